Source: an optimization exercise on an open RTL-to-GDS flow (aim: small area). Production flows keep margins and buffers that such runs may drop.
At most, simulation tests tie the RTL to the original design; equivalence was not proved.
Runs are listed by start time; runs that overlapped did not see each other's results, and the first one shown may already differ from the original design.
Some runs may be left out. An edit can pass the tests and still lose a function that they never use.
Function not checked in run 23: the RTL went through the layout flow alone.

`run.sh`:
```
#!/bin/bash
# synth_recipe.tcl (not shown) runs the flow's synth.tcl, then flattens the netlist and writes it again
# the make line also repeats each setting of config.mk as NAME=value (left out here)
make -C /OpenROAD-flow-scripts/flow DESIGN_CONFIG=/design/flow/config.mk WORK_HOME=/design/flow/orfs CLKGATE_MAP_FILE= SYNTH_SCRIPT=/design/flow/synth_recipe.tcl finish
```
`config.mk`:
```
export PLATFORM = sky130hd
export DESIGN_NAME = correlator_top
export DESIGN_NICKNAME = correlator_top
export VERILOG_FILES = /design/flow/design.v
export SDC_FILE = /design/flow/constraint.sdc
export NUM_CORES = 4
export LEC_CHECK = 0
export CAP_MARGIN = 20
export CORE_MARGIN = 2
export CORE_UTILIZATION = 40
export SLEW_MARGIN = 20
```
`constraint.sdc`:
```
create_clock -name core_clock -period 20.0 [get_ports {clk_in}]
set_input_delay 4.0000 -clock core_clock [delete_from_list [all_inputs] [get_ports {clk_in}]]
set_output_delay 4.0000 -clock core_clock [all_outputs]
set_load 0.01 [all_outputs]
```
`design.v`:
```
`timescale 1ns/1ns
module correlator_top
(
  input  logic                 clk_in,
  input  logic                 i_rst,
  input  logic                 i_pdm_valid,
  input  logic [3-1:0] i_pdm_bits,
  output logic                 o_acc_valid,
  output logic [(((3 * (3 - 1) / 2) > 1) ? $clog2((3 * (3 - 1) / 2)) : 1)-1:0]              o_acc_bl,
  output logic [((8 > 1) ? $clog2(8) : 1)-1:0]             o_acc_lag,
  output logic signed [48-1:0]                 o_acc_data,
  output logic                 o_acc_last
);
  function automatic logic [19:0] hrom0(input logic [3:0] r);
    case (r)
      4'd0: hrom0 = 20'd3876;
      4'd1: hrom0 = 20'd3060;
      4'd2: hrom0 = 20'd2380;
      4'd3: hrom0 = 20'd1820;
      4'd4: hrom0 = 20'd1365;
      4'd5: hrom0 = 20'd1001;
      4'd6: hrom0 = 20'd715;
      4'd7: hrom0 = 20'd495;
      4'd8: hrom0 = 20'd330;
      4'd9: hrom0 = 20'd210;
      4'd10: hrom0 = 20'd126;
      4'd11: hrom0 = 20'd70;
      4'd12: hrom0 = 20'd35;
      4'd13: hrom0 = 20'd15;
      4'd14: hrom0 = 20'd5;
      4'd15: hrom0 = 20'd4840;
      default: hrom0 = '0;
    endcase
  endfunction
  function automatic logic [19:0] hrom1(input logic [3:0] r);
    case (r)
      4'd0: hrom1 = 20'd32980;
      4'd1: hrom1 = 20'd31076;
      4'd2: hrom1 = 20'd29020;
      4'd3: hrom1 = 20'd26860;
      4'd4: hrom1 = 20'd24640;
      4'd5: hrom1 = 20'd22400;
      4'd6: hrom1 = 20'd20176;
      4'd7: hrom1 = 20'd18000;
      4'd8: hrom1 = 20'd15900;
      4'd9: hrom1 = 20'd13900;
      4'd10: hrom1 = 20'd12020;
      4'd11: hrom1 = 20'd10276;
      4'd12: hrom1 = 20'd8680;
      4'd13: hrom1 = 20'd7240;
      4'd14: hrom1 = 20'd5960;
      4'd15: hrom1 = 20'd34690;
      default: hrom1 = '0;
    endcase
  endfunction
  function automatic logic [19:0] hrom2(input logic [3:0] r);
    case (r)
      4'd0: hrom2 = 20'd26860;
      4'd1: hrom2 = 20'd29020;
      4'd2: hrom2 = 20'd31076;
      4'd3: hrom2 = 20'd32980;
      4'd4: hrom2 = 20'd34690;
      4'd5: hrom2 = 20'd36170;
      4'd6: hrom2 = 20'd37390;
      4'd7: hrom2 = 20'd38326;
      4'd8: hrom2 = 20'd38960;
      4'd9: hrom2 = 20'd39280;
      4'd10: hrom2 = 20'd39280;
      4'd11: hrom2 = 20'd38960;
      4'd12: hrom2 = 20'd38326;
      4'd13: hrom2 = 20'd37390;
      4'd14: hrom2 = 20'd36170;
      4'd15: hrom2 = 20'd24640;
      default: hrom2 = '0;
    endcase
  endfunction
  function automatic logic [17:0] hrom3(input logic [3:0] r);
    case (r)
      4'd0: hrom3 = 18'd1820;
      4'd1: hrom3 = 18'd2380;
      4'd2: hrom3 = 18'd3060;
      4'd3: hrom3 = 18'd3876;
      4'd4: hrom3 = 18'd4840;
      4'd5: hrom3 = 18'd5960;
      4'd6: hrom3 = 18'd7240;
      4'd7: hrom3 = 18'd8680;
      4'd8: hrom3 = 18'd10276;
      4'd9: hrom3 = 18'd12020;
      4'd10: hrom3 = 18'd13900;
      4'd11: hrom3 = 18'd15900;
      4'd12: hrom3 = 18'd18000;
      4'd13: hrom3 = 18'd20176;
      4'd14: hrom3 = 18'd22400;
      4'd15: hrom3 = 18'd1365;
      default: hrom3 = '0;
    endcase
  endfunction
  function automatic logic [11:0] hrom4(input logic [3:0] r);
    case (r)
      4'd0: hrom4 = 12'd0;
      4'd1: hrom4 = 12'd0;
      4'd2: hrom4 = 12'd0;
      4'd3: hrom4 = 12'd0;
      4'd4: hrom4 = 12'd1;
      4'd5: hrom4 = 12'd5;
      4'd6: hrom4 = 12'd15;
      4'd7: hrom4 = 12'd35;
      4'd8: hrom4 = 12'd70;
      4'd9: hrom4 = 12'd126;
      4'd10: hrom4 = 12'd210;
      4'd11: hrom4 = 12'd330;
      4'd12: hrom4 = 12'd495;
      4'd13: hrom4 = 12'd715;
      4'd14: hrom4 = 12'd1001;
      4'd15: hrom4 = 12'd0;
      default: hrom4 = '0;
    endcase
  endfunction
  logic [1:0]  phase;       
  logic [1:0]  pend;        
  logic [2:0]  bits_q;
  logic [3:0]  r_cnt;       
  logic [3:0]  r_proc;      
  logic [1:0]  s_cnt;       
  logic [19:0] a0 [3];
  logic [19:0] a1 [3];
  logic [19:0] a2 [3];
  logic [17:0] a3 [3];
  logic [11:0] a4 [3];
  logic        busy, b, last;
  logic [19:0] n0, n1, n2;
  logic [17:0] n3;
  logic [11:0] n4;
  logic [20:0] y;
  logic [17:0] smp;
  assign busy = (pend != 2'd0);
  assign b    = busy & bits_q[phase];
  assign last = busy && (r_proc == 4'd15);
  always_comb begin
    n0 = (last ? a1[0] : a0[0]) + (b ? hrom0(r_proc) : 20'd0);
    n1 = (last ? a2[0] : a1[0]) + (b ? hrom1(r_proc) : 20'd0);
    n2 = (last ? 20'(a3[0]) : a2[0]) + (b ? hrom2(r_proc) : 20'd0);
    n3 = (last ? 18'(a4[0]) : a3[0]) + (b ? hrom3(r_proc) : 18'd0);
    n4 = (last ? 12'd0 : a4[0]) + (b ? hrom4(r_proc) : 12'd0);
    y  = 21'(a0[0]) + 21'(b);
    smp = {y[20:19] - 2'd1, y[18:3]};
  end
  logic push;
  assign push = busy & last;
  always_ff @(posedge clk_in) begin
    if (i_rst) begin
      phase  <= 2'd0;
      pend   <= 2'd0;
      r_cnt  <= 4'd0;
      s_cnt  <= 2'd0;
      for (int m = 0; m < 3; m++) begin
        a0[m] <= 20'd516536;
        a1[m] <= 20'd374552;
        a2[m] <= 20'd89768;
        a3[m] <= 18'd2184;
        a4[m] <= 12'd0;
      end
    end else begin
      phase <= (phase == 2'd2) ? 2'd0 : phase + 2'd1;
      a0[0] <= a0[1]; a0[1] <= a0[2]; a0[2] <= n0;
      a1[0] <= a1[1]; a1[1] <= a1[2]; a1[2] <= n1;
      a2[0] <= a2[1]; a2[1] <= a2[2]; a2[2] <= n2;
      a3[0] <= a3[1]; a3[1] <= a3[2]; a3[2] <= n3;
      a4[0] <= a4[1]; a4[1] <= a4[2]; a4[2] <= n4;
      if (i_pdm_valid) begin
        pend  <= 2'd3;
        r_cnt <= r_cnt + 4'd1;
        if (r_cnt == 4'd15) s_cnt <= s_cnt + 2'd1;
      end else if (busy) begin
        pend <= pend - 2'd1;
      end
    end
  end
  always_ff @(posedge clk_in) begin
    if (i_pdm_valid) begin
      bits_q <= i_pdm_bits;
      r_proc <= r_cnt;
    end
  end
  logic signed [17:0] h0 [5];
  logic signed [17:0] h1 [11];
  logic signed [17:0] h2 [12];
  always_ff @(posedge clk_in) begin
    if (push && phase == 2'd0) begin
      h0[0] <= smp;
      for (int k = 1; k < 5; k++) h0[k] <= h0[k-1];
    end
    if (push && phase == 2'd1) begin
      h1[0] <= smp;
      for (int k = 1; k < 11; k++) h1[k] <= h1[k-1];
    end
    if (push && phase == 2'd2) begin
      h2[0] <= smp;
      for (int k = 1; k < 12; k++) h2[k] <= h2[k-1];
    end
  end
  logic        act;
  logic [1:0]  t;
  logic [2:0]  lag;
  logic [1:0]  bl;
  logic [1:0]  pc;           
  logic [1:0]  d0, d1, d2;   
  logic signed [35:0] acc;
  logic        start;
  assign start = i_pdm_valid && (r_cnt == 4'd15) && (s_cnt == 2'd3);
  always_ff @(posedge clk_in) begin
    if (i_rst) begin
      act <= 1'b0;
      t   <= 2'd0;
      lag <= 3'd0;
      bl  <= 2'd0;
      pc  <= 2'd0;
    end else begin
      if (start) begin
        act <= 1'b1;
        if (pc != 2'd3) pc <= pc + 2'd1;
      end else if (act) begin
        t <= t + 2'd1;
        if (t == 2'd3) begin
          lag <= lag + 3'd1;
          if (lag == 3'd7) begin
            if (bl == 2'd2) begin
              bl  <= 2'd0;
              act <= 1'b0;
            end else begin
              bl <= bl + 2'd1;
            end
          end
        end
      end
    end
  end
  always_ff @(posedge clk_in) begin
    if (start) begin
      d0 <= 2'd0;
      d1 <= 2'd0;
      d2 <= 2'd0;
    end else begin
      if (push && phase == 2'd0) d0 <= d0 + 2'd1;
      if (push && phase == 2'd1) d1 <= d1 + 2'd1;
      if (push && phase == 2'd2) d2 <= d2 + 2'd1;
    end
  end
  logic [2:0] pos_a;
  logic [3:0] pos_b;
  logic signed [17:0] op_a, op_b;
  logic       neg;
  logic signed [35:0] prod;
  logic signed [35:0] sum;
  always_comb begin
    pos_a = 3'd2 - 3'(t) + ((bl == 2'd2) ? 3'(d1) : 3'(d0));
    pos_b = 4'd2 + 4'(lag) - 4'(t) + ((bl == 2'd0) ? 4'(d1) : 4'(d2));
    op_a  = (bl == 2'd2) ? h1[pos_a] : h0[pos_a];
    op_b  = (bl == 2'd0) ? h1[pos_b] : h2[pos_b];
    neg   = ((pc == 2'd1) && (3'(t) < lag)) || ((pc == 2'd2) && (3'(t) + 3'd4 < lag) && (lag > 3'd4));
    if (neg) op_b = '0;
    prod  = op_a * op_b;
    sum   = ((t == 2'd0) ? 36'sd0 : acc) + prod;
  end
  always_ff @(posedge clk_in) begin
    acc <= sum;
  end
  assign o_acc_valid = act && (t == 2'd3);
  assign o_acc_bl    = bl;
  assign o_acc_lag   = lag;
  assign o_acc_last  = (bl == 2'd2) && (lag == 3'd7);
  assign o_acc_data  = {{(48-36){sum[35]}}, sum};
endmodule
```
==> results of run 1 <==
layout make-up:
cell class	instances	area share
Antenna cell	3	0.000136
Inverter	442	0.0301
Sequential cell	905	0.421
Timing Repair Buffer	131	0.0206
Clock buffer	123	0.0474
Clock inverter	56	0.00939
Multi-Input combinational cell	2923	0.434
Tap cell	1637	0.0371
sequential cells by signal (all words and copies together), names as in the netlist, 3 cells and up, named ones only:
signal  cells
h2        216
h1        198
h0         90
a0         60
a1         60
a2         60
a3         54
a4         36
acc        36
r_cnt       4
r_proc      4
bits_q      3
lag         3
critical path, delay by kind of cell, from the launching register on:
family | cells | cell delay, ps
adder cells (fa/ha/maj) | 12 | 4890
buffers and inverters | 8 | 1030
XOR/XNOR | 1 | 730
AND/OR/NAND/NOR | 9 | 2480
flip-flops | 1 | 360
multiplexers | 1 | 200
AO/OA/AOI/OAI | 8 | 3380
routing by layer:
layer | wire (um) | part of all wire | up-vias | track usage
met5 | 0 | 0 | - | 0
met4 | 3790 | 0.031 | 0 | 0.0608
met3 | 8430 | 0.069 | 233 | 0.0320
met2 | 57700 | 0.47 | 1126 | 0.321
met1 | 52500 | 0.43 | 16400 | 0.261
li1 | - | - | 15200 | -
kinds of logic (layout without fill, tap and decap cells):
| group | count (synthesis) | after routing | synth area share |
|---|---|---|---|
| XOR/XNOR | 138 | 138 | 0.0250 |
| AND/OR/NAND/NOR | 1453 | 1453 | 0.142 |
| AO/OA/AOI/OAI | 686 | 686 | 0.0954 |
| other | 0 | 3 | 0 |
| buffers and inverters | 651 | 752 | 0.0544 |
| multiplexers | 67 | 67 | 0.0157 |
| adder cells (fa/ha/maj) | 579 | 579 | 0.201 |
| flip-flops | 905 | 905 | 0.467 |
cells in the final DEF (no fill, tap or decap), types with 73 or more instances in the layout:
master	Yosys	layout
ha_1	211	209
and2_1	126	123
edfxtp_1	511	511
nand2_1	544	544
or2_2	73	73
a21oi_1	159	158
o21ai_0	112	112
nor2b_1	173	173
inv_1	437	437
fa_1	368	368
dfxtp_1	394	394
clkbuf_16	0	97
xnor2_1	90	89
a22oi_1	100	100
nor2_1	265	263
worst min-delay path by stage:
stage	from	endpoint	slack [ps]	cells after the start
4_1_cts	a2[1][7]	a2[0][7]	390	1
3_5_place_dp	a0[1][7]	a0[0][7]	390	1
6_report	a2[1][7]	a2[0][7]	400	1
2_1_floorplan	a0[1][13]	a0[0][13]	390	1
3_3_place_gp	a1[2][10]	a1[1][10]	390	1
5_1_grt	a2[2][5]	a2[1][5]	410	1
metrics by stage:
| stage | instances | util |
|---|---|---|
| after global routing | 6217 | 0.446 |
| after global placement | 6038 | 0.421 |
| after CTS | 6217 | 0.446 |
| final | 6220 | 0.446 |
| after detailed placement | 6038 | 0.421 |
| after floorplan | 4479 | - |
==> results.txt, run 1 <==
outcome complete, no violations; Largest stage delay, worst path approximately 980 ps; share of cells above drive strength 1 0.0836; Via-to-Cell Ratio 5.29; crit share post-route 0.892; Post-layout nets 5083; routed wire length 122 mm; global-route wire length before repair 192 mm; Setup crit end o_acc_data[42]; Post-DRT Antenna Nets 0; worst r2r src bl[1]; Design Area, Final approximately 55000 um^2; min cycle time layout between 15000 and 20000 ps; Mapped Avg Cell Area 11.1 um^2; EDFF count, synth 511; Setup WS post-layout 2160 ps; Yosys top cell area share 0.308; Place WS 2650 ps; Slew @ Worst Pin ~1100 ps; routed length per placed instance 19.7 um; Yosys warnings 9; number of fill cells 11500; startpoint types register; Yosys cell types 96; RSZ-0062 raised after global routing no; Layout area overhead 10.8%; most numerous cell in the Yosys netlist nand2_1; Final Hold Fails 0; clk slew on worst S/H paths approximately 60 ps; Setup CP Type reg -> out; most used cell along the critical path inv_1; Die Span Y about 360 um; initial antenna violation count 2; Root Driver clkbuf_16; setup bufs post-CTS 0; Top FF cell, synth edfxtp_1; PostCTS Resize Cnt 0; Async S/R FF share, synth 0; max-slew violation count 0; slew margin rel. 0.261; WP data arrival about 14000 ps; Hold WC Path Type reg -> reg; first drt pass iteration count 6; fmax 56.0 MHz; sequential area share after synthesis 0.467; largest area contributor in the netlist edfxtp_1; Worst Path Max Fanout 20; TritonCTS clock tree done; Synth Register Bits roughly 900; via count 32900; GRT Residual Overflow 0; DIE AREA 127000 um^2; Rows 129; WHS 398 ps; dpl cell area 52000 um^2; critical path launch point bl[1]; Post-Synthesis Cell Area 49800 um^2; Clock Latency Late Sink 710 ps; Synth top cells by count nand2_1, edfxtp_1, inv_1; Reg2Reg Setup Slack 7350 ps; Worst EP required around 16000 ps; CTS H-tree depth 3; chip width 357 um; Setup TNS Final 0 ps; Crit. End Element primary output; max-cap check violation count 0; syn nets 5064; vias in the first global route 33100; largest net degree at the start of global routing 99; Register Area 23200 um^2; Detailed Place HPWL 84.8 mm; clock skew 33.5 ps; hold_buf cts 0; worst r2r dst acc[35]; IO Count 61; Reg2Reg Depth 38; slowest CP cell a311oi_4; area occupied by multi-input gates 24000 um^2; Detailed Route Iter0 Violations 2754; IO Port Bufs 60; gpl congestion 0.874; clk buf depth 3; Starting Density 0.403; total CTS buffers between 90 and 100; Synth Instances 4479; DRC viols 0; number of endpoints failing setup at the final stage 0; GR Util All Layers 0.194; synth top area cells edfxtp_1, dfxtp_1, fa_1, ha_1, nand2_1; clock sink total 905; core box area 124000 um^2
Power of run 1 is not shown: default switching activity piles up to over one toggle a cycle in this logic, so the estimate is an artifact.
==> run 2: changes to the inputs <==
--- a/design.v
+++ b/design.v
@@ -1,4 +1,445 @@
 `timescale 1ns/1ns
+module corr_mac
+(
+  input  logic [17:0] a,
+  input  logic [17:0] b,
+  input  logic [35:0] acc_in,
+  output logic [35:0] sum
+);
+  logic [18:0] b_ext;
+  logic [18:0] pp [9];
+  logic [8:0]  ng;
+  always_comb begin
+    b_ext = {b, 1'b0};
+    for (int i = 0; i < 9; i++) begin
+      logic q0, q1, q2, one, two;
+      q0    = b_ext[2*i];
+      q1    = b_ext[2*i+1];
+      q2    = b_ext[2*i+2];
+      ng[i] = q2 & ~(q1 & q0);
+      one   = q1 ^ q0;
+      two   = (q2 & ~q1 & ~q0) | (~q2 & q1 & q0);
+      for (int j = 0; j < 19; j++) begin
+        pp[i][j] = ((one & ((j < 18) ? a[j] : a[17])) | (two & ((j > 0) ? a[j-1] : 1'b0))) ^ ng[i];
+      end
+    end
+  end
+  logic [411:0] w;
+  assign w[0] = acc_in[14] ^ pp[0][14];
+  assign w[1] = acc_in[14] & pp[0][14];
+  assign w[2] = acc_in[15] ^ pp[0][15];
+  assign w[3] = acc_in[15] & pp[0][15];
+  assign w[4] = acc_in[16] ^ pp[0][16] ^ pp[1][14];
+  assign w[5] = (acc_in[16] & pp[0][16]) | (acc_in[16] & pp[1][14]) | (pp[0][16] & pp[1][14]);
+  assign w[6] = pp[2][12] ^ pp[3][10];
+  assign w[7] = pp[2][12] & pp[3][10];
+  assign w[8] = acc_in[17] ^ pp[0][17] ^ pp[1][15];
+  assign w[9] = (acc_in[17] & pp[0][17]) | (acc_in[17] & pp[1][15]) | (pp[0][17] & pp[1][15]);
+  assign w[10] = pp[2][13] ^ pp[3][11];
+  assign w[11] = pp[2][13] & pp[3][11];
+  assign w[12] = acc_in[18] ^ ~pp[0][18] ^ pp[1][16];
+  assign w[13] = (acc_in[18] & ~pp[0][18]) | (acc_in[18] & pp[1][16]) | (~pp[0][18] & pp[1][16]);
+  assign w[14] = pp[2][14] ^ pp[3][12];
+  assign w[15] = pp[2][14] & pp[3][12];
+  assign w[16] = acc_in[19] ^ pp[1][17] ^ pp[2][15];
+  assign w[17] = (acc_in[19] & pp[1][17]) | (acc_in[19] & pp[2][15]) | (pp[1][17] & pp[2][15]);
+  assign w[18] = acc_in[20] ^ ~pp[1][18];
+  assign w[19] = acc_in[20] & ~pp[1][18];
+  assign w[20] = acc_in[8] ^ pp[0][8];
+  assign w[21] = acc_in[8] & pp[0][8];
+  assign w[22] = acc_in[9] ^ pp[0][9];
+  assign w[23] = acc_in[9] & pp[0][9];
+  assign w[24] = acc_in[10] ^ pp[0][10] ^ pp[1][8];
+  assign w[25] = (acc_in[10] & pp[0][10]) | (acc_in[10] & pp[1][8]) | (pp[0][10] & pp[1][8]);
+  assign w[26] = pp[2][6] ^ pp[3][4];
+  assign w[27] = pp[2][6] & pp[3][4];
+  assign w[28] = acc_in[11] ^ pp[0][11] ^ pp[1][9];
+  assign w[29] = (acc_in[11] & pp[0][11]) | (acc_in[11] & pp[1][9]) | (pp[0][11] & pp[1][9]);
+  assign w[30] = pp[2][7] ^ pp[3][5];
+  assign w[31] = pp[2][7] & pp[3][5];
+  assign w[32] = acc_in[12] ^ pp[0][12] ^ pp[1][10];
+  assign w[33] = (acc_in[12] & pp[0][12]) | (acc_in[12] & pp[1][10]) | (pp[0][12] & pp[1][10]);
+  assign w[34] = pp[2][8] ^ pp[3][6] ^ pp[4][4];
+  assign w[35] = (pp[2][8] & pp[3][6]) | (pp[2][8] & pp[4][4]) | (pp[3][6] & pp[4][4]);
+  assign w[36] = pp[5][2] ^ pp[6][0];
+  assign w[37] = pp[5][2] & pp[6][0];
+  assign w[38] = acc_in[13] ^ pp[0][13] ^ pp[1][11];
+  assign w[39] = (acc_in[13] & pp[0][13]) | (acc_in[13] & pp[1][11]) | (pp[0][13] & pp[1][11]);
+  assign w[40] = pp[2][9] ^ pp[3][7] ^ pp[4][5];
+  assign w[41] = (pp[2][9] & pp[3][7]) | (pp[2][9] & pp[4][5]) | (pp[3][7] & pp[4][5]);
+  assign w[42] = pp[5][3] ^ pp[6][1];
+  assign w[43] = pp[5][3] & pp[6][1];
+  assign w[44] = w[0] ^ pp[1][12] ^ pp[2][10];
+  assign w[45] = (w[0] & pp[1][12]) | (w[0] & pp[2][10]) | (pp[1][12] & pp[2][10]);
+  assign w[46] = pp[3][8] ^ pp[4][6] ^ pp[5][4];
+  assign w[47] = (pp[3][8] & pp[4][6]) | (pp[3][8] & pp[5][4]) | (pp[4][6] & pp[5][4]);
+  assign w[48] = pp[6][2] ^ pp[7][0] ^ ng[7];
+  assign w[49] = (pp[6][2] & pp[7][0]) | (pp[6][2] & ng[7]) | (pp[7][0] & ng[7]);
+  assign w[50] = w[1] ^ w[2] ^ pp[1][13];
+  assign w[51] = (w[1] & w[2]) | (w[1] & pp[1][13]) | (w[2] & pp[1][13]);
+  assign w[52] = pp[2][11] ^ pp[3][9] ^ pp[4][7];
+  assign w[53] = (pp[2][11] & pp[3][9]) | (pp[2][11] & pp[4][7]) | (pp[3][9] & pp[4][7]);
+  assign w[54] = pp[5][5] ^ pp[6][3] ^ pp[7][1];
+  assign w[55] = (pp[5][5] & pp[6][3]) | (pp[5][5] & pp[7][1]) | (pp[6][3] & pp[7][1]);
+  assign w[56] = w[3] ^ w[4] ^ w[6];
+  assign w[57] = (w[3] & w[4]) | (w[3] & w[6]) | (w[4] & w[6]);
+  assign w[58] = pp[4][8] ^ pp[5][6] ^ pp[6][4];
+  assign w[59] = (pp[4][8] & pp[5][6]) | (pp[4][8] & pp[6][4]) | (pp[5][6] & pp[6][4]);
+  assign w[60] = pp[7][2] ^ pp[8][0] ^ ng[8];
+  assign w[61] = (pp[7][2] & pp[8][0]) | (pp[7][2] & ng[8]) | (pp[8][0] & ng[8]);
+  assign w[62] = w[5] ^ w[7] ^ w[8];
+  assign w[63] = (w[5] & w[7]) | (w[5] & w[8]) | (w[7] & w[8]);
+  assign w[64] = w[10] ^ pp[4][9] ^ pp[5][7];
+  assign w[65] = (w[10] & pp[4][9]) | (w[10] & pp[5][7]) | (pp[4][9] & pp[5][7]);
+  assign w[66] = pp[6][5] ^ pp[7][3] ^ pp[8][1];
+  assign w[67] = (pp[6][5] & pp[7][3]) | (pp[6][5] & pp[8][1]) | (pp[7][3] & pp[8][1]);
+  assign w[68] = w[9] ^ w[11] ^ w[12];
+  assign w[69] = (w[9] & w[11]) | (w[9] & w[12]) | (w[11] & w[12]);
+  assign w[70] = w[14] ^ pp[4][10] ^ pp[5][8];
+  assign w[71] = (w[14] & pp[4][10]) | (w[14] & pp[5][8]) | (pp[4][10] & pp[5][8]);
+  assign w[72] = pp[6][6] ^ pp[7][4] ^ pp[8][2];
+  assign w[73] = (pp[6][6] & pp[7][4]) | (pp[6][6] & pp[8][2]) | (pp[7][4] & pp[8][2]);
+  assign w[74] = w[13] ^ w[15] ^ w[16];
+  assign w[75] = (w[13] & w[15]) | (w[13] & w[16]) | (w[15] & w[16]);
+  assign w[76] = pp[3][13] ^ pp[4][11] ^ pp[5][9];
+  assign w[77] = (pp[3][13] & pp[4][11]) | (pp[3][13] & pp[5][9]) | (pp[4][11] & pp[5][9]);
+  assign w[78] = pp[6][7] ^ pp[7][5] ^ pp[8][3];
+  assign w[79] = (pp[6][7] & pp[7][5]) | (pp[6][7] & pp[8][3]) | (pp[7][5] & pp[8][3]);
+  assign w[80] = w[17] ^ w[18] ^ pp[2][16];
+  assign w[81] = (w[17] & w[18]) | (w[17] & pp[2][16]) | (w[18] & pp[2][16]);
+  assign w[82] = pp[3][14] ^ pp[4][12] ^ pp[5][10];
+  assign w[83] = (pp[3][14] & pp[4][12]) | (pp[3][14] & pp[5][10]) | (pp[4][12] & pp[5][10]);
+  assign w[84] = pp[6][8] ^ pp[7][6] ^ pp[8][4];
+  assign w[85] = (pp[6][8] & pp[7][6]) | (pp[6][8] & pp[8][4]) | (pp[7][6] & pp[8][4]);
+  assign w[86] = w[19] ^ acc_in[21] ^ pp[2][17];
+  assign w[87] = (w[19] & acc_in[21]) | (w[19] & pp[2][17]) | (acc_in[21] & pp[2][17]);
+  assign w[88] = pp[3][15] ^ pp[4][13] ^ pp[5][11];
+  assign w[89] = (pp[3][15] & pp[4][13]) | (pp[3][15] & pp[5][11]) | (pp[4][13] & pp[5][11]);
+  assign w[90] = pp[6][9] ^ pp[7][7] ^ pp[8][5];
+  assign w[91] = (pp[6][9] & pp[7][7]) | (pp[6][9] & pp[8][5]) | (pp[7][7] & pp[8][5]);
+  assign w[92] = acc_in[22] ^ ~pp[2][18] ^ pp[3][16];
+  assign w[93] = (acc_in[22] & ~pp[2][18]) | (acc_in[22] & pp[3][16]) | (~pp[2][18] & pp[3][16]);
+  assign w[94] = pp[4][14] ^ pp[5][12] ^ pp[6][10];
+  assign w[95] = (pp[4][14] & pp[5][12]) | (pp[4][14] & pp[6][10]) | (pp[5][12] & pp[6][10]);
+  assign w[96] = pp[7][8] ^ pp[8][6];
+  assign w[97] = pp[7][8] & pp[8][6];
+  assign w[98] = acc_in[23] ^ pp[3][17] ^ pp[4][15];
+  assign w[99] = (acc_in[23] & pp[3][17]) | (acc_in[23] & pp[4][15]) | (pp[3][17] & pp[4][15]);
+  assign w[100] = pp[5][13] ^ pp[6][11] ^ pp[7][9];
+  assign w[101] = (pp[5][13] & pp[6][11]) | (pp[5][13] & pp[7][9]) | (pp[6][11] & pp[7][9]);
+  assign w[102] = acc_in[24] ^ ~pp[3][18] ^ pp[4][16];
+  assign w[103] = (acc_in[24] & ~pp[3][18]) | (acc_in[24] & pp[4][16]) | (~pp[3][18] & pp[4][16]);
+  assign w[104] = pp[5][14] ^ pp[6][12];
+  assign w[105] = pp[5][14] & pp[6][12];
+  assign w[106] = acc_in[25] ^ pp[4][17] ^ pp[5][15];
+  assign w[107] = (acc_in[25] & pp[4][17]) | (acc_in[25] & pp[5][15]) | (pp[4][17] & pp[5][15]);
+  assign w[108] = acc_in[26] ^ ~pp[4][18];
+  assign w[109] = acc_in[26] & ~pp[4][18];
+  assign w[110] = acc_in[4] ^ pp[0][4];
+  assign w[111] = acc_in[4] & pp[0][4];
+  assign w[112] = acc_in[5] ^ pp[0][5];
+  assign w[113] = acc_in[5] & pp[0][5];
+  assign w[114] = acc_in[6] ^ pp[0][6] ^ pp[1][4];
+  assign w[115] = (acc_in[6] & pp[0][6]) | (acc_in[6] & pp[1][4]) | (pp[0][6] & pp[1][4]);
+  assign w[116] = pp[2][2] ^ pp[3][0];
+  assign w[117] = pp[2][2] & pp[3][0];
+  assign w[118] = acc_in[7] ^ pp[0][7] ^ pp[1][5];
+  assign w[119] = (acc_in[7] & pp[0][7]) | (acc_in[7] & pp[1][5]) | (pp[0][7] & pp[1][5]);
+  assign w[120] = pp[2][3] ^ pp[3][1];
+  assign w[121] = pp[2][3] & pp[3][1];
+  assign w[122] = w[20] ^ pp[1][6] ^ pp[2][4];
+  assign w[123] = (w[20] & pp[1][6]) | (w[20] & pp[2][4]) | (pp[1][6] & pp[2][4]);
+  assign w[124] = pp[3][2] ^ pp[4][0] ^ ng[4];
+  assign w[125] = (pp[3][2] & pp[4][0]) | (pp[3][2] & ng[4]) | (pp[4][0] & ng[4]);
+  assign w[126] = w[21] ^ w[22] ^ pp[1][7];
+  assign w[127] = (w[21] & w[22]) | (w[21] & pp[1][7]) | (w[22] & pp[1][7]);
+  assign w[128] = pp[2][5] ^ pp[3][3] ^ pp[4][1];
+  assign w[129] = (pp[2][5] & pp[3][3]) | (pp[2][5] & pp[4][1]) | (pp[3][3] & pp[4][1]);
+  assign w[130] = w[23] ^ w[24] ^ w[26];
+  assign w[131] = (w[23] & w[24]) | (w[23] & w[26]) | (w[24] & w[26]);
+  assign w[132] = pp[4][2] ^ pp[5][0] ^ ng[5];
+  assign w[133] = (pp[4][2] & pp[5][0]) | (pp[4][2] & ng[5]) | (pp[5][0] & ng[5]);
+  assign w[134] = w[25] ^ w[27] ^ w[28];
+  assign w[135] = (w[25] & w[27]) | (w[25] & w[28]) | (w[27] & w[28]);
+  assign w[136] = w[30] ^ pp[4][3] ^ pp[5][1];
+  assign w[137] = (w[30] & pp[4][3]) | (w[30] & pp[5][1]) | (pp[4][3] & pp[5][1]);
+  assign w[138] = w[29] ^ w[31] ^ w[32];
+  assign w[139] = (w[29] & w[31]) | (w[29] & w[32]) | (w[31] & w[32]);
+  assign w[140] = w[34] ^ w[36] ^ ng[6];
+  assign w[141] = (w[34] & w[36]) | (w[34] & ng[6]) | (w[36] & ng[6]);
+  assign w[142] = w[33] ^ w[35] ^ w[37];
+  assign w[143] = (w[33] & w[35]) | (w[33] & w[37]) | (w[35] & w[37]);
+  assign w[144] = w[38] ^ w[40] ^ w[42];
+  assign w[145] = (w[38] & w[40]) | (w[38] & w[42]) | (w[40] & w[42]);
+  assign w[146] = w[39] ^ w[41] ^ w[43];
+  assign w[147] = (w[39] & w[41]) | (w[39] & w[43]) | (w[41] & w[43]);
+  assign w[148] = w[44] ^ w[46] ^ w[48];
+  assign w[149] = (w[44] & w[46]) | (w[44] & w[48]) | (w[46] & w[48]);
+  assign w[150] = w[45] ^ w[47] ^ w[49];
+  assign w[151] = (w[45] & w[47]) | (w[45] & w[49]) | (w[47] & w[49]);
+  assign w[152] = w[50] ^ w[52] ^ w[54];
+  assign w[153] = (w[50] & w[52]) | (w[50] & w[54]) | (w[52] & w[54]);
+  assign w[154] = w[51] ^ w[53] ^ w[55];
+  assign w[155] = (w[51] & w[53]) | (w[51] & w[55]) | (w[53] & w[55]);
+  assign w[156] = w[56] ^ w[58] ^ w[60];
+  assign w[157] = (w[56] & w[58]) | (w[56] & w[60]) | (w[58] & w[60]);
+  assign w[158] = w[57] ^ w[59] ^ w[61];
+  assign w[159] = (w[57] & w[59]) | (w[57] & w[61]) | (w[59] & w[61]);
+  assign w[160] = w[62] ^ w[64] ^ w[66];
+  assign w[161] = (w[62] & w[64]) | (w[62] & w[66]) | (w[64] & w[66]);
+  assign w[162] = w[63] ^ w[65] ^ w[67];
+  assign w[163] = (w[63] & w[65]) | (w[63] & w[67]) | (w[65] & w[67]);
+  assign w[164] = w[68] ^ w[70] ^ w[72];
+  assign w[165] = (w[68] & w[70]) | (w[68] & w[72]) | (w[70] & w[72]);
+  assign w[166] = w[69] ^ w[71] ^ w[73];
+  assign w[167] = (w[69] & w[71]) | (w[69] & w[73]) | (w[71] & w[73]);
+  assign w[168] = w[74] ^ w[76] ^ w[78];
+  assign w[169] = (w[74] & w[76]) | (w[74] & w[78]) | (w[76] & w[78]);
+  assign w[170] = w[75] ^ w[77] ^ w[79];
+  assign w[171] = (w[75] & w[77]) | (w[75] & w[79]) | (w[77] & w[79]);
+  assign w[172] = w[80] ^ w[82] ^ w[84];
+  assign w[173] = (w[80] & w[82]) | (w[80] & w[84]) | (w[82] & w[84]);
+  assign w[174] = w[81] ^ w[83] ^ w[85];
+  assign w[175] = (w[81] & w[83]) | (w[81] & w[85]) | (w[83] & w[85]);
+  assign w[176] = w[86] ^ w[88] ^ w[90];
+  assign w[177] = (w[86] & w[88]) | (w[86] & w[90]) | (w[88] & w[90]);
+  assign w[178] = w[87] ^ w[89] ^ w[91];
+  assign w[179] = (w[87] & w[89]) | (w[87] & w[91]) | (w[89] & w[91]);
+  assign w[180] = w[92] ^ w[94] ^ w[96];
+  assign w[181] = (w[92] & w[94]) | (w[92] & w[96]) | (w[94] & w[96]);
+  assign w[182] = w[93] ^ w[95] ^ w[97];
+  assign w[183] = (w[93] & w[95]) | (w[93] & w[97]) | (w[95] & w[97]);
+  assign w[184] = w[98] ^ w[100] ^ pp[8][7];
+  assign w[185] = (w[98] & w[100]) | (w[98] & pp[8][7]) | (w[100] & pp[8][7]);
+  assign w[186] = w[99] ^ w[101] ^ w[102];
+  assign w[187] = (w[99] & w[101]) | (w[99] & w[102]) | (w[101] & w[102]);
+  assign w[188] = w[104] ^ pp[7][10] ^ pp[8][8];
+  assign w[189] = (w[104] & pp[7][10]) | (w[104] & pp[8][8]) | (pp[7][10] & pp[8][8]);
+  assign w[190] = w[103] ^ w[105] ^ w[106];
+  assign w[191] = (w[103] & w[105]) | (w[103] & w[106]) | (w[105] & w[106]);
+  assign w[192] = pp[6][13] ^ pp[7][11] ^ pp[8][9];
+  assign w[193] = (pp[6][13] & pp[7][11]) | (pp[6][13] & pp[8][9]) | (pp[7][11] & pp[8][9]);
+  assign w[194] = w[107] ^ w[108] ^ pp[5][16];
+  assign w[195] = (w[107] & w[108]) | (w[107] & pp[5][16]) | (w[108] & pp[5][16]);
+  assign w[196] = pp[6][14] ^ pp[7][12] ^ pp[8][10];
+  assign w[197] = (pp[6][14] & pp[7][12]) | (pp[6][14] & pp[8][10]) | (pp[7][12] & pp[8][10]);
+  assign w[198] = w[109] ^ acc_in[27] ^ pp[5][17];
+  assign w[199] = (w[109] & acc_in[27]) | (w[109] & pp[5][17]) | (acc_in[27] & pp[5][17]);
+  assign w[200] = pp[6][15] ^ pp[7][13] ^ pp[8][11];
+  assign w[201] = (pp[6][15] & pp[7][13]) | (pp[6][15] & pp[8][11]) | (pp[7][13] & pp[8][11]);
+  assign w[202] = acc_in[28] ^ ~pp[5][18] ^ pp[6][16];
+  assign w[203] = (acc_in[28] & ~pp[5][18]) | (acc_in[28] & pp[6][16]) | (~pp[5][18] & pp[6][16]);
+  assign w[204] = pp[7][14] ^ pp[8][12];
+  assign w[205] = pp[7][14] & pp[8][12];
+  assign w[206] = acc_in[29] ^ pp[6][17] ^ pp[7][15];
+  assign w[207] = (acc_in[29] & pp[6][17]) | (acc_in[29] & pp[7][15]) | (pp[6][17] & pp[7][15]);
+  assign w[208] = acc_in[30] ^ ~pp[6][18];
+  assign w[209] = acc_in[30] & ~pp[6][18];
+  assign w[210] = acc_in[2] ^ pp[0][2];
+  assign w[211] = acc_in[2] & pp[0][2];
+  assign w[212] = acc_in[3] ^ pp[0][3];
+  assign w[213] = acc_in[3] & pp[0][3];
+  assign w[214] = w[110] ^ pp[1][2] ^ pp[2][0];
+  assign w[215] = (w[110] & pp[1][2]) | (w[110] & pp[2][0]) | (pp[1][2] & pp[2][0]);
+  assign w[216] = w[111] ^ w[112] ^ pp[1][3];
+  assign w[217] = (w[111] & w[112]) | (w[111] & pp[1][3]) | (w[112] & pp[1][3]);
+  assign w[218] = w[113] ^ w[114] ^ w[116];
+  assign w[219] = (w[113] & w[114]) | (w[113] & w[116]) | (w[114] & w[116]);
+  assign w[220] = w[115] ^ w[117] ^ w[118];
+  assign w[221] = (w[115] & w[117]) | (w[115] & w[118]) | (w[117] & w[118]);
+  assign w[222] = w[119] ^ w[121] ^ w[122];
+  assign w[223] = (w[119] & w[121]) | (w[119] & w[122]) | (w[121] & w[122]);
+  assign w[224] = w[123] ^ w[125] ^ w[126];
+  assign w[225] = (w[123] & w[125]) | (w[123] & w[126]) | (w[125] & w[126]);
+  assign w[226] = w[127] ^ w[129] ^ w[130];
+  assign w[227] = (w[127] & w[129]) | (w[127] & w[130]) | (w[129] & w[130]);
+  assign w[228] = w[131] ^ w[133] ^ w[134];
+  assign w[229] = (w[131] & w[133]) | (w[131] & w[134]) | (w[133] & w[134]);
+  assign w[230] = w[135] ^ w[137] ^ w[138];
+  assign w[231] = (w[135] & w[137]) | (w[135] & w[138]) | (w[137] & w[138]);
+  assign w[232] = w[139] ^ w[141] ^ w[142];
+  assign w[233] = (w[139] & w[141]) | (w[139] & w[142]) | (w[141] & w[142]);
+  assign w[234] = w[143] ^ w[145] ^ w[146];
+  assign w[235] = (w[143] & w[145]) | (w[143] & w[146]) | (w[145] & w[146]);
+  assign w[236] = w[147] ^ w[149] ^ w[150];
+  assign w[237] = (w[147] & w[149]) | (w[147] & w[150]) | (w[149] & w[150]);
+  assign w[238] = w[151] ^ w[153] ^ w[154];
+  assign w[239] = (w[151] & w[153]) | (w[151] & w[154]) | (w[153] & w[154]);
+  assign w[240] = w[155] ^ w[157] ^ w[158];
+  assign w[241] = (w[155] & w[157]) | (w[155] & w[158]) | (w[157] & w[158]);
+  assign w[242] = w[159] ^ w[161] ^ w[162];
+  assign w[243] = (w[159] & w[161]) | (w[159] & w[162]) | (w[161] & w[162]);
+  assign w[244] = w[163] ^ w[165] ^ w[166];
+  assign w[245] = (w[163] & w[165]) | (w[163] & w[166]) | (w[165] & w[166]);
+  assign w[246] = w[167] ^ w[169] ^ w[170];
+  assign w[247] = (w[167] & w[169]) | (w[167] & w[170]) | (w[169] & w[170]);
+  assign w[248] = w[171] ^ w[173] ^ w[174];
+  assign w[249] = (w[171] & w[173]) | (w[171] & w[174]) | (w[173] & w[174]);
+  assign w[250] = w[175] ^ w[177] ^ w[178];
+  assign w[251] = (w[175] & w[177]) | (w[175] & w[178]) | (w[177] & w[178]);
+  assign w[252] = w[179] ^ w[181] ^ w[182];
+  assign w[253] = (w[179] & w[181]) | (w[179] & w[182]) | (w[181] & w[182]);
+  assign w[254] = w[183] ^ w[185] ^ w[186];
+  assign w[255] = (w[183] & w[185]) | (w[183] & w[186]) | (w[185] & w[186]);
+  assign w[256] = w[187] ^ w[189] ^ w[190];
+  assign w[257] = (w[187] & w[189]) | (w[187] & w[190]) | (w[189] & w[190]);
+  assign w[258] = w[191] ^ w[193] ^ w[194];
+  assign w[259] = (w[191] & w[193]) | (w[191] & w[194]) | (w[193] & w[194]);
+  assign w[260] = w[195] ^ w[197] ^ w[198];
+  assign w[261] = (w[195] & w[197]) | (w[195] & w[198]) | (w[197] & w[198]);
+  assign w[262] = w[199] ^ w[201] ^ w[202];
+  assign w[263] = (w[199] & w[201]) | (w[199] & w[202]) | (w[201] & w[202]);
+  assign w[264] = w[203] ^ w[205] ^ w[206];
+  assign w[265] = (w[203] & w[205]) | (w[203] & w[206]) | (w[205] & w[206]);
+  assign w[266] = w[207] ^ w[208] ^ pp[7][16];
+  assign w[267] = (w[207] & w[208]) | (w[207] & pp[7][16]) | (w[208] & pp[7][16]);
+  assign w[268] = w[209] ^ acc_in[31] ^ pp[7][17];
+  assign w[269] = (w[209] & acc_in[31]) | (w[209] & pp[7][17]) | (acc_in[31] & pp[7][17]);
+  assign w[270] = acc_in[32] ^ ~pp[7][18];
+  assign w[271] = acc_in[32] & ~pp[7][18];
+  assign w[272] = acc_in[0] ^ pp[0][0];
+  assign w[273] = acc_in[0] & pp[0][0];
+  assign w[274] = acc_in[1] ^ pp[0][1];
+  assign w[275] = acc_in[1] & pp[0][1];
+  assign w[276] = w[210] ^ pp[1][0] ^ ng[1];
+  assign w[277] = (w[210] & pp[1][0]) | (w[210] & ng[1]) | (pp[1][0] & ng[1]);
+  assign w[278] = w[211] ^ w[212] ^ pp[1][1];
+  assign w[279] = (w[211] & w[212]) | (w[211] & pp[1][1]) | (w[212] & pp[1][1]);
+  assign w[280] = w[213] ^ w[214] ^ ng[2];
+  assign w[281] = (w[213] & w[214]) | (w[213] & ng[2]) | (w[214] & ng[2]);
+  assign w[282] = w[215] ^ w[216] ^ pp[2][1];
+  assign w[283] = (w[215] & w[216]) | (w[215] & pp[2][1]) | (w[216] & pp[2][1]);
+  assign w[284] = w[217] ^ w[218] ^ ng[3];
+  assign w[285] = (w[217] & w[218]) | (w[217] & ng[3]) | (w[218] & ng[3]);
+  assign w[286] = w[219] ^ w[220] ^ w[120];
+  assign w[287] = (w[219] & w[220]) | (w[219] & w[120]) | (w[220] & w[120]);
+  assign w[288] = w[221] ^ w[222] ^ w[124];
+  assign w[289] = (w[221] & w[222]) | (w[221] & w[124]) | (w[222] & w[124]);
+  assign w[290] = w[223] ^ w[224] ^ w[128];
+  assign w[291] = (w[223] & w[224]) | (w[223] & w[128]) | (w[224] & w[128]);
+  assign w[292] = w[225] ^ w[226] ^ w[132];
+  assign w[293] = (w[225] & w[226]) | (w[225] & w[132]) | (w[226] & w[132]);
+  assign w[294] = w[227] ^ w[228] ^ w[136];
+  assign w[295] = (w[227] & w[228]) | (w[227] & w[136]) | (w[228] & w[136]);
+  assign w[296] = w[229] ^ w[230] ^ w[140];
+  assign w[297] = (w[229] & w[230]) | (w[229] & w[140]) | (w[230] & w[140]);
+  assign w[298] = w[231] ^ w[232] ^ w[144];
+  assign w[299] = (w[231] & w[232]) | (w[231] & w[144]) | (w[232] & w[144]);
+  assign w[300] = w[233] ^ w[234] ^ w[148];
+  assign w[301] = (w[233] & w[234]) | (w[233] & w[148]) | (w[234] & w[148]);
+  assign w[302] = w[235] ^ w[236] ^ w[152];
+  assign w[303] = (w[235] & w[236]) | (w[235] & w[152]) | (w[236] & w[152]);
+  assign w[304] = w[237] ^ w[238] ^ w[156];
+  assign w[305] = (w[237] & w[238]) | (w[237] & w[156]) | (w[238] & w[156]);
+  assign w[306] = w[239] ^ w[240] ^ w[160];
+  assign w[307] = (w[239] & w[240]) | (w[239] & w[160]) | (w[240] & w[160]);
+  assign w[308] = w[241] ^ w[242] ^ w[164];
+  assign w[309] = (w[241] & w[242]) | (w[241] & w[164]) | (w[242] & w[164]);
+  assign w[310] = w[243] ^ w[244] ^ w[168];
+  assign w[311] = (w[243] & w[244]) | (w[243] & w[168]) | (w[244] & w[168]);
+  assign w[312] = w[245] ^ w[246] ^ w[172];
+  assign w[313] = (w[245] & w[246]) | (w[245] & w[172]) | (w[246] & w[172]);
+  assign w[314] = w[247] ^ w[248] ^ w[176];
+  assign w[315] = (w[247] & w[248]) | (w[247] & w[176]) | (w[248] & w[176]);
+  assign w[316] = w[249] ^ w[250] ^ w[180];
+  assign w[317] = (w[249] & w[250]) | (w[249] & w[180]) | (w[250] & w[180]);
+  assign w[318] = w[251] ^ w[252] ^ w[184];
+  assign w[319] = (w[251] & w[252]) | (w[251] & w[184]) | (w[252] & w[184]);
+  assign w[320] = w[253] ^ w[254] ^ w[188];
+  assign w[321] = (w[253] & w[254]) | (w[253] & w[188]) | (w[254] & w[188]);
+  assign w[322] = w[255] ^ w[256] ^ w[192];
+  assign w[323] = (w[255] & w[256]) | (w[255] & w[192]) | (w[256] & w[192]);
+  assign w[324] = w[257] ^ w[258] ^ w[196];
+  assign w[325] = (w[257] & w[258]) | (w[257] & w[196]) | (w[258] & w[196]);
+  assign w[326] = w[259] ^ w[260] ^ w[200];
+  assign w[327] = (w[259] & w[260]) | (w[259] & w[200]) | (w[260] & w[200]);
+  assign w[328] = w[261] ^ w[262] ^ w[204];
+  assign w[329] = (w[261] & w[262]) | (w[261] & w[204]) | (w[262] & w[204]);
+  assign w[330] = w[263] ^ w[264] ^ pp[8][13];
+  assign w[331] = (w[263] & w[264]) | (w[263] & pp[8][13]) | (w[264] & pp[8][13]);
+  assign w[332] = w[265] ^ w[266] ^ pp[8][14];
+  assign w[333] = (w[265] & w[266]) | (w[265] & pp[8][14]) | (w[266] & pp[8][14]);
+  assign w[334] = w[267] ^ w[268] ^ pp[8][15];
+  assign w[335] = (w[267] & w[268]) | (w[267] & pp[8][15]) | (w[268] & pp[8][15]);
+  assign w[336] = w[269] ^ w[270] ^ pp[8][16];
+  assign w[337] = (w[269] & w[270]) | (w[269] & pp[8][16]) | (w[270] & pp[8][16]);
+  assign w[338] = w[271] ^ acc_in[33] ^ pp[8][17];
+  assign w[339] = (w[271] & acc_in[33]) | (w[271] & pp[8][17]) | (acc_in[33] & pp[8][17]);
+  assign w[340] = acc_in[34] ^ ~pp[8][18];
+  assign w[341] = acc_in[34] & ~pp[8][18];
+  assign w[342] = w[272] ^ ng[0];
+  assign w[343] = w[272] & ng[0];
+  assign w[344] = w[273] ^ w[274] ^ w[343];
+  assign w[345] = (w[273] & w[274]) | (w[273] & w[343]) | (w[274] & w[343]);
+  assign w[346] = w[275] ^ w[276] ^ w[345];
+  assign w[347] = (w[275] & w[276]) | (w[275] & w[345]) | (w[276] & w[345]);
+  assign w[348] = w[277] ^ w[278] ^ w[347];
+  assign w[349] = (w[277] & w[278]) | (w[277] & w[347]) | (w[278] & w[347]);
+  assign w[350] = w[279] ^ w[280] ^ w[349];
+  assign w[351] = (w[279] & w[280]) | (w[279] & w[349]) | (w[280] & w[349]);
+  assign w[352] = w[281] ^ w[282] ^ w[351];
+  assign w[353] = (w[281] & w[282]) | (w[281] & w[351]) | (w[282] & w[351]);
+  assign w[354] = w[283] ^ w[284] ^ w[353];
+  assign w[355] = (w[283] & w[284]) | (w[283] & w[353]) | (w[284] & w[353]);
+  assign w[356] = w[285] ^ w[286] ^ w[355];
+  assign w[357] = (w[285] & w[286]) | (w[285] & w[355]) | (w[286] & w[355]);
+  assign w[358] = w[287] ^ w[288] ^ w[357];
+  assign w[359] = (w[287] & w[288]) | (w[287] & w[357]) | (w[288] & w[357]);
+  assign w[360] = w[289] ^ w[290] ^ w[359];
+  assign w[361] = (w[289] & w[290]) | (w[289] & w[359]) | (w[290] & w[359]);
+  assign w[362] = w[291] ^ w[292] ^ w[361];
+  assign w[363] = (w[291] & w[292]) | (w[291] & w[361]) | (w[292] & w[361]);
+  assign w[364] = w[293] ^ w[294] ^ w[363];
+  assign w[365] = (w[293] & w[294]) | (w[293] & w[363]) | (w[294] & w[363]);
+  assign w[366] = w[295] ^ w[296] ^ w[365];
+  assign w[367] = (w[295] & w[296]) | (w[295] & w[365]) | (w[296] & w[365]);
+  assign w[368] = w[297] ^ w[298] ^ w[367];
+  assign w[369] = (w[297] & w[298]) | (w[297] & w[367]) | (w[298] & w[367]);
+  assign w[370] = w[299] ^ w[300] ^ w[369];
+  assign w[371] = (w[299] & w[300]) | (w[299] & w[369]) | (w[300] & w[369]);
+  assign w[372] = w[301] ^ w[302] ^ w[371];
+  assign w[373] = (w[301] & w[302]) | (w[301] & w[371]) | (w[302] & w[371]);
+  assign w[374] = w[303] ^ w[304] ^ w[373];
+  assign w[375] = (w[303] & w[304]) | (w[303] & w[373]) | (w[304] & w[373]);
+  assign w[376] = w[305] ^ w[306] ^ w[375];
+  assign w[377] = (w[305] & w[306]) | (w[305] & w[375]) | (w[306] & w[375]);
+  assign w[378] = w[307] ^ w[308] ^ w[377];
+  assign w[379] = (w[307] & w[308]) | (w[307] & w[377]) | (w[308] & w[377]);
+  assign w[380] = w[309] ^ w[310] ^ w[379];
+  assign w[381] = (w[309] & w[310]) | (w[309] & w[379]) | (w[310] & w[379]);
+  assign w[382] = w[311] ^ w[312] ^ w[381];
+  assign w[383] = (w[311] & w[312]) | (w[311] & w[381]) | (w[312] & w[381]);
+  assign w[384] = w[313] ^ w[314] ^ w[383];
+  assign w[385] = (w[313] & w[314]) | (w[313] & w[383]) | (w[314] & w[383]);
+  assign w[386] = w[315] ^ w[316] ^ w[385];
+  assign w[387] = (w[315] & w[316]) | (w[315] & w[385]) | (w[316] & w[385]);
+  assign w[388] = w[317] ^ w[318] ^ w[387];
+  assign w[389] = (w[317] & w[318]) | (w[317] & w[387]) | (w[318] & w[387]);
+  assign w[390] = w[319] ^ w[320] ^ w[389];
+  assign w[391] = (w[319] & w[320]) | (w[319] & w[389]) | (w[320] & w[389]);
+  assign w[392] = w[321] ^ w[322] ^ w[391];
+  assign w[393] = (w[321] & w[322]) | (w[321] & w[391]) | (w[322] & w[391]);
+  assign w[394] = w[323] ^ w[324] ^ w[393];
+  assign w[395] = (w[323] & w[324]) | (w[323] & w[393]) | (w[324] & w[393]);
+  assign w[396] = w[325] ^ w[326] ^ w[395];
+  assign w[397] = (w[325] & w[326]) | (w[325] & w[395]) | (w[326] & w[395]);
+  assign w[398] = w[327] ^ w[328] ^ w[397];
+  assign w[399] = (w[327] & w[328]) | (w[327] & w[397]) | (w[328] & w[397]);
+  assign w[400] = w[329] ^ w[330] ^ w[399];
+  assign w[401] = (w[329] & w[330]) | (w[329] & w[399]) | (w[330] & w[399]);
+  assign w[402] = w[331] ^ w[332] ^ w[401];
+  assign w[403] = (w[331] & w[332]) | (w[331] & w[401]) | (w[332] & w[401]);
+  assign w[404] = w[333] ^ w[334] ^ w[403];
+  assign w[405] = (w[333] & w[334]) | (w[333] & w[403]) | (w[334] & w[403]);
+  assign w[406] = w[335] ^ w[336] ^ w[405];
+  assign w[407] = (w[335] & w[336]) | (w[335] & w[405]) | (w[336] & w[405]);
+  assign w[408] = w[337] ^ w[338] ^ w[407];
+  assign w[409] = (w[337] & w[338]) | (w[337] & w[407]) | (w[338] & w[407]);
+  assign w[410] = w[339] ^ w[340] ^ w[409];
+  assign w[411] = (w[339] & w[340]) | (w[339] & w[409]) | (w[340] & w[409]);
+  assign sum = {(w[341] ^ acc_in[35] ^ w[411]), w[410], w[408], w[406], w[404], w[402], w[400], w[398], w[396], w[394], w[392], w[390], w[388], w[386], w[384], w[382], w[380], w[378], w[376], w[374], w[372], w[370], w[368], w[366], w[364], w[362], w[360], w[358], w[356], w[354], w[352], w[350], w[348], w[346], w[344], w[342]};
+endmodule
+`timescale 1ns/1ns
 module correlator_top
 (
   input  logic                 clk_in,
@@ -128,25 +569,33 @@
   logic [17:0] a3 [3];
   logic [11:0] a4 [3];
   logic        busy, b, last;
+  logic [3:0]  r_sel;
   logic [19:0] n0, n1, n2;
   logic [17:0] n3;
   logic [11:0] n4;
   logic [20:0] y;
   logic [17:0] smp;
-  assign busy = (pend != 2'd0);
-  assign b    = busy & bits_q[phase];
-  assign last = busy && (r_proc == 4'd15);
+  assign busy  = i_pdm_valid || (pend != 2'd0);
+  assign b     = i_pdm_valid ? i_pdm_bits[phase] : (busy & bits_q[phase]);
+  assign r_sel = i_pdm_valid ? r_cnt : r_proc;
+  assign last  = busy && (r_sel == 4'd15);
+  function automatic logic [19:0] rca20(input logic [19:0] x, input logic [19:0] z);
+    logic c;
+    c = 1'b0;
+    for (int i = 0; i < 20; i++) begin
+      rca20[i] = x[i] ^ z[i] ^ c;
+      c = (x[i] & z[i]) | (c & (x[i] ^ z[i]));
+    end
+  endfunction
   always_comb begin
-    n0 = (last ? a1[0] : a0[0]) + (b ? hrom0(r_proc) : 20'd0);
-    n1 = (last ? a2[0] : a1[0]) + (b ? hrom1(r_proc) : 20'd0);
-    n2 = (last ? 20'(a3[0]) : a2[0]) + (b ? hrom2(r_proc) : 20'd0);
-    n3 = (last ? 18'(a4[0]) : a3[0]) + (b ? hrom3(r_proc) : 18'd0);
-    n4 = (last ? 12'd0 : a4[0]) + (b ? hrom4(r_proc) : 12'd0);
+    n0 = rca20(last ? a1[0] : a0[0], b ? hrom0(r_sel) : 20'd0);
+    n1 = rca20(last ? a2[0] : a1[0], b ? hrom1(r_sel) : 20'd0);
+    n2 = rca20(last ? 20'(a3[0]) : a2[0], b ? hrom2(r_sel) : 20'd0);
+    n3 = 18'(rca20(20'(last ? 18'(a4[0]) : a3[0]), b ? 20'(hrom3(r_sel)) : 20'd0));
+    n4 = 12'(rca20(20'(last ? 12'd0 : a4[0]), b ? 20'(hrom4(r_sel)) : 20'd0));
     y  = 21'(a0[0]) + 21'(b);
     smp = {y[20:19] - 2'd1, y[18:3]};
   end
-  logic push;
-  assign push = busy & last;
   always_ff @(posedge clk_in) begin
     if (i_rst) begin
       phase  <= 2'd0;
@@ -168,10 +617,10 @@
       a3[0] <= a3[1]; a3[1] <= a3[2]; a3[2] <= n3;
       a4[0] <= a4[1]; a4[1] <= a4[2]; a4[2] <= n4;
       if (i_pdm_valid) begin
-        pend  <= 2'd3;
+        pend  <= 2'd2;
         r_cnt <= r_cnt + 4'd1;
         if (r_cnt == 4'd15) s_cnt <= s_cnt + 2'd1;
-      end else if (busy) begin
+      end else if (pend != 2'd0) begin
         pend <= pend - 2'd1;
       end
     end
@@ -185,41 +634,49 @@
   logic signed [17:0] h0 [5];
   logic signed [17:0] h1 [11];
   logic signed [17:0] h2 [12];
+  logic        push0, push1, push2;
+  assign push0 = last && (phase == 2'd0);
+  assign push1 = last && (phase == 2'd1);
+  assign push2 = last && (phase == 2'd2);
   always_ff @(posedge clk_in) begin
-    if (push && phase == 2'd0) begin
+    if (push0) begin
       h0[0] <= smp;
       for (int k = 1; k < 5; k++) h0[k] <= h0[k-1];
     end
-    if (push && phase == 2'd1) begin
+    if (push1) begin
       h1[0] <= smp;
       for (int k = 1; k < 11; k++) h1[k] <= h1[k-1];
     end
-    if (push && phase == 2'd2) begin
+    if (push2) begin
       h2[0] <= smp;
       for (int k = 1; k < 12; k++) h2[k] <= h2[k-1];
     end
   end
-  logic        act;
+  logic        act, run, vld;
   logic [1:0]  t;
   logic [2:0]  lag;
   logic [1:0]  bl;
   logic [1:0]  pc;           
   logic [1:0]  d0, d1, d2;   
-  logic signed [35:0] acc;
+  logic [35:0] acc;
   logic        start;
   assign start = i_pdm_valid && (r_cnt == 4'd15) && (s_cnt == 2'd3);
+  assign run   = act || start;
   always_ff @(posedge clk_in) begin
     if (i_rst) begin
       act <= 1'b0;
+      vld <= 1'b0;
       t   <= 2'd0;
       lag <= 3'd0;
       bl  <= 2'd0;
       pc  <= 2'd0;
     end else begin
+      vld <= run && (t == 2'd3);
       if (start) begin
         act <= 1'b1;
         if (pc != 2'd3) pc <= pc + 2'd1;
-      end else if (act) begin
+      end
+      if (run) begin
         t <= t + 2'd1;
         if (t == 2'd3) begin
           lag <= lag + 3'd1;
@@ -236,38 +693,42 @@
     end
   end
   always_ff @(posedge clk_in) begin
-    if (start) begin
+    if (run) begin
+      d0 <= d0 + 2'(push0);
+      d1 <= d1 + 2'(push1);
+      d2 <= d2 + 2'(push2);
+    end else begin
       d0 <= 2'd0;
       d1 <= 2'd0;
       d2 <= 2'd0;
-    end else begin
-      if (push && phase == 2'd0) d0 <= d0 + 2'd1;
-      if (push && phase == 2'd1) d1 <= d1 + 2'd1;
-      if (push && phase == 2'd2) d2 <= d2 + 2'd1;
     end
   end
   logic [2:0] pos_a;
   logic [3:0] pos_b;
   logic signed [17:0] op_a, op_b;
   logic       neg;
-  logic signed [35:0] prod;
-  logic signed [35:0] sum;
   always_comb begin
     pos_a = 3'd2 - 3'(t) + ((bl == 2'd2) ? 3'(d1) : 3'(d0));
     pos_b = 4'd2 + 4'(lag) - 4'(t) + ((bl == 2'd0) ? 4'(d1) : 4'(d2));
     op_a  = (bl == 2'd2) ? h1[pos_a] : h0[pos_a];
     op_b  = (bl == 2'd0) ? h1[pos_b] : h2[pos_b];
-    neg   = ((pc == 2'd1) && (3'(t) < lag)) || ((pc == 2'd2) && (3'(t) + 3'd4 < lag) && (lag > 3'd4));
+    neg   = ((pc == 2'd1) && (3'(t) < lag)) || ((pc == 2'd2) && (3'(t) + 3'd4 < lag));
     if (neg) op_b = '0;
-    prod  = op_a * op_b;
-    sum   = ((t == 2'd0) ? 36'sd0 : acc) + prod;
   end
+  localparam logic [35:0] K4 = 36'd45813334016;
+  logic [35:0] sum;
+  corr_mac mac_i (
+    .a      (op_a),
+    .b      (op_b),
+    .acc_in ((t == 2'd0) ? K4 : acc),
+    .sum    (sum)
+  );
   always_ff @(posedge clk_in) begin
     acc <= sum;
   end
-  assign o_acc_valid = act && (t == 2'd3);
-  assign o_acc_bl    = bl;
-  assign o_acc_lag   = lag;
-  assign o_acc_last  = (bl == 2'd2) && (lag == 3'd7);
-  assign o_acc_data  = {{(48-36){sum[35]}}, sum};
+  assign o_acc_valid = vld;
+  assign o_acc_lag   = lag - 3'd1;
+  assign o_acc_bl    = (lag != 3'd0) ? bl : ((bl == 2'd0) ? 2'd2 : bl - 2'd1);
+  assign o_acc_last  = (lag == 3'd0) && (bl == 2'd0);
+  assign o_acc_data  = {{(48-36){acc[35]}}, acc};
 endmodule
==> run 2 against run 1 <==
Effect of this change: area after synthesis down 9.6%; worst hold slack worse by 9.5 ps; clock-buffer cell count is 6 higher; non-clock buffer count increased by 73; synthesized cell count shrank 11%; via count is 3.7% lower; fmax shrank 7.6%; wire length rose by 6.7%; final cell count decreased by 11%; highest routed layer unchanged.
==> results.txt, run 2 <==
Reg2Reg Depth 58 (+53%); Final Hold Fails 0 (unchanged); sequential area share after synthesis 0.488 (+0.0217); Synth Register Bits 844 (-6.7%); Top FF cell, synth edfxtp_1; Die Span Y 339 um (-4.9%); DRC viols 0 (unchanged); hold_buf cts 0 (unchanged); slew margin rel. 0.154 (-0.107); Yosys cell types 101 (+5.2%); startpoint types register; Worst EP required 20560 ps (+4560 ps); biggest regs h2: 216 flops, h1: 198 flops, h0: 90 flops; syn nets 4305 (-15%); Largest register FFs 216 (unchanged); largest family of logic cells by synthesized area compound AO/OA/AOI/OAI gates; post-synthesis compound-gate area fraction 0.133 (+0.0377); largest net degree at the start of global routing 198 (+100%); hold depth 1 (unchanged); most used cell along the critical path fa_1; Post-layout nets 4305 (-15%); crit share post-route 0.966 (+0.0735); clk buf depth 3 (unchanged); Adder-Cell Fraction of Synth Area 0.132 (-0.0694); CTS H-tree depth 3 (unchanged); synth top area cells edfxtp_1, dfxtp_1, fa_1, mux2i_1, ha_1; Rows 123 (-4.7%); Hold WC Path Type reg -> reg; Clock Latency Late Sink 680 ps (-30 ps); GR Util All Layers 0.224 (+0.0299); initial antenna violation count 1 (-1); gpl congestion 0.996 (+14%); Yosys warnings 11 (+2); Post-Synthesis Cell Area 45000 um^2 (-9.6%); max-cap check violation count 0 (unchanged); Reg2Reg Setup Slack 690 ps (-6660 ps); final cell count without fillers 5546 (-11%); most common cell after layout, fill and taps aside edfxtp_1; clock sink total 844 (-6.7%); global-route wire length before repair 197 mm (+2.6%); Via-to-Cell Ratio 5.72 (+8.1%); most numerous cell in the Yosys netlist edfxtp_1; Design Area, Final 50400 um^2 (-8.7%); XOR/XNOR share of the synthesized area 0.0266 (+0.00168); WP data arrival 19870 ps (+6030 ps); routed wire length 131 mm (+6.7%); Root Driver clkbuf_16; max-slew violation count 0 (unchanged); largest register by flop count h2; Hold EP a0[0][17]; outcome complete, no violations; Largest stage delay, worst path 620 ps (-360 ps); dpl cell area 47300 um^2 (-9.0%); worst r2r src bl[0]; Yosys top cell area share 0.338 (+0.0302); slowest CP cell nor3_1; core box area 112000 um^2 (-9.4%); Synth top cells by count edfxtp_1, dfxtp_1, nand2_1; Ant. Diodes 0 (-3); RSZ-0062 raised after global routing no; clk slew on worst S/H paths 60 ps (about the same); IO Port Bufs 60 (unchanged); Worst Path Max Fanout 37 (+85%); Register Area 22000 um^2 (-5.4%); Layout area overhead 12.0%; Detailed Place HPWL 91.8 mm (+8.3%); Setup CP Type reg -> reg; cell total after placement 5371 (-11%); number of fill cells 10500 (-8.9%); area occupied by multi-input gates 20900 um^2 (-13%); Synth Instances 3968 (-11%); fmax 51.8 MHz (-7.6%); first drt pass iteration count 6 (unchanged); clock skew 33.5 ps (-0.0739 ps); Mapped Avg Cell Area 11.3 um^2 (+2.0%); post-synthesis simple-gate area fraction 0.117 (-0.0254); total CTS buffers 93 (-2.1%); GRT Residual Overflow 0 (unchanged); Crit. End Element register; Starting Density 0.402 (-0.00108); Hold Startpoint a0[1][17]; Slew @ Worst Pin 1240 ps (+128 ps); EDFF count, synth 507 (-0.78%); vias in the first global route 30700 (-7.3%); post-synthesis mux area share 0.0500 (+0.0343); via count 31700 (-3.7%); Post-DRT Antenna Nets 0 (unchanged); share of cells above drive strength 1 0.130 (+0.0459); worst r2r dst acc[35]; most frequent cells in the layout edfxtp_1, dfxtp_1, nand2_1; IO Count 61 (unchanged); number of endpoints failing setup at the final stage 0 (unchanged); Async S/R FF share, synth 0 (unchanged); Setup TNS Final 0 ps (unchanged); Detailed Route Iter0 Violations 3984 (+45%); DIE AREA 115000 um^2 (-9.5%); largest area contributor in the netlist edfxtp_1; TritonCTS clock tree done; chip width 339 um (-4.9%); routed length per placed instance 23.6 um (+20%); min cycle time layout 19310 ps (+1470 ps)
-- run 2: changes by cell type after synthesis, moves of 67 or more --
cell | previous run | this run
clkbuf_1 | 103 | 187
inv_1 | 437 | 239
o21ai_0 | 112 | 179
and2_1 | 126 | 32
ha_1 | 211 | 94
nand2_1 | 544 | 310
fa_1 | 368 | 237
mux2i_1 | 42 | 134
-- run 2: how the worst max path moves through the flow --
stage	start	to	slack (ps)	cells past startpoint
floorplan	bl[0]	acc[35]	980	62
detailed placement	bl[0]	acc[35]	440	56
global placement	bl[0]	acc[35]	670	58
finish	bl[0]	acc[35]	690	58
global route	bl[0]	acc[35]	70	58
CTS	bl[0]	acc[35]	460	56
-- run 2: timing repair --
item / CTS / global route
resized for setup: 0 / 1
endpoints found under the hold margin: 0 / 0
endpoints found under the setup margin: 0 / 1
setup buffers: 0 / 1
-- run 2: layer usage --
metal	track usage	up-vias	wire length, um
li1	-	14100	-
met1	0.323	15700	56200
met2	0.338	1647	56800
met3	0.0419	290	12600
met4	0.0774	0	4980
met5	0	-	0
-- run 2: kinds of logic after synthesis --
family	count (synthesis)
AO/OA/AOI/OAI	849
XOR/XNOR	136
adder cells (fa/ha/maj)	331
buffers and inverters	550
flip-flops	844
multiplexers	207
AND/OR/NAND/NOR	1051
-- run 2: per-stage QoR --
step                      hold slack [ps]   util  worst slack (ps)
after floorplan                       389      -               978
after global placement                390  0.422               668
after detailed placement              392  0.422               438
after CTS                             394  0.449               462
after global routing                  406  0.450              67.7
final                                 388  0.450               686
-- run 2: final cells by class --
class / count / area share
inverter: 250 / 0.0186
clock inverter: 44 / 0.00790
timing repair buffer: 204 / 0.0339
sequential: 844 / 0.436
multi-input combinational: 2575 / 0.414
clock buffer: 129 / 0.0521
tap: 1500 / 0.0373
-- run 2: critical path: cells and delay by family, from the launching register on --
kind                       cells  cell delay [ps]
and+or+nand+nor                5             1180
adders and majority gates     38            14980
AOI/OAI and AO/OA              4              900
muxes                          1              250
DFF                            1              330
xor gates and xnor gates       2              300
buffers and inverters          8             1200
Power of run 2 is not shown: the default activity estimate is doubtful for this run.
==> run 3: changes to the inputs <==
--- a/design.v
+++ b/design.v
@@ -587,12 +587,23 @@
       c = (x[i] & z[i]) | (c & (x[i] ^ z[i]));
     end
   endfunction
+  logic [2:0]  fresh;
+  logic        fr;
+  logic [19:0] s0, s1, s2;
+  logic [17:0] s3;
+  logic [11:0] s4;
+  assign fr = fresh[phase];
   always_comb begin
-    n0 = rca20(last ? a1[0] : a0[0], b ? hrom0(r_sel) : 20'd0);
-    n1 = rca20(last ? a2[0] : a1[0], b ? hrom1(r_sel) : 20'd0);
-    n2 = rca20(last ? 20'(a3[0]) : a2[0], b ? hrom2(r_sel) : 20'd0);
-    n3 = 18'(rca20(20'(last ? 18'(a4[0]) : a3[0]), b ? 20'(hrom3(r_sel)) : 20'd0));
-    n4 = 12'(rca20(20'(last ? 12'd0 : a4[0]), b ? 20'(hrom4(r_sel)) : 20'd0));
+    s0 = fr ? 20'd516536 : (last ? a1[0] : a0[0]);
+    s1 = fr ? 20'd374552 : (last ? a2[0] : a1[0]);
+    s2 = fr ? 20'd89768  : (last ? 20'(a3[0]) : a2[0]);
+    s3 = fr ? 18'd2184   : (last ? 18'(a4[0]) : a3[0]);
+    s4 = (fr || last) ? 12'd0 : a4[0];
+    n0 = rca20(s0, b ? hrom0(r_sel) : 20'd0);
+    n1 = rca20(s1, b ? hrom1(r_sel) : 20'd0);
+    n2 = rca20(s2, b ? hrom2(r_sel) : 20'd0);
+    n3 = 18'(rca20(20'(s3), b ? 20'(hrom3(r_sel)) : 20'd0));
+    n4 = 12'(rca20(20'(s4), b ? 20'(hrom4(r_sel)) : 20'd0));
     y  = 21'(a0[0]) + 21'(b);
     smp = {y[20:19] - 2'd1, y[18:3]};
   end
@@ -602,20 +613,10 @@
       pend   <= 2'd0;
       r_cnt  <= 4'd0;
       s_cnt  <= 2'd0;
-      for (int m = 0; m < 3; m++) begin
-        a0[m] <= 20'd516536;
-        a1[m] <= 20'd374552;
-        a2[m] <= 20'd89768;
-        a3[m] <= 18'd2184;
-        a4[m] <= 12'd0;
-      end
+      fresh  <= 3'b111;
     end else begin
       phase <= (phase == 2'd2) ? 2'd0 : phase + 2'd1;
-      a0[0] <= a0[1]; a0[1] <= a0[2]; a0[2] <= n0;
-      a1[0] <= a1[1]; a1[1] <= a1[2]; a1[2] <= n1;
-      a2[0] <= a2[1]; a2[1] <= a2[2]; a2[2] <= n2;
-      a3[0] <= a3[1]; a3[1] <= a3[2]; a3[2] <= n3;
-      a4[0] <= a4[1]; a4[1] <= a4[2]; a4[2] <= n4;
+      if (busy) fresh[phase] <= 1'b0;
       if (i_pdm_valid) begin
         pend  <= 2'd2;
         r_cnt <= r_cnt + 4'd1;
@@ -626,6 +627,13 @@
     end
   end
   always_ff @(posedge clk_in) begin
+    a0[0] <= a0[1]; a0[1] <= a0[2]; a0[2] <= n0;
+    a1[0] <= a1[1]; a1[1] <= a1[2]; a1[2] <= n1;
+    a2[0] <= a2[1]; a2[1] <= a2[2]; a2[2] <= n2;
+    a3[0] <= a3[1]; a3[1] <= a3[2]; a3[2] <= n3;
+    a4[0] <= a4[1]; a4[1] <= a4[2]; a4[2] <= n4;
+  end
+  always_ff @(posedge clk_in) begin
     if (i_pdm_valid) begin
       bits_q <= i_pdm_bits;
       r_proc <= r_cnt;
--- a/config.mk
+++ b/config.mk
@@ -7,5 +7,7 @@
 export LEC_CHECK = 0
 export CAP_MARGIN = 20
 export CORE_MARGIN = 2
-export CORE_UTILIZATION = 40
+export CORE_UTILIZATION = 55
+export CTS_BUF_LIST = sky130_fd_sc_hd__clkbuf_4
+export CTS_CLUSTER_SIZE = 20
 export SLEW_MARGIN = 20
==> run 3 against run 2 <==
Effect of this change: clock skew up 62 ps; global-route usage up 10 points; largest cell class unchanged; utilization up 16 points; sequential cell count up 3; clock-buffer cell count up 188; worst hold slack worse by 110 ps; worst setup slack better by 35 ps; critical path depth unchanged; final area down 4.3%; first-iteration DRC count down 14%; non-clock buffer count down 3; fmax up 0.18%.
==> results.txt, run 3 <==
syn nets 4084 (-5.1%); most used cell along the critical path fa_1; most numerous cell in the Yosys netlist edfxtp_1; Hold WC Path Type reg -> reg; DRC viols 0 (unchanged); Mapped Avg Cell Area 11.6 um^2 (+2.4%); largest area contributor in the netlist edfxtp_1; synth top area cells edfxtp_1, dfxtp_1, fa_1, nand2_1, ha_1; Yosys cell types 110 (+8.9%); max-slew violation count 0 (unchanged); EDFF count, synth 507 (unchanged); clock sink total 847 (+0.36%); Worst EP required 20990 ps (+430 ps); RSZ-0062 raised after global routing no; hold_buf cts 0 (unchanged); Synth top cells by count edfxtp_1, nand2_1, dfxtp_1; crit share post-route 0.964 (-0.00174); gpl congestion 0.921 (-7.6%); top cell family by delay on the critical path adder cells; first drt pass iteration count 7 (+1); share of cells above drive strength 1 0.161 (+0.0312); Yosys warnings 11 (unchanged); Post-DRT Antenna Nets 0 (unchanged); Clock Latency Late Sink 1170 ps (+490 ps); initial antenna violation count 7 (+6); most common cell after layout, fill and taps aside edfxtp_1; slowest CP cell fa_4; min cycle time layout 19280 ps (-34.8 ps); Via-to-Cell Ratio 6.09 (+6.5%); clk buf depth 3 (unchanged); core box area 78600 um^2 (-30%); Top FF cell, synth edfxtp_1; vias in the first global route 31400 (+2.4%); GR Util All Layers 0.326 (+0.102); Die Span Y 285 um (-16%); IO Port Bufs 60 (unchanged); Yosys top cell area share 0.350 (+0.0117); chip width 285 um (-16%); Detailed Route Iter0 Violations 3409 (-14%); CTS H-tree depth 4 (+1); sequential area share after synthesis 0.507 (+0.0182); largest register by flop count h2; number of endpoints failing setup at the final stage 0 (unchanged); outcome complete, no violations; DIE AREA 81300 um^2 (-29%); TritonCTS clock tree done; global-route wire length before repair 199 mm (+0.84%); GRT Residual Overflow 0 (unchanged); Largest register FFs 216 (unchanged); Layout area overhead 10.8%; Root Driver clkbuf_4; worst path bufs/invs 8 (unchanged); Setup CP Type reg -> reg; startpoint types register; Largest stage delay, worst path 1040 ps (+420 ps); Rows 103 (-16%); routed length per placed instance 25.7 um (+9.2%); Synth Instances 3746 (-5.6%); Post-Synthesis Cell Area 43500 um^2 (-3.3%); routed wire length 132 mm (+0.75%); total CTS buffers 216 (+130%); biggest regs h2: 216 flops, h1: 198 flops, h0: 90 flops; via count 31200 (-1.8%); fmax 51.9 MHz (+0.18%); max-cap check violation count 0 (unchanged); clk slew on worst S/H paths 70 ps (about the same); Slew @ Worst Pin 1120 ps (-117 ps); Setup TNS Final 0 ps (unchanged); largest net degree at the start of global routing 90 (-55%); Worst Path Max Fanout 32 (-14%); Final Hold Fails 0 (unchanged); clock skew 95.5 ps (+62.1 ps); slew margin rel. 0.253 (+0.0991); Starting Density 0.553 (+0.152); Detailed Place HPWL 91.0 mm (-0.93%); IO Count 61 (unchanged); Crit. End Element register; Post-layout nets 4235 (-1.6%); WP data arrival 20270 ps (+400 ps); Synth Register Bits 847 (+0.36%); most frequent cells in the layout edfxtp_1, nand2_1, dfxtp_1; Async S/R FF share, synth 0 (unchanged)
==> run 3: changes by cell type after synthesis, sizes merged, moves of 32 or more <==
cell	previous run	this run
nand2b	67	25
or2	83	11
mux2i	137	86
clkbuf	188	122
mux2	64	31
nand3	72	104
nand2	310	409
inv	246	296
nor2	201	139
nor2b	177	48
buf	112	146
==> run 3: what timing repair did <==
| item | 4_1_cts | 5_1_grt |
|---|---|---|
| gates resized for setup | 0 | 1 |
| setup buffers | 0 | 1 |
| setup endpoints to repair | 0 | 1 |
==> run 3: final timing paths <==
path | slack, ps | startpoint | end | depth (start not counted)
worst min-delay path | 280 | a4[1][2] | a4[0][2] | 0
worst max register to register | 720 | bl[0] | acc[35] | 58
worst max-delay path | 720 | bl[0] | acc[35] | 58
worst min register to register | 280 | a4[1][2] | a4[0][2] | 0
==> run 3: metal layers <==
metal  routed length (um)  track usage  vias up
met2                61000        0.507     1581
li1                     -            -    13700
met4                 4310        0.121        0
met5                    0            0        -
met3                12500       0.0783      224
met1                53800        0.448    15600
==> run 3: layout make-up <==
| type | instances | area [um^2] |
|---|---|---|
| Antenna cell | 4 | 10.0 |
| Clock inverter | 67 | 387 |
| Sequential cell | 847 | 22000 |
| Fill cell | 6529 | 30400 |
| Tap cell | 1050 | 1310 |
| Clock buffer | 317 | 2380 |
| Inverter | 298 | 1120 |
| Timing Repair Buffer | 201 | 1740 |
| Multi-Input combinational cell | 2333 | 19200 |
==> run 3: per-stage QoR <==
step	cell area [um^2]	utilization	instances	hold slack (ps)	setup WS [ps]
final	48200	0.613	5117	275	721
after global routing	48200	0.613	5117	281	68.0
after CTS	48100	0.612	5111	284	505
after detailed placement	45400	0.577	4727	312	447
after global placement	45400	0.577	4727	310	777
after floorplan	43500	-	3746	310	1520
==> run 3: cells by family (layout without fill, tap and decap cells) <==
kind of cell               after synthesis  in the layout  synth area share
DFF                                    847            847             0.507
xor gates and xnor gates               161            161            0.0328
other                                    0              4                 0
and+or+nand+nor                        926            926             0.101
adders and majority gates              332            332             0.136
muxes                                  131            131            0.0360
AOI/OAI and AO/OA                      783            783             0.129
buffers and inverters                  566            883            0.0580
Power of run 3 is not shown: the default activity estimate is doubtful for this run.
==> run 4: changes to the inputs <==
==> flow/run.sh (new file) <==
#!/bin/bash
# Standard layout, with a clock tree of fewer, fuller leaf clusters and no
# dummy loads. Each tool's output goes to a log file in this folder.
set -euo pipefail
CTS="-sink_clustering_enable -repair_clock_nets -dont_use_dummy_load -sink_clustering_size 24 -sink_clustering_max_diameter 150"
bash standard.sh "CTS_ARGS=$CTS" finish > make_finish.log 2>&1
==> standard.sh (new file) <==
#!/bin/bash
# synth_recipe.tcl (not shown) runs the flow's synth.tcl, then flattens the netlist and writes it again
# the make line also repeats each setting of config.mk as NAME=value (left out here)
make -C /OpenROAD-flow-scripts/flow DESIGN_CONFIG=/design/flow/config.mk WORK_HOME=/design/flow/orfs CLKGATE_MAP_FILE= SYNTH_SCRIPT=/design/flow/synth_recipe.tcl "${@:-finish}"
--- a/config.mk
+++ b/config.mk
@@ -8,6 +8,4 @@
 export CAP_MARGIN = 20
 export CORE_MARGIN = 2
 export CORE_UTILIZATION = 55
-export CTS_BUF_LIST = sky130_fd_sc_hd__clkbuf_4
-export CTS_CLUSTER_SIZE = 20
 export SLEW_MARGIN = 20
removed: run.sh
==> run 4 against run 3 <==
Effect of this change: area after synthesis did not move; sequential share of layout area rose by 1.7 points; final area fell by 3.6%; clock skew fell by 42 ps; die area did not move; global-route usage fell by 1.0 points; sequential cell count did not move; final cell count fell by 6.7%; register-to-register slack improved by 50 ps; worst setup slack improved by 54 ps; wire length fell by 2.1%; largest cell class unchanged; highest routed layer unchanged.
==> results.txt, run 4 <==
most used cell along the critical path fa_1; Detailed Place HPWL 91.0 mm (unchanged); largest register by flop count h2; Post-Synthesis Cell Area 43500 um^2 (unchanged); hold depth 0 (unchanged); Setup CP Type reg -> reg; Yosys top cell area share 0.350 (unchanged); clk buf depth 3 (unchanged); hold_buf cts 0 (unchanged); Worst Path Max Fanout 32 (unchanged); GRT Residual Overflow 0 (unchanged); routed wire length 129 mm (-2.1%); chip width 285 um (unchanged); Starting Density 0.553 (unchanged); top cell family by delay on the critical path adder cells; TritonCTS clock tree done; Synth Instances 3746 (unchanged); outcome complete, no violations; Yosys cell types 110 (unchanged); Hold WC Path Type reg -> reg; EDFF count, synth 507 (unchanged); Post-layout nets 4061 (-4.1%); Post-DRT Antenna Nets 0 (unchanged); routed length per placed instance 27.0 um (+4.9%); Largest register FFs 216 (unchanged); global-route wire length before repair 194 mm (-2.7%); Synth Register Bits 847 (unchanged); Synth top cells by count edfxtp_1, nand2_1, dfxtp_1; sequential area share after synthesis 0.507 (unchanged); total CTS buffers 41 (-81%); IO Count 61 (unchanged); clock skew 53.5 ps (-42.1 ps); Clock Latency Late Sink 630 ps (-540 ps); worst r2r dst acc[35]; IO Port Bufs 60 (unchanged); gpl congestion 0.921 (unchanged); worst r2r src bl[0]; share of cells above drive strength 1 0.0957 (-0.0650); Final Hold Fails 0 (unchanged); Hold EP a4[0][4]; Largest stage delay, worst path 1030 ps (about the same); max-cap check violation count 0 (unchanged); Place WS 447 ps (unchanged); clk slew on worst S/H paths 90 ps (+20 ps); Setup TNS Final 0 ps (unchanged); WP data arrival 19720 ps (-550 ps); most numerous cell in the Yosys netlist edfxtp_1; first drt pass iteration count 7 (unchanged); RSZ-0062 raised after global routing no; Worst EP required 20500 ps (-490 ps); min cycle time layout 19220 ps (-54.4 ps); vias in the first global route 29500 (-5.9%); Yosys warnings 11 (unchanged); most frequent cells in the layout edfxtp_1, nand2_1, dfxtp_1; Via-to-Cell Ratio 6.26 (+2.8%); fmax 52.0 MHz (+0.28%); core box area 78600 um^2 (unchanged); GR Util All Layers 0.316 (-0.0102); Detailed Route Iter0 Violations 3260 (-4.4%); worst path bufs/invs 8 (unchanged); slowest CP cell fa_4; largest net degree at the start of global routing 90 (unchanged); Async S/R FF share, synth 0 (unchanged); Mapped Avg Cell Area 11.6 um^2 (unchanged); DRC viols 0 (unchanged); initial antenna violation count 3 (-4); slew margin rel. 0.255 (+0.00257); largest area contributor in the netlist edfxtp_1; Die Span Y 285 um (unchanged); Root Driver clkbuf_16; syn nets 4084 (unchanged); via count 29900 (-4.1%); Reg2Reg Depth 58 (unchanged); Reg2Reg Setup Slack 780 ps (+50 ps); clock sink total 847 (unchanged); Hold Startpoint a4[1][4]; Setup WS post-layout 775 ps (+54.4 ps); Top FF cell, synth edfxtp_1; WHS 306 ps (+30.4 ps); synth top area cells edfxtp_1, dfxtp_1, fa_1, nand2_1, ha_1; Layout area overhead 6.88%; crit share post-route 0.961 (-0.00272); Rows 103 (unchanged); Crit. End Element register; Slew @ Worst Pin 1120 ps (-3.85 ps); max-slew violation count 0 (unchanged); most common cell after layout, fill and taps aside edfxtp_1; number of endpoints failing setup at the final stage 0 (unchanged); DIE AREA 81300 um^2 (unchanged); biggest regs h2: 216 flops, h1: 198 flops, h0: 90 flops; Final Util 0.591 (-0.0219); CTS H-tree depth 2 (-2); startpoint types register
[run 4: cell counts after synthesis]
Identical to the previous run, type by type.
[run 4: area by class of cell]
class	instances	area (um^2)
fillers	6520	32100
flip-flops and latches	847	22000
multi-input cells	2333	19200
repair buffers	202	1770
well taps	1050	1310
inverters	298	1120
clock buffers	41	1030
diodes	1	2.50
[run 4: per-layer routing]
metal / routed length [um] / share of wire / vias to the layer above / GRT usage
li1: - / - / 13200 / -
met1: 53600 / 0.42 / 15100 / 0.451
met2: 59700 / 0.46 / 1403 / 0.501
met3: 11400 / 0.088 / 211 / 0.0558
met4: 4220 / 0.033 / 0 / 0.0887
met5: 0 / 0 / - / 0
[run 4: worst max path at each step]
| stage | startpoint | end | slack (ps) | depth (start not counted) |
|---|---|---|---|---|
| finish | bl[0] | acc[35] | 780 | 58 |
| global route | bl[0] | acc[35] | 70 | 58 |
| CTS | bl[0] | acc[35] | 510 | 59 |
| detailed placement | bl[1] | acc[35] | 450 | 57 |
| global placement | bl[0] | acc[35] | 780 | 59 |
| floorplan | bl[0] | acc[35] | 1520 | 63 |
[run 4: kinds of logic (layout without fill, tap and decap cells)]
family	Yosys count	count (layout)	share of synthesized area
muxes	131	131	0.0360
xor gates and xnor gates	161	161	0.0328
buffers and inverters	566	541	0.0580
AOI/OAI and AO/OA	783	783	0.129
DFF	847	847	0.507
adders and majority gates	332	332	0.136
other	0	1	0
and+or+nand+nor	926	926	0.101
[run 4: timing repair]
| item | in CTS | in global routing |
|---|---|---|
| setup endpoints to repair | 0 | 1 |
| setup buffers | 0 | 1 |
| resized for setup | 0 | 1 |
[run 4: through the flow]
stage	instance area (um^2)	instances
after global routing	46500	4771
after global placement	45400	4727
final	46500	4772
after detailed placement	45400	4727
after floorplan	43500	3746
after CTS	46400	4768
Power of run 4 is not shown: the default activity estimate is doubtful for this run.
==> run 5: changes to the inputs <==
==> flow/run.sh (replaced) <==
#!/bin/bash
# Standard layout, with a clock tree of fewer, fuller leaf clusters and no
# dummy loads. Each tool's output goes to a log file in this folder.
set -euo pipefail
CTS="-sink_clustering_enable -repair_clock_nets -dont_use_dummy_load -sink_clustering_size 16 -sink_clustering_max_diameter 150 -buf_list sky130_fd_sc_hd__clkbuf_8"
bash standard.sh "CTS_ARGS=$CTS" finish > make_finish.log 2>&1
==> run 5 against run 4 <==
Effect of this change: utilization decreased by 0.32 points; critical path depth unchanged; wire length increased by 0.19%; fmax decreased by 0.11%; register-to-register slack got worse by 20 ps; still clean on timing, DRC and antenna; via count increased by 0.26%; worst setup slack got worse by 22 ps; critical endpoint unchanged; first-iteration DRC count increased by 0.92%; final area decreased by 0.54%; clock skew increased by 57 ps; area after synthesis unchanged.
==> results.txt, run 5 <==
outcome complete, no violations; Yosys top cell area share 0.350 (unchanged); routed wire length 129 mm (+0.19%); Slew @ Worst Pin 1110 ps (-5.69 ps); most frequent cells in the layout edfxtp_1, nand2_1, dfxtp_1; synth top area cells edfxtp_1, dfxtp_1, fa_1, nand2_1, ha_1; share of cells above drive strength 1 0.0995 (+0.00387); Mapped Avg Cell Area 11.6 um^2 (unchanged); clk buf depth 3 (unchanged); Worst EP required 20630 ps (+130 ps); startpoint types register; Via-to-Cell Ratio 6.26 (about the same); TritonCTS clock tree done; Crit. End Element register; Die Span Y 285 um (unchanged); Detailed Place HPWL 91.0 mm (unchanged); Largest stage delay, worst path 1020 ps (about the same); syn nets 4084 (unchanged); Layout area overhead 6.31%; Setup WS post-layout 753 ps (-21.9 ps); most used cell along the critical path fa_1; GRT Residual Overflow 0 (unchanged); routed length per placed instance 26.9 um (-0.17%); fmax 52.0 MHz (-0.11%); Starting Density 0.553 (unchanged); largest area contributor in the netlist edfxtp_1; slew margin rel. 0.259 (+0.00380); Yosys cell types 110 (unchanged); largest net degree at the start of global routing 90 (unchanged); Top FF cell, synth edfxtp_1; via count 30000 (+0.26%); chip width 285 um (unchanged); Synth Instances 3746 (unchanged); max-cap check violation count 0 (unchanged); number of endpoints failing setup at the final stage 0 (unchanged); IO Port Bufs 60 (unchanged); Synth top cells by count edfxtp_1, nand2_1, dfxtp_1; IO Count 61 (unchanged); Clock Latency Late Sink 750 ps (+120 ps); Hold WC Path Type reg -> reg; global-route wire length before repair 194 mm (+0.31%); RSZ-0062 raised after global routing no; Yosys warnings 11 (unchanged); Largest register FFs 216 (unchanged); first drt pass iteration count 8 (+1); largest register by flop count h2; Post-layout nets 4077 (+0.39%); crit share post-route 0.962 (+0.00109); DRC viols 0 (unchanged); Final Hold Fails 0 (unchanged); GR Util All Layers 0.317 (+0.000616); Post-Synthesis Cell Area 43500 um^2 (unchanged); Setup CP Type reg -> reg; most common cell after layout, fill and taps aside edfxtp_1; max-slew violation count 0 (unchanged); hold_buf cts 0 (unchanged); gpl congestion 0.921 (unchanged); Detailed Route Iter0 Violations 3290 (+0.92%); EDFF count, synth 507 (unchanged); DIE AREA 81300 um^2 (unchanged); Setup TNS Final 0 ps (unchanged); clk slew on worst S/H paths 100 ps (about the same); most numerous cell in the Yosys netlist edfxtp_1; WP data arrival 19880 ps (+160 ps); min cycle time layout 19250 ps (+21.9 ps); sequential area share after synthesis 0.507 (unchanged); slowest CP cell fa_4; Synth Register Bits 847 (unchanged); clock skew 110 ps (+57.0 ps); vias in the first global route 29800 (+0.99%); core box area 78600 um^2 (unchanged); total CTS buffers 58 (+41%); CTS H-tree depth 2 (unchanged); Rows 103 (unchanged); clock sink total 847 (unchanged); Post-DRT Antenna Nets 0 (unchanged); Async S/R FF share, synth 0 (unchanged); cell total after placement 4727 (unchanged); Root Driver clkbuf_8; biggest regs h2: 216 flops, h1: 198 flops, h0: 90 flops; final cell count without fillers 4789 (+0.36%); Place WS 447 ps (unchanged); Worst Path Max Fanout 32 (unchanged); initial antenna violation count 5 (+2)
[run 5: stage by stage]
step / cell area, um^2 / utilization / hold WS, ps
after CTS: 46200 / 0.587 / 312
after global routing: 46200 / 0.588 / 317
after global placement: 45400 / 0.577 / 310
after detailed placement: 45400 / 0.577 / 312
after floorplan: 43500 / - / 310
final: 46200 / 0.588 / 317
[run 5: timing repair]
| action | in CTS | in global routing |
|---|---|---|
| setup buffers | 0 | 1 |
| gates resized for setup | 0 | 1 |
| endpoints found under the setup margin | 0 | 1 |
[run 5: worst paths after layout]
path              endpoint  cells past startpoint  slack (ps)     start
setup / recovery   acc[35]                     58         750     bl[0]
hold / removal    a0[0][1]                      0         320  a0[1][1]
setup reg to reg   acc[35]                     58         750     bl[0]
hold reg to reg   a0[0][1]                      0         320  a0[1][1]
[run 5: routing by layer]
layer | part of all wire | track usage | vias up
li1 | - | - | 13200
met1 | 0.42 | 0.449 | 15100
met2 | 0.46 | 0.503 | 1418
met3 | 0.088 | 0.0566 | 203
met4 | 0.033 | 0.0929 | 0
met5 | 0 | 0 | -
[run 5: critical path: cells and delay by family, from the launching register on]
| kind | cells | cell delay [ps] |
|---|---|---|
| compound gates | 3 | 470 |
| xor+xnor | 2 | 280 |
| fa+ha+maj | 38 | 15190 |
| buf+inv | 8 | 900 |
| flops | 1 | 390 |
| mux | 2 | 540 |
| simple gates | 5 | 1400 |
[run 5: layout make-up]
type	instances	area, um^2
Clock buffer	58	798
Multi-Input combinational cell	2333	19200
Tap cell	1050	1310
Antenna cell	2	5.00
Inverter	298	1120
Sequential cell	847	22000
Timing Repair Buffer	201	1740
Fill cell	6572	32400
[run 5: cells by family (layout without fill, tap and decap cells)]
| family | count (synthesis) | count (layout) | synth area share |
|---|---|---|---|
| compound gates | 783 | 783 | 0.129 |
| xor+xnor | 161 | 161 | 0.0328 |
| fa+ha+maj | 332 | 332 | 0.136 |
| buf+inv | 566 | 557 | 0.0580 |
| flops | 847 | 847 | 0.507 |
| mux | 131 | 131 | 0.0360 |
| other cells | 0 | 2 | 0 |
| simple gates | 926 | 926 | 0.101 |
Power of run 5 is not shown: the default activity estimate is doubtful for this run.
==> run 6: changes to the inputs <==
==> flow/run.sh (replaced) <==
#!/bin/bash
# Standard layout, with a clock tree of fewer, fuller leaf clusters and no
# dummy loads. Each tool's output goes to a log file in this folder.
set -euo pipefail
CTS="-sink_clustering_enable -repair_clock_nets -dont_use_dummy_load -sink_clustering_size 14 -sink_clustering_max_diameter 120 -buf_list sky130_fd_sc_hd__clkbuf_8"
bash standard.sh "CTS_ARGS=$CTS" finish > make_finish.log 2>&1
--- a/config.mk
+++ b/config.mk
@@ -5,6 +5,7 @@
 export SDC_FILE = /design/flow/constraint.sdc
 export NUM_CORES = 4
 export LEC_CHECK = 0
+export ABC_AREA = 1
 export CAP_MARGIN = 20
 export CORE_MARGIN = 2
 export CORE_UTILIZATION = 55
==> run 6 against run 5 <==
Effect of this change: still clean on timing, DRC and antenna; die area fell by 1.4%; utilization shrank 0.085 points; first-iteration DRC count shrank 1.1%; worst hold slack worse by 27 ps; worst setup slack worse by 3.8 ps; final area decreased by 1.8%; non-clock buffer count fell by 52; clock-buffer cell count up 12; critical endpoint unchanged.
==> results.txt, run 6 <==
Rows 102 (-0.97%); share of cells above drive strength 1 0.0710 (-0.0285); largest area contributor in the netlist edfxtp_1; Hold Startpoint a0[2][19]; Clock Latency Late Sink 710 ps (-40 ps); RSZ-0062 raised after global routing no; min cycle time layout 19250 ps (+3.76 ps); largest register by flop count h2; most numerous cell in the Yosys netlist nand2_1; IO Count 61 (unchanged); Hold EP a0[1][19]; Post-DRT Antenna Nets 0 (unchanged); max-cap check violation count 0 (unchanged); Starting Density 0.555 (+0.00125); Reg2Reg Depth 65 (+12%); Detailed Place HPWL 81.1 mm (-11%); hold depth 0 (unchanged); fmax 51.9 MHz (about the same); most used cell along the critical path fa_1; Yosys cell types 60 (-45%); Root Driver clkbuf_8; Final Util 0.587 (-0.000846); GRT Residual Overflow 0 (unchanged); vias in the first global route 29000 (-2.9%); number of endpoints failing setup at the final stage 0 (unchanged); clk slew on worst S/H paths 100 ps (about the same); most common cell after layout, fill and taps aside nand2_1; Post-Synthesis Cell Area 42900 um^2 (-1.4%); slew margin rel. 0.278 (+0.0192); Reg2Reg Setup Slack 750 ps (about the same); outcome complete, no violations; DRC viols 0 (unchanged); met3 wire len 8.35 mm (-27%); Yosys top cell area share 0.355 (+0.00496); Hold WC Path Type reg -> reg; Slew @ Worst Pin 1080 ps (-32.4 ps); core box area 77300 um^2 (-1.6%); Mapped Avg Cell Area 9.86 um^2 (-15%); EDFF count, synth 507 (unchanged); Top FF cell, synth edfxtp_1; Layout area overhead 5.91%; Via-to-Cell Ratio 5.54 (-11%); IO Port Bufs 60 (unchanged); largest net degree at the start of global routing 176 (+96%); clock skew 97.7 ps (-12.7 ps); DIE AREA 80200 um^2 (-1.4%); Crit. End Element register; chip width 283 um (-0.69%); TritonCTS clock tree done; routed length on met2 51.2 mm (-14%); Post-layout nets 4704 (+15%); worst path bufs/invs 11 (+3); Synth top cells by count nand2_1, inv_1, edfxtp_1; worst r2r src bl[0]; WP data arrival 19800 ps (-80 ps); clk buf depth 3 (unchanged); Worst Path Max Fanout 35 (+9.4%); global-route wire length before repair 178 mm (-8.4%); Synth Register Bits 847 (unchanged); Setup TNS Final 0 ps (unchanged); routed length per placed instance 21.2 um (-21%); initial antenna violation count 1 (-4); Largest register FFs 216 (unchanged); most frequent cells in the layout nand2_1, inv_1, edfxtp_1; sequential area share after synthesis 0.514 (+0.00718); routed wire length 115 mm (-11%); Async S/R FF share, synth 0 (unchanged); Final Hold Fails 0 (unchanged); first drt pass iteration count 6 (-2); max-slew violation count 0 (unchanged); clock sink total 847 (unchanged); Synth Instances 4348 (+16%); Detailed Route Iter0 Violations 3253 (-1.1%); Met1 Wirelength 51.8 mm (-3.4%); top cell family by delay on the critical path adder cells; worst r2r dst acc[35]; GR Util All Layers 0.288 (-0.0290); crit share post-route 0.963 (about the same); Setup CP Type reg -> reg; via count 29900 (-0.057%); total CTS buffers 70 (+21%); Die Span Y 283 um (-0.69%); critical path launch point bl[0]; slowest CP cell fa_1; synth top area cells edfxtp_1, dfxtp_1, fa_1, nand2_1, inv_1; CTS H-tree depth 3 (+1); Worst EP required 20550 ps (-80 ps); biggest regs h2: 216 flops, h1: 198 flops, h0: 90 flops; Largest stage delay, worst path 490 ps (-530 ps); startpoint types register; gpl congestion 0.952 (+3.4%); Top Metal Used met4; Yosys warnings 11 (unchanged); syn nets 4686 (+15%)
==> run 6: cell count changes after synthesis, moves of 44 or more <==
cell / delta
mux2i_1: -82
nand2_1: +612
nand4_1: +56
a22oi_1: -119
and3_1: -44
clkbuf_1: -60
xnor2_1: -87
nor2b_1: -48
nand3_1: +272
nor2_1: +118
inv_1: +230
==> run 6: repair_timing <==
| action | CTS | global route |
|---|---|---|
| setup buffers | 0 | 0 |
| gates resized for setup | 0 | 3 |
| setup endpoints to repair | 0 | 1 |
| hold buffers | 0 | 0 |
==> run 6: worst max path at each step <==
stage               to  slack, ps  cells past startpoint
6_report       acc[35]        750                     65
5_1_grt        acc[35]         40                     65
4_1_cts        acc[35]        400                     63
3_5_place_dp   acc[35]        410                     63
3_3_place_gp   acc[35]        650                     63
2_1_floorplan  acc[35]       1940                     69
==> run 6: area by class of cell <==
type                            instances  area, um^2
Timing Repair Buffer                  149        1290
Inverter                              545        2050
Antenna cell                            3        7.51
Sequential cell                       847       22000
Tap cell                             1040        1300
Clock buffer                           70         963
Fill cell                            6760       31900
Multi-Input combinational cell       2753       17800
==> run 6: per-stage QoR <==
stage	instances	worst slack (ps)	hold slack [ps]	instance area, um^2
detailed placement	5334	413	312	44400
floorplan	4348	1940	310	42900
global route	5406	41.8	295	45400
finish	5407	750	291	45400
CTS	5404	397	296	45400
global placement	5334	646	310	44400
==> run 6: routing by layer <==
| layer | track usage | vias up |
|---|---|---|
| met5 | 0 | - |
| met1 | 0.428 | 14400 |
| li1 | - | 14200 |
| met3 | 0.0399 | 183 |
| met4 | 0.0853 | 0 |
| met2 | 0.441 | 1166 |
==> run 6: kinds of logic after synthesis <==
group / count (synthesis) / synth area share
mux: 1 / 0.000263
fa+ha+maj: 332 / 0.138
xor+xnor: 99 / 0.0202
buf+inv: 748 / 0.0731
compound gates: 466 / 0.0654
flops: 847 / 0.514
simple gates: 1855 / 0.189
Power of run 6 is not shown: the default activity estimate is doubtful for this run.
==> run 7: changes to the inputs <==
==> flow/run.sh (replaced) <==
#!/bin/bash
# Standard layout with two changes to how it is made:
#  - synthesis maps logic with an area-oriented ABC script (flow/abc_area.script,
#    used through ABC_AREA=1) from a copy of the ORFS scripts folder;
#  - the clock tree uses fuller leaf clusters of clkbuf_8 and no dummy loads.
# Each tool's output goes to a log file in this folder.
set -euo pipefail
HERE=$(pwd)
rm -rf "$HERE/scripts_mod"
cp -r "$FLOW_HOME/scripts" "$HERE/scripts_mod"
cp "$HERE/flow/abc_area.script" "$HERE/scripts_mod/abc_area.script"
CTS="-sink_clustering_enable -repair_clock_nets -dont_use_dummy_load -sink_clustering_size 14 -sink_clustering_max_diameter 120 -buf_list sky130_fd_sc_hd__clkbuf_8"
bash standard.sh "SCRIPTS_DIR=$HERE/scripts_mod" "CTS_ARGS=$CTS" finish > make_finish.log 2>&1
==> flow/abc_area.script (new file) <==
strash
dch
map -a
strash
dch
map -a
topo
==> run 7 against run 6 <==
Effect of this change: global-route usage increased by 1.0 points; sequential share of layout area increased by 3.4 points; via count decreased by 13%; wire length decreased by 7.0%; critical path type unchanged; critical endpoint unchanged.
==> results.txt, run 7 <==
outcome complete, no violations; final cell count without fillers 4338 (-20%); Worst Path Max Fanout 17 (-51%); largest area contributor in the netlist edfxtp_1; hold_buf cts 0 (unchanged); dpl cell area 41300 um^2 (-7.0%); Crit. End Element register; largest register by flop count h2; core box area 69800 um^2 (-9.8%); Post-Synthesis Cell Area 38700 um^2 (-9.8%); first drt pass iteration count 6 (unchanged); syn nets 3498 (-25%); gpl congestion 0.939 (-1.4%); Setup CP Type reg -> reg; sequential area share after synthesis 0.570 (+0.0559); largest net degree at the start of global routing 199 (+13%); chip width 269 um (-5.0%); Yosys warnings 11 (unchanged); share of cells above drive strength 1 0.0701 (-0.000953); Hold Startpoint a1[2][1]; clk slew on worst S/H paths 100 ps (about the same); Worst EP required 20580 ps (+30 ps); fmax 52.4 MHz (+0.88%); Starting Density 0.554 (about the same); Mapped Avg Cell Area 12.2 um^2 (+24%); total CTS buffers 70 (unchanged); startpoint types register; Yosys cell types 41 (-32%); IO Port Bufs 60 (unchanged); Largest stage delay, worst path 550 ps (+60 ps); most frequent cells in the layout edfxtp_1, clkinv_1, dfxtp_1; DIE AREA 72500 um^2 (-9.7%); Post-DRT Antenna Nets 0 (unchanged); Clock Latency Late Sink 700 ps (about the same); Final Util 0.608 (+0.0204); Detailed Place HPWL 75.4 mm (-7.1%); slew margin rel. 0.198 (-0.0799); DRC viols 0 (unchanged); clock sink total 847 (unchanged); clk buf depth 3 (unchanged); GR Util All Layers 0.298 (+0.00998); Hold WC Path Type reg -> reg; crit share post-route 0.954 (-0.00842); Synth Instances 3160 (-27%); synth top area cells edfxtp_1, dfxtp_1, fa_1, clkinv_1, a22oi_1; min cycle time layout 19080 ps (-168 ps); Detailed Route Iter0 Violations 2581 (-21%); Yosys top cell area share 0.394 (+0.0386); Synth Register Bits 847 (unchanged); RSZ-0062 raised after global routing no; Die Span Y 269 um (-5.0%); most numerous cell in the Yosys netlist edfxtp_1; most used cell along the critical path fa_1; Via-to-Cell Ratio 6.03 (+9.0%); number of endpoints failing setup at the final stage 0 (unchanged); global-route wire length before repair 164 mm (-7.5%); clock skew 105 ps (+6.81 ps); routed length per placed instance 24.6 um (+16%); Final Hold Fails 0 (unchanged); Slew @ Worst Pin 1200 ps (+120 ps); slowest CP cell fa_1; Synth top cells by count edfxtp_1, clkinv_1, dfxtp_1; via count 26200 (-13%); max-slew violation count 0 (unchanged); IO Count 61 (unchanged); Top FF cell, synth edfxtp_1; most common cell after layout, fill and taps aside edfxtp_1; initial antenna violation count 1 (unchanged); EDFF count, synth 507 (unchanged); critical path launch point bl[0]; cell total after placement 4257 (-20%); vias in the first global route 26800 (-7.4%); TritonCTS clock tree done; GRT Residual Overflow 0 (unchanged); biggest regs h2: 216 flops, h1: 198 flops, h0: 90 flops; Rows 97 (-4.9%); WP data arrival 19660 ps (-140 ps); Layout area overhead 9.65%; worst r2r src bl[0]; routed wire length 107 mm (-7.0%); Root Driver clkbuf_8; Post-layout nets 3736 (-21%); Design Area, Final 42400 um^2 (-6.6%); CTS H-tree depth 3 (unchanged); Largest register FFs 216 (unchanged); max-cap check violation count 0 (unchanged); Async S/R FF share, synth 0 (unchanged)
[run 7: cell count changes after synthesis, moves of 118 or more]
| cell | before | now |
|---|---|---|
| a22oi_1 | 4 | 175 |
| clkinv_1 | 8 | 450 |
| inv_1 | 517 | 0 |
| nand2_1 | 1020 | 220 |
| nand3_1 | 376 | 48 |
| o22ai_1 | 45 | 163 |
[run 7: critical path, delay by kind of cell, from the launching register on]
kind	cells	cell delay (ps)
compound gates	5	1120
xor+xnor	3	540
fa+ha+maj	39	15090
flops	1	390
simple gates	8	1060
buf+inv	7	860
[run 7: per-stage QoR]
stage,TNS [ps],setup slack (ps),hold WS (ps)
floorplan,-192,-192,310
global placement,0,581,310
detailed placement,0,305,312
CTS,0,358,286
global route,0,38.4,300
finish,0,918,296
[run 7: path summary, 6_finish.rpt]
path	to	cells past startpoint	slack, ps
setup reg to reg	acc[35]	62	920
setup / recovery	acc[35]	62	920
hold reg to reg	a1[1][1]	0	300
hold / removal	a1[1][1]	0	300
[run 7: cell families after synthesis]
group / synth area share
compound gates: 0.128
xor+xnor: 0.0421
fa+ha+maj: 0.153
buf+inv: 0.0460
flops: 0.570
simple gates: 0.0610
[run 7: what timing repair did]
item / in CTS / in global routing
setup buffers: 0 / 8
gates resized for setup: 0 / 14
setup endpoints to repair: 0 / 2
[run 7: metal layers]
metal,up-vias,GRT usage,part of all wire
met1,13100,0.406,0.40
met3,230,0.0462,0.078
met5,-,0,0
li1,11600,-,-
met2,1193,0.485,0.48
met4,0,0.113,0.043
[run 7: final cells by class]
cell class | instances | area [um^2]
clock buffers | 70 | 963
well taps | 940 | 1180
flip-flops and latches | 847 | 22000
fillers | 5617 | 27400
repair buffers | 178 | 1550
inverters | 450 | 1690
multi-input cells | 1851 | 15000
diodes | 2 | 5.00
Power of run 7 is not shown: the default activity estimate is doubtful for this run.
==> run 8: changes to the inputs <==
==> flow/run.sh (replaced) <==
#!/bin/bash
# Standard layout with two changes to how it is made:
#  - synthesis maps logic with an area-oriented ABC script (flow/abc_area.script,
#    used through ABC_AREA=1) from a copy of the ORFS scripts folder;
#  - the clock tree uses fuller leaf clusters of clkbuf_8 and no dummy loads;
#  - ports are buffered with buf_1.
# Each tool's output goes to a log file in this folder.
set -euo pipefail
HERE=$(pwd)
rm -rf "$HERE/scripts_mod"
cp -r "$FLOW_HOME/scripts" "$HERE/scripts_mod"
cp "$HERE/flow/abc_area.script" "$HERE/scripts_mod/abc_area.script"
CTS="-sink_clustering_enable -repair_clock_nets -dont_use_dummy_load -sink_clustering_size 14 -sink_clustering_max_diameter 120 -buf_list sky130_fd_sc_hd__clkbuf_8"
bash standard.sh "SCRIPTS_DIR=$HERE/scripts_mod" "CTS_ARGS=$CTS" "BUFFER_PORTS_ARGS=-buffer_cell sky130_fd_sc_hd__buf_1" finish > make_finish.log 2>&1
--- a/config.mk
+++ b/config.mk
@@ -6,7 +6,7 @@
 export NUM_CORES = 4
 export LEC_CHECK = 0
 export ABC_AREA = 1
-export CAP_MARGIN = 20
+export CAP_MARGIN = 10
 export CORE_MARGIN = 2
 export CORE_UTILIZATION = 55
-export SLEW_MARGIN = 20
+export SLEW_MARGIN = 10
==> run 8 against run 7 <==
Effect of this change: still clean; sequential share of layout area up 0.56 points; clock-buffer cell count unchanged; global-route usage down 0.24 points; sequential cell count unchanged; synthesized cell count unchanged; final area down 1.0%; worst setup slack worse by 140 ps; die area unchanged.
==> results.txt, run 8 <==
slowest CP cell fa_2; Register Area 22000 um^2 (about the same); Via-to-Cell Ratio 6.04 (about the same); synth top area cells edfxtp_1, dfxtp_1, fa_1, clkinv_1, a22oi_1; biggest regs h2: 216 flops, h1: 198 flops, h0: 90 flops; chip width 269 um (unchanged); share of cells above drive strength 1 0.0711 (+0.00101); Async S/R FF share, synth 0 (unchanged); Clock Latency Late Sink 700 ps (about the same); Synth Register Bits 847 (unchanged); Rows 97 (unchanged); max-slew violation count 0 (unchanged); WP data arrival 19810 ps (+150 ps); Layout area overhead 8.50%; largest register by flop count h2; min cycle time layout 19220 ps (+141 ps); Yosys warnings 11 (unchanged); total CTS buffers 70 (unchanged); slew margin rel. 0.203 (+0.00443); Post-layout nets 3730 (-0.16%); startpoint types register; outcome complete, no violations; clk buf depth 3 (unchanged); EDFF count, synth 507 (unchanged); area occupied by multi-input gates 15000 um^2 (+0.20%); Root Driver clkbuf_8; hold_buf cts 0 (unchanged); Final Hold Fails 0 (unchanged); Yosys cell types 41 (unchanged); DRC viols 0 (unchanged); most frequent cells in the layout edfxtp_1, clkinv_1, dfxtp_1; Synth top cells by count edfxtp_1, clkinv_1, dfxtp_1; CTS H-tree depth 3 (unchanged); Top FF cell, synth edfxtp_1; routed length per placed instance 24.5 um (-0.39%); syn nets 3498 (unchanged); first drt pass iteration count 6 (unchanged); vias in the first global route 26800 (-0.13%); via count 26200 (-0.073%); clock sink total 847 (unchanged); core box area 69800 um^2 (unchanged); GR Util All Layers 0.295 (-0.00244); IO Count 61 (unchanged); TritonCTS clock tree done; max-cap check violation count 0 (unchanged); fmax 52.0 MHz (-0.73%); Worst EP required 20580 ps (about the same); Largest register FFs 216 (unchanged); largest net degree at the start of global routing 199 (unchanged); largest area contributor in the netlist edfxtp_1; sequential area share after synthesis 0.570 (unchanged); Setup CP Type reg -> reg; crit share post-route 0.961 (+0.00703); Starting Density 0.554 (unchanged); Mapped Avg Cell Area 12.2 um^2 (unchanged); number of fill cells 5710 (+1.7%); Hold WC Path Type reg -> reg; number of endpoints failing setup at the final stage 0 (unchanged); most numerous cell in the Yosys netlist edfxtp_1; gpl congestion 0.948 (+0.97%); Detailed Route Iter0 Violations 2699 (+4.6%); initial antenna violation count 2 (+1); most common cell after layout, fill and taps aside edfxtp_1; Die Span Y 269 um (unchanged); Slew @ Worst Pin 1200 ps (-2.59 ps); Yosys top cell area share 0.394 (unchanged); global-route wire length before repair 163 mm (-0.82%); Post-DRT Antenna Nets 0 (unchanged); WHS 282 ps (-14.5 ps); Worst Path Max Fanout 18 (+1); Largest stage delay, worst path 660 ps (+110 ps); Synth Instances 3160 (unchanged); routed wire length 106 mm (-0.53%); Detailed Place HPWL 75.3 mm (about the same); GRT Residual Overflow 0 (unchanged); IO Port Bufs 60 (unchanged); most used cell along the critical path fa_1; clock skew 72.2 ps (-32.4 ps); Crit. End Element register; DIE AREA 72500 um^2 (unchanged); Post-Synthesis Cell Area 38700 um^2 (unchanged); clk slew on worst S/H paths 100 ps (about the same)
run 8: worst max-delay path, delay by kind of cell (launching register included):
kind                     cells  cell delay [ps]
AO/OA/AOI/OAI                4              850
XOR/XNOR                     2              330
adder cells (fa/ha/maj)     37            14760
buffers and inverters       10             1780
flip-flops                   1              370
AND/OR/NAND/NOR              6             1050
run 8: what timing repair did:
item	4_1_cts	5_1_grt
setup buffers	0	4
resized for setup	0	21
endpoints found under the hold margin	0	0
setup endpoints to repair	0	3
run 8: cells by family after synthesis:
group / after synthesis / share of synthesized area
DFF: 847 / 0.570
AOI/OAI and AO/OA: 763 / 0.128
and+or+nand+nor: 570 / 0.0610
buffers and inverters: 462 / 0.0460
adders and majority gates: 332 / 0.153
xor gates and xnor gates: 186 / 0.0421
run 8: layout make-up:
cell class | count | share of cell area
antenna | 2 | 0.000119
timing repair buffer | 172 | 0.0257
multi-input combinational | 1851 | 0.358
tap | 940 | 0.0280
clock buffer | 70 | 0.0230
inverter | 450 | 0.0403
sequential | 847 | 0.525
run 8: per-stage QoR:
stage	utilization	area (um^2)	worst slack (ps)	setup TNS, ps	instances
finish	0.601	42000	777	0	4332
CTS	0.600	41900	59.5	0	4326
detailed placement	0.586	40900	89.5	0	4256
floorplan	-	38700	-192	-192	3160
global route	0.601	42000	-35.3	-35.3	4332
global placement	0.586	40900	463	0	4256
run 8: final timing paths:
path / startpoint / to / slack [ps] / depth (start not counted)
max: bl[0] / acc[35] / 780 / 59
min: a1[2][8] / a1[1][8] / 280 / 0
max reg2reg: bl[0] / acc[35] / 780 / 59
min reg2reg: a1[2][8] / a1[1][8] / 280 / 0
run 8: metal layers:
layer,wire (um),share of wire,global-route usage,vias up
li1,-,-,-,11700
met1,42500,0.40,0.406,12900
met2,49200,0.46,0.466,1310
met3,8780,0.083,0.0448,285
met4,5470,0.052,0.138,0
met5,0,0,0,-
Power of run 8 is not shown: the default activity estimate is doubtful for this run.
==> run 9: changes to the inputs <==
==> flow/run.sh (replaced) <==
#!/bin/bash
# Standard layout with two changes to how it is made:
#  - synthesis maps logic with an area-oriented ABC script (flow/abc_area.script,
#    used through ABC_AREA=1) from a copy of the ORFS scripts folder;
#  - the clock tree uses small leaf clusters of clkbuf_4 and no dummy loads;
#  - ports are buffered with buf_1.
# Each tool's output goes to a log file in this folder.
set -euo pipefail
HERE=$(pwd)
rm -rf "$HERE/scripts_mod"
cp -r "$FLOW_HOME/scripts" "$HERE/scripts_mod"
cp "$HERE/flow/abc_area.script" "$HERE/scripts_mod/abc_area.script"
CTS="-sink_clustering_enable -repair_clock_nets -dont_use_dummy_load -sink_clustering_size 8 -sink_clustering_max_diameter 80 -buf_list sky130_fd_sc_hd__clkbuf_4"
bash standard.sh "SCRIPTS_DIR=$HERE/scripts_mod" "CTS_ARGS=$CTS" "BUFFER_PORTS_ARGS=-buffer_cell sky130_fd_sc_hd__buf_1" finish > make_finish.log 2>&1
==> run 9 against run 8 <==
Effect of this change: register-to-register slack hardly changed; worst setup slack worse by 15 ps; synthesized cell count stayed put; wire length is 0.74% higher; final area is 0.25% lower; utilization is 0.15 points lower; final cell count is 1.0% higher; sequential cell count stayed put; non-clock buffer count stayed put; die area stayed put; largest cell class unchanged.
==> results.txt, run 9 <==
Worst EP required 20810 ps (+230 ps); Slew @ Worst Pin 1160 ps (-32.1 ps); Rows 97 (unchanged); Yosys cell types 41 (unchanged); Root Driver clkbuf_4; Largest register FFs 216 (unchanged); EDFF count, synth 507 (unchanged); via count 26500 (+1.4%); most common cell after layout, fill and taps aside edfxtp_1; Yosys warnings 11 (unchanged); min cycle time layout 19240 ps (+14.8 ps); vias in the first global route 27100 (+1.1%); DRC viols 0 (unchanged); startpoint types register; clk buf depth 3 (unchanged); Worst Path Max Fanout 16 (-2); Crit. End Element register; Setup TNS Final 0 ps (unchanged); critical path launch point bl[0]; largest area contributor in the netlist edfxtp_1; core box area 69800 um^2 (unchanged); Via-to-Cell Ratio 6.06 (+0.34%); slowest CP cell fa_1; first drt pass iteration count 8 (+2); outcome complete, no violations; Detailed Place HPWL 75.3 mm (unchanged); hold_buf cts 0 (unchanged); initial antenna violation count 2 (unchanged); Detailed Route Iter0 Violations 2737 (+1.4%); Synth Register Bits 847 (unchanged); DIE AREA 72500 um^2 (unchanged); clk slew on worst S/H paths 90 ps (about the same); Hold Startpoint a2[1][5]; max-slew violation count 0 (unchanged); biggest regs h2: 216 flops, h1: 198 flops, h0: 90 flops; final cell count without fillers 4377 (+1.0%); synth top area cells edfxtp_1, dfxtp_1, fa_1, clkinv_1, a22oi_1; largest register by flop count h2; IO Count 61 (unchanged); Synth top cells by count edfxtp_1, clkinv_1, dfxtp_1; Post-Synthesis Cell Area 38700 um^2 (unchanged); total CTS buffers 116 (+66%); cell total after placement 4256 (unchanged); number of endpoints failing setup at the final stage 0 (unchanged); worst r2r src bl[0]; syn nets 3498 (unchanged); number of fill cells 5789 (+1.4%); GRT Residual Overflow 0 (unchanged); Hold WC Path Type reg -> reg; most frequent cells in the layout edfxtp_1, clkinv_1, dfxtp_1; Die Span Y 269 um (unchanged); Top FF cell, synth edfxtp_1; Largest stage delay, worst path 560 ps (-100 ps); routed wire length 107 mm (+0.74%); Starting Density 0.554 (unchanged); global-route wire length before repair 165 mm (+0.85%); clock skew 108 ps (+35.7 ps); max-cap check violation count 0 (unchanged); Synth Instances 3160 (unchanged); Final Hold Fails 0 (unchanged); TritonCTS clock tree done; sequential area share after synthesis 0.570 (unchanged); most numerous cell in the Yosys netlist edfxtp_1; Yosys top cell area share 0.394 (unchanged); routed length per placed instance 24.4 um (-0.30%); clock sink total 847 (unchanged); gpl congestion 0.948 (unchanged); slew margin rel. 0.224 (+0.0214); largest net degree at the start of global routing 199 (unchanged); Setup CP Type reg -> reg; IO Port Bufs 60 (unchanged); GR Util All Layers 0.297 (+0.00203); most used cell along the critical path fa_1; Layout area overhead 8.23%; Async S/R FF share, synth 0 (unchanged); Post-layout nets 3776 (+1.2%); fmax 52.0 MHz (about the same); chip width 269 um (unchanged); WP data arrival 20040 ps (+230 ps); share of cells above drive strength 1 0.0832 (+0.0121); Post-DRT Antenna Nets 0 (unchanged); CTS H-tree depth 3 (unchanged); Clock Latency Late Sink 940 ps (+240 ps); crit share post-route 0.962 (about the same); Mapped Avg Cell Area 12.2 um^2 (unchanged)
==> run 9: cell counts after synthesis <==
No cell type changed its count.
==> run 9: worst max-delay path, delay by kind of cell (launching register included) <==
kind                       cells  cell delay, ps
buffers and inverters         13            1530
xor gates and xnor gates       3             500
adders and majority gates     39           15190
DFF                            1             360
and+or+nand+nor                8            1020
AOI/OAI and AO/OA              4             570
==> run 9: layer usage <==
metal | wire (um) | global-route usage | up-vias
met5 | 0 | 0 | -
met4 | 5620 | 0.145 | 0
met3 | 8610 | 0.0482 | 296
met2 | 49500 | 0.467 | 1355
met1 | 42900 | 0.407 | 13100
li1 | - | - | 11800
==> run 9: layout make-up <==
type                    count  area (um^2)  share of cell area
flip-flops and latches    847        22000               0.526
repair buffers            172         1080              0.0258
multi-input cells        1851        15000               0.359
diodes                      1         2.50           0.0000598
inverters                 450         1690              0.0404
clock buffers             116          871              0.0208
well taps                 940         1180              0.0281
==> run 9: worst paths after layout <==
check        slack [ps]  depth (start not counted)        to
max                 760                         67   acc[35]
min                 300                          0  a2[0][5]
max reg2reg         760                         67   acc[35]
min reg2reg         300                          0  a2[0][5]
==> run 9: logic make-up (layout without fill, tap and decap cells) <==
kind of cell	after synthesis	in the layout	synth area share
DFF	847	847	0.570
AOI/OAI and AO/OA	763	763	0.128
and+or+nand+nor	570	570	0.0610
buffers and inverters	462	738	0.0460
adders and majority gates	332	332	0.153
xor gates and xnor gates	186	186	0.0421
other	0	1	0
==> run 9: repair_timing <==
item	4_1_cts	5_1_grt
setup endpoints to repair	0	3
gates resized for setup	0	20
setup buffers	0	4
==> run 9: through the flow <==
step | area [um^2] | util | setup WS, ps | hold WS [ps]
CTS | 41800 | 0.599 | 52.9 | 291
finish | 41900 | 0.600 | 763 | 296
floorplan | 38700 | - | -192 | 310
detailed placement | 40900 | 0.586 | 89.5 | 312
global placement | 40900 | 0.586 | 463 | 310
global route | 41900 | 0.600 | -54.7 | 296
Power of run 9 is not shown: the default activity estimate is doubtful for this run.
==> run 10: changes to the inputs <==
==> flow/run.sh (replaced) <==
#!/bin/bash
# Standard layout with two changes to how it is made:
#  - synthesis maps logic with an area-oriented ABC script (flow/abc_area.script,
#    used through ABC_AREA=1) from a copy of the ORFS scripts folder;
#  - the clock tree uses fuller leaf clusters of clkbuf_8 and no dummy loads;
#  - ports are buffered with buf_1.
# Each tool's output goes to a log file in this folder.
set -euo pipefail
HERE=$(pwd)
rm -rf "$HERE/scripts_mod"
cp -r "$FLOW_HOME/scripts" "$HERE/scripts_mod"
cp "$HERE/flow/abc_area.script" "$HERE/scripts_mod/abc_area.script"
CTS="-sink_clustering_enable -repair_clock_nets -dont_use_dummy_load -sink_clustering_size 14 -sink_clustering_max_diameter 120 -buf_list sky130_fd_sc_hd__clkbuf_8"
bash standard.sh "SCRIPTS_DIR=$HERE/scripts_mod" "CTS_ARGS=$CTS" "BUFFER_PORTS_ARGS=-buffer_cell sky130_fd_sc_hd__buf_1" finish > make_finish.log 2>&1
--- a/config.mk
+++ b/config.mk
@@ -8,5 +8,5 @@
 export ABC_AREA = 1
 export CAP_MARGIN = 10
 export CORE_MARGIN = 2
-export CORE_UTILIZATION = 55
+export CORE_UTILIZATION = 70
 export SLEW_MARGIN = 10
==> run 10 against run 9 <==
Effect of this change: highest routed layer is now met5; sequential share of layout area grew 0.12 points; clock-buffer cell count shrank 46; critical endpoint unchanged; utilization grew 16 points; still clean on timing, DRC and antenna; global-route usage grew 7.4 points.
==> results.txt, run 10 <==
outcome complete, no violations; GRT Residual Overflow 0 (unchanged); Mapped Avg Cell Area 12.2 um^2 (unchanged); chip width 239 um (-11%); Root Driver clkbuf_8; cell total after placement 4007 (-5.9%); syn nets 3498 (unchanged); Post-Synthesis Cell Area 38700 um^2 (unchanged); hold depth 0 (unchanged); Reg2Reg Setup Slack 660 ps (-100 ps); slowest CP cell fa_1; Synth Instances 3160 (unchanged); most common cell after layout, fill and taps aside edfxtp_1; Synth top cells by count edfxtp_1, clkinv_1, dfxtp_1; Worst EP required 20590 ps (-220 ps); routed length per placed instance 25.5 um (+4.4%); Final Util 0.761 (+0.161); clock skew 123 ps (+14.7 ps); Detailed Route Iter0 Violations 3954 (+44%); most frequent cells in the layout edfxtp_1, clkinv_1, dfxtp_1; Detailed Place HPWL 73.5 mm (-2.4%); synth top area cells edfxtp_1, dfxtp_1, fa_1, clkinv_1, a22oi_1; DIE AREA 57100 um^2 (-21%); Hold EP a0[1][10]; Post-DRT Antenna Nets 0 (unchanged); WP data arrival 19930 ps (-110 ps); TritonCTS clock tree done; total CTS buffers 70 (-40%); min cycle time layout 19340 ps (+102 ps); Largest register FFs 216 (unchanged); Rows 86 (-11%); gpl congestion 1.02 (+7.5%); largest area contributor in the netlist edfxtp_1; hold_buf cts 0 (unchanged); slew margin rel. 0.198 (-0.0259); largest register by flop count h2; largest net degree at the start of global routing 200 (+0.50%); first drt pass iteration count 8 (unchanged); DRC viols 0 (unchanged); Slew @ Worst Pin 1200 ps (+36.0 ps); vias in the first global route 27000 (-0.41%); EDFF count, synth 507 (unchanged); share of cells above drive strength 1 0.0730 (-0.0103); Yosys top cell area share 0.394 (unchanged); IO Port Bufs 60 (unchanged); clk buf depth 3 (unchanged); Final Hold Fails 0 (unchanged); clock sink total 847 (unchanged); dpl cell area 40500 um^2 (-0.99%); Top FF cell, synth edfxtp_1; Setup CP Type reg -> reg; number of fill cells 3523 (-39%); most numerous cell in the Yosys netlist edfxtp_1; sequential area share after synthesis 0.570 (unchanged); Layout area overhead 7.97%; clk slew on worst S/H paths 90 ps (about the same); worst r2r src bl[1]; Yosys warnings 11 (unchanged); IO Count 61 (unchanged); Hold WC Path Type reg -> reg; global-route wire length before repair 159 mm (-3.6%); Largest stage delay, worst path 540 ps (-20 ps); max-cap check violation count 0 (unchanged); Worst Path Max Fanout 18 (+2); Reg2Reg Depth 68 (+1.5%); biggest regs h2: 216 flops, h1: 198 flops, h0: 90 flops; Async S/R FF share, synth 0 (unchanged); Design Area, Final 41800 um^2 (-0.24%); routed wire length 104 mm (-2.1%); most used cell along the critical path fa_1; worst r2r dst acc[35]; Hold Startpoint a0[2][10]; Starting Density 0.705 (+0.151); GR Util All Layers 0.372 (+0.0740); max-slew violation count 0 (unchanged); Yosys cell types 41 (unchanged); Crit. End Element register; Clock Latency Late Sink 730 ps (-210 ps); final cell count without fillers 4103 (-6.3%); startpoint types register; fmax 51.7 MHz (-0.53%); core box area 54900 um^2 (-21%); crit share post-route 0.967 (+0.00510); initial antenna violation count 2 (unchanged); Post-layout nets 3738 (-1.0%); number of endpoints failing setup at the final stage 0 (unchanged); Die Span Y 239 um (-11%); Via-to-Cell Ratio 6.60 (+9.0%); via count 27100 (+2.2%); Synth Register Bits 847 (unchanged); CTS H-tree depth 3 (unchanged)
[run 10: cell counts after synthesis]
No cell type changed its count.
[run 10: critical path, delay by kind of cell, from the launching register on]
family	cells	cell delay (ps)
flip-flops	1	350
adder cells (fa/ha/maj)	39	14950
AO/OA/AOI/OAI	4	430
XOR/XNOR	3	550
buffers and inverters	15	1930
AND/OR/NAND/NOR	7	1040
[run 10: what timing repair did]
item	in CTS	in global routing
resized for setup	0	27
setup buffers	0	24
endpoints found under the setup margin	0	3
[run 10: how the worst max path moves through the flow]
stage,from,to,slack [ps],cells past startpoint
global placement,bl[0],acc[35],530,67
detailed placement,bl[1],acc[35],160,67
CTS,bl[0],acc[35],120,67
finish,bl[1],acc[35],660,68
floorplan,bl[0],acc[35],-190,64
global route,bl[0],acc[35],-40,63
[run 10: logic make-up after synthesis]
logic type / count (synthesis) / synth area share
AND/OR/NAND/NOR: 570 / 0.0610
adder cells (fa/ha/maj): 332 / 0.153
AO/OA/AOI/OAI: 763 / 0.128
XOR/XNOR: 186 / 0.0421
buffers and inverters: 462 / 0.0460
flip-flops: 847 / 0.570
[run 10: area by class of cell]
| class | count | area [um^2] | area share |
|---|---|---|---|
| Tap cell | 704 | 881 | 0.0211 |
| Sequential cell | 847 | 22000 | 0.528 |
| Inverter | 450 | 1710 | 0.0409 |
| Multi-Input combinational cell | 1851 | 15000 | 0.359 |
| Antenna cell | 1 | 2.50 | 0.0000599 |
| Clock buffer | 70 | 963 | 0.0231 |
| Timing Repair inverter | 1 | 5.00 | 0.000120 |
| Timing Repair Buffer | 179 | 1160 | 0.0278 |
[run 10: per-stage QoR]
stage	setup slack [ps]	hold slack, ps	TNS (ps)
2_1_floorplan	-192	310	-192
3_3_place_gp	530	310	0
3_5_place_dp	159	312	0
4_1_cts	119	263	0
5_1_grt	-39.8	268	-39.8
6_report	661	269	0
[run 10: metal layers]
layer	GRT usage	up-vias	wire length, um
met4	0.197	2	6370
met1	0.497	13300	38300
met5	0	-	13
met3	0.0783	377	11300
met2	0.578	1782	48500
li1	-	11700	-
Power of run 10 is not shown: the default activity estimate is doubtful for this run.
==> run 11: changes to the inputs <==
==> flow/run.sh (replaced) <==
#!/bin/bash
# Standard layout with these changes to how it is made:
#  - synthesis maps logic with an area-oriented ABC script (flow/abc_area.script,
#    used through ABC_AREA=1) from a copy of the ORFS scripts folder;
#  - after synthesis, flow/postsynth.py maps the combinational logic again
#    (registers, adders and their names untouched) and keeps the smaller netlist;
#  - the clock tree uses small leaf clusters of clkbuf_4 and no dummy loads;
#  - ports are buffered with buf_1.
# Each tool's output goes to a log file in this folder.
set -euo pipefail
HERE=$(pwd)
rm -rf "$HERE/scripts_mod" "$HERE/post"
cp -r "$FLOW_HOME/scripts" "$HERE/scripts_mod"
cp "$HERE/flow/abc_area.script" "$HERE/scripts_mod/abc_area.script"
CTS="-sink_clustering_enable -repair_clock_nets -dont_use_dummy_load -sink_clustering_size 8 -sink_clustering_max_diameter 80 -buf_list sky130_fd_sc_hd__clkbuf_4"
ARGS=("SCRIPTS_DIR=$HERE/scripts_mod" "CTS_ARGS=$CTS" "BUFFER_PORTS_ARGS=-buffer_cell sky130_fd_sc_hd__buf_1")
bash standard.sh "${ARGS[@]}" synth > make_synth.log 2>&1
RES="$HERE/orfs/results/$FLOW_PLATFORM/correlator_top/base"
LIB="$FLOW_HOME/platforms/$FLOW_PLATFORM/lib/sky130_fd_sc_hd__tt_025C_1v80.lib"
if [[ -x "$FLOW_HOME/../tools/install/yosys/bin/yosys" ]]; then
  export YOSYS_BIN="$FLOW_HOME/../tools/install/yosys/bin/yosys"
fi
cp "$RES/1_2_yosys.v" "$HERE/1_2_yosys.std.v"
python3 "$HERE/flow/postsynth.py" "$LIB" "$FLOW_TOP" "$HERE/1_2_yosys.std.v" "$HERE/1_2_yosys.post.v" \
  "$HERE/post" 6 "$HERE/flow/reabc1.script,$HERE/flow/reabc2.script,$HERE/flow/reabc3.script" \
  > postsynth.log 2>&1
cp "$HERE/1_2_yosys.post.v" "$RES/1_2_yosys.v"
rm -f "$RES/1_synth.odb" "$RES/1_synth.sdc"
bash standard.sh "${ARGS[@]}" finish > make_finish.log 2>&1
==> flow/fa_polarity.py (new file) <==
#!/usr/bin/env python3
"""Rewrite a mapped sky130hd netlist so fewer inverters sit between full adders.

A full adder is self-dual: inverting its three inputs inverts both outputs. For
every sky130_fd_sc_hd__fa_* cell this chooses whether to use it in inverted
form, so that as few nets as possible need an inverter, and then rebuilds the
inverters: at most one per net, shared by all loads that need the complement.
The logic function of every port and register input is unchanged; no register
or port is touched.

usage: fa_polarity.py LIBERTY IN.v OUT.v
"""
import re, sys, random

lib, src, dst = sys.argv[1:4]

# Output pins of every cell, from the liberty file
outs = {}
cell = None
for line in open(lib):
    m = re.match(r'\s*cell\s*\(\s*"?([\w]+)"?\s*\)', line)
    if m:
        cell = m.group(1); outs[cell] = set(); continue
    m = re.match(r'\s*pin\s*\(\s*"?(\w+)"?\s*\)', line)
    if m:
        pin = m.group(1); continue
    if re.match(r'\s*direction\s*:\s*"?output', line) and cell:
        outs[cell].add(pin)

text = open(src).read()
mstart = text.index('module ')
header_end = text.index(';', mstart) + 1
body = text[header_end:text.rindex('endmodule')]

inst_re = re.compile(r'\s*(sky130_fd_sc_hd__\w+)\s+(\S+)\s*\((.*?)\);', re.S)
pin_re = re.compile(r'\.(\w+)\(\s*(.*?)\s*\)(?=\s*,|\s*$)', re.S)

decls = []
cells = []   # [type, name, {pin: net}]
pos = 0
for stmt in re.finditer(r'[^;]*;', body, re.S):
    s = stmt.group(0)
    m = inst_re.match(s)
    if m:
        typ, name, pins = m.group(1), m.group(2), m.group(3)
        conn = {}
        for p, n in pin_re.findall(pins):
            conn[p] = n.strip()
        cells.append([typ, name, conn])
    else:
        decls.append(s)

ports = set()
for d in decls:
    m = re.match(r'\s*(input|output|inout)\s*(\[[^\]]*\])?\s*(.*);', d, re.S)
    if m:
        nm = m.group(3).strip()
        if m.group(2):
            hi, lo = [int(x) for x in m.group(2)[1:-1].split(':')]
            for i in range(min(hi, lo), max(hi, lo) + 1):
                ports.add(f'{nm}[{i}]')
        ports.add(nm)

def is_inv(t):
    return re.match(r'sky130_fd_sc_hd__(clk)?inv_\d+$', t) is not None
def is_fa(t):
    return re.match(r'sky130_fd_sc_hd__fa_\d+$', t) is not None

driver = {}
for ci, (t, n, conn) in enumerate(cells):
    for p, net in conn.items():
        if p in outs[t]:
            driver[net] = (ci, p)

def key(net):
    return net.replace(' ', '')

# Inverters we may remove: input and output are plain internal nets
removable = set()
for ci, (t, n, conn) in enumerate(cells):
    if is_inv(t) and key(conn['Y']) not in ports and key(conn['A']) not in ports \
            and not conn['A'].startswith("1'") :
        removable.add(ci)

def base_of(net):
    """(base net, parity) looking through removable inverters."""
    par = 0
    seen = 0
    while net in driver and driver[net][0] in removable and seen < 8:
        net = cells[driver[net][0]][2]['A']
        par ^= 1
        seen += 1
    return net, par

fa_ids = [ci for ci, c in enumerate(cells) if is_fa(c[0])]
fa_index = {ci: k for k, ci in enumerate(fa_ids)}
FA_IN = ('A', 'B', 'CIN')

# Loads: every input pin of a kept cell, as (cell, pin, base, parity)
loads = {}   # base -> list of (ci, pin, r)
for ci, (t, n, conn) in enumerate(cells):
    if ci in removable:
        continue
    for p, net in conn.items():
        if p in outs[t]:
            continue
        b, r = base_of(net)
        loads.setdefault(b, []).append((ci, p, r))
# Output ports read nets too
port_loads = {}
for net in list(driver.keys()):
    if key(net) in ports:
        pass
for net in ports:
    pass

def drv_fa(b):
    d = driver.get(b)
    if d and d[0] in fa_index:
        return fa_index[d[0]]
    return None

flip = [0] * len(fa_ids)

def need_inv(b):
    df = drv_fa(b)
    fd = flip[df] if df is not None else 0
    for ci, p, r in loads.get(b, []):
        g = fa_index.get(ci)
        fg = flip[g] if g is not None else 0
        if r ^ fg ^ fd:
            return 1
    return 0

def need_true(b):
    """A flipped FA output still has to give the true value to any port it drives."""
    return 0

# Nets touched by each FA
touch = []
for ci in fa_ids:
    conn = cells[ci][2]
    s = set()
    for p in FA_IN:
        s.add(base_of(conn[p])[0])
    for p in ('SUM', 'COUT'):
        if p in conn:
            s.add(conn[p])
    touch.append(s)

# A flipped FA must not drive a port or be read through a net we cannot invert
fixed = set()
for k, ci in enumerate(fa_ids):
    conn = cells[ci][2]
    for p in ('SUM', 'COUT'):
        if p in conn and key(conn[p]) in ports:
            fixed.add(k)

def cost_of(nets):
    return sum(need_inv(b) for b in nets)

before = sum(need_inv(b) for b in loads)
improved = True
it = 0
while improved and it < 50:
    improved = False
    it += 1
    for k in range(len(fa_ids)):
        if k in fixed:
            continue
        c0 = cost_of(touch[k])
        flip[k] ^= 1
        c1 = cost_of(touch[k])
        if c1 < c0:
            improved = True
        else:
            flip[k] ^= 1
after = sum(need_inv(b) for b in loads)
n_old_inv = sum(1 for ci in removable)
sys.stderr.write(f"fa cells {len(fa_ids)}, flipped {sum(flip)}, removable inverters {n_old_inv}, "
                 f"nets needing an inverter: {before} -> {after}\n")

# Rebuild: every load of base b that needs the complement reads b's inverter
inv_net = {}
# A prefix no existing name starts with
k = 0
while f"_fapol{k}_" in text:
    k += 1
PFX = f"_fapol{k}_"
new_decls = []
new_cells = []
cnt = 0
def inv_for(b):
    global cnt
    if b not in inv_net:
        cnt += 1
        nn = f"{PFX}{cnt}_"
        inv_net[b] = nn
        new_decls.append(f"\n  wire {nn};")
        new_cells.append(["sky130_fd_sc_hd__inv_1", f"{PFX}inv_{cnt}_", {"A": b, "Y": nn}])
    return inv_net[b]

for b, lst in loads.items():
    df = drv_fa(b)
    fd = flip[df] if df is not None else 0
    for ci, p, r in lst:
        g = fa_index.get(ci)
        fg = flip[g] if g is not None else 0
        if r ^ fg ^ fd:
            cells[ci][2][p] = inv_for(b)
        else:
            cells[ci][2][p] = b

out = [text[:header_end]]
out.extend(decls)
out.extend(new_decls)
def emit(t, n, conn):
    ps = ",\n".join(f"    .{p}({net + ' ' if net.startswith(chr(92)) else net})" for p, net in conn.items())
    return f"\n  {t} {n} (\n{ps}\n  );"
for ci, (t, n, conn) in enumerate(cells):
    if ci in removable:
        continue
    out.append(emit(t, n, conn))
for t, n, conn in new_cells:
    out.append(emit(t, n, conn))
out.append("\nendmodule\n")
open(dst, 'w').write("".join(out))
==> flow/gen_cells.py (new file) <==
#!/usr/bin/env python3
"""Write Verilog models of the single-output combinational cells of a liberty
file (from their function attributes), so Yosys can re-map them.
Cells with flip-flops, latches, several outputs or no function are left out.
usage: gen_cells.py LIBERTY OUT.v"""
import re, sys
lib, dst = sys.argv[1:3]
txt = open(lib).read()
out = []
for m in re.finditer(r'\n\s*cell\s*\(\s*"?(\w+)"?\s*\)\s*\{', txt):
    name = m.group(1)
    # body: up to the next cell
    start = m.end()
    nxt = re.search(r'\n\s*cell\s*\(', txt[start:])
    body = txt[start:start + nxt.start()] if nxt else txt[start:]
    if re.search(r'\b(ff|latch|statetable|clock_gating_integrated_cell)\s*\(', body) or 'clock_gate' in body:
        continue
    pins = re.findall(r'\n\s*pin\s*\(\s*"?(\w+)"?\s*\)\s*\{(.*?)\n\s*\}', body, re.S)
    ins, outs = [], []
    for pn, pb in pins:
        d = re.search(r'direction\s*:\s*"?(\w+)', pb)
        if not d:
            continue
        if d.group(1) == 'input':
            ins.append(pn)
        elif d.group(1) == 'output':
            f = re.search(r'function\s*:\s*"([^"]*)"', pb)
            outs.append((pn, f.group(1) if f else None))
    if len(outs) != 1 or outs[0][1] is None or not ins:
        continue
    on, fn = outs[0]
    if re.search(r'VPWR|VGND|KAPWR|VPB|VNB', fn):
        continue
    expr = fn.replace('!', '~').replace('*', '&').replace('+', '|')
    ports = ", ".join([f"input {p}" for p in ins] + [f"output {on}"])
    out.append(f"module {name}({ports});\n  assign {on} = {expr};\nendmodule\n")
open(dst, 'w').write("\n".join(out))
print(len(out), "cells")
==> flow/postsynth.py (new file) <==
#!/usr/bin/env python3
"""Re-map the combinational logic of a synthesized sky130hd netlist.

1. fa_polarity.py flips full adders so fewer inverters sit between them.
2. Yosys reads the netlist with models of the single-output combinational
   cells (flip-flops, adders, buffers and tie cells stay black boxes, so every
   register keeps its instance name and cell type), flattens those cells to
   gates and maps them again with ABC. Steps 1-2 repeat; the smallest result
   is kept, or the input if none is smaller.

usage: postsynth.py LIBERTY TOP IN.v OUT.v WORKDIR ROUNDS ABC_SCRIPT[,ABC_SCRIPT...]
(round r uses the scripts in turn)
"""
import os, re, shutil, subprocess, sys

lib, top, src, dst, work, rounds, abc = sys.argv[1:8]
rounds = int(rounds)
abcs = abc.split(",")
here = os.path.dirname(os.path.abspath(__file__))
os.makedirs(work, exist_ok=True)
yosys = os.environ.get("YOSYS_BIN", "yosys")

DONTUSE = ("probe_p_8 probec_p_8 lpflow_bleeder_1 lpflow_clkbufkapwr_1 lpflow_clkbufkapwr_16 "
           "lpflow_clkbufkapwr_2 lpflow_clkbufkapwr_4 lpflow_clkbufkapwr_8 lpflow_clkinvkapwr_1 "
           "lpflow_clkinvkapwr_16 lpflow_clkinvkapwr_2 lpflow_clkinvkapwr_4 lpflow_clkinvkapwr_8 "
           "lpflow_decapkapwr_12 lpflow_decapkapwr_3 lpflow_decapkapwr_4 lpflow_decapkapwr_6 "
           "lpflow_decapkapwr_8 lpflow_inputiso0n_1 lpflow_inputiso0p_1 lpflow_inputiso1n_1 "
           "lpflow_inputiso1p_1 lpflow_inputisolatch_1 lpflow_isobufsrc_1 lpflow_isobufsrc_16 "
           "lpflow_isobufsrc_2 lpflow_isobufsrc_4 lpflow_isobufsrc_8 lpflow_isobufsrckapwr_16 "
           "lpflow_lsbuf_lh_hl_isowell_tap_1 lpflow_lsbuf_lh_hl_isowell_tap_2 "
           "lpflow_lsbuf_lh_hl_isowell_tap_4 lpflow_lsbuf_lh_isowell_4 lpflow_lsbuf_lh_isowell_tap_1 "
           "lpflow_lsbuf_lh_isowell_tap_2 lpflow_lsbuf_lh_isowell_tap_4").split()
dontuse = " ".join(f"-dont_use sky130_fd_sc_hd__{c}" for c in DONTUSE)

def area_of(netlist, tag):
    """Area of a netlist by Yosys stat."""
    ys = os.path.join(work, f"{tag}_stat.ys")
    st = os.path.join(work, f"{tag}_stat.txt")
    open(ys, "w").write(f"read_liberty -lib {lib}\nread_verilog {netlist}\nhierarchy -top {top}\n"
                        f"tee -o {st} stat -liberty {lib}\n")
    subprocess.run([yosys, "-q", "-l", os.path.join(work, f"{tag}_stat.log"), ys], check=True)
    return float(re.search(r"Chip area for module .*?: ([\d.]+)", open(st).read()).group(1))

cells_all = os.path.join(work, "cells_all.v")
subprocess.run([sys.executable, os.path.join(here, "gen_cells.py"), lib, cells_all], check=True)
mods = open(cells_all).read().split("endmodule\n")
keep = [m for m in mods if m.strip() and not re.search(
    r"module sky130_fd_sc_hd__(buf|clkbuf|dlygate|clkdlybuf|dlymetal|bufbuf|lpflow)", m)]
cells = os.path.join(work, "cells_comb.v")
open(cells, "w").write("endmodule\n".join(keep) + "endmodule\n")
tpl = open(os.path.join(here, "reabc.ys.tpl")).read()

best = src
best_area = area_of(src, "r0")
print(f"input area {best_area:.1f}", flush=True)
cur = src
for r in range(1, rounds + 1):
    pol = os.path.join(work, f"r{r}_pol.v")
    subprocess.run([sys.executable, os.path.join(here, "fa_polarity.py"), lib, cur, pol], check=True)
    out = os.path.join(work, f"r{r}_out.v")
    ys = os.path.join(work, f"r{r}.ys")
    open(ys, "w").write(tpl.replace("@LIB@", lib).replace("@CELLS@", cells).replace("@IN@", pol)
                        .replace("@TOP@", top).replace("@SCRIPT@", abcs[(r - 1) % len(abcs)]).replace("@DONTUSE@", dontuse)
                        .replace("@STAT@", os.path.join(work, f"r{r}_abcstat.txt")).replace("@OUT@", out))
    subprocess.run([yosys, "-q", "-l", os.path.join(work, f"r{r}.log"), ys], check=True)
    a = area_of(out, f"r{r}")
    print(f"round {r}: area {a:.1f}", flush=True)
    if a < best_area:
        best, best_area = out, a
    cur = out
shutil.copyfile(best, dst)
print(f"kept {best} ({best_area:.1f})")
==> flow/reabc.ys.tpl (new file) <==
read_liberty -lib @LIB@
read_verilog -overwrite @CELLS@
read_verilog @IN@
hierarchy -top @TOP@
flatten
techmap
opt -fast
opt_clean -purge
abc -script @SCRIPT@ -liberty @LIB@ @DONTUSE@
opt_clean -purge
hilomap -singleton -hicell sky130_fd_sc_hd__conb_1 HI -locell sky130_fd_sc_hd__conb_1 LO
splitnets
opt_clean -purge
insbuf -buf sky130_fd_sc_hd__buf_4 A X
opt_clean -purge
rename -hide w:*.*
tee -o @STAT@ stat -liberty @LIB@
write_verilog -noattr -nohex -nodec @OUT@
==> flow/reabc1.script (new file) <==
strash
dch
map -a
strash
dch
map -a
topo
==> flow/reabc2.script (new file) <==
strash
&get -n
&st
&dch
&nf -a
&put
strash
&get -n
&st
&dch
&nf -a
&put
topo
==> flow/reabc3.script (new file) <==
strash
dch
amap
strash
dch
map -a
topo
--- a/config.mk
+++ b/config.mk
@@ -8,5 +8,5 @@
 export ABC_AREA = 1
 export CAP_MARGIN = 10
 export CORE_MARGIN = 2
-export CORE_UTILIZATION = 70
+export CORE_UTILIZATION = 55
 export SLEW_MARGIN = 10
==> run 11 against run 10 <==
Effect of this change: still clean on timing, DRC and antenna; register-to-register slack improved by 40 ps; fmax increased by 0.23%; non-clock buffer count decreased by 10; synthesized cell count decreased by 4.5%; critical path depth decreased by 9; first-iteration DRC count decreased by 26%; final cell count increased by 2.0%; global-route usage decreased by 6.6 points; utilization decreased by 16 points; wire length increased by 2.6%; largest cell class unchanged.
==> results.txt, run 11 <==
Detailed Route Iter0 Violations 2934 (-26%); Final Hold Fails 0 (unchanged); hold_buf cts 0 (unchanged); Detailed Place HPWL 75.2 mm (+2.3%); Layout area overhead 7.62%; Post-Synthesis Cell Area 38200 um^2 (-1.1%); clock skew 124 ps (+1.17 ps); initial antenna violation count 3 (+1); fmax 51.8 MHz (+0.23%); routed wire length 107 mm (+2.6%); IO Count 61 (unchanged); Synth Instances 3017 (-4.5%); min cycle time layout 19300 ps (-44.0 ps); syn nets 3355 (-4.1%); first drt pass iteration count 6 (-2); startpoint types register; Mapped Avg Cell Area 12.7 um^2 (+3.6%); Post-DRT Antenna Nets 0 (unchanged); routed length per placed instance 25.6 um (+0.54%); WP data arrival 20130 ps (+200 ps); number of fill cells 5647 (+60%); clock sink total 847 (unchanged); Yosys warnings 11 (unchanged); total CTS buffers 117 (+67%); core box area 68700 um^2 (+25%); max-slew violation count 0 (unchanged); via count 25700 (-5.0%); Starting Density 0.557 (-0.148); CTS H-tree depth 3 (unchanged); global-route wire length before repair 163 mm (+2.7%); Hold WC Path Type reg -> reg; most used cell along the critical path fa_1; Setup CP Type reg -> reg; biggest regs h2: 216 flops, h1: 198 flops, h0: 90 flops; crit share post-route 0.965 (-0.00220); GRT Residual Overflow 0 (unchanged); dpl cell area 40200 um^2 (-0.79%); Design Area, Final 41200 um^2 (-1.4%); Largest register FFs 216 (unchanged); Largest stage delay, worst path 490 ps (-50 ps); Worst Path Max Fanout 11 (-7); most common cell after layout, fill and taps aside edfxtp_1; slowest CP cell a221oi_1; largest register by flop count h2; Slew @ Worst Pin 1170 ps (-32.7 ps); vias in the first global route 26300 (-2.5%); number of endpoints failing setup at the final stage 0 (unchanged); Root Driver clkbuf_4; Via-to-Cell Ratio 6.15 (-6.9%); DRC viols 0 (unchanged); RSZ-0062 raised after global routing no; DIE AREA 71700 um^2 (+25%); slew margin rel. 0.222 (+0.0237); Post-layout nets 3595 (-3.8%); most frequent cells in the layout edfxtp_1, clkinv_1, dfxtp_1; max-cap check violation count 0 (unchanged); Rows 96 (+12%); Die Span Y 268 um (+12%); largest net degree at the start of global routing 209 (+4.5%); clk slew on worst S/H paths 100 ps (about the same); TritonCTS clock tree done; Crit. End Element register; gpl congestion 0.924 (-9.3%); Clock Latency Late Sink 960 ps (+230 ps); outcome complete, no violations; share of cells above drive strength 1 0.0836 (+0.0106); GR Util All Layers 0.306 (-0.0659); Worst EP required 20830 ps (+240 ps); clk buf depth 3 (unchanged); chip width 268 um (+12%); IO Port Bufs 60 (unchanged)
[run 11: metal layers]
layer  wire, um  GRT usage
met4       5280      0.142
met2      50300      0.488
met5         45          0
met3       9210     0.0563
met1      42300      0.408
[run 11: through the flow]
step	TNS, ps	hold slack [ps]	util	std cells	setup WS, ps
after floorplan	0	310	-	3017	59.4
after CTS	0	231	0.598	4181	18.7
after global routing	0	206	0.599	4187	2.24
after global placement	0	310	0.585	4064	287
final	0	227	0.599	4187	705
after detailed placement	-46.6	312	0.585	4064	-46.6
[run 11: path summary, 6_finish.rpt]
check | start | endpoint | slack, ps | cells after the start
hold / removal | a0[2][11] | a0[1][11] | 230 | 0
setup reg to reg | bl[0] | acc[35] | 700 | 59
hold reg to reg | a0[2][11] | a0[1][11] | 230 | 0
setup / recovery | bl[0] | acc[35] | 700 | 59
[run 11: area by class of cell]
| type | instances | area (um^2) | share of cell area |
|---|---|---|---|
| Multi-Input combinational cell | 1772 | 14700 | 0.357 |
| Timing Repair Buffer | 169 | 1060 | 0.0257 |
| Clock buffer | 117 | 878 | 0.0213 |
| Inverter | 350 | 1320 | 0.0321 |
| Antenna cell | 1 | 2.50 | 0.0000608 |
| Tap cell | 931 | 1160 | 0.0283 |
| Sequential cell | 847 | 22000 | 0.535 |
[run 11: repair_timing]
| item | CTS | global route |
|---|---|---|
| setup buffers | 0 | 5 |
| endpoints found under the setup margin | 0 | 3 |
| resized for setup | 0 | 15 |
[run 11: critical path: cells and delay by family (launching register included)]
kind                     cells  cell delay, ps
flip-flops                   1             370
AO/OA/AOI/OAI                4             750
AND/OR/NAND/NOR              5             770
adder cells (fa/ha/maj)     41           15580
XOR/XNOR                     3             670
buffers and inverters        6            1100
Power of run 11 is not shown: the default activity estimate is doubtful for this run.
==> run 12: changes to the inputs <==
--- a/design.v
+++ b/design.v
@@ -639,25 +639,48 @@
       r_proc <= r_cnt;
     end
   end
-  logic signed [17:0] h0 [5];
-  logic signed [17:0] h1 [11];
-  logic signed [17:0] h2 [12];
+  localparam int N0 = 4;
+  localparam int N1 = 10;
+  localparam int N2 = 12;
+  logic signed [17:0] r0 [N0];
+  logic signed [17:0] r1 [N1];
+  logic signed [17:0] r2 [N2];
+  logic signed [17:0] hold0, hold1, hold2;
+  logic        pend0, pend1, pend2;
+  logic [3:0]  q0, q1, q2;
+  logic        wr0, wr1, wr2;
   logic        push0, push1, push2;
   assign push0 = last && (phase == 2'd0);
   assign push1 = last && (phase == 2'd1);
   assign push2 = last && (phase == 2'd2);
   always_ff @(posedge clk_in) begin
-    if (push0) begin
-      h0[0] <= smp;
-      for (int k = 1; k < 5; k++) h0[k] <= h0[k-1];
-    end
-    if (push1) begin
-      h1[0] <= smp;
-      for (int k = 1; k < 11; k++) h1[k] <= h1[k-1];
-    end
-    if (push2) begin
-      h2[0] <= smp;
-      for (int k = 1; k < 12; k++) h2[k] <= h2[k-1];
+    if (push0) hold0 <= smp;
+    if (push1) hold1 <= smp;
+    if (push2) hold2 <= smp;
+  end
+  always_ff @(posedge clk_in) begin
+    for (int k = 0; k < N0 - 1; k++) r0[k] <= r0[k+1];
+    r0[N0-1] <= wr0 ? hold0 : r0[0];
+    for (int k = 0; k < N1 - 1; k++) r1[k] <= r1[k+1];
+    r1[N1-1] <= wr1 ? hold1 : r1[0];
+    for (int k = 0; k < N2 - 1; k++) r2[k] <= r2[k+1];
+    r2[N2-1] <= wr2 ? hold2 : r2[0];
+  end
+  always_ff @(posedge clk_in) begin
+    if (i_rst) begin
+      pend0 <= 1'b0;
+      pend1 <= 1'b0;
+      pend2 <= 1'b0;
+      q0    <= 4'(N0 - 1);
+      q1    <= 4'(N1 - 1);
+      q2    <= 4'(N2 - 1);
+    end else begin
+      pend0 <= push0 || (pend0 && !wr0);
+      pend1 <= push1 || (pend1 && !wr1);
+      pend2 <= push2 || (pend2 && !wr2);
+      q0    <= (wr0 || q0 == 4'd0) ? 4'(N0 - 1) : q0 - 4'd1;
+      q1    <= (wr1 || q1 == 4'd0) ? 4'(N1 - 1) : q1 - 4'd1;
+      q2    <= (wr2 || q2 == 4'd0) ? 4'(N2 - 1) : q2 - 4'd1;
     end
   end
   logic        act, run, vld;
@@ -670,6 +693,9 @@
   logic        start;
   assign start = i_pdm_valid && (r_cnt == 4'd15) && (s_cnt == 2'd3);
   assign run   = act || start;
+  assign wr0 = pend0 && (q0 == 4'(N0 - 1)) && !(run && d0 == 2'd2 && bl != 2'd2);
+  assign wr1 = pend1 && (q1 == 4'(N1 - 1)) && !(run && bl == 2'd0);
+  assign wr2 = pend2 && (q2 == 4'(N2 - 1));
   always_ff @(posedge clk_in) begin
     if (i_rst) begin
       act <= 1'b0;
@@ -711,15 +737,28 @@
       d2 <= 2'd0;
     end
   end
-  logic [2:0] pos_a;
-  logic [3:0] pos_b;
+  logic [3:0] si0, si1, si2;
+  logic signed [5:0] pp0, pp1, pp2;
+  logic [1:0] ad0;
+  logic [3:0] ad1, ad2;
+  logic signed [17:0] rd0, rd1, rd2;
   logic signed [17:0] op_a, op_b;
   logic       neg;
   always_comb begin
-    pos_a = 3'd2 - 3'(t) + ((bl == 2'd2) ? 3'(d1) : 3'(d0));
-    pos_b = 4'd2 + 4'(lag) - 4'(t) + ((bl == 2'd0) ? 4'(d1) : 4'(d2));
-    op_a  = (bl == 2'd2) ? h1[pos_a] : h0[pos_a];
-    op_b  = (bl == 2'd0) ? h1[pos_b] : h2[pos_b];
+    si0   = 4'd2 - 4'(t) + 4'(d0);
+    si1   = 4'd2 - 4'(t) + 4'(d1) + ((bl == 2'd0) ? 4'(lag) : 4'd0);
+    si2   = 4'd2 - 4'(t) + 4'(d2) + 4'(lag);
+    pp0   = 6'(q0) - 6'(si0) + 6'(pend0);
+    pp1   = 6'(q1) - 6'(si1) + 6'(pend1);
+    pp2   = 6'(q2) - 6'(si2) + 6'(pend2);
+    ad0   = 2'(pp0);
+    ad1   = (pp1 < 0) ? 4'(pp1 + 6'(N1)) : 4'(pp1);
+    ad2   = (pp2 < 0) ? 4'(pp2 + 6'(N2)) : 4'(pp2);
+    rd0   = (pend0 && si0 == 4'd0) ? hold0 : r0[ad0];
+    rd1   = (pend1 && si1 == 4'd0) ? hold1 : r1[ad1];
+    rd2   = (pend2 && si2 == 4'd0) ? hold2 : r2[ad2];
+    op_a  = (bl == 2'd2) ? rd1 : rd0;
+    op_b  = (bl == 2'd0) ? rd1 : rd2;
     neg   = ((pc == 2'd1) && (3'(t) < lag)) || ((pc == 2'd2) && (3'(t) + 3'd4 < lag));
     if (neg) op_b = '0;
   end
==> run 12 against run 11 <==
Effect of this change: area after synthesis decreased by 7.3%; fmax about the same; first-iteration DRC count fell by 29%; clock-buffer cell count increased by 4; wire length down 11%; worst hold slack better by 26 ps; die area down 7.2%; utilization up 0.96 points; non-clock buffer count increased by 71; via count is 6.5% lower; critical endpoint unchanged; largest cell class unchanged; highest routed layer unchanged.
==> results.txt, run 12 <==
outcome complete, no violations; Final Hold Fails 0 (unchanged); max-slew violation count 0 (unchanged); largest net degree at the start of global routing 53 (-75%); CTS H-tree depth 3 (unchanged); routed length per placed instance 23.3 um (-8.8%); Root Driver clkbuf_4; IO Port Bufs 60 (unchanged); slowest CP cell fa_1; Crit. End Element register; cell total after placement 3958 (-2.6%); Setup CP Type reg -> reg; Mapped Avg Cell Area 12.1 um^2 (-4.6%); crit share post-route 0.964 (about the same); dpl cell area 37800 um^2 (-6.0%); Rows 93 (-3.1%); final cell count without fillers 4105 (-2.0%); via count 24100 (-6.5%); DIE AREA 66500 um^2 (-7.2%); Largest register FFs 216 (unchanged); min cycle time layout 19290 ps (-8.35 ps); Worst Path Max Fanout 16 (+5); clock sink total 880 (+3.9%); Slew @ Worst Pin 1020 ps (-151 ps); Post-DRT Antenna Nets 0 (unchanged); startpoint types register; Hold WC Path Type reg -> reg; number of endpoints failing setup at the final stage 0 (unchanged); hold_buf cts 0 (unchanged); Layout area overhead 10.1%; clk slew on worst S/H paths 90 ps (about the same); routed wire length 95.8 mm (-11%); initial antenna violation count 4 (+1); Synth Instances 2931 (-2.9%); share of cells above drive strength 1 0.113 (+0.0293); Largest stage delay, worst path 530 ps (+40 ps); total CTS buffers 121 (+3.4%); Clock Latency Late Sink 950 ps (about the same); Post-layout nets 3612 (+0.47%); most frequent cells in the layout dfxtp_1, fa_1, a22oi_1; most common cell after layout, fill and taps aside dfxtp_1; first drt pass iteration count 6 (unchanged); core box area 64100 um^2 (-6.7%); clock skew 137 ps (+13.1 ps); max-cap check violation count 0 (unchanged); gpl congestion 0.929 (+0.55%); Detailed Place HPWL 68.0 mm (-9.6%); DRC viols 0 (unchanged); vias in the first global route 25300 (-3.8%); chip width 258 um (-3.7%); clk buf depth 3 (unchanged); global-route wire length before repair 150 mm (-8.0%); Starting Density 0.553 (-0.00376); IO Count 61 (unchanged); Yosys warnings 11 (unchanged); Detailed Route Iter0 Violations 2074 (-29%); biggest regs r2: 216 flops, r1: 180 flops, r0: 72 flops; GR Util All Layers 0.292 (-0.0133); Die Span Y 258 um (-3.7%); Worst EP required 20750 ps (-80 ps); largest register by flop count r2; Via-to-Cell Ratio 5.86 (-4.6%); Post-Synthesis Cell Area 35400 um^2 (-7.3%); WP data arrival 20030 ps (-100 ps); TritonCTS clock tree done; slew margin rel. 0.318 (+0.0955); most used cell along the critical path fa_1; GRT Residual Overflow 0 (unchanged); Design Area, Final 39000 um^2 (-5.2%); fmax 51.8 MHz (about the same); syn nets 3297 (-1.7%)
==> run 12: worst paths after layout <==
kind                            slack (ps)  cells past startpoint        to  startpoint
worst max register to register         710                     60   acc[35]        t[1]
worst max-delay path                   710                     60   acc[35]        t[1]
worst min-delay path                   250                      0  a2[1][8]    a2[2][8]
worst min register to register         250                      0  a2[1][8]    a2[2][8]
==> run 12: layout make-up <==
cell class / instances / area, um^2
Inverter: 189 / 709
Sequential cell: 880 / 18200
Clock buffer: 121 / 908
Fill cell: 5261 / 25100
Timing Repair Buffer: 240 / 1600
Multi-Input combinational cell: 1814 / 16500
Tap cell: 855 / 1070
Antenna cell: 6 / 15.0
==> run 12: repair_timing <==
item / in CTS / in global routing
resized for setup: 14 / 35
endpoints found under the setup margin: 2 / 3
pin swaps: 1 / 14
setup buffers: 1 / 19
gates cloned: 0 / 0
hold endpoints to repair: 0 / 0
==> run 12: critical path, delay by kind of cell (launching register included) <==
kind,cells,cell delay [ps]
mux,1,260
xor+xnor,3,460
simple gates,7,1830
buf+inv,8,1120
fa+ha+maj,37,14450
compound gates,4,630
flops,1,400
==> run 12: routing by layer <==
metal / track usage / share of wire / vias to the layer above
met3: 0.0511 / 0.061 / 189
met2: 0.479 / 0.48 / 792
met4: 0.102 / 0.030 / 4
met1: 0.394 / 0.43 / 12000
li1: - / - / 11100
met5: 0 / 0.00027 / -
==> run 12: stage by stage <==
step,setup WS (ps),utilization,TNS (ps),hold WS (ps)
after detailed placement,-507,0.589,-780,312
after global routing,-45.7,0.608,-45.7,236
after floorplan,50.7,-,0,310
after global placement,-108,0.589,-108,310
final,713,0.609,0,253
after CTS,14.4,0.604,0,231
Power of run 12 is not shown: the default activity estimate is doubtful for this run.
==> run 13: changes to the inputs <==
==> flow/run.sh (replaced) <==
#!/bin/bash
# Standard layout with two changes to how it is made:
#  - synthesis maps logic with an area-oriented ABC script (flow/abc_area.script,
#    used through ABC_AREA=1) from a copy of the ORFS scripts folder;
#  - the clock tree uses small leaf clusters of clkbuf_4 and no dummy loads;
#  - ports are buffered with buf_1.
# Each tool's output goes to a log file in this folder.
set -euo pipefail
HERE=$(pwd)
rm -rf "$HERE/scripts_mod"
cp -r "$FLOW_HOME/scripts" "$HERE/scripts_mod"
cp "$HERE/flow/abc_area.script" "$HERE/scripts_mod/abc_area.script"
CTS="-sink_clustering_enable -repair_clock_nets -dont_use_dummy_load -sink_clustering_size 8 -sink_clustering_max_diameter 80 -buf_list sky130_fd_sc_hd__clkbuf_4"
bash standard.sh "SCRIPTS_DIR=$HERE/scripts_mod" "CTS_ARGS=$CTS" "BUFFER_PORTS_ARGS=-buffer_cell sky130_fd_sc_hd__buf_1" finish > make_finish.log 2>&1
removed: flow/fa_polarity.py
removed: flow/gen_cells.py
removed: flow/postsynth.py
removed: flow/reabc.ys.tpl
removed: flow/reabc1.script
removed: flow/reabc2.script
removed: flow/reabc3.script
==> run 13 against run 12 <==
Effect of this change: critical path depth rose by 15; die area is 1.4% higher; sequential cell count stayed put; still clean on timing, DRC and antenna; highest routed layer unchanged; clock-buffer cell count is the same; non-clock buffer count fell by 38; register-to-register slack improved by 30 ps; area after synthesis grew 1.4%; fmax grew 0.18%; utilization increased by 0.20 points; via count grew 8.4%; worst hold slack better by 12 ps.
==> results.txt, run 13 <==
Layout area overhead 9.74%; TritonCTS clock tree done; clock skew 100 ps (-36.7 ps); Setup CP Type reg -> reg; share of cells above drive strength 1 0.0987 (-0.0141); Top Usage Layer GRT met2; Detailed Route Iter0 Violations 1975 (-4.8%); crit share post-route 0.963 (-0.00172); Detailed Place HPWL 67.9 mm (-0.11%); setup bufs post-CTS 0 (-1); routed length per placed instance 21.0 um (-9.9%); sequential area share after synthesis 0.506; vias in the first global route 27300 (+7.8%); most numerous cell in the Yosys netlist dfxtp_1; Hold EP a2[1][6]; Post-DRT Antenna Nets 0 (unchanged); Synth Instances 3428 (+17%); most used cell along the critical path fa_1; largest net degree at the start of global routing 48 (-9.4%); slew margin rel. 0.160 (-0.157); Synth Register Bits 880; Largest stage delay, worst path 560 ps (+30 ps); Post-Synthesis Cell Area 35900 um^2 (+1.4%); gpl congestion 0.907 (-2.4%); GR Layer Usage met2 0.480 (+0.00165); Clock Latency Late Sink 940 ps (about the same); worst r2r dst acc[35]; Crit path depth 75 (+25%); slowest CP cell fa_1; max-slew violation count 0 (unchanged); Crit. End Element register; Worst EP required 20780 ps (+30 ps); largest register by flop count r2; startpoint types register; worst path bufs/invs 14 (+6); Reg2Reg Depth 75 (+25%); number of endpoints failing setup at the final stage 0 (unchanged); synth top area cells dfxtp_1, fa_1, clkinv_1, edfxtp_1, nand2_1; largest area contributor in the netlist dfxtp_1; worst r2r src bl[1]; WP data arrival 20030 ps (about the same); most frequent cells in the layout dfxtp_1, clkinv_1, nand2_1; Hold WC Path Type reg -> reg; Hold Startpoint a2[2][6]; final cell count without fillers 4595 (+12%); Place WS -251 ps (+256 ps); hold depth 0 (unchanged); core box area 64600 um^2 (+0.73%); Yosys cell types 42; chip width 260 um (+0.68%); cell total after placement 4473 (+13%); Top FF cell, synth dfxtp_1; met1 capacity usage during global routing 0.398 (+0.00386); DIE AREA 67400 um^2 (+1.4%); IO Count 61 (unchanged); Largest register FFs 216 (unchanged); Worst Path Max Fanout 13 (-3); top cell family by delay on the critical path adder cells; clk buf depth 3 (unchanged); IO Port Bufs 60 (unchanged); GR Util All Layers 0.294 (+0.00128); Root Driver clkbuf_4; DRC viols 0 (unchanged); Via-to-Cell Ratio 5.68 (-3.2%); Rows 93 (unchanged); min cycle time layout 19250 ps (-34.5 ps); WHS 265 ps (+11.8 ps); Setup WS post-layout 747 ps (+34.5 ps); initial antenna violation count 3 (-1); Die Span Y 260 um (+0.68%); first drt pass iteration count 6 (unchanged); fmax 51.9 MHz (+0.18%); EDFF count, synth between 50 and 60; routed wire length 96.7 mm (+0.91%); max-cap check violation count 0 (unchanged); Synth top cells by count dfxtp_1, clkinv_1, nand2_1; Setup TNS Final 0 ps (unchanged); met3 Resource Use GR 0.0433 (-0.00786); total CTS buffers 121 (unchanged); Slew @ Worst Pin 1250 ps (+238 ps); Reg2Reg Setup Slack 750 ps (+30 ps); clock sink total 880 (unchanged); Final Hold Fails 0 (unchanged); hold_buf cts 0 (unchanged); global-route wire length before repair 153 mm (+2.0%); outcome complete, no violations; GRT Residual Overflow 0 (unchanged); biggest regs r2: 216 flops, r1: 180 flops, r0: 72 flops; Yosys warnings 11 (unchanged); via count 26100 (+8.4%); CTS H-tree depth 3 (unchanged); Mapped Avg Cell Area 10.5 um^2 (-13%); Post-layout nets 4107 (+14%); Async S/R FF share, synth 0; most common cell after layout, fill and taps aside dfxtp_1; syn nets 3794 (+15%); Yosys top cell area share 0.458; Starting Density 0.556 (+0.00359); clk slew on worst S/H paths 90 ps (about the same)
-- run 13: worst reg2reg max path: cells and delay by family (launching register included) --
kind / cells / cell delay (ps)
XOR/XNOR: 5 / 660
buffers and inverters: 14 / 1500
flip-flops: 1 / 360
AO/OA/AOI/OAI: 6 / 840
adder cells (fa/ha/maj): 39 / 14520
AND/OR/NAND/NOR: 11 / 1220
-- run 13: cell families (layout without fill, tap and decap cells) --
group	count (synthesis)	after routing	share of synthesized area
adder cells (fa/ha/maj)	360	360	0.176
AO/OA/AOI/OAI	757	757	0.134
XOR/XNOR	200	200	0.0487
other	0	1	0
flip-flops	880	880	0.506
buffers and inverters	481	792	0.0515
AND/OR/NAND/NOR	750	750	0.0839
-- run 13: area by class of cell --
type                       instances  area, um^2
antenna                            1        2.50
clock buffer                     121         908
fill                            5522       25100
inverter                         469        1770
multi-input combinational       2067       16200
sequential                       880       18200
tap                              855        1070
timing repair buffer             202        1290
-- run 13: worst max-delay path by stage --
stage | slack, ps | endpoint | start
2_1_floorplan | 50 | acc[35] | t[0]
3_3_place_gp | 100 | acc[35] | bl[0]
3_5_place_dp | -250 | acc[35] | bl[1]
4_1_cts | 50 | acc[35] | bl[1]
5_1_grt | -40 | acc[35] | bl[0]
6_report | 750 | acc[35] | bl[1]
-- run 13: layer usage --
| layer | part of all wire | vias to the layer above |
|---|---|---|
| li1 | - | 12100 |
| met1 | 0.43 | 12800 |
| met2 | 0.47 | 991 |
| met3 | 0.063 | 214 |
| met4 | 0.033 | 2 |
| met5 | 0.00011 | - |
-- run 13: stage by stage --
step,area (um^2),utilization
floorplan,36000,-
global placement,38300,0.593
detailed placement,38300,0.593
CTS,39300,0.608
global route,39400,0.611
finish,39400,0.611
-- run 13: repair_timing --
item | 4_1_cts | 5_1_grt
setup endpoints to repair | 2 | 3
gates resized for setup | 12 | 44
cloned | 0 | 0
pin swaps | 1 | 6
Power of run 13 is not shown: the default activity estimate is doubtful for this run.
==> run 14: changes to the inputs <==
--- a/config.mk
+++ b/config.mk
@@ -9,4 +9,5 @@
 export CAP_MARGIN = 10
 export CORE_MARGIN = 2
 export CORE_UTILIZATION = 55
+export GPL_TIMING_DRIVEN = 0
 export SLEW_MARGIN = 10
==> run 14 against run 13 <==
Effect of this change: fmax shrank 1.2%; global-route usage grew 0.052 points; final area is 1.3% higher; synthesized cell count stayed put; wire length grew 1.1%; utilization grew 0.82 points; via count grew 0.21%; critical path depth decreased by 11; sequential share of layout area fell by 0.59 points.
==> results.txt, run 14 <==
Detailed Place HPWL 66.1 mm (-2.6%); IO Count 61 (unchanged); fmax 51.3 MHz (-1.2%); TritonCTS clock tree done; most common cell after layout, fill and taps aside dfxtp_1; biggest regs r2: 216 flops, r1: 180 flops, r0: 72 flops; Final Hold Fails 0 (unchanged); hold depth 0 (unchanged); sequential area share after synthesis 0.506 (unchanged); total CTS buffers 120 (-0.83%); synth top area cells dfxtp_1, fa_1, clkinv_1, edfxtp_1, nand2_1; clk buf depth 3 (unchanged); slew margin rel. 0.237 (+0.0762); Yosys top cell area share 0.458 (unchanged); Synth top cells by count dfxtp_1, clkinv_1, nand2_1; Register Area 18200 um^2 (about the same); Hold EP a2[0][6]; WP data arrival 20240 ps (+210 ps); Detailed Route Iter0 Violations 2034 (+3.0%); Worst Path Max Fanout 13 (unchanged); Top FF cell, synth dfxtp_1; hold_buf cts 0 (unchanged); most frequent cells in the layout dfxtp_1, clkinv_1, nand2_1; Clock Latency Late Sink 920 ps (-20 ps); EDFF count, synth 57 (unchanged); Layout area overhead 11.2%; Synth Instances 3428 (unchanged); Largest stage delay, worst path 630 ps (+70 ps); first drt pass iteration count 8 (+2); min cycle time layout 19490 ps (+239 ps); Hold Startpoint a2[1][6]; GRT Residual Overflow 0 (unchanged); Crit. End Element register; Post-Synthesis Cell Area 35900 um^2 (unchanged); Die Span Y 260 um (unchanged); slowest CP cell fa_2; gpl congestion 0.881 (-2.9%); max-slew violation count 0 (unchanged); DRC viols 0 (unchanged); Post-DRT Antenna Nets 0 (unchanged); area occupied by multi-input gates 16600 um^2 (+2.3%); clock skew 92.1 ps (-8.01 ps); cell total after placement 4384 (-2.0%); routed wire length 97.7 mm (+1.1%); Starting Density 0.556 (unchanged); Yosys cell types 42 (unchanged); global-route wire length before repair 153 mm (+0.14%); Worst EP required 20750 ps (-30 ps); share of cells above drive strength 1 0.108 (+0.00912); Root Driver clkbuf_4; worst r2r dst acc[35]; Synth Register Bits 880 (unchanged); Mapped Avg Cell Area 10.5 um^2 (unchanged); Setup TNS Final 0 ps (unchanged); via count 26100 (+0.21%); vias in the first global route 26900 (-1.5%); IO Port Bufs 60 (unchanged); Slew @ Worst Pin 1150 ps (-110 ps); routed length per placed instance 21.4 um (+1.8%); core box area 64600 um^2 (unchanged); most used cell along the critical path fa_1; Rows 93 (unchanged); Via-to-Cell Ratio 5.73 (+0.95%); clk slew on worst S/H paths 100 ps (about the same); Setup CP Type reg -> reg; startpoint types register; number of endpoints failing setup at the final stage 0 (unchanged); largest register by flop count r2; Post-layout nets 4069 (-0.93%); Async S/R FF share, synth 0 (unchanged); outcome complete, no violations; most numerous cell in the Yosys netlist dfxtp_1; max-cap check violation count 0 (unchanged); Reg2Reg Setup Slack 510 ps (-240 ps); DIE AREA 67400 um^2 (unchanged); chip width 260 um (unchanged); syn nets 3794 (unchanged); clock sink total 880 (unchanged); Largest register FFs 216 (unchanged); initial antenna violation count 4 (+1); Reg2Reg Depth 64 (-15%); number of fill cells 5528 (+0.11%); largest area contributor in the netlist dfxtp_1; CTS H-tree depth 3 (unchanged); Yosys warnings 11 (unchanged); worst r2r src t[0]; crit share post-route 0.975 (+0.0120); final cell count without fillers 4561 (-0.74%); Hold WC Path Type reg -> reg; WHS 263 ps (-2.44 ps); GR Util All Layers 0.294 (+0.000521); largest net degree at the start of global routing 52 (+8.3%)
-- run 14: changes by cell type in the layout (fill, tap and decap cells not counted), sizes merged --
cell      change
clkbuf        -1
nand2         +2
nor2          +1
inv           +4
diode         +4
clkinvlp      -1
buf          -40
clkinv        -3
-- run 14: logic make-up after synthesis --
family	count (synthesis)	share of synthesized area
flops	880	0.506
compound gates	757	0.134
simple gates	750	0.0839
buf+inv	481	0.0515
fa+ha+maj	360	0.176
xor+xnor	200	0.0487
-- run 14: how the worst max path moves through the flow --
stage | start | to | slack [ps] | cells after the start
after detailed placement | bl[0] | acc[35] | -3280 | 74
final | t[0] | acc[35] | 510 | 64
after CTS | bl[1] | acc[35] | 2 | 70
after global placement | bl[0] | acc[35] | -3280 | 67
after global routing | bl[0] | acc[35] | -10 | 69
after floorplan | t[0] | acc[35] | 50 | 64
-- run 14: metal layers --
layer | global-route usage | up-vias | part of all wire
met3 | 0.0472 | 222 | 0.069
met5 | 0 | - | 0
met4 | 0.113 | 0 | 0.037
li1 | - | 12100 | -
met2 | 0.480 | 1014 | 0.47
met1 | 0.395 | 12800 | 0.43
-- run 14: final cells by class --
type | count | share of cell area
Antenna cell | 5 | 0.000313
Buffer | 12 | 0.00225
Clock buffer | 120 | 0.0225
Inverter | 469 | 0.0467
Multi-Input combinational cell | 2070 | 0.415
Sequential cell | 880 | 0.455
Tap cell | 855 | 0.0268
Timing Repair Buffer | 150 | 0.0314
-- run 14: metrics by stage --
stage	cell area, um^2	util	worst slack, ps
CTS	39800	0.616	2.04
global route	40000	0.619	-11.1
global placement	37300	0.577	-3280
detailed placement	38000	0.589	-3280
floorplan	36000	-	51.3
finish	40000	0.619	508
-- run 14: what timing repair did --
item,CTS,global route
gates resized for setup,117,36
endpoints found under the setup margin,9,3
setup buffers,40,8
pin swaps,27,11
cloned,3,0
-- run 14: critical path, delay by kind of cell, from the launching register on --
family,cells,cell delay [ps]
XOR/XNOR,4,650
AO/OA/AOI/OAI,8,1230
flip-flops,1,410
adder cells (fa/ha/maj),39,14850
buffers and inverters,7,860
AND/OR/NAND/NOR,6,1310
Power of run 14 is not shown: the default activity estimate is doubtful for this run.
==> run 15: changes to the inputs <==
--- a/design.v
+++ b/design.v
@@ -18,7 +18,7 @@
       q2    = b_ext[2*i+2];
       ng[i] = q2 & ~(q1 & q0);
       one   = q1 ^ q0;
-      two   = (q2 & ~q1 & ~q0) | (~q2 & q1 & q0);
+      two   = (i == 8) ? 1'b0 : ((q2 & ~q1 & ~q0) | (~q2 & q1 & q0));
       for (int j = 0; j < 19; j++) begin
         pp[i][j] = ((one & ((j < 18) ? a[j] : a[17])) | (two & ((j > 0) ? a[j-1] : 1'b0))) ^ ng[i];
       end
@@ -561,7 +561,6 @@
   logic [1:0]  pend;        
   logic [2:0]  bits_q;
   logic [3:0]  r_cnt;       
-  logic [3:0]  r_proc;      
   logic [1:0]  s_cnt;       
   logic [19:0] a0 [3];
   logic [19:0] a1 [3];
@@ -577,7 +576,7 @@
   logic [17:0] smp;
   assign busy  = i_pdm_valid || (pend != 2'd0);
   assign b     = i_pdm_valid ? i_pdm_bits[phase] : (busy & bits_q[phase]);
-  assign r_sel = i_pdm_valid ? r_cnt : r_proc;
+  assign r_sel = i_pdm_valid ? r_cnt : r_cnt - 4'd1;
   assign last  = busy && (r_sel == 4'd15);
   function automatic logic [19:0] rca20(input logic [19:0] x, input logic [19:0] z);
     logic c;
@@ -636,7 +635,6 @@
   always_ff @(posedge clk_in) begin
     if (i_pdm_valid) begin
       bits_q <= i_pdm_bits;
-      r_proc <= r_cnt;
     end
   end
   localparam int N0 = 4;
==> flow/run.sh (replaced) <==
#!/bin/bash
# Standard layout with these changes to how it is made:
#  - synthesis maps logic with an area-oriented ABC script (flow/abc_area.script,
#    used through ABC_AREA=1) from a copy of the ORFS scripts folder;
#  - after synthesis, flow/postsynth.py maps the combinational logic again
#    (registers, adders and their names untouched) and keeps the smaller netlist;
#  - the clock tree uses small leaf clusters of clkbuf_4 and no dummy loads;
#  - ports are buffered with buf_1.
# Each tool's output goes to a log file in this folder.
set -euo pipefail
HERE=$(pwd)
rm -rf "$HERE/scripts_mod" "$HERE/post"
cp -r "$FLOW_HOME/scripts" "$HERE/scripts_mod"
cp "$HERE/flow/abc_area.script" "$HERE/scripts_mod/abc_area.script"
CTS="-sink_clustering_enable -repair_clock_nets -dont_use_dummy_load -sink_clustering_size 8 -sink_clustering_max_diameter 80 -buf_list sky130_fd_sc_hd__clkbuf_4"
ARGS=("SCRIPTS_DIR=$HERE/scripts_mod" "CTS_ARGS=$CTS" "BUFFER_PORTS_ARGS=-buffer_cell sky130_fd_sc_hd__buf_1")
bash standard.sh "${ARGS[@]}" synth > make_synth.log 2>&1
RES="$HERE/orfs/results/$FLOW_PLATFORM/correlator_top/base"
LIB="$FLOW_HOME/platforms/$FLOW_PLATFORM/lib/sky130_fd_sc_hd__tt_025C_1v80.lib"
if [[ -x "$FLOW_HOME/../tools/install/yosys/bin/yosys" ]]; then
  export YOSYS_BIN="$FLOW_HOME/../tools/install/yosys/bin/yosys"
fi
cp "$RES/1_2_yosys.v" "$HERE/1_2_yosys.std.v"
python3 "$HERE/flow/postsynth.py" "$LIB" "$FLOW_TOP" "$HERE/1_2_yosys.std.v" "$HERE/1_2_yosys.post.v" \
  "$HERE/post" 6 "$HERE/flow/reabc1.script,$HERE/flow/reabc2.script,$HERE/flow/reabc3.script" \
  > postsynth.log 2>&1
cp "$HERE/1_2_yosys.post.v" "$RES/1_2_yosys.v"
rm -f "$RES/1_synth.odb" "$RES/1_synth.sdc"
bash standard.sh "${ARGS[@]}" finish > make_finish.log 2>&1
==> flow/fa_polarity.py: back to that of run 11 <==
==> flow/gen_cells.py (new file) <==
#!/usr/bin/env python3
"""Write Verilog models of the single-output combinational cells of a liberty
file (from their function attributes), so Yosys can re-map them.
Cells with flip-flops, latches, several outputs or no function are left out.
usage: gen_cells.py LIBERTY OUT.v"""
import re, sys
lib, dst = sys.argv[1:3]
txt = open(lib).read()
out = []
for m in re.finditer(r'\n\s*cell\s*\(\s*"?(\w+)"?\s*\)\s*\{', txt):
    name = m.group(1)
    # body: up to the next cell
    start = m.end()
    nxt = re.search(r'\n\s*cell\s*\(', txt[start:])
    body = txt[start:start + nxt.start()] if nxt else txt[start:]
    if re.search(r'\b(ff|latch|statetable|clock_gating_integrated_cell)\s*\(', body) or 'clock_gate' in body:
        continue
    pins = re.findall(r'\n\s*pin\s*\(\s*"?(\w+)"?\s*\)\s*\{(.*?)\n\s*\}', body, re.S)
    ins, outs = [], []
    for pn, pb in pins:
        d = re.search(r'direction\s*:\s*"?(\w+)', pb)
        if not d:
            continue
        if d.group(1) == 'input':
            ins.append(pn)
        elif d.group(1) == 'output':
            f = re.search(r'function\s*:\s*"([^"]*)"', pb)
            outs.append((pn, f.group(1) if f else None))
    if len(outs) != 1 or outs[0][1] is None or not ins:
        continue
    on, fn = outs[0]
    if re.search(r'VPWR|VGND|KAPWR|VPB|VNB', fn):
        continue
    expr = fn.replace('!', '~').replace('*', '&').replace('+', '|')
    ports = ", ".join([f"input {p}" for p in ins] + [f"output {on}"])
    out.append(f"module {name}({ports});\n  assign {on} = {expr};\nendmodule\n")
open(dst, 'w').write("\n".join(out))
print(len(out), "cells")
==> flow/postsynth.py: back to that of run 11 <==
==> flow/reabc.ys.tpl (new file) <==
read_liberty -lib @LIB@
read_verilog -overwrite @CELLS@
read_verilog @IN@
hierarchy -top @TOP@
flatten
techmap
opt -fast
opt_clean -purge
abc -script @SCRIPT@ -liberty @LIB@ @DONTUSE@
opt_clean -purge
hilomap -singleton -hicell sky130_fd_sc_hd__conb_1 HI -locell sky130_fd_sc_hd__conb_1 LO
splitnets
opt_clean -purge
insbuf -buf sky130_fd_sc_hd__buf_4 A X
opt_clean -purge
rename -hide w:*.*
tee -o @STAT@ stat -liberty @LIB@
write_verilog -noattr -nohex -nodec @OUT@
==> flow/reabc1.script (new file) <==
strash
dch
map -a
strash
dch
map -a
topo
==> flow/reabc2.script (new file) <==
strash
&get -n
&st
&dch
&nf -a
&put
strash
&get -n
&st
&dch
&nf -a
&put
topo
==> flow/reabc3.script (new file) <==
strash
dch
amap
strash
dch
map -a
topo
--- a/config.mk
+++ b/config.mk
@@ -9,5 +9,4 @@
 export CAP_MARGIN = 10
 export CORE_MARGIN = 2
 export CORE_UTILIZATION = 55
-export GPL_TIMING_DRIVEN = 0
 export SLEW_MARGIN = 10
==> run 15 against run 14 <==
Effect of this change: clock-buffer cell count fell by 1; wire length fell by 3.8%; worst hold slack improved by 25 ps; highest routed layer unchanged.
==> results.txt, run 15 <==
initial antenna violation count 4 (unchanged); Worst Path Max Fanout 4 (-9); Layout area overhead 9.48%; Final Hold Fails 0 (unchanged); Clock Latency Late Sink 970 ps (+50 ps); first drt pass iteration count 6 (-2); Worst EP required 20790 ps (+40 ps); max-cap check violation count 0 (unchanged); DIE AREA 66000 um^2 (-2.1%); share of cells above drive strength 1 0.106 (-0.00195); clk slew on worst S/H paths 100 ps (about the same); chip width 257 um (-1.1%); biggest regs r2: 216 flops, r1: 180 flops, r0: 72 flops; Detailed Place HPWL 65.6 mm (-0.71%); GR Util All Layers 0.287 (-0.00669); most common cell after layout, fill and taps aside dfxtp_1; Mapped Avg Cell Area 12.1 um^2 (+16%); Die Span Y 257 um (-1.1%); via count 23900 (-8.4%); Rows 92 (-1.1%); routed length per placed instance 23.3 um (+8.9%); global-route wire length before repair 146 mm (-4.4%); fmax 51.7 MHz (+0.84%); Crit. End Element register; IO Port Bufs 60 (unchanged); vias in the first global route 24800 (-7.7%); Largest register FFs 216 (unchanged); gpl congestion 0.946 (+7.4%); slew margin rel. 0.243 (+0.00690); largest net degree at the start of global routing 58 (+12%); worst path bufs/invs 4 (-3); cell total after placement 3899 (-11%); Post-DRT Antenna Nets 0 (unchanged); slowest CP cell fa_1; core box area 63200 um^2 (-2.1%); Setup TNS Final 0 ps (unchanged); DRC viols 0 (unchanged); CTS H-tree depth 3 (unchanged); min cycle time layout 19330 ps (-162 ps); Synth Instances 2901 (-15%); number of endpoints failing setup at the final stage 0 (unchanged); outcome complete, no violations; Root Driver clkbuf_4; Detailed Route Iter0 Violations 2297 (+13%); top cell family by delay on the critical path adder cells; routed wire length 94.0 mm (-3.8%); GRT Residual Overflow 0 (unchanged); crit share post-route 0.966 (-0.00809); Yosys warnings 11 (unchanged); most used cell along the critical path fa_1; largest register by flop count r2; syn nets 3268 (-14%); WHS 288 ps (+25.4 ps); Slew @ Worst Pin 1130 ps (-14.2 ps); Hold WC Path Type reg -> reg; max-slew violation count 0 (unchanged); Starting Density 0.556 (about the same); Post-layout nets 3543 (-13%); Post-Synthesis Cell Area 35200 um^2 (-2.1%); startpoint types register; total CTS buffers 119 (-0.83%); most frequent cells in the layout dfxtp_1, fa_1, a22oi_1; TritonCTS clock tree done; Largest stage delay, worst path 560 ps (-70 ps); Via-to-Cell Ratio 5.95 (+3.7%); clock sink total 876 (-0.45%); clk buf depth 3 (unchanged); dpl cell area 37300 um^2 (-1.8%); IO Count 61 (unchanged); WP data arrival 20120 ps (-120 ps); Setup CP Type reg -> reg; Design Area, Final 38500 um^2 (-3.7%); final cell count without fillers 4027 (-12%); clock skew 137 ps (+44.9 ps)
-- run 15: cell types whose count changed in the layout (fill, tap and decap cells not counted), sizes merged, moves of 60 or more --
cell,change
clkinv,-270
nand2,-216
o22ai,-120
a22oi,+60
nor2,-138
xor2,-60
a222oi,+69
o21ai,-83
a21oi,-77
-- run 15: path summary, 6_finish.rpt --
kind | cells past startpoint | end | slack, ps | from
worst min-delay path | 0 | r2[3][0] | 290 | r2[4][0]
worst max register to register | 63 | acc[35] | 670 | bl[1]
worst max-delay path | 63 | acc[35] | 670 | bl[1]
worst min register to register | 0 | r2[3][0] | 290 | r2[4][0]
-- run 15: stage by stage --
stage          worst slack (ps)   util
2_1_floorplan              43.0      -
3_3_place_gp              -24.3  0.591
3_5_place_dp               -353  0.591
4_1_cts                    28.4  0.606
5_1_grt                   -12.7  0.609
6_report                    670  0.609
-- run 15: layer usage --
| layer | vias to the layer above | share of wire | GRT usage |
|---|---|---|---|
| li1 | 10900 | - | - |
| met1 | 12000 | 0.44 | 0.403 |
| met2 | 957 | 0.46 | 0.452 |
| met3 | 174 | 0.076 | 0.0520 |
| met4 | 0 | 0.028 | 0.0977 |
| met5 | - | 0 | 0 |
-- run 15: final cells by class --
type | count | area [um^2]
Clock buffer | 119 | 893
Multi-Input combinational cell | 1787 | 16400
Inverter | 190 | 716
Fill cell | 5196 | 24700
Tap cell | 846 | 1060
Sequential cell | 876 | 18100
Antenna cell | 7 | 17.5
Timing Repair Buffer | 202 | 1310
-- run 15: repair_timing --
action,in CTS,in global routing
hold buffers,0,0
endpoints found under the setup margin,2,3
endpoints found under the hold margin,0,0
resized for setup,21,39
pin swaps,5,5
setup buffers,1,1
Power of run 15 is not shown: the default activity estimate is doubtful for this run.
==> run 16: changes to the inputs <==
--- a/design.v
+++ b/design.v
@@ -469,7 +469,7 @@
       4'd12: hrom0 = 20'd35;
       4'd13: hrom0 = 20'd15;
       4'd14: hrom0 = 20'd5;
-      4'd15: hrom0 = 20'd4840;
+      4'd15: hrom0 = 20'd1;
       default: hrom0 = '0;
     endcase
   endfunction
@@ -490,7 +490,7 @@
       4'd12: hrom1 = 20'd8680;
       4'd13: hrom1 = 20'd7240;
       4'd14: hrom1 = 20'd5960;
-      4'd15: hrom1 = 20'd34690;
+      4'd15: hrom1 = 20'd4840;
       default: hrom1 = '0;
     endcase
   endfunction
@@ -511,7 +511,7 @@
       4'd12: hrom2 = 20'd38326;
       4'd13: hrom2 = 20'd37390;
       4'd14: hrom2 = 20'd36170;
-      4'd15: hrom2 = 20'd24640;
+      4'd15: hrom2 = 20'd34690;
       default: hrom2 = '0;
     endcase
   endfunction
@@ -532,28 +532,28 @@
       4'd12: hrom3 = 18'd18000;
       4'd13: hrom3 = 18'd20176;
       4'd14: hrom3 = 18'd22400;
-      4'd15: hrom3 = 18'd1365;
+      4'd15: hrom3 = 18'd24640;
       default: hrom3 = '0;
     endcase
   endfunction
-  function automatic logic [11:0] hrom4(input logic [3:0] r);
+  function automatic logic [12:0] hrom4(input logic [3:0] r);
     case (r)
-      4'd0: hrom4 = 12'd0;
-      4'd1: hrom4 = 12'd0;
-      4'd2: hrom4 = 12'd0;
-      4'd3: hrom4 = 12'd0;
-      4'd4: hrom4 = 12'd1;
-      4'd5: hrom4 = 12'd5;
-      4'd6: hrom4 = 12'd15;
-      4'd7: hrom4 = 12'd35;
-      4'd8: hrom4 = 12'd70;
-      4'd9: hrom4 = 12'd126;
-      4'd10: hrom4 = 12'd210;
-      4'd11: hrom4 = 12'd330;
-      4'd12: hrom4 = 12'd495;
-      4'd13: hrom4 = 12'd715;
-      4'd14: hrom4 = 12'd1001;
-      4'd15: hrom4 = 12'd0;
+      4'd0: hrom4 = 13'd0;
+      4'd1: hrom4 = 13'd0;
+      4'd2: hrom4 = 13'd0;
+      4'd3: hrom4 = 13'd0;
+      4'd4: hrom4 = 13'd1;
+      4'd5: hrom4 = 13'd5;
+      4'd6: hrom4 = 13'd15;
+      4'd7: hrom4 = 13'd35;
+      4'd8: hrom4 = 13'd70;
+      4'd9: hrom4 = 13'd126;
+      4'd10: hrom4 = 13'd210;
+      4'd11: hrom4 = 13'd330;
+      4'd12: hrom4 = 13'd495;
+      4'd13: hrom4 = 13'd715;
+      4'd14: hrom4 = 13'd1001;
+      4'd15: hrom4 = 13'd1365;
       default: hrom4 = '0;
     endcase
   endfunction
@@ -566,44 +566,46 @@
   logic [19:0] a1 [3];
   logic [19:0] a2 [3];
   logic [17:0] a3 [3];
-  logic [11:0] a4 [3];
-  logic        busy, b, last;
+  logic [12:0] a4 [3];
+  logic        busy, b, first, last;
   logic [3:0]  r_sel;
   logic [19:0] n0, n1, n2;
   logic [17:0] n3;
-  logic [11:0] n4;
+  logic [12:0] n4;
   logic [20:0] y;
   logic [17:0] smp;
   assign busy  = i_pdm_valid || (pend != 2'd0);
   assign b     = i_pdm_valid ? i_pdm_bits[phase] : (busy & bits_q[phase]);
   assign r_sel = i_pdm_valid ? r_cnt : r_cnt - 4'd1;
+  assign first = busy && (r_sel == 4'd0);
   assign last  = busy && (r_sel == 4'd15);
-  function automatic logic [19:0] rca20(input logic [19:0] x, input logic [19:0] z);
+  function automatic logic [20:0] rca20(input logic [19:0] x, input logic [19:0] z);
     logic c;
     c = 1'b0;
     for (int i = 0; i < 20; i++) begin
       rca20[i] = x[i] ^ z[i] ^ c;
       c = (x[i] & z[i]) | (c & (x[i] ^ z[i]));
     end
+    rca20[20] = c;
   endfunction
   logic [2:0]  fresh;
   logic        fr;
   logic [19:0] s0, s1, s2;
   logic [17:0] s3;
-  logic [11:0] s4;
+  logic [12:0] s4;
   assign fr = fresh[phase];
   always_comb begin
-    s0 = fr ? 20'd516536 : (last ? a1[0] : a0[0]);
-    s1 = fr ? 20'd374552 : (last ? a2[0] : a1[0]);
-    s2 = fr ? 20'd89768  : (last ? 20'(a3[0]) : a2[0]);
-    s3 = fr ? 18'd2184   : (last ? 18'(a4[0]) : a3[0]);
-    s4 = (fr || last) ? 12'd0 : a4[0];
-    n0 = rca20(s0, b ? hrom0(r_sel) : 20'd0);
-    n1 = rca20(s1, b ? hrom1(r_sel) : 20'd0);
-    n2 = rca20(s2, b ? hrom2(r_sel) : 20'd0);
+    s0 = fr ? 20'd516536 : (first ? a1[0] : a0[0]);
+    s1 = fr ? 20'd374552 : (first ? a2[0] : a1[0]);
+    s2 = fr ? 20'd89768  : (first ? 20'(a3[0]) : a2[0]);
+    s3 = fr ? 18'd2184   : (first ? 18'(a4[0]) : a3[0]);
+    s4 = (fr || first) ? 13'd0 : a4[0];
+    y  = rca20(s0, b ? hrom0(r_sel) : 20'd0);
+    n0 = y[19:0];
+    n1 = 20'(rca20(s1, b ? hrom1(r_sel) : 20'd0));
+    n2 = 20'(rca20(s2, b ? hrom2(r_sel) : 20'd0));
     n3 = 18'(rca20(20'(s3), b ? 20'(hrom3(r_sel)) : 20'd0));
-    n4 = 12'(rca20(20'(s4), b ? 20'(hrom4(r_sel)) : 20'd0));
-    y  = 21'(a0[0]) + 21'(b);
+    n4 = 13'(rca20(20'(s4), b ? 20'(hrom4(r_sel)) : 20'd0));
     smp = {y[20:19] - 2'd1, y[18:3]};
   end
   always_ff @(posedge clk_in) begin
--- a/flow/run.sh
+++ b/flow/run.sh
@@ -22,7 +22,7 @@
 fi
 cp "$RES/1_2_yosys.v" "$HERE/1_2_yosys.std.v"
 python3 "$HERE/flow/postsynth.py" "$LIB" "$FLOW_TOP" "$HERE/1_2_yosys.std.v" "$HERE/1_2_yosys.post.v" \
-  "$HERE/post" 6 "$HERE/flow/reabc1.script,$HERE/flow/reabc2.script,$HERE/flow/reabc3.script" \
+  "$HERE/post" 10 "$HERE/flow/reabc1.script,$HERE/flow/reabc2.script,$HERE/flow/reabc3.script" \
   > postsynth.log 2>&1
 cp "$HERE/1_2_yosys.post.v" "$RES/1_2_yosys.v"
 rm -f "$RES/1_synth.odb" "$RES/1_synth.sdc"
==> run 16 against run 15 <==
Effect of this change: critical endpoint unchanged; register-to-register slack improved by 30 ps; final cell count rose by 7.1%; sequential cell count is 3 higher; first-iteration DRC count down 23%; wire length up 0.75%; worst setup slack gained 30 ps; highest routed layer unchanged; area after synthesis shrank 0.32%; via count increased by 2.3%; worst hold slack lost 19 ps; utilization is 0.68 points lower.
==> results.txt, run 16 <==
worst path bufs/invs 9 (+5); TritonCTS clock tree done; Layout area overhead 8.41%; Worst EP required 20760 ps (-30 ps); core box area 63100 um^2 (-0.18%); number of endpoints failing setup at the final stage 0 (unchanged); Via-to-Cell Ratio 5.68 (-4.5%); biggest regs r2: 216 flops, r1: 180 flops, r0: 72 flops; Clock Latency Late Sink 940 ps (-30 ps); Detailed Route Iter0 Violations 1765 (-23%); clock sink total 879 (+0.34%); first drt pass iteration count 6 (unchanged); startpoint types register; hold_buf cts 0 (unchanged); gpl congestion 0.927 (-2.1%); routed wire length 94.7 mm (+0.75%); Rows 92 (unchanged); Mapped Avg Cell Area 10.9 um^2 (-10%); most frequent cells in the layout dfxtp_1, nand2_1, clkinv_1; Yosys warnings 11 (unchanged); chip width 256 um (-0.16%); share of cells above drive strength 1 0.0967 (-0.00921); IO Port Bufs 60 (unchanged); fmax 51.8 MHz (+0.16%); DIE AREA 65800 um^2 (-0.31%); routed length per placed instance 22.0 um (-6.0%); Reg2Reg Setup Slack 700 ps (+30 ps); IO Count 61 (unchanged); Slew @ Worst Pin 1040 ps (-93.4 ps); top cell family by delay on the critical path adder cells; min cycle time layout 19300 ps (-30.3 ps); max-slew violation count 0 (unchanged); largest net degree at the start of global routing 51 (-12%); GRT Residual Overflow 0 (unchanged); via count 24500 (+2.3%); Die Span Y 256 um (-0.16%); final cell count without fillers 4314 (+7.1%); Setup CP Type reg -> reg; slew margin rel. 0.304 (+0.0602); clk slew on worst S/H paths 90 ps (about the same); Largest register FFs 216 (unchanged); Hold WC Path Type reg -> reg; Post-layout nets 3834 (+8.2%); cell total after placement 4190 (+7.5%); WP data arrival 20060 ps (-60 ps); Crit. End Element register; Place WS -273 ps (+80.5 ps); DRC viols 0 (unchanged); Final Util 0.602 (-0.00678); crit share post-route 0.965 (-0.00151); Synth Instances 3216 (+11%); Detailed Place HPWL 66.6 mm (+1.4%); outcome complete, no violations; dpl cell area 36900 um^2 (-1.1%); CTS H-tree depth 3 (unchanged); largest register by flop count r2; Post-Synthesis Cell Area 35100 um^2 (-0.32%); Final Hold Fails 0 (unchanged); Design Area, Final 38000 um^2 (-1.3%); slowest CP cell fa_1; vias in the first global route 25600 (+3.2%); initial antenna violation count 2 (-2); Starting Density 0.556 (-0.000750); total CTS buffers 120 (+0.84%); most used cell along the critical path fa_1; global-route wire length before repair 148 mm (+1.1%); most common cell after layout, fill and taps aside dfxtp_1; Largest stage delay, worst path 530 ps (-30 ps); Post-DRT Antenna Nets 0 (unchanged); Root Driver clkbuf_4; Worst Path Max Fanout 5 (+1); clk buf depth 3 (unchanged); Setup WS post-layout 700 ps (+30.3 ps); syn nets 3582 (+9.6%); clock skew 102 ps (-35.1 ps); GR Util All Layers 0.290 (+0.00280); max-cap check violation count 0 (unchanged)
[run 16: changes by cell type in the layout (fill, tap and decap cells not counted), sizes merged, moves of 23 or more]
cell    before  now
a222oi      69    0
o21ai       58  122
nor2       109  262
xnor2      126   53
buf        201  178
o22ai       39  159
and3        26    1
nand2      180  359
mux2        53    0
xor2        72  122
nor2b       32    0
clkinv     190  349
a22oi      220  149
[run 16: metal layers]
| layer | global-route usage | vias up | routed length (um) |
|---|---|---|---|
| met1 | 0.389 | 12000 | 41000 |
| li1 | - | 11400 | - |
| met4 | 0.104 | 0 | 3420 |
| met3 | 0.0491 | 213 | 5680 |
| met5 | 0 | - | 0 |
| met2 | 0.476 | 866 | 44600 |
[run 16: what timing repair did]
| item | CTS | global route |
|---|---|---|
| setup endpoints to repair | 2 | 3 |
| gates resized for setup | 20 | 32 |
| setup buffers | 0 | 2 |
| pin swaps | 2 | 7 |
[run 16: layout make-up]
type                    instances  area, um^2
well taps                     846        1060
flip-flops and latches        879       18200
inverters                     354        1330
repair buffers                178        1120
fillers                      5425       25100
clock buffers                 120         901
diodes                          2        5.00
multi-input cells            1935       15400
[run 16: worst paths after layout]
path / cells after the start / start / end
max: 74 / bl[0] / acc[35]
min reg2reg: 0 / r2[10][3] / r2[9][3]
min: 0 / r2[10][3] / r2[9][3]
max reg2reg: 74 / bl[0] / acc[35]
[run 16: worst register-to-register path, delay by kind of cell, from the launching register on]
| family | cells | cell delay (ps) |
|---|---|---|
| DFF | 1 | 360 |
| and+or+nand+nor | 15 | 1710 |
| buffers and inverters | 9 | 890 |
| xor gates and xnor gates | 4 | 630 |
| adders and majority gates | 41 | 14960 |
| AOI/OAI and AO/OA | 5 | 630 |
[run 16: stage by stage]
step	setup TNS, ps	hold WS (ps)
floorplan	0	310
global placement	0	310
detailed placement	-310	312
CTS	0	268
global route	-32.0	242
finish	0	269
Power of run 16 is not shown: the default activity estimate is doubtful for this run.
==> run 17: changes to the inputs <==
--- a/config.mk
+++ b/config.mk
@@ -6,7 +6,7 @@
 export NUM_CORES = 4
 export LEC_CHECK = 0
 export ABC_AREA = 1
-export CAP_MARGIN = 10
+export CAP_MARGIN = 5
 export CORE_MARGIN = 2
-export CORE_UTILIZATION = 55
-export SLEW_MARGIN = 10
+export CORE_UTILIZATION = 45
+export SLEW_MARGIN = 5
==> run 17 against run 16 <==
Effect of this change: still clean on timing, DRC and antenna; worst setup slack gained 130 ps; clock skew grew 2.0 ps; fmax grew 0.66%; final area grew 0.91%; synthesized cell count is the same; sequential cell count is the same; non-clock buffer count grew 18; clock-buffer cell count is the same; global-route usage shrank 6.2 points; critical path type unchanged; critical endpoint unchanged; largest cell class unchanged.
==> results.txt, run 17 <==
outcome complete, no violations; cell total after placement 4399 (+5.0%); TritonCTS clock tree done; worst path bufs/invs 10 (+1); max-slew violation count 0 (unchanged); worst r2r src bl[0]; clk slew on worst S/H paths 90 ps (about the same); Post-Synthesis Cell Area 35100 um^2 (unchanged); Largest register FFs 216 (unchanged); Detailed Place HPWL 64.2 mm (-3.5%); global-route wire length before repair 143 mm (-3.2%); Largest stage delay, worst path 580 ps (+50 ps); Slew @ Worst Pin 1010 ps (-32.1 ps); fmax 52.2 MHz (+0.66%); Starting Density 0.453 (-0.102); CTS H-tree depth 3 (unchanged); core box area 77300 um^2 (+23%); Setup CP Type reg -> reg; min cycle time layout 19170 ps (-127 ps); number of endpoints failing setup at the final stage 0 (unchanged); crit share post-route 0.959 (-0.00636); Mapped Avg Cell Area 10.9 um^2 (unchanged); total CTS buffers 120 (unchanged); Final Hold Fails 0 (unchanged); Rows 102 (+11%); met1 capacity usage during global routing 0.315 (-0.0742); DIE AREA 80200 um^2 (+22%); Clock Latency Late Sink 950 ps (about the same); gpl congestion 0.892 (-3.7%); most frequent cells in the layout dfxtp_1, nand2_1, clkinv_1; share of cells above drive strength 1 0.101 (+0.00467); syn nets 3582 (unchanged); clk buf depth 3 (unchanged); Synth Instances 3216 (unchanged); top cell family by delay on the critical path adder cells; clock sink total 879 (unchanged); Worst EP required 20880 ps (+120 ps); Yosys warnings 11 (unchanged); largest register by flop count r2; Top Usage Layer GRT met2; Via-to-Cell Ratio 5.36 (-5.5%); max-cap check violation count 0 (unchanged); biggest regs r2: 216 flops, r1: 180 flops, r0: 72 flops; Hold Startpoint a1[1][6]; routed wire length 90.0 mm (-4.9%); WP data arrival 20050 ps (about the same); Detailed Route Iter0 Violations 2116 (+20%); WHS 252 ps (-16.3 ps); Final Util 0.496 (-0.107); Layout area overhead 9.39%; critical path launch point bl[0]; initial antenna violation count 3 (+1); routed length per placed instance 19.9 um (-9.4%); most used cell along the critical path fa_1; IO Count 61 (unchanged); slew margin rel. 0.325 (+0.0216); clock skew 104 ps (+2.02 ps); Crit. End Element register; GR Util All Layers 0.228 (-0.0620); via count 24300 (-0.82%); IO Port Bufs 60 (unchanged); GR Layer Usage met2 0.367 (-0.109); DRC viols 0 (unchanged); first drt pass iteration count 9 (+3); GRT Residual Overflow 0 (unchanged); vias in the first global route 24700 (-3.5%); largest net degree at the start of global routing 51 (unchanged); Root Driver clkbuf_4; slowest CP cell fa_1; final cell count without fillers 4528 (+5.0%); Post-DRT Antenna Nets 0 (unchanged); chip width 283 um (+10%); Worst Path Max Fanout 5 (unchanged); met3 Resource Use GR 0.0353 (-0.0138); Post-layout nets 3852 (+0.47%); most common cell after layout, fill and taps aside dfxtp_1; Hold WC Path Type reg -> reg; startpoint types register; Die Span Y 283 um (+10%)
run 17: cell count changes in the layout (fill, tap and decap cells not counted), moves of 3 or more:
| cell | change |
|---|---|
| clkinvlp_4 | +4 |
| clkinv_1 | -5 |
| fa_1 | +4 |
| buf_4 | +18 |
| inv_2 | +3 |
| fa_2 | -4 |
run 17: path summary, 6_finish.rpt:
path / endpoint / slack, ps / cells after the start
setup reg to reg: acc[35] / 830 / 74
hold / removal: a1[0][6] / 250 / 0
setup / recovery: acc[35] / 830 / 74
hold reg to reg: a1[0][6] / 250 / 0
run 17: final cells by class:
type | instances | area [um^2]
Antenna cell | 4 | 10.0
Tap cell | 1040 | 1300
Inverter | 354 | 1340
Clock buffer | 120 | 901
Multi-Input combinational cell | 1935 | 15400
Timing Repair Buffer | 196 | 1250
Sequential cell | 879 | 18200
Fill cell | 7177 | 39000
run 17: metal layers:
| layer | share of wire | vias up |
|---|---|---|
| li1 | - | 11400 |
| met1 | 0.44 | 11700 |
| met2 | 0.46 | 896 |
| met3 | 0.065 | 211 |
| met4 | 0.034 | 0 |
| met5 | 0 | - |
run 17: repair_timing:
item / CTS / global route
setup buffers: 0 / 5
resized for setup: 0 / 51
endpoints found under the setup margin: 0 / 3
hold buffers: 0 / 0
run 17: through the flow:
step	TNS [ps]	setup slack, ps	instance area, um^2
CTS	0	11.2	38200
floorplan	0	191	35100
detailed placement	-56.0	-56.0	37300
global route	-20.7	-20.7	38300
global placement	0	221	37300
finish	0	828	38300
Power of run 17 is not shown: the default activity estimate is doubtful for this run.
==> run 18: changes to the inputs <==
--- a/flow/run.sh
+++ b/flow/run.sh
@@ -22,7 +22,7 @@
 fi
 cp "$RES/1_2_yosys.v" "$HERE/1_2_yosys.std.v"
 python3 "$HERE/flow/postsynth.py" "$LIB" "$FLOW_TOP" "$HERE/1_2_yosys.std.v" "$HERE/1_2_yosys.post.v" \
-  "$HERE/post" 10 "$HERE/flow/reabc1.script,$HERE/flow/reabc2.script,$HERE/flow/reabc3.script" \
+  "$HERE/post" 12 "$HERE/flow/reabc1.script,$HERE/flow/reabc2.script,$HERE/flow/reabc3.script,$HERE/flow/reabc4.script" \
   > postsynth.log 2>&1
 cp "$HERE/1_2_yosys.post.v" "$RES/1_2_yosys.v"
 rm -f "$RES/1_synth.odb" "$RES/1_synth.sdc"
==> flow/reabc2.script (replaced) <==
strash
dch -f
amap
topo
==> flow/reabc3.script (replaced) <==
strash
&get -n
&st
&dch
&nf -a
&put
strash
&get -n
&st
&dch
&nf -a
&put
topo
==> flow/reabc4.script (new file) <==
strash
&get -n
&deepsyn -T 30
&put
dch
map -a
topo
--- a/config.mk
+++ b/config.mk
@@ -6,7 +6,7 @@
 export NUM_CORES = 4
 export LEC_CHECK = 0
 export ABC_AREA = 1
-export CAP_MARGIN = 5
+export CAP_MARGIN = 10
 export CORE_MARGIN = 2
-export CORE_UTILIZATION = 45
-export SLEW_MARGIN = 5
+export CORE_UTILIZATION = 55
+export SLEW_MARGIN = 10
==> run 18 against run 17 <==
Effect of this change: sequential share of layout area increased by 0.35 points; wire length up 8.0%; final cell count is 7.1% lower; largest cell class unchanged.
==> results.txt, run 18 <==
max-cap check violation count 0 (unchanged); Via-to-Cell Ratio 5.97 (+11%); fmax 51.9 MHz (-0.47%); Clock Latency Late Sink 950 ps (about the same); max-slew violation count 0 (unchanged); Detailed Route Iter0 Violations 2443 (+15%); TritonCTS clock tree done; outcome complete, no violations; Die Span Y 254 um (-10%); core box area 61800 um^2 (-20%); IO Count 61 (unchanged); clk slew on worst S/H paths 110 ps (+20 ps); slowest CP cell fa_1; routed wire length 97.2 mm (+8.0%); Worst EP required 20810 ps (-70 ps); syn nets 3406 (-4.9%); largest register by flop count r2; Root Driver clkbuf_4; CTS H-tree depth 3 (unchanged); routed length per placed instance 23.1 um (+16%); cell total after placement 4082 (-7.2%); IO Port Bufs 60 (unchanged); critical path launch point bl[0]; most frequent cells in the layout dfxtp_1, clkinv_1, nand2_1; Synth Instances 3040 (-5.5%); Layout area overhead 10.4%; initial antenna violation count 2 (-1); clk buf depth 3 (unchanged); Worst Path Max Fanout 4 (-1); Crit. End Element register; DIE AREA 64700 um^2 (-19%); most common cell after layout, fill and taps aside dfxtp_1; Largest stage delay, worst path 570 ps (about the same); final cell count without fillers 4206 (-7.1%); GRT Residual Overflow 0 (unchanged); Largest register FFs 216 (unchanged); Starting Density 0.557 (+0.104); Post-DRT Antenna Nets 0 (unchanged); vias in the first global route 25200 (+1.9%); Reg2Reg Depth 71 (-4.1%); worst r2r dst acc[35]; Slew @ Worst Pin 1070 ps (+62.5 ps); share of cells above drive strength 1 0.112 (+0.0109); total CTS buffers 120 (unchanged); most used cell along the critical path fa_1; first drt pass iteration count 8 (-1); worst r2r src bl[0]; biggest regs r2: 216 flops, r1: 180 flops, r0: 72 flops; Detailed Place HPWL 70.0 mm (+9.0%); crit share post-route 0.963 (+0.00456); gpl congestion 0.974 (+9.2%); Rows 91 (-11%); DRC viols 0 (unchanged); Hold WC Path Type reg -> reg; via count 25100 (+3.4%); Setup CP Type reg -> reg; clock skew 138 ps (+34.0 ps); chip width 254 um (-10%); Post-layout nets 3736 (-3.0%); WP data arrival 20070 ps (+20 ps); Setup crit end acc[35]; clock sink total 879 (unchanged); GR Util All Layers 0.305 (+0.0769); largest net degree at the start of global routing 37 (-27%); Final Hold Fails 0 (unchanged); number of endpoints failing setup at the final stage 0 (unchanged); Mapped Avg Cell Area 11.3 um^2 (+4.0%); min cycle time layout 19260 ps (+91.2 ps); Yosys warnings 11 (unchanged); startpoint types register; Reg2Reg Setup Slack 740 ps (-90 ps); global-route wire length before repair 150 mm (+4.5%); slew margin rel. 0.288 (-0.0371); Post-Synthesis Cell Area 34500 um^2 (-1.7%)
==> run 18: metrics by stage <==
step                setup TNS, ps  cell area [um^2]  hold WS, ps  setup slack [ps]  utilization
finish                          0             38100          281               737        0.616
global route                -4.53             38100          276             -4.53        0.616
CTS                             0             37900          279              8.53        0.614
detailed placement           -268             37000          312              -260        0.598
global placement            -65.5             37000          310             -65.5        0.598
floorplan                       0             34500          310             0.467            -
==> run 18: metal layers <==
metal / vias up / share of wire / global-route usage
li1: 11600 / - / -
met1: 12300 / 0.44 / 0.424
met2: 1047 / 0.46 / 0.488
met3: 219 / 0.068 / 0.0492
met4: 0 / 0.037 / 0.105
met5: - / 0 / 0
==> run 18: worst min path at each step <==
| stage | start | to | cells past startpoint |
|---|---|---|---|
| global placement | a4[2][9] | a4[1][9] | 0 |
| floorplan | a0[1][0] | a0[0][0] | 0 |
| finish | r2[5][8] | r2[4][8] | 0 |
| detailed placement | a1[2][2] | a1[1][2] | 0 |
| CTS | r2[8][0] | r2[7][0] | 0 |
| global route | r2[8][0] | r2[7][0] | 0 |
==> run 18: critical path: cells and delay by family (launching register included) <==
kind,cells,cell delay (ps)
adders and majority gates,40,14610
buffers and inverters,13,1620
AOI/OAI and AO/OA,10,1610
and+or+nand+nor,8,950
DFF,1,350
==> run 18: layout make-up <==
type	count	area, um^2
diodes	1	2.50
clock buffers	120	901
fillers	5126	23800
inverters	292	1100
multi-input cells	1821	15100
flip-flops and latches	879	18200
well taps	837	1050
repair buffers	256	1730
==> run 18: repair_timing <==
item / CTS / global route
pin swaps: 3 / 7
setup endpoints to repair: 2 / 3
setup buffers: 2 / 1
hold buffers: 0 / 0
hold endpoints to repair: 0 / 0
resized for setup: 16 / 39
Power of run 18 is not shown: the default activity estimate is doubtful for this run.
==> run 19: changes to the inputs <==
==> flow/run.sh (replaced) <==
#!/bin/bash
# Standard layout with these changes to how it is made:
#  - synthesis maps logic with an area-oriented ABC script (flow/abc_area.script,
#    used through ABC_AREA=1) from a copy of the ORFS scripts folder;
#  - after synthesis, flow/postsynth.py maps the combinational logic again
#    (registers, adders and their names untouched) and keeps the smaller netlist;
#  - the clock tree uses fuller leaf clusters of clkbuf_8 and no dummy loads;
#  - ports are buffered with buf_1.
# Each tool's output goes to a log file in this folder.
set -euo pipefail
HERE=$(pwd)
rm -rf "$HERE/scripts_mod" "$HERE/post"
cp -r "$FLOW_HOME/scripts" "$HERE/scripts_mod"
cp "$HERE/flow/abc_area.script" "$HERE/scripts_mod/abc_area.script"
CTS="-sink_clustering_enable -repair_clock_nets -dont_use_dummy_load -sink_clustering_size 14 -sink_clustering_max_diameter 120 -buf_list sky130_fd_sc_hd__clkbuf_8"
ARGS=("SCRIPTS_DIR=$HERE/scripts_mod" "CTS_ARGS=$CTS" "BUFFER_PORTS_ARGS=-buffer_cell sky130_fd_sc_hd__buf_1")
bash standard.sh "${ARGS[@]}" synth > make_synth.log 2>&1
RES="$HERE/orfs/results/$FLOW_PLATFORM/correlator_top/base"
LIB="$FLOW_HOME/platforms/$FLOW_PLATFORM/lib/sky130_fd_sc_hd__tt_025C_1v80.lib"
if [[ -x "$FLOW_HOME/../tools/install/yosys/bin/yosys" ]]; then
  export YOSYS_BIN="$FLOW_HOME/../tools/install/yosys/bin/yosys"
fi
cp "$RES/1_2_yosys.v" "$HERE/1_2_yosys.std.v"
python3 "$HERE/flow/postsynth.py" "$LIB" "$FLOW_TOP" "$HERE/1_2_yosys.std.v" "$HERE/1_2_yosys.post.v" \
  "$HERE/post" 10 "$HERE/flow/reabc1.script,$HERE/flow/reabc2.script,$HERE/flow/reabc3.script" \
  > postsynth.log 2>&1
cp "$HERE/1_2_yosys.post.v" "$RES/1_2_yosys.v"
rm -f "$RES/1_synth.odb" "$RES/1_synth.sdc"
bash standard.sh "${ARGS[@]}" finish > make_finish.log 2>&1
==> flow/reabc2.script (replaced) <==
strash
&get -n
&st
&dch
&nf -a
&put
strash
&get -n
&st
&dch
&nf -a
&put
topo
==> flow/reabc3.script (replaced) <==
strash
dch
amap
strash
dch
map -a
topo
removed: flow/reabc4.script
==> run 19 against run 18 <==
Effect of this change: worst hold slack is essentially flat; area after synthesis grew 1.7%; final area is essentially flat; non-clock buffer count shrank 78; critical endpoint unchanged; clock skew shrank 86 ps; utilization shrank 1.2 points; final cell count grew 1.4%; still clean on timing, DRC and antenna; fmax shrank 0.58%; highest routed layer unchanged; synthesized cell count grew 5.8%.
==> results.txt, run 19 <==
global-route wire length before repair 147 mm (-2.0%); biggest regs r2: 216 flops, r1: 180 flops, r0: 72 flops; Post-Synthesis Cell Area 35100 um^2 (+1.7%); chip width 256 um (+0.84%); Via-to-Cell Ratio 5.68 (-4.9%); Reg2Reg Setup Slack 620 ps (-110 ps); startpoint types register; core box area 63100 um^2 (+2.0%); Largest stage delay, worst path 530 ps (-40 ps); Starting Density 0.556 (-0.00175); initial antenna violation count 1 (-1); first drt pass iteration count 6 (-2); WP data arrival 19950 ps (-120 ps); Yosys warnings 11 (unchanged); Detailed Route Iter0 Violations 2004 (-18%); CTS H-tree depth 3 (unchanged); clock sink total 879 (unchanged); Die Span Y 256 um (+0.84%); clk buf depth 3 (unchanged); Final Hold Fails 0 (unchanged); area occupied by multi-input gates 15400 um^2 (+1.8%); Worst Path Max Fanout 5 (+1); Setup CP Type reg -> reg; outcome complete, no violations; syn nets 3582 (+5.2%); Worst EP required 20580 ps (-230 ps); crit share post-route 0.969 (+0.00559); Largest register FFs 216 (unchanged); Reg2Reg Depth 70 (-1.4%); IO Port Bufs 60 (unchanged); via count 24200 (-3.6%); largest register by flop count r2; Root Driver clkbuf_8; GR Util All Layers 0.288 (-0.0169); routed wire length 94.1 mm (-3.2%); max-cap check violation count 0 (unchanged); Synth Instances 3216 (+5.8%); critical path launch point bl[0]; Rows 92 (+1.1%); share of cells above drive strength 1 0.0825 (-0.0297); most common cell after layout, fill and taps aside dfxtp_1; Post-DRT Antenna Nets 0 (unchanged); IO Count 61 (unchanged); routed length per placed instance 22.1 um (-4.6%); vias in the first global route 25100 (-0.17%); Detailed Place HPWL 66.6 mm (-4.9%); Post-layout nets 3786 (+1.3%); total CTS buffers 72 (-40%); most used cell along the critical path fa_1; Layout area overhead 8.59%; slew margin rel. 0.321 (+0.0327); Hold WC Path Type reg -> reg; DIE AREA 65800 um^2 (+1.7%); GRT Residual Overflow 0 (unchanged); Slew @ Worst Pin 1010 ps (-55.3 ps); clk slew on worst S/H paths 90 ps (-20 ps); number of endpoints failing setup at the final stage 0 (unchanged); gpl congestion 0.927 (-4.8%); min cycle time layout 19380 ps (+112 ps); TritonCTS clock tree done; worst r2r src bl[0]; slowest CP cell fa_1; Setup TNS Final 0 ps (unchanged); largest net degree at the start of global routing 51 (+38%); worst r2r dst acc[35]; Crit. End Element register; Setup crit end acc[35]; max-slew violation count 0 (unchanged); Clock Latency Late Sink 690 ps (-260 ps); Mapped Avg Cell Area 10.9 um^2 (-3.9%); Register Area 18200 um^2 (about the same); clock skew 52.2 ps (-85.7 ps); most frequent cells in the layout dfxtp_1, nand2_1, clkinv_1; DRC viols 0 (unchanged); number of fill cells 5380 (+5.0%); hold_buf cts 0 (unchanged); fmax 51.6 MHz (-0.58%)
==> run 19: metal layers <==
layer	GRT usage	share of wire	vias to the layer above	wire (um)
met2	0.476	0.47	809	44300
met4	0.101	0.035	0	3310
met1	0.388	0.43	12000	40900
li1	-	-	11200	-
met3	0.0446	0.060	186	5600
met5	0	0	-	0
==> run 19: layout make-up <==
cell class / instances / share of cell area
clock buffers: 72 / 0.0260
repair buffers: 178 / 0.0295
inverters: 354 / 0.0350
flip-flops and latches: 879 / 0.477
well taps: 846 / 0.0278
multi-input cells: 1935 / 0.404
diodes: 1 / 0.0000657
==> run 19: how the worst min path moves through the flow <==
stage | from | end | depth (start not counted)
after floorplan | a0[1][0] | a0[0][0] | 0
after global placement | a2[1][8] | a2[0][8] | 0
after detailed placement | a0[2][6] | a0[1][6] | 0
after CTS | a3[1][16] | a3[0][16] | 0
after global routing | a3[1][16] | a3[0][16] | 0
final | a3[1][16] | a3[0][16] | 0
==> run 19: worst max-delay path, delay by kind of cell, from the launching register on <==
kind	cells	cell delay [ps]
XOR/XNOR	5	780
AO/OA/AOI/OAI	5	660
adder cells (fa/ha/maj)	42	15300
buffers and inverters	6	610
flip-flops	1	350
AND/OR/NAND/NOR	12	1570
==> run 19: repair_timing <==
| item | in CTS | in global routing |
|---|---|---|
| setup endpoints to repair | 2 | 3 |
| pin swaps | 2 | 7 |
| setup buffers | 0 | 2 |
| resized for setup | 17 | 30 |
==> run 19: metrics by stage <==
stage / area [um^2] / std cells / util / setup slack, ps / hold WS (ps)
global route: 38100 / 4265 / 0.603 / -16.7 / 291
detailed placement: 36900 / 4190 / 0.585 / -273 / 312
global placement: 36900 / 4190 / 0.585 / 92.5 / 310
floorplan: 35100 / 3216 / - / 191 / 310
finish: 38100 / 4265 / 0.603 / 625 / 281
CTS: 38000 / 4262 / 0.602 / 23.8 / 287
Power of run 19 is not shown: the default activity estimate is doubtful for this run.
==> run 20: changes to the inputs <==
--- a/flow/run.sh
+++ b/flow/run.sh
@@ -4,15 +4,17 @@
 #    used through ABC_AREA=1) from a copy of the ORFS scripts folder;
 #  - after synthesis, flow/postsynth.py maps the combinational logic again
 #    (registers, adders and their names untouched) and keeps the smaller netlist;
-#  - the clock tree uses fuller leaf clusters of clkbuf_8 and no dummy loads;
+#  - the clock tree uses small leaf clusters of clkbuf_4 and no dummy loads;
 #  - ports are buffered with buf_1.
 # Each tool's output goes to a log file in this folder.
 set -euo pipefail
+# Timing-driven placement steers by its trial repairs but keeps none of them
+export GPL_KEEP_OVERFLOW=0
 HERE=$(pwd)
 rm -rf "$HERE/scripts_mod" "$HERE/post"
 cp -r "$FLOW_HOME/scripts" "$HERE/scripts_mod"
 cp "$HERE/flow/abc_area.script" "$HERE/scripts_mod/abc_area.script"
-CTS="-sink_clustering_enable -repair_clock_nets -dont_use_dummy_load -sink_clustering_size 14 -sink_clustering_max_diameter 120 -buf_list sky130_fd_sc_hd__clkbuf_8"
+CTS="-sink_clustering_enable -repair_clock_nets -dont_use_dummy_load -sink_clustering_size 8 -sink_clustering_max_diameter 80 -buf_list sky130_fd_sc_hd__clkbuf_4"
 ARGS=("SCRIPTS_DIR=$HERE/scripts_mod" "CTS_ARGS=$CTS" "BUFFER_PORTS_ARGS=-buffer_cell sky130_fd_sc_hd__buf_1")
 bash standard.sh "${ARGS[@]}" synth > make_synth.log 2>&1
 RES="$HERE/orfs/results/$FLOW_PLATFORM/correlator_top/base"
==> run 20 against run 19 <==
Effect of this change: still clean; clock-buffer cell count up 47; worst hold slack got worse by 3.7 ps; final area grew 1.4%; area after synthesis stayed put; fmax fell by 0.24%; final cell count grew 0.66%; sequential share of layout area shrank 0.63 points; first-iteration DRC count down 4.2%; synthesized cell count unchanged; critical endpoint unchanged; largest cell class unchanged.
==> results.txt, run 20 <==
Root Driver clkbuf_4; Place WS -2480 ps (-2210 ps); TritonCTS clock tree done; outcome complete, no violations; global-route wire length before repair 150 mm (+2.5%); Synth Instances 3216 (unchanged); max-cap check violation count 0 (unchanged); gpl congestion 0.921 (-0.58%); clk buf depth 3 (unchanged); Yosys warnings 11 (unchanged); via count 24600 (+1.7%); GR Util All Layers 0.295 (+0.00691); Worst Path Max Fanout 13 (+8); WP data arrival 20210 ps (+260 ps); slowest CP cell fa_1; Worst EP required 20780 ps (+200 ps); WHS 277 ps (-3.74 ps); most frequent cells in the layout dfxtp_1, nand2_1, clkinv_1; DRC viols 0 (unchanged); chip width 256 um (unchanged); largest register by flop count r2; IO Count 61 (unchanged); clock skew 94.9 ps (+42.7 ps); DIE AREA 65800 um^2 (unchanged); most used cell along the critical path fa_1; routed wire length 95.8 mm (+1.9%); vias in the first global route 25700 (+2.3%); Starting Density 0.556 (unchanged); clk slew on worst S/H paths 110 ps (+20 ps); initial antenna violation count 2 (+1); Post-Synthesis Cell Area 35100 um^2 (unchanged); Setup CP Type reg -> reg; IO Port Bufs 60 (unchanged); Rows 92 (unchanged); total CTS buffers 119 (+65%); share of cells above drive strength 1 0.115 (+0.0322); Clock Latency Late Sink 950 ps (+260 ps); routed length per placed instance 22.3 um (+1.2%); max-slew violation count 0 (unchanged); Mapped Avg Cell Area 10.9 um^2 (unchanged); Via-to-Cell Ratio 5.73 (+1.0%); crit share post-route 0.971 (+0.00236); Die Span Y 256 um (unchanged); Detailed Place HPWL 67.0 mm (+0.69%); Layout area overhead 10.1%; Final Hold Fails 0 (unchanged); Detailed Route Iter0 Violations 1920 (-4.2%); Post-layout nets 3812 (+0.69%); startpoint types register; Post-DRT Antenna Nets 0 (unchanged); GRT Residual Overflow 0 (unchanged); CTS H-tree depth 3 (unchanged); Slew @ Worst Pin 1300 ps (+290 ps); core box area 63100 um^2 (unchanged); Largest stage delay, worst path 560 ps (+30 ps); number of endpoints failing setup at the final stage 0 (unchanged); largest net degree at the start of global routing 43 (-16%); Hold WC Path Type reg -> reg; Largest register FFs 216 (unchanged); slew margin rel. 0.129 (-0.192); first drt pass iteration count 5 (-1); Setup WS post-layout 577 ps (-47.2 ps); fmax 51.5 MHz (-0.24%); clock sink total 879 (unchanged); biggest regs r2: 216 flops, r1: 180 flops, r0: 72 flops; syn nets 3582 (unchanged); Crit. End Element register; most common cell after layout, fill and taps aside dfxtp_1; min cycle time layout 19420 ps (+47.2 ps)
run 20: area by class of cell:
class	count	area, um^2
clock buffer	119	893
multi-input combinational	1936	15900
tap	846	1060
timing repair buffer	156	1180
antenna	3	7.51
sequential	879	18200
inverter	354	1410
fill	5371	24500
run 20: metal layers:
metal,GRT usage,vias up,routed length (um)
li1,-,11300,-
met1,0.392,12100,40100
met2,0.486,952,45600
met3,0.0434,244,5910
met4,0.124,0,4160
met5,0,-,0
run 20: through the flow:
stage	setup TNS [ps]	instance area, um^2	instances	utilization
2_1_floorplan	0	35100	3216	-
3_3_place_gp	-127900	36000	4074	0.570
3_5_place_dp	-10110	36700	4113	0.582
4_1_cts	0	38200	4271	0.606
5_1_grt	-78.5	38600	4293	0.612
6_report	0	38600	4293	0.612
run 20: timing repair:
item | 4_1_cts | 5_1_grt
resized for setup | 96 | 55
pin swaps | 22 | 18
setup endpoints to repair | 7 | 3
hold buffers | 0 | 0
gates cloned | 1 | 0
setup buffers | 38 | 18
run 20: path summary, 6_finish.rpt:
path | start | to | slack, ps | depth (start not counted)
setup / recovery | bl[1] | acc[35] | 580 | 72
hold / removal | r2[9][4] | r2[8][4] | 280 | 0
setup reg to reg | bl[1] | acc[35] | 580 | 72
hold reg to reg | r2[9][4] | r2[8][4] | 280 | 0
run 20: worst max-delay path, delay by kind of cell, from the launching register on:
kind | cells | cell delay [ps]
AOI/OAI and AO/OA | 6 | 710
xor gates and xnor gates | 4 | 620
and+or+nand+nor | 13 | 1840
buffers and inverters | 10 | 1090
DFF | 1 | 360
adders and majority gates | 39 | 14620
Power of run 20 is not shown: the default activity estimate is doubtful for this run.
==> run 21: changes to the inputs <==
--- a/flow/run.sh
+++ b/flow/run.sh
@@ -8,8 +8,6 @@
 #  - ports are buffered with buf_1.
 # Each tool's output goes to a log file in this folder.
 set -euo pipefail
-# Timing-driven placement steers by its trial repairs but keeps none of them
-export GPL_KEEP_OVERFLOW=0
 HERE=$(pwd)
 rm -rf "$HERE/scripts_mod" "$HERE/post"
 cp -r "$FLOW_HOME/scripts" "$HERE/scripts_mod"
@@ -24,7 +22,7 @@
 fi
 cp "$RES/1_2_yosys.v" "$HERE/1_2_yosys.std.v"
 python3 "$HERE/flow/postsynth.py" "$LIB" "$FLOW_TOP" "$HERE/1_2_yosys.std.v" "$HERE/1_2_yosys.post.v" \
-  "$HERE/post" 10 "$HERE/flow/reabc1.script,$HERE/flow/reabc2.script,$HERE/flow/reabc3.script" \
+  "$HERE/post" 16 "$HERE/flow/reabc1.script,$HERE/flow/reabc2.script,$HERE/flow/reabc3.script" \
   > postsynth.log 2>&1
 cp "$HERE/1_2_yosys.post.v" "$RES/1_2_yosys.v"
 rm -f "$RES/1_synth.odb" "$RES/1_synth.sdc"
==> run 21 against run 20 <==
Effect of this change: critical path depth decreased by 10; utilization down 0.36 points; first-iteration DRC count is 12% higher; synthesized cell count decreased by 12%; area after synthesis decreased by 0.14%; register-to-register slack better by 170 ps; final area fell by 0.77%; final cell count shrank 7.3%; critical endpoint unchanged; largest cell class unchanged.
==> results.txt, run 21 <==
outcome complete, no violations; number of endpoints failing setup at the final stage 0 (unchanged); Post-layout nets 3500 (-8.2%); Die Span Y 256 um (about the same); Post-DRT Antenna Nets 0 (unchanged); slew margin rel. 0.328 (+0.199); max-cap check violation count 0 (unchanged); Worst EP required 20790 ps (about the same); number of fill cells 5238 (-2.5%); Setup WS post-layout 747 ps (+169 ps); Reg2Reg Depth 62 (-14%); largest register by flop count r2; Detailed Route Iter0 Violations 2156 (+12%); global-route wire length before repair 148 mm (-1.5%); WP data arrival 20050 ps (-160 ps); first drt pass iteration count 6 (+1); routed wire length 94.7 mm (-1.1%); CTS H-tree depth 3 (unchanged); startpoint types register; Starting Density 0.556 (about the same); Synth Instances 2842 (-12%); most used cell along the critical path fa_1; Crit. End Element register; Register Area 18200 um^2 (about the same); most frequent cells in the layout dfxtp_1, fa_1, a22oi_1; via count 23600 (-4.2%); hold_buf cts 0 (unchanged); clk slew on worst S/H paths 100 ps (about the same); Worst Path Max Fanout 6 (-7); crit share post-route 0.963 (-0.00847); Hold Startpoint r2[4][15]; worst r2r src bl[0]; initial antenna violation count 3 (+1); IO Port Bufs 60 (unchanged); clk buf depth 3 (unchanged); routed length per placed instance 23.8 um (+6.7%); slowest CP cell fa_1; IO Count 61 (unchanged); fmax 51.9 MHz (+0.88%); Detailed Place HPWL 67.5 mm (+0.69%); clock skew 106 ps (+11.0 ps); clock sink total 879 (unchanged); min cycle time layout 19250 ps (-169 ps); biggest regs r2: 216 flops, r1: 180 flops, r0: 72 flops; Hold WC Path Type reg -> reg; worst r2r dst acc[35]; Setup CP Type reg -> reg; GRT Residual Overflow 0 (unchanged); area occupied by multi-input gates 16100 um^2 (+1.6%); largest net degree at the start of global routing 37 (-14%); vias in the first global route 24900 (-3.3%); DIE AREA 65700 um^2 (-0.14%); syn nets 3208 (-10%); max-slew violation count 0 (unchanged); Final Hold Fails 0 (unchanged); GR Util All Layers 0.293 (-0.00198); Post-Synthesis Cell Area 35000 um^2 (-0.14%); WHS 270 ps (-6.99 ps); chip width 256 um (about the same); DRC viols 0 (unchanged); Layout area overhead 9.37%; Hold EP r2[3][15]; Mapped Avg Cell Area 12.3 um^2 (+13%); Place WS -365 ps (+2120 ps); Slew @ Worst Pin 998 ps (-305 ps); share of cells above drive strength 1 0.106 (-0.00837); Via-to-Cell Ratio 5.93 (+3.4%); total CTS buffers 120 (+0.84%); core box area 63000 um^2 (-0.18%); Root Driver clkbuf_4; Rows 92 (unchanged); hold depth 0 (unchanged); Final Util 0.608 (-0.00361); most common cell after layout, fill and taps aside dfxtp_1; Clock Latency Late Sink 920 ps (-30 ps); gpl congestion 0.925 (+0.45%); Yosys warnings 11 (unchanged); Largest register FFs 216 (unchanged); Reg2Reg Setup Slack 750 ps (+170 ps); TritonCTS clock tree done; Largest stage delay, worst path 580 ps (+20 ps)
-- run 21: per-layer routing --
metal | track usage | vias to the layer above | routed length [um]
met5 | 0 | - | 0
met4 | 0.110 | 0 | 3350
met3 | 0.0425 | 221 | 6000
met2 | 0.495 | 931 | 46300
met1 | 0.384 | 11700 | 39100
li1 | - | 10800 | -
-- run 21: what timing repair did --
item                                    4_1_cts  5_1_grt
pin swaps                                     4       10
endpoints found under the setup margin        2        3
resized for setup                            12       24
setup buffers                                 3        0
endpoints found under the hold margin         0        0
-- run 21: area by class of cell --
type,count,area share
sequential,879,0.475
multi-input combinational,1747,0.421
timing repair buffer,218,0.0371
tap,846,0.0276
clock buffer,120,0.0235
inverter,168,0.0165
antenna,1,0.0000654
-- run 21: worst max path at each step --
stage / endpoint / cells after the start / from / slack (ps)
5_1_grt: acc[35] / 62 / bl[0] / -0.2
3_3_place_gp: acc[35] / 63 / bl[0] / 50
2_1_floorplan: acc[35] / 56 / t[0] / 6
3_5_place_dp: acc[35] / 63 / bl[0] / -360
6_report: acc[35] / 62 / bl[0] / 750
4_1_cts: acc[35] / 63 / bl[0] / 50
-- run 21: critical path: cells and delay by family, from the launching register on --
| kind | cells | cell delay [ps] |
|---|---|---|
| xor gates and xnor gates | 6 | 1010 |
| AOI/OAI and AO/OA | 6 | 1380 |
| and+or+nand+nor | 4 | 700 |
| DFF | 1 | 340 |
| buffers and inverters | 6 | 670 |
| adders and majority gates | 40 | 15080 |
-- run 21: per-stage QoR --
| stage | cell area [um^2] | setup TNS, ps | std cells |
|---|---|---|---|
| 6_report | 38300 | 0 | 3979 |
| 5_1_grt | 38300 | -0.213 | 3979 |
| 4_1_cts | 38200 | 0 | 3978 |
| 3_5_place_dp | 37200 | -514 | 3855 |
| 3_3_place_gp | 37200 | 0 | 3855 |
| 2_1_floorplan | 35000 | 0 | 2842 |
Power of run 21 is not shown: the default activity estimate is doubtful for this run.
==> run 22: changes to the inputs <==
--- a/design.v
+++ b/design.v
@@ -666,23 +666,32 @@
     for (int k = 0; k < N2 - 1; k++) r2[k] <= r2[k+1];
     r2[N2-1] <= wr2 ? hold2 : r2[0];
   end
-  always_ff @(posedge clk_in) begin
+  logic        pend0_n, pend1_n, pend2_n;
+  logic [3:0]  q0_n, q1_n, q2_n;
+  always_comb begin
+    pend0_n = push0 || (pend0 && !wr0);
+    pend1_n = push1 || (pend1 && !wr1);
+    pend2_n = push2 || (pend2 && !wr2);
+    q0_n    = (wr0 || q0 == 4'd0) ? 4'(N0 - 1) : q0 - 4'd1;
+    q1_n    = (wr1 || q1 == 4'd0) ? 4'(N1 - 1) : q1 - 4'd1;
+    q2_n    = (wr2 || q2 == 4'd0) ? 4'(N2 - 1) : q2 - 4'd1;
     if (i_rst) begin
-      pend0 <= 1'b0;
-      pend1 <= 1'b0;
-      pend2 <= 1'b0;
-      q0    <= 4'(N0 - 1);
-      q1    <= 4'(N1 - 1);
-      q2    <= 4'(N2 - 1);
-    end else begin
-      pend0 <= push0 || (pend0 && !wr0);
-      pend1 <= push1 || (pend1 && !wr1);
-      pend2 <= push2 || (pend2 && !wr2);
-      q0    <= (wr0 || q0 == 4'd0) ? 4'(N0 - 1) : q0 - 4'd1;
-      q1    <= (wr1 || q1 == 4'd0) ? 4'(N1 - 1) : q1 - 4'd1;
-      q2    <= (wr2 || q2 == 4'd0) ? 4'(N2 - 1) : q2 - 4'd1;
+      pend0_n = 1'b0;
+      pend1_n = 1'b0;
+      pend2_n = 1'b0;
+      q0_n    = 4'(N0 - 1);
+      q1_n    = 4'(N1 - 1);
+      q2_n    = 4'(N2 - 1);
     end
   end
+  always_ff @(posedge clk_in) begin
+    pend0 <= pend0_n;
+    pend1 <= pend1_n;
+    pend2 <= pend2_n;
+    q0    <= q0_n;
+    q1    <= q1_n;
+    q2    <= q2_n;
+  end
   logic        act, run, vld;
   logic [1:0]  t;
   logic [2:0]  lag;
@@ -696,67 +705,89 @@
   assign wr0 = pend0 && (q0 == 4'(N0 - 1)) && !(run && d0 == 2'd2 && bl != 2'd2);
   assign wr1 = pend1 && (q1 == 4'(N1 - 1)) && !(run && bl == 2'd0);
   assign wr2 = pend2 && (q2 == 4'(N2 - 1));
-  always_ff @(posedge clk_in) begin
-    if (i_rst) begin
-      act <= 1'b0;
-      vld <= 1'b0;
-      t   <= 2'd0;
-      lag <= 3'd0;
-      bl  <= 2'd0;
-      pc  <= 2'd0;
-    end else begin
-      vld <= run && (t == 2'd3);
-      if (start) begin
-        act <= 1'b1;
-        if (pc != 2'd3) pc <= pc + 2'd1;
-      end
-      if (run) begin
-        t <= t + 2'd1;
-        if (t == 2'd3) begin
-          lag <= lag + 3'd1;
-          if (lag == 3'd7) begin
-            if (bl == 2'd2) begin
-              bl  <= 2'd0;
-              act <= 1'b0;
-            end else begin
-              bl <= bl + 2'd1;
-            end
+  logic        act_n;
+  logic [1:0]  t_n, bl_n, pc_n, d0_n, d1_n, d2_n;
+  logic [2:0]  lag_n;
+  always_comb begin
+    act_n = act;
+    t_n   = t;
+    lag_n = lag;
+    bl_n  = bl;
+    pc_n  = pc;
+    if (start) begin
+      act_n = 1'b1;
+      if (pc != 2'd3) pc_n = pc + 2'd1;
+    end
+    if (run) begin
+      t_n = t + 2'd1;
+      if (t == 2'd3) begin
+        lag_n = lag + 3'd1;
+        if (lag == 3'd7) begin
+          if (bl == 2'd2) begin
+            bl_n  = 2'd0;
+            act_n = 1'b0;
+          end else begin
+            bl_n = bl + 2'd1;
           end
         end
       end
     end
+    if (i_rst) begin
+      act_n = 1'b0;
+      t_n   = 2'd0;
+      lag_n = 3'd0;
+      bl_n  = 2'd0;
+      pc_n  = 2'd0;
+    end
+    d0_n = run ? d0 + 2'(push0) : 2'd0;
+    d1_n = run ? d1 + 2'(push1) : 2'd0;
+    d2_n = run ? d2 + 2'(push2) : 2'd0;
   end
   always_ff @(posedge clk_in) begin
-    if (run) begin
-      d0 <= d0 + 2'(push0);
-      d1 <= d1 + 2'(push1);
-      d2 <= d2 + 2'(push2);
-    end else begin
-      d0 <= 2'd0;
-      d1 <= 2'd0;
-      d2 <= 2'd0;
-    end
+    act <= act_n;
+    t   <= t_n;
+    lag <= lag_n;
+    bl  <= bl_n;
+    pc  <= pc_n;
+    d0  <= d0_n;
+    d1  <= d1_n;
+    d2  <= d2_n;
+    vld <= !i_rst && run && (t == 2'd3);
   end
   logic [3:0] si0, si1, si2;
   logic signed [5:0] pp0, pp1, pp2;
-  logic [1:0] ad0;
-  logic [3:0] ad1, ad2;
+  logic [1:0] ad0, ad0_n;
+  logic [3:0] ad1, ad2, ad1_n, ad2_n;
+  logic       hs0, hs1, hs2, hs0_n, hs1_n, hs2_n;
   logic signed [17:0] rd0, rd1, rd2;
   logic signed [17:0] op_a, op_b;
   logic       neg;
   always_comb begin
-    si0   = 4'd2 - 4'(t) + 4'(d0);
-    si1   = 4'd2 - 4'(t) + 4'(d1) + ((bl == 2'd0) ? 4'(lag) : 4'd0);
-    si2   = 4'd2 - 4'(t) + 4'(d2) + 4'(lag);
-    pp0   = 6'(q0) - 6'(si0) + 6'(pend0);
-    pp1   = 6'(q1) - 6'(si1) + 6'(pend1);
-    pp2   = 6'(q2) - 6'(si2) + 6'(pend2);
-    ad0   = 2'(pp0);
-    ad1   = (pp1 < 0) ? 4'(pp1 + 6'(N1)) : 4'(pp1);
-    ad2   = (pp2 < 0) ? 4'(pp2 + 6'(N2)) : 4'(pp2);
-    rd0   = (pend0 && si0 == 4'd0) ? hold0 : r0[ad0];
-    rd1   = (pend1 && si1 == 4'd0) ? hold1 : r1[ad1];
-    rd2   = (pend2 && si2 == 4'd0) ? hold2 : r2[ad2];
+    si0   = 4'd2 - 4'(t_n) + 4'(d0_n);
+    si1   = 4'd2 - 4'(t_n) + 4'(d1_n) + ((bl_n == 2'd0) ? 4'(lag_n) : 4'd0);
+    si2   = 4'd2 - 4'(t_n) + 4'(d2_n) + 4'(lag_n);
+    pp0   = 6'(q0_n) - 6'(si0) + 6'(pend0_n);
+    pp1   = 6'(q1_n) - 6'(si1) + 6'(pend1_n);
+    pp2   = 6'(q2_n) - 6'(si2) + 6'(pend2_n);
+    ad0_n = 2'(pp0);
+    ad1_n = (pp1 < 0) ? 4'(pp1 + 6'(N1)) : 4'(pp1);
+    ad2_n = (pp2 < 0) ? 4'(pp2 + 6'(N2)) : 4'(pp2);
+    hs0_n = pend0_n && (si0 == 4'd0);
+    hs1_n = pend1_n && (si1 == 4'd0);
+    hs2_n = pend2_n && (si2 == 4'd0);
+  end
+  always_ff @(posedge clk_in) begin
+    ad0 <= ad0_n;
+    ad1 <= ad1_n;
+    ad2 <= ad2_n;
+    hs0 <= hs0_n;
+    hs1 <= hs1_n;
+    hs2 <= hs2_n;
+  end
+  always_comb begin
+    rd0   = hs0 ? hold0 : r0[ad0];
+    rd1   = hs1 ? hold1 : r1[ad1];
+    rd2   = hs2 ? hold2 : r2[ad2];
     op_a  = (bl == 2'd2) ? rd1 : rd0;
     op_b  = (bl == 2'd0) ? rd1 : rd2;
     neg   = ((pc == 2'd1) && (3'(t) < lag)) || ((pc == 2'd2) && (3'(t) + 3'd4 < lag));
--- a/flow/run.sh
+++ b/flow/run.sh
@@ -22,7 +22,7 @@
 fi
 cp "$RES/1_2_yosys.v" "$HERE/1_2_yosys.std.v"
 python3 "$HERE/flow/postsynth.py" "$LIB" "$FLOW_TOP" "$HERE/1_2_yosys.std.v" "$HERE/1_2_yosys.post.v" \
-  "$HERE/post" 16 "$HERE/flow/reabc1.script,$HERE/flow/reabc2.script,$HERE/flow/reabc3.script" \
+  "$HERE/post" 10 "$HERE/flow/reabc1.script,$HERE/flow/reabc2.script,$HERE/flow/reabc3.script" \
   > postsynth.log 2>&1
 cp "$HERE/1_2_yosys.post.v" "$RES/1_2_yosys.v"
 rm -f "$RES/1_synth.odb" "$RES/1_synth.sdc"
==> run 22 against run 21 <==
Effect of this change: still clean; via count shrank 0.60%; global-route usage shrank 0.60 points; wire length down 1.5%; synthesized cell count is 1.0% higher; final cell count is 0.90% lower; register-to-register slack gained 1000 ps; sequential share of layout area up 1.2 points.
==> results.txt, run 22 <==
GRT Residual Overflow 0 (unchanged); Detailed Place HPWL 64.9 mm (-3.9%); crit share post-route 0.912 (-0.0504); clk slew on worst S/H paths 100 ps (about the same); WP data arrival 19080 ps (-970 ps); global-route wire length before repair 145 mm (-1.9%); initial antenna violation count 5 (+2); slew margin rel. 0.161 (-0.167); CTS H-tree depth 4 (+1); share of cells above drive strength 1 0.0740 (-0.0323); Met1 Wirelength 43.1 mm (+10%); clk buf depth 3 (unchanged); Worst Path Max Fanout 14 (+8); Via-to-Cell Ratio 5.95 (+0.31%); Largest stage delay, worst path 870 ps (+290 ps); Top Metal Used met5; area occupied by multi-input gates 15800 um^2 (-1.8%); via count 23400 (-0.60%); Setup TNS Final 0 ps (unchanged); Hold Startpoint a2[1][15]; Setup CP Type reg -> reg; most common cell after layout, fill and taps aside dfxtp_1; gpl congestion 0.935 (+0.99%); biggest regs r2: 216 flops, r1: 180 flops, r0: 72 flops; clock sink total 892 (+1.5%); Largest register FFs 216 (unchanged); Yosys warnings 11 (unchanged); min cycle time layout 18240 ps (-1010 ps); vias in the first global route 24100 (-3.0%); worst r2r src ad1[2]; critical path launch point ad1[2]; max-cap check violation count 0 (unchanged); Final Hold Fails 0 (unchanged); PostCTS Resize Cnt 0 (-12); number of endpoints failing setup at the final stage 0 (unchanged); setup bufs post-CTS 0 (-3); Rows 92 (unchanged); Layout area overhead 7.53%; DRC viols 0 (unchanged); Die Span Y 257 um (+0.28%); Slew @ Worst Pin 1250 ps (+257 ps); Register Area 18400 um^2 (+1.4%); Post-Synthesis Cell Area 35200 um^2 (+0.58%); Detailed Route Iter0 Violations 2406 (+12%); Mapped Avg Cell Area 12.3 um^2 (-0.44%); Crit. End Element register; GR Util All Layers 0.287 (-0.00603); most used cell along the critical path fa_1; hold_buf cts 0 (unchanged); largest net degree at the start of global routing 39 (+5.4%); TritonCTS clock tree done; max-slew violation count 0 (unchanged); syn nets 3244 (+1.1%); total CTS buffers 130 (+8.3%); Place WS 1770 ps (+2140 ps); first drt pass iteration count 13 (+7); Setup WS post-layout 1760 ps (+1010 ps); Hold WC Path Type reg -> reg; Post-DRT Antenna Nets 0 (unchanged); most frequent cells in the layout dfxtp_1, fa_1, clkinv_1; startpoint types register; Post-layout nets 3468 (-0.91%); IO Count 61 (unchanged); Starting Density 0.557 (+0.00118); routed length on met2 41.5 mm (-10%); RSZ-0062 raised after global routing no; Root Driver clkbuf_4; core box area 63200 um^2 (+0.37%); fmax 54.8 MHz (+5.5%); routed wire length 93.3 mm (-1.5%); Worst EP required 20840 ps (+50 ps); chip width 257 um (+0.28%); slowest CP cell nor4b_2; Clock Latency Late Sink 980 ps (+60 ps); outcome complete, no violations; clock skew 111 ps (+4.68 ps); IO Port Bufs 60 (unchanged); routed length per placed instance 23.7 um (-0.64%); met3 wire len 6.41 mm (+6.9%); number of fill cells 5195 (-0.82%); largest register by flop count r2; DIE AREA 66100 um^2 (+0.57%); Synth Instances 2871 (+1.0%)
-- run 22: worst paths after layout --
check | end | slack (ps) | cells past startpoint
max reg2reg | acc[35] | 1760 | 48
min | a2[0][15] | 240 | 0
min reg2reg | a2[0][15] | 240 | 0
max | acc[35] | 1760 | 48
-- run 22: metal layers --
metal	vias up	track usage
met5	-	0
met4	4	0.0954
met3	182	0.0473
met2	961	0.432
met1	11700	0.423
li1	10600	-
-- run 22: area by class of cell --
class,instances,share of cell area
inverter,198,0.0196
multi-input combinational,1733,0.418
tap,846,0.0280
sequential,892,0.487
timing repair buffer,140,0.0218
clock buffer,130,0.0258
antenna,4,0.000264
-- run 22: critical path, delay by kind of cell (launching register included) --
| kind | cells | cell delay (ps) |
|---|---|---|
| XOR/XNOR | 2 | 280 |
| flip-flops | 1 | 690 |
| buffers and inverters | 2 | 620 |
| AND/OR/NAND/NOR | 5 | 1810 |
| AO/OA/AOI/OAI | 4 | 760 |
| adder cells (fa/ha/maj) | 35 | 13980 |
-- run 22: stage by stage --
step / util / cell area, um^2 / instances / hold WS (ps)
after detailed placement: 0.583 / 36900 / 3809 / 312
final: 0.599 / 37900 / 3943 / 236
after floorplan: - / 35200 / 2871 / 310
after global placement: 0.583 / 36900 / 3809 / 310
after CTS: 0.599 / 37800 / 3939 / 231
after global routing: 0.599 / 37900 / 3942 / 238
Power of run 22 is not shown: the default activity estimate is doubtful for this run.
==> run 23: changes to the inputs <==
--- a/design.v
+++ b/design.v
@@ -25,14 +25,14 @@
     end
   end
   logic [411:0] w;
-  assign w[0] = acc_in[14] ^ pp[0][14];
-  assign w[1] = acc_in[14] & pp[0][14];
+  assign w[0] = acc_in[14] ^ ng[7];
+  assign w[1] = acc_in[14] & ng[7];
   assign w[2] = acc_in[15] ^ pp[0][15];
   assign w[3] = acc_in[15] & pp[0][15];
-  assign w[4] = acc_in[16] ^ pp[0][16] ^ pp[1][14];
-  assign w[5] = (acc_in[16] & pp[0][16]) | (acc_in[16] & pp[1][14]) | (pp[0][16] & pp[1][14]);
-  assign w[6] = pp[2][12] ^ pp[3][10];
-  assign w[7] = pp[2][12] & pp[3][10];
+  assign w[4] = acc_in[16] ^ ng[8] ^ pp[0][16];
+  assign w[5] = (acc_in[16] & ng[8]) | (acc_in[16] & pp[0][16]) | (ng[8] & pp[0][16]);
+  assign w[6] = pp[1][14] ^ pp[2][12];
+  assign w[7] = pp[1][14] & pp[2][12];
   assign w[8] = acc_in[17] ^ pp[0][17] ^ pp[1][15];
   assign w[9] = (acc_in[17] & pp[0][17]) | (acc_in[17] & pp[1][15]) | (pp[0][17] & pp[1][15]);
   assign w[10] = pp[2][13] ^ pp[3][11];
@@ -45,78 +45,78 @@
   assign w[17] = (acc_in[19] & pp[1][17]) | (acc_in[19] & pp[2][15]) | (pp[1][17] & pp[2][15]);
   assign w[18] = acc_in[20] ^ ~pp[1][18];
   assign w[19] = acc_in[20] & ~pp[1][18];
-  assign w[20] = acc_in[8] ^ pp[0][8];
-  assign w[21] = acc_in[8] & pp[0][8];
+  assign w[20] = acc_in[8] ^ ng[4];
+  assign w[21] = acc_in[8] & ng[4];
   assign w[22] = acc_in[9] ^ pp[0][9];
   assign w[23] = acc_in[9] & pp[0][9];
-  assign w[24] = acc_in[10] ^ pp[0][10] ^ pp[1][8];
-  assign w[25] = (acc_in[10] & pp[0][10]) | (acc_in[10] & pp[1][8]) | (pp[0][10] & pp[1][8]);
-  assign w[26] = pp[2][6] ^ pp[3][4];
-  assign w[27] = pp[2][6] & pp[3][4];
+  assign w[24] = acc_in[10] ^ ng[5] ^ pp[0][10];
+  assign w[25] = (acc_in[10] & ng[5]) | (acc_in[10] & pp[0][10]) | (ng[5] & pp[0][10]);
+  assign w[26] = pp[1][8] ^ pp[2][6];
+  assign w[27] = pp[1][8] & pp[2][6];
   assign w[28] = acc_in[11] ^ pp[0][11] ^ pp[1][9];
   assign w[29] = (acc_in[11] & pp[0][11]) | (acc_in[11] & pp[1][9]) | (pp[0][11] & pp[1][9]);
   assign w[30] = pp[2][7] ^ pp[3][5];
   assign w[31] = pp[2][7] & pp[3][5];
-  assign w[32] = acc_in[12] ^ pp[0][12] ^ pp[1][10];
-  assign w[33] = (acc_in[12] & pp[0][12]) | (acc_in[12] & pp[1][10]) | (pp[0][12] & pp[1][10]);
-  assign w[34] = pp[2][8] ^ pp[3][6] ^ pp[4][4];
-  assign w[35] = (pp[2][8] & pp[3][6]) | (pp[2][8] & pp[4][4]) | (pp[3][6] & pp[4][4]);
-  assign w[36] = pp[5][2] ^ pp[6][0];
-  assign w[37] = pp[5][2] & pp[6][0];
+  assign w[32] = acc_in[12] ^ ng[6] ^ pp[0][12];
+  assign w[33] = (acc_in[12] & ng[6]) | (acc_in[12] & pp[0][12]) | (ng[6] & pp[0][12]);
+  assign w[34] = pp[1][10] ^ pp[2][8] ^ pp[3][6];
+  assign w[35] = (pp[1][10] & pp[2][8]) | (pp[1][10] & pp[3][6]) | (pp[2][8] & pp[3][6]);
+  assign w[36] = pp[4][4] ^ pp[5][2];
+  assign w[37] = pp[4][4] & pp[5][2];
   assign w[38] = acc_in[13] ^ pp[0][13] ^ pp[1][11];
   assign w[39] = (acc_in[13] & pp[0][13]) | (acc_in[13] & pp[1][11]) | (pp[0][13] & pp[1][11]);
   assign w[40] = pp[2][9] ^ pp[3][7] ^ pp[4][5];
   assign w[41] = (pp[2][9] & pp[3][7]) | (pp[2][9] & pp[4][5]) | (pp[3][7] & pp[4][5]);
   assign w[42] = pp[5][3] ^ pp[6][1];
   assign w[43] = pp[5][3] & pp[6][1];
-  assign w[44] = w[0] ^ pp[1][12] ^ pp[2][10];
-  assign w[45] = (w[0] & pp[1][12]) | (w[0] & pp[2][10]) | (pp[1][12] & pp[2][10]);
+  assign w[44] = pp[0][14] ^ pp[1][12] ^ pp[2][10];
+  assign w[45] = (pp[0][14] & pp[1][12]) | (pp[0][14] & pp[2][10]) | (pp[1][12] & pp[2][10]);
   assign w[46] = pp[3][8] ^ pp[4][6] ^ pp[5][4];
   assign w[47] = (pp[3][8] & pp[4][6]) | (pp[3][8] & pp[5][4]) | (pp[4][6] & pp[5][4]);
-  assign w[48] = pp[6][2] ^ pp[7][0] ^ ng[7];
-  assign w[49] = (pp[6][2] & pp[7][0]) | (pp[6][2] & ng[7]) | (pp[7][0] & ng[7]);
-  assign w[50] = w[1] ^ w[2] ^ pp[1][13];
-  assign w[51] = (w[1] & w[2]) | (w[1] & pp[1][13]) | (w[2] & pp[1][13]);
-  assign w[52] = pp[2][11] ^ pp[3][9] ^ pp[4][7];
-  assign w[53] = (pp[2][11] & pp[3][9]) | (pp[2][11] & pp[4][7]) | (pp[3][9] & pp[4][7]);
-  assign w[54] = pp[5][5] ^ pp[6][3] ^ pp[7][1];
-  assign w[55] = (pp[5][5] & pp[6][3]) | (pp[5][5] & pp[7][1]) | (pp[6][3] & pp[7][1]);
-  assign w[56] = w[3] ^ w[4] ^ w[6];
-  assign w[57] = (w[3] & w[4]) | (w[3] & w[6]) | (w[4] & w[6]);
-  assign w[58] = pp[4][8] ^ pp[5][6] ^ pp[6][4];
-  assign w[59] = (pp[4][8] & pp[5][6]) | (pp[4][8] & pp[6][4]) | (pp[5][6] & pp[6][4]);
-  assign w[60] = pp[7][2] ^ pp[8][0] ^ ng[8];
-  assign w[61] = (pp[7][2] & pp[8][0]) | (pp[7][2] & ng[8]) | (pp[8][0] & ng[8]);
-  assign w[62] = w[5] ^ w[7] ^ w[8];
-  assign w[63] = (w[5] & w[7]) | (w[5] & w[8]) | (w[7] & w[8]);
-  assign w[64] = w[10] ^ pp[4][9] ^ pp[5][7];
-  assign w[65] = (w[10] & pp[4][9]) | (w[10] & pp[5][7]) | (pp[4][9] & pp[5][7]);
-  assign w[66] = pp[6][5] ^ pp[7][3] ^ pp[8][1];
-  assign w[67] = (pp[6][5] & pp[7][3]) | (pp[6][5] & pp[8][1]) | (pp[7][3] & pp[8][1]);
-  assign w[68] = w[9] ^ w[11] ^ w[12];
-  assign w[69] = (w[9] & w[11]) | (w[9] & w[12]) | (w[11] & w[12]);
-  assign w[70] = w[14] ^ pp[4][10] ^ pp[5][8];
-  assign w[71] = (w[14] & pp[4][10]) | (w[14] & pp[5][8]) | (pp[4][10] & pp[5][8]);
-  assign w[72] = pp[6][6] ^ pp[7][4] ^ pp[8][2];
-  assign w[73] = (pp[6][6] & pp[7][4]) | (pp[6][6] & pp[8][2]) | (pp[7][4] & pp[8][2]);
-  assign w[74] = w[13] ^ w[15] ^ w[16];
-  assign w[75] = (w[13] & w[15]) | (w[13] & w[16]) | (w[15] & w[16]);
-  assign w[76] = pp[3][13] ^ pp[4][11] ^ pp[5][9];
-  assign w[77] = (pp[3][13] & pp[4][11]) | (pp[3][13] & pp[5][9]) | (pp[4][11] & pp[5][9]);
-  assign w[78] = pp[6][7] ^ pp[7][5] ^ pp[8][3];
-  assign w[79] = (pp[6][7] & pp[7][5]) | (pp[6][7] & pp[8][3]) | (pp[7][5] & pp[8][3]);
-  assign w[80] = w[17] ^ w[18] ^ pp[2][16];
-  assign w[81] = (w[17] & w[18]) | (w[17] & pp[2][16]) | (w[18] & pp[2][16]);
-  assign w[82] = pp[3][14] ^ pp[4][12] ^ pp[5][10];
-  assign w[83] = (pp[3][14] & pp[4][12]) | (pp[3][14] & pp[5][10]) | (pp[4][12] & pp[5][10]);
-  assign w[84] = pp[6][8] ^ pp[7][6] ^ pp[8][4];
-  assign w[85] = (pp[6][8] & pp[7][6]) | (pp[6][8] & pp[8][4]) | (pp[7][6] & pp[8][4]);
-  assign w[86] = w[19] ^ acc_in[21] ^ pp[2][17];
-  assign w[87] = (w[19] & acc_in[21]) | (w[19] & pp[2][17]) | (acc_in[21] & pp[2][17]);
-  assign w[88] = pp[3][15] ^ pp[4][13] ^ pp[5][11];
-  assign w[89] = (pp[3][15] & pp[4][13]) | (pp[3][15] & pp[5][11]) | (pp[4][13] & pp[5][11]);
-  assign w[90] = pp[6][9] ^ pp[7][7] ^ pp[8][5];
-  assign w[91] = (pp[6][9] & pp[7][7]) | (pp[6][9] & pp[8][5]) | (pp[7][7] & pp[8][5]);
+  assign w[48] = pp[6][2] ^ pp[7][0] ^ w[0];
+  assign w[49] = (pp[6][2] & pp[7][0]) | (pp[6][2] & w[0]) | (pp[7][0] & w[0]);
+  assign w[50] = w[1] ^ pp[1][13] ^ pp[2][11];
+  assign w[51] = (w[1] & pp[1][13]) | (w[1] & pp[2][11]) | (pp[1][13] & pp[2][11]);
+  assign w[52] = pp[3][9] ^ pp[4][7] ^ pp[5][5];
+  assign w[53] = (pp[3][9] & pp[4][7]) | (pp[3][9] & pp[5][5]) | (pp[4][7] & pp[5][5]);
+  assign w[54] = pp[6][3] ^ pp[7][1] ^ w[2];
+  assign w[55] = (pp[6][3] & pp[7][1]) | (pp[6][3] & w[2]) | (pp[7][1] & w[2]);
+  assign w[56] = pp[3][10] ^ pp[4][8] ^ pp[5][6];
+  assign w[57] = (pp[3][10] & pp[4][8]) | (pp[3][10] & pp[5][6]) | (pp[4][8] & pp[5][6]);
+  assign w[58] = pp[6][4] ^ pp[7][2] ^ pp[8][0];
+  assign w[59] = (pp[6][4] & pp[7][2]) | (pp[6][4] & pp[8][0]) | (pp[7][2] & pp[8][0]);
+  assign w[60] = w[3] ^ w[6] ^ w[4];
+  assign w[61] = (w[3] & w[6]) | (w[3] & w[4]) | (w[6] & w[4]);
+  assign w[62] = pp[4][9] ^ pp[5][7] ^ pp[6][5];
+  assign w[63] = (pp[4][9] & pp[5][7]) | (pp[4][9] & pp[6][5]) | (pp[5][7] & pp[6][5]);
+  assign w[64] = pp[7][3] ^ pp[8][1] ^ w[7];
+  assign w[65] = (pp[7][3] & pp[8][1]) | (pp[7][3] & w[7]) | (pp[8][1] & w[7]);
+  assign w[66] = w[10] ^ w[5] ^ w[8];
+  assign w[67] = (w[10] & w[5]) | (w[10] & w[8]) | (w[5] & w[8]);
+  assign w[68] = pp[4][10] ^ pp[5][8] ^ pp[6][6];
+  assign w[69] = (pp[4][10] & pp[5][8]) | (pp[4][10] & pp[6][6]) | (pp[5][8] & pp[6][6]);
+  assign w[70] = pp[7][4] ^ pp[8][2] ^ w[11];
+  assign w[71] = (pp[7][4] & pp[8][2]) | (pp[7][4] & w[11]) | (pp[8][2] & w[11]);
+  assign w[72] = w[14] ^ w[9] ^ w[12];
+  assign w[73] = (w[14] & w[9]) | (w[14] & w[12]) | (w[9] & w[12]);
+  assign w[74] = pp[3][13] ^ pp[4][11] ^ pp[5][9];
+  assign w[75] = (pp[3][13] & pp[4][11]) | (pp[3][13] & pp[5][9]) | (pp[4][11] & pp[5][9]);
+  assign w[76] = pp[6][7] ^ pp[7][5] ^ pp[8][3];
+  assign w[77] = (pp[6][7] & pp[7][5]) | (pp[6][7] & pp[8][3]) | (pp[7][5] & pp[8][3]);
+  assign w[78] = w[15] ^ w[13] ^ w[16];
+  assign w[79] = (w[15] & w[13]) | (w[15] & w[16]) | (w[13] & w[16]);
+  assign w[80] = pp[2][16] ^ pp[3][14] ^ pp[4][12];
+  assign w[81] = (pp[2][16] & pp[3][14]) | (pp[2][16] & pp[4][12]) | (pp[3][14] & pp[4][12]);
+  assign w[82] = pp[5][10] ^ pp[6][8] ^ pp[7][6];
+  assign w[83] = (pp[5][10] & pp[6][8]) | (pp[5][10] & pp[7][6]) | (pp[6][8] & pp[7][6]);
+  assign w[84] = pp[8][4] ^ w[18] ^ w[17];
+  assign w[85] = (pp[8][4] & w[18]) | (pp[8][4] & w[17]) | (w[18] & w[17]);
+  assign w[86] = acc_in[21] ^ pp[2][17] ^ pp[3][15];
+  assign w[87] = (acc_in[21] & pp[2][17]) | (acc_in[21] & pp[3][15]) | (pp[2][17] & pp[3][15]);
+  assign w[88] = pp[4][13] ^ pp[5][11] ^ pp[6][9];
+  assign w[89] = (pp[4][13] & pp[5][11]) | (pp[4][13] & pp[6][9]) | (pp[5][11] & pp[6][9]);
+  assign w[90] = pp[7][7] ^ pp[8][5] ^ w[19];
+  assign w[91] = (pp[7][7] & pp[8][5]) | (pp[7][7] & w[19]) | (pp[8][5] & w[19]);
   assign w[92] = acc_in[22] ^ ~pp[2][18] ^ pp[3][16];
   assign w[93] = (acc_in[22] & ~pp[2][18]) | (acc_in[22] & pp[3][16]) | (~pp[2][18] & pp[3][16]);
   assign w[94] = pp[4][14] ^ pp[5][12] ^ pp[6][10];
@@ -135,98 +135,98 @@
   assign w[107] = (acc_in[25] & pp[4][17]) | (acc_in[25] & pp[5][15]) | (pp[4][17] & pp[5][15]);
   assign w[108] = acc_in[26] ^ ~pp[4][18];
   assign w[109] = acc_in[26] & ~pp[4][18];
-  assign w[110] = acc_in[4] ^ pp[0][4];
-  assign w[111] = acc_in[4] & pp[0][4];
+  assign w[110] = acc_in[4] ^ ng[2];
+  assign w[111] = acc_in[4] & ng[2];
   assign w[112] = acc_in[5] ^ pp[0][5];
   assign w[113] = acc_in[5] & pp[0][5];
-  assign w[114] = acc_in[6] ^ pp[0][6] ^ pp[1][4];
-  assign w[115] = (acc_in[6] & pp[0][6]) | (acc_in[6] & pp[1][4]) | (pp[0][6] & pp[1][4]);
-  assign w[116] = pp[2][2] ^ pp[3][0];
-  assign w[117] = pp[2][2] & pp[3][0];
+  assign w[114] = acc_in[6] ^ ng[3] ^ pp[0][6];
+  assign w[115] = (acc_in[6] & ng[3]) | (acc_in[6] & pp[0][6]) | (ng[3] & pp[0][6]);
+  assign w[116] = pp[1][4] ^ pp[2][2];
+  assign w[117] = pp[1][4] & pp[2][2];
   assign w[118] = acc_in[7] ^ pp[0][7] ^ pp[1][5];
   assign w[119] = (acc_in[7] & pp[0][7]) | (acc_in[7] & pp[1][5]) | (pp[0][7] & pp[1][5]);
   assign w[120] = pp[2][3] ^ pp[3][1];
   assign w[121] = pp[2][3] & pp[3][1];
-  assign w[122] = w[20] ^ pp[1][6] ^ pp[2][4];
-  assign w[123] = (w[20] & pp[1][6]) | (w[20] & pp[2][4]) | (pp[1][6] & pp[2][4]);
-  assign w[124] = pp[3][2] ^ pp[4][0] ^ ng[4];
-  assign w[125] = (pp[3][2] & pp[4][0]) | (pp[3][2] & ng[4]) | (pp[4][0] & ng[4]);
-  assign w[126] = w[21] ^ w[22] ^ pp[1][7];
-  assign w[127] = (w[21] & w[22]) | (w[21] & pp[1][7]) | (w[22] & pp[1][7]);
-  assign w[128] = pp[2][5] ^ pp[3][3] ^ pp[4][1];
-  assign w[129] = (pp[2][5] & pp[3][3]) | (pp[2][5] & pp[4][1]) | (pp[3][3] & pp[4][1]);
-  assign w[130] = w[23] ^ w[24] ^ w[26];
-  assign w[131] = (w[23] & w[24]) | (w[23] & w[26]) | (w[24] & w[26]);
-  assign w[132] = pp[4][2] ^ pp[5][0] ^ ng[5];
-  assign w[133] = (pp[4][2] & pp[5][0]) | (pp[4][2] & ng[5]) | (pp[5][0] & ng[5]);
-  assign w[134] = w[25] ^ w[27] ^ w[28];
-  assign w[135] = (w[25] & w[27]) | (w[25] & w[28]) | (w[27] & w[28]);
-  assign w[136] = w[30] ^ pp[4][3] ^ pp[5][1];
-  assign w[137] = (w[30] & pp[4][3]) | (w[30] & pp[5][1]) | (pp[4][3] & pp[5][1]);
-  assign w[138] = w[29] ^ w[31] ^ w[32];
-  assign w[139] = (w[29] & w[31]) | (w[29] & w[32]) | (w[31] & w[32]);
-  assign w[140] = w[34] ^ w[36] ^ ng[6];
-  assign w[141] = (w[34] & w[36]) | (w[34] & ng[6]) | (w[36] & ng[6]);
-  assign w[142] = w[33] ^ w[35] ^ w[37];
-  assign w[143] = (w[33] & w[35]) | (w[33] & w[37]) | (w[35] & w[37]);
-  assign w[144] = w[38] ^ w[40] ^ w[42];
-  assign w[145] = (w[38] & w[40]) | (w[38] & w[42]) | (w[40] & w[42]);
-  assign w[146] = w[39] ^ w[41] ^ w[43];
-  assign w[147] = (w[39] & w[41]) | (w[39] & w[43]) | (w[41] & w[43]);
+  assign w[122] = pp[0][8] ^ pp[1][6] ^ pp[2][4];
+  assign w[123] = (pp[0][8] & pp[1][6]) | (pp[0][8] & pp[2][4]) | (pp[1][6] & pp[2][4]);
+  assign w[124] = pp[3][2] ^ pp[4][0] ^ w[20];
+  assign w[125] = (pp[3][2] & pp[4][0]) | (pp[3][2] & w[20]) | (pp[4][0] & w[20]);
+  assign w[126] = w[21] ^ pp[1][7] ^ pp[2][5];
+  assign w[127] = (w[21] & pp[1][7]) | (w[21] & pp[2][5]) | (pp[1][7] & pp[2][5]);
+  assign w[128] = pp[3][3] ^ pp[4][1] ^ w[22];
+  assign w[129] = (pp[3][3] & pp[4][1]) | (pp[3][3] & w[22]) | (pp[4][1] & w[22]);
+  assign w[130] = pp[3][4] ^ pp[4][2] ^ pp[5][0];
+  assign w[131] = (pp[3][4] & pp[4][2]) | (pp[3][4] & pp[5][0]) | (pp[4][2] & pp[5][0]);
+  assign w[132] = w[23] ^ w[26] ^ w[24];
+  assign w[133] = (w[23] & w[26]) | (w[23] & w[24]) | (w[26] & w[24]);
+  assign w[134] = pp[4][3] ^ pp[5][1] ^ w[27];
+  assign w[135] = (pp[4][3] & pp[5][1]) | (pp[4][3] & w[27]) | (pp[5][1] & w[27]);
+  assign w[136] = w[30] ^ w[25] ^ w[28];
+  assign w[137] = (w[30] & w[25]) | (w[30] & w[28]) | (w[25] & w[28]);
+  assign w[138] = pp[6][0] ^ w[31] ^ w[36];
+  assign w[139] = (pp[6][0] & w[31]) | (pp[6][0] & w[36]) | (w[31] & w[36]);
+  assign w[140] = w[29] ^ w[32] ^ w[34];
+  assign w[141] = (w[29] & w[32]) | (w[29] & w[34]) | (w[32] & w[34]);
+  assign w[142] = w[37] ^ w[42] ^ w[33];
+  assign w[143] = (w[37] & w[42]) | (w[37] & w[33]) | (w[42] & w[33]);
+  assign w[144] = w[35] ^ w[38] ^ w[40];
+  assign w[145] = (w[35] & w[38]) | (w[35] & w[40]) | (w[38] & w[40]);
+  assign w[146] = w[43] ^ w[39] ^ w[41];
+  assign w[147] = (w[43] & w[39]) | (w[43] & w[41]) | (w[39] & w[41]);
   assign w[148] = w[44] ^ w[46] ^ w[48];
   assign w[149] = (w[44] & w[46]) | (w[44] & w[48]) | (w[46] & w[48]);
   assign w[150] = w[45] ^ w[47] ^ w[49];
   assign w[151] = (w[45] & w[47]) | (w[45] & w[49]) | (w[47] & w[49]);
   assign w[152] = w[50] ^ w[52] ^ w[54];
   assign w[153] = (w[50] & w[52]) | (w[50] & w[54]) | (w[52] & w[54]);
-  assign w[154] = w[51] ^ w[53] ^ w[55];
-  assign w[155] = (w[51] & w[53]) | (w[51] & w[55]) | (w[53] & w[55]);
-  assign w[156] = w[56] ^ w[58] ^ w[60];
-  assign w[157] = (w[56] & w[58]) | (w[56] & w[60]) | (w[58] & w[60]);
-  assign w[158] = w[57] ^ w[59] ^ w[61];
-  assign w[159] = (w[57] & w[59]) | (w[57] & w[61]) | (w[59] & w[61]);
-  assign w[160] = w[62] ^ w[64] ^ w[66];
-  assign w[161] = (w[62] & w[64]) | (w[62] & w[66]) | (w[64] & w[66]);
-  assign w[162] = w[63] ^ w[65] ^ w[67];
-  assign w[163] = (w[63] & w[65]) | (w[63] & w[67]) | (w[65] & w[67]);
-  assign w[164] = w[68] ^ w[70] ^ w[72];
-  assign w[165] = (w[68] & w[70]) | (w[68] & w[72]) | (w[70] & w[72]);
-  assign w[166] = w[69] ^ w[71] ^ w[73];
-  assign w[167] = (w[69] & w[71]) | (w[69] & w[73]) | (w[71] & w[73]);
-  assign w[168] = w[74] ^ w[76] ^ w[78];
-  assign w[169] = (w[74] & w[76]) | (w[74] & w[78]) | (w[76] & w[78]);
-  assign w[170] = w[75] ^ w[77] ^ w[79];
-  assign w[171] = (w[75] & w[77]) | (w[75] & w[79]) | (w[77] & w[79]);
-  assign w[172] = w[80] ^ w[82] ^ w[84];
-  assign w[173] = (w[80] & w[82]) | (w[80] & w[84]) | (w[82] & w[84]);
-  assign w[174] = w[81] ^ w[83] ^ w[85];
-  assign w[175] = (w[81] & w[83]) | (w[81] & w[85]) | (w[83] & w[85]);
-  assign w[176] = w[86] ^ w[88] ^ w[90];
-  assign w[177] = (w[86] & w[88]) | (w[86] & w[90]) | (w[88] & w[90]);
-  assign w[178] = w[87] ^ w[89] ^ w[91];
-  assign w[179] = (w[87] & w[89]) | (w[87] & w[91]) | (w[89] & w[91]);
-  assign w[180] = w[92] ^ w[94] ^ w[96];
-  assign w[181] = (w[92] & w[94]) | (w[92] & w[96]) | (w[94] & w[96]);
-  assign w[182] = w[93] ^ w[95] ^ w[97];
-  assign w[183] = (w[93] & w[95]) | (w[93] & w[97]) | (w[95] & w[97]);
-  assign w[184] = w[98] ^ w[100] ^ pp[8][7];
-  assign w[185] = (w[98] & w[100]) | (w[98] & pp[8][7]) | (w[100] & pp[8][7]);
-  assign w[186] = w[99] ^ w[101] ^ w[102];
-  assign w[187] = (w[99] & w[101]) | (w[99] & w[102]) | (w[101] & w[102]);
-  assign w[188] = w[104] ^ pp[7][10] ^ pp[8][8];
-  assign w[189] = (w[104] & pp[7][10]) | (w[104] & pp[8][8]) | (pp[7][10] & pp[8][8]);
-  assign w[190] = w[103] ^ w[105] ^ w[106];
-  assign w[191] = (w[103] & w[105]) | (w[103] & w[106]) | (w[105] & w[106]);
-  assign w[192] = pp[6][13] ^ pp[7][11] ^ pp[8][9];
-  assign w[193] = (pp[6][13] & pp[7][11]) | (pp[6][13] & pp[8][9]) | (pp[7][11] & pp[8][9]);
-  assign w[194] = w[107] ^ w[108] ^ pp[5][16];
-  assign w[195] = (w[107] & w[108]) | (w[107] & pp[5][16]) | (w[108] & pp[5][16]);
-  assign w[196] = pp[6][14] ^ pp[7][12] ^ pp[8][10];
-  assign w[197] = (pp[6][14] & pp[7][12]) | (pp[6][14] & pp[8][10]) | (pp[7][12] & pp[8][10]);
-  assign w[198] = w[109] ^ acc_in[27] ^ pp[5][17];
-  assign w[199] = (w[109] & acc_in[27]) | (w[109] & pp[5][17]) | (acc_in[27] & pp[5][17]);
-  assign w[200] = pp[6][15] ^ pp[7][13] ^ pp[8][11];
-  assign w[201] = (pp[6][15] & pp[7][13]) | (pp[6][15] & pp[8][11]) | (pp[7][13] & pp[8][11]);
+  assign w[154] = w[51] ^ w[53] ^ w[56];
+  assign w[155] = (w[51] & w[53]) | (w[51] & w[56]) | (w[53] & w[56]);
+  assign w[156] = w[58] ^ w[55] ^ w[60];
+  assign w[157] = (w[58] & w[55]) | (w[58] & w[60]) | (w[55] & w[60]);
+  assign w[158] = w[57] ^ w[59] ^ w[62];
+  assign w[159] = (w[57] & w[59]) | (w[57] & w[62]) | (w[59] & w[62]);
+  assign w[160] = w[64] ^ w[61] ^ w[66];
+  assign w[161] = (w[64] & w[61]) | (w[64] & w[66]) | (w[61] & w[66]);
+  assign w[162] = w[63] ^ w[68] ^ w[65];
+  assign w[163] = (w[63] & w[68]) | (w[63] & w[65]) | (w[68] & w[65]);
+  assign w[164] = w[70] ^ w[67] ^ w[72];
+  assign w[165] = (w[70] & w[67]) | (w[70] & w[72]) | (w[67] & w[72]);
+  assign w[166] = w[69] ^ w[74] ^ w[76];
+  assign w[167] = (w[69] & w[74]) | (w[69] & w[76]) | (w[74] & w[76]);
+  assign w[168] = w[71] ^ w[73] ^ w[78];
+  assign w[169] = (w[71] & w[73]) | (w[71] & w[78]) | (w[73] & w[78]);
+  assign w[170] = w[75] ^ w[77] ^ w[80];
+  assign w[171] = (w[75] & w[77]) | (w[75] & w[80]) | (w[77] & w[80]);
+  assign w[172] = w[82] ^ w[79] ^ w[84];
+  assign w[173] = (w[82] & w[79]) | (w[82] & w[84]) | (w[79] & w[84]);
+  assign w[174] = w[81] ^ w[83] ^ w[86];
+  assign w[175] = (w[81] & w[83]) | (w[81] & w[86]) | (w[83] & w[86]);
+  assign w[176] = w[88] ^ w[90] ^ w[85];
+  assign w[177] = (w[88] & w[90]) | (w[88] & w[85]) | (w[90] & w[85]);
+  assign w[178] = w[96] ^ w[87] ^ w[89];
+  assign w[179] = (w[96] & w[87]) | (w[96] & w[89]) | (w[87] & w[89]);
+  assign w[180] = w[92] ^ w[94] ^ w[91];
+  assign w[181] = (w[92] & w[94]) | (w[92] & w[91]) | (w[94] & w[91]);
+  assign w[182] = pp[8][7] ^ w[97] ^ w[93];
+  assign w[183] = (pp[8][7] & w[97]) | (pp[8][7] & w[93]) | (w[97] & w[93]);
+  assign w[184] = w[95] ^ w[98] ^ w[100];
+  assign w[185] = (w[95] & w[98]) | (w[95] & w[100]) | (w[98] & w[100]);
+  assign w[186] = pp[7][10] ^ pp[8][8] ^ w[104];
+  assign w[187] = (pp[7][10] & pp[8][8]) | (pp[7][10] & w[104]) | (pp[8][8] & w[104]);
+  assign w[188] = w[99] ^ w[101] ^ w[102];
+  assign w[189] = (w[99] & w[101]) | (w[99] & w[102]) | (w[101] & w[102]);
+  assign w[190] = pp[6][13] ^ pp[7][11] ^ pp[8][9];
+  assign w[191] = (pp[6][13] & pp[7][11]) | (pp[6][13] & pp[8][9]) | (pp[7][11] & pp[8][9]);
+  assign w[192] = w[105] ^ w[103] ^ w[106];
+  assign w[193] = (w[105] & w[103]) | (w[105] & w[106]) | (w[103] & w[106]);
+  assign w[194] = pp[5][16] ^ pp[6][14] ^ pp[7][12];
+  assign w[195] = (pp[5][16] & pp[6][14]) | (pp[5][16] & pp[7][12]) | (pp[6][14] & pp[7][12]);
+  assign w[196] = pp[8][10] ^ w[108] ^ w[107];
+  assign w[197] = (pp[8][10] & w[108]) | (pp[8][10] & w[107]) | (w[108] & w[107]);
+  assign w[198] = acc_in[27] ^ pp[5][17] ^ pp[6][15];
+  assign w[199] = (acc_in[27] & pp[5][17]) | (acc_in[27] & pp[6][15]) | (pp[5][17] & pp[6][15]);
+  assign w[200] = pp[7][13] ^ pp[8][11] ^ w[109];
+  assign w[201] = (pp[7][13] & pp[8][11]) | (pp[7][13] & w[109]) | (pp[8][11] & w[109]);
   assign w[202] = acc_in[28] ^ ~pp[5][18] ^ pp[6][16];
   assign w[203] = (acc_in[28] & ~pp[5][18]) | (acc_in[28] & pp[6][16]) | (~pp[5][18] & pp[6][16]);
   assign w[204] = pp[7][14] ^ pp[8][12];
@@ -235,140 +235,140 @@
   assign w[207] = (acc_in[29] & pp[6][17]) | (acc_in[29] & pp[7][15]) | (pp[6][17] & pp[7][15]);
   assign w[208] = acc_in[30] ^ ~pp[6][18];
   assign w[209] = acc_in[30] & ~pp[6][18];
-  assign w[210] = acc_in[2] ^ pp[0][2];
-  assign w[211] = acc_in[2] & pp[0][2];
+  assign w[210] = acc_in[2] ^ ng[1];
+  assign w[211] = acc_in[2] & ng[1];
   assign w[212] = acc_in[3] ^ pp[0][3];
   assign w[213] = acc_in[3] & pp[0][3];
-  assign w[214] = w[110] ^ pp[1][2] ^ pp[2][0];
-  assign w[215] = (w[110] & pp[1][2]) | (w[110] & pp[2][0]) | (pp[1][2] & pp[2][0]);
-  assign w[216] = w[111] ^ w[112] ^ pp[1][3];
-  assign w[217] = (w[111] & w[112]) | (w[111] & pp[1][3]) | (w[112] & pp[1][3]);
-  assign w[218] = w[113] ^ w[114] ^ w[116];
-  assign w[219] = (w[113] & w[114]) | (w[113] & w[116]) | (w[114] & w[116]);
-  assign w[220] = w[115] ^ w[117] ^ w[118];
-  assign w[221] = (w[115] & w[117]) | (w[115] & w[118]) | (w[117] & w[118]);
-  assign w[222] = w[119] ^ w[121] ^ w[122];
-  assign w[223] = (w[119] & w[121]) | (w[119] & w[122]) | (w[121] & w[122]);
+  assign w[214] = pp[0][4] ^ pp[1][2] ^ pp[2][0];
+  assign w[215] = (pp[0][4] & pp[1][2]) | (pp[0][4] & pp[2][0]) | (pp[1][2] & pp[2][0]);
+  assign w[216] = w[111] ^ pp[1][3] ^ pp[2][1];
+  assign w[217] = (w[111] & pp[1][3]) | (w[111] & pp[2][1]) | (pp[1][3] & pp[2][1]);
+  assign w[218] = pp[3][0] ^ w[113] ^ w[116];
+  assign w[219] = (pp[3][0] & w[113]) | (pp[3][0] & w[116]) | (w[113] & w[116]);
+  assign w[220] = w[117] ^ w[120] ^ w[115];
+  assign w[221] = (w[117] & w[120]) | (w[117] & w[115]) | (w[120] & w[115]);
+  assign w[222] = w[121] ^ w[119] ^ w[122];
+  assign w[223] = (w[121] & w[119]) | (w[121] & w[122]) | (w[119] & w[122]);
   assign w[224] = w[123] ^ w[125] ^ w[126];
   assign w[225] = (w[123] & w[125]) | (w[123] & w[126]) | (w[125] & w[126]);
-  assign w[226] = w[127] ^ w[129] ^ w[130];
-  assign w[227] = (w[127] & w[129]) | (w[127] & w[130]) | (w[129] & w[130]);
-  assign w[228] = w[131] ^ w[133] ^ w[134];
-  assign w[229] = (w[131] & w[133]) | (w[131] & w[134]) | (w[133] & w[134]);
-  assign w[230] = w[135] ^ w[137] ^ w[138];
-  assign w[231] = (w[135] & w[137]) | (w[135] & w[138]) | (w[137] & w[138]);
+  assign w[226] = w[127] ^ w[130] ^ w[129];
+  assign w[227] = (w[127] & w[130]) | (w[127] & w[129]) | (w[130] & w[129]);
+  assign w[228] = w[131] ^ w[134] ^ w[133];
+  assign w[229] = (w[131] & w[134]) | (w[131] & w[133]) | (w[134] & w[133]);
+  assign w[230] = w[135] ^ w[138] ^ w[137];
+  assign w[231] = (w[135] & w[138]) | (w[135] & w[137]) | (w[138] & w[137]);
   assign w[232] = w[139] ^ w[141] ^ w[142];
   assign w[233] = (w[139] & w[141]) | (w[139] & w[142]) | (w[141] & w[142]);
   assign w[234] = w[143] ^ w[145] ^ w[146];
   assign w[235] = (w[143] & w[145]) | (w[143] & w[146]) | (w[145] & w[146]);
   assign w[236] = w[147] ^ w[149] ^ w[150];
   assign w[237] = (w[147] & w[149]) | (w[147] & w[150]) | (w[149] & w[150]);
-  assign w[238] = w[151] ^ w[153] ^ w[154];
-  assign w[239] = (w[151] & w[153]) | (w[151] & w[154]) | (w[153] & w[154]);
-  assign w[240] = w[155] ^ w[157] ^ w[158];
-  assign w[241] = (w[155] & w[157]) | (w[155] & w[158]) | (w[157] & w[158]);
-  assign w[242] = w[159] ^ w[161] ^ w[162];
-  assign w[243] = (w[159] & w[161]) | (w[159] & w[162]) | (w[161] & w[162]);
-  assign w[244] = w[163] ^ w[165] ^ w[166];
-  assign w[245] = (w[163] & w[165]) | (w[163] & w[166]) | (w[165] & w[166]);
-  assign w[246] = w[167] ^ w[169] ^ w[170];
-  assign w[247] = (w[167] & w[169]) | (w[167] & w[170]) | (w[169] & w[170]);
-  assign w[248] = w[171] ^ w[173] ^ w[174];
-  assign w[249] = (w[171] & w[173]) | (w[171] & w[174]) | (w[173] & w[174]);
-  assign w[250] = w[175] ^ w[177] ^ w[178];
-  assign w[251] = (w[175] & w[177]) | (w[175] & w[178]) | (w[177] & w[178]);
-  assign w[252] = w[179] ^ w[181] ^ w[182];
-  assign w[253] = (w[179] & w[181]) | (w[179] & w[182]) | (w[181] & w[182]);
-  assign w[254] = w[183] ^ w[185] ^ w[186];
-  assign w[255] = (w[183] & w[185]) | (w[183] & w[186]) | (w[185] & w[186]);
-  assign w[256] = w[187] ^ w[189] ^ w[190];
-  assign w[257] = (w[187] & w[189]) | (w[187] & w[190]) | (w[189] & w[190]);
-  assign w[258] = w[191] ^ w[193] ^ w[194];
-  assign w[259] = (w[191] & w[193]) | (w[191] & w[194]) | (w[193] & w[194]);
-  assign w[260] = w[195] ^ w[197] ^ w[198];
-  assign w[261] = (w[195] & w[197]) | (w[195] & w[198]) | (w[197] & w[198]);
-  assign w[262] = w[199] ^ w[201] ^ w[202];
-  assign w[263] = (w[199] & w[201]) | (w[199] & w[202]) | (w[201] & w[202]);
-  assign w[264] = w[203] ^ w[205] ^ w[206];
-  assign w[265] = (w[203] & w[205]) | (w[203] & w[206]) | (w[205] & w[206]);
-  assign w[266] = w[207] ^ w[208] ^ pp[7][16];
-  assign w[267] = (w[207] & w[208]) | (w[207] & pp[7][16]) | (w[208] & pp[7][16]);
-  assign w[268] = w[209] ^ acc_in[31] ^ pp[7][17];
-  assign w[269] = (w[209] & acc_in[31]) | (w[209] & pp[7][17]) | (acc_in[31] & pp[7][17]);
+  assign w[238] = w[151] ^ w[154] ^ w[153];
+  assign w[239] = (w[151] & w[154]) | (w[151] & w[153]) | (w[154] & w[153]);
+  assign w[240] = w[155] ^ w[158] ^ w[157];
+  assign w[241] = (w[155] & w[158]) | (w[155] & w[157]) | (w[158] & w[157]);
+  assign w[242] = w[159] ^ w[162] ^ w[161];
+  assign w[243] = (w[159] & w[162]) | (w[159] & w[161]) | (w[162] & w[161]);
+  assign w[244] = w[163] ^ w[166] ^ w[165];
+  assign w[245] = (w[163] & w[166]) | (w[163] & w[165]) | (w[166] & w[165]);
+  assign w[246] = w[167] ^ w[170] ^ w[169];
+  assign w[247] = (w[167] & w[170]) | (w[167] & w[169]) | (w[170] & w[169]);
+  assign w[248] = w[171] ^ w[174] ^ w[173];
+  assign w[249] = (w[171] & w[174]) | (w[171] & w[173]) | (w[174] & w[173]);
+  assign w[250] = w[175] ^ w[178] ^ w[180];
+  assign w[251] = (w[175] & w[178]) | (w[175] & w[180]) | (w[178] & w[180]);
+  assign w[252] = w[179] ^ w[182] ^ w[181];
+  assign w[253] = (w[179] & w[182]) | (w[179] & w[181]) | (w[182] & w[181]);
+  assign w[254] = w[183] ^ w[186] ^ w[185];
+  assign w[255] = (w[183] & w[186]) | (w[183] & w[185]) | (w[186] & w[185]);
+  assign w[256] = w[190] ^ w[187] ^ w[189];
+  assign w[257] = (w[190] & w[187]) | (w[190] & w[189]) | (w[187] & w[189]);
+  assign w[258] = w[191] ^ w[194] ^ w[193];
+  assign w[259] = (w[191] & w[194]) | (w[191] & w[193]) | (w[194] & w[193]);
+  assign w[260] = w[195] ^ w[198] ^ w[200];
+  assign w[261] = (w[195] & w[198]) | (w[195] & w[200]) | (w[198] & w[200]);
+  assign w[262] = w[204] ^ w[199] ^ w[202];
+  assign w[263] = (w[204] & w[199]) | (w[204] & w[202]) | (w[199] & w[202]);
+  assign w[264] = pp[8][13] ^ w[205] ^ w[203];
+  assign w[265] = (pp[8][13] & w[205]) | (pp[8][13] & w[203]) | (w[205] & w[203]);
+  assign w[266] = pp[7][16] ^ pp[8][14] ^ w[208];
+  assign w[267] = (pp[7][16] & pp[8][14]) | (pp[7][16] & w[208]) | (pp[8][14] & w[208]);
+  assign w[268] = acc_in[31] ^ pp[7][17] ^ pp[8][15];
+  assign w[269] = (acc_in[31] & pp[7][17]) | (acc_in[31] & pp[8][15]) | (pp[7][17] & pp[8][15]);
   assign w[270] = acc_in[32] ^ ~pp[7][18];
   assign w[271] = acc_in[32] & ~pp[7][18];
-  assign w[272] = acc_in[0] ^ pp[0][0];
-  assign w[273] = acc_in[0] & pp[0][0];
+  assign w[272] = acc_in[0] ^ ng[0];
+  assign w[273] = acc_in[0] & ng[0];
   assign w[274] = acc_in[1] ^ pp[0][1];
   assign w[275] = acc_in[1] & pp[0][1];
-  assign w[276] = w[210] ^ pp[1][0] ^ ng[1];
-  assign w[277] = (w[210] & pp[1][0]) | (w[210] & ng[1]) | (pp[1][0] & ng[1]);
-  assign w[278] = w[211] ^ w[212] ^ pp[1][1];
-  assign w[279] = (w[211] & w[212]) | (w[211] & pp[1][1]) | (w[212] & pp[1][1]);
-  assign w[280] = w[213] ^ w[214] ^ ng[2];
-  assign w[281] = (w[213] & w[214]) | (w[213] & ng[2]) | (w[214] & ng[2]);
-  assign w[282] = w[215] ^ w[216] ^ pp[2][1];
-  assign w[283] = (w[215] & w[216]) | (w[215] & pp[2][1]) | (w[216] & pp[2][1]);
-  assign w[284] = w[217] ^ w[218] ^ ng[3];
-  assign w[285] = (w[217] & w[218]) | (w[217] & ng[3]) | (w[218] & ng[3]);
-  assign w[286] = w[219] ^ w[220] ^ w[120];
-  assign w[287] = (w[219] & w[220]) | (w[219] & w[120]) | (w[220] & w[120]);
-  assign w[288] = w[221] ^ w[222] ^ w[124];
-  assign w[289] = (w[221] & w[222]) | (w[221] & w[124]) | (w[222] & w[124]);
-  assign w[290] = w[223] ^ w[224] ^ w[128];
-  assign w[291] = (w[223] & w[224]) | (w[223] & w[128]) | (w[224] & w[128]);
-  assign w[292] = w[225] ^ w[226] ^ w[132];
-  assign w[293] = (w[225] & w[226]) | (w[225] & w[132]) | (w[226] & w[132]);
-  assign w[294] = w[227] ^ w[228] ^ w[136];
-  assign w[295] = (w[227] & w[228]) | (w[227] & w[136]) | (w[228] & w[136]);
-  assign w[296] = w[229] ^ w[230] ^ w[140];
-  assign w[297] = (w[229] & w[230]) | (w[229] & w[140]) | (w[230] & w[140]);
-  assign w[298] = w[231] ^ w[232] ^ w[144];
-  assign w[299] = (w[231] & w[232]) | (w[231] & w[144]) | (w[232] & w[144]);
-  assign w[300] = w[233] ^ w[234] ^ w[148];
-  assign w[301] = (w[233] & w[234]) | (w[233] & w[148]) | (w[234] & w[148]);
-  assign w[302] = w[235] ^ w[236] ^ w[152];
-  assign w[303] = (w[235] & w[236]) | (w[235] & w[152]) | (w[236] & w[152]);
-  assign w[304] = w[237] ^ w[238] ^ w[156];
-  assign w[305] = (w[237] & w[238]) | (w[237] & w[156]) | (w[238] & w[156]);
-  assign w[306] = w[239] ^ w[240] ^ w[160];
-  assign w[307] = (w[239] & w[240]) | (w[239] & w[160]) | (w[240] & w[160]);
-  assign w[308] = w[241] ^ w[242] ^ w[164];
-  assign w[309] = (w[241] & w[242]) | (w[241] & w[164]) | (w[242] & w[164]);
-  assign w[310] = w[243] ^ w[244] ^ w[168];
-  assign w[311] = (w[243] & w[244]) | (w[243] & w[168]) | (w[244] & w[168]);
-  assign w[312] = w[245] ^ w[246] ^ w[172];
-  assign w[313] = (w[245] & w[246]) | (w[245] & w[172]) | (w[246] & w[172]);
-  assign w[314] = w[247] ^ w[248] ^ w[176];
-  assign w[315] = (w[247] & w[248]) | (w[247] & w[176]) | (w[248] & w[176]);
-  assign w[316] = w[249] ^ w[250] ^ w[180];
-  assign w[317] = (w[249] & w[250]) | (w[249] & w[180]) | (w[250] & w[180]);
-  assign w[318] = w[251] ^ w[252] ^ w[184];
-  assign w[319] = (w[251] & w[252]) | (w[251] & w[184]) | (w[252] & w[184]);
-  assign w[320] = w[253] ^ w[254] ^ w[188];
-  assign w[321] = (w[253] & w[254]) | (w[253] & w[188]) | (w[254] & w[188]);
-  assign w[322] = w[255] ^ w[256] ^ w[192];
-  assign w[323] = (w[255] & w[256]) | (w[255] & w[192]) | (w[256] & w[192]);
-  assign w[324] = w[257] ^ w[258] ^ w[196];
-  assign w[325] = (w[257] & w[258]) | (w[257] & w[196]) | (w[258] & w[196]);
-  assign w[326] = w[259] ^ w[260] ^ w[200];
-  assign w[327] = (w[259] & w[260]) | (w[259] & w[200]) | (w[260] & w[200]);
-  assign w[328] = w[261] ^ w[262] ^ w[204];
-  assign w[329] = (w[261] & w[262]) | (w[261] & w[204]) | (w[262] & w[204]);
-  assign w[330] = w[263] ^ w[264] ^ pp[8][13];
-  assign w[331] = (w[263] & w[264]) | (w[263] & pp[8][13]) | (w[264] & pp[8][13]);
-  assign w[332] = w[265] ^ w[266] ^ pp[8][14];
-  assign w[333] = (w[265] & w[266]) | (w[265] & pp[8][14]) | (w[266] & pp[8][14]);
-  assign w[334] = w[267] ^ w[268] ^ pp[8][15];
-  assign w[335] = (w[267] & w[268]) | (w[267] & pp[8][15]) | (w[268] & pp[8][15]);
-  assign w[336] = w[269] ^ w[270] ^ pp[8][16];
-  assign w[337] = (w[269] & w[270]) | (w[269] & pp[8][16]) | (w[270] & pp[8][16]);
-  assign w[338] = w[271] ^ acc_in[33] ^ pp[8][17];
-  assign w[339] = (w[271] & acc_in[33]) | (w[271] & pp[8][17]) | (acc_in[33] & pp[8][17]);
+  assign w[276] = pp[0][2] ^ pp[1][0] ^ w[210];
+  assign w[277] = (pp[0][2] & pp[1][0]) | (pp[0][2] & w[210]) | (pp[1][0] & w[210]);
+  assign w[278] = w[211] ^ pp[1][1] ^ w[212];
+  assign w[279] = (w[211] & pp[1][1]) | (w[211] & w[212]) | (pp[1][1] & w[212]);
+  assign w[280] = w[110] ^ w[213] ^ w[214];
+  assign w[281] = (w[110] & w[213]) | (w[110] & w[214]) | (w[213] & w[214]);
+  assign w[282] = w[112] ^ w[215] ^ w[216];
+  assign w[283] = (w[112] & w[215]) | (w[112] & w[216]) | (w[215] & w[216]);
+  assign w[284] = w[217] ^ w[114] ^ w[218];
+  assign w[285] = (w[217] & w[114]) | (w[217] & w[218]) | (w[114] & w[218]);
+  assign w[286] = w[118] ^ w[219] ^ w[220];
+  assign w[287] = (w[118] & w[219]) | (w[118] & w[220]) | (w[219] & w[220]);
+  assign w[288] = w[124] ^ w[221] ^ w[222];
+  assign w[289] = (w[124] & w[221]) | (w[124] & w[222]) | (w[221] & w[222]);
+  assign w[290] = w[128] ^ w[223] ^ w[224];
+  assign w[291] = (w[128] & w[223]) | (w[128] & w[224]) | (w[223] & w[224]);
+  assign w[292] = w[225] ^ w[132] ^ w[226];
+  assign w[293] = (w[225] & w[132]) | (w[225] & w[226]) | (w[132] & w[226]);
+  assign w[294] = w[136] ^ w[227] ^ w[228];
+  assign w[295] = (w[136] & w[227]) | (w[136] & w[228]) | (w[227] & w[228]);
+  assign w[296] = w[140] ^ w[229] ^ w[230];
+  assign w[297] = (w[140] & w[229]) | (w[140] & w[230]) | (w[229] & w[230]);
+  assign w[298] = w[144] ^ w[231] ^ w[232];
+  assign w[299] = (w[144] & w[231]) | (w[144] & w[232]) | (w[231] & w[232]);
+  assign w[300] = w[148] ^ w[233] ^ w[234];
+  assign w[301] = (w[148] & w[233]) | (w[148] & w[234]) | (w[233] & w[234]);
+  assign w[302] = w[235] ^ w[152] ^ w[236];
+  assign w[303] = (w[235] & w[152]) | (w[235] & w[236]) | (w[152] & w[236]);
+  assign w[304] = w[237] ^ w[156] ^ w[238];
+  assign w[305] = (w[237] & w[156]) | (w[237] & w[238]) | (w[156] & w[238]);
+  assign w[306] = w[160] ^ w[239] ^ w[240];
+  assign w[307] = (w[160] & w[239]) | (w[160] & w[240]) | (w[239] & w[240]);
+  assign w[308] = w[164] ^ w[241] ^ w[242];
+  assign w[309] = (w[164] & w[241]) | (w[164] & w[242]) | (w[241] & w[242]);
+  assign w[310] = w[168] ^ w[243] ^ w[244];
+  assign w[311] = (w[168] & w[243]) | (w[168] & w[244]) | (w[243] & w[244]);
+  assign w[312] = w[172] ^ w[245] ^ w[246];
+  assign w[313] = (w[172] & w[245]) | (w[172] & w[246]) | (w[245] & w[246]);
+  assign w[314] = w[176] ^ w[247] ^ w[248];
+  assign w[315] = (w[176] & w[247]) | (w[176] & w[248]) | (w[247] & w[248]);
+  assign w[316] = w[177] ^ w[250] ^ w[249];
+  assign w[317] = (w[177] & w[250]) | (w[177] & w[249]) | (w[250] & w[249]);
+  assign w[318] = w[184] ^ w[251] ^ w[252];
+  assign w[319] = (w[184] & w[251]) | (w[184] & w[252]) | (w[251] & w[252]);
+  assign w[320] = w[188] ^ w[253] ^ w[254];
+  assign w[321] = (w[188] & w[253]) | (w[188] & w[254]) | (w[253] & w[254]);
+  assign w[322] = w[192] ^ w[255] ^ w[256];
+  assign w[323] = (w[192] & w[255]) | (w[192] & w[256]) | (w[255] & w[256]);
+  assign w[324] = w[196] ^ w[257] ^ w[258];
+  assign w[325] = (w[196] & w[257]) | (w[196] & w[258]) | (w[257] & w[258]);
+  assign w[326] = w[197] ^ w[260] ^ w[259];
+  assign w[327] = (w[197] & w[260]) | (w[197] & w[259]) | (w[260] & w[259]);
+  assign w[328] = w[201] ^ w[262] ^ w[261];
+  assign w[329] = (w[201] & w[262]) | (w[201] & w[261]) | (w[262] & w[261]);
+  assign w[330] = w[206] ^ w[263] ^ w[264];
+  assign w[331] = (w[206] & w[263]) | (w[206] & w[264]) | (w[263] & w[264]);
+  assign w[332] = w[207] ^ w[265] ^ w[266];
+  assign w[333] = (w[207] & w[265]) | (w[207] & w[266]) | (w[265] & w[266]);
+  assign w[334] = w[209] ^ w[268] ^ w[267];
+  assign w[335] = (w[209] & w[268]) | (w[209] & w[267]) | (w[268] & w[267]);
+  assign w[336] = pp[8][16] ^ w[270] ^ w[269];
+  assign w[337] = (pp[8][16] & w[270]) | (pp[8][16] & w[269]) | (w[270] & w[269]);
+  assign w[338] = acc_in[33] ^ pp[8][17] ^ w[271];
+  assign w[339] = (acc_in[33] & pp[8][17]) | (acc_in[33] & w[271]) | (pp[8][17] & w[271]);
   assign w[340] = acc_in[34] ^ ~pp[8][18];
   assign w[341] = acc_in[34] & ~pp[8][18];
-  assign w[342] = w[272] ^ ng[0];
-  assign w[343] = w[272] & ng[0];
+  assign w[342] = w[272] ^ pp[0][0];
+  assign w[343] = w[272] & pp[0][0];
   assign w[344] = w[273] ^ w[274] ^ w[343];
   assign w[345] = (w[273] & w[274]) | (w[273] & w[343]) | (w[274] & w[343]);
   assign w[346] = w[275] ^ w[276] ^ w[345];
--- a/config.mk
+++ b/config.mk
@@ -9,4 +9,5 @@
 export CAP_MARGIN = 10
 export CORE_MARGIN = 2
 export CORE_UTILIZATION = 55
+export PLACE_DENSITY = 0.75
 export SLEW_MARGIN = 10
==> run 23 against run 22 <==
Effect of this change: synthesized cell count grew 0.42%; register-to-register slack gained 1100 ps; via count grew 1.5%; die area grew 0.67%; clock skew grew 30 ps; worst hold slack gained 42 ps; final area grew 0.29%; final cell count grew 0.13%; critical endpoint unchanged.
==> results.txt, run 23 <==
slew margin rel. 0.217 (+0.0563); global-route wire length before repair 140 mm (-3.5%); most frequent cells in the layout dfxtp_1, fa_1, clkinv_1; largest register by flop count r2; routed length per placed instance 22.5 um (-4.9%); startpoint types register; syn nets 3261 (+0.52%); total CTS buffers 131 (+0.77%); RSZ-0062 raised after global routing no; GR Util All Layers 0.271 (-0.0165); Largest register FFs 216 (unchanged); Hold EP r2[10][3]; Post-layout nets 3470 (+0.058%); first drt pass iteration count 9 (-4); max-cap check violation count 0 (unchanged); Design Area, Final 38000 um^2 (+0.29%); share of cells above drive strength 1 0.0702 (-0.00381); min cycle time layout 17100 ps (-1150 ps); TritonCTS clock tree done; dpl cell area 37000 um^2 (+0.28%); most common cell after layout, fill and taps aside dfxtp_1; Hold WC Path Type reg -> reg; Detailed Place HPWL 61.3 mm (-5.5%); Worst Path Max Fanout 25 (+11); slowest CP cell dfxtp_1; GRT Residual Overflow 0 (unchanged); IO Port Bufs 60 (unchanged); fmax 58.5 MHz (+6.7%); worst r2r src ad1[3]; PostCTS Resize Cnt 0 (unchanged); chip width 258 um (+0.33%); Hold Startpoint r2[11][3]; Reg2Reg Setup Slack 2900 ps (+1150 ps); routed wire length 88.8 mm (-4.8%); Die Span Y 258 um (+0.33%); Largest stage delay, worst path 730 ps (-140 ps); Final Hold Fails 0 (unchanged); Starting Density 0.553 (-0.00426); Slew @ Worst Pin 1170 ps (-83.5 ps); number of endpoints failing setup at the final stage 0 (unchanged); Post-Synthesis Cell Area 35400 um^2 (+0.68%); vias in the first global route 25000 (+3.7%); Setup CP Type reg -> reg; via count 23800 (+1.5%); gpl congestion 0.941 (+0.67%); top cell family by delay on the critical path adder cells; setup bufs post-CTS 0 (unchanged); most used cell along the critical path fa_1; Synth Instances 2883 (+0.42%); Crit. End Element register; crit share post-route 0.855 (-0.0574); DIE AREA 66500 um^2 (+0.67%); Yosys warnings 11 (unchanged); worst r2r dst acc[35]; clock skew 140 ps (+29.5 ps); Worst EP required 20850 ps (about the same); hold depth 0 (unchanged); initial antenna violation count 4 (-1); clk slew on worst S/H paths 100 ps (about the same); Mapped Avg Cell Area 12.3 um^2 (+0.26%); Root Driver clkbuf_4; Detailed Route Iter0 Violations 2752 (+14%); critical path launch point ad1[3]; Setup TNS Final 0 ps (unchanged); outcome complete, no violations; Clock Latency Late Sink 1010 ps (+30 ps); biggest regs r2: 216 flops, r1: 180 flops, r0: 72 flops; Layout area overhead 7.11%; number of fill cells 5144 (-0.98%); DRC viols 0 (unchanged); Rows 93 (+1.1%); IO Count 61 (unchanged); Via-to-Cell Ratio 6.03 (+1.4%); clk buf depth 3 (unchanged); max-slew violation count 0 (unchanged); core box area 64100 um^2 (+1.5%); WP data arrival 17940 ps (-1140 ps); clock sink total 892 (unchanged); worst path bufs/invs 5 (+3); Post-DRT Antenna Nets 0 (unchanged); Reg2Reg Depth 50 (+4.2%); hold_buf cts 0 (unchanged); largest net degree at the start of global routing 40 (+2.6%); CTS H-tree depth 4 (unchanged)
-- run 23: routing by layer --
metal,vias to the layer above,part of all wire,GRT usage
met3,325,0.084,0.0520
met1,11600,0.40,0.343
li1,10600,-,-
met5,-,0.000090,0
met2,1245,0.47,0.441
met4,2,0.053,0.147
-- run 23: worst max path at each step --
stage | endpoint | slack (ps) | cells after the start
CTS | acc[35] | 2880 | 50
global placement | acc[35] | 3120 | 50
global route | acc[35] | 2280 | 50
floorplan | acc[35] | 2130 | 49
finish | acc[35] | 2900 | 50
detailed placement | acc[35] | 2850 | 50
-- run 23: metrics by stage --
| step | utilization | instances | setup WS, ps | hold slack (ps) |
|---|---|---|---|---|
| 6_report | 0.592 | 3948 | 2900 | 278 |
| 2_1_floorplan | - | 2883 | 2130 | 310 |
| 4_1_cts | 0.592 | 3945 | 2880 | 281 |
| 3_5_place_dp | 0.577 | 3814 | 2850 | 312 |
| 5_1_grt | 0.592 | 3947 | 2280 | 280 |
| 3_3_place_gp | 0.577 | 3814 | 3120 | 310 |
-- run 23: cell type report --
cell class,count,area [um^2],area share
antenna,3,7.51,0.000198
multi-input combinational,1746,16000,0.422
timing repair buffer,124,707,0.0186
tap,855,1070,0.0282
clock buffer,131,983,0.0259
sequential,892,18400,0.485
inverter,197,739,0.0195
Power of run 23 is not shown: the default activity estimate is doubtful for this run.
==> run 24: changes to the inputs <==
==> design.v: back to that of run 22 <==
==> run 24 against run 23 <==
Effect of this change: first-iteration DRC count down 3.6%; fmax down 5.4%; final cell count down 0.68%; non-clock buffer count up 6; critical endpoint unchanged; highest routed layer unchanged.
==> results.txt, run 24 <==
outcome complete, no violations; largest net degree at the start of global routing 47 (+18%); total CTS buffers 121 (-7.6%); GR Layer Usage met2 0.426 (-0.0152); PostCTS Resize Cnt 0 (unchanged); Slew @ Worst Pin 1160 ps (-7.93 ps); Clock Latency Late Sink 970 ps (-40 ps); Setup TNS Final 0 ps (unchanged); IO Count 61 (unchanged); Largest stage delay, worst path 740 ps (about the same); min cycle time layout 18080 ps (+979 ps); share of cells above drive strength 1 0.0680 (-0.00224); Mapped Avg Cell Area 12.3 um^2 (-0.26%); Root Driver clkbuf_4; syn nets 3244 (-0.52%); clk buf depth 3 (unchanged); Post-DRT Antenna Nets 0 (unchanged); routed wire length 87.5 mm (-1.4%); biggest regs r2: 216 flops, r1: 180 flops, r0: 72 flops; Place WS 1870 ps (-972 ps); core box area 63200 um^2 (-1.4%); Final Hold Fails 0 (unchanged); Worst Path Max Fanout 23 (-8.0%); final cell count without fillers 3921 (-0.68%); initial antenna violation count 3 (-1); Post-Synthesis Cell Area 35200 um^2 (-0.67%); via count 23600 (-0.97%); most used cell along the critical path fa_1; Setup WS post-layout 1920 ps (-979 ps); clock skew 128 ps (-11.9 ps); worst r2r src ad2[3]; area occupied by multi-input gates 15800 um^2 (-1.6%); worst r2r dst acc[35]; setup bufs post-CTS 0 (unchanged); WP data arrival 18860 ps (+920 ps); RSZ-0062 raised after global routing no; TritonCTS clock tree done; Hold EP a1[1][4]; CTS H-tree depth 3 (-1); IO Port Bufs 60 (unchanged); Detailed Place HPWL 61.2 mm (-0.24%); Synth Instances 2871 (-0.42%); Die Span Y 257 um (-0.33%); Hold WC Path Type reg -> reg; Register Area 18400 um^2 (unchanged); gpl congestion 0.921 (-2.1%); most frequent cells in the layout dfxtp_1, fa_1, clkinv_1; clk slew on worst S/H paths 90 ps (about the same); first drt pass iteration count 9 (unchanged); Layout area overhead 6.97%; slowest CP cell clkinv_1; DRC viols 0 (unchanged); Starting Density 0.557 (+0.00426); GRT Residual Overflow 0 (unchanged); Crit. End Element register; Via-to-Cell Ratio 6.01 (-0.29%); number of fill cells 5055 (-1.7%); largest register by flop count r2; GR Util All Layers 0.267 (-0.00332); vias in the first global route 24700 (-1.2%); DIE AREA 66100 um^2 (-0.66%); Largest register FFs 216 (unchanged); met1 capacity usage during global routing 0.365 (+0.0219); Reg2Reg Depth 45 (-10%); max-slew violation count 0 (unchanged); global-route wire length before repair 139 mm (-0.85%); startpoint types register; fmax 55.3 MHz (-5.4%); hold depth 0 (unchanged); Reg2Reg Setup Slack 1920 ps (-980 ps); routed length per placed instance 22.3 um (-0.75%); most common cell after layout, fill and taps aside dfxtp_1; crit share post-route 0.904 (+0.0489); critical path launch point ad2[3]; Hold Startpoint a1[2][4]; slew margin rel. 0.223 (+0.00530); max-cap check violation count 0 (unchanged); Detailed Route Iter0 Violations 2654 (-3.6%); number of endpoints failing setup at the final stage 0 (unchanged); clock sink total 892 (unchanged); met3 Resource Use GR 0.0592 (+0.00718); chip width 257 um (-0.33%); Worst EP required 20780 ps (-70 ps); Yosys warnings 11 (unchanged); Rows 92 (-1.1%); Post-layout nets 3449 (-0.61%); Setup CP Type reg -> reg; hold_buf cts 0 (unchanged); Top Usage Layer GRT met2; cell total after placement 3799 (-0.39%)
run 24: metrics by stage:
step           instance area (um^2)  utilization  hold WS, ps
2_1_floorplan                 35200            -          310
3_3_place_gp                  36800        0.582          310
3_5_place_dp                  36800        0.582          312
4_1_cts                       37700        0.596          235
5_1_grt                       37700        0.596          265
6_report                      37700        0.596          236
run 24: area by class of cell:
type,instances,share of cell area
Timing Repair Buffer,130,0.0199
Inverter,198,0.0197
Clock buffer,121,0.0241
Multi-Input combinational cell,1733,0.419
Tap cell,846,0.0281
Sequential cell,892,0.489
Antenna cell,1,0.0000664
run 24: worst max-delay path by stage:
| stage | end | cells after the start | slack [ps] |
|---|---|---|---|
| CTS | acc[35] | 45 | 1860 |
| global route | acc[35] | 45 | 1210 |
| finish | acc[35] | 45 | 1920 |
| detailed placement | acc[35] | 45 | 1870 |
| global placement | acc[35] | 49 | 2400 |
| floorplan | acc[35] | 44 | 2490 |
run 24: metal layers:
| metal | wire [um] | vias to the layer above | share of wire |
|---|---|---|---|
| met5 | 26 | - | 0.00030 |
| met1 | 36500 | 11600 | 0.42 |
| met3 | 8250 | 180 | 0.094 |
| li1 | - | 10600 | - |
| met2 | 40500 | 1167 | 0.46 |
| met4 | 2280 | 4 | 0.026 |
run 24: worst max-delay path, delay by kind of cell, from the launching register on:
| family | cells | cell delay [ps] |
|---|---|---|
| adder cells (fa/ha/maj) | 33 | 13180 |
| AND/OR/NAND/NOR | 4 | 1450 |
| buffers and inverters | 3 | 1240 |
| AO/OA/AOI/OAI | 2 | 1020 |
| XOR/XNOR | 3 | 690 |
| flip-flops | 1 | 340 |
Power of run 24 is not shown: the default activity estimate is doubtful for this run.
==> run 25: changes to the inputs <==
--- a/config.mk
+++ b/config.mk
@@ -9,5 +9,5 @@
 export CAP_MARGIN = 10
 export CORE_MARGIN = 2
 export CORE_UTILIZATION = 55
-export PLACE_DENSITY = 0.75
+export PLACE_DENSITY = 0.85
 export SLEW_MARGIN = 10
==> run 25 against run 24 <==
Effect of this change: area after synthesis did not move; clock-buffer cell count rose by 9; first-iteration DRC count rose by 15%; wire length fell by 5.0%; final area rose by 0.36%; final cell count rose by 0.41%; critical path depth rose by 1; still clean; global-route usage fell by 1.4 points; highest routed layer is now met4.
==> results.txt, run 25 <==
share of cells above drive strength 1 0.0716 (+0.00362); routed length per placed instance 21.1 um (-5.4%); via count 23600 (+0.055%); most used cell along the critical path fa_1; Hold WC Path Type reg -> reg; worst r2r dst acc[35]; Crit path depth 46 (+2.2%); RSZ-0062 raised after global routing no; outcome complete, no violations; number of endpoints failing setup at the final stage 0 (unchanged); Slew @ Worst Pin 1160 ps (-6.02 ps); syn nets 3244 (unchanged); Setup TNS Final 0 ps (unchanged); Rows 92 (unchanged); Post-DRT Antenna Nets 0 (unchanged); Post-Synthesis Cell Area 35200 um^2 (unchanged); DRC viols 0 (unchanged); most frequent cells in the layout dfxtp_1, fa_1, clkinv_1; clock sink total 892 (unchanged); chip width 257 um (unchanged); DIE AREA 66100 um^2 (unchanged); Yosys warnings 11 (unchanged); Clock Latency Late Sink 1000 ps (+30 ps); max-cap check violation count 0 (unchanged); Largest stage delay, worst path 850 ps (+110 ps); GRT Residual Overflow 0 (unchanged); global-route wire length before repair 132 mm (-5.0%); Synth Instances 2871 (unchanged); clk slew on worst S/H paths 90 ps (about the same); GR Util All Layers 0.254 (-0.0138); CTS H-tree depth 4 (+1); first drt pass iteration count 7 (-2); core box area 63200 um^2 (unchanged); Reg2Reg Setup Slack 1930 ps (about the same); largest register by flop count r2; top cell family by delay on the critical path adder cells; Layout area overhead 7.36%; Detailed Route Iter0 Violations 3060 (+15%); PostCTS Resize Cnt 0 (unchanged); clock skew 115 ps (-12.9 ps); initial antenna violation count 2 (-1); most common cell after layout, fill and taps aside dfxtp_1; vias in the first global route 24200 (-2.0%); Final Hold Fails 0 (unchanged); min cycle time layout 18070 ps (-4.90 ps); Setup crit end acc[35]; clk buf depth 3 (unchanged); Setup CP Type reg -> reg; Reg2Reg Depth 46 (+2.2%); Die Span Y 257 um (unchanged); worst r2r src ad1[2]; TritonCTS clock tree done; Final Util 0.598 (+0.00214); Via-to-Cell Ratio 5.99 (-0.35%); IO Count 61 (unchanged); biggest regs r2: 216 flops, r1: 180 flops, r0: 72 flops; Root Driver clkbuf_4; hold_buf cts 0 (unchanged); fmax 55.3 MHz (about the same); Post-layout nets 3461 (+0.35%); worst path bufs/invs 0 (-3); slew margin rel. 0.227 (+0.00403); Crit. End Element register; Detailed Place HPWL 57.7 mm (-5.6%); Worst EP required 20850 ps (+70 ps); Starting Density 0.557 (unchanged); total CTS buffers 130 (+7.4%); Largest register FFs 216 (unchanged); max-slew violation count 0 (unchanged); slowest CP cell and4b_1; crit share post-route 0.904 (about the same); WP data arrival 18920 ps (+60 ps); startpoint types register; Worst Path Max Fanout 18 (-22%); Mapped Avg Cell Area 12.3 um^2 (unchanged); critical path launch point ad1[2]; largest net degree at the start of global routing 43 (-8.5%); gpl congestion 0.969 (+5.3%); setup bufs post-CTS 0 (unchanged); routed wire length 83.1 mm (-5.0%); IO Port Bufs 60 (unchanged)
## run 25: worst min path at each step
stage	start	endpoint	slack, ps	depth (start not counted)
global route	r1[2][9]	r1[1][9]	260	0
floorplan	a0[1][0]	a0[0][0]	310	0
detailed placement	a0[2][1]	a0[1][1]	310	0
CTS	r1[2][9]	r1[1][9]	260	0
finish	r1[2][9]	r1[1][9]	270	0
global placement	a1[2][5]	a1[1][5]	310	0
## run 25: area by class of cell
class / instances / area [um^2]
clock buffer: 130 / 976
fill: 4849 / 25400
inverter: 198 / 743
antenna: 5 / 12.5
tap: 846 / 1060
multi-input combinational: 1733 / 15800
timing repair buffer: 133 / 773
sequential: 892 / 18400
## run 25: through the flow
stage / setup WS, ps / hold slack (ps) / area [um^2] / cells
finish: 1930 / 267 / 37800 / 3937
global route: 1260 / 255 / 37800 / 3937
CTS: 1990 / 255 / 37800 / 3932
detailed placement: 2080 / 312 / 36800 / 3802
global placement: 2430 / 309 / 36800 / 3802
floorplan: 2490 / 310 / 35200 / 2871
## run 25: layer usage
metal  share of wire  track usage  vias up
met5               0            0        -
met4           0.036        0.104        0
met3            0.10       0.0643      260
met2            0.45        0.389     1343
met1            0.41        0.345    11400
li1                -            -    10600
Power of run 25 is not shown: the default activity estimate is doubtful for this run.

## afterwards: timing with drivers on the ports
No port has a modelled driver above. Below, the same layouts with a new extraction and two added sets of constraints.
Step 1, drivers: a clkbuf_16 drives clk_in and a buf_2 each remaining input, both assumed.
Step 2, shift: input delay + t, output delay - t, t = (earliest + latest rising clock arrival at the registers) / 2. This alone moves slack from input paths to output paths.
Three values: no drivers, after step 1, after step 2; two values: the first two.
run	t (ns)	setup WS [ns]	hold slack, ns	clock arrival spread, ns
run 1	0.762	2.157 / 2.086 / 2.847	0.398 / 0.398 / 0.398	0.035 / 0.035
run 2	0.742	0.686 / 0.686 / 0.686	0.388 / 0.388 / 0.388	0.044 / 0.043
run 3	1.187	0.721 / 0.721 / 0.721	0.275 / 0.275 / 0.275	0.104 / 0.104
run 4	0.664	0.775 / 0.775 / 0.775	0.306 / 0.306 / 0.306	0.057 / 0.056
run 5	0.754	0.753 / 0.753 / 0.753	0.317 / 0.317 / 0.317	0.111 / 0.111
run 6	0.718	0.750 / 0.750 / 0.750	0.291 / 0.291 / 0.291	0.100 / 0.100
run 7	0.719	0.918 / 0.918 / 0.918	0.296 / 0.296 / 0.296	0.111 / 0.110
run 8	0.721	0.777 / 0.777 / 0.777	0.282 / 0.282 / 0.282	0.075 / 0.075
run 9	0.958	0.763 / 0.763 / 0.763	0.296 / 0.296 / 0.296	0.138 / 0.138
run 10	0.725	0.661 / 0.661 / 0.661	0.269 / 0.269 / 0.269	0.129 / 0.129
run 11	0.951	0.705 / 0.705 / 0.705	0.227 / 0.227 / 0.227	0.139 / 0.139
run 12	0.942	0.713 / 0.713 / 0.713	0.253 / 0.253 / 0.253	0.137 / 0.137
run 13	0.952	0.747 / 0.747 / 0.747	0.265 / 0.265 / 0.265	0.103 / 0.103
run 14	0.930	0.508 / 0.508 / 0.508	0.263 / 0.263 / 0.263	0.097 / 0.096
run 15	0.959	0.670 / 0.670 / 0.670	0.288 / 0.288 / 0.288	0.137 / 0.136
run 16	0.952	0.700 / 0.700 / 0.700	0.269 / 0.269 / 0.269	0.103 / 0.103
run 17	0.962	0.828 / 0.828 / 0.828	0.252 / 0.252 / 0.252	0.104 / 0.104
run 18	0.944	0.737 / 0.737 / 0.737	0.281 / 0.281 / 0.281	0.138 / 0.138
run 19	0.714	0.625 / 0.625 / 0.625	0.281 / 0.281 / 0.281	0.053 / 0.053
run 20	0.960	0.577 / 0.577 / 0.577	0.277 / 0.277 / 0.277	0.102 / 0.101
run 21	0.927	0.747 / 0.747 / 0.747	0.270 / 0.270 / 0.270	0.106 / 0.106
run 22	0.975	1.756 / 1.756 / 1.756	0.236 / 0.236 / 0.236	0.111 / 0.111
run 23	0.990	2.903 / 2.903 / 2.903	0.278 / 0.278 / 0.278	0.157 / 0.157
run 24	0.966	1.924 / 1.924 / 1.924	0.236 / 0.236 / 0.236	0.130 / 0.131
run 25	1.004	1.929 / 1.929 / 1.929	0.267 / 0.267 / 0.267	0.131 / 0.131
After both steps every run listed still meets setup and hold.
